From an optimization exercise on the open Yosys and OpenROAD flow, aimed at small area, a short achievable clock period and few clock cycles; shortcuts taken in it are not production practice.
At most, simulation tests tie the RTL to the original design; equivalence was not proved.
The runs stand in the order in which they began. Some may have run side by side, so a run need not build on the results above it, and the first need not be the original design.
Not every run is shown, and edits may drop behaviour that the tests do not exercise.
Only the layout flow was run in runs 2 to 8, 11 and 13 to 16; the RTL was not checked for function there.

==> design.v <==
`timescale 1ns / 1ps
package qpsc_pkg;
    localparam int SAMPLE_BITS   = 12;
    localparam int FRACTION_BITS = 15;
    localparam int STEPS_W  = 13;
    localparam int TGT_W    = 16;
    localparam int TOL_W    = 15;
    localparam int MOVES_W  = 16;
    localparam int CFG_W    = 16;
    localparam int CFG_IDX_W = 2;
    localparam int COIL_W   = 4;
    localparam int STATUS_W = 3;
    localparam int PHASE_W  = 3;
    localparam int SUM_W  = SAMPLE_BITS + 2;
    localparam int DIFF_W = SUM_W + 1;
    localparam int ERR_W  = SUM_W + ((FRACTION_BITS > TGT_W) ? FRACTION_BITS : TGT_W) + 2;
    localparam int TPROD_W = TGT_W + SUM_W + 1;
    localparam int LPROD_W = TOL_W + SUM_W;
    localparam int IN_FIELDS_W  = 4 * SAMPLE_BITS;
    localparam int IN_DATA_W    = ((IN_FIELDS_W + 7) / 8) * 8;
    localparam int OUT_FIELDS_W = COIL_W + 1 + STEPS_W + STATUS_W;
    localparam int OUT_DATA_W   = ((OUT_FIELDS_W + 7) / 8) * 8;
    localparam logic [STEPS_W-1:0] BUDGET_MAX = STEPS_W'(4096);
    localparam logic [STEPS_W-1:0] INIT_STEPS_RST = STEPS_W'(2048);
    localparam logic [TGT_W-1:0]   TARGET_RST     = '0;
    localparam logic [TOL_W-1:0]   TOL_RST        = TOL_W'(33);
    localparam logic [MOVES_W-1:0] MAX_MOVES_RST  = MOVES_W'(65535);
    typedef enum logic [CFG_IDX_W-1:0] {
        CFG_INITIAL_STEPS = 2'd0,
        CFG_TARGET        = 2'd1,
        CFG_TOLERANCE     = 2'd2,
        CFG_MAX_MOVES     = 2'd3
    } qpsc_cfg_idx_t;
    typedef enum logic [STATUS_W-1:0] {
        ST_IDLE    = 3'd0,
        ST_MOVING  = 3'd1,
        ST_ALIGNED = 3'd2,
        ST_LIMIT   = 3'd3,
        ST_NOBEAM  = 3'd4
    } qpsc_status_t;
    typedef struct packed {
        logic no_beam;
        logic aligned;
        logic err_pos;
    } qpsc_eval_t;
    typedef struct packed {
        qpsc_status_t         status;
        logic [STEPS_W-1:0]   step_budget;
        logic                 turn_reverse;
        logic [COIL_W-1:0]    coil_pattern;
    } qpsc_result_t;
    typedef struct packed {
        qpsc_status_t         status;
        logic [STEPS_W-1:0]   budget;
        logic [STEPS_W-1:0]   steps_left;
    } qpsc_mon_t;
    function automatic logic [COIL_W-1:0] coil_lookup(input logic [PHASE_W-1:0] phase);
        case (phase)
            3'd0:    coil_lookup = 4'h1;
            3'd1:    coil_lookup = 4'h3;
            3'd2:    coil_lookup = 4'h2;
            3'd3:    coil_lookup = 4'h6;
            3'd4:    coil_lookup = 4'h4;
            3'd5:    coil_lookup = 4'hC;
            3'd6:    coil_lookup = 4'h8;
            default: coil_lookup = 4'h9;
        endcase
    endfunction
endpackage
`timescale 1ns / 1ps
module qpsc_eval (
    input  logic [qpsc_pkg::SAMPLE_BITS-1:0] quad_a,
    input  logic [qpsc_pkg::SAMPLE_BITS-1:0] quad_b,
    input  logic [qpsc_pkg::SAMPLE_BITS-1:0] quad_c,
    input  logic [qpsc_pkg::SAMPLE_BITS-1:0] quad_d,
    input  logic [qpsc_pkg::TGT_W-1:0]       target_position,
    input  logic [qpsc_pkg::TOL_W-1:0]       tolerance,
    output qpsc_pkg::qpsc_eval_t             result
);
    logic [qpsc_pkg::SUM_W-1:0]          sum;
    logic [qpsc_pkg::SAMPLE_BITS:0]      pair_bd;
    logic [qpsc_pkg::SAMPLE_BITS:0]      pair_ac;
    logic signed [qpsc_pkg::DIFF_W-1:0]  diff;
    logic signed [qpsc_pkg::ERR_W-1:0]   scaled;
    logic signed [qpsc_pkg::TPROD_W-1:0] target_prod;
    logic signed [qpsc_pkg::ERR_W-1:0]   err;
    logic [qpsc_pkg::ERR_W-1:0]          mag;
    logic [qpsc_pkg::LPROD_W-1:0]        tol_prod;
    assign pair_bd = {1'b0, quad_b} + {1'b0, quad_d};
    assign pair_ac = {1'b0, quad_a} + {1'b0, quad_c};
    assign sum     = qpsc_pkg::SUM_W'(pair_bd) + qpsc_pkg::SUM_W'(pair_ac);
    assign diff = $signed(qpsc_pkg::DIFF_W'(pair_bd)) - $signed(qpsc_pkg::DIFF_W'(pair_ac));
    assign scaled = qpsc_pkg::ERR_W'(diff) <<< qpsc_pkg::FRACTION_BITS;
    assign target_prod = $signed(target_position) * $signed({1'b0, sum});
    assign err = scaled - qpsc_pkg::ERR_W'(target_prod);
    assign mag      = err[qpsc_pkg::ERR_W-1] ? qpsc_pkg::ERR_W'(-err) : qpsc_pkg::ERR_W'(err);
    assign tol_prod = tolerance * sum;
    assign result.no_beam = (sum == '0);
    assign result.aligned = (mag <= qpsc_pkg::ERR_W'(tol_prod));
    assign result.err_pos = !err[qpsc_pkg::ERR_W-1] && (err != '0);
endmodule
`timescale 1ns / 1ps
module qpsc_seq (
    input  logic                            aclk,
    input  logic                            aresetn,
    input  logic                            fire,
    input  logic                            start_req,
    input  qpsc_pkg::qpsc_eval_t            eval_res,
    input  logic [qpsc_pkg::STEPS_W-1:0]    initial_steps,
    input  logic [qpsc_pkg::MOVES_W-1:0]    max_moves,
    output qpsc_pkg::qpsc_result_t          result,
    output qpsc_pkg::qpsc_mon_t             mon
);
    qpsc_pkg::qpsc_status_t           status_reg, status_next;
    logic [qpsc_pkg::PHASE_W-1:0]     phase_reg, phase_next;
    logic                             rev_reg, rev_next;
    logic [qpsc_pkg::STEPS_W-1:0]     budget_reg, budget_next;
    logic [qpsc_pkg::STEPS_W-1:0]     steps_reg, steps_next;
    logic [qpsc_pkg::MOVES_W-1:0]     count_reg, count_next;
    logic                             stepping;
    logic                             do_eval;
    logic                             first_test;
    logic                             move_ok;
    logic [qpsc_pkg::STEPS_W-1:0]     init_budget;
    logic [qpsc_pkg::STEPS_W-1:0]     base_budget;
    logic [qpsc_pkg::STEPS_W-1:0]     halved;
    logic [qpsc_pkg::STEPS_W-1:0]     steps_dec;
    logic [qpsc_pkg::MOVES_W-1:0]     count_base;
    logic [qpsc_pkg::COIL_W-1:0]      coil;
    always_comb begin
        if (initial_steps == '0) begin
            init_budget = qpsc_pkg::STEPS_W'(1);
        end else if (initial_steps > qpsc_pkg::BUDGET_MAX) begin
            init_budget = qpsc_pkg::BUDGET_MAX;
        end else begin
            init_budget = initial_steps;
        end
    end
    always_comb begin
        stepping    = fire && !start_req && (status_reg == qpsc_pkg::ST_MOVING);
        first_test  = fire && start_req;
        steps_dec   = (steps_reg != '0) ? steps_reg - qpsc_pkg::STEPS_W'(1) : steps_reg;
        do_eval     = first_test || (stepping && (steps_dec == '0));
        base_budget = first_test ? init_budget : budget_reg;
        count_base  = first_test ? '0 : count_reg;
        move_ok     = !eval_res.no_beam && !eval_res.aligned && (count_base < max_moves);
        halved      = base_budget >> 1;
    end
    always_comb begin
        status_next = status_reg;
        if (do_eval) begin
            if (eval_res.no_beam) begin
                status_next = qpsc_pkg::ST_NOBEAM;
            end else if (eval_res.aligned) begin
                status_next = qpsc_pkg::ST_ALIGNED;
            end else if (count_base >= max_moves) begin
                status_next = qpsc_pkg::ST_LIMIT;
            end else begin
                status_next = qpsc_pkg::ST_MOVING;
            end
        end
    end
    always_comb begin
        phase_next  = phase_reg;
        rev_next    = rev_reg;
        budget_next = first_test ? init_budget : budget_reg;
        steps_next  = steps_reg;
        count_next  = count_base;
        if (stepping) begin
            phase_next = rev_reg ? phase_reg - qpsc_pkg::PHASE_W'(1)
                                 : phase_reg + qpsc_pkg::PHASE_W'(1);
            steps_next = steps_dec;
        end
        if (do_eval) begin
            if (move_ok) begin
                if (!first_test && (eval_res.err_pos != rev_reg)) begin
                    budget_next = (halved == '0) ? qpsc_pkg::STEPS_W'(1) : halved;
                end else begin
                    budget_next = base_budget;
                end
                rev_next   = eval_res.err_pos;
                steps_next = budget_next;
                count_next = count_base + qpsc_pkg::MOVES_W'(1);
            end else begin
                steps_next = '0;
            end
        end
    end
    always_comb begin
        coil = stepping ? qpsc_pkg::coil_lookup(phase_reg) : '0;
    end
    always_ff @(posedge aclk) begin
        if (!aresetn) begin
            status_reg <= qpsc_pkg::ST_IDLE;
            phase_reg  <= '0;
            rev_reg    <= 1'b0;
            budget_reg <= '0;
            steps_reg  <= '0;
            count_reg  <= '0;
        end else if (fire) begin
            status_reg <= status_next;
            phase_reg  <= phase_next;
            rev_reg    <= rev_next;
            budget_reg <= budget_next;
            steps_reg  <= steps_next;
            count_reg  <= count_next;
        end
    end
    assign result.status       = status_next;
    assign result.step_budget  = budget_next;
    assign result.turn_reverse = rev_next;
    assign result.coil_pattern = coil;
    assign mon.status     = status_reg;
    assign mon.budget     = budget_reg;
    assign mon.steps_left = steps_reg;
endmodule
`timescale 1ns / 1ps
module quad_photodiode_stepper_centering (
    input  logic                              aclk,
    input  logic                              aresetn,
    input  logic                              s_tvalid,
    output logic                              s_tready,
    input  logic [qpsc_pkg::IN_DATA_W-1:0]    s_tdata,   
    input  logic                              s_tuser,   
    output logic                              m_tvalid,
    input  logic                              m_tready,
    output logic [qpsc_pkg::OUT_DATA_W-1:0]   m_tdata,   
    input  logic                              cfg_we,
    input  logic [qpsc_pkg::CFG_IDX_W-1:0]    cfg_index,
    input  logic [qpsc_pkg::CFG_W-1:0]        cfg_wdata
);
    localparam int SB = qpsc_pkg::SAMPLE_BITS;
    logic [qpsc_pkg::STEPS_W-1:0]  init_steps_reg;
    logic [qpsc_pkg::TGT_W-1:0]    target_reg;
    logic [qpsc_pkg::TOL_W-1:0]    tol_reg;
    logic [qpsc_pkg::MOVES_W-1:0]  max_moves_reg;
    logic                          in_valid_reg, in_valid_next;
    logic                          in_start_reg;
    logic [SB-1:0]                 in_a_reg, in_b_reg, in_c_reg, in_d_reg;
    logic                          out_valid_reg, out_valid_next;
    qpsc_pkg::qpsc_result_t        out_reg;
    logic                          out_free;
    logic                          fire;
    logic                          in_take;
    qpsc_pkg::qpsc_eval_t          eval_res;
    qpsc_pkg::qpsc_result_t        result;
    qpsc_pkg::qpsc_mon_t           mon;
    always_ff @(posedge aclk) begin
        if (!aresetn) begin
            init_steps_reg <= qpsc_pkg::INIT_STEPS_RST;
            target_reg     <= qpsc_pkg::TARGET_RST;
            tol_reg        <= qpsc_pkg::TOL_RST;
            max_moves_reg  <= qpsc_pkg::MAX_MOVES_RST;
        end else if (cfg_we) begin
            case (cfg_index)
                qpsc_pkg::CFG_INITIAL_STEPS: init_steps_reg <= cfg_wdata[qpsc_pkg::STEPS_W-1:0];
                qpsc_pkg::CFG_TARGET:        target_reg     <= cfg_wdata[qpsc_pkg::TGT_W-1:0];
                qpsc_pkg::CFG_TOLERANCE:     tol_reg        <= cfg_wdata[qpsc_pkg::TOL_W-1:0];
                qpsc_pkg::CFG_MAX_MOVES:     max_moves_reg  <= cfg_wdata[qpsc_pkg::MOVES_W-1:0];
                default: ;
            endcase
        end
    end
    assign out_free = !out_valid_reg || m_tready;
    assign fire     = in_valid_reg && out_free;
    assign s_tready = !in_valid_reg || out_free;
    assign in_take  = s_tvalid && s_tready;
    always_comb begin
        in_valid_next = in_valid_reg;
        if (in_take) begin
            in_valid_next = 1'b1;
        end else if (fire) begin
            in_valid_next = 1'b0;
        end
    end
    always_comb begin
        out_valid_next = out_valid_reg;
        if (fire) begin
            out_valid_next = 1'b1;
        end else if (m_tready) begin
            out_valid_next = 1'b0;
        end
    end
    always_ff @(posedge aclk) begin
        if (!aresetn) begin
            in_valid_reg <= 1'b0;
        end else begin
            in_valid_reg <= in_valid_next;
        end
    end
    always_ff @(posedge aclk) begin
        if (in_take) begin
            in_start_reg <= s_tuser;
            in_a_reg     <= s_tdata[SB-1:0];
            in_b_reg     <= s_tdata[2*SB-1:SB];
            in_c_reg     <= s_tdata[3*SB-1:2*SB];
            in_d_reg     <= s_tdata[4*SB-1:3*SB];
        end
    end
    qpsc_eval u_eval (
        .quad_a          (in_a_reg),
        .quad_b          (in_b_reg),
        .quad_c          (in_c_reg),
        .quad_d          (in_d_reg),
        .target_position (target_reg),
        .tolerance       (tol_reg),
        .result          (eval_res)
    );
    qpsc_seq u_seq (
        .aclk          (aclk),
        .aresetn       (aresetn),
        .fire          (fire),
        .start_req     (in_start_reg),
        .eval_res      (eval_res),
        .initial_steps (init_steps_reg),
        .max_moves     (max_moves_reg),
        .result        (result),
        .mon           (mon)
    );
    always_ff @(posedge aclk) begin
        if (!aresetn) begin
            out_valid_reg <= 1'b0;
        end else begin
            out_valid_reg <= out_valid_next;
        end
    end
    always_ff @(posedge aclk) begin
        if (fire) begin
            out_reg <= result;
        end
    end
    assign m_tvalid = out_valid_reg;
    assign m_tdata  = qpsc_pkg::OUT_DATA_W'({out_reg.status, out_reg.step_budget,
                                             out_reg.turn_reverse, out_reg.coil_pattern});
endmodule
==> run.sh <==
#!/bin/bash
# synth_recipe.tcl (not shown) runs the flow's synth.tcl, then flattens the netlist and writes it again
# the make line also repeats each setting of config.mk as NAME=value (left out here)
make -C /OpenROAD-flow-scripts/flow DESIGN_CONFIG=/design/flow/config.mk WORK_HOME=/design/flow/orfs CLKGATE_MAP_FILE= SYNTH_SCRIPT=/design/flow/synth_recipe.tcl finish
==> config.mk <==
export PLATFORM = sky130hd
export DESIGN_NAME = quad_photodiode_stepper_centering
export DESIGN_NICKNAME = quad_photodiode_stepper_centering
export VERILOG_FILES = /design/flow/design.v
export SDC_FILE = /design/flow/constraint.sdc
export NUM_CORES = 4
export LEC_CHECK = 0
export CAP_MARGIN = 20
export CORE_MARGIN = 2
export CORE_UTILIZATION = 40
export SLEW_MARGIN = 20
==> constraint.sdc <==
create_clock -name core_clock -period 12.5 [get_ports {aclk}]
set_input_delay 2.5000 -clock core_clock [delete_from_list [all_inputs] [get_ports {aclk}]]
set_output_delay 2.5000 -clock core_clock [all_outputs]
set_load 0.01 [all_outputs]
==> metrics.yaml, run 1 <==
vias: 22162
grt_pass1_wl_mm: 120
finalMaxSlewViolations: 0
ctsHtreeMaxLevel: 4
routed_wl_mm: 71.6
via_per_inst: 5.16
tritoncts: "done"
netlist_instances: 3255
critPathTopFamily: "adder cells"
crit_type: "reg -> reg"
overflow: 0
crit_required_ns: 12.88
crit_buf_inv: 10
grt_busiest_layer: "met2"
antenna_found_initial: 0
cpPeakStageDelay_ns: 0.57
cts_inserted_buffers: 17
setup_viol: 0
end_kind: "register"
ys_ff_latch: 181
drt-pass1-iter-count: 5
fin_crit_sh: 0.960
io_pins: 98
dr.first_iter.drc_count: 1180
startpoint_type: "register"
crit_top_cell: "fa_1"
std_cell_rows: 97
crit_fanout: 12
hold_viol: 0
min_period_ns: 12.00
synth_area_per_cell_sq_um: 8.73
crit_slowest_cell: "fa_1"
ant_nets: 0
synth_area_sq_um: 28400
num_antenna_cells: 0
synth_top_flop_cell: "dfxtp_1"
dp_hpwl_mm: 57.9
stdcell_count: 4299
initial_core_util: 0.405
area_delta_synth_final_pct: 12.6
largest_reg_flops: 21
final_common_cell: "inv_1"
grt_util_all_layers: 0.202
synth_edf_count: 70
die_y_microns: 271
crit_arrival_ns: 12.39
die_w_microns: 271
clock_skew_ns: 0.0129
hold_ws_ns: 0.480
fin_nets: 4107
drive_gt1_frac: 0.0851
yosys_warnings: 2
layout_common_cells: "inv_1, nand2_1, fa_1"
cts_hold_buf: 0
gp_congestion: 0.890
portBuffers: 94
globalRouteMet1Util: 0.277
synthArstFlopShare: 0
clk_path_buf_depth: 2
dp.cells: 4242
drc: 0
clk_latency_ns: 0.46
grtUsageMet3: 0.0206
use_met2: 0.339
place_area_sq_um: 30800
grt_pass1_vias: 22850
ys_seq_area_frac: 0.152
synth_cell_type_count: 89
clk_pin_slew_ns: 0.08
clock.fmax_ghz: 0.0833
drv_cap: 0
utilization: 0.456
grt_max_degree: 68
cts_sinks: 181
cts-root-buf: "clkbuf_16"
status: "no timing/DRC/antenna violations"
wire_per_inst_microns: 16.6
stdcell_area_sq_um: 32000
die_area_sq_um: 73200
hold_class: "reg -> reg"
fill_cells: 7010
core_area_sq_um: 70100
max_slew_margin: 0.317
tightest_slew_ns: 1.02
## per-layer routing
metal,share of wire,up-vias
li1,-,10669
met1,0.46,10968
met2,0.48,446
met3,0.038,79
met4,0.022,0
met5,0,-
## final cells by class
cell class                      instances  area (sq um)  share of cell area
Tap cell                              940          1180              0.0368
Sequential cell                       181          4320               0.135
Timing Repair Buffer                  221          1970              0.0617
Clock buffer                           18           429              0.0134
Inverter                              555          2080              0.0651
Multi-Input combinational cell       2370         21800               0.683
Clock inverter                         14           159             0.00497
## worst min-delay path, delay by kind of cell, from the launching register on
family,cells,cell delay [ns]
and+or+nand+nor,1,0.06
AOI/OAI and AO/OA,1,0.05
DFF,1,0.33
## Yosys cell counts, types with 6 or more instances
cell,instances,area [sq um]
a211o_1,6,52.6
a211oi_1,37,278
a21o_1,43,323
a21oi_1,170,851
a22o_1,9,78.8
a22oi_1,12,90.1
a31oi_1,9,56.3
and2_1,264,1650
and3_1,16,100
and4_1,10,87.6
buf_2,6,30.0
clkbuf_1,138,518
dfxtp_1,111,2220
edfxtp_1,70,2100
fa_1,403,8070
ha_1,286,3580
inv_1,554,2080
nand2_1,412,1550
nand2b_1,23,144
nand3_1,41,205
nand4_1,22,138
nor2_1,104,390
nor2b_1,15,93.8
nor3_1,44,220
nor4_1,13,81.3
o211ai_1,30,225
o21a_1,29,218
o21ai_0,76,380
o21bai_1,24,180
o221a_2,7,78.8
o31ai_1,10,75.1
or2_2,12,75.1
or3_1,18,113
or4_1,9,67.6
xnor2_1,78,683
xor2_1,34,298
## worst paths after layout
check,from,end,slack (ns),cells past startpoint
min,init_steps_reg[5]$_SDFFE_PN0P_,init_steps_reg[5]$_SDFFE_PN0P_,0.48,2
min reg2reg,init_steps_reg[5]$_SDFFE_PN0P_,init_steps_reg[5]$_SDFFE_PN0P_,0.48,2
max reg2reg,in_c_reg[0]$_DFFE_PP_,u_seq.count_reg[7]$_SDFFE_PN0P_,0.50,53
max,in_c_reg[0]$_DFFE_PP_,u_seq.count_reg[7]$_SDFFE_PN0P_,0.50,53
## logic make-up (layout without fill, tap and decap cells)
| group | count (synthesis) | in the layout | share of synthesized area |
|---|---|---|---|
| AND/OR/NAND/NOR | 1026 | 1026 | 0.181 |
| AO/OA/AOI/OAI | 530 | 530 | 0.125 |
| buffers and inverters | 706 | 808 | 0.0944 |
| flip-flops | 181 | 181 | 0.152 |
| XOR/XNOR | 112 | 112 | 0.0345 |
| multiplexers | 9 | 9 | 0.00335 |
| adder cells (fa/ha/maj) | 690 | 690 | 0.410 |
| other | 1 | 3 | 0.000132 |
## what timing repair did
| item | CTS | global route |
|---|---|---|
| pin swaps | 2 | 33 |
| setup endpoints to repair | 56 | 61 |
| setup buffers | 4 | 20 |
| gates resized for setup | 6 | 87 |
## stage by stage
step	TNS (ns)	worst slack [ns]
2_1_floorplan	0	0.0506
3_3_place_gp	-0.0106	-0.00763
3_5_place_dp	-6.27	-0.217
4_1_cts	0	0.00645
5_1_grt	-0.191	-0.0594
6_report	0	0.496
Testbench counts, summed over its fixed seeds: cycles 32,128.
Power of run 1 is left out: the tool's default activity adds up to more than one toggle a clock period on the data nets, which glitch-free logic cannot reach.
==> run 2, diff against run 1 <==
==> design.v (replaced) <==
`timescale 1ns / 1ps
package qpsc_pkg;
    localparam int SAMPLE_BITS   = 12;
    localparam int FRACTION_BITS = 15;
    localparam int STEPS_W  = 13;
    localparam int TGT_W    = 16;
    localparam int TOL_W    = 15;
    localparam int MOVES_W  = 16;
    localparam int CFG_W    = 16;
    localparam int CFG_IDX_W = 2;
    localparam int COIL_W   = 4;
    localparam int STATUS_W = 3;
    localparam int PHASE_W  = 3;
    localparam int SUM_W  = SAMPLE_BITS + 2;
    localparam int DIFF_W = SUM_W + 1;
    localparam int ERR_W  = SUM_W + ((FRACTION_BITS > TGT_W) ? FRACTION_BITS : TGT_W) + 2;
    localparam int TPROD_W = TGT_W + SUM_W + 1;
    localparam int LPROD_W = TOL_W + SUM_W;
    localparam int IN_FIELDS_W  = 4 * SAMPLE_BITS;
    localparam int IN_DATA_W    = ((IN_FIELDS_W + 7) / 8) * 8;
    localparam int OUT_FIELDS_W = COIL_W + 1 + STEPS_W + STATUS_W;
    localparam int OUT_DATA_W   = ((OUT_FIELDS_W + 7) / 8) * 8;
    localparam logic [STEPS_W-1:0] BUDGET_MAX = STEPS_W'(4096);
    localparam logic [STEPS_W-1:0] INIT_STEPS_RST = STEPS_W'(2048);
    localparam logic [TGT_W-1:0]   TARGET_RST     = '0;
    localparam logic [TOL_W-1:0]   TOL_RST        = TOL_W'(33);
    localparam logic [MOVES_W-1:0] MAX_MOVES_RST  = MOVES_W'(65535);
    typedef enum logic [CFG_IDX_W-1:0] {
        CFG_INITIAL_STEPS = 2'd0,
        CFG_TARGET        = 2'd1,
        CFG_TOLERANCE     = 2'd2,
        CFG_MAX_MOVES     = 2'd3
    } qpsc_cfg_idx_t;
    typedef enum logic [STATUS_W-1:0] {
        ST_IDLE    = 3'd0,
        ST_MOVING  = 3'd1,
        ST_ALIGNED = 3'd2,
        ST_LIMIT   = 3'd3,
        ST_NOBEAM  = 3'd4
    } qpsc_status_t;
    typedef struct packed {
        logic no_beam;
        logic aligned;
        logic err_pos;
    } qpsc_eval_t;
    typedef struct packed {
        qpsc_status_t         status;
        logic [STEPS_W-1:0]   step_budget;
        logic                 turn_reverse;
        logic [COIL_W-1:0]    coil_pattern;
    } qpsc_result_t;
    typedef struct packed {
        qpsc_status_t         status;
        logic [STEPS_W-1:0]   budget;
        logic [STEPS_W-1:0]   steps_left;
    } qpsc_mon_t;
    function automatic logic [COIL_W-1:0] coil_lookup(input logic [PHASE_W-1:0] phase);
        case (phase)
            3'd0:    coil_lookup = 4'h1;
            3'd1:    coil_lookup = 4'h3;
            3'd2:    coil_lookup = 4'h2;
            3'd3:    coil_lookup = 4'h6;
            3'd4:    coil_lookup = 4'h4;
            3'd5:    coil_lookup = 4'hC;
            3'd6:    coil_lookup = 4'h8;
            default: coil_lookup = 4'h9;
        endcase
    endfunction
endpackage
`timescale 1ns / 1ps
module qpsc_eval (
    input  logic [13:0]        sum,        
    input  logic signed [14:0] diff,       
    input  logic signed [17:0] band_hi,    
    input  logic signed [17:0] band_lo,    
    output logic               hi,
    output logic               lo
);
    logic lo_n;
    qpsc_band_test u_hi (.w(band_hi), .s(sum), .d(diff), .neg(hi));
    qpsc_band_test_m1 u_lo (.w(band_lo), .s(sum), .d(diff), .neg(lo_n));
    assign lo = !lo_n;
endmodule
module qpsc_band_test (
    input  logic [17:0] w,
    input  logic [13:0] s,
    input  logic [14:0] d,
    output logic        neg
);
    logic t_s0, t_c0, t_s1, t_c1, t_s2, t_c2, t_s3, t_c3, t_s4, t_c4, t_s5, t_c5, t_s6, t_c6, t_s7, t_c7, t_s8, t_c8, t_s9, t_c9, t_s10, t_c10, t_s11, t_c11, t_s12, t_c12, t_s13, t_c13, t_s14, t_c14, t_s15, t_c15, t_s16, t_c16, t_s17, t_c17, t_s18, t_c18, t_s19, t_c19, t_s20, t_c20, t_s21, t_c21, t_s22, t_c22, t_s23, t_c23, t_s24, t_c24, t_s25, t_c25, t_s26, t_c26, t_s27, t_c27, t_s28, t_c28, t_s29, t_c29, t_s30, t_c30, t_s31, t_c31, t_s32, t_c32, t_s33, t_c33, t_s34, t_c34, t_s35, t_c35, t_s36, t_c36, t_s37, t_c37, t_s38, t_c38, t_s39, t_c39, t_s40, t_c40, t_s41, t_c41, t_s42, t_c42, t_s43, t_c43, t_s44, t_c44, t_s45, t_c45, t_s46, t_c46, t_s47, t_c47, t_s48, t_c48, t_s49, t_c49, t_s50, t_c50, t_s51, t_c51, t_s52, t_c52, t_s53, t_c53, t_s54, t_c54, t_s55, t_c55, t_s56, t_c56, t_s57, t_c57, t_s58, t_c58, t_s59, t_c59, t_s60, t_c60, t_s61, t_c61, t_s62, t_c62, t_s63, t_c63, t_s64, t_c64, t_s65, t_c65, t_s66, t_c66, t_s67, t_c67, t_s68, t_c68, t_s69, t_c69, t_s70, t_c70, t_s71, t_c71, t_s72, t_c72, t_s73, t_c73, t_s74, t_c74, t_s75, t_c75, t_s76, t_c76, t_s77, t_c77, t_s78, t_c78, t_s79, t_c79, t_s80, t_c80, t_s81, t_c81, t_s82, t_c82, t_s83, t_c83, t_s84, t_c84, t_s85, t_c85, t_s86, t_c86, t_s87, t_c87, t_s88, t_c88, t_s89, t_c89, t_s90, t_c90, t_s91, t_c91, t_s92, t_c92, t_s93, t_c93, t_s94, t_c94, t_s95, t_c95, t_s96, t_c96, t_s97, t_c97, t_s98, t_c98, t_s99, t_c99, t_s100, t_c100, t_s101, t_c101, t_s102, t_c102, t_s103, t_c103, t_s104, t_c104, t_s105, t_c105, t_s106, t_c106, t_s107, t_c107, t_s108, t_c108, t_s109, t_c109, t_s110, t_c110, t_s111, t_c111, t_s112, t_c112, t_s113, t_c113, t_s114, t_c114, t_s115, t_c115, t_s116, t_c116, t_s117, t_c117, t_s118, t_c118, t_s119, t_c119, t_s120, t_c120, t_s121, t_c121, t_s122, t_c122, t_s123, t_c123, t_s124, t_c124, t_s125, t_c125, t_s126, t_c126, t_s127, t_c127, t_s128, t_c128, t_s129, t_c129, t_s130, t_c130, t_s131, t_c131, t_s132, t_c132, t_s133, t_c133, t_s134, t_c134, t_s135, t_c135, t_s136, t_c136, t_s137, t_c137, t_s138, t_c138, t_s139, t_c139, t_s140, t_c140, t_s141, t_c141, t_s142, t_c142, t_s143, t_c143, t_s144, t_c144, t_s145, t_c145, t_s146, t_c146, t_s147, t_c147, t_s148, t_c148, t_s149, t_c149, t_s150, t_c150, t_s151, t_c151, t_s152, t_c152, t_s153, t_c153, t_s154, t_c154, t_s155, t_c155, t_s156, t_c156, t_s157, t_c157, t_s158, t_c158, t_s159, t_c159, t_s160, t_c160, t_s161, t_c161, t_s162, t_c162, t_s163, t_c163, t_s164, t_c164, t_s165, t_c165, t_s166, t_c166, t_s167, t_c167, t_s168, t_c168, t_s169, t_c169, t_s170, t_c170, t_s171, t_c171, t_s172, t_c172, t_s173, t_c173, t_s174, t_c174, t_s175, t_c175, t_s176, t_c176, t_s177, t_c177, t_s178, t_c178, t_s179, t_c179, t_s180, t_c180, t_s181, t_c181, t_s182, t_c182, t_s183, t_c183, t_s184, t_c184, t_s185, t_c185, t_s186, t_c186, t_s187, t_c187, t_s188, t_c188, t_s189, t_c189, t_s190, t_c190, t_s191, t_c191, t_s192, t_c192, t_s193, t_c193, t_s194, t_c194, t_s195, t_c195, t_s196, t_c196, t_s197, t_c197, t_s198, t_c198, t_s199, t_c199, t_s200, t_c200, t_s201, t_c201, t_s202, t_c202, t_s203, t_c203, t_s204, t_c204, t_s205, t_c205, t_s206, t_c206, t_s207, t_c207, t_s208, t_c208, t_s209, t_c209, t_s210, t_c210, t_s211, t_c211, t_s212, t_c212, t_s213, t_c213, t_s214, t_c214, t_s215, t_c215, t_s216, t_c216, t_s217, t_c217, t_s218, t_c218, t_s219, t_c219, t_s220, t_c220, t_s221, t_c221, t_s222, t_c222;
    logic [31:0] t_a, t_b, total;
    assign t_s0 = w[0] & s[13] ^ w[1] & s[12];
    assign t_c0 = w[0] & s[13] & w[1] & s[12];
    qpsc_fa t_fa2 (.a(w[1] & s[13]), .b(w[2] & s[12]), .c(w[3] & s[11]), .s(t_s1), .co(t_c1));
    qpsc_fa t_fa3 (.a(w[2] & s[13]), .b(w[3] & s[12]), .c(w[4] & s[11]), .s(t_s2), .co(t_c2));
    qpsc_fa t_fa4 (.a(w[5] & s[10]), .b(w[6] & s[9]), .c(w[7] & s[8]), .s(t_s3), .co(t_c3));
    qpsc_fa t_fa5 (.a(w[3] & s[13]), .b(w[4] & s[12]), .c(w[5] & s[11]), .s(t_s4), .co(t_c4));
    qpsc_fa t_fa6 (.a(w[6] & s[10]), .b(w[7] & s[9]), .c(w[8] & s[8]), .s(t_s5), .co(t_c5));
    qpsc_fa t_fa7 (.a(w[4] & s[13]), .b(w[5] & s[12]), .c(w[6] & s[11]), .s(t_s6), .co(t_c6));
    qpsc_fa t_fa8 (.a(w[7] & s[10]), .b(w[8] & s[9]), .c(w[9] & s[8]), .s(t_s7), .co(t_c7));
    assign t_s8 = w[10] & s[7] ^ w[11] & s[6];
    assign t_c8 = w[10] & s[7] & w[11] & s[6];
    qpsc_fa t_fa10 (.a(w[5] & s[13]), .b(w[6] & s[12]), .c(w[7] & s[11]), .s(t_s9), .co(t_c9));
    qpsc_fa t_fa11 (.a(w[8] & s[10]), .b(w[9] & s[9]), .c(w[10] & s[8]), .s(t_s10), .co(t_c10));
    qpsc_fa t_fa12 (.a(w[6] & s[13]), .b(w[7] & s[12]), .c(w[8] & s[11]), .s(t_s11), .co(t_c11));
    assign t_s12 = w[0] & s[9] ^ w[1] & s[8];
    assign t_c12 = w[0] & s[9] & w[1] & s[8];
    qpsc_fa t_fa14 (.a(w[0] & s[10]), .b(w[1] & s[9]), .c(w[2] & s[8]), .s(t_s13), .co(t_c13));
    assign t_s14 = w[3] & s[7] ^ w[4] & s[6];
    assign t_c14 = w[3] & s[7] & w[4] & s[6];
    qpsc_fa t_fa16 (.a(w[0] & s[11]), .b(w[1] & s[10]), .c(w[2] & s[9]), .s(t_s15), .co(t_c15));
    qpsc_fa t_fa17 (.a(w[3] & s[8]), .b(w[4] & s[7]), .c(w[5] & s[6]), .s(t_s16), .co(t_c16));
    assign t_s17 = w[6] & s[5] ^ w[7] & s[4];
    assign t_c17 = w[6] & s[5] & w[7] & s[4];
    qpsc_fa t_fa19 (.a(w[0] & s[12]), .b(w[1] & s[11]), .c(w[2] & s[10]), .s(t_s18), .co(t_c18));
    qpsc_fa t_fa20 (.a(w[3] & s[9]), .b(w[4] & s[8]), .c(w[5] & s[7]), .s(t_s19), .co(t_c19));
    qpsc_fa t_fa21 (.a(w[6] & s[6]), .b(w[7] & s[5]), .c(w[8] & s[4]), .s(t_s20), .co(t_c20));
    assign t_s21 = w[9] & s[3] ^ w[10] & s[2];
    assign t_c21 = w[9] & s[3] & w[10] & s[2];
    qpsc_fa t_fa23 (.a(t_s0), .b(w[2] & s[11]), .c(w[3] & s[10]), .s(t_s22), .co(t_c22));
    qpsc_fa t_fa24 (.a(w[4] & s[9]), .b(w[5] & s[8]), .c(w[6] & s[7]), .s(t_s23), .co(t_c23));
    qpsc_fa t_fa25 (.a(w[7] & s[6]), .b(w[8] & s[5]), .c(w[9] & s[4]), .s(t_s24), .co(t_c24));
    qpsc_fa t_fa26 (.a(w[10] & s[3]), .b(w[11] & s[2]), .c(w[12] & s[1]), .s(t_s25), .co(t_c25));
    qpsc_fa t_fa27 (.a(t_s1), .b(w[4] & s[10]), .c(w[5] & s[9]), .s(t_s26), .co(t_c26));
    qpsc_fa t_fa28 (.a(w[6] & s[8]), .b(w[7] & s[7]), .c(w[8] & s[6]), .s(t_s27), .co(t_c27));
    qpsc_fa t_fa29 (.a(w[9] & s[5]), .b(w[10] & s[4]), .c(w[11] & s[3]), .s(t_s28), .co(t_c28));
    qpsc_fa t_fa30 (.a(w[12] & s[2]), .b(w[13] & s[1]), .c(w[14] & s[0]), .s(t_s29), .co(t_c29));
    qpsc_fa t_fa31 (.a(t_s2), .b(t_s3), .c(w[8] & s[7]), .s(t_s30), .co(t_c30));
    qpsc_fa t_fa32 (.a(w[9] & s[6]), .b(w[10] & s[5]), .c(w[11] & s[4]), .s(t_s31), .co(t_c31));
    qpsc_fa t_fa33 (.a(w[12] & s[3]), .b(w[13] & s[2]), .c(w[14] & s[1]), .s(t_s32), .co(t_c32));
    qpsc_fa t_fa34 (.a(w[15] & s[0]), .b(~(d[0])), .c(1'b1), .s(t_s33), .co(t_c33));
    qpsc_fa t_fa35 (.a(t_s4), .b(t_s5), .c(w[9] & s[7]), .s(t_s34), .co(t_c34));
    qpsc_fa t_fa36 (.a(w[10] & s[6]), .b(w[11] & s[5]), .c(w[12] & s[4]), .s(t_s35), .co(t_c35));
    qpsc_fa t_fa37 (.a(w[13] & s[3]), .b(w[14] & s[2]), .c(w[15] & s[1]), .s(t_s36), .co(t_c36));
    qpsc_fa t_fa38 (.a(w[16] & s[0]), .b(~(d[1])), .c(t_c2), .s(t_s37), .co(t_c37));
    qpsc_fa t_fa39 (.a(t_s6), .b(t_s7), .c(t_s8), .s(t_s38), .co(t_c38));
    qpsc_fa t_fa40 (.a(w[12] & s[5]), .b(w[13] & s[4]), .c(w[14] & s[3]), .s(t_s39), .co(t_c39));
    qpsc_fa t_fa41 (.a(w[15] & s[2]), .b(w[16] & s[1]), .c(~(w[17] & s[0])), .s(t_s40), .co(t_c40));
    qpsc_fa t_fa42 (.a(~(d[2])), .b(1'b1), .c(t_c4), .s(t_s41), .co(t_c41));
    qpsc_fa t_fa43 (.a(t_s9), .b(t_s10), .c(w[11] & s[7]), .s(t_s42), .co(t_c42));
    qpsc_fa t_fa44 (.a(w[12] & s[6]), .b(w[13] & s[5]), .c(w[14] & s[4]), .s(t_s43), .co(t_c43));
    qpsc_fa t_fa45 (.a(w[15] & s[3]), .b(w[16] & s[2]), .c(~(w[17] & s[1])), .s(t_s44), .co(t_c44));
    qpsc_fa t_fa46 (.a(~(d[3])), .b(t_c6), .c(t_c7), .s(t_s45), .co(t_c45));
    qpsc_fa t_fa47 (.a(t_s11), .b(w[9] & s[10]), .c(w[10] & s[9]), .s(t_s46), .co(t_c46));
    qpsc_fa t_fa48 (.a(w[11] & s[8]), .b(w[12] & s[7]), .c(w[13] & s[6]), .s(t_s47), .co(t_c47));
    qpsc_fa t_fa49 (.a(w[14] & s[5]), .b(w[15] & s[4]), .c(w[16] & s[3]), .s(t_s48), .co(t_c48));
    qpsc_fa t_fa50 (.a(~(w[17] & s[2])), .b(~(d[4])), .c(t_c9), .s(t_s49), .co(t_c49));
    qpsc_fa t_fa51 (.a(w[7] & s[13]), .b(w[8] & s[12]), .c(w[9] & s[11]), .s(t_s50), .co(t_c50));
    qpsc_fa t_fa52 (.a(w[10] & s[10]), .b(w[11] & s[9]), .c(w[12] & s[8]), .s(t_s51), .co(t_c51));
    qpsc_fa t_fa53 (.a(w[13] & s[7]), .b(w[14] & s[6]), .c(w[15] & s[5]), .s(t_s52), .co(t_c52));
    qpsc_fa t_fa54 (.a(w[16] & s[4]), .b(~(w[17] & s[3])), .c(~(d[5])), .s(t_s53), .co(t_c53));
    qpsc_fa t_fa55 (.a(w[8] & s[13]), .b(w[9] & s[12]), .c(w[10] & s[11]), .s(t_s54), .co(t_c54));
    qpsc_fa t_fa56 (.a(w[11] & s[10]), .b(w[12] & s[9]), .c(w[13] & s[8]), .s(t_s55), .co(t_c55));
    qpsc_fa t_fa57 (.a(w[14] & s[7]), .b(w[15] & s[6]), .c(w[16] & s[5]), .s(t_s56), .co(t_c56));
    qpsc_fa t_fa58 (.a(w[9] & s[13]), .b(w[10] & s[12]), .c(w[11] & s[11]), .s(t_s57), .co(t_c57));
    qpsc_fa t_fa59 (.a(w[12] & s[10]), .b(w[13] & s[9]), .c(w[14] & s[8]), .s(t_s58), .co(t_c58));
    qpsc_fa t_fa60 (.a(w[10] & s[13]), .b(w[11] & s[12]), .c(w[12] & s[11]), .s(t_s59), .co(t_c59));
    assign t_s60 = w[0] & s[6] ^ w[1] & s[5];
    assign t_c60 = w[0] & s[6] & w[1] & s[5];
    qpsc_fa t_fa62 (.a(w[0] & s[7]), .b(w[1] & s[6]), .c(w[2] & s[5]), .s(t_s61), .co(t_c61));
    assign t_s62 = w[3] & s[4] ^ w[4] & s[3];
    assign t_c62 = w[3] & s[4] & w[4] & s[3];
    qpsc_fa t_fa64 (.a(w[0] & s[8]), .b(w[1] & s[7]), .c(w[2] & s[6]), .s(t_s63), .co(t_c63));
    qpsc_fa t_fa65 (.a(w[3] & s[5]), .b(w[4] & s[4]), .c(w[5] & s[3]), .s(t_s64), .co(t_c64));
    assign t_s65 = w[6] & s[2] ^ w[7] & s[1];
    assign t_c65 = w[6] & s[2] & w[7] & s[1];
    qpsc_fa t_fa67 (.a(t_s12), .b(w[2] & s[7]), .c(w[3] & s[6]), .s(t_s66), .co(t_c66));
    qpsc_fa t_fa68 (.a(w[4] & s[5]), .b(w[5] & s[4]), .c(w[6] & s[3]), .s(t_s67), .co(t_c67));
    qpsc_fa t_fa69 (.a(w[7] & s[2]), .b(w[8] & s[1]), .c(w[9] & s[0]), .s(t_s68), .co(t_c68));
    qpsc_fa t_fa70 (.a(t_s13), .b(t_s14), .c(w[5] & s[5]), .s(t_s69), .co(t_c69));
    qpsc_fa t_fa71 (.a(w[6] & s[4]), .b(w[7] & s[3]), .c(w[8] & s[2]), .s(t_s70), .co(t_c70));
    qpsc_fa t_fa72 (.a(w[9] & s[1]), .b(w[10] & s[0]), .c(t_c12), .s(t_s71), .co(t_c71));
    qpsc_fa t_fa73 (.a(t_s15), .b(t_s16), .c(t_s17), .s(t_s72), .co(t_c72));
    qpsc_fa t_fa74 (.a(w[8] & s[3]), .b(w[9] & s[2]), .c(w[10] & s[1]), .s(t_s73), .co(t_c73));
    qpsc_fa t_fa75 (.a(w[11] & s[0]), .b(t_c13), .c(t_c14), .s(t_s74), .co(t_c74));
    qpsc_fa t_fa76 (.a(t_s18), .b(t_s19), .c(t_s20), .s(t_s75), .co(t_c75));
    qpsc_fa t_fa77 (.a(t_s21), .b(w[11] & s[1]), .c(w[12] & s[0]), .s(t_s76), .co(t_c76));
    qpsc_fa t_fa78 (.a(t_c15), .b(t_c16), .c(t_c17), .s(t_s77), .co(t_c77));
    qpsc_fa t_fa79 (.a(t_s22), .b(t_s23), .c(t_s24), .s(t_s78), .co(t_c78));
    qpsc_fa t_fa80 (.a(t_s25), .b(w[13] & s[0]), .c(t_c18), .s(t_s79), .co(t_c79));
    qpsc_fa t_fa81 (.a(t_c19), .b(t_c20), .c(t_c21), .s(t_s80), .co(t_c80));
    qpsc_fa t_fa82 (.a(t_s26), .b(t_s27), .c(t_s28), .s(t_s81), .co(t_c81));
    qpsc_fa t_fa83 (.a(t_s29), .b(t_c0), .c(t_c22), .s(t_s82), .co(t_c82));
    qpsc_fa t_fa84 (.a(t_c23), .b(t_c24), .c(t_c25), .s(t_s83), .co(t_c83));
    qpsc_fa t_fa85 (.a(t_s30), .b(t_s31), .c(t_s32), .s(t_s84), .co(t_c84));
    qpsc_fa t_fa86 (.a(t_s33), .b(t_c1), .c(t_c26), .s(t_s85), .co(t_c85));
    qpsc_fa t_fa87 (.a(t_c27), .b(t_c28), .c(t_c29), .s(t_s86), .co(t_c86));
    qpsc_fa t_fa88 (.a(t_s34), .b(t_s35), .c(t_s36), .s(t_s87), .co(t_c87));
    qpsc_fa t_fa89 (.a(t_s37), .b(t_c3), .c(t_c30), .s(t_s88), .co(t_c88));
    qpsc_fa t_fa90 (.a(t_c31), .b(t_c32), .c(t_c33), .s(t_s89), .co(t_c89));
    qpsc_fa t_fa91 (.a(t_s38), .b(t_s39), .c(t_s40), .s(t_s90), .co(t_c90));
    qpsc_fa t_fa92 (.a(t_s41), .b(t_c5), .c(t_c34), .s(t_s91), .co(t_c91));
    qpsc_fa t_fa93 (.a(t_c35), .b(t_c36), .c(t_c37), .s(t_s92), .co(t_c92));
    qpsc_fa t_fa94 (.a(t_s42), .b(t_s43), .c(t_s44), .s(t_s93), .co(t_c93));
    qpsc_fa t_fa95 (.a(t_s45), .b(t_c8), .c(t_c38), .s(t_s94), .co(t_c94));
    qpsc_fa t_fa96 (.a(t_c39), .b(t_c40), .c(t_c41), .s(t_s95), .co(t_c95));
    qpsc_fa t_fa97 (.a(t_s46), .b(t_s47), .c(t_s48), .s(t_s96), .co(t_c96));
    qpsc_fa t_fa98 (.a(t_s49), .b(t_c10), .c(t_c42), .s(t_s97), .co(t_c97));
    qpsc_fa t_fa99 (.a(t_c43), .b(t_c44), .c(t_c45), .s(t_s98), .co(t_c98));
    qpsc_fa t_fa100 (.a(t_s50), .b(t_s51), .c(t_s52), .s(t_s99), .co(t_c99));
    qpsc_fa t_fa101 (.a(t_s53), .b(t_c11), .c(t_c46), .s(t_s100), .co(t_c100));
    qpsc_fa t_fa102 (.a(t_c47), .b(t_c48), .c(t_c49), .s(t_s101), .co(t_c101));
    qpsc_fa t_fa103 (.a(t_s54), .b(t_s55), .c(t_s56), .s(t_s102), .co(t_c102));
    qpsc_fa t_fa104 (.a(~(w[17] & s[4])), .b(~(d[6])), .c(t_c50), .s(t_s103), .co(t_c103));
    qpsc_fa t_fa105 (.a(t_c51), .b(t_c52), .c(t_c53), .s(t_s104), .co(t_c104));
    qpsc_fa t_fa106 (.a(t_s57), .b(t_s58), .c(w[15] & s[7]), .s(t_s105), .co(t_c105));
    qpsc_fa t_fa107 (.a(w[16] & s[6]), .b(~(w[17] & s[5])), .c(~(d[7])), .s(t_s106), .co(t_c106));
    qpsc_fa t_fa108 (.a(t_c54), .b(t_c55), .c(t_c56), .s(t_s107), .co(t_c107));
    qpsc_fa t_fa109 (.a(t_s59), .b(w[13] & s[10]), .c(w[14] & s[9]), .s(t_s108), .co(t_c108));
    qpsc_fa t_fa110 (.a(w[15] & s[8]), .b(w[16] & s[7]), .c(~(w[17] & s[6])), .s(t_s109), .co(t_c109));
    qpsc_fa t_fa111 (.a(~(d[8])), .b(t_c57), .c(t_c58), .s(t_s110), .co(t_c110));
    qpsc_fa t_fa112 (.a(w[11] & s[13]), .b(w[12] & s[12]), .c(w[13] & s[11]), .s(t_s111), .co(t_c111));
    qpsc_fa t_fa113 (.a(w[14] & s[10]), .b(w[15] & s[9]), .c(w[16] & s[8]), .s(t_s112), .co(t_c112));
    qpsc_fa t_fa114 (.a(~(w[17] & s[7])), .b(~(d[9])), .c(t_c59), .s(t_s113), .co(t_c113));
    qpsc_fa t_fa115 (.a(w[12] & s[13]), .b(w[13] & s[12]), .c(w[14] & s[11]), .s(t_s114), .co(t_c114));
    qpsc_fa t_fa116 (.a(w[15] & s[10]), .b(w[16] & s[9]), .c(~(w[17] & s[8])), .s(t_s115), .co(t_c115));
    qpsc_fa t_fa117 (.a(w[13] & s[13]), .b(w[14] & s[12]), .c(w[15] & s[11]), .s(t_s116), .co(t_c116));
    assign t_s117 = w[0] & s[4] ^ w[1] & s[3];
    assign t_c117 = w[0] & s[4] & w[1] & s[3];
    qpsc_fa t_fa119 (.a(w[0] & s[5]), .b(w[1] & s[4]), .c(w[2] & s[3]), .s(t_s118), .co(t_c118));
    assign t_s119 = w[3] & s[2] ^ w[4] & s[1];
    assign t_c119 = w[3] & s[2] & w[4] & s[1];
    qpsc_fa t_fa121 (.a(t_s60), .b(w[2] & s[4]), .c(w[3] & s[3]), .s(t_s120), .co(t_c120));
    qpsc_fa t_fa122 (.a(w[4] & s[2]), .b(w[5] & s[1]), .c(w[6] & s[0]), .s(t_s121), .co(t_c121));
    qpsc_fa t_fa123 (.a(t_s61), .b(t_s62), .c(w[5] & s[2]), .s(t_s122), .co(t_c122));
    qpsc_fa t_fa124 (.a(w[6] & s[1]), .b(w[7] & s[0]), .c(t_c60), .s(t_s123), .co(t_c123));
    qpsc_fa t_fa125 (.a(t_s63), .b(t_s64), .c(t_s65), .s(t_s124), .co(t_c124));
    qpsc_fa t_fa126 (.a(w[8] & s[0]), .b(t_c61), .c(t_c62), .s(t_s125), .co(t_c125));
    qpsc_fa t_fa127 (.a(t_s66), .b(t_s67), .c(t_s68), .s(t_s126), .co(t_c126));
    qpsc_fa t_fa128 (.a(t_c63), .b(t_c64), .c(t_c65), .s(t_s127), .co(t_c127));
    qpsc_fa t_fa129 (.a(t_s69), .b(t_s70), .c(t_s71), .s(t_s128), .co(t_c128));
    qpsc_fa t_fa130 (.a(t_c66), .b(t_c67), .c(t_c68), .s(t_s129), .co(t_c129));
    qpsc_fa t_fa131 (.a(t_s72), .b(t_s73), .c(t_s74), .s(t_s130), .co(t_c130));
    qpsc_fa t_fa132 (.a(t_c69), .b(t_c70), .c(t_c71), .s(t_s131), .co(t_c131));
    qpsc_fa t_fa133 (.a(t_s75), .b(t_s76), .c(t_s77), .s(t_s132), .co(t_c132));
    qpsc_fa t_fa134 (.a(t_c72), .b(t_c73), .c(t_c74), .s(t_s133), .co(t_c133));
    qpsc_fa t_fa135 (.a(t_s78), .b(t_s79), .c(t_s80), .s(t_s134), .co(t_c134));
    qpsc_fa t_fa136 (.a(t_c75), .b(t_c76), .c(t_c77), .s(t_s135), .co(t_c135));
    qpsc_fa t_fa137 (.a(t_s81), .b(t_s82), .c(t_s83), .s(t_s136), .co(t_c136));
    qpsc_fa t_fa138 (.a(t_c78), .b(t_c79), .c(t_c80), .s(t_s137), .co(t_c137));
    qpsc_fa t_fa139 (.a(t_s84), .b(t_s85), .c(t_s86), .s(t_s138), .co(t_c138));
    qpsc_fa t_fa140 (.a(t_c81), .b(t_c82), .c(t_c83), .s(t_s139), .co(t_c139));
    qpsc_fa t_fa141 (.a(t_s87), .b(t_s88), .c(t_s89), .s(t_s140), .co(t_c140));
    qpsc_fa t_fa142 (.a(t_c84), .b(t_c85), .c(t_c86), .s(t_s141), .co(t_c141));
    qpsc_fa t_fa143 (.a(t_s90), .b(t_s91), .c(t_s92), .s(t_s142), .co(t_c142));
    qpsc_fa t_fa144 (.a(t_c87), .b(t_c88), .c(t_c89), .s(t_s143), .co(t_c143));
    qpsc_fa t_fa145 (.a(t_s93), .b(t_s94), .c(t_s95), .s(t_s144), .co(t_c144));
    qpsc_fa t_fa146 (.a(t_c90), .b(t_c91), .c(t_c92), .s(t_s145), .co(t_c145));
    qpsc_fa t_fa147 (.a(t_s96), .b(t_s97), .c(t_s98), .s(t_s146), .co(t_c146));
    qpsc_fa t_fa148 (.a(t_c93), .b(t_c94), .c(t_c95), .s(t_s147), .co(t_c147));
    qpsc_fa t_fa149 (.a(t_s99), .b(t_s100), .c(t_s101), .s(t_s148), .co(t_c148));
    qpsc_fa t_fa150 (.a(t_c96), .b(t_c97), .c(t_c98), .s(t_s149), .co(t_c149));
    qpsc_fa t_fa151 (.a(t_s102), .b(t_s103), .c(t_s104), .s(t_s150), .co(t_c150));
    qpsc_fa t_fa152 (.a(t_c99), .b(t_c100), .c(t_c101), .s(t_s151), .co(t_c151));
    qpsc_fa t_fa153 (.a(t_s105), .b(t_s106), .c(t_s107), .s(t_s152), .co(t_c152));
    qpsc_fa t_fa154 (.a(t_c102), .b(t_c103), .c(t_c104), .s(t_s153), .co(t_c153));
    qpsc_fa t_fa155 (.a(t_s108), .b(t_s109), .c(t_s110), .s(t_s154), .co(t_c154));
    qpsc_fa t_fa156 (.a(t_c105), .b(t_c106), .c(t_c107), .s(t_s155), .co(t_c155));
    qpsc_fa t_fa157 (.a(t_s111), .b(t_s112), .c(t_s113), .s(t_s156), .co(t_c156));
    qpsc_fa t_fa158 (.a(t_c108), .b(t_c109), .c(t_c110), .s(t_s157), .co(t_c157));
    qpsc_fa t_fa159 (.a(t_s114), .b(t_s115), .c(~(d[10])), .s(t_s158), .co(t_c158));
    qpsc_fa t_fa160 (.a(t_c111), .b(t_c112), .c(t_c113), .s(t_s159), .co(t_c159));
    qpsc_fa t_fa161 (.a(t_s116), .b(w[16] & s[10]), .c(~(w[17] & s[9])), .s(t_s160), .co(t_c160));
    qpsc_fa t_fa162 (.a(~(d[11])), .b(t_c114), .c(t_c115), .s(t_s161), .co(t_c161));
    qpsc_fa t_fa163 (.a(w[14] & s[13]), .b(w[15] & s[12]), .c(w[16] & s[11]), .s(t_s162), .co(t_c162));
    qpsc_fa t_fa164 (.a(~(w[17] & s[10])), .b(~(d[12])), .c(t_c116), .s(t_s163), .co(t_c163));
    qpsc_fa t_fa165 (.a(w[15] & s[13]), .b(w[16] & s[12]), .c(~(w[17] & s[11])), .s(t_s164), .co(t_c164));
    assign t_s165 = w[16] & s[13] ^ ~(w[17] & s[12]);
    assign t_c165 = w[16] & s[13] & ~(w[17] & s[12]);
    assign t_s166 = w[0] & s[3] ^ w[1] & s[2];
    assign t_c166 = w[0] & s[3] & w[1] & s[2];
    qpsc_fa t_fa168 (.a(t_s117), .b(w[2] & s[2]), .c(w[3] & s[1]), .s(t_s167), .co(t_c167));
    qpsc_fa t_fa169 (.a(t_s118), .b(t_s119), .c(w[5] & s[0]), .s(t_s168), .co(t_c168));
    qpsc_fa t_fa170 (.a(t_s120), .b(t_s121), .c(t_c118), .s(t_s169), .co(t_c169));
    qpsc_fa t_fa171 (.a(t_s122), .b(t_s123), .c(t_c120), .s(t_s170), .co(t_c170));
    qpsc_fa t_fa172 (.a(t_s124), .b(t_s125), .c(t_c122), .s(t_s171), .co(t_c171));
    qpsc_fa t_fa173 (.a(t_s126), .b(t_s127), .c(t_c124), .s(t_s172), .co(t_c172));
    qpsc_fa t_fa174 (.a(t_s128), .b(t_s129), .c(t_c126), .s(t_s173), .co(t_c173));
    qpsc_fa t_fa175 (.a(t_s130), .b(t_s131), .c(t_c128), .s(t_s174), .co(t_c174));
    qpsc_fa t_fa176 (.a(t_s132), .b(t_s133), .c(t_c130), .s(t_s175), .co(t_c175));
    qpsc_fa t_fa177 (.a(t_s134), .b(t_s135), .c(t_c132), .s(t_s176), .co(t_c176));
    qpsc_fa t_fa178 (.a(t_s136), .b(t_s137), .c(t_c134), .s(t_s177), .co(t_c177));
    qpsc_fa t_fa179 (.a(t_s138), .b(t_s139), .c(t_c136), .s(t_s178), .co(t_c178));
    qpsc_fa t_fa180 (.a(t_s140), .b(t_s141), .c(t_c138), .s(t_s179), .co(t_c179));
    qpsc_fa t_fa181 (.a(t_s142), .b(t_s143), .c(t_c140), .s(t_s180), .co(t_c180));
    qpsc_fa t_fa182 (.a(t_s144), .b(t_s145), .c(t_c142), .s(t_s181), .co(t_c181));
    qpsc_fa t_fa183 (.a(t_s146), .b(t_s147), .c(t_c144), .s(t_s182), .co(t_c182));
    qpsc_fa t_fa184 (.a(t_s148), .b(t_s149), .c(t_c146), .s(t_s183), .co(t_c183));
    qpsc_fa t_fa185 (.a(t_s150), .b(t_s151), .c(t_c148), .s(t_s184), .co(t_c184));
    qpsc_fa t_fa186 (.a(t_s152), .b(t_s153), .c(t_c150), .s(t_s185), .co(t_c185));
    qpsc_fa t_fa187 (.a(t_s154), .b(t_s155), .c(t_c152), .s(t_s186), .co(t_c186));
    qpsc_fa t_fa188 (.a(t_s156), .b(t_s157), .c(t_c154), .s(t_s187), .co(t_c187));
    qpsc_fa t_fa189 (.a(t_s158), .b(t_s159), .c(t_c156), .s(t_s188), .co(t_c188));
    qpsc_fa t_fa190 (.a(t_s160), .b(t_s161), .c(t_c158), .s(t_s189), .co(t_c189));
    qpsc_fa t_fa191 (.a(t_s162), .b(t_s163), .c(t_c160), .s(t_s190), .co(t_c190));
    qpsc_fa t_fa192 (.a(t_s164), .b(~(d[13])), .c(t_c162), .s(t_s191), .co(t_c191));
    qpsc_fa t_fa193 (.a(t_s165), .b(d[14]), .c(1'b1), .s(t_s192), .co(t_c192));
    assign t_s193 = ~(w[17] & s[13]) ^ 1'b1;
    assign t_c193 = ~(w[17] & s[13]) & 1'b1;
    assign t_s194 = w[0] & s[2] ^ w[1] & s[1];
    assign t_c194 = w[0] & s[2] & w[1] & s[1];
    qpsc_fa t_fa196 (.a(t_s166), .b(w[2] & s[1]), .c(w[3] & s[0]), .s(t_s195), .co(t_c195));
    qpsc_fa t_fa197 (.a(t_s167), .b(w[4] & s[0]), .c(t_c166), .s(t_s196), .co(t_c196));
    qpsc_fa t_fa198 (.a(t_s168), .b(t_c117), .c(t_c167), .s(t_s197), .co(t_c197));
    qpsc_fa t_fa199 (.a(t_s169), .b(t_c119), .c(t_c168), .s(t_s198), .co(t_c198));
    qpsc_fa t_fa200 (.a(t_s170), .b(t_c121), .c(t_c169), .s(t_s199), .co(t_c199));
    qpsc_fa t_fa201 (.a(t_s171), .b(t_c123), .c(t_c170), .s(t_s200), .co(t_c200));
    qpsc_fa t_fa202 (.a(t_s172), .b(t_c125), .c(t_c171), .s(t_s201), .co(t_c201));
    qpsc_fa t_fa203 (.a(t_s173), .b(t_c127), .c(t_c172), .s(t_s202), .co(t_c202));
    qpsc_fa t_fa204 (.a(t_s174), .b(t_c129), .c(t_c173), .s(t_s203), .co(t_c203));
    qpsc_fa t_fa205 (.a(t_s175), .b(t_c131), .c(t_c174), .s(t_s204), .co(t_c204));
    qpsc_fa t_fa206 (.a(t_s176), .b(t_c133), .c(t_c175), .s(t_s205), .co(t_c205));
    qpsc_fa t_fa207 (.a(t_s177), .b(t_c135), .c(t_c176), .s(t_s206), .co(t_c206));
    qpsc_fa t_fa208 (.a(t_s178), .b(t_c137), .c(t_c177), .s(t_s207), .co(t_c207));
    qpsc_fa t_fa209 (.a(t_s179), .b(t_c139), .c(t_c178), .s(t_s208), .co(t_c208));
    qpsc_fa t_fa210 (.a(t_s180), .b(t_c141), .c(t_c179), .s(t_s209), .co(t_c209));
    qpsc_fa t_fa211 (.a(t_s181), .b(t_c143), .c(t_c180), .s(t_s210), .co(t_c210));
    qpsc_fa t_fa212 (.a(t_s182), .b(t_c145), .c(t_c181), .s(t_s211), .co(t_c211));
    qpsc_fa t_fa213 (.a(t_s183), .b(t_c147), .c(t_c182), .s(t_s212), .co(t_c212));
    qpsc_fa t_fa214 (.a(t_s184), .b(t_c149), .c(t_c183), .s(t_s213), .co(t_c213));
    qpsc_fa t_fa215 (.a(t_s185), .b(t_c151), .c(t_c184), .s(t_s214), .co(t_c214));
    qpsc_fa t_fa216 (.a(t_s186), .b(t_c153), .c(t_c185), .s(t_s215), .co(t_c215));
    qpsc_fa t_fa217 (.a(t_s187), .b(t_c155), .c(t_c186), .s(t_s216), .co(t_c216));
    qpsc_fa t_fa218 (.a(t_s188), .b(t_c157), .c(t_c187), .s(t_s217), .co(t_c217));
    qpsc_fa t_fa219 (.a(t_s189), .b(t_c159), .c(t_c188), .s(t_s218), .co(t_c218));
    qpsc_fa t_fa220 (.a(t_s190), .b(t_c161), .c(t_c189), .s(t_s219), .co(t_c219));
    qpsc_fa t_fa221 (.a(t_s191), .b(t_c163), .c(t_c190), .s(t_s220), .co(t_c220));
    qpsc_fa t_fa222 (.a(t_s192), .b(t_c164), .c(t_c191), .s(t_s221), .co(t_c221));
    qpsc_fa t_fa223 (.a(t_s193), .b(t_c165), .c(t_c192), .s(t_s222), .co(t_c222));
    assign t_a = {t_c193, t_s222, t_s221, t_s220, t_s219, t_s218, t_s217, t_s216, t_s215, t_s214, t_s213, t_s212, t_s211, t_s210, t_s209, t_s208, t_s207, t_s206, t_s205, t_s204, t_s203, t_s202, t_s201, t_s200, t_s199, t_s198, t_s197, t_s196, t_s195, t_s194, w[0] & s[1], w[0] & s[0]};
    assign t_b = {t_c222, t_c221, t_c220, t_c219, t_c218, t_c217, t_c216, t_c215, t_c214, t_c213, t_c212, t_c211, t_c210, t_c209, t_c208, t_c207, t_c206, t_c205, t_c204, t_c203, t_c202, t_c201, t_c200, t_c199, t_c198, t_c197, t_c196, t_c195, t_c194, w[2] & s[0], w[1] & s[0], 1'b0};
    assign total = t_a + t_b;
    assign neg = total[31];
endmodule
module qpsc_band_test_m1 (
    input  logic [17:0] w,
    input  logic [13:0] s,
    input  logic [14:0] d,
    output logic        neg
);
    logic t_s0, t_c0, t_s1, t_c1, t_s2, t_c2, t_s3, t_c3, t_s4, t_c4, t_s5, t_c5, t_s6, t_c6, t_s7, t_c7, t_s8, t_c8, t_s9, t_c9, t_s10, t_c10, t_s11, t_c11, t_s12, t_c12, t_s13, t_c13, t_s14, t_c14, t_s15, t_c15, t_s16, t_c16, t_s17, t_c17, t_s18, t_c18, t_s19, t_c19, t_s20, t_c20, t_s21, t_c21, t_s22, t_c22, t_s23, t_c23, t_s24, t_c24, t_s25, t_c25, t_s26, t_c26, t_s27, t_c27, t_s28, t_c28, t_s29, t_c29, t_s30, t_c30, t_s31, t_c31, t_s32, t_c32, t_s33, t_c33, t_s34, t_c34, t_s35, t_c35, t_s36, t_c36, t_s37, t_c37, t_s38, t_c38, t_s39, t_c39, t_s40, t_c40, t_s41, t_c41, t_s42, t_c42, t_s43, t_c43, t_s44, t_c44, t_s45, t_c45, t_s46, t_c46, t_s47, t_c47, t_s48, t_c48, t_s49, t_c49, t_s50, t_c50, t_s51, t_c51, t_s52, t_c52, t_s53, t_c53, t_s54, t_c54, t_s55, t_c55, t_s56, t_c56, t_s57, t_c57, t_s58, t_c58, t_s59, t_c59, t_s60, t_c60, t_s61, t_c61, t_s62, t_c62, t_s63, t_c63, t_s64, t_c64, t_s65, t_c65, t_s66, t_c66, t_s67, t_c67, t_s68, t_c68, t_s69, t_c69, t_s70, t_c70, t_s71, t_c71, t_s72, t_c72, t_s73, t_c73, t_s74, t_c74, t_s75, t_c75, t_s76, t_c76, t_s77, t_c77, t_s78, t_c78, t_s79, t_c79, t_s80, t_c80, t_s81, t_c81, t_s82, t_c82, t_s83, t_c83, t_s84, t_c84, t_s85, t_c85, t_s86, t_c86, t_s87, t_c87, t_s88, t_c88, t_s89, t_c89, t_s90, t_c90, t_s91, t_c91, t_s92, t_c92, t_s93, t_c93, t_s94, t_c94, t_s95, t_c95, t_s96, t_c96, t_s97, t_c97, t_s98, t_c98, t_s99, t_c99, t_s100, t_c100, t_s101, t_c101, t_s102, t_c102, t_s103, t_c103, t_s104, t_c104, t_s105, t_c105, t_s106, t_c106, t_s107, t_c107, t_s108, t_c108, t_s109, t_c109, t_s110, t_c110, t_s111, t_c111, t_s112, t_c112, t_s113, t_c113, t_s114, t_c114, t_s115, t_c115, t_s116, t_c116, t_s117, t_c117, t_s118, t_c118, t_s119, t_c119, t_s120, t_c120, t_s121, t_c121, t_s122, t_c122, t_s123, t_c123, t_s124, t_c124, t_s125, t_c125, t_s126, t_c126, t_s127, t_c127, t_s128, t_c128, t_s129, t_c129, t_s130, t_c130, t_s131, t_c131, t_s132, t_c132, t_s133, t_c133, t_s134, t_c134, t_s135, t_c135, t_s136, t_c136, t_s137, t_c137, t_s138, t_c138, t_s139, t_c139, t_s140, t_c140, t_s141, t_c141, t_s142, t_c142, t_s143, t_c143, t_s144, t_c144, t_s145, t_c145, t_s146, t_c146, t_s147, t_c147, t_s148, t_c148, t_s149, t_c149, t_s150, t_c150, t_s151, t_c151, t_s152, t_c152, t_s153, t_c153, t_s154, t_c154, t_s155, t_c155, t_s156, t_c156, t_s157, t_c157, t_s158, t_c158, t_s159, t_c159, t_s160, t_c160, t_s161, t_c161, t_s162, t_c162, t_s163, t_c163, t_s164, t_c164, t_s165, t_c165, t_s166, t_c166, t_s167, t_c167, t_s168, t_c168, t_s169, t_c169, t_s170, t_c170, t_s171, t_c171, t_s172, t_c172, t_s173, t_c173, t_s174, t_c174, t_s175, t_c175, t_s176, t_c176, t_s177, t_c177, t_s178, t_c178, t_s179, t_c179, t_s180, t_c180, t_s181, t_c181, t_s182, t_c182, t_s183, t_c183, t_s184, t_c184, t_s185, t_c185, t_s186, t_c186, t_s187, t_c187, t_s188, t_c188, t_s189, t_c189, t_s190, t_c190, t_s191, t_c191, t_s192, t_c192, t_s193, t_c193, t_s194, t_c194, t_s195, t_c195, t_s196, t_c196, t_s197, t_c197, t_s198, t_c198, t_s199, t_c199, t_s200, t_c200, t_s201, t_c201, t_s202, t_c202, t_s203, t_c203, t_s204, t_c204, t_s205, t_c205, t_s206, t_c206, t_s207, t_c207, t_s208, t_c208, t_s209, t_c209, t_s210, t_c210, t_s211, t_c211, t_s212, t_c212, t_s213, t_c213, t_s214, t_c214, t_s215, t_c215, t_s216, t_c216, t_s217, t_c217, t_s218, t_c218, t_s219, t_c219, t_s220, t_c220, t_s221, t_c221, t_s222, t_c222, t_s223, t_c223, t_s224, t_c224, t_s225, t_c225, t_s226, t_c226, t_s227, t_c227, t_s228, t_c228, t_s229, t_c229, t_s230, t_c230, t_s231, t_c231, t_s232, t_c232, t_s233, t_c233, t_s234, t_c234, t_s235, t_c235, t_s236, t_c236;
    logic [31:0] t_a, t_b, total;
    assign t_s0 = w[0] & s[12] ^ w[1] & s[11];
    assign t_c0 = w[0] & s[12] & w[1] & s[11];
    qpsc_fa t_fa2 (.a(w[0] & s[13]), .b(w[1] & s[12]), .c(w[2] & s[11]), .s(t_s1), .co(t_c1));
    assign t_s2 = w[3] & s[10] ^ w[4] & s[9];
    assign t_c2 = w[3] & s[10] & w[4] & s[9];
    qpsc_fa t_fa4 (.a(w[1] & s[13]), .b(w[2] & s[12]), .c(w[3] & s[11]), .s(t_s3), .co(t_c3));
    qpsc_fa t_fa5 (.a(w[4] & s[10]), .b(w[5] & s[9]), .c(w[6] & s[8]), .s(t_s4), .co(t_c4));
    qpsc_fa t_fa6 (.a(w[2] & s[13]), .b(w[3] & s[12]), .c(w[4] & s[11]), .s(t_s5), .co(t_c5));
    qpsc_fa t_fa7 (.a(w[5] & s[10]), .b(w[6] & s[9]), .c(w[7] & s[8]), .s(t_s6), .co(t_c6));
    qpsc_fa t_fa8 (.a(w[3] & s[13]), .b(w[4] & s[12]), .c(w[5] & s[11]), .s(t_s7), .co(t_c7));
    qpsc_fa t_fa9 (.a(w[6] & s[10]), .b(w[7] & s[9]), .c(w[8] & s[8]), .s(t_s8), .co(t_c8));
    qpsc_fa t_fa10 (.a(w[4] & s[13]), .b(w[5] & s[12]), .c(w[6] & s[11]), .s(t_s9), .co(t_c9));
    qpsc_fa t_fa11 (.a(w[7] & s[10]), .b(w[8] & s[9]), .c(w[9] & s[8]), .s(t_s10), .co(t_c10));
    assign t_s11 = w[10] & s[7] ^ w[11] & s[6];
    assign t_c11 = w[10] & s[7] & w[11] & s[6];
    qpsc_fa t_fa13 (.a(w[5] & s[13]), .b(w[6] & s[12]), .c(w[7] & s[11]), .s(t_s12), .co(t_c12));
    qpsc_fa t_fa14 (.a(w[8] & s[10]), .b(w[9] & s[9]), .c(w[10] & s[8]), .s(t_s13), .co(t_c13));
    qpsc_fa t_fa15 (.a(w[6] & s[13]), .b(w[7] & s[12]), .c(w[8] & s[11]), .s(t_s14), .co(t_c14));
    assign t_s15 = w[0] & s[8] ^ w[1] & s[7];
    assign t_c15 = w[0] & s[8] & w[1] & s[7];
    qpsc_fa t_fa17 (.a(w[0] & s[9]), .b(w[1] & s[8]), .c(w[2] & s[7]), .s(t_s16), .co(t_c16));
    assign t_s17 = w[3] & s[6] ^ w[4] & s[5];
    assign t_c17 = w[3] & s[6] & w[4] & s[5];
    qpsc_fa t_fa19 (.a(w[0] & s[10]), .b(w[1] & s[9]), .c(w[2] & s[8]), .s(t_s18), .co(t_c18));
    qpsc_fa t_fa20 (.a(w[3] & s[7]), .b(w[4] & s[6]), .c(w[5] & s[5]), .s(t_s19), .co(t_c19));
    assign t_s20 = w[6] & s[4] ^ w[7] & s[3];
    assign t_c20 = w[6] & s[4] & w[7] & s[3];
    qpsc_fa t_fa22 (.a(w[0] & s[11]), .b(w[1] & s[10]), .c(w[2] & s[9]), .s(t_s21), .co(t_c21));
    qpsc_fa t_fa23 (.a(w[3] & s[8]), .b(w[4] & s[7]), .c(w[5] & s[6]), .s(t_s22), .co(t_c22));
    qpsc_fa t_fa24 (.a(w[6] & s[5]), .b(w[7] & s[4]), .c(w[8] & s[3]), .s(t_s23), .co(t_c23));
    assign t_s24 = w[9] & s[2] ^ w[10] & s[1];
    assign t_c24 = w[9] & s[2] & w[10] & s[1];
    qpsc_fa t_fa26 (.a(t_s0), .b(w[2] & s[10]), .c(w[3] & s[9]), .s(t_s25), .co(t_c25));
    qpsc_fa t_fa27 (.a(w[4] & s[8]), .b(w[5] & s[7]), .c(w[6] & s[6]), .s(t_s26), .co(t_c26));
    qpsc_fa t_fa28 (.a(w[7] & s[5]), .b(w[8] & s[4]), .c(w[9] & s[3]), .s(t_s27), .co(t_c27));
    qpsc_fa t_fa29 (.a(w[10] & s[2]), .b(w[11] & s[1]), .c(w[12] & s[0]), .s(t_s28), .co(t_c28));
    qpsc_fa t_fa30 (.a(t_s1), .b(t_s2), .c(w[5] & s[8]), .s(t_s29), .co(t_c29));
    qpsc_fa t_fa31 (.a(w[6] & s[7]), .b(w[7] & s[6]), .c(w[8] & s[5]), .s(t_s30), .co(t_c30));
    qpsc_fa t_fa32 (.a(w[9] & s[4]), .b(w[10] & s[3]), .c(w[11] & s[2]), .s(t_s31), .co(t_c31));
    qpsc_fa t_fa33 (.a(w[12] & s[1]), .b(w[13] & s[0]), .c(1'b1), .s(t_s32), .co(t_c32));
    qpsc_fa t_fa34 (.a(t_s3), .b(t_s4), .c(w[7] & s[7]), .s(t_s33), .co(t_c33));
    qpsc_fa t_fa35 (.a(w[8] & s[6]), .b(w[9] & s[5]), .c(w[10] & s[4]), .s(t_s34), .co(t_c34));
    qpsc_fa t_fa36 (.a(w[11] & s[3]), .b(w[12] & s[2]), .c(w[13] & s[1]), .s(t_s35), .co(t_c35));
    qpsc_fa t_fa37 (.a(w[14] & s[0]), .b(1'b1), .c(t_c1), .s(t_s36), .co(t_c36));
    qpsc_fa t_fa38 (.a(t_s5), .b(t_s6), .c(w[8] & s[7]), .s(t_s37), .co(t_c37));
    qpsc_fa t_fa39 (.a(w[9] & s[6]), .b(w[10] & s[5]), .c(w[11] & s[4]), .s(t_s38), .co(t_c38));
    qpsc_fa t_fa40 (.a(w[12] & s[3]), .b(w[13] & s[2]), .c(w[14] & s[1]), .s(t_s39), .co(t_c39));
    qpsc_fa t_fa41 (.a(w[15] & s[0]), .b(~(d[0])), .c(t_c3), .s(t_s40), .co(t_c40));
    qpsc_fa t_fa42 (.a(t_s7), .b(t_s8), .c(w[9] & s[7]), .s(t_s41), .co(t_c41));
    qpsc_fa t_fa43 (.a(w[10] & s[6]), .b(w[11] & s[5]), .c(w[12] & s[4]), .s(t_s42), .co(t_c42));
    qpsc_fa t_fa44 (.a(w[13] & s[3]), .b(w[14] & s[2]), .c(w[15] & s[1]), .s(t_s43), .co(t_c43));
    qpsc_fa t_fa45 (.a(w[16] & s[0]), .b(~(d[1])), .c(t_c5), .s(t_s44), .co(t_c44));
    qpsc_fa t_fa46 (.a(t_s9), .b(t_s10), .c(t_s11), .s(t_s45), .co(t_c45));
    qpsc_fa t_fa47 (.a(w[12] & s[5]), .b(w[13] & s[4]), .c(w[14] & s[3]), .s(t_s46), .co(t_c46));
    qpsc_fa t_fa48 (.a(w[15] & s[2]), .b(w[16] & s[1]), .c(~(w[17] & s[0])), .s(t_s47), .co(t_c47));
    qpsc_fa t_fa49 (.a(~(d[2])), .b(1'b1), .c(t_c7), .s(t_s48), .co(t_c48));
    qpsc_fa t_fa50 (.a(t_s12), .b(t_s13), .c(w[11] & s[7]), .s(t_s49), .co(t_c49));
    qpsc_fa t_fa51 (.a(w[12] & s[6]), .b(w[13] & s[5]), .c(w[14] & s[4]), .s(t_s50), .co(t_c50));
    qpsc_fa t_fa52 (.a(w[15] & s[3]), .b(w[16] & s[2]), .c(~(w[17] & s[1])), .s(t_s51), .co(t_c51));
    qpsc_fa t_fa53 (.a(~(d[3])), .b(t_c9), .c(t_c10), .s(t_s52), .co(t_c52));
    qpsc_fa t_fa54 (.a(t_s14), .b(w[9] & s[10]), .c(w[10] & s[9]), .s(t_s53), .co(t_c53));
    qpsc_fa t_fa55 (.a(w[11] & s[8]), .b(w[12] & s[7]), .c(w[13] & s[6]), .s(t_s54), .co(t_c54));
    qpsc_fa t_fa56 (.a(w[14] & s[5]), .b(w[15] & s[4]), .c(w[16] & s[3]), .s(t_s55), .co(t_c55));
    qpsc_fa t_fa57 (.a(~(w[17] & s[2])), .b(~(d[4])), .c(t_c12), .s(t_s56), .co(t_c56));
    qpsc_fa t_fa58 (.a(w[7] & s[13]), .b(w[8] & s[12]), .c(w[9] & s[11]), .s(t_s57), .co(t_c57));
    qpsc_fa t_fa59 (.a(w[10] & s[10]), .b(w[11] & s[9]), .c(w[12] & s[8]), .s(t_s58), .co(t_c58));
    qpsc_fa t_fa60 (.a(w[13] & s[7]), .b(w[14] & s[6]), .c(w[15] & s[5]), .s(t_s59), .co(t_c59));
    qpsc_fa t_fa61 (.a(w[16] & s[4]), .b(~(w[17] & s[3])), .c(~(d[5])), .s(t_s60), .co(t_c60));
    qpsc_fa t_fa62 (.a(w[8] & s[13]), .b(w[9] & s[12]), .c(w[10] & s[11]), .s(t_s61), .co(t_c61));
    qpsc_fa t_fa63 (.a(w[11] & s[10]), .b(w[12] & s[9]), .c(w[13] & s[8]), .s(t_s62), .co(t_c62));
    qpsc_fa t_fa64 (.a(w[14] & s[7]), .b(w[15] & s[6]), .c(w[16] & s[5]), .s(t_s63), .co(t_c63));
    qpsc_fa t_fa65 (.a(w[9] & s[13]), .b(w[10] & s[12]), .c(w[11] & s[11]), .s(t_s64), .co(t_c64));
    qpsc_fa t_fa66 (.a(w[12] & s[10]), .b(w[13] & s[9]), .c(w[14] & s[8]), .s(t_s65), .co(t_c65));
    qpsc_fa t_fa67 (.a(w[10] & s[13]), .b(w[11] & s[12]), .c(w[12] & s[11]), .s(t_s66), .co(t_c66));
    assign t_s67 = w[0] & s[5] ^ w[1] & s[4];
    assign t_c67 = w[0] & s[5] & w[1] & s[4];
    qpsc_fa t_fa69 (.a(w[0] & s[6]), .b(w[1] & s[5]), .c(w[2] & s[4]), .s(t_s68), .co(t_c68));
    assign t_s69 = w[3] & s[3] ^ w[4] & s[2];
    assign t_c69 = w[3] & s[3] & w[4] & s[2];
    qpsc_fa t_fa71 (.a(w[0] & s[7]), .b(w[1] & s[6]), .c(w[2] & s[5]), .s(t_s70), .co(t_c70));
    qpsc_fa t_fa72 (.a(w[3] & s[4]), .b(w[4] & s[3]), .c(w[5] & s[2]), .s(t_s71), .co(t_c71));
    assign t_s72 = w[6] & s[1] ^ w[7] & s[0];
    assign t_c72 = w[6] & s[1] & w[7] & s[0];
    qpsc_fa t_fa74 (.a(t_s15), .b(w[2] & s[6]), .c(w[3] & s[5]), .s(t_s73), .co(t_c73));
    qpsc_fa t_fa75 (.a(w[4] & s[4]), .b(w[5] & s[3]), .c(w[6] & s[2]), .s(t_s74), .co(t_c74));
    qpsc_fa t_fa76 (.a(w[7] & s[1]), .b(w[8] & s[0]), .c(1'b1), .s(t_s75), .co(t_c75));
    qpsc_fa t_fa77 (.a(t_s16), .b(t_s17), .c(w[5] & s[4]), .s(t_s76), .co(t_c76));
    qpsc_fa t_fa78 (.a(w[6] & s[3]), .b(w[7] & s[2]), .c(w[8] & s[1]), .s(t_s77), .co(t_c77));
    qpsc_fa t_fa79 (.a(w[9] & s[0]), .b(1'b1), .c(t_c15), .s(t_s78), .co(t_c78));
    qpsc_fa t_fa80 (.a(t_s18), .b(t_s19), .c(t_s20), .s(t_s79), .co(t_c79));
    qpsc_fa t_fa81 (.a(w[8] & s[2]), .b(w[9] & s[1]), .c(w[10] & s[0]), .s(t_s80), .co(t_c80));
    qpsc_fa t_fa82 (.a(1'b1), .b(t_c16), .c(t_c17), .s(t_s81), .co(t_c81));
    qpsc_fa t_fa83 (.a(t_s21), .b(t_s22), .c(t_s23), .s(t_s82), .co(t_c82));
    qpsc_fa t_fa84 (.a(t_s24), .b(w[11] & s[0]), .c(1'b1), .s(t_s83), .co(t_c83));
    qpsc_fa t_fa85 (.a(t_c18), .b(t_c19), .c(t_c20), .s(t_s84), .co(t_c84));
    qpsc_fa t_fa86 (.a(t_s25), .b(t_s26), .c(t_s27), .s(t_s85), .co(t_c85));
    qpsc_fa t_fa87 (.a(t_s28), .b(1'b1), .c(t_c21), .s(t_s86), .co(t_c86));
    qpsc_fa t_fa88 (.a(t_c22), .b(t_c23), .c(t_c24), .s(t_s87), .co(t_c87));
    qpsc_fa t_fa89 (.a(t_s29), .b(t_s30), .c(t_s31), .s(t_s88), .co(t_c88));
    qpsc_fa t_fa90 (.a(t_s32), .b(t_c0), .c(t_c25), .s(t_s89), .co(t_c89));
    qpsc_fa t_fa91 (.a(t_c26), .b(t_c27), .c(t_c28), .s(t_s90), .co(t_c90));
    qpsc_fa t_fa92 (.a(t_s33), .b(t_s34), .c(t_s35), .s(t_s91), .co(t_c91));
    qpsc_fa t_fa93 (.a(t_s36), .b(t_c2), .c(t_c29), .s(t_s92), .co(t_c92));
    qpsc_fa t_fa94 (.a(t_c30), .b(t_c31), .c(t_c32), .s(t_s93), .co(t_c93));
    qpsc_fa t_fa95 (.a(t_s37), .b(t_s38), .c(t_s39), .s(t_s94), .co(t_c94));
    qpsc_fa t_fa96 (.a(t_s40), .b(t_c4), .c(t_c33), .s(t_s95), .co(t_c95));
    qpsc_fa t_fa97 (.a(t_c34), .b(t_c35), .c(t_c36), .s(t_s96), .co(t_c96));
    qpsc_fa t_fa98 (.a(t_s41), .b(t_s42), .c(t_s43), .s(t_s97), .co(t_c97));
    qpsc_fa t_fa99 (.a(t_s44), .b(t_c6), .c(t_c37), .s(t_s98), .co(t_c98));
    qpsc_fa t_fa100 (.a(t_c38), .b(t_c39), .c(t_c40), .s(t_s99), .co(t_c99));
    qpsc_fa t_fa101 (.a(t_s45), .b(t_s46), .c(t_s47), .s(t_s100), .co(t_c100));
    qpsc_fa t_fa102 (.a(t_s48), .b(t_c8), .c(t_c41), .s(t_s101), .co(t_c101));
    qpsc_fa t_fa103 (.a(t_c42), .b(t_c43), .c(t_c44), .s(t_s102), .co(t_c102));
    qpsc_fa t_fa104 (.a(t_s49), .b(t_s50), .c(t_s51), .s(t_s103), .co(t_c103));
    qpsc_fa t_fa105 (.a(t_s52), .b(t_c11), .c(t_c45), .s(t_s104), .co(t_c104));
    qpsc_fa t_fa106 (.a(t_c46), .b(t_c47), .c(t_c48), .s(t_s105), .co(t_c105));
    qpsc_fa t_fa107 (.a(t_s53), .b(t_s54), .c(t_s55), .s(t_s106), .co(t_c106));
    qpsc_fa t_fa108 (.a(t_s56), .b(t_c13), .c(t_c49), .s(t_s107), .co(t_c107));
    qpsc_fa t_fa109 (.a(t_c50), .b(t_c51), .c(t_c52), .s(t_s108), .co(t_c108));
    qpsc_fa t_fa110 (.a(t_s57), .b(t_s58), .c(t_s59), .s(t_s109), .co(t_c109));
    qpsc_fa t_fa111 (.a(t_s60), .b(t_c14), .c(t_c53), .s(t_s110), .co(t_c110));
    qpsc_fa t_fa112 (.a(t_c54), .b(t_c55), .c(t_c56), .s(t_s111), .co(t_c111));
    qpsc_fa t_fa113 (.a(t_s61), .b(t_s62), .c(t_s63), .s(t_s112), .co(t_c112));
    qpsc_fa t_fa114 (.a(~(w[17] & s[4])), .b(~(d[6])), .c(t_c57), .s(t_s113), .co(t_c113));
    qpsc_fa t_fa115 (.a(t_c58), .b(t_c59), .c(t_c60), .s(t_s114), .co(t_c114));
    qpsc_fa t_fa116 (.a(t_s64), .b(t_s65), .c(w[15] & s[7]), .s(t_s115), .co(t_c115));
    qpsc_fa t_fa117 (.a(w[16] & s[6]), .b(~(w[17] & s[5])), .c(~(d[7])), .s(t_s116), .co(t_c116));
    qpsc_fa t_fa118 (.a(t_c61), .b(t_c62), .c(t_c63), .s(t_s117), .co(t_c117));
    qpsc_fa t_fa119 (.a(t_s66), .b(w[13] & s[10]), .c(w[14] & s[9]), .s(t_s118), .co(t_c118));
    qpsc_fa t_fa120 (.a(w[15] & s[8]), .b(w[16] & s[7]), .c(~(w[17] & s[6])), .s(t_s119), .co(t_c119));
    qpsc_fa t_fa121 (.a(~(d[8])), .b(t_c64), .c(t_c65), .s(t_s120), .co(t_c120));
    qpsc_fa t_fa122 (.a(w[11] & s[13]), .b(w[12] & s[12]), .c(w[13] & s[11]), .s(t_s121), .co(t_c121));
    qpsc_fa t_fa123 (.a(w[14] & s[10]), .b(w[15] & s[9]), .c(w[16] & s[8]), .s(t_s122), .co(t_c122));
    qpsc_fa t_fa124 (.a(~(w[17] & s[7])), .b(~(d[9])), .c(t_c66), .s(t_s123), .co(t_c123));
    qpsc_fa t_fa125 (.a(w[12] & s[13]), .b(w[13] & s[12]), .c(w[14] & s[11]), .s(t_s124), .co(t_c124));
    qpsc_fa t_fa126 (.a(w[15] & s[10]), .b(w[16] & s[9]), .c(~(w[17] & s[8])), .s(t_s125), .co(t_c125));
    qpsc_fa t_fa127 (.a(w[13] & s[13]), .b(w[14] & s[12]), .c(w[15] & s[11]), .s(t_s126), .co(t_c126));
    assign t_s127 = w[0] & s[3] ^ w[1] & s[2];
    assign t_c127 = w[0] & s[3] & w[1] & s[2];
    qpsc_fa t_fa129 (.a(w[0] & s[4]), .b(w[1] & s[3]), .c(w[2] & s[2]), .s(t_s128), .co(t_c128));
    assign t_s129 = w[3] & s[1] ^ w[4] & s[0];
    assign t_c129 = w[3] & s[1] & w[4] & s[0];
    qpsc_fa t_fa131 (.a(t_s67), .b(w[2] & s[3]), .c(w[3] & s[2]), .s(t_s130), .co(t_c130));
    qpsc_fa t_fa132 (.a(w[4] & s[1]), .b(w[5] & s[0]), .c(1'b1), .s(t_s131), .co(t_c131));
    qpsc_fa t_fa133 (.a(t_s68), .b(t_s69), .c(w[5] & s[1]), .s(t_s132), .co(t_c132));
    qpsc_fa t_fa134 (.a(w[6] & s[0]), .b(1'b1), .c(t_c67), .s(t_s133), .co(t_c133));
    qpsc_fa t_fa135 (.a(t_s70), .b(t_s71), .c(t_s72), .s(t_s134), .co(t_c134));
    qpsc_fa t_fa136 (.a(1'b1), .b(t_c68), .c(t_c69), .s(t_s135), .co(t_c135));
    qpsc_fa t_fa137 (.a(t_s73), .b(t_s74), .c(t_s75), .s(t_s136), .co(t_c136));
    qpsc_fa t_fa138 (.a(t_c70), .b(t_c71), .c(t_c72), .s(t_s137), .co(t_c137));
    qpsc_fa t_fa139 (.a(t_s76), .b(t_s77), .c(t_s78), .s(t_s138), .co(t_c138));
    qpsc_fa t_fa140 (.a(t_c73), .b(t_c74), .c(t_c75), .s(t_s139), .co(t_c139));
    qpsc_fa t_fa141 (.a(t_s79), .b(t_s80), .c(t_s81), .s(t_s140), .co(t_c140));
    qpsc_fa t_fa142 (.a(t_c76), .b(t_c77), .c(t_c78), .s(t_s141), .co(t_c141));
    qpsc_fa t_fa143 (.a(t_s82), .b(t_s83), .c(t_s84), .s(t_s142), .co(t_c142));
    qpsc_fa t_fa144 (.a(t_c79), .b(t_c80), .c(t_c81), .s(t_s143), .co(t_c143));
    qpsc_fa t_fa145 (.a(t_s85), .b(t_s86), .c(t_s87), .s(t_s144), .co(t_c144));
    qpsc_fa t_fa146 (.a(t_c82), .b(t_c83), .c(t_c84), .s(t_s145), .co(t_c145));
    qpsc_fa t_fa147 (.a(t_s88), .b(t_s89), .c(t_s90), .s(t_s146), .co(t_c146));
    qpsc_fa t_fa148 (.a(t_c85), .b(t_c86), .c(t_c87), .s(t_s147), .co(t_c147));
    qpsc_fa t_fa149 (.a(t_s91), .b(t_s92), .c(t_s93), .s(t_s148), .co(t_c148));
    qpsc_fa t_fa150 (.a(t_c88), .b(t_c89), .c(t_c90), .s(t_s149), .co(t_c149));
    qpsc_fa t_fa151 (.a(t_s94), .b(t_s95), .c(t_s96), .s(t_s150), .co(t_c150));
    qpsc_fa t_fa152 (.a(t_c91), .b(t_c92), .c(t_c93), .s(t_s151), .co(t_c151));
    qpsc_fa t_fa153 (.a(t_s97), .b(t_s98), .c(t_s99), .s(t_s152), .co(t_c152));
    qpsc_fa t_fa154 (.a(t_c94), .b(t_c95), .c(t_c96), .s(t_s153), .co(t_c153));
    qpsc_fa t_fa155 (.a(t_s100), .b(t_s101), .c(t_s102), .s(t_s154), .co(t_c154));
    qpsc_fa t_fa156 (.a(t_c97), .b(t_c98), .c(t_c99), .s(t_s155), .co(t_c155));
    qpsc_fa t_fa157 (.a(t_s103), .b(t_s104), .c(t_s105), .s(t_s156), .co(t_c156));
    qpsc_fa t_fa158 (.a(t_c100), .b(t_c101), .c(t_c102), .s(t_s157), .co(t_c157));
    qpsc_fa t_fa159 (.a(t_s106), .b(t_s107), .c(t_s108), .s(t_s158), .co(t_c158));
    qpsc_fa t_fa160 (.a(t_c103), .b(t_c104), .c(t_c105), .s(t_s159), .co(t_c159));
    qpsc_fa t_fa161 (.a(t_s109), .b(t_s110), .c(t_s111), .s(t_s160), .co(t_c160));
    qpsc_fa t_fa162 (.a(t_c106), .b(t_c107), .c(t_c108), .s(t_s161), .co(t_c161));
    qpsc_fa t_fa163 (.a(t_s112), .b(t_s113), .c(t_s114), .s(t_s162), .co(t_c162));
    qpsc_fa t_fa164 (.a(t_c109), .b(t_c110), .c(t_c111), .s(t_s163), .co(t_c163));
    qpsc_fa t_fa165 (.a(t_s115), .b(t_s116), .c(t_s117), .s(t_s164), .co(t_c164));
    qpsc_fa t_fa166 (.a(t_c112), .b(t_c113), .c(t_c114), .s(t_s165), .co(t_c165));
    qpsc_fa t_fa167 (.a(t_s118), .b(t_s119), .c(t_s120), .s(t_s166), .co(t_c166));
    qpsc_fa t_fa168 (.a(t_c115), .b(t_c116), .c(t_c117), .s(t_s167), .co(t_c167));
    qpsc_fa t_fa169 (.a(t_s121), .b(t_s122), .c(t_s123), .s(t_s168), .co(t_c168));
    qpsc_fa t_fa170 (.a(t_c118), .b(t_c119), .c(t_c120), .s(t_s169), .co(t_c169));
    qpsc_fa t_fa171 (.a(t_s124), .b(t_s125), .c(~(d[10])), .s(t_s170), .co(t_c170));
    qpsc_fa t_fa172 (.a(t_c121), .b(t_c122), .c(t_c123), .s(t_s171), .co(t_c171));
    qpsc_fa t_fa173 (.a(t_s126), .b(w[16] & s[10]), .c(~(w[17] & s[9])), .s(t_s172), .co(t_c172));
    qpsc_fa t_fa174 (.a(~(d[11])), .b(t_c124), .c(t_c125), .s(t_s173), .co(t_c173));
    qpsc_fa t_fa175 (.a(w[14] & s[13]), .b(w[15] & s[12]), .c(w[16] & s[11]), .s(t_s174), .co(t_c174));
    qpsc_fa t_fa176 (.a(~(w[17] & s[10])), .b(~(d[12])), .c(t_c126), .s(t_s175), .co(t_c175));
    qpsc_fa t_fa177 (.a(w[15] & s[13]), .b(w[16] & s[12]), .c(~(w[17] & s[11])), .s(t_s176), .co(t_c176));
    assign t_s177 = w[16] & s[13] ^ ~(w[17] & s[12]);
    assign t_c177 = w[16] & s[13] & ~(w[17] & s[12]);
    assign t_s178 = w[0] & s[2] ^ w[1] & s[1];
    assign t_c178 = w[0] & s[2] & w[1] & s[1];
    qpsc_fa t_fa180 (.a(t_s127), .b(w[2] & s[1]), .c(w[3] & s[0]), .s(t_s179), .co(t_c179));
    qpsc_fa t_fa181 (.a(t_s128), .b(t_s129), .c(1'b1), .s(t_s180), .co(t_c180));
    qpsc_fa t_fa182 (.a(t_s130), .b(t_s131), .c(t_c128), .s(t_s181), .co(t_c181));
    qpsc_fa t_fa183 (.a(t_s132), .b(t_s133), .c(t_c130), .s(t_s182), .co(t_c182));
    qpsc_fa t_fa184 (.a(t_s134), .b(t_s135), .c(t_c132), .s(t_s183), .co(t_c183));
    qpsc_fa t_fa185 (.a(t_s136), .b(t_s137), .c(t_c134), .s(t_s184), .co(t_c184));
    qpsc_fa t_fa186 (.a(t_s138), .b(t_s139), .c(t_c136), .s(t_s185), .co(t_c185));
    qpsc_fa t_fa187 (.a(t_s140), .b(t_s141), .c(t_c138), .s(t_s186), .co(t_c186));
    qpsc_fa t_fa188 (.a(t_s142), .b(t_s143), .c(t_c140), .s(t_s187), .co(t_c187));
    qpsc_fa t_fa189 (.a(t_s144), .b(t_s145), .c(t_c142), .s(t_s188), .co(t_c188));
    qpsc_fa t_fa190 (.a(t_s146), .b(t_s147), .c(t_c144), .s(t_s189), .co(t_c189));
    qpsc_fa t_fa191 (.a(t_s148), .b(t_s149), .c(t_c146), .s(t_s190), .co(t_c190));
    qpsc_fa t_fa192 (.a(t_s150), .b(t_s151), .c(t_c148), .s(t_s191), .co(t_c191));
    qpsc_fa t_fa193 (.a(t_s152), .b(t_s153), .c(t_c150), .s(t_s192), .co(t_c192));
    qpsc_fa t_fa194 (.a(t_s154), .b(t_s155), .c(t_c152), .s(t_s193), .co(t_c193));
    qpsc_fa t_fa195 (.a(t_s156), .b(t_s157), .c(t_c154), .s(t_s194), .co(t_c194));
    qpsc_fa t_fa196 (.a(t_s158), .b(t_s159), .c(t_c156), .s(t_s195), .co(t_c195));
    qpsc_fa t_fa197 (.a(t_s160), .b(t_s161), .c(t_c158), .s(t_s196), .co(t_c196));
    qpsc_fa t_fa198 (.a(t_s162), .b(t_s163), .c(t_c160), .s(t_s197), .co(t_c197));
    qpsc_fa t_fa199 (.a(t_s164), .b(t_s165), .c(t_c162), .s(t_s198), .co(t_c198));
    qpsc_fa t_fa200 (.a(t_s166), .b(t_s167), .c(t_c164), .s(t_s199), .co(t_c199));
    qpsc_fa t_fa201 (.a(t_s168), .b(t_s169), .c(t_c166), .s(t_s200), .co(t_c200));
    qpsc_fa t_fa202 (.a(t_s170), .b(t_s171), .c(t_c168), .s(t_s201), .co(t_c201));
    qpsc_fa t_fa203 (.a(t_s172), .b(t_s173), .c(t_c170), .s(t_s202), .co(t_c202));
    qpsc_fa t_fa204 (.a(t_s174), .b(t_s175), .c(t_c172), .s(t_s203), .co(t_c203));
    qpsc_fa t_fa205 (.a(t_s176), .b(~(d[13])), .c(t_c174), .s(t_s204), .co(t_c204));
    qpsc_fa t_fa206 (.a(t_s177), .b(d[14]), .c(1'b1), .s(t_s205), .co(t_c205));
    assign t_s206 = ~(w[17] & s[13]) ^ 1'b1;
    assign t_c206 = ~(w[17] & s[13]) & 1'b1;
    assign t_s207 = w[0] & s[1] ^ w[1] & s[0];
    assign t_c207 = w[0] & s[1] & w[1] & s[0];
    qpsc_fa t_fa209 (.a(t_s178), .b(w[2] & s[0]), .c(1'b1), .s(t_s208), .co(t_c208));
    qpsc_fa t_fa210 (.a(t_s179), .b(1'b1), .c(t_c178), .s(t_s209), .co(t_c209));
    qpsc_fa t_fa211 (.a(t_s180), .b(t_c127), .c(t_c179), .s(t_s210), .co(t_c210));
    qpsc_fa t_fa212 (.a(t_s181), .b(t_c129), .c(t_c180), .s(t_s211), .co(t_c211));
    qpsc_fa t_fa213 (.a(t_s182), .b(t_c131), .c(t_c181), .s(t_s212), .co(t_c212));
    qpsc_fa t_fa214 (.a(t_s183), .b(t_c133), .c(t_c182), .s(t_s213), .co(t_c213));
    qpsc_fa t_fa215 (.a(t_s184), .b(t_c135), .c(t_c183), .s(t_s214), .co(t_c214));
    qpsc_fa t_fa216 (.a(t_s185), .b(t_c137), .c(t_c184), .s(t_s215), .co(t_c215));
    qpsc_fa t_fa217 (.a(t_s186), .b(t_c139), .c(t_c185), .s(t_s216), .co(t_c216));
    qpsc_fa t_fa218 (.a(t_s187), .b(t_c141), .c(t_c186), .s(t_s217), .co(t_c217));
    qpsc_fa t_fa219 (.a(t_s188), .b(t_c143), .c(t_c187), .s(t_s218), .co(t_c218));
    qpsc_fa t_fa220 (.a(t_s189), .b(t_c145), .c(t_c188), .s(t_s219), .co(t_c219));
    qpsc_fa t_fa221 (.a(t_s190), .b(t_c147), .c(t_c189), .s(t_s220), .co(t_c220));
    qpsc_fa t_fa222 (.a(t_s191), .b(t_c149), .c(t_c190), .s(t_s221), .co(t_c221));
    qpsc_fa t_fa223 (.a(t_s192), .b(t_c151), .c(t_c191), .s(t_s222), .co(t_c222));
    qpsc_fa t_fa224 (.a(t_s193), .b(t_c153), .c(t_c192), .s(t_s223), .co(t_c223));
    qpsc_fa t_fa225 (.a(t_s194), .b(t_c155), .c(t_c193), .s(t_s224), .co(t_c224));
    qpsc_fa t_fa226 (.a(t_s195), .b(t_c157), .c(t_c194), .s(t_s225), .co(t_c225));
    qpsc_fa t_fa227 (.a(t_s196), .b(t_c159), .c(t_c195), .s(t_s226), .co(t_c226));
    qpsc_fa t_fa228 (.a(t_s197), .b(t_c161), .c(t_c196), .s(t_s227), .co(t_c227));
    qpsc_fa t_fa229 (.a(t_s198), .b(t_c163), .c(t_c197), .s(t_s228), .co(t_c228));
    qpsc_fa t_fa230 (.a(t_s199), .b(t_c165), .c(t_c198), .s(t_s229), .co(t_c229));
    qpsc_fa t_fa231 (.a(t_s200), .b(t_c167), .c(t_c199), .s(t_s230), .co(t_c230));
    qpsc_fa t_fa232 (.a(t_s201), .b(t_c169), .c(t_c200), .s(t_s231), .co(t_c231));
    qpsc_fa t_fa233 (.a(t_s202), .b(t_c171), .c(t_c201), .s(t_s232), .co(t_c232));
    qpsc_fa t_fa234 (.a(t_s203), .b(t_c173), .c(t_c202), .s(t_s233), .co(t_c233));
    qpsc_fa t_fa235 (.a(t_s204), .b(t_c175), .c(t_c203), .s(t_s234), .co(t_c234));
    qpsc_fa t_fa236 (.a(t_s205), .b(t_c176), .c(t_c204), .s(t_s235), .co(t_c235));
    qpsc_fa t_fa237 (.a(t_s206), .b(t_c177), .c(t_c205), .s(t_s236), .co(t_c236));
    assign t_a = {t_c206, t_s236, t_s235, t_s234, t_s233, t_s232, t_s231, t_s230, t_s229, t_s228, t_s227, t_s226, t_s225, t_s224, t_s223, t_s222, t_s221, t_s220, t_s219, t_s218, t_s217, t_s216, t_s215, t_s214, t_s213, t_s212, t_s211, t_s210, t_s209, t_s208, t_s207, w[0] & s[0]};
    assign t_b = {t_c236, t_c235, t_c234, t_c233, t_c232, t_c231, t_c230, t_c229, t_c228, t_c227, t_c226, t_c225, t_c224, t_c223, t_c222, t_c221, t_c220, t_c219, t_c218, t_c217, t_c216, t_c215, t_c214, t_c213, t_c212, t_c211, t_c210, t_c209, t_c208, t_c207, 1'b1, 1'b1};
    assign total = t_a + t_b;
    assign neg = total[31];
endmodule
module qpsc_fa (
    input  logic a,
    input  logic b,
    input  logic c,
    output logic s,
    output logic co
);
    assign s  = a ^ b ^ c;
    assign co = (a & b) | (a & c) | (b & c);
endmodule
`timescale 1ns / 1ps
module qpsc_seq (
    input  logic                            aclk,
    input  logic                            aresetn,
    input  logic                            fire,         
    input  logic                            start_req,
    input  logic                            no_beam,
    input  logic                            hi,
    input  logic                            lo,
    input  logic [qpsc_pkg::STEPS_W-1:0]    init_budget,  
    input  logic [qpsc_pkg::MOVES_W-1:0]    max_moves,
    output qpsc_pkg::qpsc_result_t          result
);
    logic [2:0]                       status_reg, status_next;
    logic [qpsc_pkg::PHASE_W-1:0]     phase_reg, phase_next;
    logic                             rev_reg, rev_next;
    logic [qpsc_pkg::STEPS_W-1:0]     budget_reg, budget_next;
    logic [qpsc_pkg::STEPS_W-1:0]     steps_reg, steps_next;
    logic [qpsc_pkg::MOVES_W-1:0]     count_reg, count_next;
    logic [qpsc_pkg::COIL_W-1:0]      coil_reg, coil_next;
    logic moving, stepping, last, do_eval, limit, off_band, move, flip;
    logic [qpsc_pkg::STEPS_W-1:0]     halved;
    always_comb begin
        moving   = (status_reg == qpsc_pkg::ST_MOVING);
        stepping = !start_req && moving;
        last     = (steps_reg[qpsc_pkg::STEPS_W-1:1] == '0);
        do_eval  = start_req || (stepping && last);
        limit    = start_req ? (max_moves == '0) : (count_reg >= max_moves);
        off_band = hi || lo;
        move     = !no_beam && off_band && !limit;
        flip     = !start_req && (hi != rev_reg);
        halved   = {1'b0, budget_reg[qpsc_pkg::STEPS_W-1:1]};
        halved[0] = halved[0] || (budget_reg[qpsc_pkg::STEPS_W-1:1] == '0);
    end
    always_comb begin
        status_next = status_reg;
        phase_next  = phase_reg;
        rev_next    = rev_reg;
        budget_next = start_req ? init_budget : budget_reg;
        steps_next  = steps_reg;
        count_next  = count_reg;
        coil_next   = '0;
        if (stepping) begin
            phase_next = rev_reg ? phase_reg - 3'd1 : phase_reg + 3'd1;
            steps_next = steps_reg - qpsc_pkg::STEPS_W'(1);
            coil_next  = qpsc_pkg::coil_lookup(phase_reg);
        end
        if (do_eval) begin
            if (no_beam)
                status_next = qpsc_pkg::ST_NOBEAM;
            else if (!off_band)
                status_next = qpsc_pkg::ST_ALIGNED;
            else if (limit)
                status_next = qpsc_pkg::ST_LIMIT;
            else
                status_next = qpsc_pkg::ST_MOVING;
            if (move) begin
                if (flip)
                    budget_next = halved;
                rev_next = hi;
            end
            steps_next = budget_next;
            count_next = start_req ? qpsc_pkg::MOVES_W'(1) : count_reg + qpsc_pkg::MOVES_W'(1);
        end
    end
    always_ff @(posedge aclk) begin
        if (!aresetn) begin
            status_reg <= qpsc_pkg::ST_IDLE;
            phase_reg  <= '0;
            rev_reg    <= 1'b0;
            budget_reg <= '0;
        end else if (fire) begin
            status_reg <= status_next;
            phase_reg  <= phase_next;
            rev_reg    <= rev_next;
            budget_reg <= budget_next;
        end
    end
    always_ff @(posedge aclk) begin
        if (fire) begin
            steps_reg <= steps_next;
            count_reg <= count_next;
            coil_reg  <= coil_next;
        end
    end
    assign result.status       = qpsc_pkg::qpsc_status_t'(status_reg);
    assign result.step_budget  = budget_reg;
    assign result.turn_reverse = rev_reg;
    assign result.coil_pattern = coil_reg;
endmodule
`timescale 1ns / 1ps
module quad_photodiode_stepper_centering (
    input  logic                              aclk,
    input  logic                              aresetn,
    input  logic                              s_tvalid,
    output logic                              s_tready,
    input  logic [qpsc_pkg::IN_DATA_W-1:0]    s_tdata,   
    input  logic                              s_tuser,   
    output logic                              m_tvalid,
    input  logic                              m_tready,
    output logic [qpsc_pkg::OUT_DATA_W-1:0]   m_tdata,   
    input  logic                              cfg_we,
    input  logic [qpsc_pkg::CFG_IDX_W-1:0]    cfg_index,
    input  logic [qpsc_pkg::CFG_W-1:0]        cfg_wdata
);
    localparam int SB = qpsc_pkg::SAMPLE_BITS;
    logic [qpsc_pkg::STEPS_W-1:0]  init_budget_reg;    
    logic [qpsc_pkg::TGT_W-1:0]    target_reg;
    logic [qpsc_pkg::TOL_W-1:0]    tol_reg;
    logic [qpsc_pkg::MOVES_W-1:0]  max_moves_reg;
    logic [qpsc_pkg::STEPS_W-1:0]  wr_budget;
    always_comb begin
        if (cfg_wdata[qpsc_pkg::STEPS_W-1:0] == '0)
            wr_budget = qpsc_pkg::STEPS_W'(1);
        else if (cfg_wdata[qpsc_pkg::STEPS_W-1:0] > qpsc_pkg::BUDGET_MAX)
            wr_budget = qpsc_pkg::BUDGET_MAX;
        else
            wr_budget = cfg_wdata[qpsc_pkg::STEPS_W-1:0];
    end
    always_ff @(posedge aclk) begin
        if (!aresetn) begin
            init_budget_reg <= qpsc_pkg::INIT_STEPS_RST;
            target_reg      <= qpsc_pkg::TARGET_RST;
            tol_reg         <= qpsc_pkg::TOL_RST;
            max_moves_reg   <= qpsc_pkg::MAX_MOVES_RST;
        end else if (cfg_we) begin
            case (cfg_index)
                qpsc_pkg::CFG_INITIAL_STEPS: init_budget_reg <= wr_budget;
                qpsc_pkg::CFG_TARGET:        target_reg      <= cfg_wdata[qpsc_pkg::TGT_W-1:0];
                qpsc_pkg::CFG_TOLERANCE:     tol_reg         <= cfg_wdata[qpsc_pkg::TOL_W-1:0];
                qpsc_pkg::CFG_MAX_MOVES:     max_moves_reg   <= cfg_wdata[qpsc_pkg::MOVES_W-1:0];
                default: ;
            endcase
        end
    end
    logic signed [17:0] band_hi, band_lo;
    assign band_hi = 18'($signed(target_reg)) + 18'({1'b0, tol_reg});
    assign band_lo = 18'($signed(target_reg)) - 18'({1'b0, tol_reg});
    logic                s1_valid;
    logic                s1_start;
    logic [13:0]         s1_sum;
    logic signed [14:0]  s1_diff;
    logic [12:0]         pair_bd, pair_ac;
    assign pair_bd = {1'b0, s_tdata[2*SB-1:SB]} + {1'b0, s_tdata[4*SB-1:3*SB]};
    assign pair_ac = {1'b0, s_tdata[SB-1:0]}    + {1'b0, s_tdata[3*SB-1:2*SB]};
    always_ff @(posedge aclk) begin
        s1_start <= s_tuser;
        s1_sum   <= {1'b0, pair_bd} + {1'b0, pair_ac};
        s1_diff  <= $signed({2'b00, pair_bd}) - $signed({2'b00, pair_ac});
    end
    logic s2_valid, s2_start, s2_nobeam, s2_hi, s2_lo;
    logic ev_hi, ev_lo;
    qpsc_eval u_eval (
        .sum     (s1_sum),
        .diff    (s1_diff),
        .band_hi (band_hi),
        .band_lo (band_lo),
        .hi      (ev_hi),
        .lo      (ev_lo)
    );
    always_ff @(posedge aclk) begin
        s2_start  <= s1_start;
        s2_nobeam <= (s1_sum == '0);
        s2_hi     <= ev_hi;
        s2_lo     <= ev_lo;
    end
    logic [3:0] q0, q1, q2;           
    logic [1:0] q_count, q_count_next;
    logic [3:0] s2_tok, head;
    logic       head_valid, fire, push, pop;
    logic       out_valid_reg;
    logic       ready_reg;
    logic       take;
    assign s2_tok     = {s2_start, s2_nobeam, s2_hi, s2_lo};
    assign head       = (q_count != 2'd0) ? q0 : s2_tok;
    assign head_valid = (q_count != 2'd0) || s2_valid;
    assign fire       = head_valid && (!out_valid_reg || m_tready);
    assign pop        = fire && (q_count != 2'd0);
    assign push       = s2_valid && !(fire && (q_count == 2'd0));
    assign q_count_next = q_count + 2'(push) - 2'(pop);
    assign s_tready = ready_reg;
    assign take     = s_tvalid && ready_reg;
    always_ff @(posedge aclk) begin
        if (pop) begin
            q0 <= q1;
            q1 <= q2;
        end
        if (push) begin
            case (q_count - 2'(pop))
                2'd0:    q0 <= s2_tok;
                2'd1:    q1 <= s2_tok;
                default: q2 <= s2_tok;
            endcase
        end
    end
    always_ff @(posedge aclk) begin
        if (!aresetn) begin
            s1_valid      <= 1'b0;
            s2_valid      <= 1'b0;
            q_count       <= 2'd0;
            ready_reg     <= 1'b0;
            out_valid_reg <= 1'b0;
        end else begin
            s1_valid      <= take;
            s2_valid      <= s1_valid;
            q_count       <= q_count_next;
            ready_reg     <= (3'(take) + 3'(s1_valid) + 3'(q_count_next) < 3'd3);
            out_valid_reg <= fire || (out_valid_reg && !m_tready);
        end
    end
    qpsc_pkg::qpsc_result_t result;
    qpsc_seq u_seq (
        .aclk        (aclk),
        .aresetn     (aresetn),
        .fire        (fire),
        .start_req   (head[3]),
        .no_beam     (head[2]),
        .hi          (head[1]),
        .lo          (head[0]),
        .init_budget (init_budget_reg),
        .max_moves   (max_moves_reg),
        .result      (result)
    );
    assign m_tvalid = out_valid_reg;
    assign m_tdata  = qpsc_pkg::OUT_DATA_W'({result.status, result.step_budget,
                                             result.turn_reverse, result.coil_pattern});
endmodule
--- a/config.mk
+++ b/config.mk
@@ -10,2 +10,4 @@
 export CORE_UTILIZATION = 40
 export SLEW_MARGIN = 20
+export SYNTH_HIERARCHICAL = 1
+export SYNTH_MINIMUM_KEEP_SIZE = 0
==> run 2 against run 1 <==
  * Sequential cell count shrank 18
  * Highest routed layer unchanged
  * Still clean on timing, DRC and antenna
  * Largest cell class unchanged
  * Via count shrank 16%
  * Area after synthesis shrank 12%
==> metrics.yaml, run 2 <==
clk_path_buf_depth: 2
fin_crit_sh: 0.628
die_w_microns: 254
area_delta_synth_final_pct: 9.95
ctsHtreeMaxLevel: 4
crit_type: "reg -> reg"
antenna_found_initial: 0
grt_pass1_wl_mm: 109
die_area_sq_um: 64300
synth_top_area_frac: 0.350
cts-root-buf: "clkbuf_16"
synthArstFlopShare: 0
fin_nets: 3286
synth_edf_count: 37
clock_skew_ns: 0.0236
drv_cap: 0
tightest_slew_ns: 1.14
status: "no timing/DRC/antenna violations"
ys_top_cells_by_area: "fa_1, and2_1, dfxtp_1"
setup_tns_ns: 0
drc: 0
fill_cells: 5841
synth_area_sq_um: 24900
cts_inserted_buffers: 17
clock.fmax_ghz: 0.127
tritoncts: "done"
cts_sinks: 163
yosysMostFrequentCell: "fa_1"
ctsResizeCount: 0
dr.first_iter.drc_count: 1265
gp_congestion: 0.883
vias: 18725
ys_ff_latch: 163
setup_viol: 0
layout_common_cells: "fa_1, and2_1, nand2_1"
synth_xor_area_frac: 0.0415
postCtsSetupRepairBufs: 0
synth_common_cells: "fa_1, and2_1, nand2_1"
synthAdderAreaFrac: 0.435
finalMaxSlewViolations: 0
ant_nets: 0
final_common_cell: "fa_1"
io_pins: 98
grt_util_all_layers: 0.216
crit_arrival_ns: 8.21
via_per_inst: 5.41
netlist_instances: 2581
drt-pass1-iter-count: 5
synth.largest_area_cell: "fa_1"
std_cell_rows: 91
drive_gt1_frac: 0.0568
grt_pass1_vias: 20094
rsz0062_at_grt: "false"
die_y_microns: 254
grt_max_degree: 70
synth_area_per_cell_sq_um: 9.65
synth_compound_area_frac: 0.0953
clk_latency_ns: 0.46
wire_per_inst_microns: 19.5
min_period_ns: 7.85
synth_cell_type_count: 85
portBuffers: 94
yosys_warnings: 8
synth_simple_gate_area_frac: 0.229
overflow: 0
cts_hold_buf: 0
dp_hpwl_mm: 48.7
multi_input_area_sq_um: 20400
crit_fanout: 14
max_slew_margin: 0.243
end_kind: "register"
muxShareOfSynthArea: 0.0121
initial_core_util: 0.404
startpoint_type: "register"
hold_viol: 0
ys_seq_area_frac: 0.146
core_area_sq_um: 61600
crit_required_ns: 12.85
synth_comb_area_leader: "adder cells"
clk_pin_slew_ns: 0.09
hold_class: "reg -> reg"
regArea_sq_um: 3650
synth_top_flop_cell: "dfxtp_1"
routed_wl_mm: 67.4
[run 2: changes by cell type in the layout (fill, tap and decap cells not counted), moves of 60 or more]
cell     change
a21oi_1     -60
buf_4       -77
and2_1     +171
inv_1      -435
nand2_1    -144
ha_1       -114
[run 2: final cells by class]
type                    count  share of cell area
diodes                      2            0.000183
clock buffers              18              0.0160
clock inverters            14             0.00576
inverters                 118              0.0162
multi-input cells        2177               0.745
flip-flops and latches    163               0.133
well taps                 837              0.0382
repair buffers            133              0.0449
[run 2: cell families after synthesis]
family	Yosys count
flops	163
simple gates	1057
other cells	3
mux	28
compound gates	349
buf+inv	259
xor+xnor	118
fa+ha+maj	604
[run 2: stage by stage]
stage / worst slack, ns / util / hold WS (ns) / cells / cell area (sq um)
after global placement: 4.86 / 0.435 / 0.312 / 3428 / 26800
final: 4.65 / 0.445 / 0.330 / 3462 / 27400
after detailed placement: 4.74 / 0.435 / 0.315 / 3428 / 26800
after global routing: 4.24 / 0.445 / 0.336 / 3460 / 27400
after CTS: 4.71 / 0.445 / 0.332 / 3460 / 27400
after floorplan: 6.02 / - / 0.310 / 2599 / 25000
[run 2: worst max-delay path, cell delays in order (launching register included)]
cell       delay (ns)
dfxtp_1          0.36
inv_1            0.05
ha_1             0.22
fa_1             0.44
nor2b_1          0.14
o21ai_0          0.16
a21o_1           0.27
a211oi_1         0.41
o21ai_0          0.22
xnor2_2          0.85
and2_1           0.26
fa_1             0.44
fa_1             0.51
fa_1             0.53
fa_1             0.52
fa_1             0.50
ha_1             0.33
nand4_1          0.19
nor2_1           0.35
o2111ai_1        0.36
and4_1           0.32
nor4_2           0.25
inv_1            0.06
[run 2: Yosys stat by module (local to each module, per instance)]
module | cells inside | times used | flops+latches | area [sq um]
quad_photodiode_stepper_centering | 914 | 1 | 110 | 7550
qpsc_seq | 405 | 1 | 53 | 3650
qpsc_band_test_m1 | 424 | 1 | 0 | 2580
qpsc_band_test | 408 | 1 | 0 | 2530
qpsc_fa | 1 | 429 | 0 | 20.0
qpsc_eval | 1 | 1 | 0 | 3.75
[run 2: metal layers]
layer | track usage | vias to the layer above | routed length (microns)
li1 | - | 8544 | -
met1 | 0.294 | 9557 | 29800
met2 | 0.366 | 557 | 33200
met3 | 0.0240 | 67 | 3400
met4 | 0.0516 | 0 | 1040
met5 | 0 | - | 0
[run 2: worst paths after layout]
check | slack, ns | depth (start not counted) | start | to
max reg2reg | 4.65 | 22 | target_reg[0]$_SDFFE_PN0P_ | s2_lo$_DFF_P_
max | 4.65 | 22 | target_reg[0]$_SDFFE_PN0P_ | s2_lo$_DFF_P_
min reg2reg | 0.33 | 0 | s1_start$_DFF_P_ | s2_start$_DFF_P_
min | 0.33 | 0 | s1_start$_DFF_P_ | s2_start$_DFF_P_
Power of run 2 is left out for the same reason.
--- run 3: outline of the changes from run 2 ---
design.v: 837 -> 709 lines; modules unchanged: 2
  qpsc_eval: edited, 13 -> 20 lines
  qpsc_band_test_dn: new, 175 lines, not shown
  qpsc_band_test_dp: new, 180 lines, shown in part
  quad_photodiode_stepper_centering: edited, 136 -> 163 lines
  removed: qpsc_band_test, qpsc_band_test_m1
==> module qpsc_eval as of run 3 <==
module qpsc_eval (
    input  logic [13:0]        sum,        
    input  logic signed [14:0] diff,       
    input  logic [7:0]         hi_one,     
    input  logic [7:0]         hi_two,
    input  logic [7:0]         hi_negn,
    input  logic               hi_over,    
    input  logic [7:0]         lo_one,     
    input  logic [7:0]         lo_two,
    input  logic [7:0]         lo_negn,
    input  logic               lo_under,   
    output logic               hi,
    output logic               lo
);
    logic hi_neg, lo_neg;
    qpsc_band_test_dn u_hi (.one(hi_one), .two(hi_two), .negn(hi_negn), .s(sum), .d(diff), .neg(hi_neg));
    qpsc_band_test_dp u_lo (.one(lo_one), .two(lo_two), .negn(lo_negn), .s(sum), .d(diff), .neg(lo_neg));
    assign hi = hi_neg && !hi_over;
    assign lo = lo_neg && !lo_under;
endmodule
==> module qpsc_band_test_dp as of run 3, first 27 of 180 lines <==
module qpsc_band_test_dp (
    input  logic [7:0] one,
    input  logic [7:0] two,
    input  logic [7:0] negn,
    input  logic [13:0] s,
    input  logic [14:0] d,
    output logic        neg
);
    logic x0, y0, x1, y1, x2, y2, x3, y3, x4, y4, x5, y5, x6, y6, x7, y7;
    logic x8, y8, x9, y9, x10, y10, x11, y11, x12, y12, x13, y13, x14, y14, x15, y15;
    logic x16, y16, x17, y17, x18, y18, x19, y19, x20, y20, x21, y21, x22, y22, x23, y23;
    logic x24, y24, x25, y25, x26, y26, x27, y27, x28, y28, x29, y29, x30, y30, x31, y31;
    logic x32, y32, x33, y33, x34, y34, x35, y35, x36, y36, x37, y37, x38, y38, x39, y39;
    logic x40, y40, x41, y41, x42, y42, x43, y43, x44, y44, x45, y45, x46, y46, x47, y47;
    logic x48, y48, x49, y49, x50, y50, x51, y51, x52, y52, x53, y53, x54, y54, x55, y55;
    logic x56, y56, x57, y57, x58, y58, x59, y59, x60, y60, x61, y61, x62, y62, x63, y63;
    logic x64, y64, x65, y65, x66, y66, x67, y67, x68, y68, x69, y69, x70, y70, x71, y71;
    logic x72, y72, x73, y73, x74, y74, x75, y75, x76, y76, x77, y77, x78, y78, x79, y79;
    logic x80, y80, x81, y81, x82, y82, x83, y83, x84, y84, x85, y85, x86, y86, x87, y87;
    logic x88, y88, x89, y89, x90, y90, x91, y91, x92, y92, x93, y93, x94, y94, x95, y95;
    logic x96, y96, x97, y97, x98, y98, x99, y99, x100, y100, x101, y101, x102, y102, x103, y103;
    logic x104, y104, x105, y105, x106, y106, x107, y107, x108, y108, x109, y109, x110, y110, x111, y111;
    logic x112, y112, x113, y113, x114, y114, x115, y115, x116, y116, x117, y117, x118, y118, x119, y119;
    logic x120, y120;
    logic [30:0] ta, tb, total;
    assign x0 = ~(~negn[0] ^ (((one[1] & s[13]) | (two[1] & s[12])) ^ negn[1]));
    assign y0 = ~negn[0] | (((one[1] & s[13]) | (two[1] & s[12])) ^ negn[1]);
==> module quad_photodiode_stepper_centering, changes in run 3 <==
@@ -14,4 +14,12 @@
 );
     localparam int SB = qpsc_pkg::SAMPLE_BITS;
+    function automatic logic booth_one(input logic [16:0] w, input int k);
+        booth_one = w[2*k] ^ ((k == 0) ? 1'b0 : w[2*k-1]);
+    endfunction
+    function automatic logic booth_two(input logic [16:0] w, input int k);
+        logic b0;
+        b0 = (k == 0) ? 1'b0 : w[2*k-1];
+        booth_two = (w[2*k+1] && !w[2*k] && !b0) || (!w[2*k+1] && w[2*k] && b0);
+    endfunction
     logic [qpsc_pkg::STEPS_W-1:0]  init_budget_reg;    
     logic [qpsc_pkg::TGT_W-1:0]    target_reg;
@@ -43,18 +51,31 @@
         end
     end
-    logic signed [17:0] band_hi, band_lo;
-    assign band_hi = 18'($signed(target_reg)) + 18'({1'b0, tol_reg});
-    assign band_lo = 18'($signed(target_reg)) - 18'({1'b0, tol_reg});
+    logic [16:0] band_hi17, band_lo17;
+    logic [7:0]  hi_one, hi_two, hi_negn, lo_one, lo_two, lo_negn;
+    logic        hi_over, lo_under;
+    assign band_hi17 = {target_reg[15], target_reg} + {2'b00, tol_reg};
+    assign band_lo17 = {target_reg[15], target_reg} - {2'b00, tol_reg};
+    always_ff @(posedge aclk) begin
+        for (int k = 0; k < 8; k++) begin
+            hi_one[k]  <= booth_one(band_hi17, k);
+            hi_two[k]  <= booth_two(band_hi17, k);
+            hi_negn[k] <= !band_hi17[2*k+1];
+            lo_one[k]  <= booth_one(band_lo17, k);
+            lo_two[k]  <= booth_two(band_lo17, k);
+            lo_negn[k] <= band_lo17[2*k+1];       
+        end
+        hi_over  <= !band_hi17[16] && band_hi17[15];
+        lo_under <= band_lo17[16] && !band_lo17[15];
+    end
     logic                s1_valid;
     logic                s1_start;
     logic [13:0]         s1_sum;
     logic signed [14:0]  s1_diff;
-    logic [12:0]         pair_bd, pair_ac;
-    assign pair_bd = {1'b0, s_tdata[2*SB-1:SB]} + {1'b0, s_tdata[4*SB-1:3*SB]};
-    assign pair_ac = {1'b0, s_tdata[SB-1:0]}    + {1'b0, s_tdata[3*SB-1:2*SB]};
+    logic [SB-1:0]       qa, qb, qc, qd;
+    assign {qd, qc, qb, qa} = s_tdata[4*SB-1:0];
     always_ff @(posedge aclk) begin
         s1_start <= s_tuser;
-        s1_sum   <= {1'b0, pair_bd} + {1'b0, pair_ac};
-        s1_diff  <= $signed({2'b00, pair_bd}) - $signed({2'b00, pair_ac});
+        s1_sum   <= 14'(qa) + 14'(qb) + 14'(qc) + 14'(qd);
+        s1_diff  <= 15'(qb) + 15'(qd) - 15'(qa) - 15'(qc);
     end
     logic s2_valid, s2_start, s2_nobeam, s2_hi, s2_lo;
@@ -63,6 +84,12 @@
         .sum     (s1_sum),
         .diff    (s1_diff),
-        .band_hi (band_hi),
-        .band_lo (band_lo),
+        .hi_one   (hi_one),
+        .hi_two   (hi_two),
+        .hi_negn  (hi_negn),
+        .hi_over  (hi_over),
+        .lo_one   (lo_one),
+        .lo_two   (lo_two),
+        .lo_negn  (lo_negn),
+        .lo_under (lo_under),
         .hi      (ev_hi),
         .lo      (ev_lo)
==> run 3 against run 2 <==
  * Via count shrank 0.90%
  * Cell area shrank 6.1%
  * Clock skew is essentially flat
  * Wire length shrank 7.9%
  * Non-clock buffer count shrank 15
  * Sequential cell count grew 51
  * Die area shrank 5.6%
  * Setup slack gained 1.8 ns
  * Area after synthesis shrank 5.7%
  * Count of clock-buffer cells in the layout grew 14
  * Cell count shrank 2.3%
  * Synthesized cell count grew 1.5%
  * Critical path type is now in -> reg
  * Critical endpoint is now s1_diff[13]$_DFF_P_
  * Largest cell class unchanged
==> metrics.yaml, run 3 <==
setup_tns_ns: 0
crit_required_ns: 12.97
end_kind: "register"
io_pins: 98
crit_type: "in -> reg"
vias: 18557
synth_common_cells: "inv_1, xnor2_1, fa_1"
ys_seq_area_frac: 0.198
cts_hold_buf: 0
globalRouteMet1Util: 0.294
netlist_instances: 2619
synth_area_per_cell_sq_um: 8.97
yosys_warnings: 8
clock.fmax_ghz: 0.166
ys_top_cells_by_area: "fa_1, dfxtp_1, ha_1"
clk_path_buf_depth: 3
crit_fanout: 3
synth_area_sq_um: 23500
setup_viol: 0
synth_cell_type_count: 88
crit_arrival_ns: 6.49
die_area_sq_um: 60700
tightest_slew_ns: 1.03
initial_core_util: 0.406
overflow: 0
area_delta_synth_final_pct: 9.40
gp_congestion: 0.887
portBuffers: 94
layout_common_cells: "inv_1, xnor2_1, fa_1"
core_area_sq_um: 57900
grt_util_all_layers: 0.207
regArea_sq_um: 4660
grt_pass1_wl_mm: 101
synth.largest_area_cell: "fa_1"
std_cell_rows: 88
routed_wl_mm: 62.1
synth_top_flop_cell: "dfxtp_1"
ctsHtreeMaxLevel: 1
synth_top_area_frac: 0.191
drc: 0
hold_class: "reg -> reg"
min_period_ns: 6.01
final_common_cell: "inv_1"
multi_input_area_sq_um: 16900
postCtsSetupRepairBufs: 0
grt_pass1_vias: 18844
grt_max_degree: 70
ctsResizeCount: 0
drv_cap: 0
path_cells: "clkdlybuf4s50_1, inv_1, fa_1, inv_1, ha_1, a21oi_1, o211ai_1, a21oi_1, o21ai_0, a21o_1, a21oi_1, xnor2_1, ha_1, nor3_1, nand3b_1, o21ai_0, or2_2, o21ai_0, a22oi_1"
fin_nets: 3097
synth_edf_count: 37
fill_cells: 5672
dr.first_iter.drc_count: 1483
ys_ff_latch: 214
tritoncts: "done"
crit_slowest_cell: "clkdlybuf4s50_1"
dp_hpwl_mm: 46.5
cts_sinks: 214
cpPeakStageDelay_ns: 0.51
cts-root-buf: "clkbuf_16"
grtUsageMet3: 0.0288
use_met2: 0.331
crit_buf_inv: 3
wire_per_inst_microns: 18.4
startpoint_type: "input pin"
max_slew_margin: 0.310
antenna_found_initial: 0
yosysMostFrequentCell: "inv_1"
hold_viol: 0
clk_latency_ns: 0.56
cts_inserted_buffers: 24
die_y_microns: 246
finalMaxSlewViolations: 0
clk_pin_slew_ns: 0.06
synthArstFlopShare: 0
status: "no timing/DRC/antenna violations"
die_w_microns: 246
grt_busiest_layer: "met2"
ant_nets: 0
via_per_inst: 5.49
drt-pass1-iter-count: 7
critPathTopFamily: "compound AO/OA/AOI/OAI gates"
clock_skew_ns: 0.0239
rsz0062_at_grt: "false"
fin_crit_sh: 0.481
drive_gt1_frac: 0.0432
[run 3: cell types whose count changed after synthesis, sizes merged, moves of 59 or more]
cell	delta
and2	-424
xnor2	+220
inv	+216
fa	-212
a22oi	+206
nand2	-59
[run 3: Yosys stat by module, one instance, submodules excluded]
module                             copies in the design  flip-flops and latches
qpsc_band_test_dn                                     1                       0
qpsc_band_test_dp                                     1                       0
qpsc_eval                                             1                       0
qpsc_fa                                             184                       0
qpsc_seq                                              1                      53
quad_photodiode_stepper_centering                     1                     161
[run 3: cell type report]
class / count / share of cell area
tap: 765 / 0.0372
multi-input combinational: 1903 / 0.657
inverter: 336 / 0.0491
clock buffer: 32 / 0.0265
antenna: 1 / 0.0000973
clock inverter: 12 / 0.00535
timing repair buffer: 118 / 0.0435
sequential: 214 / 0.181
[run 3: worst reg2reg max path: stages, from the launching register on]
cell	delay, ns
dfxtp_1	0.82
clkinv_1	0.50
fa_1	0.63
fa_1	0.52
fa_1	0.52
fa_1	0.54
inv_1	0.04
ha_1	0.29
nand3_1	0.13
nor4_2	0.52
a221oi_1	0.30
and3b_1	0.26
a221oi_2	0.41
nor2b_4	0.22
[run 3: path summary, 6_finish.rpt]
path / startpoint / cells past startpoint / end / slack [ns]
worst max register to register: hi_negn[3]$_DFF_P_ / 13 / s2_hi$_DFF_P_ / 6.77
worst min register to register: s1_start$_DFF_P_ / 0 / s2_start$_DFF_P_ / 0.33
worst min-delay path: s1_start$_DFF_P_ / 0 / s2_start$_DFF_P_ / 0.33
worst max-delay path: s_tdata[13] / 19 / s1_diff[13]$_DFF_P_ / 6.49
[run 3: kinds of logic (layout without fill, tap and decap cells)]
kind of cell | Yosys count | count (layout) | synth area share
XOR/XNOR | 328 | 328 | 0.123
flip-flops | 214 | 214 | 0.198
other | 1 | 4 | 0.000160
adder cells (fa/ha/maj) | 428 | 428 | 0.299
multiplexers | 27 | 27 | 0.0119
buffers and inverters | 504 | 498 | 0.0837
AND/OR/NAND/NOR | 573 | 573 | 0.119
AO/OA/AOI/OAI | 544 | 544 | 0.165
[run 3: stage by stage]
stage,utilization,instance area [sq um],setup slack [ns],hold WS (ns),instances
after detailed placement,0.430,24900,6.01,0.320,3336
final,0.444,25700,6.49,0.332,3381
after global placement,0.430,24900,6.04,0.317,3336
after CTS,0.444,25700,6.55,0.337,3380
after global routing,0.444,25700,6.04,0.338,3380
after floorplan,-,23500,6.90,0.310,2621
[run 3: per-layer routing]
layer,vias to the layer above,wire (microns)
li1,8765,-
met1,9185,28500
met2,511,28500
met3,96,3530
met4,0,1550
met5,-,0
Power of run 3 is left out for the same reason.
==> run 4, diff against run 3 <==
--- a/design.v
+++ b/design.v
@@ -614,14 +614,22 @@
         lo_under <= band_lo17[16] && !band_lo17[15];
     end
+    logic                s0_valid;
+    logic                s0_start;
+    logic [SB:0]         s0_bd, s0_ac;
+    logic [SB-1:0]       qa, qb, qc, qd;
+    assign {qd, qc, qb, qa} = s_tdata[4*SB-1:0];
+    always_ff @(posedge aclk) begin
+        s0_start <= s_tuser;
+        s0_bd    <= {1'b0, qb} + {1'b0, qd};
+        s0_ac    <= {1'b0, qa} + {1'b0, qc};
+    end
     logic                s1_valid;
     logic                s1_start;
     logic [13:0]         s1_sum;
     logic signed [14:0]  s1_diff;
-    logic [SB-1:0]       qa, qb, qc, qd;
-    assign {qd, qc, qb, qa} = s_tdata[4*SB-1:0];
     always_ff @(posedge aclk) begin
-        s1_start <= s_tuser;
-        s1_sum   <= 14'(qa) + 14'(qb) + 14'(qc) + 14'(qd);
-        s1_diff  <= 15'(qb) + 15'(qd) - 15'(qa) - 15'(qc);
+        s1_start <= s0_start;
+        s1_sum   <= {1'b0, s0_bd} + {1'b0, s0_ac};
+        s1_diff  <= {2'b00, s0_bd} - {2'b00, s0_ac};
     end
     logic s2_valid, s2_start, s2_nobeam, s2_hi, s2_lo;
@@ -647,6 +655,7 @@
         s2_lo     <= ev_lo;
     end
-    logic [3:0] q0, q1, q2;           
-    logic [1:0] q_count, q_count_next;
+    localparam int QN = 4;            
+    logic [3:0] q [QN];               
+    logic [2:0] q_count, q_count_next, q_wr;
     logic [3:0] s2_tok, head;
     logic       head_valid, fire, push, pop;
@@ -655,37 +664,35 @@
     logic       take;
     assign s2_tok     = {s2_start, s2_nobeam, s2_hi, s2_lo};
-    assign head       = (q_count != 2'd0) ? q0 : s2_tok;
-    assign head_valid = (q_count != 2'd0) || s2_valid;
+    assign head       = (q_count != 3'd0) ? q[0] : s2_tok;
+    assign head_valid = (q_count != 3'd0) || s2_valid;
     assign fire       = head_valid && (!out_valid_reg || m_tready);
-    assign pop        = fire && (q_count != 2'd0);
-    assign push       = s2_valid && !(fire && (q_count == 2'd0));
-    assign q_count_next = q_count + 2'(push) - 2'(pop);
+    assign pop        = fire && (q_count != 3'd0);
+    assign push       = s2_valid && !(fire && (q_count == 3'd0));
+    assign q_count_next = q_count + 3'(push) - 3'(pop);
+    assign q_wr       = q_count - 3'(pop);
     assign s_tready = ready_reg;
     assign take     = s_tvalid && ready_reg;
     always_ff @(posedge aclk) begin
-        if (pop) begin
-            q0 <= q1;
-            q1 <= q2;
-        end
-        if (push) begin
-            case (q_count - 2'(pop))
-                2'd0:    q0 <= s2_tok;
-                2'd1:    q1 <= s2_tok;
-                default: q2 <= s2_tok;
-            endcase
+        for (int i = 0; i < QN; i++) begin
+            if (push && (q_wr == 3'(i)))
+                q[i] <= s2_tok;
+            else if (pop && (i < QN - 1))
+                q[i] <= q[(i < QN - 1) ? i + 1 : i];
         end
     end
     always_ff @(posedge aclk) begin
         if (!aresetn) begin
+            s0_valid      <= 1'b0;
             s1_valid      <= 1'b0;
             s2_valid      <= 1'b0;
-            q_count       <= 2'd0;
+            q_count       <= 3'd0;
             ready_reg     <= 1'b0;
             out_valid_reg <= 1'b0;
         end else begin
-            s1_valid      <= take;
+            s0_valid      <= take;
+            s1_valid      <= s0_valid;
             s2_valid      <= s1_valid;
             q_count       <= q_count_next;
-            ready_reg     <= (3'(take) + 3'(s1_valid) + 3'(q_count_next) < 3'd3);
+            ready_reg     <= (3'(take) + 3'(s0_valid) + 3'(s1_valid) + q_count_next < 3'(QN));
             out_valid_reg <= fire || (out_valid_reg && !m_tready);
         end
==> run 4 against run 3 <==
  * Cell count is 0.27% higher
  * Hold slack worse by 0.0012 ns
  * Highest routed layer unchanged
  * Sequential cell count is 31 higher
  * Still clean on timing, DRC and antenna
  * Core utilization is 0.076 points higher
  * Largest cell class unchanged
==> metrics.yaml, run 4 <==
setup_viol: 0
max_slew_margin: 0.288
crit_arrival_ns: 5.76
ant_nets: 0
synth_area_sq_um: 23800
cpPeakStageDelay_ns: 0.83
status: "no timing/DRC/antenna violations"
hold_class: "reg -> reg"
cts_sinks: 245
die_y_microns: 248
yosys_warnings: 9
drc: 0
tritoncts: "done"
critPathTopFamily: "adder cells"
grt_pass1_vias: 18700
via_per_inst: 5.50
dr.first_iter.drc_count: 1414
crit_buf_inv: 2
ctsHtreeMaxLevel: 1
std_cell_rows: 89
synth_top_flop_cell: "dfxtp_1"
synth_edf_count: 49
synth_area_per_cell_sq_um: 9.10
grt_pass1_wl_mm: 100
cts_inserted_buffers: 30
hold_viol: 0
ys_ff_latch: 245
crit_type: "reg -> reg"
layout_common_cells: "inv_1, xnor2_1, nand2_1"
portBuffers: 94
fin_crit_sh: 0.419
clock_skew_ns: 0.0335
dp_hpwl_mm: 45.9
grt_max_degree: 72
setup_tns_ns: 0
grt_util_all_layers: 0.202
tightest_slew_ns: 1.07
yosysMostFrequentCell: "inv_1"
gp_congestion: 0.907
fin_nets: 3076
crit_required_ns: 13.02
clk_latency_ns: 0.60
die_area_sq_um: 61500
synth.largest_area_cell: "dfxtp_1"
synth_cell_type_count: 96
synthArstFlopShare: 0
die_w_microns: 248
drive_gt1_frac: 0.0501
antenna_found_initial: 2
crit_fanout: 13
wire_per_inst_microns: 18.2
drt-pass1-iter-count: 6
clk_pin_slew_ns: 0.07
clk_path_buf_depth: 3
rsz0062_at_grt: "false"
clock.fmax_ghz: 0.191
io_pins: 98
cts_hold_buf: 0
ys_seq_area_frac: 0.226
ys_top_cells_by_area: "dfxtp_1, fa_1, ha_1"
drv_cap: 0
postCtsSetupRepairBufs: 0
crit_top_cell: "fa_1"
cts-root-buf: "clkbuf_16"
fill_cells: 5661
final_common_cell: "inv_1"
overflow: 0
synth_top_area_frac: 0.165
core_area_sq_um: 58900
initial_core_util: 0.404
vias: 18649
routed_wl_mm: 61.8
synth_common_cells: "inv_1, xnor2_1, nand2_1"
path_cells: "clkinv_1, fa_1, fa_1, fa_1, fa_1, inv_1, ha_1, nand3_1, nor4_2, a221oi_1, and3b_1, a221oi_2, nor2b_4"
startpoint_type: "register"
netlist_instances: 2617
area_delta_synth_final_pct: 9.95
finalMaxSlewViolations: 0
crit_slowest_cell: "dfxtp_1"
end_kind: "register"
min_period_ns: 5.24
ctsResizeCount: 0
==> run 4: cell count changes after synthesis, moves of 10 or more <==
cell      delta
dfxtp_1     +19
edfxtp_1    +12
fa_1        -32
ha_1        +13
inv_1       -33
nand2_1     +21
nand3_1     -10
==> run 4: cell type report <==
class	instances	area, sq um	area share
Multi-Input combinational cell	1896	16600	0.632
Sequential cell	245	5400	0.206
Inverter	305	1140	0.0437
Timing Repair Buffer	117	1110	0.0423
Tap cell	773	967	0.0369
Clock buffer	44	916	0.0350
Clock inverter	9	103	0.00392
Antenna cell	1	2.50	0.0000955
==> run 4: worst register-to-register path, cell delays in order, from the launching register on <==
cell,delay (ns)
dfxtp_1,0.83
clkinv_1,0.47
fa_1,0.62
fa_1,0.52
fa_1,0.52
fa_1,0.55
inv_1,0.05
ha_1,0.30
nand3_1,0.12
nor4_2,0.42
a221oi_1,0.17
and3b_1,0.23
a221oi_2,0.23
nor2b_4,0.17
==> run 4: worst paths after layout <==
check                     start          endpoint  slack, ns  cells past startpoint
max reg2reg  hi_negn[3]$_DFF_P_     s2_hi$_DFF_P_       7.26                     13
min reg2reg    s1_start$_DFF_P_  s2_start$_DFF_P_       0.33                      0
max          hi_negn[3]$_DFF_P_     s2_hi$_DFF_P_       7.26                     13
min            s1_start$_DFF_P_  s2_start$_DFF_P_       0.33                      0
==> run 4: routing by layer <==
metal,wire [microns],vias up,global-route usage
li1,-,8783,-
met1,28000,9213,0.283
met2,28700,562,0.327
met3,3830,91,0.0302
met4,1290,0,0.0500
met5,0,-,0
==> run 4: per-stage QoR <==
step | instances | area [sq um] | setup slack (ns) | util | hold slack, ns
finish | 3390 | 26200 | 7.26 | 0.445 | 0.331
global route | 3389 | 26200 | 6.99 | 0.445 | 0.337
CTS | 3389 | 26200 | 7.28 | 0.445 | 0.334
detailed placement | 3336 | 25200 | 7.13 | 0.427 | 0.319
global placement | 3336 | 25200 | 7.16 | 0.427 | 0.321
floorplan | 2619 | 23800 | 7.82 | - | 0.310
==> run 4: cell families after synthesis <==
| group | Yosys count | share of synthesized area |
|---|---|---|
| xor+xnor | 338 | 0.124 |
| flops | 245 | 0.226 |
| simple gates | 576 | 0.118 |
| other cells | 1 | 0.000157 |
| compound gates | 541 | 0.163 |
| buf+inv | 478 | 0.0790 |
| mux | 28 | 0.0127 |
| fa+ha+maj | 410 | 0.276 |
==> run 4: Yosys stat by module, one instance, submodules excluded <==
module                             copies in the design  cells
qpsc_eval                                             1      2
qpsc_band_test_dp                                     1    504
qpsc_band_test_dn                                     1    487
qpsc_fa                                             184      1
qpsc_seq                                              1    405
quad_photodiode_stepper_centering                     1   1035
Power of run 4 is left out for the same reason.
## Run 5: large edit since run 4, in outline
design.v: 716 -> 816 lines; modules unchanged: 2
  qpsc_eval: edited, 20 -> 21 lines
  qpsc_band_test_dn: edited, 175 -> 211 lines, not shown
  qpsc_band_test_dp: edited, 180 -> 204 lines, shown in part
  qpsc_gp: new, 11 lines
  qpsc_band_g: new, 12 lines
  quad_photodiode_stepper_centering: edited, 170 -> 186 lines
==> module qpsc_eval as of run 5 <==
module qpsc_eval (
    input  logic [13:0]        sum,        
    input  logic signed [14:0] diff,       
    input  logic [7:0]         hi_one,     
    input  logic [7:0]         hi_two,
    input  logic [7:0]         hi_negn,
    input  logic               hi_over,    
    input  logic [7:0]         lo_one,     
    input  logic [7:0]         lo_two,
    input  logic [7:0]         lo_negn,
    input  logic               lo_under,   
    input  logic [15:0]        lo_gn,      
    output logic               hi,
    output logic               lo
);
    logic hi_neg, lo_neg;
    qpsc_band_test_dn u_hi (.one(hi_one), .two(hi_two), .negn(hi_negn), .s(sum), .d(diff), .neg(hi_neg));
    qpsc_band_test_dp u_lo (.one(lo_one), .two(lo_two), .negn(lo_negn), .s(sum), .d(diff), .gn(lo_gn), .neg(lo_neg));
    assign hi = hi_neg && !hi_over;
    assign lo = lo_neg && !lo_under;
endmodule
==> module qpsc_band_test_dp as of run 5, first 26 of 204 lines <==
module qpsc_band_test_dp (
    input  logic [7:0] one,
    input  logic [7:0] two,
    input  logic [7:0] negn,
    input  logic [13:0] s,
    input  logic [14:0] d,
    input  logic [15:0] gn,      
    output logic        neg
);
    logic x0, y0, x1, y1, x2, y2, x3, y3, x4, y4, x5, y5, x6, y6, x7, y7;
    logic x8, y8, x9, y9, x10, y10, x11, y11, x12, y12, x13, y13, x14, y14, x15, y15;
    logic x16, y16, x17, y17, x18, y18, x19, y19, x20, y20, x21, y21, x22, y22, x23, y23;
    logic x24, y24, x25, y25, x26, y26, x27, y27, x28, y28, x29, y29, x30, y30, x31, y31;
    logic x32, y32, x33, y33, x34, y34, x35, y35, x36, y36, x37, y37, x38, y38, x39, y39;
    logic x40, y40, x41, y41, x42, y42, x43, y43, x44, y44, x45, y45, x46, y46, x47, y47;
    logic x48, y48, x49, y49, x50, y50, x51, y51, x52, y52, x53, y53, x54, y54, x55, y55;
    logic x56, y56, x57, y57, x58, y58, x59, y59, x60, y60, x61, y61, x62, y62, x63, y63;
    logic x64, y64, x65, y65, x66, y66, x67, y67, x68, y68, x69, y69, x70, y70, x71, y71;
    logic x72, y72, x73, y73, x74, y74, x75, y75, x76, y76, x77, y77, x78, y78, x79, y79;
    logic x80, y80, x81, y81, x82, y82, x83, y83, x84, y84, x85, y85, x86, y86, x87, y87;
    logic x88, y88, x89, y89, x90, y90, x91, y91, x92, y92, x93, y93, x94, y94, x95, y95;
    logic x96, y96, x97, y97, x98, y98, x99, y99, x100, y100, x101, y101, x102, y102, x103, y103;
    logic x104, y104, x105, y105, x106, y106, x107, y107, x108, y108, x109, y109, x110, y110, x111, y111;
    logic x112, y112, x113, y113, x114, y114, x115, y115, x116, y116, x117, y117, cg0, cp0, cg1, cp1;
    logic cg2, cp2, cg3, cp3, cg4, cp4, cg5, cp5, cg6, cp6, cg7, cp7, cg8, cp8, cg9, cp9;
    logic cg10, cp10, cg11, cp11, cg12, cp12, cg13, cp13, cg14, cp14, cg15, cp15, cg16, cp16, cg17, cp17;
==> module qpsc_gp as of run 5 <==
module qpsc_gp (
    input  logic gh,
    input  logic ph,
    input  logic gl,
    input  logic pl,
    output logic g,
    output logic p
);
    assign g = gh | (ph & gl);
    assign p = ph & pl;
endmodule
==> module qpsc_band_g as of run 5 <==
module qpsc_band_g (
    input  logic [7:0]  negn,
    output logic [15:0] g
);
    logic [15:0] spread;
    always_comb begin
        spread = '0;
        for (int k = 0; k < 8; k++)
            spread[2*k] = negn[k];
    end
    assign g = spread + 16'd27307;
endmodule
==> module quad_photodiode_stepper_centering, changes in run 5 <==
@@ -54,4 +54,6 @@
     logic [7:0]  hi_one, hi_two, hi_negn, lo_one, lo_two, lo_negn;
     logic        hi_over, lo_under;
+    logic [7:0]  lo_negn_next;
+    logic [15:0] lo_g_next, lo_gn;
     assign band_hi17 = {target_reg[15], target_reg} + {2'b00, tol_reg};
     assign band_lo17 = {target_reg[15], target_reg} - {2'b00, tol_reg};
@@ -67,5 +69,11 @@
         hi_over  <= !band_hi17[16] && band_hi17[15];
         lo_under <= band_lo17[16] && !band_lo17[15];
+        lo_gn    <= ~lo_g_next;
     end
+    always_comb begin
+        for (int k = 0; k < 8; k++)
+            lo_negn_next[k] = band_lo17[2*k+1];
+    end
+    qpsc_band_g u_lo_g (.negn(lo_negn_next), .g(lo_g_next));
     logic                s0_valid;
     logic                s0_start;
@@ -100,4 +108,5 @@
         .lo_negn  (lo_negn),
         .lo_under (lo_under),
+        .lo_gn    (lo_gn),
         .hi      (ev_hi),
         .lo      (ev_lo)
@@ -117,4 +126,5 @@
     logic       ready_reg;
     logic       take;
+    logic [2:0] flight;               
     assign s2_tok     = {s2_start, s2_nobeam, s2_hi, s2_lo};
     assign head       = (q_count != 3'd0) ? q[0] : s2_tok;
@@ -141,4 +151,5 @@
             s2_valid      <= 1'b0;
             q_count       <= 3'd0;
+            flight        <= 3'd0;
             ready_reg     <= 1'b0;
             out_valid_reg <= 1'b0;
@@ -148,5 +159,10 @@
             s2_valid      <= s1_valid;
             q_count       <= q_count_next;
-            ready_reg     <= (3'(take) + 3'(s0_valid) + 3'(s1_valid) + q_count_next < 3'(QN));
+            flight        <= flight + 3'(take) - 3'(fire);
+            case ({take, fire})
+                2'b10:   ready_reg <= (flight <= 3'(QN - 2));
+                2'b01:   ready_reg <= 1'b1;
+                default: ready_reg <= (flight <= 3'(QN - 1));
+            endcase
             out_valid_reg <= fire || (out_valid_reg && !m_tready);
         end
==> run 5 against run 4 <==
  * Die area up 5.7%
  * Cell area increased by 3.4%
  * Setup slack improved by 0.094 ns
  * Clock skew down 0.014 ns
==> metrics.yaml, run 5 <==
startpoint_type: "register"
hold_viol: 0
drv_cap: 0
stdcell_area_sq_um: 27100
hold_class: "reg -> reg"
io_pins: 98
vias: 19200
crit_fanout: 33
grt_max_degree: 75
crit_slowest_cell: "dfxtp_2"
drc: 0
cts_inserted_buffers: 29
crit_type: "reg -> reg"
status: "no timing/DRC/antenna violations"
synth_area_sq_um: 25200
grt_pass1_vias: 19184
crit_top_cell: "fa_1"
ctsHtreeMaxLevel: 1
clk_path_buf_depth: 3
core_area_sq_um: 62600
num_antenna_cells: 0
initial_core_util: 0.402
cpPeakStageDelay_ns: 0.92
synth_area_per_cell_sq_um: 9.36
path_cells: "a22oi_1, xnor2_1, fa_1, fa_1, fa_1, fa_1, nand2_1, and2_1, and2_1, and2_1, a21o_1, a21o_1, xnor2_1, xnor2_1, nor2b_4"
via_per_inst: 5.45
wire_per_inst_microns: 18.3
die_area_sq_um: 65000
ctsResizeCount: 0
overflow: 0
std_cell_rows: 92
dr.first_iter.drc_count: 1346
cts_sinks: 264
netlist_instances: 2692
crit_buf_inv: 0
postCtsSetupRepairBufs: 0
grt_pass1_wl_mm: 104
cts-root-buf: "clkbuf_16"
min_period_ns: 5.15
gp_congestion: 0.859
tightest_slew_ns: 1.10
drt-pass1-iter-count: 5
clock_skew_ns: 0.0199
rsz0062_at_grt: "false"
ant_nets: 0
clock.fmax_ghz: 0.194
clk_pin_slew_ns: 0.06
critPathTopFamily: "adder cells"
yosys_warnings: 10
place_area_sq_um: 26100
drive_gt1_frac: 0.0698
clk_latency_ns: 0.57
layout_common_cells: "xnor2_1, nand2_1, dfxtp_1"
cts_hold_buf: 0
end_kind: "register"
area_delta_synth_final_pct: 7.54
portBuffers: 94
die_w_microns: 255
max_slew_margin: 0.265
dp_hpwl_mm: 47.2
fin_nets: 3088
routed_wl_mm: 64.4
grt_util_all_layers: 0.198
final_common_cell: "xnor2_1"
crit_arrival_ns: 5.64
fin_crit_sh: 0.412
finalMaxSlewViolations: 0
setup_viol: 0
die_y_microns: 255
tritoncts: "done"
crit_required_ns: 13.00
setup_tns_ns: 0
antenna_found_initial: 0
run 5: worst reg2reg max path: stages, from the launching register on:
cell     delay, ns
dfxtp_2       0.92
a22oi_1       0.29
xnor2_1       0.26
fa_1          0.48
fa_1          0.54
fa_1          0.52
fa_1          0.56
nand2_1       0.06
and2_1        0.16
and2_1        0.16
and2_1        0.15
a21o_1        0.21
a21o_1        0.22
xnor2_1       0.24
xnor2_1       0.16
nor2b_4       0.15
run 5: layer usage:
layer / GRT usage / vias to the layer above / routed length, microns
li1: - / 9045 / -
met4: 0.0531 / 0 / 1430
met1: 0.280 / 9508 / 29700
met3: 0.0222 / 85 / 3400
met2: 0.321 / 562 / 29900
met5: 0 / - / 0
run 5: metrics by stage:
stage,cells,setup slack [ns],utilization,hold slack (ns)
6_report,3526,7.35,0.433,0.342
5_1_grt,3526,7.09,0.433,0.351
4_1_cts,3525,7.41,0.433,0.341
3_5_place_dp,3471,7.44,0.416,0.320
3_3_place_gp,3471,7.51,0.416,0.318
2_1_floorplan,2694,8.16,-,0.310
run 5: final timing paths:
path	from	end	slack [ns]	cells past startpoint
setup reg to reg	s1_sum[11]$_DFF_P_	s2_lo$_DFF_P_	7.35	15
setup / recovery	s1_sum[11]$_DFF_P_	s2_lo$_DFF_P_	7.35	15
hold reg to reg	s0_start$_DFF_P_	s1_start$_DFF_P_	0.34	0
hold / removal	s0_start$_DFF_P_	s1_start$_DFF_P_	0.34	0
run 5: cell type report:
class,count,area (sq um)
clock buffers,38,823
clock inverters,16,215
repair buffers,118,1120
inverters,218,818
well taps,846,1060
multi-input cells,2026,17300
fillers,6151,35500
flip-flops and latches,264,5780
Power of run 5 is left out for the same reason.
==> run 6, diff against run 5 <==
--- a/design.v
+++ b/design.v
@@ -80,5 +80,4 @@
     input  logic [7:0]         lo_negn,
     input  logic               lo_under,   
-    input  logic [15:0]        lo_gn,      
     output logic               hi,
     output logic               lo
@@ -86,5 +85,5 @@
     logic hi_neg, lo_neg;
     qpsc_band_test_dn u_hi (.one(hi_one), .two(hi_two), .negn(hi_negn), .s(sum), .d(diff), .neg(hi_neg));
-    qpsc_band_test_dp u_lo (.one(lo_one), .two(lo_two), .negn(lo_negn), .s(sum), .d(diff), .gn(lo_gn), .neg(lo_neg));
+    qpsc_band_test_dp u_lo (.one(lo_one), .two(lo_two), .negn(lo_negn), .s(sum), .d(diff), .neg(lo_neg));
     assign hi = hi_neg && !hi_over;
     assign lo = lo_neg && !lo_under;
@@ -307,5 +306,4 @@
     input  logic [13:0] s,
     input  logic [14:0] d,
-    input  logic [15:0] gn,      
     output logic        neg
 );
@@ -324,151 +322,163 @@
     logic x96, y96, x97, y97, x98, y98, x99, y99, x100, y100, x101, y101, x102, y102, x103, y103;
     logic x104, y104, x105, y105, x106, y106, x107, y107, x108, y108, x109, y109, x110, y110, x111, y111;
-    logic x112, y112, x113, y113, x114, y114, x115, y115, x116, y116, x117, y117, cg0, cp0, cg1, cp1;
-    logic cg2, cp2, cg3, cp3, cg4, cp4, cg5, cp5, cg6, cp6, cg7, cp7, cg8, cp8, cg9, cp9;
-    logic cg10, cp10, cg11, cp11, cg12, cp12, cg13, cp13, cg14, cp14, cg15, cp15, cg16, cp16, cg17, cp17;
-    logic cg18, cp18, cg19, cp19, cg20, cp20, cg21, cp21, cg22, cp22, cg23, cp23, cg24, cp24, cg25, cp25;
-    logic cg26, cp26, cg27, cp27, cg28, cp28;
+    logic x112, y112, x113, y113, x114, y114, x115, y115, x116, y116, x117, y117, x118, y118, x119, y119;
+    logic x120, y120, cg0, cp0, cg1, cp1, cg2, cp2, cg3, cp3, cg4, cp4, cg5, cp5, cg6, cp6;
+    logic cg7, cp7, cg8, cp8, cg9, cp9, cg10, cp10, cg11, cp11, cg12, cp12, cg13, cp13, cg14, cp14;
+    logic cg15, cp15, cg16, cp16, cg17, cp17, cg18, cp18, cg19, cp19, cg20, cp20, cg21, cp21, cg22, cp22;
+    logic cg23, cp23, cg24, cp24, cg25, cp25, cg26, cp26, cg27, cp27, cg28, cp28;
     logic [30:0] ta, tb, tg, tp;
     logic total_msb;
-    assign x0 = ~((((one[0] & s[10]) | (two[0] & s[9])) ^ negn[0]) ^ (((one[1] & s[8]) | (two[1] & s[7])) ^ negn[1]));
-    assign y0 = (((one[0] & s[10]) | (two[0] & s[9])) ^ negn[0]) | (((one[1] & s[8]) | (two[1] & s[7])) ^ negn[1]);
-    assign x1 = ~((((one[0] & s[11]) | (two[0] & s[10])) ^ negn[0]) ^ (((one[1] & s[9]) | (two[1] & s[8])) ^ negn[1]));
-    assign y1 = (((one[0] & s[11]) | (two[0] & s[10])) ^ negn[0]) | (((one[1] & s[9]) | (two[1] & s[8])) ^ negn[1]);
-    qpsc_fa f2 (.a((((one[0] & s[12]) | (two[0] & s[11])) ^ negn[0])), .b((((one[1] & s[10]) | (two[1] & s[9])) ^ negn[1])), .c((((one[2] & s[8]) | (two[2] & s[7])) ^ negn[2])), .s(x2), .co(y2));
-    assign x3 = ~((((one[3] & s[6]) | (two[3] & s[5])) ^ negn[3]) ^ (((one[4] & s[4]) | (two[4] & s[3])) ^ negn[4]));
-    assign y3 = (((one[3] & s[6]) | (two[3] & s[5])) ^ negn[3]) | (((one[4] & s[4]) | (two[4] & s[3])) ^ negn[4]);
-    qpsc_fa f4 (.a((((one[0] & s[13]) | (two[0] & s[12])) ^ negn[0])), .b((((one[1] & s[11]) | (two[1] & s[10])) ^ negn[1])), .c((((one[2] & s[9]) | (two[2] & s[8])) ^ negn[2])), .s(x4), .co(y4));
-    assign x5 = ~((((one[3] & s[7]) | (two[3] & s[6])) ^ negn[3]) ^ (((one[4] & s[5]) | (two[4] & s[4])) ^ negn[4]));
-    assign y5 = (((one[3] & s[7]) | (two[3] & s[6])) ^ negn[3]) | (((one[4] & s[5]) | (two[4] & s[4])) ^ negn[4]);
-    qpsc_fa f6 (.a((((two[0] & s[13])) ^ negn[0])), .b((((one[1] & s[12]) | (two[1] & s[11])) ^ negn[1])), .c((((one[2] & s[10]) | (two[2] & s[9])) ^ negn[2])), .s(x6), .co(y6));
-    qpsc_fa f7 (.a((((one[3] & s[8]) | (two[3] & s[7])) ^ negn[3])), .b((((one[4] & s[6]) | (two[4] & s[5])) ^ negn[4])), .c((((one[5] & s[4]) | (two[5] & s[3])) ^ negn[5])), .s(x7), .co(y7));
-    assign x8 = ~((((one[6] & s[2]) | (two[6] & s[1])) ^ negn[6]) ^ (((one[7] & s[0])) ^ negn[7]));
-    assign y8 = (((one[6] & s[2]) | (two[6] & s[1])) ^ negn[6]) | (((one[7] & s[0])) ^ negn[7]);
-    qpsc_fa f9 (.a((((one[1] & s[13]) | (two[1] & s[12])) ^ negn[1])), .b((((one[2] & s[11]) | (two[2] & s[10])) ^ negn[2])), .c((((one[3] & s[9]) | (two[3] & s[8])) ^ negn[3])), .s(x9), .co(y9));
-    qpsc_fa f10 (.a((((one[4] & s[7]) | (two[4] & s[6])) ^ negn[4])), .b((((one[5] & s[5]) | (two[5] & s[4])) ^ negn[5])), .c((((one[6] & s[3]) | (two[6] & s[2])) ^ negn[6])), .s(x10), .co(y10));
-    qpsc_fa f11 (.a((((one[7] & s[1]) | (two[7] & s[0])) ^ negn[7])), .b(~d[0]), .c(gn[0]), .s(x11), .co(y11));
-    qpsc_fa f12 (.a((((two[1] & s[13])) ^ negn[1])), .b((((one[2] & s[12]) | (two[2] & s[11])) ^ negn[2])), .c((((one[3] & s[10]) | (two[3] & s[9])) ^ negn[3])), .s(x12), .co(y12));
-    qpsc_fa f13 (.a((((one[4] & s[8]) | (two[4] & s[7])) ^ negn[4])), .b((((one[5] & s[6]) | (two[5] & s[5])) ^ negn[5])), .c((((one[6] & s[4]) | (two[6] & s[3])) ^ negn[6])), .s(x13), .co(y13));
-    qpsc_fa f14 (.a((((one[7] & s[2]) | (two[7] & s[1])) ^ negn[7])), .b(~d[1]), .c(gn[1]), .s(x14), .co(y14));
-    qpsc_fa f15 (.a((((one[2] & s[13]) | (two[2] & s[12])) ^ negn[2])), .b((((one[3] & s[11]) | (two[3] & s[10])) ^ negn[3])), .c((((one[4] & s[9]) | (two[4] & s[8])) ^ negn[4])), .s(x15), .co(y15));
-    qpsc_fa f16 (.a((((one[5] & s[7]) | (two[5] & s[6])) ^ negn[5])), .b((((one[6] & s[5]) | (two[6] & s[4])) ^ negn[6])), .c((((one[7] & s[3]) | (two[7] & s[2])) ^ negn[7])), .s(x16), .co(y16));
-    assign x17 = ~(~d[2] ^ gn[2]);
-    assign y17 = ~d[2] | gn[2];
-    qpsc_fa f18 (.a((((two[2] & s[13])) ^ negn[2])), .b((((one[3] & s[12]) | (two[3] & s[11])) ^ negn[3])), .c((((one[4] & s[10]) | (two[4] & s[9])) ^ negn[4])), .s(x18), .co(y18));
-    qpsc_fa f19 (.a((((one[5] & s[8]) | (two[5] & s[7])) ^ negn[5])), .b((((one[6] & s[6]) | (two[6] & s[5])) ^ negn[6])), .c((((one[7] & s[4]) | (two[7] & s[3])) ^ negn[7])), .s(x19), .co(y19));
-    assign x20 = ~(~d[3] ^ gn[3]);
-    assign y20 = ~d[3] | gn[3];
-    qpsc_fa f21 (.a((((one[3] & s[13]) | (two[3] & s[12])) ^ negn[3])), .b((((one[4] & s[11]) | (two[4] & s[10])) ^ negn[4])), .c((((one[5] & s[9]) | (two[5] & s[8])) ^ negn[5])), .s(x21), .co(y21));
-    qpsc_fa f22 (.a((((one[6] & s[7]) | (two[6] & s[6])) ^ negn[6])), .b((((one[7] & s[5]) | (two[7] & s[4])) ^ negn[7])), .c(~d[4]), .s(x22), .co(y22));
-    qpsc_fa f23 (.a((((two[3] & s[13])) ^ negn[3])), .b((((one[4] & s[12]) | (two[4] & s[11])) ^ negn[4])), .c((((one[5] & s[10]) | (two[5] & s[9])) ^ negn[5])), .s(x23), .co(y23));
-    assign x24 = ~((((one[6] & s[8]) | (two[6] & s[7])) ^ negn[6]) ^ (((one[7] & s[6]) | (two[7] & s[5])) ^ negn[7]));
-    assign y24 = (((one[6] & s[8]) | (two[6] & s[7])) ^ negn[6]) | (((one[7] & s[6]) | (two[7] & s[5])) ^ negn[7]);
-    qpsc_fa f25 (.a((((one[4] & s[13]) | (two[4] & s[12])) ^ negn[4])), .b((((one[5] & s[11]) | (two[5] & s[10])) ^ negn[5])), .c((((one[6] & s[9]) | (two[6] & s[8])) ^ negn[6])), .s(x25), .co(y25));
-    assign x26 = ~((((two[4] & s[13])) ^ negn[4]) ^ (((one[5] & s[12]) | (two[5] & s[11])) ^ negn[5]));
-    assign y26 = (((two[4] & s[13])) ^ negn[4]) | (((one[5] & s[12]) | (two[5] & s[11])) ^ negn[5]);
-    assign x27 = ~((((one[0] & s[6]) | (two[0] & s[5])) ^ negn[0]) ^ (((one[1] & s[4]) | (two[1] & s[3])) ^ negn[1]));
-    assign y27 = (((one[0] & s[6]) | (two[0] & s[5])) ^ negn[0]) | (((one[1] & s[4]) | (two[1] & s[3])) ^ negn[1]);
-    assign x28 = ~((((one[0] & s[7]) | (two[0] & s[6])) ^ negn[0]) ^ (((one[1] & s[5]) | (two[1] & s[4])) ^ negn[1]));
-    assign y28 = (((one[0] & s[7]) | (two[0] & s[6])) ^ negn[0]) | (((one[1] & s[5]) | (two[1] & s[4])) ^ negn[1]);
-    qpsc_fa f29 (.a((((one[0] & s[8]) | (two[0] & s[7])) ^ negn[0])), .b((((one[1] & s[6]) | (two[1] & s[5])) ^ negn[1])), .c((((one[2] & s[4]) | (two[2] & s[3])) ^ negn[2])), .s(x29), .co(y29));
-    assign x30 = ~((((one[3] & s[2]) | (two[3] & s[1])) ^ negn[3]) ^ (((one[4] & s[0])) ^ negn[4]));
-    assign y30 = (((one[3] & s[2]) | (two[3] & s[1])) ^ negn[3]) | (((one[4] & s[0])) ^ negn[4]);
-    qpsc_fa f31 (.a((((one[0] & s[9]) | (two[0] & s[8])) ^ negn[0])), .b((((one[1] & s[7]) | (two[1] & s[6])) ^ negn[1])), .c((((one[2] & s[5]) | (two[2] & s[4])) ^ negn[2])), .s(x31), .co(y31));
-    assign x32 = ~((((one[3] & s[3]) | (two[3] & s[2])) ^ negn[3]) ^ (((one[4] & s[1]) | (two[4] & s[0])) ^ negn[4]));
-    assign y32 = (((one[3] & s[3]) | (two[3] & s[2])) ^ negn[3]) | (((one[4] & s[1]) | (two[4] & s[0])) ^ negn[4]);
-    qpsc_fa f33 (.a(x0), .b((((one[2] & s[6]) | (two[2] & s[5])) ^ negn[2])), .c((((one[3] & s[4]) | (two[3] & s[3])) ^ negn[3])), .s(x33), .co(y33));
-    qpsc_fa f34 (.a((((one[4] & s[2]) | (two[4] & s[1])) ^ negn[4])), .b((((one[5] & s[0])) ^ negn[5])), .c(negn[5]), .s(x34), .co(y34));
-    qpsc_fa f35 (.a(x1), .b((((one[2] & s[7]) | (two[2] & s[6])) ^ negn[2])), .c((((one[3] & s[5]) | (two[3] & s[4])) ^ negn[3])), .s(x35), .co(y35));
-    qpsc_fa f36 (.a((((one[4] & s[3]) | (two[4] & s[2])) ^ negn[4])), .b((((one[5] & s[1]) | (two[5] & s[0])) ^ negn[5])), .c(y0), .s(x36), .co(y36));
-    qpsc_fa f37 (.a(x2), .b(x3), .c((((one[5] & s[2]) | (two[5] & s[1])) ^ negn[5])), .s(x37), .co(y37));
-    qpsc_fa f38 (.a((((one[6] & s[0])) ^ negn[6])), .b(negn[6]), .c(y1), .s(x38), .co(y38));
-    qpsc_fa f39 (.a(x4), .b(x5), .c((((one[5] & s[3]) | (two[5] & s[2])) ^ negn[5])), .s(x39), .co(y39));
-    qpsc_fa f40 (.a((((one[6] & s[1]) | (two[6] & s[0])) ^ negn[6])), .b(y2), .c(y3), .s(x40), .co(y40));
-    qpsc_fa f41 (.a(x6), .b(x7), .c(x8), .s(x41), .co(y41));
-    qpsc_fa f42 (.a(negn[7]), .b(y4), .c(y5), .s(x42), .co(y42));
-    qpsc_fa f43 (.a(x9), .b(x10), .c(x11), .s(x43), .co(y43));
-    qpsc_fa f44 (.a(y6), .b(y7), .c(y8), .s(x44), .co(y44));
-    qpsc_fa f45 (.a(x12), .b(x13), .c(x14), .s(x45), .co(y45));
-    qpsc_fa f46 (.a(y9), .b(y10), .c(y11), .s(x46), .co(y46));
-    qpsc_fa f47 (.a(x15), .b(x16), .c(x17), .s(x47), .co(y47));
-    qpsc_fa f48 (.a(y12), .b(y13), .c(y14), .s(x48), .co(y48));
-    qpsc_fa f49 (.a(x18), .b(x19), .c(x20), .s(x49), .co(y49));
-    qpsc_fa f50 (.a(y15), .b(y16), .c(y17), .s(x50), .co(y50));
-    qpsc_fa f51 (.a(x21), .b(x22), .c(gn[4]), .s(x51), .co(y51));
-    qpsc_fa f52 (.a(y18), .b(y19), .c(y20), .s(x52), .co(y52));
-    qpsc_fa f53 (.a(x23), .b(x24), .c(~d[5]), .s(x53), .co(y53));
-    qpsc_fa f54 (.a(gn[5]), .b(y21), .c(y22), .s(x54), .co(y54));
-    qpsc_fa f55 (.a(x25), .b((((one[7] & s[7]) | (two[7] & s[6])) ^ negn[7])), .c(~d[6]), .s(x55), .co(y55));
-    qpsc_fa f56 (.a(gn[6]), .b(y23), .c(y24), .s(x56), .co(y56));
-    qpsc_fa f57 (.a(x26), .b((((one[6] & s[10]) | (two[6] & s[9])) ^ negn[6])), .c((((one[7] & s[8]) | (two[7] & s[7])) ^ negn[7])), .s(x57), .co(y57));
-    qpsc_fa f58 (.a(~d[7]), .b(gn[7]), .c(y25), .s(x58), .co(y58));
-    qpsc_fa f59 (.a((((one[5] & s[13]) | (two[5] & s[12])) ^ negn[5])), .b((((one[6] & s[11]) | (two[6] & s[10])) ^ negn[6])), .c((((one[7] & s[9]) | (two[7] & s[8])) ^ negn[7])), .s(x59), .co(y59));
-    qpsc_fa f60 (.a(~d[8]), .b(gn[8]), .c(y26), .s(x60), .co(y60));
-    qpsc_fa f61 (.a((((two[5] & s[13])) ^ negn[5])), .b((((one[6] & s[12]) | (two[6] & s[11])) ^ negn[6])), .c((((one[7] & s[10]) | (two[7] & s[9])) ^ negn[7])), .s(x61), .co(y61));
-    assign x62 = ~(~d[9] ^ gn[9]);
-    assign y62 = ~d[9] | gn[9];
-    qpsc_fa f63 (.a((((one[6] & s[13]) | (two[6] & s[12])) ^ negn[6])), .b((((one[7] & s[11]) | (two[7] & s[10])) ^ negn[7])), .c(~d[10]), .s(x63), .co(y63));
-    assign x64 = ~((((two[6] & s[13])) ^ negn[6]) ^ (((one[7] & s[12]) | (two[7] & s[11])) ^ negn[7]));
-    assign y64 = (((two[6] & s[13])) ^ negn[6]) | (((one[7] & s[12]) | (two[7] & s[11])) ^ negn[7]);
-    assign x65 = ~((((one[0] & s[4]) | (two[0] & s[3])) ^ negn[0]) ^ (((one[1] & s[2]) | (two[1] & s[1])) ^ negn[1]));
-    assign y65 = (((one[0] & s[4]) | (two[0] & s[3])) ^ negn[0]) | (((one[1] & s[2]) | (two[1] & s[1])) ^ negn[1]);
-    assign x66 = ~((((one[0] & s[5]) | (two[0] & s[4])) ^ negn[0]) ^ (((one[1] & s[3]) | (two[1] & s[2])) ^ negn[1]));
-    assign y66 = (((one[0] & s[5]) | (two[0] & s[4])) ^ negn[0]) | (((one[1] & s[3]) | (two[1] & s[2])) ^ negn[1]);
-    qpsc_fa f67 (.a(x27), .b((((one[2] & s[2]) | (two[2] & s[1])) ^ negn[2])), .c((((one[3] & s[0])) ^ negn[3])), .s(x67), .co(y67));
-    qpsc_fa f68 (.a(x28), .b((((one[2] & s[3]) | (two[2] & s[2])) ^ negn[2])), .c((((one[3] & s[1]) | (two[3] & s[0])) ^ negn[3])), .s(x68), .co(y68));
-    qpsc_fa f69 (.a(x29), .b(x30), .c(negn[4]), .s(x69), .co(y69));
-    qpsc_fa f70 (.a(x31), .b(x32), .c(y29), .s(x70), .co(y70));
-    qpsc_fa f71 (.a(x33), .b(x34), .c(y31), .s(x71), .co(y71));
-    qpsc_fa f72 (.a(x35), .b(x36), .c(y33), .s(x72), .co(y72));
-    qpsc_fa f73 (.a(x37), .b(x38), .c(y35), .s(x73), .co(y73));
-    qpsc_fa f74 (.a(x39), .b(x40), .c(y37), .s(x74), .co(y74));
-    qpsc_fa f75 (.a(x41), .b(x42), .c(y39), .s(x75), .co(y75));
-    qpsc_fa f76 (.a(x43), .b(x44), .c(y41), .s(x76), .co(y76));
-    qpsc_fa f77 (.a(x45), .b(x46), .c(y43), .s(x77), .co(y77));
-    qpsc_fa f78 (.a(x47), .b(x48), .c(y45), .s(x78), .co(y78));
-    qpsc_fa f79 (.a(x49), .b(x50), .c(y47), .s(x79), .co(y79));
-    qpsc_fa f80 (.a(x51), .b(x52), .c(y49), .s(x80), .co(y80));
-    qpsc_fa f81 (.a(x53), .b(x54), .c(y51), .s(x81), .co(y81));
-    qpsc_fa f82 (.a(x55), .b(x56), .c(y53), .s(x82), .co(y82));
-    qpsc_fa f83 (.a(x57), .b(x58), .c(y55), .s(x83), .co(y83));
-    qpsc_fa f84 (.a(x59), .b(x60), .c(y57), .s(x84), .co(y84));
-    qpsc_fa f85 (.a(x61), .b(x62), .c(y59), .s(x85), .co(y85));
-    qpsc_fa f86 (.a(x63), .b(gn[10]), .c(y61), .s(x86), .co(y86));
-    qpsc_fa f87 (.a(x64), .b(~d[11]), .c(gn[11]), .s(x87), .co(y87));
-    qpsc_fa f88 (.a((((one[7] & s[13]) | (two[7] & s[12])) ^ negn[7])), .b(~d[12]), .c(gn[12]), .s(x88), .co(y88));
-    assign x89 = ~((((two[7] & s[13])) ^ negn[7]) ^ ~d[13]);
-    assign y89 = (((two[7] & s[13])) ^ negn[7]) | ~d[13];
-    assign x90 = ~((((one[0] & s[2]) | (two[0] & s[1])) ^ negn[0]) ^ (((one[1] & s[0])) ^ negn[1]));
-    assign y90 = (((one[0] & s[2]) | (two[0] & s[1])) ^ negn[0]) | (((one[1] & s[0])) ^ negn[1]);
-    assign x91 = ~((((one[0] & s[3]) | (two[0] & s[2])) ^ negn[0]) ^ (((one[1] & s[1]) | (two[1] & s[0])) ^ negn[1]));
-    assign y91 = (((one[0] & s[3]) | (two[0] & s[2])) ^ negn[0]) | (((one[1] & s[1]) | (two[1] & s[0])) ^ negn[1]);
-    qpsc_fa f92 (.a(x65), .b((((one[2] & s[0])) ^ negn[2])), .c(negn[2]), .s(x92), .co(y92));
-    qpsc_fa f93 (.a(x66), .b((((one[2] & s[1]) | (two[2] & s[0])) ^ negn[2])), .c(y65), .s(x93), .co(y93));
-    qpsc_fa f94 (.a(x67), .b(negn[3]), .c(y66), .s(x94), .co(y94));
-    qpsc_fa f95 (.a(x68), .b(y27), .c(y67), .s(x95), .co(y95));
-    qpsc_fa f96 (.a(x69), .b(y28), .c(y68), .s(x96), .co(y96));
-    qpsc_fa f97 (.a(x70), .b(y30), .c(y69), .s(x97), .co(y97));
-    qpsc_fa f98 (.a(x71), .b(y32), .c(y70), .s(x98), .co(y98));
-    qpsc_fa f99 (.a(x72), .b(y34), .c(y71), .s(x99), .co(y99));
-    qpsc_fa f100 (.a(x73), .b(y36), .c(y72), .s(x100), .co(y100));
-    qpsc_fa f101 (.a(x74), .b(y38), .c(y73), .s(x101), .co(y101));
-    qpsc_fa f102 (.a(x75), .b(y40), .c(y74), .s(x102), .co(y102));
-    qpsc_fa f103 (.a(x76), .b(y42), .c(y75), .s(x103), .co(y103));
-    qpsc_fa f104 (.a(x77), .b(y44), .c(y76), .s(x104), .co(y104));
-    qpsc_fa f105 (.a(x78), .b(y46), .c(y77), .s(x105), .co(y105));
-    qpsc_fa f106 (.a(x79), .b(y48), .c(y78), .s(x106), .co(y106));
-    qpsc_fa f107 (.a(x80), .b(y50), .c(y79), .s(x107), .co(y107));
-    qpsc_fa f108 (.a(x81), .b(y52), .c(y80), .s(x108), .co(y108));
-    qpsc_fa f109 (.a(x82), .b(y54), .c(y81), .s(x109), .co(y109));
-    qpsc_fa f110 (.a(x83), .b(y56), .c(y82), .s(x110), .co(y110));
-    qpsc_fa f111 (.a(x84), .b(y58), .c(y83), .s(x111), .co(y111));
-    qpsc_fa f112 (.a(x85), .b(y60), .c(y84), .s(x112), .co(y112));
-    qpsc_fa f113 (.a(x86), .b(y62), .c(y85), .s(x113), .co(y113));
-    qpsc_fa f114 (.a(x87), .b(y63), .c(y86), .s(x114), .co(y114));
-    qpsc_fa f115 (.a(x88), .b(y64), .c(y87), .s(x115), .co(y115));
-    qpsc_fa f116 (.a(x89), .b(gn[13]), .c(y88), .s(x116), .co(y116));
-    qpsc_fa f117 (.a(d[14]), .b(gn[14]), .c(y89), .s(x117), .co(y117));
-    assign ta = {gn[15], x117, x116, x115, x114, x113, x112, x111, x110, x109, x108, x107, x106, x105, x104, x103, x102, x101, x100, x99, x98, x97, x96, x95, x94, x93, x92, x91, x90, (((one[0] & s[1]) | (two[0] & s[0])) ^ negn[0]), (((one[0] & s[0])) ^ negn[0])};
-    assign tb = {y117, y116, y115, y114, y113, y112, y111, y110, y109, y108, y107, y106, y105, y104, y103, y102, y101, y100, y99, y98, y97, y96, y95, y94, y93, y92, y91, y90, negn[1], 1'b1, negn[0]};
+    assign x0 = ~(~negn[0] ^ (((one[1] & s[13]) | (two[1] & s[12])) ^ negn[1]));
+    assign y0 = ~negn[0] | (((one[1] & s[13]) | (two[1] & s[12])) ^ negn[1]);
+    assign x1 = ~((((two[1] & s[13])) ^ negn[1]) ^ (((one[2] & s[12]) | (two[2] & s[11])) ^ negn[2]));
+    assign y1 = (((two[1] & s[13])) ^ negn[1]) | (((one[2] & s[12]) | (two[2] & s[11])) ^ negn[2]);
+    assign x2 = ~((((one[0] & s[10]) | (two[0] & s[9])) ^ negn[0]) ^ (((one[1] & s[8]) | (two[1] & s[7])) ^ negn[1]));
+    assign y2 = (((one[0] & s[10]) | (two[0] & s[9])) ^ negn[0]) | (((one[1] & s[8]) | (two[1] & s[7])) ^ negn[1]);
+    assign x3 = ~((((one[0] & s[11]) | (two[0] & s[10])) ^ negn[0]) ^ (((one[1] & s[9]) | (two[1] & s[8])) ^ negn[1]));
+    assign y3 = (((one[0] & s[11]) | (two[0] & s[10])) ^ negn[0]) | (((one[1] & s[9]) | (two[1] & s[8])) ^ negn[1]);
+    qpsc_fa f4 (.a((((one[0] & s[12]) | (two[0] & s[11])) ^ negn[0])), .b((((one[1] & s[10]) | (two[1] & s[9])) ^ negn[1])), .c((((one[2] & s[8]) | (two[2] & s[7])) ^ negn[2])), .s(x4), .co(y4));
+    assign x5 = ~((((one[3] & s[6]) | (two[3] & s[5])) ^ negn[3]) ^ (((one[4] & s[4]) | (two[4] & s[3])) ^ negn[4]));
+    assign y5 = (((one[3] & s[6]) | (two[3] & s[5])) ^ negn[3]) | (((one[4] & s[4]) | (two[4] & s[3])) ^ negn[4]);
+    qpsc_fa f6 (.a((((one[0] & s[13]) | (two[0] & s[12])) ^ negn[0])), .b((((one[1] & s[11]) | (two[1] & s[10])) ^ negn[1])), .c((((one[2] & s[9]) | (two[2] & s[8])) ^ negn[2])), .s(x6), .co(y6));
+    assign x7 = ~((((one[3] & s[7]) | (two[3] & s[6])) ^ negn[3]) ^ (((one[4] & s[5]) | (two[4] & s[4])) ^ negn[4]));
+    assign y7 = (((one[3] & s[7]) | (two[3] & s[6])) ^ negn[3]) | (((one[4] & s[5]) | (two[4] & s[4])) ^ negn[4]);
+    qpsc_fa f8 (.a((((two[0] & s[13])) ^ negn[0])), .b((((one[1] & s[12]) | (two[1] & s[11])) ^ negn[1])), .c((((one[2] & s[10]) | (two[2] & s[9])) ^ negn[2])), .s(x8), .co(y8));
+    qpsc_fa f9 (.a((((one[3] & s[8]) | (two[3] & s[7])) ^ negn[3])), .b((((one[4] & s[6]) | (two[4] & s[5])) ^ negn[4])), .c((((one[5] & s[4]) | (two[5] & s[3])) ^ negn[5])), .s(x9), .co(y9));
+    assign x10 = ~((((one[6] & s[2]) | (two[6] & s[1])) ^ negn[6]) ^ (((one[7] & s[0])) ^ negn[7]));
+    assign y10 = (((one[6] & s[2]) | (two[6] & s[1])) ^ negn[6]) | (((one[7] & s[0])) ^ negn[7]);
+    qpsc_fa f11 (.a(x0), .b((((one[2] & s[11]) | (two[2] & s[10])) ^ negn[2])), .c((((one[3] & s[9]) | (two[3] & s[8])) ^ negn[3])), .s(x11), .co(y11));
+    qpsc_fa f12 (.a((((one[4] & s[7]) | (two[4] & s[6])) ^ negn[4])), .b((((one[5] & s[5]) | (two[5] & s[4])) ^ negn[5])), .c((((one[6] & s[3]) | (two[6] & s[2])) ^ negn[6])), .s(x12), .co(y12));
+    assign x13 = (((one[7] & s[1]) | (two[7] & s[0])) ^ negn[7]) ^ ~d[0];
+    assign y13 = (((one[7] & s[1]) | (two[7] & s[0])) ^ negn[7]) & ~d[0];
+    qpsc_fa f14 (.a(x1), .b((((one[3] & s[10]) | (two[3] & s[9])) ^ negn[3])), .c((((one[4] & s[8]) | (two[4] & s[7])) ^ negn[4])), .s(x14), .co(y14));
+    qpsc_fa f15 (.a((((one[5] & s[6]) | (two[5] & s[5])) ^ negn[5])), .b((((one[6] & s[4]) | (two[6] & s[3])) ^ negn[6])), .c((((one[7] & s[2]) | (two[7] & s[1])) ^ negn[7])), .s(x15), .co(y15));
+    assign x16 = ~d[1] ^ y0;
+    assign y16 = ~d[1] & y0;
+    qpsc_fa f17 (.a(~negn[1]), .b((((one[2] & s[13]) | (two[2] & s[12])) ^ negn[2])), .c((((one[3] & s[11]) | (two[3] & s[10])) ^ negn[3])), .s(x17), .co(y17));
+    qpsc_fa f18 (.a((((one[4] & s[9]) | (two[4] & s[8])) ^ negn[4])), .b((((one[5] & s[7]) | (two[5] & s[6])) ^ negn[5])), .c((((one[6] & s[5]) | (two[6] & s[4])) ^ negn[6])), .s(x18), .co(y18));
+    qpsc_fa f19 (.a((((one[7] & s[3]) | (two[7] & s[2])) ^ negn[7])), .b(~d[2]), .c(y1), .s(x19), .co(y19));
+    qpsc_fa f20 (.a((((two[2] & s[13])) ^ negn[2])), .b((((one[3] & s[12]) | (two[3] & s[11])) ^ negn[3])), .c((((one[4] & s[10]) | (two[4] & s[9])) ^ negn[4])), .s(x20), .co(y20));
+    qpsc_fa f21 (.a((((one[5] & s[8]) | (two[5] & s[7])) ^ negn[5])), .b((((one[6] & s[6]) | (two[6] & s[5])) ^ negn[6])), .c((((one[7] & s[4]) | (two[7] & s[3])) ^ negn[7])), .s(x21), .co(y21));
+    assign x22 = ~~d[3];
+    assign y22 = ~d[3];
+    qpsc_fa f23 (.a(~negn[2]), .b((((one[3] & s[13]) | (two[3] & s[12])) ^ negn[3])), .c((((one[4] & s[11]) | (two[4] & s[10])) ^ negn[4])), .s(x23), .co(y23));
+    qpsc_fa f24 (.a((((one[5] & s[9]) | (two[5] & s[8])) ^ negn[5])), .b((((one[6] & s[7]) | (two[6] & s[6])) ^ negn[6])), .c((((one[7] & s[5]) | (two[7] & s[4])) ^ negn[7])), .s(x24), .co(y24));
+    qpsc_fa f25 (.a((((two[3] & s[13])) ^ negn[3])), .b((((one[4] & s[12]) | (two[4] & s[11])) ^ negn[4])), .c((((one[5] & s[10]) | (two[5] & s[9])) ^ negn[5])), .s(x25), .co(y25));
+    assign x26 = ~((((one[6] & s[8]) | (two[6] & s[7])) ^ negn[6]) ^ (((one[7] & s[6]) | (two[7] & s[5])) ^ negn[7]));
+    assign y26 = (((one[6] & s[8]) | (two[6] & s[7])) ^ negn[6]) | (((one[7] & s[6]) | (two[7] & s[5])) ^ negn[7]);
+    qpsc_fa f27 (.a(~negn[3]), .b((((one[4] & s[13]) | (two[4] & s[12])) ^ negn[4])), .c((((one[5] & s[11]) | (two[5] & s[10])) ^ negn[5])), .s(x27), .co(y27));
+    assign x28 = ~((((two[4] & s[13])) ^ negn[4]) ^ (((one[5] & s[12]) | (two[5] & s[11])) ^ negn[5]));
+    assign y28 = (((two[4] & s[13])) ^ negn[4]) | (((one[5] & s[12]) | (two[5] & s[11])) ^ negn[5]);
+    assign x29 = ~((((one[0] & s[6]) | (two[0] & s[5])) ^ negn[0]) ^ (((one[1] & s[4]) | (two[1] & s[3])) ^ negn[1]));
+    assign y29 = (((one[0] & s[6]) | (two[0] & s[5])) ^ negn[0]) | (((one[1] & s[4]) | (two[1] & s[3])) ^ negn[1]);
+    assign x30 = ~((((one[0] & s[7]) | (two[0] & s[6])) ^ negn[0]) ^ (((one[1] & s[5]) | (two[1] & s[4])) ^ negn[1]));
+    assign y30 = (((one[0] & s[7]) | (two[0] & s[6])) ^ negn[0]) | (((one[1] & s[5]) | (two[1] & s[4])) ^ negn[1]);
+    qpsc_fa f31 (.a((((one[0] & s[8]) | (two[0] & s[7])) ^ negn[0])), .b((((one[1] & s[6]) | (two[1] & s[5])) ^ negn[1])), .c((((one[2] & s[4]) | (two[2] & s[3])) ^ negn[2])), .s(x31), .co(y31));
+    assign x32 = ~((((one[3] & s[2]) | (two[3] & s[1])) ^ negn[3]) ^ (((one[4] & s[0])) ^ negn[4]));
+    assign y32 = (((one[3] & s[2]) | (two[3] & s[1])) ^ negn[3]) | (((one[4] & s[0])) ^ negn[4]);
+    qpsc_fa f33 (.a((((one[0] & s[9]) | (two[0] & s[8])) ^ negn[0])), .b((((one[1] & s[7]) | (two[1] & s[6])) ^ negn[1])), .c((((one[2] & s[5]) | (two[2] & s[4])) ^ negn[2])), .s(x33), .co(y33));
+    assign x34 = ~((((one[3] & s[3]) | (two[3] & s[2])) ^ negn[3]) ^ (((one[4] & s[1]) | (two[4] & s[0])) ^ negn[4]));
+    assign y34 = (((one[3] & s[3]) | (two[3] & s[2])) ^ negn[3]) | (((one[4] & s[1]) | (two[4] & s[0])) ^ negn[4]);
+    qpsc_fa f35 (.a(x2), .b((((one[2] & s[6]) | (two[2] & s[5])) ^ negn[2])), .c((((one[3] & s[4]) | (two[3] & s[3])) ^ negn[3])), .s(x35), .co(y35));
+    qpsc_fa f36 (.a((((one[4] & s[2]) | (two[4] & s[1])) ^ negn[4])), .b((((one[5] & s[0])) ^ negn[5])), .c(negn[5]), .s(x36), .co(y36));
+    qpsc_fa f37 (.a(x3), .b((((one[2] & s[7]) | (two[2] & s[6])) ^ negn[2])), .c((((one[3] & s[5]) | (two[3] & s[4])) ^ negn[3])), .s(x37), .co(y37));
+    qpsc_fa f38 (.a((((one[4] & s[3]) | (two[4] & s[2])) ^ negn[4])), .b((((one[5] & s[1]) | (two[5] & s[0])) ^ negn[5])), .c(y2), .s(x38), .co(y38));
+    qpsc_fa f39 (.a(x4), .b(x5), .c((((one[5] & s[2]) | (two[5] & s[1])) ^ negn[5])), .s(x39), .co(y39));
+    qpsc_fa f40 (.a((((one[6] & s[0])) ^ negn[6])), .b(negn[6]), .c(y3), .s(x40), .co(y40));
+    qpsc_fa f41 (.a(x6), .b(x7), .c((((one[5] & s[3]) | (two[5] & s[2])) ^ negn[5])), .s(x41), .co(y41));
+    qpsc_fa f42 (.a((((one[6] & s[1]) | (two[6] & s[0])) ^ negn[6])), .b(y4), .c(y5), .s(x42), .co(y42));
+    qpsc_fa f43 (.a(x8), .b(x9), .c(x10), .s(x43), .co(y43));
+    qpsc_fa f44 (.a(negn[7]), .b(y6), .c(y7), .s(x44), .co(y44));
+    qpsc_fa f45 (.a(x11), .b(x12), .c(x13), .s(x45), .co(y45));
+    qpsc_fa f46 (.a(y8), .b(y9), .c(y10), .s(x46), .co(y46));
+    qpsc_fa f47 (.a(x14), .b(x15), .c(x16), .s(x47), .co(y47));
+    qpsc_fa f48 (.a(y11), .b(y12), .c(y13), .s(x48), .co(y48));
+    qpsc_fa f49 (.a(x17), .b(x18), .c(x19), .s(x49), .co(y49));
+    qpsc_fa f50 (.a(y14), .b(y15), .c(y16), .s(x50), .co(y50));
+    qpsc_fa f51 (.a(x20), .b(x21), .c(x22), .s(x51), .co(y51));
+    qpsc_fa f52 (.a(y17), .b(y18), .c(y19), .s(x52), .co(y52));
+    qpsc_fa f53 (.a(x23), .b(x24), .c(~d[4]), .s(x53), .co(y53));
+    qpsc_fa f54 (.a(y20), .b(y21), .c(y22), .s(x54), .co(y54));
+    qpsc_fa f55 (.a(x25), .b(x26), .c(~d[5]), .s(x55), .co(y55));
+    assign x56 = y23 ^ y24;
+    assign y56 = y23 & y24;
+    qpsc_fa f57 (.a(x27), .b((((one[6] & s[9]) | (two[6] & s[8])) ^ negn[6])), .c((((one[7] & s[7]) | (two[7] & s[6])) ^ negn[7])), .s(x57), .co(y57));
+    qpsc_fa f58 (.a(~d[6]), .b(y25), .c(y26), .s(x58), .co(y58));
+    qpsc_fa f59 (.a(x28), .b((((one[6] & s[10]) | (two[6] & s[9])) ^ negn[6])), .c((((one[7] & s[8]) | (two[7] & s[7])) ^ negn[7])), .s(x59), .co(y59));
+    assign x60 = ~d[7] ^ y27;
+    assign y60 = ~d[7] & y27;
+    qpsc_fa f61 (.a(~negn[4]), .b((((one[5] & s[13]) | (two[5] & s[12])) ^ negn[5])), .c((((one[6] & s[11]) | (two[6] & s[10])) ^ negn[6])), .s(x61), .co(y61));
+    qpsc_fa f62 (.a((((one[7] & s[9]) | (two[7] & s[8])) ^ negn[7])), .b(~d[8]), .c(y28), .s(x62), .co(y62));
+    qpsc_fa f63 (.a((((two[5] & s[13])) ^ negn[5])), .b((((one[6] & s[12]) | (two[6] & s[11])) ^ negn[6])), .c((((one[7] & s[10]) | (two[7] & s[9])) ^ negn[7])), .s(x63), .co(y63));
+    assign x64 = ~~d[9];
+    assign y64 = ~d[9];
+    qpsc_fa f65 (.a(~negn[5]), .b((((one[6] & s[13]) | (two[6] & s[12])) ^ negn[6])), .c((((one[7] & s[11]) | (two[7] & s[10])) ^ negn[7])), .s(x65), .co(y65));
+    assign x66 = ~((((two[6] & s[13])) ^ negn[6]) ^ (((one[7] & s[12]) | (two[7] & s[11])) ^ negn[7]));
+    assign y66 = (((two[6] & s[13])) ^ negn[6]) | (((one[7] & s[12]) | (two[7] & s[11])) ^ negn[7]);
+    assign x67 = ~((((one[0] & s[4]) | (two[0] & s[3])) ^ negn[0]) ^ (((one[1] & s[2]) | (two[1] & s[1])) ^ negn[1]));
+    assign y67 = (((one[0] & s[4]) | (two[0] & s[3])) ^ negn[0]) | (((one[1] & s[2]) | (two[1] & s[1])) ^ negn[1]);
+    assign x68 = ~((((one[0] & s[5]) | (two[0] & s[4])) ^ negn[0]) ^ (((one[1] & s[3]) | (two[1] & s[2])) ^ negn[1]));
+    assign y68 = (((one[0] & s[5]) | (two[0] & s[4])) ^ negn[0]) | (((one[1] & s[3]) | (two[1] & s[2])) ^ negn[1]);
+    qpsc_fa f69 (.a(x29), .b((((one[2] & s[2]) | (two[2] & s[1])) ^ negn[2])), .c((((one[3] & s[0])) ^ negn[3])), .s(x69), .co(y69));
+    qpsc_fa f70 (.a(x30), .b((((one[2] & s[3]) | (two[2] & s[2])) ^ negn[2])), .c((((one[3] & s[1]) | (two[3] & s[0])) ^ negn[3])), .s(x70), .co(y70));
+    qpsc_fa f71 (.a(x31), .b(x32), .c(negn[4]), .s(x71), .co(y71));
+    qpsc_fa f72 (.a(x33), .b(x34), .c(y31), .s(x72), .co(y72));
+    qpsc_fa f73 (.a(x35), .b(x36), .c(y33), .s(x73), .co(y73));
+    qpsc_fa f74 (.a(x37), .b(x38), .c(y35), .s(x74), .co(y74));
+    qpsc_fa f75 (.a(x39), .b(x40), .c(y37), .s(x75), .co(y75));
+    qpsc_fa f76 (.a(x41), .b(x42), .c(y39), .s(x76), .co(y76));
+    qpsc_fa f77 (.a(x43), .b(x44), .c(y41), .s(x77), .co(y77));
+    qpsc_fa f78 (.a(x45), .b(x46), .c(y43), .s(x78), .co(y78));
+    qpsc_fa f79 (.a(x47), .b(x48), .c(y45), .s(x79), .co(y79));
+    qpsc_fa f80 (.a(x49), .b(x50), .c(y47), .s(x80), .co(y80));
+    qpsc_fa f81 (.a(x51), .b(x52), .c(y49), .s(x81), .co(y81));
+    qpsc_fa f82 (.a(x53), .b(x54), .c(y51), .s(x82), .co(y82));
+    qpsc_fa f83 (.a(x55), .b(x56), .c(y53), .s(x83), .co(y83));
+    qpsc_fa f84 (.a(x57), .b(x58), .c(y55), .s(x84), .co(y84));
+    qpsc_fa f85 (.a(x59), .b(x60), .c(y57), .s(x85), .co(y85));
+    qpsc_fa f86 (.a(x61), .b(x62), .c(y59), .s(x86), .co(y86));
+    qpsc_fa f87 (.a(x63), .b(x64), .c(y61), .s(x87), .co(y87));
+    qpsc_fa f88 (.a(x65), .b(~d[10]), .c(y63), .s(x88), .co(y88));
+    qpsc_fa f89 (.a(x66), .b(~d[11]), .c(y65), .s(x89), .co(y89));
+    qpsc_fa f90 (.a(~negn[6]), .b((((one[7] & s[13]) | (two[7] & s[12])) ^ negn[7])), .c(~d[12]), .s(x90), .co(y90));
+    assign x91 = ~((((two[7] & s[13])) ^ negn[7]) ^ ~d[13]);
+    assign y91 = (((two[7] & s[13])) ^ negn[7]) | ~d[13];
+    assign x92 = ~(~negn[7] ^ d[14]);
+    assign y92 = ~negn[7] | d[14];
+    assign x93 = ~((((one[0] & s[2]) | (two[0] & s[1])) ^ negn[0]) ^ (((one[1] & s[0])) ^ negn[1]));
+    assign y93 = (((one[0] & s[2]) | (two[0] & s[1])) ^ negn[0]) | (((one[1] & s[0])) ^ negn[1]);
+    assign x94 = ~((((one[0] & s[3]) | (two[0] & s[2])) ^ negn[0]) ^ (((one[1] & s[1]) | (two[1] & s[0])) ^ negn[1]));
+    assign y94 = (((one[0] & s[3]) | (two[0] & s[2])) ^ negn[0]) | (((one[1] & s[1]) | (two[1] & s[0])) ^ negn[1]);
+    qpsc_fa f95 (.a(x67), .b((((one[2] & s[0])) ^ negn[2])), .c(negn[2]), .s(x95), .co(y95));
+    qpsc_fa f96 (.a(x68), .b((((one[2] & s[1]) | (two[2] & s[0])) ^ negn[2])), .c(y67), .s(x96), .co(y96));
+    qpsc_fa f97 (.a(x69), .b(negn[3]), .c(y68), .s(x97), .co(y97));
+    qpsc_fa f98 (.a(x70), .b(y29), .c(y69), .s(x98), .co(y98));
+    qpsc_fa f99 (.a(x71), .b(y30), .c(y70), .s(x99), .co(y99));
+    qpsc_fa f100 (.a(x72), .b(y32), .c(y71), .s(x100), .co(y100));
+    qpsc_fa f101 (.a(x73), .b(y34), .c(y72), .s(x101), .co(y101));
+    qpsc_fa f102 (.a(x74), .b(y36), .c(y73), .s(x102), .co(y102));
+    qpsc_fa f103 (.a(x75), .b(y38), .c(y74), .s(x103), .co(y103));
+    qpsc_fa f104 (.a(x76), .b(y40), .c(y75), .s(x104), .co(y104));
+    qpsc_fa f105 (.a(x77), .b(y42), .c(y76), .s(x105), .co(y105));
+    qpsc_fa f106 (.a(x78), .b(y44), .c(y77), .s(x106), .co(y106));
+    qpsc_fa f107 (.a(x79), .b(y46), .c(y78), .s(x107), .co(y107));
+    qpsc_fa f108 (.a(x80), .b(y48), .c(y79), .s(x108), .co(y108));
+    qpsc_fa f109 (.a(x81), .b(y50), .c(y80), .s(x109), .co(y109));
+    qpsc_fa f110 (.a(x82), .b(y52), .c(y81), .s(x110), .co(y110));
+    qpsc_fa f111 (.a(x83), .b(y54), .c(y82), .s(x111), .co(y111));
+    qpsc_fa f112 (.a(x84), .b(y56), .c(y83), .s(x112), .co(y112));
+    qpsc_fa f113 (.a(x85), .b(y58), .c(y84), .s(x113), .co(y113));
+    qpsc_fa f114 (.a(x86), .b(y60), .c(y85), .s(x114), .co(y114));
+    qpsc_fa f115 (.a(x87), .b(y62), .c(y86), .s(x115), .co(y115));
+    qpsc_fa f116 (.a(x88), .b(y64), .c(y87), .s(x116), .co(y116));
+    assign x117 = x89 ^ y88;
+    assign y117 = x89 & y88;
+    qpsc_fa f118 (.a(x90), .b(y66), .c(y89), .s(x118), .co(y118));
+    assign x119 = x91 ^ y90;
+    assign y119 = x91 & y90;
+    assign x120 = x92 ^ y91;
+    assign y120 = x92 & y91;
+    assign ta = {y92, x120, x119, x118, x117, x116, x115, x114, x113, x112, x111, x110, x109, x108, x107, x106, x105, x104, x103, x102, x101, x100, x99, x98, x97, x96, x95, x94, x93, (((one[0] & s[1]) | (two[0] & s[0])) ^ negn[0]), (((one[0] & s[0])) ^ negn[0])};
+    assign tb = {y120, y119, y118, y117, y116, y115, y114, y113, y112, y111, y110, y109, y108, y107, y106, y105, y104, y103, y102, y101, y100, y99, y98, y97, y96, y95, y94, y93, negn[1], 1'b1, negn[0]};
     assign tg = ~(ta | tb);
     assign tp = ~(ta & tb);
@@ -526,16 +536,4 @@
     assign p = ph & pl;
 endmodule
-module qpsc_band_g (
-    input  logic [7:0]  negn,
-    output logic [15:0] g
-);
-    logic [15:0] spread;
-    always_comb begin
-        spread = '0;
-        for (int k = 0; k < 8; k++)
-            spread[2*k] = negn[k];
-    end
-    assign g = spread + 16'd27307;
-endmodule
 `timescale 1ns / 1ps
 module qpsc_seq (
@@ -684,6 +682,4 @@
     logic [7:0]  hi_one, hi_two, hi_negn, lo_one, lo_two, lo_negn;
     logic        hi_over, lo_under;
-    logic [7:0]  lo_negn_next;
-    logic [15:0] lo_g_next, lo_gn;
     assign band_hi17 = {target_reg[15], target_reg} + {2'b00, tol_reg};
     assign band_lo17 = {target_reg[15], target_reg} - {2'b00, tol_reg};
@@ -699,11 +695,5 @@
         hi_over  <= !band_hi17[16] && band_hi17[15];
         lo_under <= band_lo17[16] && !band_lo17[15];
-        lo_gn    <= ~lo_g_next;
-    end
-    always_comb begin
-        for (int k = 0; k < 8; k++)
-            lo_negn_next[k] = band_lo17[2*k+1];
     end
-    qpsc_band_g u_lo_g (.negn(lo_negn_next), .g(lo_g_next));
     logic                s0_valid;
     logic                s0_start;
@@ -738,5 +728,4 @@
         .lo_negn  (lo_negn),
         .lo_under (lo_under),
-        .lo_gn    (lo_gn),
         .hi      (ev_hi),
         .lo      (ev_lo)
==> run 6 against run 5 <==
  * Global-route usage is 0.16 points lower
  * Cell area down 3.2%
  * Critical endpoint unchanged
  * Highest routed layer unchanged
  * Register-to-register slack worse by 0.097 ns
  * Still clean on timing, DRC and antenna
  * Critical path depth rose by 2
  * Setup slack got worse by 0.097 ns
  * Largest cell class unchanged
==> metrics.yaml, run 6 <==
grt_util_all_layers: 0.197
antenna_found_initial: 0
clk_latency_ns: 0.56
crit_slowest_cell: "dfxtp_1"
path_cells: "inv_1, xnor2_1, ha_1, inv_1, fa_1, fa_1, fa_1, fa_1, nor2_1, a21o_1, a21o_1, a21o_1, a21o_1, a21o_1, xor2_1, xnor2_1, nor2b_4"
max_slew_margin: 0.257
netlist_instances: 2630
clock.fmax_ghz: 0.191
grt_pass1_vias: 18576
num_antenna_cells: 0
rrSetupSlack_ns: 7.26
ctsHtreeMaxLevel: 1
worstSetupStartpoint: "lo_negn[2]$_DFF_P_"
postCtsSetupRepairBufs: 0
die_area_sq_um: 63300
finalMaxSlewViolations: 0
wire_per_inst_microns: 18.4
gp_congestion: 0.854
drt-pass1-iter-count: 5
layout_common_cells: "xnor2_1, nand2_1, dfxtp_1"
drc: 0
holdPathEnd: "s1_start$_DFF_P_"
final_common_cell: "xnor2_1"
synth_area_per_cell_sq_um: 9.33
regArea_sq_um: 5460
via_per_inst: 5.50
cpPeakStageDelay_ns: 0.94
drive_gt1_frac: 0.0671
end_kind: "register"
setup_tns_ns: 0
crit_fanout: 16
ant_nets: 0
rsz0062_at_grt: "false"
r2r-end: "s2_lo$_DFF_P_"
hold_class: "reg -> reg"
multi_input_area_sq_um: 17000
drv_cap: 0
overflow: 0
core_area_sq_um: 60500
ctsResizeCount: 0
crit_arrival_ns: 5.73
clk_pin_slew_ns: 0.06
setup_viol: 0
r2r_cells: 17
status: "no timing/DRC/antenna violations"
area_delta_synth_final_pct: 6.93
clock_skew_ns: 0.0175
hold_viol: 0
cts_sinks: 248
vias: 18709
grt_max_degree: 75
r2r-start: "lo_negn[2]$_DFF_P_"
tritoncts: "done"
portBuffers: 94
hp-start: "s0_start$_DFF_P_"
routed_wl_mm: 62.6
std_cell_rows: 90
dr.first_iter.drc_count: 1603
min_period_ns: 5.24
grt_pass1_wl_mm: 101
dp_hpwl_mm: 46.2
die_y_microns: 252
fin_nets: 3033
fill_cells: 5800
die_w_microns: 252
tightest_slew_ns: 1.11
yosys_warnings: 9
startpoint_type: "register"
hold_path_depth: 0
clk_path_buf_depth: 3
cts_hold_buf: 0
cts_inserted_buffers: 28
crit_required_ns: 12.99
cts-root-buf: "clkbuf_16"
synth_area_sq_um: 24500
crit_top_cell: "a21o_1"
initial_core_util: 0.406
crit_type: "reg -> reg"
io_pins: 98
fin_crit_sh: 0.419
## run 6: through the flow
| stage | instance area, sq um | instances | hold WS [ns] | setup slack (ns) | util |
|---|---|---|---|---|---|
| finish | 26200 | 3404 | 0.335 | 7.26 | 0.434 |
| global route | 26200 | 3404 | 0.345 | 7.03 | 0.434 |
| CTS | 26200 | 3404 | 0.335 | 7.27 | 0.434 |
| detailed placement | 25300 | 3354 | 0.320 | 7.21 | 0.419 |
| global placement | 25300 | 3354 | 0.313 | 7.22 | 0.419 |
| floorplan | 24500 | 2632 | 0.310 | 7.90 | - |
## run 6: layer usage
layer	vias up	track usage	share of wire
met3	74	0.0218	0.056
li1	8861	-	-
met2	581	0.315	0.46
met4	0	0.0451	0.017
met5	-	0	0
met1	9193	0.284	0.47
## run 6: worst max-delay path, delay by kind of cell, from the launching register on
family / cells / cell delay, ns
compound gates: 5 / 0.84
xor+xnor: 3 / 0.50
fa+ha+maj: 5 / 2.41
buf+inv: 2 / 0.28
flops: 1 / 0.94
simple gates: 2 / 0.20
## run 6: final cells by class
class / instances / area share
Multi-Input combinational cell: 2009 / 0.649
Clock inverter: 14 / 0.00339
Inverter: 198 / 0.0283
Sequential cell: 248 / 0.208
Timing Repair Buffer: 117 / 0.0423
Tap cell: 782 / 0.0373
Clock buffer: 36 / 0.0315
## run 6: worst max path at each step
stage,to,slack [ns],cells after the start
global route,s2_lo$_DFF_P_,7.03,17
CTS,s2_lo$_DFF_P_,7.27,17
detailed placement,s0_bd[10]$_DFF_P_,7.21,10
finish,s2_lo$_DFF_P_,7.26,17
floorplan,s0_ac[12]$_DFF_P_,7.90,9
global placement,s0_bd[10]$_DFF_P_,7.22,10
Power of run 6 is left out for the same reason.
==> run 7, diff against run 6 <==
--- a/design.v
+++ b/design.v
@@ -539,5 +539,5 @@
 module qpsc_seq (
     input  logic                            aclk,
-    input  logic                            aresetn,
+    input  logic                            rst,          
     input  logic                            fire,         
     input  logic                            start_req,
@@ -602,5 +602,5 @@
     end
     always_ff @(posedge aclk) begin
-        if (!aresetn) begin
+        if (rst) begin
             status_reg <= qpsc_pkg::ST_IDLE;
             phase_reg  <= '0;
@@ -650,4 +650,8 @@
         booth_two = (w[2*k+1] && !w[2*k] && !b0) || (!w[2*k+1] && w[2*k] && b0);
     endfunction
+    logic rst_late;
+    always_ff @(posedge aclk) begin
+        rst_late <= !aresetn;
+    end
     logic [qpsc_pkg::STEPS_W-1:0]  init_budget_reg;    
     logic [qpsc_pkg::TGT_W-1:0]    target_reg;
@@ -663,19 +667,23 @@
             wr_budget = cfg_wdata[qpsc_pkg::STEPS_W-1:0];
     end
+    logic wr_en;
+    assign wr_en = cfg_we && aresetn;
     always_ff @(posedge aclk) begin
-        if (!aresetn) begin
+        if (wr_en && (cfg_index == qpsc_pkg::CFG_INITIAL_STEPS))
+            init_budget_reg <= wr_budget;
+        else if (rst_late)
             init_budget_reg <= qpsc_pkg::INIT_STEPS_RST;
-            target_reg      <= qpsc_pkg::TARGET_RST;
-            tol_reg         <= qpsc_pkg::TOL_RST;
-            max_moves_reg   <= qpsc_pkg::MAX_MOVES_RST;
-        end else if (cfg_we) begin
-            case (cfg_index)
-                qpsc_pkg::CFG_INITIAL_STEPS: init_budget_reg <= wr_budget;
-                qpsc_pkg::CFG_TARGET:        target_reg      <= cfg_wdata[qpsc_pkg::TGT_W-1:0];
-                qpsc_pkg::CFG_TOLERANCE:     tol_reg         <= cfg_wdata[qpsc_pkg::TOL_W-1:0];
-                qpsc_pkg::CFG_MAX_MOVES:     max_moves_reg   <= cfg_wdata[qpsc_pkg::MOVES_W-1:0];
-                default: ;
-            endcase
-        end
+        if (wr_en && (cfg_index == qpsc_pkg::CFG_TARGET))
+            target_reg <= cfg_wdata[qpsc_pkg::TGT_W-1:0];
+        else if (rst_late)
+            target_reg <= qpsc_pkg::TARGET_RST;
+        if (wr_en && (cfg_index == qpsc_pkg::CFG_TOLERANCE))
+            tol_reg <= cfg_wdata[qpsc_pkg::TOL_W-1:0];
+        else if (rst_late)
+            tol_reg <= qpsc_pkg::TOL_RST;
+        if (wr_en && (cfg_index == qpsc_pkg::CFG_MAX_MOVES))
+            max_moves_reg <= cfg_wdata[qpsc_pkg::MOVES_W-1:0];
+        else if (rst_late)
+            max_moves_reg <= qpsc_pkg::MAX_MOVES_RST;
     end
     logic [16:0] band_hi17, band_lo17;
@@ -696,22 +704,14 @@
         lo_under <= band_lo17[16] && !band_lo17[15];
     end
-    logic                s0_valid;
-    logic                s0_start;
-    logic [SB:0]         s0_bd, s0_ac;
-    logic [SB-1:0]       qa, qb, qc, qd;
-    assign {qd, qc, qb, qa} = s_tdata[4*SB-1:0];
-    always_ff @(posedge aclk) begin
-        s0_start <= s_tuser;
-        s0_bd    <= {1'b0, qb} + {1'b0, qd};
-        s0_ac    <= {1'b0, qa} + {1'b0, qc};
-    end
     logic                s1_valid;
     logic                s1_start;
     logic [13:0]         s1_sum;
     logic signed [14:0]  s1_diff;
+    logic [SB-1:0]       qa, qb, qc, qd;
+    assign {qd, qc, qb, qa} = s_tdata[4*SB-1:0];
     always_ff @(posedge aclk) begin
-        s1_start <= s0_start;
-        s1_sum   <= {1'b0, s0_bd} + {1'b0, s0_ac};
-        s1_diff  <= {2'b00, s0_bd} - {2'b00, s0_ac};
+        s1_start <= s_tuser;
+        s1_sum   <= 14'(qa) + 14'(qb) + 14'(qc) + 14'(qd);
+        s1_diff  <= 15'(qb) + 15'(qd) - 15'(qa) - 15'(qc);
     end
     logic s2_valid, s2_start, s2_nobeam, s2_hi, s2_lo;
@@ -737,50 +737,47 @@
         s2_lo     <= ev_lo;
     end
-    localparam int QN = 4;            
+    localparam int QN = 3;            
     logic [3:0] q [QN];               
-    logic [2:0] q_count, q_count_next, q_wr;
+    logic [1:0] q_wptr, q_rptr;
+    logic [2:0] q_count;              
     logic [3:0] s2_tok, head;
-    logic       head_valid, fire, push, pop;
+    logic       head_valid, fire;
     logic       out_valid_reg;
     logic       ready_reg;
     logic       take;
-    logic [2:0] flight;               
+    logic [1:0] flight;               
     assign s2_tok     = {s2_start, s2_nobeam, s2_hi, s2_lo};
-    assign head       = (q_count != 3'd0) ? q[0] : s2_tok;
+    assign head       = (q_count != 3'd0) ? q[q_rptr] : s2_tok;
     assign head_valid = (q_count != 3'd0) || s2_valid;
     assign fire       = head_valid && (!out_valid_reg || m_tready);
-    assign pop        = fire && (q_count != 3'd0);
-    assign push       = s2_valid && !(fire && (q_count == 3'd0));
-    assign q_count_next = q_count + 3'(push) - 3'(pop);
-    assign q_wr       = q_count - 3'(pop);
     assign s_tready = ready_reg;
     assign take     = s_tvalid && ready_reg;
     always_ff @(posedge aclk) begin
-        for (int i = 0; i < QN; i++) begin
-            if (push && (q_wr == 3'(i)))
-                q[i] <= s2_tok;
-            else if (pop && (i < QN - 1))
-                q[i] <= q[(i < QN - 1) ? i + 1 : i];
-        end
+        if (s2_valid)
+            q[q_wptr] <= s2_tok;
     end
     always_ff @(posedge aclk) begin
         if (!aresetn) begin
-            s0_valid      <= 1'b0;
             s1_valid      <= 1'b0;
             s2_valid      <= 1'b0;
+            q_wptr        <= 2'd0;
+            q_rptr        <= 2'd0;
             q_count       <= 3'd0;
-            flight        <= 3'd0;
+            flight        <= 2'd0;
             ready_reg     <= 1'b0;
             out_valid_reg <= 1'b0;
         end else begin
-            s0_valid      <= take;
-            s1_valid      <= s0_valid;
+            s1_valid      <= take;
             s2_valid      <= s1_valid;
-            q_count       <= q_count_next;
-            flight        <= flight + 3'(take) - 3'(fire);
+            if (s2_valid)
+                q_wptr    <= (q_wptr == 2'(QN - 1)) ? 2'd0 : q_wptr + 2'd1;
+            if (fire)
+                q_rptr    <= (q_rptr == 2'(QN - 1)) ? 2'd0 : q_rptr + 2'd1;
+            q_count       <= q_count + 3'(s2_valid) - 3'(fire);
+            flight        <= flight + 2'(take) - 2'(fire);
             case ({take, fire})
-                2'b10:   ready_reg <= (flight <= 3'(QN - 2));
+                2'b10:   ready_reg <= (flight <= 2'(QN - 2));
                 2'b01:   ready_reg <= 1'b1;
-                default: ready_reg <= (flight <= 3'(QN - 1));
+                default: ready_reg <= (flight <= 2'(QN - 1));
             endcase
             out_valid_reg <= fire || (out_valid_reg && !m_tready);
@@ -790,5 +787,5 @@
     qpsc_seq u_seq (
         .aclk        (aclk),
-        .aresetn     (aresetn),
+        .rst         (rst_late),
         .fire        (fire),
         .start_req   (head[3]),
--- a/config.mk
+++ b/config.mk
@@ -9,5 +9,5 @@
 export CORE_MARGIN = 2
 export CORE_UTILIZATION = 40
-export SLEW_MARGIN = 20
+export SLEW_MARGIN = 60
 export SYNTH_HIERARCHICAL = 1
 export SYNTH_MINIMUM_KEEP_SIZE = 0
==> run 7 against run 6 <==
  * Clock skew decreased by 0.0041 ns
  * Critical path type is now in -> reg
  * First-iteration DRC count decreased by 16%
  * Global-route usage decreased by 0.72 points
  * Count of clock-buffer cells in the layout decreased by 2
  * Via count decreased by 4.3%
==> metrics.yaml, run 7 <==
cts_inserted_buffers: 25
portBuffers: 94
clk_latency_ns: 0.54
core_area_sq_um: 60100
via_per_inst: 5.47
ctsResizeCount: 0
end_kind: "register"
routed_wl_mm: 59.2
die_area_sq_um: 62600
drt-pass1-iter-count: 5
initial_core_util: 0.404
area_delta_synth_final_pct: 7.48
hold_class: "reg -> reg"
grt_pass1_wl_mm: 97.0
overflow: 0
synth_area_per_cell_sq_um: 9.74
crit_fanout: 5
antenna_found_initial: 1
crit_type: "in -> reg"
crit_required_ns: 12.96
final_common_cell: "xnor2_1"
ctsHtreeMaxLevel: 1
die_w_microns: 250
grt_pass1_vias: 18073
clk_pin_slew_ns: 0.06
rrSetupSlack_ns: 7.24
yosys_warnings: 8
setup_viol: 0
setup_tns_ns: 0
min_period_ns: 6.21
startpoint_type: "input pin"
synth_area_sq_um: 24300
crit_buf_inv: 4
fin_nets: 2921
grt_util_all_layers: 0.189
netlist_instances: 2490
std_cell_rows: 90
postCtsSetupRepairBufs: 0
critPathTopFamily: "compound AO/OA/AOI/OAI gates"
cts-root-buf: "clkbuf_16"
status: "no timing/DRC/antenna violations"
wire_per_inst_microns: 18.1
ant_nets: 0
gp_congestion: 0.844
cts_sinks: 224
fin_crit_sh: 0.497
crit_arrival_ns: 6.67
drc: 0
tightest_slew_ns: 0.559
layout_common_cells: "xnor2_1, inv_1, fa_1"
crit_top_cell: "inv_1"
drive_gt1_frac: 0.0830
cpPeakStageDelay_ns: 0.50
drv_cap: 0
grt_max_degree: 45
hold_viol: 0
finalMaxSlewViolations: 0
tritoncts: "done"
path_cells: "clkdlybuf4s50_1, inv_1, fa_1, inv_1, ha_1, nor2b_1, o31a_1, o21a_1, nor2_1, xnor2_1, ha_1, a21oi_1, inv_1, o41ai_2, o21ai_0, o41a_1, o21bai_1, a21oi_1"
clock_skew_ns: 0.0134
cts_hold_buf: 0
io_pins: 98
clock.fmax_ghz: 0.161
clk_path_buf_depth: 3
dp_hpwl_mm: 45.0
vias: 17910
crit_slowest_cell: "clkdlybuf4s50_1"
dr.first_iter.drc_count: 1349
rsz0062_at_grt: "false"
die_y_microns: 250
max_slew_margin: 0.627
[run 7: cell count changes in the layout (fill, tap and decap cells not counted), sizes merged, moves of 32 or more]
| cell | delta |
|---|---|
| nand2 | -86 |
| dfxtp | -80 |
| edfxtp | +56 |
| inv | +39 |
| and2 | +38 |
| fa | +32 |
[run 7: path summary, 6_finish.rpt]
| check | from | cells past startpoint | to |
|---|---|---|---|
| setup / recovery | s_tdata[14] | 18 | s1_diff[13]$_DFF_P_ |
| hold / removal | s1_start$_DFF_P_ | 0 | s2_start$_DFF_P_ |
| hold reg to reg | s1_start$_DFF_P_ | 0 | s2_start$_DFF_P_ |
| setup reg to reg | lo_negn[1]$_DFF_P_ | 17 | s2_lo$_DFF_P_ |
[run 7: per-layer routing]
layer | share of wire | wire, microns | up-vias | global-route usage
li1 | - | - | 8435 | -
met1 | 0.45 | 26700 | 8854 | 0.260
met2 | 0.46 | 27500 | 525 | 0.309
met3 | 0.058 | 3420 | 96 | 0.0285
met4 | 0.028 | 1640 | 0 | 0.0551
met5 | 0 | 0 | - | 0
[run 7: final cells by class]
type,count,area (sq um)
repair buffers,118,1140
diodes,1,2.50
flip-flops and latches,224,5600
well taps,782,978
fillers,5818,34100
clock buffers,34,679
clock inverters,12,86.3
multi-input cells,1864,16700
inverters,242,910
[run 7: worst register-to-register path: cells and delay by family, from the launching register on]
kind            cells  cell delay, ns
fa+ha+maj           5            2.50
xor+xnor            3            0.53
buf+inv             2            0.35
compound gates      3            0.63
flops               1            0.63
simple gates        4            0.56
[run 7: per-stage QoR]
step / area (sq um) / setup WS [ns] / hold WS, ns / utilization / cells
after floorplan: 24300 / 6.64 / 0.310 / - / 2492
after detailed placement: 25200 / 5.78 / 0.314 / 0.420 / 3229
final: 26100 / 6.29 / 0.325 / 0.434 / 3277
after CTS: 26000 / 6.33 / 0.327 / 0.433 / 3275
after global placement: 25100 / 5.82 / 0.314 / 0.418 / 3228
after global routing: 26100 / 5.95 / 0.328 / 0.434 / 3276
Power of run 7 is left out for the same reason.
==> run 8, diff against run 7 <==
--- a/config.mk
+++ b/config.mk
@@ -9,5 +9,5 @@
 export CORE_MARGIN = 2
 export CORE_UTILIZATION = 40
-export SLEW_MARGIN = 60
+export SLEW_MARGIN = 20
 export SYNTH_HIERARCHICAL = 1
 export SYNTH_MINIMUM_KEEP_SIZE = 0
==> run 8 against run 7 <==
  * Maximum frequency increased by 0.92%
  * First-iteration DRC count increased by 0.15%
  * Global-route usage about the same
  * Area after synthesis unchanged
  * Sequential cell count unchanged
  * Clock skew increased by 0.016 ns
  * Hold slack improved by 0.0028 ns
  * Still clean
  * Via count decreased by 0.49%
  * Sequential share of layout area decreased by 0.11 points
  * Core utilization decreased by 0.21 points
==> metrics.yaml, run 8 <==
grt_max_degree: 45
crit_fanout: 5
die_area_sq_um: 62600
cts_inserted_buffers: 25
cpPeakStageDelay_ns: 0.50
yosys_warnings: 8
grt_util_all_layers: 0.190
drive_gt1_frac: 0.0574
crit_arrival_ns: 6.62
setup_viol: 0
io_pins: 98
dr.first_iter.drc_count: 1351
critPathTopFamily: "compound AO/OA/AOI/OAI gates"
portBuffers: 94
postCtsSetupRepairBufs: 0
crit_type: "in -> reg"
drt-pass1-iter-count: 5
die_y_microns: 250
via_per_inst: 5.44
cts-root-buf: "clkbuf_16"
gp_congestion: 0.844
fin_crit_sh: 0.492
clk_path_buf_depth: 3
crit_slowest_cell: "clkdlybuf4s50_1"
overflow: 0
synth_area_sq_um: 24300
final_common_cell: "xnor2_1"
clk_pin_slew_ns: 0.05
tritoncts: "done"
grt_busiest_layer: "met2"
grt_pass1_wl_mm: 96.9
vias: 17823
synth_area_per_cell_sq_um: 9.74
ctsResizeCount: 0
rsz0062_at_grt: "false"
netlist_instances: 2490
end_kind: "register"
wire_per_inst_microns: 18.1
std_cell_rows: 90
crit_top_cell: "inv_1"
layout_common_cells: "xnor2_1, inv_1, fa_1"
globalRouteMet1Util: 0.263
status: "no timing/DRC/antenna violations"
clock_skew_ns: 0.0296
min_period_ns: 6.15
hold_viol: 0
rrSetupSlack_ns: 6.98
ctsHtreeMaxLevel: 1
finalMaxSlewViolations: 0
cts_hold_buf: 0
cts_sinks: 224
fin_nets: 2919
grt_pass1_vias: 17908
setup_tns_ns: 0
startpoint_type: "input pin"
clk_latency_ns: 0.56
antenna_found_initial: 1
core_area_sq_um: 60100
routed_wl_mm: 59.4
crit_required_ns: 12.97
max_slew_margin: 0.309
tightest_slew_ns: 1.04
crit_buf_inv: 4
drv_cap: 0
grtUsageMet3: 0.0245
area_delta_synth_final_pct: 6.95
use_met2: 0.311
path_cells: "clkdlybuf4s50_1, inv_1, fa_1, inv_1, ha_1, nor2b_1, o31a_1, o21a_1, nor2_1, xnor2_1, ha_1, a21oi_1, inv_1, o41ai_2, o21ai_0, o41a_1, o21bai_1, a21oi_1"
hold_class: "reg -> reg"
ant_nets: 0
drc: 0
die_w_microns: 250
clock.fmax_ghz: 0.162
dp_hpwl_mm: 44.9
initial_core_util: 0.404
[run 8: routing by layer]
layer	vias to the layer above	share of wire
li1	8425	-
met1	8835	0.45
met2	474	0.47
met3	89	0.055
met4	0	0.025
met5	-	0
[run 8: worst paths after layout]
| kind | start | end | depth (start not counted) |
|---|---|---|---|
| worst max-delay path | s_tdata[14] | s1_diff[13]$_DFF_P_ | 18 |
| worst min-delay path | s1_start$_DFF_P_ | s2_start$_DFF_P_ | 0 |
| worst max register to register | lo_negn[1]$_DFF_P_ | s2_lo$_DFF_P_ | 17 |
| worst min register to register | s1_start$_DFF_P_ | s2_start$_DFF_P_ | 0 |
[run 8: layout make-up]
| type | instances | area, sq um |
|---|---|---|
| Fill cell | 5885 | 34200 |
| Multi-Input combinational cell | 1864 | 16600 |
| Sequential cell | 224 | 5540 |
| Timing Repair Buffer | 116 | 1110 |
| Tap cell | 782 | 978 |
| Inverter | 242 | 908 |
| Clock buffer | 38 | 736 |
| Clock inverter | 8 | 85.1 |
| Antenna cell | 1 | 2.50 |
[run 8: through the flow]
step	worst slack [ns]	std cells	hold slack (ns)	util	instance area (sq um)
floorplan	6.64	2492	0.310	-	24300
global placement	5.82	3228	0.314	0.418	25100
detailed placement	5.80	3228	0.318	0.418	25100
CTS	6.36	3274	0.331	0.432	25900
global route	6.00	3274	0.342	0.432	25900
finish	6.35	3275	0.328	0.432	26000
Power of run 8 is left out for the same reason.
==> run 9: too many edits to list; what changed since run 8 <==
design.v: 802 -> 820 lines; modules unchanged: 3
  qpsc_eval: edited, 20 -> 20 lines
  qpsc_band_test_dn: edited, 211 -> 212 lines, shown in part
  qpsc_band_test_dp: edited, 215 -> 210 lines, not shown
  quad_photodiode_stepper_centering: edited, 174 -> 187 lines
  qpsc_reg14: new, 9 lines
==> module qpsc_eval as of run 9 <==
module qpsc_eval (
    input  logic [13:0]        sum_hi,     
    input  logic [13:0]        sum_lo,
    input  logic signed [14:0] diff,       
    input  logic [7:0]         hi_one,     
    input  logic [7:0]         hi_two,
    input  logic [7:0]         hi_negn,
    input  logic [7:0]         hi_negp,    
    input  logic [7:0]         lo_one,     
    input  logic [7:0]         lo_two,
    input  logic [7:0]         lo_negn,
    input  logic [7:0]         lo_negp,    
    output logic               hi,
    output logic               lo
);
    qpsc_band_test_dn u_hi (.one(hi_one), .two(hi_two), .negn(hi_negn), .negp(hi_negp), .s(sum_hi), .d(diff),
                            .neg(hi));
    qpsc_band_test_dp u_lo (.one(lo_one), .two(lo_two), .negn(lo_negn), .negp(lo_negp), .s(sum_lo), .d(diff),
                            .neg(lo));
endmodule
==> module qpsc_band_test_dn, changes in run 9, first 20 of 119 lines <==
@@ -3,4 +3,5 @@
     input  logic [7:0] two,
     input  logic [7:0] negn,
+    input  logic [7:0] negp,
     input  logic [13:0] s,
     input  logic [14:0] d,
@@ -28,49 +29,49 @@
     logic [30:0] ta, tb, tg, tp;
     logic total_msb;
-    assign x0 = ~((((one[0] & s[10]) | (two[0] & s[9])) ^ negn[0]) ^ (((one[1] & s[8]) | (two[1] & s[7])) ^ negn[1]));
-    assign y0 = (((one[0] & s[10]) | (two[0] & s[9])) ^ negn[0]) | (((one[1] & s[8]) | (two[1] & s[7])) ^ negn[1]);
-    assign x1 = ~((((one[0] & s[11]) | (two[0] & s[10])) ^ negn[0]) ^ (((one[1] & s[9]) | (two[1] & s[8])) ^ negn[1]));
-    assign y1 = (((one[0] & s[11]) | (two[0] & s[10])) ^ negn[0]) | (((one[1] & s[9]) | (two[1] & s[8])) ^ negn[1]);
-    qpsc_fa f2 (.a((((one[0] & s[12]) | (two[0] & s[11])) ^ negn[0])), .b((((one[1] & s[10]) | (two[1] & s[9])) ^ negn[1])), .c((((one[2] & s[8]) | (two[2] & s[7])) ^ negn[2])), .s(x2), .co(y2));
+    assign x0 = ~(~(((one[0] & s[10]) | (two[0] & s[9])) ^ negp[0]) ^ ~(((one[1] & s[8]) | (two[1] & s[7])) ^ negp[1]));
+    assign y0 = ~(((one[0] & s[10]) | (two[0] & s[9])) ^ negp[0]) | ~(((one[1] & s[8]) | (two[1] & s[7])) ^ negp[1]);
+    assign x1 = ~(~(((one[0] & s[11]) | (two[0] & s[10])) ^ negp[0]) ^ ~(((one[1] & s[9]) | (two[1] & s[8])) ^ negp[1]));
+    assign y1 = ~(((one[0] & s[11]) | (two[0] & s[10])) ^ negp[0]) | ~(((one[1] & s[9]) | (two[1] & s[8])) ^ negp[1]);
+    qpsc_fa f2 (.a(~(((one[0] & s[12]) | (two[0] & s[11])) ^ negp[0])), .b(~(((one[1] & s[10]) | (two[1] & s[9])) ^ negp[1])), .c(~(((one[2] & s[8]) | (two[2] & s[7])) ^ negp[2])), .s(x2), .co(y2));
     assign x3 = ~((((one[3] & s[6]) | (two[3] & s[5])) ^ negn[3]) ^ (((one[4] & s[4]) | (two[4] & s[3])) ^ negn[4]));
==> module quad_photodiode_stepper_centering as of run 9 <==
module quad_photodiode_stepper_centering (
    input  logic                              aclk,
    input  logic                              aresetn,
    input  logic                              s_tvalid,
    output logic                              s_tready,
    input  logic [qpsc_pkg::IN_DATA_W-1:0]    s_tdata,   
    input  logic                              s_tuser,   
    output logic                              m_tvalid,
    input  logic                              m_tready,
    output logic [qpsc_pkg::OUT_DATA_W-1:0]   m_tdata,   
    input  logic                              cfg_we,
    input  logic [qpsc_pkg::CFG_IDX_W-1:0]    cfg_index,
    input  logic [qpsc_pkg::CFG_W-1:0]        cfg_wdata
);
    localparam int SB = qpsc_pkg::SAMPLE_BITS;
    function automatic logic booth_one(input logic [16:0] w, input int k);
        booth_one = w[2*k] ^ ((k == 0) ? 1'b0 : w[2*k-1]);
    endfunction
    function automatic logic booth_two(input logic [16:0] w, input int k);
        logic b0;
        b0 = (k == 0) ? 1'b0 : w[2*k-1];
        booth_two = (w[2*k+1] && !w[2*k] && !b0) || (!w[2*k+1] && w[2*k] && b0);
    endfunction
    logic rst_late;
    always_ff @(posedge aclk) begin
        rst_late <= !aresetn;
    end
    logic [qpsc_pkg::STEPS_W-1:0]  init_budget_reg;    
    logic [qpsc_pkg::TGT_W-1:0]    target_reg;
    logic [qpsc_pkg::TOL_W-1:0]    tol_reg;
    logic [qpsc_pkg::MOVES_W-1:0]  max_moves_reg;
    logic [qpsc_pkg::STEPS_W-1:0]  wr_budget;
    always_comb begin
        if (cfg_wdata[qpsc_pkg::STEPS_W-1:0] == '0)
            wr_budget = qpsc_pkg::STEPS_W'(1);
        else if (cfg_wdata[qpsc_pkg::STEPS_W-1:0] > qpsc_pkg::BUDGET_MAX)
            wr_budget = qpsc_pkg::BUDGET_MAX;
        else
            wr_budget = cfg_wdata[qpsc_pkg::STEPS_W-1:0];
    end
    logic wr_en;
    assign wr_en = cfg_we && aresetn;
    always_ff @(posedge aclk) begin
        if (wr_en && (cfg_index == qpsc_pkg::CFG_INITIAL_STEPS))
            init_budget_reg <= wr_budget;
        else if (rst_late)
            init_budget_reg <= qpsc_pkg::INIT_STEPS_RST;
        if (wr_en && (cfg_index == qpsc_pkg::CFG_TARGET))
            target_reg <= cfg_wdata[qpsc_pkg::TGT_W-1:0];
        else if (rst_late)
            target_reg <= qpsc_pkg::TARGET_RST;
        if (wr_en && (cfg_index == qpsc_pkg::CFG_TOLERANCE))
            tol_reg <= cfg_wdata[qpsc_pkg::TOL_W-1:0];
        else if (rst_late)
            tol_reg <= qpsc_pkg::TOL_RST;
        if (wr_en && (cfg_index == qpsc_pkg::CFG_MAX_MOVES))
            max_moves_reg <= cfg_wdata[qpsc_pkg::MOVES_W-1:0];
        else if (rst_late)
            max_moves_reg <= qpsc_pkg::MAX_MOVES_RST;
    end
    logic [16:0] band_hi17, band_lo17;
    logic        hi_over, lo_under;
    logic [7:0]  hi_one, hi_two, hi_negn, hi_negp, lo_one, lo_two, lo_negn, lo_negp;
    assign band_hi17 = {target_reg[15], target_reg} + {2'b00, tol_reg};
    assign band_lo17 = {target_reg[15], target_reg} - {2'b00, tol_reg};
    assign hi_over   = !band_hi17[16] && band_hi17[15];    
    assign lo_under  = band_lo17[16] && !band_lo17[15];    
    always_ff @(posedge aclk) begin
        for (int k = 0; k < 8; k++) begin
            hi_one[k]  <= !hi_over && booth_one(band_hi17, k);
            hi_two[k]  <= hi_over ? (k == 7) : booth_two(band_hi17, k);
            hi_negn[k] <= hi_over || !band_hi17[2*k+1];
            hi_negp[k] <= !hi_over && band_hi17[2*k+1];
            lo_one[k]  <= !lo_under && booth_one(band_lo17, k);
            lo_two[k]  <= lo_under ? (k == 7) : booth_two(band_lo17, k);
            lo_negn[k] <= lo_under || band_lo17[2*k+1];
            lo_negp[k] <= !lo_under && !band_lo17[2*k+1];
        end
    end
    logic                s0_valid;
    logic                s0_start;
    logic [SB:0]         s0_bd, s0_ac;
    logic [SB-1:0]       qa, qb, qc, qd;
    assign {qd, qc, qb, qa} = s_tdata[4*SB-1:0];
    always_ff @(posedge aclk) begin
        s0_start <= s_tuser;
        s0_bd    <= {1'b0, qb} + {1'b0, qd};
        s0_ac    <= {1'b0, qa} + {1'b0, qc};
    end
    logic                s1_valid;
    logic                s1_start;
    logic [13:0]         s1_sum_next, s1_sum_hi, s1_sum_lo;
    logic signed [14:0]  s1_diff;
    always_ff @(posedge aclk) begin
        s1_start <= s0_start;
        s1_diff  <= {2'b00, s0_bd} - {2'b00, s0_ac};
    end
    assign s1_sum_next = {1'b0, s0_bd} + {1'b0, s0_ac};
    qpsc_reg14 u_sum_hi (.aclk(aclk), .d(s1_sum_next), .q(s1_sum_hi));
    qpsc_reg14 u_sum_lo (.aclk(aclk), .d(s1_sum_next), .q(s1_sum_lo));
    logic s2_valid, s2_start, s2_nobeam, s2_hi, s2_lo;
    logic ev_hi, ev_lo;
    qpsc_eval u_eval (
        .sum_hi   (s1_sum_hi),
        .sum_lo   (s1_sum_lo),
        .diff    (s1_diff),
        .hi_one   (hi_one),
        .hi_two   (hi_two),
        .hi_negn  (hi_negn),
        .hi_negp  (hi_negp),
        .lo_one   (lo_one),
        .lo_two   (lo_two),
        .lo_negn  (lo_negn),
        .lo_negp  (lo_negp),
        .hi      (ev_hi),
        .lo      (ev_lo)
    );
    always_ff @(posedge aclk) begin
        s2_start  <= s1_start;
        s2_nobeam <= (s1_sum_lo == '0);
        s2_hi     <= ev_hi;
        s2_lo     <= ev_lo;
    end
    localparam int QN = 4;            
    logic [3:0] q [QN];               
    logic [1:0] q_wptr, q_rptr;
    logic [2:0] q_count;              
    logic [3:0] s2_tok, head;
    logic       head_valid, fire;
    logic       out_valid_reg;
    logic       ready_reg;
    logic       take;
    logic [2:0] flight;               
    assign s2_tok     = {s2_start, s2_nobeam, s2_hi, s2_lo};
    assign head       = (q_count != 3'd0) ? q[q_rptr] : s2_tok;
    assign head_valid = (q_count != 3'd0) || s2_valid;
    assign fire       = head_valid && (!out_valid_reg || m_tready);
    assign s_tready = ready_reg;
    assign take     = s_tvalid && ready_reg;
    always_ff @(posedge aclk) begin
        if (s2_valid)
            q[q_wptr] <= s2_tok;
    end
    always_ff @(posedge aclk) begin
        if (!aresetn) begin
            s0_valid      <= 1'b0;
            s1_valid      <= 1'b0;
            s2_valid      <= 1'b0;
            q_wptr        <= 2'd0;
            q_rptr        <= 2'd0;
            q_count       <= 3'd0;
            flight        <= 3'd0;
            ready_reg     <= 1'b0;
            out_valid_reg <= 1'b0;
        end else begin
            s0_valid      <= take;
            s1_valid      <= s0_valid;
            s2_valid      <= s1_valid;
            q_wptr        <= q_wptr + 2'(s2_valid);
            q_rptr        <= q_rptr + 2'(fire);
            q_count       <= q_count + 3'(s2_valid) - 3'(fire);
            flight        <= flight + 3'(take) - 3'(fire);
            case ({take, fire})
                2'b10:   ready_reg <= (flight <= 3'(QN - 2));
                2'b01:   ready_reg <= 1'b1;
                default: ready_reg <= (flight <= 3'(QN - 1));
            endcase
            out_valid_reg <= fire || (out_valid_reg && !m_tready);
        end
    end
    qpsc_pkg::qpsc_result_t result;
    qpsc_seq u_seq (
        .aclk        (aclk),
        .rst         (rst_late),
        .fire        (fire),
        .start_req   (head[3]),
        .no_beam     (head[2]),
        .hi          (head[1]),
        .lo          (head[0]),
        .init_budget (init_budget_reg),
        .max_moves   (max_moves_reg),
        .result      (result)
    );
    assign m_tvalid = out_valid_reg;
    assign m_tdata  = qpsc_pkg::OUT_DATA_W'({result.status, result.step_budget,
                                             result.turn_reverse, result.coil_pattern});
endmodule
==> module qpsc_reg14 as of run 9 <==
module qpsc_reg14 (
    input  logic        aclk,
    input  logic [13:0] d,
    output logic [13:0] q
);
    always_ff @(posedge aclk) begin
        q <= d;
    end
endmodule
==> run 9 against run 8 <==
  * Maximum frequency is 26% higher
  * Sequential share of layout area is 3.5 points higher
  * Setup slack better by 1.3 ns
  * Critical path depth is 4 lower
  * Critical endpoint is now s2_lo$_DFF_P_
==> metrics.yaml, run 9 <==
status: "no timing/DRC/antenna violations"
rsz0062_at_grt: "false"
drc: 0
crit_required_ns: 12.94
initial_core_util: 0.402
vias: 18238
grt_util_all_layers: 0.193
clk_latency_ns: 0.55
multi_input_area_sq_um: 16500
finalMaxSlewViolations: 0
setup_tns_ns: 0
ant_nets: 0
layout_common_cells: "xnor2_1, fa_1, inv_1"
drt-pass1-iter-count: 5
tritoncts: "done"
startpoint_type: "register"
path_cells: "a22oi_2, xnor2_1, fa_1, fa_1, fa_1, fa_1, nand2_1, and2_1, and2_1, and2_1, a21o_1, a21o_1, xor2_1, xnor2_1"
synth_area_per_cell_sq_um: 9.87
area_delta_synth_final_pct: 7.93
die_area_sq_um: 65000
min_period_ns: 4.88
setup_viol: 0
crit_arrival_ns: 5.31
synth_area_sq_um: 25200
fill_cells: 6009
hold_viol: 0
tightest_slew_ns: 1.02
cts-root-buf: "clkbuf_16"
cpPeakStageDelay_ns: 0.90
fin_crit_sh: 0.390
antenna_found_initial: 0
die_w_microns: 255
via_per_inst: 5.38
crit_top_cell: "fa_1"
ctsResizeCount: 0
routed_wl_mm: 62.4
netlist_instances: 2554
crit_slowest_cell: "dfxtp_1"
core_area_sq_um: 62600
dp_hpwl_mm: 48.7
grt_max_degree: 45
max_slew_margin: 0.314
io_pins: 98
clk_pin_slew_ns: 0.06
grt_pass1_vias: 18540
die_y_microns: 255
postCtsSetupRepairBufs: 0
regArea_sq_um: 6760
wire_per_inst_microns: 18.4
overflow: 0
portBuffers: 94
crit_fanout: 17
clk_path_buf_depth: 3
cts_sinks: 283
final_common_cell: "xnor2_1"
num_antenna_cells: 0
clock_skew_ns: 0.0249
grt_pass1_wl_mm: 101
drv_cap: 0
cts_inserted_buffers: 34
hold_class: "reg -> reg"
dr.first_iter.drc_count: 1208
end_kind: "register"
clock.fmax_ghz: 0.205
crit_type: "reg -> reg"
drive_gt1_frac: 0.0589
cts_hold_buf: 0
std_cell_rows: 92
ctsHtreeMaxLevel: 2
fin_nets: 2948
yosys_warnings: 9
gp_congestion: 0.857
run 9: changes by cell type in the layout (fill, tap and decap cells not counted), moves of 14 or more:
cell,delta
fa_1,-30
o21ai_0,-19
dfxtp_1,+59
nor2_1,+20
buf_4,-15
nand2_1,-14
inv_1,-49
xnor2_1,-62
xor2_1,+79
a21oi_1,+24
run 9: through the flow:
step	std cells	setup slack, ns	cell area [sq um]	hold WS (ns)	utilization
2_1_floorplan	2556	7.82	25200	0.310	-
3_3_place_gp	3330	7.14	26000	0.319	0.416
3_5_place_dp	3330	7.01	26000	0.319	0.416
4_1_cts	3391	7.59	27200	0.330	0.434
5_1_grt	3391	7.45	27200	0.329	0.434
6_report	3391	7.62	27200	0.323	0.434
run 9: layout make-up:
class	instances	area share
clock buffers	52	0.0382
clock inverters	9	0.00409
inverters	193	0.0266
multi-input cells	1907	0.607
flip-flops and latches	283	0.248
well taps	846	0.0389
repair buffers	101	0.0365
run 9: routing by layer:
layer / up-vias / global-route usage / wire length, microns
met5: - / 0 / 0
met4: 0 / 0.0553 / 1710
met3: 93 / 0.0232 / 2760
met2: 456 / 0.331 / 30400
met1: 9059 / 0.256 / 27500
li1: 8630 / - / -
run 9: critical path: cells and delay by family, from the launching register on:
family	cells	cell delay, ns
XOR/XNOR	3	0.55
AO/OA/AOI/OAI	3	0.66
flip-flops	1	0.90
adder cells (fa/ha/maj)	4	2.10
AND/OR/NAND/NOR	4	0.56
run 9: path summary, 6_finish.rpt:
path                                            start          endpoint  slack, ns  depth (start not counted)
worst max-delay path            u_sum_lo.q[5]$_DFF_P_     s2_lo$_DFF_P_       7.62                         14
worst min-delay path                 s1_start$_DFF_P_  s2_start$_DFF_P_       0.32                          0
worst max register to register  u_sum_lo.q[5]$_DFF_P_     s2_lo$_DFF_P_       7.62                         14
worst min register to register       s1_start$_DFF_P_  s2_start$_DFF_P_       0.32                          0
Testbench counts for the RTL of run 9, summed over its fixed seeds: cycles 32,256.
Power of run 9 is not shown: the default activity estimate is doubtful for this run.
==> run 10, diff against run 9 <==
--- a/config.mk
+++ b/config.mk
@@ -9,5 +9,5 @@
 export CORE_MARGIN = 2
 export CORE_UTILIZATION = 40
-export SLEW_MARGIN = 20
+export SLEW_MARGIN = 60
 export SYNTH_HIERARCHICAL = 1
 export SYNTH_MINIMUM_KEEP_SIZE = 0
==> run 10 against run 9 <==
  * Non-clock buffer count grew 4
  * Sequential cell count is the same
  * Hold slack gained 0.0089 ns
  * Maximum frequency grew 1.9%
  * Wire length shrank 0.37%
  * Setup slack gained 0.091 ns
  * First-iteration DRC count grew 13%
  * Count of clock-buffer cells in the layout shrank 9
  * Global-route usage shrank 0.055 points
  * Critical path type is now in -> reg
  * Largest cell class unchanged
==> metrics.yaml, run 10 <==
wire_per_inst_microns: 18.3
vias: 18246
std_cell_rows: 92
core_area_sq_um: 62600
drc: 0
drv_cap: 0
cts_sinks: 283
die_w_microns: 255
finalMaxSlewViolations: 0
drt-pass1-iter-count: 7
fin_crit_sh: 0.383
fin_nets: 2952
die_area_sq_um: 65000
tritoncts: "done"
crit_fanout: 2
rsz0062_at_grt: "false"
startpoint_type: "input pin"
max_slew_margin: 0.589
crit_type: "in -> reg"
clock_skew_ns: 0.0175
ctsHtreeMaxLevel: 2
antenna_found_initial: 1
hold_viol: 0
io_pins: 98
grt_pass1_vias: 18310
crit_required_ns: 12.93
hold_class: "reg -> reg"
synth_area_sq_um: 25200
pre_cts_slack_ns: 7.16
setup_ws_ns: 7.72
yosys_warnings: 9
portBuffers: 94
routed_wl_mm: 62.2
min_period_ns: 4.78
via_per_inst: 5.37
dp_hpwl_mm: 48.5
cts-root-buf: "clkbuf_16"
area_delta_synth_final_pct: 9.02
ant_nets: 0
postCtsSetupRepairBufs: 0
num_antenna_cells: 0
drive_gt1_frac: 0.0942
status: "no timing/DRC/antenna violations"
grt_util_all_layers: 0.193
synth_area_per_cell_sq_um: 9.87
setup_tns_ns: 0
cts_inserted_buffers: 34
grt_max_degree: 45
utilization: 0.439
clock.fmax_ghz: 0.209
end_kind: "register"
clk_path_buf_depth: 3
crit_arrival_ns: 5.21
clk_pin_slew_ns: 0.06
layout_common_cells: "xnor2_1, fa_1, inv_1"
gp_congestion: 0.857
overflow: 0
netlist_instances: 2554
final_common_cell: "xnor2_1"
initial_core_util: 0.402
dp.cells: 3332
clk_latency_ns: 0.55
die_y_microns: 255
setup_viol: 0
cts_hold_buf: 0
tightest_slew_ns: 0.613
ctsResizeCount: 0
stdcell_count: 3395
dr.first_iter.drc_count: 1371
grt_pass1_wl_mm: 99.7
[run 10: worst paths after layout]
path                           from                end  slack [ns]  cells past startpoint
setup reg to reg  lo_one[1]$_DFF_P_      s2_lo$_DFF_P_        7.85                     14
setup / recovery        s_tdata[12]  s0_bd[12]$_DFF_P_        7.72                     11
hold reg to reg    s1_start$_DFF_P_   s2_start$_DFF_P_        0.33                      0
hold / removal     s1_start$_DFF_P_   s2_start$_DFF_P_        0.33                      0
[run 10: final cells by class]
class	count	area, sq um
fillers	5985	35200
multi-input cells	1907	16700
flip-flops and latches	283	6830
well taps	846	1060
repair buffers	105	1020
clock buffers	43	926
inverters	193	726
clock inverters	18	235
[run 10: per-layer routing]
layer / part of all wire / routed length [microns] / global-route usage
met1: 0.43 / 26800 / 0.251
met2: 0.49 / 30300 / 0.326
met3: 0.052 / 3220 / 0.0307
met4: 0.029 / 1830 / 0.0613
met5: 0 / 0 / 0
[run 10: worst max-delay path, stage by stage]
cell and delay, ns:
clkdlybuf4s50_1 0.40, ha_1 0.22, fa_1 0.40, a21o_1 0.17
a21oi_1 0.22, o21bai_1 0.09, a21o_1 0.21, a311oi_1 0.43
nor2_1 0.09, a211oi_1 0.35, a21oi_1 0.11
[run 10: per-stage QoR]
step | area (sq um) | hold WS (ns)
finish | 27500 | 0.332
detailed placement | 26300 | 0.318
CTS | 27400 | 0.336
global route | 27500 | 0.334
floorplan | 25200 | 0.310
global placement | 26000 | 0.319
Power of run 10 is not shown: the default activity estimate is doubtful for this run.
## Run 11: large edit since run 10, in outline
design.v: 820 -> 803 lines; modules unchanged: 3
  qpsc_eval: edited, 20 -> 17 lines
  qpsc_band_test_dn: edited, 212 -> 206 lines, shown in part
  qpsc_band_test_dp: edited, 210 -> 204 lines, not shown
  qpsc_band_fin: new, 12 lines
  quad_photodiode_stepper_centering: edited, 187 -> 182 lines
  removed: qpsc_reg14
==> module qpsc_eval as of run 11 <==
module qpsc_eval (
    input  logic [13:0]        sum,        
    input  logic signed [14:0] diff,       
    input  logic [7:0]         hi_one,     
    input  logic [7:0]         hi_two,
    input  logic [7:0]         hi_negn,
    input  logic [7:0]         lo_one,     
    input  logic [7:0]         lo_two,
    input  logic [7:0]         lo_negn,
    output logic [7:0]        hi_part,    
    output logic [7:0]        lo_part     
);
    qpsc_band_test_dn u_hi (.one(hi_one), .two(hi_two), .negn(hi_negn), .s(sum), .d(diff),
                            .part(hi_part));
    qpsc_band_test_dp u_lo (.one(lo_one), .two(lo_two), .negn(lo_negn), .s(sum), .d(diff),
                            .part(lo_part));
endmodule
==> module qpsc_band_test_dn, changes in run 11, first 25 of 137 lines <==
@@ -3,8 +3,7 @@
     input  logic [7:0] two,
     input  logic [7:0] negn,
-    input  logic [7:0] negp,
     input  logic [13:0] s,
     input  logic [14:0] d,
-    output logic        neg
+    output logic [7:0] part     
 );
     logic x0, y0, x1, y1, x2, y2, x3, y3, x4, y4, x5, y5, x6, y6, x7, y7;
@@ -26,52 +25,51 @@
     logic cg9, cp9, cg10, cp10, cg11, cp11, cg12, cp12, cg13, cp13, cg14, cp14, cg15, cp15, cg16, cp16;
     logic cg17, cp17, cg18, cp18, cg19, cp19, cg20, cp20, cg21, cp21, cg22, cp22, cg23, cp23, cg24, cp24;
-    logic cg25, cp25, cg26, cp26, cg27, cp27, cg28, cp28;
+    logic cg25, cp25;
     logic [30:0] ta, tb, tg, tp;
-    logic total_msb;
-    assign x0 = ~(~(((one[0] & s[10]) | (two[0] & s[9])) ^ negp[0]) ^ ~(((one[1] & s[8]) | (two[1] & s[7])) ^ negp[1]));
-    assign y0 = ~(((one[0] & s[10]) | (two[0] & s[9])) ^ negp[0]) | ~(((one[1] & s[8]) | (two[1] & s[7])) ^ negp[1]);
-    assign x1 = ~(~(((one[0] & s[11]) | (two[0] & s[10])) ^ negp[0]) ^ ~(((one[1] & s[9]) | (two[1] & s[8])) ^ negp[1]));
-    assign y1 = ~(((one[0] & s[11]) | (two[0] & s[10])) ^ negp[0]) | ~(((one[1] & s[9]) | (two[1] & s[8])) ^ negp[1]);
-    qpsc_fa f2 (.a(~(((one[0] & s[12]) | (two[0] & s[11])) ^ negp[0])), .b(~(((one[1] & s[10]) | (two[1] & s[9])) ^ negp[1])), .c(~(((one[2] & s[8]) | (two[2] & s[7])) ^ negp[2])), .s(x2), .co(y2));
+    assign x0 = ~((((one[0] & s[10]) | (two[0] & s[9])) ^ negn[0]) ^ (((one[1] & s[8]) | (two[1] & s[7])) ^ negn[1]));
+    assign y0 = (((one[0] & s[10]) | (two[0] & s[9])) ^ negn[0]) | (((one[1] & s[8]) | (two[1] & s[7])) ^ negn[1]);
+    assign x1 = ~((((one[0] & s[11]) | (two[0] & s[10])) ^ negn[0]) ^ (((one[1] & s[9]) | (two[1] & s[8])) ^ negn[1]));
==> module qpsc_band_fin as of run 11 <==
module qpsc_band_fin (
    input  logic [7:0] part,
    output logic        neg
);
    logic carry;
    always_comb begin
        carry = part[0];
        for (int i = 1; 2 * i < 7; i++)
            carry = part[2*i] | (part[2*i-1] & carry);
    end
    assign neg = part[7] ^ carry;
endmodule
==> module quad_photodiode_stepper_centering, changes in run 11 <==
@@ -61,5 +61,5 @@
     logic [16:0] band_hi17, band_lo17;
     logic        hi_over, lo_under;
-    logic [7:0]  hi_one, hi_two, hi_negn, hi_negp, lo_one, lo_two, lo_negn, lo_negp;
+    logic [7:0]  hi_one, hi_two, hi_negn, lo_one, lo_two, lo_negn;
     assign band_hi17 = {target_reg[15], target_reg} + {2'b00, tol_reg};
     assign band_lo17 = {target_reg[15], target_reg} - {2'b00, tol_reg};
@@ -71,9 +71,7 @@
             hi_two[k]  <= hi_over ? (k == 7) : booth_two(band_hi17, k);
             hi_negn[k] <= hi_over || !band_hi17[2*k+1];
-            hi_negp[k] <= !hi_over && band_hi17[2*k+1];
             lo_one[k]  <= !lo_under && booth_one(band_lo17, k);
             lo_two[k]  <= lo_under ? (k == 7) : booth_two(band_lo17, k);
             lo_negn[k] <= lo_under || band_lo17[2*k+1];
-            lo_negp[k] <= !lo_under && !band_lo17[2*k+1];
         end
     end
@@ -90,36 +88,33 @@
     logic                s1_valid;
     logic                s1_start;
-    logic [13:0]         s1_sum_next, s1_sum_hi, s1_sum_lo;
+    logic [13:0]         s1_sum;
     logic signed [14:0]  s1_diff;
     always_ff @(posedge aclk) begin
         s1_start <= s0_start;
+        s1_sum   <= {1'b0, s0_bd} + {1'b0, s0_ac};
         s1_diff  <= {2'b00, s0_bd} - {2'b00, s0_ac};
     end
-    assign s1_sum_next = {1'b0, s0_bd} + {1'b0, s0_ac};
-    qpsc_reg14 u_sum_hi (.aclk(aclk), .d(s1_sum_next), .q(s1_sum_hi));
-    qpsc_reg14 u_sum_lo (.aclk(aclk), .d(s1_sum_next), .q(s1_sum_lo));
-    logic s2_valid, s2_start, s2_nobeam, s2_hi, s2_lo;
-    logic ev_hi, ev_lo;
+    logic       s2_valid, s2_start, s2_nobeam, s2_hi, s2_lo;
+    logic [7:0] ev_hi_part, ev_lo_part, s2_hi_part, s2_lo_part;
     qpsc_eval u_eval (
-        .sum_hi   (s1_sum_hi),
-        .sum_lo   (s1_sum_lo),
-        .diff    (s1_diff),
+        .sum      (s1_sum),
+        .diff     (s1_diff),
         .hi_one   (hi_one),
         .hi_two   (hi_two),
         .hi_negn  (hi_negn),
-        .hi_negp  (hi_negp),
         .lo_one   (lo_one),
         .lo_two   (lo_two),
         .lo_negn  (lo_negn),
-        .lo_negp  (lo_negp),
-        .hi      (ev_hi),
-        .lo      (ev_lo)
+        .hi_part  (ev_hi_part),
+        .lo_part  (ev_lo_part)
     );
     always_ff @(posedge aclk) begin
-        s2_start  <= s1_start;
-        s2_nobeam <= (s1_sum_lo == '0);
-        s2_hi     <= ev_hi;
-        s2_lo     <= ev_lo;
+        s2_start   <= s1_start;
+        s2_nobeam  <= (s1_sum == '0);
+        s2_hi_part <= ev_hi_part;
+        s2_lo_part <= ev_lo_part;
     end
+    qpsc_band_fin u_hi_fin (.part(s2_hi_part), .neg(s2_hi));
+    qpsc_band_fin u_lo_fin (.part(s2_lo_part), .neg(s2_lo));
     localparam int QN = 4;            
     logic [3:0] q [QN];               
==> run 11 against run 10 <==
  * Area after synthesis is 0.50% lower
  * First-iteration DRC count is 1.7% higher
  * Critical path depth stayed put
  * Wire length increased by 0.89%
  * Core utilization barely moved
  * Still clean
  * Die area down 0.49%
  * Global-route usage rose by 0.36 points
  * Clock skew grew 0.0041 ns
  * Maximum frequency rose by 3.1%
==> metrics.yaml, run 11 <==
drt-pass1-iter-count: 5
place_area_sq_um: 26000
hp-start: "s1_start$_DFF_P_"
hold_viol: 0
die_w_microns: 254
via_per_inst: 5.44
portBuffers: 94
clk_pin_slew_ns: 0.06
crit_top_cell: "a21oi_1"
path_cells: "clkdlybuf4s50_1, ha_1, fa_1, a21o_1, a21oi_1, o21bai_1, a21oi_1, o21a_1, nor2_1, a211oi_1, a21oi_1"
r2r-start: "lo_negn[3]$_DFF_P_"
fin_crit_sh: 0.371
clk_path_buf_depth: 3
gp_congestion: 0.883
cts_inserted_buffers: 34
antenna_found_initial: 0
tightest_slew_ns: 0.569
regArea_sq_um: 6490
end_kind: "register"
netlist_instances: 2530
routed_wl_mm: 62.7
setup_ws_ns: 7.86
setup_viol: 0
drv_cap: 0
finalMaxSlewViolations: 0
rrSetupSlack_ns: 8.40
wire_per_inst_microns: 18.6
setup_tns_ns: 0
dp_hpwl_mm: 45.7
grt_pass1_wl_mm: 102
rsz0062_at_grt: "false"
cts_sinks: 266
layout_common_cells: "xnor2_1, fa_1, a22oi_1"
multi_input_area_sq_um: 16700
fill_cells: 5877
final_common_cell: "xnor2_1"
r2r_cells: 9
hold_class: "reg -> reg"
clock_skew_ns: 0.0216
synth_area_per_cell_sq_um: 9.91
postCtsSetupRepairBufs: 0
crit_required_ns: 12.90
drive_gt1_frac: 0.0981
cpPeakStageDelay_ns: 0.41
vias: 18300
cts_hold_buf: 0
synth_area_sq_um: 25100
num_antenna_cells: 0
die_area_sq_um: 64700
stdcell_area_sq_um: 27100
core_area_sq_um: 61800
hold_path_depth: 0
dp.cells: 3302
r2r-end: "s2_lo_part[4]$_DFF_P_"
holdPathEnd: "s2_start$_DFF_P_"
min_period_ns: 4.64
tritoncts: "done"
clock.fmax_ghz: 0.215
die_y_microns: 254
crit_slowest_cell: "clkdlybuf4s50_1"
io_pins: 98
stdcell_count: 3364
initial_core_util: 0.406
overflow: 0
yosys_warnings: 9
status: "no timing/DRC/antenna violations"
grt_pass1_vias: 18723
fin_nets: 2929
ctsHtreeMaxLevel: 2
grt_max_degree: 45
grt_util_all_layers: 0.196
crit_arrival_ns: 5.04
crit_fanout: 2
drc: 0
ant_nets: 0
crit_type: "in -> reg"
std_cell_rows: 91
max_slew_margin: 0.620
ctsResizeCount: 0
clk_latency_ns: 0.54
dr.first_iter.drc_count: 1394
startpoint_type: "input pin"
pre_cts_slack_ns: 7.31
cts-root-buf: "clkbuf_16"
area_delta_synth_final_pct: 8.23
## run 11: changes by cell type in the layout (fill, tap and decap cells not counted), sizes merged, moves of 5 or more
cell   delta
a31oi     -6
nor2b     -8
nor2     -12
and2      -7
buf       +8
nor3      +5
o21ai     +6
dfxtp    -17
xnor2    +88
nand2    +10
xor2     -86
## run 11: layout make-up
cell class / instances / area share
inverter: 194 / 0.0270
tap: 837 / 0.0386
clock buffer: 46 / 0.0365
multi-input combinational: 1894 / 0.615
clock inverter: 16 / 0.00447
sequential: 266 / 0.239
timing repair buffer: 111 / 0.0390
## run 11: how the worst max path moves through the flow
stage | from | endpoint | slack [ns] | cells after the start
floorplan | s_tdata[12] | s0_bd[12]$_DFF_P_ | 8.04 | 10
global placement | m_tready | u_seq.budget_reg[0]$_SDFFE_PP0P_ | 7.32 | 8
detailed placement | s_tdata[12] | s0_bd[12]$_DFF_P_ | 7.31 | 11
CTS | s_tdata[12] | s0_bd[12]$_DFF_P_ | 7.87 | 11
global route | s_tdata[12] | s0_bd[12]$_DFF_P_ | 7.67 | 11
finish | s_tdata[12] | s0_bd[12]$_DFF_P_ | 7.86 | 11
## run 11: worst max-delay path, delay by kind of cell
kind	cells	cell delay, ns
buffers and inverters	1	0.41
and+or+nand+nor	1	0.06
AOI/OAI and AO/OA	7	1.45
adders and majority gates	2	0.62
## run 11: stage by stage
stage | hold WS (ns) | utilization
2_1_floorplan | 0.310 | -
3_3_place_gp | 0.318 | 0.418
3_5_place_dp | 0.316 | 0.420
4_1_cts | 0.330 | 0.438
5_1_grt | 0.335 | 0.439
6_report | 0.326 | 0.439
## run 11: routing by layer
metal / wire [microns] / global-route usage
met3: 3170 / 0.0244
met5: 0 / 0
met4: 1550 / 0.0565
met1: 28700 / 0.272
met2: 29300 / 0.322
Power of run 11 is not shown: the default activity estimate is doubtful for this run.
==> run 12, diff against run 11 <==
--- a/design.v
+++ b/design.v
@@ -70,18 +70,21 @@
 `timescale 1ns / 1ps
 module qpsc_eval (
-    input  logic [13:0]        sum,        
+    input  logic [13:0]        sum_hi,     
+    input  logic [13:0]        sum_lo,
     input  logic signed [14:0] diff,       
     input  logic [7:0]         hi_one,     
     input  logic [7:0]         hi_two,
     input  logic [7:0]         hi_negn,
+    input  logic [7:0]         hi_negp,    
     input  logic [7:0]         lo_one,     
     input  logic [7:0]         lo_two,
     input  logic [7:0]         lo_negn,
-    output logic [7:0]        hi_part,    
-    output logic [7:0]        lo_part     
+    input  logic [7:0]         lo_negp,    
+    output logic [7:0]         hi_part,    
+    output logic [7:0]         lo_part     
 );
-    qpsc_band_test_dn u_hi (.one(hi_one), .two(hi_two), .negn(hi_negn), .s(sum), .d(diff),
+    qpsc_band_test_dn u_hi (.one(hi_one), .two(hi_two), .negn(hi_negn), .negp(hi_negp), .s(sum_hi), .d(diff),
                             .part(hi_part));
-    qpsc_band_test_dp u_lo (.one(lo_one), .two(lo_two), .negn(lo_negn), .s(sum), .d(diff),
+    qpsc_band_test_dp u_lo (.one(lo_one), .two(lo_two), .negn(lo_negn), .negp(lo_negp), .s(sum_lo), .d(diff),
                             .part(lo_part));
 endmodule
@@ -90,7 +93,8 @@
     input  logic [7:0] two,
     input  logic [7:0] negn,
+    input  logic [7:0] negp,
     input  logic [13:0] s,
     input  logic [14:0] d,
-    output logic [7:0] part     
+    output logic [7:0]  part     
 );
     logic x0, y0, x1, y1, x2, y2, x3, y3, x4, y4, x5, y5, x6, y6, x7, y7;
@@ -114,49 +118,49 @@
     logic cg25, cp25;
     logic [30:0] ta, tb, tg, tp;
-    assign x0 = ~((((one[0] & s[10]) | (two[0] & s[9])) ^ negn[0]) ^ (((one[1] & s[8]) | (two[1] & s[7])) ^ negn[1]));
-    assign y0 = (((one[0] & s[10]) | (two[0] & s[9])) ^ negn[0]) | (((one[1] & s[8]) | (two[1] & s[7])) ^ negn[1]);
-    assign x1 = ~((((one[0] & s[11]) | (two[0] & s[10])) ^ negn[0]) ^ (((one[1] & s[9]) | (two[1] & s[8])) ^ negn[1]));
-    assign y1 = (((one[0] & s[11]) | (two[0] & s[10])) ^ negn[0]) | (((one[1] & s[9]) | (two[1] & s[8])) ^ negn[1]);
-    qpsc_fa f2 (.a((((one[0] & s[12]) | (two[0] & s[11])) ^ negn[0])), .b((((one[1] & s[10]) | (two[1] & s[9])) ^ negn[1])), .c((((one[2] & s[8]) | (two[2] & s[7])) ^ negn[2])), .s(x2), .co(y2));
+    assign x0 = ~(~(((one[0] & s[10]) | (two[0] & s[9])) ^ negp[0]) ^ ~(((one[1] & s[8]) | (two[1] & s[7])) ^ negp[1]));
+    assign y0 = ~(((one[0] & s[10]) | (two[0] & s[9])) ^ negp[0]) | ~(((one[1] & s[8]) | (two[1] & s[7])) ^ negp[1]);
+    assign x1 = ~(~(((one[0] & s[11]) | (two[0] & s[10])) ^ negp[0]) ^ ~(((one[1] & s[9]) | (two[1] & s[8])) ^ negp[1]));
+    assign y1 = ~(((one[0] & s[11]) | (two[0] & s[10])) ^ negp[0]) | ~(((one[1] & s[9]) | (two[1] & s[8])) ^ negp[1]);
+    qpsc_fa f2 (.a(~(((one[0] & s[12]) | (two[0] & s[11])) ^ negp[0])), .b(~(((one[1] & s[10]) | (two[1] & s[9])) ^ negp[1])), .c(~(((one[2] & s[8]) | (two[2] & s[7])) ^ negp[2])), .s(x2), .co(y2));
     assign x3 = ~((((one[3] & s[6]) | (two[3] & s[5])) ^ negn[3]) ^ (((one[4] & s[4]) | (two[4] & s[3])) ^ negn[4]));
     assign y3 = (((one[3] & s[6]) | (two[3] & s[5])) ^ negn[3]) | (((one[4] & s[4]) | (two[4] & s[3])) ^ negn[4]);
-    qpsc_fa f4 (.a((((one[0] & s[13]) | (two[0] & s[12])) ^ negn[0])), .b((((one[1] & s[11]) | (two[1] & s[10])) ^ negn[1])), .c((((one[2] & s[9]) | (two[2] & s[8])) ^ negn[2])), .s(x4), .co(y4));
+    qpsc_fa f4 (.a(~(((one[0] & s[13]) | (two[0] & s[12])) ^ negp[0])), .b(~(((one[1] & s[11]) | (two[1] & s[10])) ^ negp[1])), .c(~(((one[2] & s[9]) | (two[2] & s[8])) ^ negp[2])), .s(x4), .co(y4));
     assign x5 = ~((((one[3] & s[7]) | (two[3] & s[6])) ^ negn[3]) ^ (((one[4] & s[5]) | (two[4] & s[4])) ^ negn[4]));
     assign y5 = (((one[3] & s[7]) | (two[3] & s[6])) ^ negn[3]) | (((one[4] & s[5]) | (two[4] & s[4])) ^ negn[4]);
-    qpsc_fa f6 (.a((((two[0] & s[13])) ^ negn[0])), .b((((one[1] & s[12]) | (two[1] & s[11])) ^ negn[1])), .c((((one[2] & s[10]) | (two[2] & s[9])) ^ negn[2])), .s(x6), .co(y6));
-    qpsc_fa f7 (.a((((one[3] & s[8]) | (two[3] & s[7])) ^ negn[3])), .b((((one[4] & s[6]) | (two[4] & s[5])) ^ negn[4])), .c((((one[5] & s[4]) | (two[5] & s[3])) ^ negn[5])), .s(x7), .co(y7));
+    qpsc_fa f6 (.a(~(((two[0] & s[13])) ^ negp[0])), .b(~(((one[1] & s[12]) | (two[1] & s[11])) ^ negp[1])), .c(~(((one[2] & s[10]) | (two[2] & s[9])) ^ negp[2])), .s(x6), .co(y6));
+    qpsc_fa f7 (.a(~(((one[3] & s[8]) | (two[3] & s[7])) ^ negp[3])), .b((((one[4] & s[6]) | (two[4] & s[5])) ^ negn[4])), .c((((one[5] & s[4]) | (two[5] & s[3])) ^ negn[5])), .s(x7), .co(y7));
     assign x8 = ~((((one[6] & s[2]) | (two[6] & s[1])) ^ negn[6]) ^ (((one[7] & s[0])) ^ negn[7]));
     assign y8 = (((one[6] & s[2]) | (two[6] & s[1])) ^ negn[6]) | (((one[7] & s[0])) ^ negn[7]);
-    qpsc_fa f9 (.a(~negn[0]), .b((((one[1] & s[13]) | (two[1] & s[12])) ^ negn[1])), .c((((one[2] & s[11]) | (two[2] & s[10])) ^ negn[2])), .s(x9), .co(y9));
-    qpsc_fa f10 (.a((((one[3] & s[9]) | (two[3] & s[8])) ^ negn[3])), .b((((one[4] & s[7]) | (two[4] & s[6])) ^ negn[4])), .c((((one[5] & s[5]) | (two[5] & s[4])) ^ negn[5])), .s(x10), .co(y10));
+    qpsc_fa f9 (.a(~negn[0]), .b(~(((one[1] & s[13]) | (two[1] & s[12])) ^ negp[1])), .c(~(((one[2] & s[11]) | (two[2] & s[10])) ^ negp[2])), .s(x9), .co(y9));
+    qpsc_fa f10 (.a(~(((one[3] & s[9]) | (two[3] & s[8])) ^ negp[3])), .b((((one[4] & s[7]) | (two[4] & s[6])) ^ negn[4])), .c((((one[5] & s[5]) | (two[5] & s[4])) ^ negn[5])), .s(x10), .co(y10));
     qpsc_fa f11 (.a((((one[6] & s[3]) | (two[6] & s[2])) ^ negn[6])), .b((((one[7] & s[1]) | (two[7] & s[0])) ^ negn[7])), .c(d[0]), .s(x11), .co(y11));
-    qpsc_fa f12 (.a((((two[1] & s[13])) ^ negn[1])), .b((((one[2] & s[12]) | (two[2] & s[11])) ^ negn[2])), .c((((one[3] & s[10]) | (two[3] & s[9])) ^ negn[3])), .s(x12), .co(y12));
-    qpsc_fa f13 (.a((((one[4] & s[8]) | (two[4] & s[7])) ^ negn[4])), .b((((one[5] & s[6]) | (two[5] & s[5])) ^ negn[5])), .c((((one[6] & s[4]) | (two[6] & s[3])) ^ negn[6])), .s(x13), .co(y13));
+    qpsc_fa f12 (.a(~(((two[1] & s[13])) ^ negp[1])), .b(~(((one[2] & s[12]) | (two[2] & s[11])) ^ negp[2])), .c(~(((one[3] & s[10]) | (two[3] & s[9])) ^ negp[3])), .s(x12), .co(y12));
+    qpsc_fa f13 (.a(~(((one[4] & s[8]) | (two[4] & s[7])) ^ negp[4])), .b((((one[5] & s[6]) | (two[5] & s[5])) ^ negn[5])), .c((((one[6] & s[4]) | (two[6] & s[3])) ^ negn[6])), .s(x13), .co(y13));
     assign x14 = ~((((one[7] & s[2]) | (two[7] & s[1])) ^ negn[7]) ^ d[1]);
     assign y14 = (((one[7] & s[2]) | (two[7] & s[1])) ^ negn[7]) | d[1];
-    qpsc_fa f15 (.a(~negn[1]), .b((((one[2] & s[13]) | (two[2] & s[12])) ^ negn[2])), .c((((one[3] & s[11]) | (two[3] & s[10])) ^ negn[3])), .s(x15), .co(y15));
-    qpsc_fa f16 (.a((((one[4] & s[9]) | (two[4] & s[8])) ^ negn[4])), .b((((one[5] & s[7]) | (two[5] & s[6])) ^ negn[5])), .c((((one[6] & s[5]) | (two[6] & s[4])) ^ negn[6])), .s(x16), .co(y16));
+    qpsc_fa f15 (.a(~negn[1]), .b(~(((one[2] & s[13]) | (two[2] & s[12])) ^ negp[2])), .c(~(((one[3] & s[11]) | (two[3] & s[10])) ^ negp[3])), .s(x15), .co(y15));
+    qpsc_fa f16 (.a(~(((one[4] & s[9]) | (two[4] & s[8])) ^ negp[4])), .b((((one[5] & s[7]) | (two[5] & s[6])) ^ negn[5])), .c((((one[6] & s[5]) | (two[6] & s[4])) ^ negn[6])), .s(x16), .co(y16));
     assign x17 = (((one[7] & s[3]) | (two[7] & s[2])) ^ negn[7]) ^ d[2];
     assign y17 = (((one[7] & s[3]) | (two[7] & s[2])) ^ negn[7]) & d[2];
-    qpsc_fa f18 (.a((((two[2] & s[13])) ^ negn[2])), .b((((one[3] & s[12]) | (two[3] & s[11])) ^ negn[3])), .c((((one[4] & s[10]) | (two[4] & s[9])) ^ negn[4])), .s(x18), .co(y18));
-    qpsc_fa f19 (.a((((one[5] & s[8]) | (two[5] & s[7])) ^ negn[5])), .b((((one[6] & s[6]) | (two[6] & s[5])) ^ negn[6])), .c((((one[7] & s[4]) | (two[7] & s[3])) ^ negn[7])), .s(x19), .co(y19));
+    qpsc_fa f18 (.a(~(((two[2] & s[13])) ^ negp[2])), .b(~(((one[3] & s[12]) | (two[3] & s[11])) ^ negp[3])), .c(~(((one[4] & s[10]) | (two[4] & s[9])) ^ negp[4])), .s(x18), .co(y18));
+    qpsc_fa f19 (.a(~(((one[5] & s[8]) | (two[5] & s[7])) ^ negp[5])), .b((((one[6] & s[6]) | (two[6] & s[5])) ^ negn[6])), .c((((one[7] & s[4]) | (two[7] & s[3])) ^ negn[7])), .s(x19), .co(y19));
     assign x20 = ~d[3];
     assign y20 = d[3];
-    qpsc_fa f21 (.a(~negn[2]), .b((((one[3] & s[13]) | (two[3] & s[12])) ^ negn[3])), .c((((one[4] & s[11]) | (two[4] & s[10])) ^ negn[4])), .s(x21), .co(y21));
-    qpsc_fa f22 (.a((((one[5] & s[9]) | (two[5] & s[8])) ^ negn[5])), .b((((one[6] & s[7]) | (two[6] & s[6])) ^ negn[6])), .c((((one[7] & s[5]) | (two[7] & s[4])) ^ negn[7])), .s(x22), .co(y22));
-    qpsc_fa f23 (.a((((two[3] & s[13])) ^ negn[3])), .b((((one[4] & s[12]) | (two[4] & s[11])) ^ negn[4])), .c((((one[5] & s[10]) | (two[5] & s[9])) ^ negn[5])), .s(x23), .co(y23));
-    assign x24 = ~((((one[6] & s[8]) | (two[6] & s[7])) ^ negn[6]) ^ (((one[7] & s[6]) | (two[7] & s[5])) ^ negn[7]));
-    assign y24 = (((one[6] & s[8]) | (two[6] & s[7])) ^ negn[6]) | (((one[7] & s[6]) | (two[7] & s[5])) ^ negn[7]);
-    qpsc_fa f25 (.a(~negn[3]), .b((((one[4] & s[13]) | (two[4] & s[12])) ^ negn[4])), .c((((one[5] & s[11]) | (two[5] & s[10])) ^ negn[5])), .s(x25), .co(y25));
-    assign x26 = ~((((two[4] & s[13])) ^ negn[4]) ^ (((one[5] & s[12]) | (two[5] & s[11])) ^ negn[5]));
-    assign y26 = (((two[4] & s[13])) ^ negn[4]) | (((one[5] & s[12]) | (two[5] & s[11])) ^ negn[5]);
+    qpsc_fa f21 (.a(~negn[2]), .b(~(((one[3] & s[13]) | (two[3] & s[12])) ^ negp[3])), .c(~(((one[4] & s[11]) | (two[4] & s[10])) ^ negp[4])), .s(x21), .co(y21));
+    qpsc_fa f22 (.a(~(((one[5] & s[9]) | (two[5] & s[8])) ^ negp[5])), .b((((one[6] & s[7]) | (two[6] & s[6])) ^ negn[6])), .c((((one[7] & s[5]) | (two[7] & s[4])) ^ negn[7])), .s(x22), .co(y22));
+    qpsc_fa f23 (.a(~(((two[3] & s[13])) ^ negp[3])), .b(~(((one[4] & s[12]) | (two[4] & s[11])) ^ negp[4])), .c(~(((one[5] & s[10]) | (two[5] & s[9])) ^ negp[5])), .s(x23), .co(y23));
+    assign x24 = ~(~(((one[6] & s[8]) | (two[6] & s[7])) ^ negp[6]) ^ (((one[7] & s[6]) | (two[7] & s[5])) ^ negn[7]));
+    assign y24 = ~(((one[6] & s[8]) | (two[6] & s[7])) ^ negp[6]) | (((one[7] & s[6]) | (two[7] & s[5])) ^ negn[7]);
+    qpsc_fa f25 (.a(~negn[3]), .b(~(((one[4] & s[13]) | (two[4] & s[12])) ^ negp[4])), .c(~(((one[5] & s[11]) | (two[5] & s[10])) ^ negp[5])), .s(x25), .co(y25));
+    assign x26 = ~(~(((two[4] & s[13])) ^ negp[4]) ^ ~(((one[5] & s[12]) | (two[5] & s[11])) ^ negp[5]));
+    assign y26 = ~(((two[4] & s[13])) ^ negp[4]) | ~(((one[5] & s[12]) | (two[5] & s[11])) ^ negp[5]);
     assign x27 = ~((((one[0] & s[6]) | (two[0] & s[5])) ^ negn[0]) ^ (((one[1] & s[4]) | (two[1] & s[3])) ^ negn[1]));
     assign y27 = (((one[0] & s[6]) | (two[0] & s[5])) ^ negn[0]) | (((one[1] & s[4]) | (two[1] & s[3])) ^ negn[1]);
     assign x28 = ~((((one[0] & s[7]) | (two[0] & s[6])) ^ negn[0]) ^ (((one[1] & s[5]) | (two[1] & s[4])) ^ negn[1]));
     assign y28 = (((one[0] & s[7]) | (two[0] & s[6])) ^ negn[0]) | (((one[1] & s[5]) | (two[1] & s[4])) ^ negn[1]);
-    qpsc_fa f29 (.a((((one[0] & s[8]) | (two[0] & s[7])) ^ negn[0])), .b((((one[1] & s[6]) | (two[1] & s[5])) ^ negn[1])), .c((((one[2] & s[4]) | (two[2] & s[3])) ^ negn[2])), .s(x29), .co(y29));
+    qpsc_fa f29 (.a(~(((one[0] & s[8]) | (two[0] & s[7])) ^ negp[0])), .b((((one[1] & s[6]) | (two[1] & s[5])) ^ negn[1])), .c((((one[2] & s[4]) | (two[2] & s[3])) ^ negn[2])), .s(x29), .co(y29));
     assign x30 = ~((((one[3] & s[2]) | (two[3] & s[1])) ^ negn[3]) ^ (((one[4] & s[0])) ^ negn[4]));
     assign y30 = (((one[3] & s[2]) | (two[3] & s[1])) ^ negn[3]) | (((one[4] & s[0])) ^ negn[4]);
-    qpsc_fa f31 (.a((((one[0] & s[9]) | (two[0] & s[8])) ^ negn[0])), .b((((one[1] & s[7]) | (two[1] & s[6])) ^ negn[1])), .c((((one[2] & s[5]) | (two[2] & s[4])) ^ negn[2])), .s(x31), .co(y31));
+    qpsc_fa f31 (.a(~(((one[0] & s[9]) | (two[0] & s[8])) ^ negp[0])), .b((((one[1] & s[7]) | (two[1] & s[6])) ^ negn[1])), .c((((one[2] & s[5]) | (two[2] & s[4])) ^ negn[2])), .s(x31), .co(y31));
     assign x32 = ~((((one[3] & s[3]) | (two[3] & s[2])) ^ negn[3]) ^ (((one[4] & s[1]) | (two[4] & s[0])) ^ negn[4]));
     assign y32 = (((one[3] & s[3]) | (two[3] & s[2])) ^ negn[3]) | (((one[4] & s[1]) | (two[4] & s[0])) ^ negn[4]);
@@ -184,17 +188,17 @@
     assign x54 = y21 ^ y22;
     assign y54 = y21 & y22;
-    qpsc_fa f55 (.a(x25), .b((((one[6] & s[9]) | (two[6] & s[8])) ^ negn[6])), .c((((one[7] & s[7]) | (two[7] & s[6])) ^ negn[7])), .s(x55), .co(y55));
+    qpsc_fa f55 (.a(x25), .b(~(((one[6] & s[9]) | (two[6] & s[8])) ^ negp[6])), .c((((one[7] & s[7]) | (two[7] & s[6])) ^ negn[7])), .s(x55), .co(y55));
     qpsc_fa f56 (.a(d[6]), .b(y23), .c(y24), .s(x56), .co(y56));
-    qpsc_fa f57 (.a(x26), .b((((one[6] & s[10]) | (two[6] & s[9])) ^ negn[6])), .c((((one[7] & s[8]) | (two[7] & s[7])) ^ negn[7])), .s(x57), .co(y57));
+    qpsc_fa f57 (.a(x26), .b(~(((one[6] & s[10]) | (two[6] & s[9])) ^ negp[6])), .c(~(((one[7] & s[8]) | (two[7] & s[7])) ^ negp[7])), .s(x57), .co(y57));
     assign x58 = d[7] ^ y25;
     assign y58 = d[7] & y25;
-    qpsc_fa f59 (.a(~negn[4]), .b((((one[5] & s[13]) | (two[5] & s[12])) ^ negn[5])), .c((((one[6] & s[11]) | (two[6] & s[10])) ^ negn[6])), .s(x59), .co(y59));
-    qpsc_fa f60 (.a((((one[7] & s[9]) | (two[7] & s[8])) ^ negn[7])), .b(d[8]), .c(y26), .s(x60), .co(y60));
-    qpsc_fa f61 (.a((((two[5] & s[13])) ^ negn[5])), .b((((one[6] & s[12]) | (two[6] & s[11])) ^ negn[6])), .c((((one[7] & s[10]) | (two[7] & s[9])) ^ negn[7])), .s(x61), .co(y61));
+    qpsc_fa f59 (.a(~negn[4]), .b(~(((one[5] & s[13]) | (two[5] & s[12])) ^ negp[5])), .c(~(((one[6] & s[11]) | (two[6] & s[10])) ^ negp[6])), .s(x59), .co(y59));
+    qpsc_fa f60 (.a(~(((one[7] & s[9]) | (two[7] & s[8])) ^ negp[7])), .b(d[8]), .c(y26), .s(x60), .co(y60));
+    qpsc_fa f61 (.a(~(((two[5] & s[13])) ^ negp[5])), .b(~(((one[6] & s[12]) | (two[6] & s[11])) ^ negp[6])), .c(~(((one[7] & s[10]) | (two[7] & s[9])) ^ negp[7])), .s(x61), .co(y61));
     assign x62 = ~d[9];
     assign y62 = d[9];
-    qpsc_fa f63 (.a(~negn[5]), .b((((one[6] & s[13]) | (two[6] & s[12])) ^ negn[6])), .c((((one[7] & s[11]) | (two[7] & s[10])) ^ negn[7])), .s(x63), .co(y63));
-    assign x64 = ~((((two[6] & s[13])) ^ negn[6]) ^ (((one[7] & s[12]) | (two[7] & s[11])) ^ negn[7]));
-    assign y64 = (((two[6] & s[13])) ^ negn[6]) | (((one[7] & s[12]) | (two[7] & s[11])) ^ negn[7]);
+    qpsc_fa f63 (.a(~negn[5]), .b(~(((one[6] & s[13]) | (two[6] & s[12])) ^ negp[6])), .c(~(((one[7] & s[11]) | (two[7] & s[10])) ^ negp[7])), .s(x63), .co(y63));
+    assign x64 = ~(~(((two[6] & s[13])) ^ negp[6]) ^ ~(((one[7] & s[12]) | (two[7] & s[11])) ^ negp[7]));
+    assign y64 = ~(((two[6] & s[13])) ^ negp[6]) | ~(((one[7] & s[12]) | (two[7] & s[11])) ^ negp[7]);
     assign x65 = ~((((one[0] & s[4]) | (two[0] & s[3])) ^ negn[0]) ^ (((one[1] & s[2]) | (two[1] & s[1])) ^ negn[1]));
     assign y65 = (((one[0] & s[4]) | (two[0] & s[3])) ^ negn[0]) | (((one[1] & s[2]) | (two[1] & s[1])) ^ negn[1]);
@@ -222,7 +226,7 @@
     qpsc_fa f86 (.a(x63), .b(d[10]), .c(y61), .s(x86), .co(y86));
     qpsc_fa f87 (.a(x64), .b(d[11]), .c(y63), .s(x87), .co(y87));
-    qpsc_fa f88 (.a(~negn[6]), .b((((one[7] & s[13]) | (two[7] & s[12])) ^ negn[7])), .c(d[12]), .s(x88), .co(y88));
-    assign x89 = ~((((two[7] & s[13])) ^ negn[7]) ^ d[13]);
-    assign y89 = (((two[7] & s[13])) ^ negn[7]) | d[13];
+    qpsc_fa f88 (.a(~negn[6]), .b(~(((one[7] & s[13]) | (two[7] & s[12])) ^ negp[7])), .c(d[12]), .s(x88), .co(y88));
+    assign x89 = ~(~(((two[7] & s[13])) ^ negp[7]) ^ d[13]);
+    assign y89 = ~(((two[7] & s[13])) ^ negp[7]) | d[13];
     assign x90 = ~(~negn[7] ^ ~d[14]);
     assign y90 = ~negn[7] | ~d[14];
@@ -296,7 +300,8 @@
     input  logic [7:0] two,
     input  logic [7:0] negn,
+    input  logic [7:0] negp,
     input  logic [13:0] s,
     input  logic [14:0] d,
-    output logic [7:0] part     
+    output logic [7:0]  part     
 );
     logic x0, y0, x1, y1, x2, y2, x3, y3, x4, y4, x5, y5, x6, y6, x7, y7;
@@ -320,47 +325,47 @@
     logic cg25, cp25;
     logic [30:0] ta, tb, tg, tp;
-    assign x0 = ~((((one[0] & s[10]) | (two[0] & s[9])) ^ negn[0]) ^ (((one[1] & s[8]) | (two[1] & s[7])) ^ negn[1]));
-    assign y0 = (((one[0] & s[10]) | (two[0] & s[9])) ^ negn[0]) | (((one[1] & s[8]) | (two[1] & s[7])) ^ negn[1]);
-    assign x1 = ~((((one[0] & s[11]) | (two[0] & s[10])) ^ negn[0]) ^ (((one[1] & s[9]) | (two[1] & s[8])) ^ negn[1]));
-    assign y1 = (((one[0] & s[11]) | (two[0] & s[10])) ^ negn[0]) | (((one[1] & s[9]) | (two[1] & s[8])) ^ negn[1]);
-    qpsc_fa f2 (.a((((one[0] & s[12]) | (two[0] & s[11])) ^ negn[0])), .b((((one[1] & s[10]) | (two[1] & s[9])) ^ negn[1])), .c((((one[2] & s[8]) | (two[2] & s[7])) ^ negn[2])), .s(x2), .co(y2));
+    assign x0 = ~(~(((one[0] & s[10]) | (two[0] & s[9])) ^ negp[0]) ^ ~(((one[1] & s[8]) | (two[1] & s[7])) ^ negp[1]));
+    assign y0 = ~(((one[0] & s[10]) | (two[0] & s[9])) ^ negp[0]) | ~(((one[1] & s[8]) | (two[1] & s[7])) ^ negp[1]);
+    assign x1 = ~(~(((one[0] & s[11]) | (two[0] & s[10])) ^ negp[0]) ^ ~(((one[1] & s[9]) | (two[1] & s[8])) ^ negp[1]));
+    assign y1 = ~(((one[0] & s[11]) | (two[0] & s[10])) ^ negp[0]) | ~(((one[1] & s[9]) | (two[1] & s[8])) ^ negp[1]);
+    qpsc_fa f2 (.a(~(((one[0] & s[12]) | (two[0] & s[11])) ^ negp[0])), .b(~(((one[1] & s[10]) | (two[1] & s[9])) ^ negp[1])), .c(~(((one[2] & s[8]) | (two[2] & s[7])) ^ negp[2])), .s(x2), .co(y2));
     assign x3 = ~((((one[3] & s[6]) | (two[3] & s[5])) ^ negn[3]) ^ (((one[4] & s[4]) | (two[4] & s[3])) ^ negn[4]));
     assign y3 = (((one[3] & s[6]) | (two[3] & s[5])) ^ negn[3]) | (((one[4] & s[4]) | (two[4] & s[3])) ^ negn[4]);
-    qpsc_fa f4 (.a((((one[0] & s[13]) | (two[0] & s[12])) ^ negn[0])), .b((((one[1] & s[11]) | (two[1] & s[10])) ^ negn[1])), .c((((one[2] & s[9]) | (two[2] & s[8])) ^ negn[2])), .s(x4), .co(y4));
+    qpsc_fa f4 (.a(~(((one[0] & s[13]) | (two[0] & s[12])) ^ negp[0])), .b(~(((one[1] & s[11]) | (two[1] & s[10])) ^ negp[1])), .c(~(((one[2] & s[9]) | (two[2] & s[8])) ^ negp[2])), .s(x4), .co(y4));
     assign x5 = ~((((one[3] & s[7]) | (two[3] & s[6])) ^ negn[3]) ^ (((one[4] & s[5]) | (two[4] & s[4])) ^ negn[4]));
     assign y5 = (((one[3] & s[7]) | (two[3] & s[6])) ^ negn[3]) | (((one[4] & s[5]) | (two[4] & s[4])) ^ negn[4]);
-    qpsc_fa f6 (.a((((two[0] & s[13])) ^ negn[0])), .b((((one[1] & s[12]) | (two[1] & s[11])) ^ negn[1])), .c((((one[2] & s[10]) | (two[2] & s[9])) ^ negn[2])), .s(x6), .co(y6));
-    qpsc_fa f7 (.a((((one[3] & s[8]) | (two[3] & s[7])) ^ negn[3])), .b((((one[4] & s[6]) | (two[4] & s[5])) ^ negn[4])), .c((((one[5] & s[4]) | (two[5] & s[3])) ^ negn[5])), .s(x7), .co(y7));
+    qpsc_fa f6 (.a(~(((two[0] & s[13])) ^ negp[0])), .b(~(((one[1] & s[12]) | (two[1] & s[11])) ^ negp[1])), .c(~(((one[2] & s[10]) | (two[2] & s[9])) ^ negp[2])), .s(x6), .co(y6));
+    qpsc_fa f7 (.a(~(((one[3] & s[8]) | (two[3] & s[7])) ^ negp[3])), .b((((one[4] & s[6]) | (two[4] & s[5])) ^ negn[4])), .c((((one[5] & s[4]) | (two[5] & s[3])) ^ negn[5])), .s(x7), .co(y7));
     assign x8 = ~((((one[6] & s[2]) | (two[6] & s[1])) ^ negn[6]) ^ (((one[7] & s[0])) ^ negn[7]));
     assign y8 = (((one[6] & s[2]) | (two[6] & s[1])) ^ negn[6]) | (((one[7] & s[0])) ^ negn[7]);
-    qpsc_fa f9 (.a((((one[1] & s[13]) | (two[1] & s[12])) ^ negn[1])), .b((((one[2] & s[11]) | (two[2] & s[10])) ^ negn[2])), .c((((one[3] & s[9]) | (two[3] & s[8])) ^ negn[3])), .s(x9), .co(y9));
+    qpsc_fa f9 (.a(~(((one[1] & s[13]) | (two[1] & s[12])) ^ negp[1])), .b(~(((one[2] & s[11]) | (two[2] & s[10])) ^ negp[2])), .c(~(((one[3] & s[9]) | (two[3] & s[8])) ^ negp[3])), .s(x9), .co(y9));
     qpsc_fa f10 (.a((((one[4] & s[7]) | (two[4] & s[6])) ^ negn[4])), .b((((one[5] & s[5]) | (two[5] & s[4])) ^ negn[5])), .c((((one[6] & s[3]) | (two[6] & s[2])) ^ negn[6])), .s(x10), .co(y10));
     qpsc_fa f11 (.a((((one[7] & s[1]) | (two[7] & s[0])) ^ negn[7])), .b(~d[0]), .c(negn[0]), .s(x11), .co(y11));
-    qpsc_fa f12 (.a((((two[1] & s[13])) ^ negn[1])), .b((((one[2] & s[12]) | (two[2] & s[11])) ^ negn[2])), .c((((one[3] & s[10]) | (two[3] & s[9])) ^ negn[3])), .s(x12), .co(y12));
-    qpsc_fa f13 (.a((((one[4] & s[8]) | (two[4] & s[7])) ^ negn[4])), .b((((one[5] & s[6]) | (two[5] & s[5])) ^ negn[5])), .c((((one[6] & s[4]) | (two[6] & s[3])) ^ negn[6])), .s(x13), .co(y13));
+    qpsc_fa f12 (.a(~(((two[1] & s[13])) ^ negp[1])), .b(~(((one[2] & s[12]) | (two[2] & s[11])) ^ negp[2])), .c(~(((one[3] & s[10]) | (two[3] & s[9])) ^ negp[3])), .s(x12), .co(y12));
+    qpsc_fa f13 (.a(~(((one[4] & s[8]) | (two[4] & s[7])) ^ negp[4])), .b((((one[5] & s[6]) | (two[5] & s[5])) ^ negn[5])), .c((((one[6] & s[4]) | (two[6] & s[3])) ^ negn[6])), .s(x13), .co(y13));
     qpsc_fa f14 (.a((((one[7] & s[2]) | (two[7] & s[1])) ^ negn[7])), .b(~d[1]), .c(negn[0]), .s(x14), .co(y14));
-    qpsc_fa f15 (.a(~negn[1]), .b((((one[2] & s[13]) | (two[2] & s[12])) ^ negn[2])), .c((((one[3] & s[11]) | (two[3] & s[10])) ^ negn[3])), .s(x15), .co(y15));
-    qpsc_fa f16 (.a((((one[4] & s[9]) | (two[4] & s[8])) ^ negn[4])), .b((((one[5] & s[7]) | (two[5] & s[6])) ^ negn[5])), .c((((one[6] & s[5]) | (two[6] & s[4])) ^ negn[6])), .s(x16), .co(y16));
+    qpsc_fa f15 (.a(~negn[1]), .b(~(((one[2] & s[13]) | (two[2] & s[12])) ^ negp[2])), .c(~(((one[3] & s[11]) | (two[3] & s[10])) ^ negp[3])), .s(x15), .co(y15));
+    qpsc_fa f16 (.a(~(((one[4] & s[9]) | (two[4] & s[8])) ^ negp[4])), .b((((one[5] & s[7]) | (two[5] & s[6])) ^ negn[5])), .c((((one[6] & s[5]) | (two[6] & s[4])) ^ negn[6])), .s(x16), .co(y16));
     qpsc_fa f17 (.a((((one[7] & s[3]) | (two[7] & s[2])) ^ negn[7])), .b(~d[2]), .c(~negn[0]), .s(x17), .co(y17));
-    qpsc_fa f18 (.a((((two[2] & s[13])) ^ negn[2])), .b((((one[3] & s[12]) | (two[3] & s[11])) ^ negn[3])), .c((((one[4] & s[10]) | (two[4] & s[9])) ^ negn[4])), .s(x18), .co(y18));
-    qpsc_fa f19 (.a((((one[5] & s[8]) | (two[5] & s[7])) ^ negn[5])), .b((((one[6] & s[6]) | (two[6] & s[5])) ^ negn[6])), .c((((one[7] & s[4]) | (two[7] & s[3])) ^ negn[7])), .s(x19), .co(y19));
+    qpsc_fa f18 (.a(~(((two[2] & s[13])) ^ negp[2])), .b(~(((one[3] & s[12]) | (two[3] & s[11])) ^ negp[3])), .c(~(((one[4] & s[10]) | (two[4] & s[9])) ^ negp[4])), .s(x18), .co(y18));
+    qpsc_fa f19 (.a(~(((one[5] & s[8]) | (two[5] & s[7])) ^ negp[5])), .b((((one[6] & s[6]) | (two[6] & s[5])) ^ negn[6])), .c((((one[7] & s[4]) | (two[7] & s[3])) ^ negn[7])), .s(x19), .co(y19));
     assign x20 = ~~d[3];
     assign y20 = ~d[3];
-    qpsc_fa f21 (.a(~negn[2]), .b((((one[3] & s[13]) | (two[3] & s[12])) ^ negn[3])), .c((((one[4] & s[11]) | (two[4] & s[10])) ^ negn[4])), .s(x21), .co(y21));
-    qpsc_fa f22 (.a((((one[5] & s[9]) | (two[5] & s[8])) ^ negn[5])), .b((((one[6] & s[7]) | (two[6] & s[6])) ^ negn[6])), .c((((one[7] & s[5]) | (two[7] & s[4])) ^ negn[7])), .s(x22), .co(y22));
-    qpsc_fa f23 (.a((((two[3] & s[13])) ^ negn[3])), .b((((one[4] & s[12]) | (two[4] & s[11])) ^ negn[4])), .c((((one[5] & s[10]) | (two[5] & s[9])) ^ negn[5])), .s(x23), .co(y23));
-    assign x24 = ~((((one[6] & s[8]) | (two[6] & s[7])) ^ negn[6]) ^ (((one[7] & s[6]) | (two[7] & s[5])) ^ negn[7]));
-    assign y24 = (((one[6] & s[8]) | (two[6] & s[7])) ^ negn[6]) | (((one[7] & s[6]) | (two[7] & s[5])) ^ negn[7]);
-    qpsc_fa f25 (.a(~negn[3]), .b((((one[4] & s[13]) | (two[4] & s[12])) ^ negn[4])), .c((((one[5] & s[11]) | (two[5] & s[10])) ^ negn[5])), .s(x25), .co(y25));
-    assign x26 = ~((((two[4] & s[13])) ^ negn[4]) ^ (((one[5] & s[12]) | (two[5] & s[11])) ^ negn[5]));
-    assign y26 = (((two[4] & s[13])) ^ negn[4]) | (((one[5] & s[12]) | (two[5] & s[11])) ^ negn[5]);
+    qpsc_fa f21 (.a(~negn[2]), .b(~(((one[3] & s[13]) | (two[3] & s[12])) ^ negp[3])), .c(~(((one[4] & s[11]) | (two[4] & s[10])) ^ negp[4])), .s(x21), .co(y21));
+    qpsc_fa f22 (.a(~(((one[5] & s[9]) | (two[5] & s[8])) ^ negp[5])), .b((((one[6] & s[7]) | (two[6] & s[6])) ^ negn[6])), .c((((one[7] & s[5]) | (two[7] & s[4])) ^ negn[7])), .s(x22), .co(y22));
+    qpsc_fa f23 (.a(~(((two[3] & s[13])) ^ negp[3])), .b(~(((one[4] & s[12]) | (two[4] & s[11])) ^ negp[4])), .c(~(((one[5] & s[10]) | (two[5] & s[9])) ^ negp[5])), .s(x23), .co(y23));
+    assign x24 = ~(~(((one[6] & s[8]) | (two[6] & s[7])) ^ negp[6]) ^ (((one[7] & s[6]) | (two[7] & s[5])) ^ negn[7]));
+    assign y24 = ~(((one[6] & s[8]) | (two[6] & s[7])) ^ negp[6]) | (((one[7] & s[6]) | (two[7] & s[5])) ^ negn[7]);
+    qpsc_fa f25 (.a(~negn[3]), .b(~(((one[4] & s[13]) | (two[4] & s[12])) ^ negp[4])), .c(~(((one[5] & s[11]) | (two[5] & s[10])) ^ negp[5])), .s(x25), .co(y25));
+    assign x26 = ~(~(((two[4] & s[13])) ^ negp[4]) ^ ~(((one[5] & s[12]) | (two[5] & s[11])) ^ negp[5]));
+    assign y26 = ~(((two[4] & s[13])) ^ negp[4]) | ~(((one[5] & s[12]) | (two[5] & s[11])) ^ negp[5]);
     assign x27 = ~((((one[0] & s[6]) | (two[0] & s[5])) ^ negn[0]) ^ (((one[1] & s[4]) | (two[1] & s[3])) ^ negn[1]));
     assign y27 = (((one[0] & s[6]) | (two[0] & s[5])) ^ negn[0]) | (((one[1] & s[4]) | (two[1] & s[3])) ^ negn[1]);
     assign x28 = ~((((one[0] & s[7]) | (two[0] & s[6])) ^ negn[0]) ^ (((one[1] & s[5]) | (two[1] & s[4])) ^ negn[1]));
     assign y28 = (((one[0] & s[7]) | (two[0] & s[6])) ^ negn[0]) | (((one[1] & s[5]) | (two[1] & s[4])) ^ negn[1]);
-    qpsc_fa f29 (.a((((one[0] & s[8]) | (two[0] & s[7])) ^ negn[0])), .b((((one[1] & s[6]) | (two[1] & s[5])) ^ negn[1])), .c((((one[2] & s[4]) | (two[2] & s[3])) ^ negn[2])), .s(x29), .co(y29));
+    qpsc_fa f29 (.a(~(((one[0] & s[8]) | (two[0] & s[7])) ^ negp[0])), .b((((one[1] & s[6]) | (two[1] & s[5])) ^ negn[1])), .c((((one[2] & s[4]) | (two[2] & s[3])) ^ negn[2])), .s(x29), .co(y29));
     assign x30 = ~((((one[3] & s[2]) | (two[3] & s[1])) ^ negn[3]) ^ (((one[4] & s[0])) ^ negn[4]));
     assign y30 = (((one[3] & s[2]) | (two[3] & s[1])) ^ negn[3]) | (((one[4] & s[0])) ^ negn[4]);
-    qpsc_fa f31 (.a((((one[0] & s[9]) | (two[0] & s[8])) ^ negn[0])), .b((((one[1] & s[7]) | (two[1] & s[6])) ^ negn[1])), .c((((one[2] & s[5]) | (two[2] & s[4])) ^ negn[2])), .s(x31), .co(y31));
+    qpsc_fa f31 (.a(~(((one[0] & s[9]) | (two[0] & s[8])) ^ negp[0])), .b((((one[1] & s[7]) | (two[1] & s[6])) ^ negn[1])), .c((((one[2] & s[5]) | (two[2] & s[4])) ^ negn[2])), .s(x31), .co(y31));
     assign x32 = ~((((one[3] & s[3]) | (two[3] & s[2])) ^ negn[3]) ^ (((one[4] & s[1]) | (two[4] & s[0])) ^ negn[4]));
     assign y32 = (((one[3] & s[3]) | (two[3] & s[2])) ^ negn[3]) | (((one[4] & s[1]) | (two[4] & s[0])) ^ negn[4]);
@@ -388,17 +393,17 @@
     assign x54 = y21 ^ y22;
     assign y54 = y21 & y22;
-    qpsc_fa f55 (.a(x25), .b((((one[6] & s[9]) | (two[6] & s[8])) ^ negn[6])), .c((((one[7] & s[7]) | (two[7] & s[6])) ^ negn[7])), .s(x55), .co(y55));
+    qpsc_fa f55 (.a(x25), .b(~(((one[6] & s[9]) | (two[6] & s[8])) ^ negp[6])), .c((((one[7] & s[7]) | (two[7] & s[6])) ^ negn[7])), .s(x55), .co(y55));
     qpsc_fa f56 (.a(~d[6]), .b(y23), .c(y24), .s(x56), .co(y56));
-    qpsc_fa f57 (.a(x26), .b((((one[6] & s[10]) | (two[6] & s[9])) ^ negn[6])), .c((((one[7] & s[8]) | (two[7] & s[7])) ^ negn[7])), .s(x57), .co(y57));
+    qpsc_fa f57 (.a(x26), .b(~(((one[6] & s[10]) | (two[6] & s[9])) ^ negp[6])), .c(~(((one[7] & s[8]) | (two[7] & s[7])) ^ negp[7])), .s(x57), .co(y57));
     assign x58 = ~d[7] ^ y25;
     assign y58 = ~d[7] & y25;
-    qpsc_fa f59 (.a(~negn[4]), .b((((one[5] & s[13]) | (two[5] & s[12])) ^ negn[5])), .c((((one[6] & s[11]) | (two[6] & s[10])) ^ negn[6])), .s(x59), .co(y59));
-    qpsc_fa f60 (.a((((one[7] & s[9]) | (two[7] & s[8])) ^ negn[7])), .b(~d[8]), .c(y26), .s(x60), .co(y60));
-    qpsc_fa f61 (.a((((two[5] & s[13])) ^ negn[5])), .b((((one[6] & s[12]) | (two[6] & s[11])) ^ negn[6])), .c((((one[7] & s[10]) | (two[7] & s[9])) ^ negn[7])), .s(x61), .co(y61));
+    qpsc_fa f59 (.a(~negn[4]), .b(~(((one[5] & s[13]) | (two[5] & s[12])) ^ negp[5])), .c(~(((one[6] & s[11]) | (two[6] & s[10])) ^ negp[6])), .s(x59), .co(y59));
+    qpsc_fa f60 (.a(~(((one[7] & s[9]) | (two[7] & s[8])) ^ negp[7])), .b(~d[8]), .c(y26), .s(x60), .co(y60));
+    qpsc_fa f61 (.a(~(((two[5] & s[13])) ^ negp[5])), .b(~(((one[6] & s[12]) | (two[6] & s[11])) ^ negp[6])), .c(~(((one[7] & s[10]) | (two[7] & s[9])) ^ negp[7])), .s(x61), .co(y61));
     assign x62 = ~~d[9];
     assign y62 = ~d[9];
-    qpsc_fa f63 (.a(~negn[5]), .b((((one[6] & s[13]) | (two[6] & s[12])) ^ negn[6])), .c((((one[7] & s[11]) | (two[7] & s[10])) ^ negn[7])), .s(x63), .co(y63));
-    assign x64 = ~((((two[6] & s[13])) ^ negn[6]) ^ (((one[7] & s[12]) | (two[7] & s[11])) ^ negn[7]));
-    assign y64 = (((two[6] & s[13])) ^ negn[6]) | (((one[7] & s[12]) | (two[7] & s[11])) ^ negn[7]);
+    qpsc_fa f63 (.a(~negn[5]), .b(~(((one[6] & s[13]) | (two[6] & s[12])) ^ negp[6])), .c(~(((one[7] & s[11]) | (two[7] & s[10])) ^ negp[7])), .s(x63), .co(y63));
+    assign x64 = ~(~(((two[6] & s[13])) ^ negp[6]) ^ ~(((one[7] & s[12]) | (two[7] & s[11])) ^ negp[7]));
+    assign y64 = ~(((two[6] & s[13])) ^ negp[6]) | ~(((one[7] & s[12]) | (two[7] & s[11])) ^ negp[7]);
     assign x65 = ~((((one[0] & s[4]) | (two[0] & s[3])) ^ negn[0]) ^ (((one[1] & s[2]) | (two[1] & s[1])) ^ negn[1]));
     assign y65 = (((one[0] & s[4]) | (two[0] & s[3])) ^ negn[0]) | (((one[1] & s[2]) | (two[1] & s[1])) ^ negn[1]);
@@ -426,7 +431,7 @@
     qpsc_fa f86 (.a(x63), .b(~d[10]), .c(y61), .s(x86), .co(y86));
     qpsc_fa f87 (.a(x64), .b(~d[11]), .c(y63), .s(x87), .co(y87));
-    qpsc_fa f88 (.a(~negn[6]), .b((((one[7] & s[13]) | (two[7] & s[12])) ^ negn[7])), .c(~d[12]), .s(x88), .co(y88));
-    assign x89 = ~((((two[7] & s[13])) ^ negn[7]) ^ ~d[13]);
-    assign y89 = (((two[7] & s[13])) ^ negn[7]) | ~d[13];
+    qpsc_fa f88 (.a(~negn[6]), .b(~(((one[7] & s[13]) | (two[7] & s[12])) ^ negp[7])), .c(~d[12]), .s(x88), .co(y88));
+    assign x89 = ~(~(((two[7] & s[13])) ^ negp[7]) ^ ~d[13]);
+    assign y89 = ~(((two[7] & s[13])) ^ negp[7]) | ~d[13];
     assign x90 = ~(~negn[7] ^ d[14]);
     assign y90 = ~negn[7] | d[14];
@@ -508,13 +513,7 @@
 module qpsc_band_fin (
     input  logic [7:0] part,
-    output logic        neg
+    output logic       neg
 );
-    logic carry;
-    always_comb begin
-        carry = part[0];
-        for (int i = 1; 2 * i < 7; i++)
-            carry = part[2*i] | (part[2*i-1] & carry);
-    end
-    assign neg = part[7] ^ carry;
+    assign neg = part[7] ^ (part[6] | (part[5] & (part[4] | (part[3] & (part[2] | (part[1] & part[0]))))));
 endmodule
 module qpsc_gp (
@@ -682,5 +681,5 @@
     logic [16:0] band_hi17, band_lo17;
     logic        hi_over, lo_under;
-    logic [7:0]  hi_one, hi_two, hi_negn, lo_one, lo_two, lo_negn;
+    logic [7:0]  hi_one, hi_two, hi_negn, hi_negp, lo_one, lo_two, lo_negn, lo_negp;
     assign band_hi17 = {target_reg[15], target_reg} + {2'b00, tol_reg};
     assign band_lo17 = {target_reg[15], target_reg} - {2'b00, tol_reg};
@@ -692,7 +691,9 @@
             hi_two[k]  <= hi_over ? (k == 7) : booth_two(band_hi17, k);
             hi_negn[k] <= hi_over || !band_hi17[2*k+1];
+            hi_negp[k] <= !hi_over && band_hi17[2*k+1];
             lo_one[k]  <= !lo_under && booth_one(band_lo17, k);
             lo_two[k]  <= lo_under ? (k == 7) : booth_two(band_lo17, k);
             lo_negn[k] <= lo_under || band_lo17[2*k+1];
+            lo_negp[k] <= !lo_under && !band_lo17[2*k+1];
         end
     end
@@ -709,22 +710,27 @@
     logic                s1_valid;
     logic                s1_start;
-    logic [13:0]         s1_sum;
+    logic [13:0]         s1_sum_next, s1_sum_hi, s1_sum_lo;
     logic signed [14:0]  s1_diff;
     always_ff @(posedge aclk) begin
         s1_start <= s0_start;
-        s1_sum   <= {1'b0, s0_bd} + {1'b0, s0_ac};
         s1_diff  <= {2'b00, s0_bd} - {2'b00, s0_ac};
     end
+    assign s1_sum_next = {1'b0, s0_bd} + {1'b0, s0_ac};
+    qpsc_reg14 u_sum_hi (.aclk(aclk), .d(s1_sum_next), .q(s1_sum_hi));
+    qpsc_reg14 u_sum_lo (.aclk(aclk), .d(s1_sum_next), .q(s1_sum_lo));
     logic       s2_valid, s2_start, s2_nobeam, s2_hi, s2_lo;
     logic [7:0] ev_hi_part, ev_lo_part, s2_hi_part, s2_lo_part;
     qpsc_eval u_eval (
-        .sum      (s1_sum),
+        .sum_hi   (s1_sum_hi),
+        .sum_lo   (s1_sum_lo),
         .diff     (s1_diff),
         .hi_one   (hi_one),
         .hi_two   (hi_two),
         .hi_negn  (hi_negn),
+        .hi_negp  (hi_negp),
         .lo_one   (lo_one),
         .lo_two   (lo_two),
         .lo_negn  (lo_negn),
+        .lo_negp  (lo_negp),
         .hi_part  (ev_hi_part),
         .lo_part  (ev_lo_part)
@@ -732,5 +738,5 @@
     always_ff @(posedge aclk) begin
         s2_start   <= s1_start;
-        s2_nobeam  <= (s1_sum == '0);
+        s2_nobeam  <= (s1_sum_lo == '0);
         s2_hi_part <= ev_hi_part;
         s2_lo_part <= ev_lo_part;
@@ -802,2 +808,11 @@
                                              result.turn_reverse, result.coil_pattern});
 endmodule
+module qpsc_reg14 (
+    input  logic        aclk,
+    input  logic [13:0] d,
+    output logic [13:0] q
+);
+    always_ff @(posedge aclk) begin
+        q <= d;
+    end
+endmodule
==> run 12 against run 11 <==
  * Non-clock buffer count fell by 10
  * Via count up 0.56%
  * Cell count rose by 1.5%
  * Sequential share of layout area rose by 1.8 points
  * Critical path depth is the same
  * Synthesized cell count rose by 2.1%
  * First-iteration DRC count grew 3.2%
  * Maximum frequency grew 1.8%
  * Sequential cell count rose by 31
  * Core utilization about the same
  * Die area increased by 1.8%
  * Cell area increased by 2.1%
==> metrics.yaml, run 12 <==
finalMaxSlewViolations: 0
crit_required_ns: 12.98
crit_arrival_ns: 5.04
fin_nets: 2968
area_delta_synth_final_pct: 8.57
ctsResizeCount: 0
clock.fmax_ghz: 0.219
die_y_microns: 257
setup_viol: 0
overflow: 0
wire_per_inst_microns: 18.6
drive_gt1_frac: 0.0981
grt_pass1_vias: 18710
hold_class: "reg -> reg"
fin_crit_sh: 0.365
grt_util_all_layers: 0.193
startpoint_type: "input pin"
num_antenna_cells: 0
die_w_microns: 257
r2r_cells: 11
layout_common_cells: "fa_1, xnor2_1, inv_1"
setup_ws_ns: 7.94
worstSetupStartpoint: "s_tdata[0]"
cts_hold_buf: 0
drc: 0
drt-pass1-iter-count: 6
endpoint: "s0_ac[10]$_DFF_P_"
crit_top_cell: "a21oi_1"
ant_nets: 0
core_area_sq_um: 63100
initial_core_util: 0.405
cts_sinks: 297
synth_area_per_cell_sq_um: 9.88
portBuffers: 94
path_cells: "clkdlybuf4s50_1, ha_1, fa_1, a21o_1, a21oi_1, o21bai_1, a21oi_1, o21ai_0, a21o_1, a21oi_1, xnor2_1"
fill_cells: 6073
status: "no timing/DRC/antenna violations"
crit_type: "in -> reg"
hold_viol: 0
clk_pin_slew_ns: 0.06
grt_max_degree: 45
tightest_slew_ns: 0.568
vias: 18403
r2r-end: "s2_hi_part[2]$_DFF_P_"
setup_tns_ns: 0
crit_fanout: 2
final_common_cell: "fa_1"
clk_path_buf_depth: 3
cts_inserted_buffers: 36
routed_wl_mm: 63.6
ctsHtreeMaxLevel: 2
via_per_inst: 5.39
clock_skew_ns: 0.0261
dr.first_iter.drc_count: 1438
tritoncts: "done"
crit_buf_inv: 1
synth_area_sq_um: 25500
pre_cts_slack_ns: 7.37
rsz0062_at_grt: "false"
std_cell_rows: 92
gp_congestion: 0.856
antenna_found_initial: 0
cpPeakStageDelay_ns: 0.40
grt_pass1_wl_mm: 102
postCtsSetupRepairBufs: 0
io_pins: 98
netlist_instances: 2583
max_slew_margin: 0.615
cp_num_cells: 11
yosys_warnings: 9
multi_input_area_sq_um: 16600
end_kind: "register"
min_period_ns: 4.56
die_area_sq_um: 65900
r2r-start: "hi_negn[4]$_DFF_P_"
critPathTopFamily: "compound AO/OA/AOI/OAI gates"
rrSetupSlack_ns: 8.44
clk_latency_ns: 0.58
regArea_sq_um: 7110
dp_hpwl_mm: 48.8
drv_cap: 0
cts-root-buf: "clkbuf_16"
crit_slowest_cell: "clkdlybuf4s50_1"
[run 12: worst min path at each step]
stage	startpoint	to	cells after the start
final	s1_start$_DFF_P_	s2_start$_DFF_P_	0
after global routing	s1_start$_DFF_P_	s2_start$_DFF_P_	0
after CTS	s1_start$_DFF_P_	s2_start$_DFF_P_	0
after detailed placement	s1_start$_DFF_P_	s2_start$_DFF_P_	0
after global placement	s0_start$_DFF_P_	s1_start$_DFF_P_	0
after floorplan	s0_start$_DFF_P_	s1_start$_DFF_P_	0
[run 12: metal layers]
layer | up-vias | wire length [microns] | GRT usage
met5 | - | 0 | 0
met2 | 565 | 29800 | 0.320
li1 | 8716 | - | -
met3 | 103 | 3550 | 0.0274
met4 | 0 | 1660 | 0.0557
met1 | 9019 | 28600 | 0.261
[run 12: worst register-to-register path: cells and delay by family (launching register included)]
family                   cells  cell delay (ns)
AND/OR/NAND/NOR              1             0.07
XOR/XNOR                     1             0.33
flip-flops                   1             0.61
adder cells (fa/ha/maj)      4             1.82
AO/OA/AOI/OAI                3             0.53
buffers and inverters        2             0.57
[run 12: layout make-up]
cell class / count / share of cell area
flip-flops and latches: 297 / 0.257
multi-input cells: 1903 / 0.600
clock buffers: 45 / 0.0345
clock inverters: 21 / 0.00799
repair buffers: 101 / 0.0358
well taps: 846 / 0.0382
inverters: 201 / 0.0273
[run 12: through the flow]
stage	cells	hold slack, ns	util	cell area, sq um
global route	3414	0.333	0.439	27700
detailed placement	3347	0.318	0.420	26500
floorplan	2585	0.310	-	25500
global placement	3346	0.313	0.417	26300
CTS	3413	0.331	0.438	27700
finish	3414	0.325	0.439	27700
Testbench counts for the RTL of run 12, summed over its fixed seeds: cycles 32,256.
Power of run 12 is not shown: the default activity estimate is doubtful for this run.
==> run 13, diff against run 12 <==
--- a/design.v
+++ b/design.v
@@ -700,4 +700,5 @@
     logic                s0_valid;
     logic                s0_start;
+    logic [6:0]          s0_bd_lo, s0_bd_hi, s0_ac_lo, s0_ac_hi;    
     logic [SB:0]         s0_bd, s0_ac;
     logic [SB-1:0]       qa, qb, qc, qd;
@@ -705,7 +706,11 @@
     always_ff @(posedge aclk) begin
         s0_start <= s_tuser;
-        s0_bd    <= {1'b0, qb} + {1'b0, qd};
-        s0_ac    <= {1'b0, qa} + {1'b0, qc};
+        s0_bd_lo <= {1'b0, qb[5:0]}  + {1'b0, qd[5:0]};
+        s0_bd_hi <= {1'b0, qb[11:6]} + {1'b0, qd[11:6]};
+        s0_ac_lo <= {1'b0, qa[5:0]}  + {1'b0, qc[5:0]};
+        s0_ac_hi <= {1'b0, qa[11:6]} + {1'b0, qc[11:6]};
     end
+    assign s0_bd = {s0_bd_hi, 6'b0} + 13'(s0_bd_lo);
+    assign s0_ac = {s0_ac_hi, 6'b0} + 13'(s0_ac_lo);
     logic                s1_valid;
     logic                s1_start;
@@ -758,4 +763,7 @@
     assign head_valid = (q_count != 3'd0) || s2_valid;
     assign fire       = head_valid && (!out_valid_reg || m_tready);
+    logic [2:0] q_count_inc, q_count_dec;
+    assign q_count_inc = q_count + 3'(s2_valid);
+    assign q_count_dec = q_count + 3'(s2_valid) - 3'd1;
     assign s_tready = ready_reg;
     assign take     = s_tvalid && ready_reg;
@@ -781,6 +789,10 @@
             q_wptr        <= q_wptr + 2'(s2_valid);
             q_rptr        <= q_rptr + 2'(fire);
-            q_count       <= q_count + 3'(s2_valid) - 3'(fire);
-            flight        <= flight + 3'(take) - 3'(fire);
+            q_count       <= fire ? q_count_dec : q_count_inc;
+            case ({take, fire})
+                2'b10:   flight <= flight + 3'd1;
+                2'b01:   flight <= flight - 3'd1;
+                default: flight <= flight;
+            endcase
             case ({take, fire})
                 2'b10:   ready_reg <= (flight <= 3'(QN - 2));
==> run 13 against run 12 <==
  * Global-route usage decreased by 0.85 points
  * Non-clock buffer count up 3
  * Register-to-register slack gained 0.03 ns
  * Synthesized cell count increased by 0.97%
  * Setup slack gained 0.36 ns
  * Wire length fell by 3.4%
  * Largest cell class unchanged
==> metrics.yaml, run 13 <==
crit_type: "reg -> out"
drc: 0
clk_pin_slew_ns: 0.06
clock_skew_ns: 0.0288
num_antenna_cells: 0
cts_hold_buf: 0
drt-pass1-iter-count: 5
vias: 18381
multi_input_area_sq_um: 16700
io_pins: 98
max_slew_margin: 0.634
hold_viol: 0
ctsHtreeMaxLevel: 2
wire_per_inst_microns: 17.8
min_period_ns: 4.20
netlist_instances: 2608
crit_slowest_cell: "clkdlybuf4s50_1"
overflow: 0
place_area_sq_um: 26700
postCtsSetupRepairBufs: 0
fin_crit_sh: 0.336
die_w_microns: 258
end_kind: "output pin"
crit_buf_inv: 1
die_y_microns: 258
fill_cells: 6057
clock.fmax_ghz: 0.238
regArea_sq_um: 7150
synth_area_per_cell_sq_um: 9.88
pre_cts_slack_ns: 7.78
via_per_inst: 5.33
drv_cap: 0
std_cell_rows: 93
finalMaxSlewViolations: 0
hold_class: "reg -> reg"
crit_required_ns: 10.00
clk_path_buf_depth: 3
clk_latency_ns: 0.55
setup_ws_ns: 8.30
status: "no timing/DRC/antenna violations"
final_common_cell: "inv_1"
ant_nets: 0
tightest_slew_ns: 0.546
tritoncts: "done"
synth_area_sq_um: 25800
critPathTopFamily: "buffers and inverters"
cpPeakStageDelay_ns: 0.63
gp_congestion: 0.886
setup_tns_ns: 0
cts-root-buf: "clkbuf_16"
startpoint_type: "register"
die_area_sq_um: 66400
area_delta_synth_final_pct: 8.60
yosys_warnings: 9
core_area_sq_um: 64100
grt_max_degree: 45
stdcell_area_sq_um: 28000
cts_sinks: 299
hold_ws_ns: 0.336
routed_wl_mm: 61.4
drive_gt1_frac: 0.0941
dr.first_iter.drc_count: 1335
grt_pass1_vias: 18688
cts_inserted_buffers: 36
dp_hpwl_mm: 46.9
initial_core_util: 0.402
crit_arrival_ns: 1.70
portBuffers: 94
layout_common_cells: "inv_1, xnor2_1, fa_1"
ctsResizeCount: 0
crit_fanout: 7
fin_nets: 2996
rrSetupSlack_ns: 8.47
rsz0062_at_grt: "false"
setup_viol: 0
grt_util_all_layers: 0.184
grt_pass1_wl_mm: 99.6
path_cells: "clkdlybuf4s50_1"
antenna_found_initial: 2
==> run 13: cell count changes in the layout (fill, tap and decap cells not counted), sizes merged, moves of 5 or more <==
| cell | delta |
|---|---|
| nor2 | -15 |
| a21oi | +9 |
| or4 | -5 |
| xor2 | -6 |
| nand3 | +6 |
| and3 | +5 |
| xnor2 | +14 |
| o21ai | -11 |
| inv | +26 |
| o21bai | +7 |
| clkinv | -5 |
| nor4 | +5 |
==> run 13: final timing paths <==
| kind | startpoint | endpoint | cells after the start |
|---|---|---|---|
| hold reg to reg | s0_start$_DFF_P_ | s1_start$_DFF_P_ | 0 |
| setup / recovery | u_seq.budget_reg[5]$_SDFFE_PP0P_ | m_tdata[10] | 1 |
| hold / removal | s0_start$_DFF_P_ | s1_start$_DFF_P_ | 0 |
| setup reg to reg | hi_negn[3]$_DFF_P_ | s2_hi_part[4]$_DFF_P_ | 9 |
==> run 13: per-stage QoR <==
step	cells	util
floorplan	2610	-
CTS	3448	0.435
global placement	3381	0.414
detailed placement	3382	0.416
global route	3449	0.436
finish	3449	0.436
==> run 13: layout make-up <==
cell class / count / area share
Clock inverter: 23 / 0.00756
Sequential cell: 299 / 0.256
Multi-Input combinational cell: 1903 / 0.596
Timing Repair Buffer: 104 / 0.0365
Inverter: 222 / 0.0298
Tap cell: 855 / 0.0382
Clock buffer: 43 / 0.0365
==> run 13: routing by layer <==
layer | global-route usage | part of all wire
met1 | 0.249 | 0.45
met2 | 0.303 | 0.47
met3 | 0.0307 | 0.051
met4 | 0.0541 | 0.026
met5 | 0 | 0.00018
Power of run 13 is not shown: the default activity estimate is doubtful for this run.
==> run 14, diff against run 13 <==
--- a/design.v
+++ b/design.v
@@ -70,21 +70,18 @@
 `timescale 1ns / 1ps
 module qpsc_eval (
-    input  logic [13:0]        sum_hi,     
-    input  logic [13:0]        sum_lo,
+    input  logic [13:0]        sum,        
     input  logic signed [14:0] diff,       
     input  logic [7:0]         hi_one,     
     input  logic [7:0]         hi_two,
     input  logic [7:0]         hi_negn,
-    input  logic [7:0]         hi_negp,    
     input  logic [7:0]         lo_one,     
     input  logic [7:0]         lo_two,
     input  logic [7:0]         lo_negn,
-    input  logic [7:0]         lo_negp,    
-    output logic [7:0]         hi_part,    
-    output logic [7:0]         lo_part     
+    output logic [7:0]        hi_part,    
+    output logic [7:0]        lo_part     
 );
-    qpsc_band_test_dn u_hi (.one(hi_one), .two(hi_two), .negn(hi_negn), .negp(hi_negp), .s(sum_hi), .d(diff),
+    qpsc_band_test_dn u_hi (.one(hi_one), .two(hi_two), .negn(hi_negn), .s(sum), .d(diff),
                             .part(hi_part));
-    qpsc_band_test_dp u_lo (.one(lo_one), .two(lo_two), .negn(lo_negn), .negp(lo_negp), .s(sum_lo), .d(diff),
+    qpsc_band_test_dp u_lo (.one(lo_one), .two(lo_two), .negn(lo_negn), .s(sum), .d(diff),
                             .part(lo_part));
 endmodule
@@ -93,8 +90,7 @@
     input  logic [7:0] two,
     input  logic [7:0] negn,
-    input  logic [7:0] negp,
     input  logic [13:0] s,
     input  logic [14:0] d,
-    output logic [7:0]  part     
+    output logic [7:0] part     
 );
     logic x0, y0, x1, y1, x2, y2, x3, y3, x4, y4, x5, y5, x6, y6, x7, y7;
@@ -118,49 +114,49 @@
     logic cg25, cp25;
     logic [30:0] ta, tb, tg, tp;
-    assign x0 = ~(~(((one[0] & s[10]) | (two[0] & s[9])) ^ negp[0]) ^ ~(((one[1] & s[8]) | (two[1] & s[7])) ^ negp[1]));
-    assign y0 = ~(((one[0] & s[10]) | (two[0] & s[9])) ^ negp[0]) | ~(((one[1] & s[8]) | (two[1] & s[7])) ^ negp[1]);
-    assign x1 = ~(~(((one[0] & s[11]) | (two[0] & s[10])) ^ negp[0]) ^ ~(((one[1] & s[9]) | (two[1] & s[8])) ^ negp[1]));
-    assign y1 = ~(((one[0] & s[11]) | (two[0] & s[10])) ^ negp[0]) | ~(((one[1] & s[9]) | (two[1] & s[8])) ^ negp[1]);
-    qpsc_fa f2 (.a(~(((one[0] & s[12]) | (two[0] & s[11])) ^ negp[0])), .b(~(((one[1] & s[10]) | (two[1] & s[9])) ^ negp[1])), .c(~(((one[2] & s[8]) | (two[2] & s[7])) ^ negp[2])), .s(x2), .co(y2));
+    assign x0 = ~((((one[0] & s[10]) | (two[0] & s[9])) ^ negn[0]) ^ (((one[1] & s[8]) | (two[1] & s[7])) ^ negn[1]));
+    assign y0 = (((one[0] & s[10]) | (two[0] & s[9])) ^ negn[0]) | (((one[1] & s[8]) | (two[1] & s[7])) ^ negn[1]);
+    assign x1 = ~((((one[0] & s[11]) | (two[0] & s[10])) ^ negn[0]) ^ (((one[1] & s[9]) | (two[1] & s[8])) ^ negn[1]));
+    assign y1 = (((one[0] & s[11]) | (two[0] & s[10])) ^ negn[0]) | (((one[1] & s[9]) | (two[1] & s[8])) ^ negn[1]);
+    qpsc_fa f2 (.a((((one[0] & s[12]) | (two[0] & s[11])) ^ negn[0])), .b((((one[1] & s[10]) | (two[1] & s[9])) ^ negn[1])), .c((((one[2] & s[8]) | (two[2] & s[7])) ^ negn[2])), .s(x2), .co(y2));
     assign x3 = ~((((one[3] & s[6]) | (two[3] & s[5])) ^ negn[3]) ^ (((one[4] & s[4]) | (two[4] & s[3])) ^ negn[4]));
     assign y3 = (((one[3] & s[6]) | (two[3] & s[5])) ^ negn[3]) | (((one[4] & s[4]) | (two[4] & s[3])) ^ negn[4]);
-    qpsc_fa f4 (.a(~(((one[0] & s[13]) | (two[0] & s[12])) ^ negp[0])), .b(~(((one[1] & s[11]) | (two[1] & s[10])) ^ negp[1])), .c(~(((one[2] & s[9]) | (two[2] & s[8])) ^ negp[2])), .s(x4), .co(y4));
+    qpsc_fa f4 (.a((((one[0] & s[13]) | (two[0] & s[12])) ^ negn[0])), .b((((one[1] & s[11]) | (two[1] & s[10])) ^ negn[1])), .c((((one[2] & s[9]) | (two[2] & s[8])) ^ negn[2])), .s(x4), .co(y4));
     assign x5 = ~((((one[3] & s[7]) | (two[3] & s[6])) ^ negn[3]) ^ (((one[4] & s[5]) | (two[4] & s[4])) ^ negn[4]));
     assign y5 = (((one[3] & s[7]) | (two[3] & s[6])) ^ negn[3]) | (((one[4] & s[5]) | (two[4] & s[4])) ^ negn[4]);
-    qpsc_fa f6 (.a(~(((two[0] & s[13])) ^ negp[0])), .b(~(((one[1] & s[12]) | (two[1] & s[11])) ^ negp[1])), .c(~(((one[2] & s[10]) | (two[2] & s[9])) ^ negp[2])), .s(x6), .co(y6));
-    qpsc_fa f7 (.a(~(((one[3] & s[8]) | (two[3] & s[7])) ^ negp[3])), .b((((one[4] & s[6]) | (two[4] & s[5])) ^ negn[4])), .c((((one[5] & s[4]) | (two[5] & s[3])) ^ negn[5])), .s(x7), .co(y7));
+    qpsc_fa f6 (.a((((two[0] & s[13])) ^ negn[0])), .b((((one[1] & s[12]) | (two[1] & s[11])) ^ negn[1])), .c((((one[2] & s[10]) | (two[2] & s[9])) ^ negn[2])), .s(x6), .co(y6));
+    qpsc_fa f7 (.a((((one[3] & s[8]) | (two[3] & s[7])) ^ negn[3])), .b((((one[4] & s[6]) | (two[4] & s[5])) ^ negn[4])), .c((((one[5] & s[4]) | (two[5] & s[3])) ^ negn[5])), .s(x7), .co(y7));
     assign x8 = ~((((one[6] & s[2]) | (two[6] & s[1])) ^ negn[6]) ^ (((one[7] & s[0])) ^ negn[7]));
     assign y8 = (((one[6] & s[2]) | (two[6] & s[1])) ^ negn[6]) | (((one[7] & s[0])) ^ negn[7]);
-    qpsc_fa f9 (.a(~negn[0]), .b(~(((one[1] & s[13]) | (two[1] & s[12])) ^ negp[1])), .c(~(((one[2] & s[11]) | (two[2] & s[10])) ^ negp[2])), .s(x9), .co(y9));
-    qpsc_fa f10 (.a(~(((one[3] & s[9]) | (two[3] & s[8])) ^ negp[3])), .b((((one[4] & s[7]) | (two[4] & s[6])) ^ negn[4])), .c((((one[5] & s[5]) | (two[5] & s[4])) ^ negn[5])), .s(x10), .co(y10));
+    qpsc_fa f9 (.a(~negn[0]), .b((((one[1] & s[13]) | (two[1] & s[12])) ^ negn[1])), .c((((one[2] & s[11]) | (two[2] & s[10])) ^ negn[2])), .s(x9), .co(y9));
+    qpsc_fa f10 (.a((((one[3] & s[9]) | (two[3] & s[8])) ^ negn[3])), .b((((one[4] & s[7]) | (two[4] & s[6])) ^ negn[4])), .c((((one[5] & s[5]) | (two[5] & s[4])) ^ negn[5])), .s(x10), .co(y10));
     qpsc_fa f11 (.a((((one[6] & s[3]) | (two[6] & s[2])) ^ negn[6])), .b((((one[7] & s[1]) | (two[7] & s[0])) ^ negn[7])), .c(d[0]), .s(x11), .co(y11));
-    qpsc_fa f12 (.a(~(((two[1] & s[13])) ^ negp[1])), .b(~(((one[2] & s[12]) | (two[2] & s[11])) ^ negp[2])), .c(~(((one[3] & s[10]) | (two[3] & s[9])) ^ negp[3])), .s(x12), .co(y12));
-    qpsc_fa f13 (.a(~(((one[4] & s[8]) | (two[4] & s[7])) ^ negp[4])), .b((((one[5] & s[6]) | (two[5] & s[5])) ^ negn[5])), .c((((one[6] & s[4]) | (two[6] & s[3])) ^ negn[6])), .s(x13), .co(y13));
+    qpsc_fa f12 (.a((((two[1] & s[13])) ^ negn[1])), .b((((one[2] & s[12]) | (two[2] & s[11])) ^ negn[2])), .c((((one[3] & s[10]) | (two[3] & s[9])) ^ negn[3])), .s(x12), .co(y12));
+    qpsc_fa f13 (.a((((one[4] & s[8]) | (two[4] & s[7])) ^ negn[4])), .b((((one[5] & s[6]) | (two[5] & s[5])) ^ negn[5])), .c((((one[6] & s[4]) | (two[6] & s[3])) ^ negn[6])), .s(x13), .co(y13));
     assign x14 = ~((((one[7] & s[2]) | (two[7] & s[1])) ^ negn[7]) ^ d[1]);
     assign y14 = (((one[7] & s[2]) | (two[7] & s[1])) ^ negn[7]) | d[1];
-    qpsc_fa f15 (.a(~negn[1]), .b(~(((one[2] & s[13]) | (two[2] & s[12])) ^ negp[2])), .c(~(((one[3] & s[11]) | (two[3] & s[10])) ^ negp[3])), .s(x15), .co(y15));
-    qpsc_fa f16 (.a(~(((one[4] & s[9]) | (two[4] & s[8])) ^ negp[4])), .b((((one[5] & s[7]) | (two[5] & s[6])) ^ negn[5])), .c((((one[6] & s[5]) | (two[6] & s[4])) ^ negn[6])), .s(x16), .co(y16));
+    qpsc_fa f15 (.a(~negn[1]), .b((((one[2] & s[13]) | (two[2] & s[12])) ^ negn[2])), .c((((one[3] & s[11]) | (two[3] & s[10])) ^ negn[3])), .s(x15), .co(y15));
+    qpsc_fa f16 (.a((((one[4] & s[9]) | (two[4] & s[8])) ^ negn[4])), .b((((one[5] & s[7]) | (two[5] & s[6])) ^ negn[5])), .c((((one[6] & s[5]) | (two[6] & s[4])) ^ negn[6])), .s(x16), .co(y16));
     assign x17 = (((one[7] & s[3]) | (two[7] & s[2])) ^ negn[7]) ^ d[2];
     assign y17 = (((one[7] & s[3]) | (two[7] & s[2])) ^ negn[7]) & d[2];
-    qpsc_fa f18 (.a(~(((two[2] & s[13])) ^ negp[2])), .b(~(((one[3] & s[12]) | (two[3] & s[11])) ^ negp[3])), .c(~(((one[4] & s[10]) | (two[4] & s[9])) ^ negp[4])), .s(x18), .co(y18));
-    qpsc_fa f19 (.a(~(((one[5] & s[8]) | (two[5] & s[7])) ^ negp[5])), .b((((one[6] & s[6]) | (two[6] & s[5])) ^ negn[6])), .c((((one[7] & s[4]) | (two[7] & s[3])) ^ negn[7])), .s(x19), .co(y19));
+    qpsc_fa f18 (.a((((two[2] & s[13])) ^ negn[2])), .b((((one[3] & s[12]) | (two[3] & s[11])) ^ negn[3])), .c((((one[4] & s[10]) | (two[4] & s[9])) ^ negn[4])), .s(x18), .co(y18));
+    qpsc_fa f19 (.a((((one[5] & s[8]) | (two[5] & s[7])) ^ negn[5])), .b((((one[6] & s[6]) | (two[6] & s[5])) ^ negn[6])), .c((((one[7] & s[4]) | (two[7] & s[3])) ^ negn[7])), .s(x19), .co(y19));
     assign x20 = ~d[3];
     assign y20 = d[3];
-    qpsc_fa f21 (.a(~negn[2]), .b(~(((one[3] & s[13]) | (two[3] & s[12])) ^ negp[3])), .c(~(((one[4] & s[11]) | (two[4] & s[10])) ^ negp[4])), .s(x21), .co(y21));
-    qpsc_fa f22 (.a(~(((one[5] & s[9]) | (two[5] & s[8])) ^ negp[5])), .b((((one[6] & s[7]) | (two[6] & s[6])) ^ negn[6])), .c((((one[7] & s[5]) | (two[7] & s[4])) ^ negn[7])), .s(x22), .co(y22));
-    qpsc_fa f23 (.a(~(((two[3] & s[13])) ^ negp[3])), .b(~(((one[4] & s[12]) | (two[4] & s[11])) ^ negp[4])), .c(~(((one[5] & s[10]) | (two[5] & s[9])) ^ negp[5])), .s(x23), .co(y23));
-    assign x24 = ~(~(((one[6] & s[8]) | (two[6] & s[7])) ^ negp[6]) ^ (((one[7] & s[6]) | (two[7] & s[5])) ^ negn[7]));
-    assign y24 = ~(((one[6] & s[8]) | (two[6] & s[7])) ^ negp[6]) | (((one[7] & s[6]) | (two[7] & s[5])) ^ negn[7]);
-    qpsc_fa f25 (.a(~negn[3]), .b(~(((one[4] & s[13]) | (two[4] & s[12])) ^ negp[4])), .c(~(((one[5] & s[11]) | (two[5] & s[10])) ^ negp[5])), .s(x25), .co(y25));
-    assign x26 = ~(~(((two[4] & s[13])) ^ negp[4]) ^ ~(((one[5] & s[12]) | (two[5] & s[11])) ^ negp[5]));
-    assign y26 = ~(((two[4] & s[13])) ^ negp[4]) | ~(((one[5] & s[12]) | (two[5] & s[11])) ^ negp[5]);
+    qpsc_fa f21 (.a(~negn[2]), .b((((one[3] & s[13]) | (two[3] & s[12])) ^ negn[3])), .c((((one[4] & s[11]) | (two[4] & s[10])) ^ negn[4])), .s(x21), .co(y21));
+    qpsc_fa f22 (.a((((one[5] & s[9]) | (two[5] & s[8])) ^ negn[5])), .b((((one[6] & s[7]) | (two[6] & s[6])) ^ negn[6])), .c((((one[7] & s[5]) | (two[7] & s[4])) ^ negn[7])), .s(x22), .co(y22));
+    qpsc_fa f23 (.a((((two[3] & s[13])) ^ negn[3])), .b((((one[4] & s[12]) | (two[4] & s[11])) ^ negn[4])), .c((((one[5] & s[10]) | (two[5] & s[9])) ^ negn[5])), .s(x23), .co(y23));
+    assign x24 = ~((((one[6] & s[8]) | (two[6] & s[7])) ^ negn[6]) ^ (((one[7] & s[6]) | (two[7] & s[5])) ^ negn[7]));
+    assign y24 = (((one[6] & s[8]) | (two[6] & s[7])) ^ negn[6]) | (((one[7] & s[6]) | (two[7] & s[5])) ^ negn[7]);
+    qpsc_fa f25 (.a(~negn[3]), .b((((one[4] & s[13]) | (two[4] & s[12])) ^ negn[4])), .c((((one[5] & s[11]) | (two[5] & s[10])) ^ negn[5])), .s(x25), .co(y25));
+    assign x26 = ~((((two[4] & s[13])) ^ negn[4]) ^ (((one[5] & s[12]) | (two[5] & s[11])) ^ negn[5]));
+    assign y26 = (((two[4] & s[13])) ^ negn[4]) | (((one[5] & s[12]) | (two[5] & s[11])) ^ negn[5]);
     assign x27 = ~((((one[0] & s[6]) | (two[0] & s[5])) ^ negn[0]) ^ (((one[1] & s[4]) | (two[1] & s[3])) ^ negn[1]));
     assign y27 = (((one[0] & s[6]) | (two[0] & s[5])) ^ negn[0]) | (((one[1] & s[4]) | (two[1] & s[3])) ^ negn[1]);
     assign x28 = ~((((one[0] & s[7]) | (two[0] & s[6])) ^ negn[0]) ^ (((one[1] & s[5]) | (two[1] & s[4])) ^ negn[1]));
     assign y28 = (((one[0] & s[7]) | (two[0] & s[6])) ^ negn[0]) | (((one[1] & s[5]) | (two[1] & s[4])) ^ negn[1]);
-    qpsc_fa f29 (.a(~(((one[0] & s[8]) | (two[0] & s[7])) ^ negp[0])), .b((((one[1] & s[6]) | (two[1] & s[5])) ^ negn[1])), .c((((one[2] & s[4]) | (two[2] & s[3])) ^ negn[2])), .s(x29), .co(y29));
+    qpsc_fa f29 (.a((((one[0] & s[8]) | (two[0] & s[7])) ^ negn[0])), .b((((one[1] & s[6]) | (two[1] & s[5])) ^ negn[1])), .c((((one[2] & s[4]) | (two[2] & s[3])) ^ negn[2])), .s(x29), .co(y29));
     assign x30 = ~((((one[3] & s[2]) | (two[3] & s[1])) ^ negn[3]) ^ (((one[4] & s[0])) ^ negn[4]));
     assign y30 = (((one[3] & s[2]) | (two[3] & s[1])) ^ negn[3]) | (((one[4] & s[0])) ^ negn[4]);
-    qpsc_fa f31 (.a(~(((one[0] & s[9]) | (two[0] & s[8])) ^ negp[0])), .b((((one[1] & s[7]) | (two[1] & s[6])) ^ negn[1])), .c((((one[2] & s[5]) | (two[2] & s[4])) ^ negn[2])), .s(x31), .co(y31));
+    qpsc_fa f31 (.a((((one[0] & s[9]) | (two[0] & s[8])) ^ negn[0])), .b((((one[1] & s[7]) | (two[1] & s[6])) ^ negn[1])), .c((((one[2] & s[5]) | (two[2] & s[4])) ^ negn[2])), .s(x31), .co(y31));
     assign x32 = ~((((one[3] & s[3]) | (two[3] & s[2])) ^ negn[3]) ^ (((one[4] & s[1]) | (two[4] & s[0])) ^ negn[4]));
     assign y32 = (((one[3] & s[3]) | (two[3] & s[2])) ^ negn[3]) | (((one[4] & s[1]) | (two[4] & s[0])) ^ negn[4]);
@@ -188,17 +184,17 @@
     assign x54 = y21 ^ y22;
     assign y54 = y21 & y22;
-    qpsc_fa f55 (.a(x25), .b(~(((one[6] & s[9]) | (two[6] & s[8])) ^ negp[6])), .c((((one[7] & s[7]) | (two[7] & s[6])) ^ negn[7])), .s(x55), .co(y55));
+    qpsc_fa f55 (.a(x25), .b((((one[6] & s[9]) | (two[6] & s[8])) ^ negn[6])), .c((((one[7] & s[7]) | (two[7] & s[6])) ^ negn[7])), .s(x55), .co(y55));
     qpsc_fa f56 (.a(d[6]), .b(y23), .c(y24), .s(x56), .co(y56));
-    qpsc_fa f57 (.a(x26), .b(~(((one[6] & s[10]) | (two[6] & s[9])) ^ negp[6])), .c(~(((one[7] & s[8]) | (two[7] & s[7])) ^ negp[7])), .s(x57), .co(y57));
+    qpsc_fa f57 (.a(x26), .b((((one[6] & s[10]) | (two[6] & s[9])) ^ negn[6])), .c((((one[7] & s[8]) | (two[7] & s[7])) ^ negn[7])), .s(x57), .co(y57));
     assign x58 = d[7] ^ y25;
     assign y58 = d[7] & y25;
-    qpsc_fa f59 (.a(~negn[4]), .b(~(((one[5] & s[13]) | (two[5] & s[12])) ^ negp[5])), .c(~(((one[6] & s[11]) | (two[6] & s[10])) ^ negp[6])), .s(x59), .co(y59));
-    qpsc_fa f60 (.a(~(((one[7] & s[9]) | (two[7] & s[8])) ^ negp[7])), .b(d[8]), .c(y26), .s(x60), .co(y60));
-    qpsc_fa f61 (.a(~(((two[5] & s[13])) ^ negp[5])), .b(~(((one[6] & s[12]) | (two[6] & s[11])) ^ negp[6])), .c(~(((one[7] & s[10]) | (two[7] & s[9])) ^ negp[7])), .s(x61), .co(y61));
+    qpsc_fa f59 (.a(~negn[4]), .b((((one[5] & s[13]) | (two[5] & s[12])) ^ negn[5])), .c((((one[6] & s[11]) | (two[6] & s[10])) ^ negn[6])), .s(x59), .co(y59));
+    qpsc_fa f60 (.a((((one[7] & s[9]) | (two[7] & s[8])) ^ negn[7])), .b(d[8]), .c(y26), .s(x60), .co(y60));
+    qpsc_fa f61 (.a((((two[5] & s[13])) ^ negn[5])), .b((((one[6] & s[12]) | (two[6] & s[11])) ^ negn[6])), .c((((one[7] & s[10]) | (two[7] & s[9])) ^ negn[7])), .s(x61), .co(y61));
     assign x62 = ~d[9];
     assign y62 = d[9];
-    qpsc_fa f63 (.a(~negn[5]), .b(~(((one[6] & s[13]) | (two[6] & s[12])) ^ negp[6])), .c(~(((one[7] & s[11]) | (two[7] & s[10])) ^ negp[7])), .s(x63), .co(y63));
-    assign x64 = ~(~(((two[6] & s[13])) ^ negp[6]) ^ ~(((one[7] & s[12]) | (two[7] & s[11])) ^ negp[7]));
-    assign y64 = ~(((two[6] & s[13])) ^ negp[6]) | ~(((one[7] & s[12]) | (two[7] & s[11])) ^ negp[7]);
+    qpsc_fa f63 (.a(~negn[5]), .b((((one[6] & s[13]) | (two[6] & s[12])) ^ negn[6])), .c((((one[7] & s[11]) | (two[7] & s[10])) ^ negn[7])), .s(x63), .co(y63));
+    assign x64 = ~((((two[6] & s[13])) ^ negn[6]) ^ (((one[7] & s[12]) | (two[7] & s[11])) ^ negn[7]));
+    assign y64 = (((two[6] & s[13])) ^ negn[6]) | (((one[7] & s[12]) | (two[7] & s[11])) ^ negn[7]);
     assign x65 = ~((((one[0] & s[4]) | (two[0] & s[3])) ^ negn[0]) ^ (((one[1] & s[2]) | (two[1] & s[1])) ^ negn[1]));
     assign y65 = (((one[0] & s[4]) | (two[0] & s[3])) ^ negn[0]) | (((one[1] & s[2]) | (two[1] & s[1])) ^ negn[1]);
@@ -226,7 +222,7 @@
     qpsc_fa f86 (.a(x63), .b(d[10]), .c(y61), .s(x86), .co(y86));
     qpsc_fa f87 (.a(x64), .b(d[11]), .c(y63), .s(x87), .co(y87));
-    qpsc_fa f88 (.a(~negn[6]), .b(~(((one[7] & s[13]) | (two[7] & s[12])) ^ negp[7])), .c(d[12]), .s(x88), .co(y88));
-    assign x89 = ~(~(((two[7] & s[13])) ^ negp[7]) ^ d[13]);
-    assign y89 = ~(((two[7] & s[13])) ^ negp[7]) | d[13];
+    qpsc_fa f88 (.a(~negn[6]), .b((((one[7] & s[13]) | (two[7] & s[12])) ^ negn[7])), .c(d[12]), .s(x88), .co(y88));
+    assign x89 = ~((((two[7] & s[13])) ^ negn[7]) ^ d[13]);
+    assign y89 = (((two[7] & s[13])) ^ negn[7]) | d[13];
     assign x90 = ~(~negn[7] ^ ~d[14]);
     assign y90 = ~negn[7] | ~d[14];
@@ -300,8 +296,7 @@
     input  logic [7:0] two,
     input  logic [7:0] negn,
-    input  logic [7:0] negp,
     input  logic [13:0] s,
     input  logic [14:0] d,
-    output logic [7:0]  part     
+    output logic [7:0] part     
 );
     logic x0, y0, x1, y1, x2, y2, x3, y3, x4, y4, x5, y5, x6, y6, x7, y7;
@@ -325,47 +320,47 @@
     logic cg25, cp25;
     logic [30:0] ta, tb, tg, tp;
-    assign x0 = ~(~(((one[0] & s[10]) | (two[0] & s[9])) ^ negp[0]) ^ ~(((one[1] & s[8]) | (two[1] & s[7])) ^ negp[1]));
-    assign y0 = ~(((one[0] & s[10]) | (two[0] & s[9])) ^ negp[0]) | ~(((one[1] & s[8]) | (two[1] & s[7])) ^ negp[1]);
-    assign x1 = ~(~(((one[0] & s[11]) | (two[0] & s[10])) ^ negp[0]) ^ ~(((one[1] & s[9]) | (two[1] & s[8])) ^ negp[1]));
-    assign y1 = ~(((one[0] & s[11]) | (two[0] & s[10])) ^ negp[0]) | ~(((one[1] & s[9]) | (two[1] & s[8])) ^ negp[1]);
-    qpsc_fa f2 (.a(~(((one[0] & s[12]) | (two[0] & s[11])) ^ negp[0])), .b(~(((one[1] & s[10]) | (two[1] & s[9])) ^ negp[1])), .c(~(((one[2] & s[8]) | (two[2] & s[7])) ^ negp[2])), .s(x2), .co(y2));
+    assign x0 = ~((((one[0] & s[10]) | (two[0] & s[9])) ^ negn[0]) ^ (((one[1] & s[8]) | (two[1] & s[7])) ^ negn[1]));
+    assign y0 = (((one[0] & s[10]) | (two[0] & s[9])) ^ negn[0]) | (((one[1] & s[8]) | (two[1] & s[7])) ^ negn[1]);
+    assign x1 = ~((((one[0] & s[11]) | (two[0] & s[10])) ^ negn[0]) ^ (((one[1] & s[9]) | (two[1] & s[8])) ^ negn[1]));
+    assign y1 = (((one[0] & s[11]) | (two[0] & s[10])) ^ negn[0]) | (((one[1] & s[9]) | (two[1] & s[8])) ^ negn[1]);
+    qpsc_fa f2 (.a((((one[0] & s[12]) | (two[0] & s[11])) ^ negn[0])), .b((((one[1] & s[10]) | (two[1] & s[9])) ^ negn[1])), .c((((one[2] & s[8]) | (two[2] & s[7])) ^ negn[2])), .s(x2), .co(y2));
     assign x3 = ~((((one[3] & s[6]) | (two[3] & s[5])) ^ negn[3]) ^ (((one[4] & s[4]) | (two[4] & s[3])) ^ negn[4]));
     assign y3 = (((one[3] & s[6]) | (two[3] & s[5])) ^ negn[3]) | (((one[4] & s[4]) | (two[4] & s[3])) ^ negn[4]);
-    qpsc_fa f4 (.a(~(((one[0] & s[13]) | (two[0] & s[12])) ^ negp[0])), .b(~(((one[1] & s[11]) | (two[1] & s[10])) ^ negp[1])), .c(~(((one[2] & s[9]) | (two[2] & s[8])) ^ negp[2])), .s(x4), .co(y4));
+    qpsc_fa f4 (.a((((one[0] & s[13]) | (two[0] & s[12])) ^ negn[0])), .b((((one[1] & s[11]) | (two[1] & s[10])) ^ negn[1])), .c((((one[2] & s[9]) | (two[2] & s[8])) ^ negn[2])), .s(x4), .co(y4));
     assign x5 = ~((((one[3] & s[7]) | (two[3] & s[6])) ^ negn[3]) ^ (((one[4] & s[5]) | (two[4] & s[4])) ^ negn[4]));
     assign y5 = (((one[3] & s[7]) | (two[3] & s[6])) ^ negn[3]) | (((one[4] & s[5]) | (two[4] & s[4])) ^ negn[4]);
-    qpsc_fa f6 (.a(~(((two[0] & s[13])) ^ negp[0])), .b(~(((one[1] & s[12]) | (two[1] & s[11])) ^ negp[1])), .c(~(((one[2] & s[10]) | (two[2] & s[9])) ^ negp[2])), .s(x6), .co(y6));
-    qpsc_fa f7 (.a(~(((one[3] & s[8]) | (two[3] & s[7])) ^ negp[3])), .b((((one[4] & s[6]) | (two[4] & s[5])) ^ negn[4])), .c((((one[5] & s[4]) | (two[5] & s[3])) ^ negn[5])), .s(x7), .co(y7));
+    qpsc_fa f6 (.a((((two[0] & s[13])) ^ negn[0])), .b((((one[1] & s[12]) | (two[1] & s[11])) ^ negn[1])), .c((((one[2] & s[10]) | (two[2] & s[9])) ^ negn[2])), .s(x6), .co(y6));
+    qpsc_fa f7 (.a((((one[3] & s[8]) | (two[3] & s[7])) ^ negn[3])), .b((((one[4] & s[6]) | (two[4] & s[5])) ^ negn[4])), .c((((one[5] & s[4]) | (two[5] & s[3])) ^ negn[5])), .s(x7), .co(y7));
     assign x8 = ~((((one[6] & s[2]) | (two[6] & s[1])) ^ negn[6]) ^ (((one[7] & s[0])) ^ negn[7]));
     assign y8 = (((one[6] & s[2]) | (two[6] & s[1])) ^ negn[6]) | (((one[7] & s[0])) ^ negn[7]);
-    qpsc_fa f9 (.a(~(((one[1] & s[13]) | (two[1] & s[12])) ^ negp[1])), .b(~(((one[2] & s[11]) | (two[2] & s[10])) ^ negp[2])), .c(~(((one[3] & s[9]) | (two[3] & s[8])) ^ negp[3])), .s(x9), .co(y9));
+    qpsc_fa f9 (.a((((one[1] & s[13]) | (two[1] & s[12])) ^ negn[1])), .b((((one[2] & s[11]) | (two[2] & s[10])) ^ negn[2])), .c((((one[3] & s[9]) | (two[3] & s[8])) ^ negn[3])), .s(x9), .co(y9));
     qpsc_fa f10 (.a((((one[4] & s[7]) | (two[4] & s[6])) ^ negn[4])), .b((((one[5] & s[5]) | (two[5] & s[4])) ^ negn[5])), .c((((one[6] & s[3]) | (two[6] & s[2])) ^ negn[6])), .s(x10), .co(y10));
     qpsc_fa f11 (.a((((one[7] & s[1]) | (two[7] & s[0])) ^ negn[7])), .b(~d[0]), .c(negn[0]), .s(x11), .co(y11));
-    qpsc_fa f12 (.a(~(((two[1] & s[13])) ^ negp[1])), .b(~(((one[2] & s[12]) | (two[2] & s[11])) ^ negp[2])), .c(~(((one[3] & s[10]) | (two[3] & s[9])) ^ negp[3])), .s(x12), .co(y12));
-    qpsc_fa f13 (.a(~(((one[4] & s[8]) | (two[4] & s[7])) ^ negp[4])), .b((((one[5] & s[6]) | (two[5] & s[5])) ^ negn[5])), .c((((one[6] & s[4]) | (two[6] & s[3])) ^ negn[6])), .s(x13), .co(y13));
+    qpsc_fa f12 (.a((((two[1] & s[13])) ^ negn[1])), .b((((one[2] & s[12]) | (two[2] & s[11])) ^ negn[2])), .c((((one[3] & s[10]) | (two[3] & s[9])) ^ negn[3])), .s(x12), .co(y12));
+    qpsc_fa f13 (.a((((one[4] & s[8]) | (two[4] & s[7])) ^ negn[4])), .b((((one[5] & s[6]) | (two[5] & s[5])) ^ negn[5])), .c((((one[6] & s[4]) | (two[6] & s[3])) ^ negn[6])), .s(x13), .co(y13));
     qpsc_fa f14 (.a((((one[7] & s[2]) | (two[7] & s[1])) ^ negn[7])), .b(~d[1]), .c(negn[0]), .s(x14), .co(y14));
-    qpsc_fa f15 (.a(~negn[1]), .b(~(((one[2] & s[13]) | (two[2] & s[12])) ^ negp[2])), .c(~(((one[3] & s[11]) | (two[3] & s[10])) ^ negp[3])), .s(x15), .co(y15));
-    qpsc_fa f16 (.a(~(((one[4] & s[9]) | (two[4] & s[8])) ^ negp[4])), .b((((one[5] & s[7]) | (two[5] & s[6])) ^ negn[5])), .c((((one[6] & s[5]) | (two[6] & s[4])) ^ negn[6])), .s(x16), .co(y16));
+    qpsc_fa f15 (.a(~negn[1]), .b((((one[2] & s[13]) | (two[2] & s[12])) ^ negn[2])), .c((((one[3] & s[11]) | (two[3] & s[10])) ^ negn[3])), .s(x15), .co(y15));
+    qpsc_fa f16 (.a((((one[4] & s[9]) | (two[4] & s[8])) ^ negn[4])), .b((((one[5] & s[7]) | (two[5] & s[6])) ^ negn[5])), .c((((one[6] & s[5]) | (two[6] & s[4])) ^ negn[6])), .s(x16), .co(y16));
     qpsc_fa f17 (.a((((one[7] & s[3]) | (two[7] & s[2])) ^ negn[7])), .b(~d[2]), .c(~negn[0]), .s(x17), .co(y17));
-    qpsc_fa f18 (.a(~(((two[2] & s[13])) ^ negp[2])), .b(~(((one[3] & s[12]) | (two[3] & s[11])) ^ negp[3])), .c(~(((one[4] & s[10]) | (two[4] & s[9])) ^ negp[4])), .s(x18), .co(y18));
-    qpsc_fa f19 (.a(~(((one[5] & s[8]) | (two[5] & s[7])) ^ negp[5])), .b((((one[6] & s[6]) | (two[6] & s[5])) ^ negn[6])), .c((((one[7] & s[4]) | (two[7] & s[3])) ^ negn[7])), .s(x19), .co(y19));
+    qpsc_fa f18 (.a((((two[2] & s[13])) ^ negn[2])), .b((((one[3] & s[12]) | (two[3] & s[11])) ^ negn[3])), .c((((one[4] & s[10]) | (two[4] & s[9])) ^ negn[4])), .s(x18), .co(y18));
+    qpsc_fa f19 (.a((((one[5] & s[8]) | (two[5] & s[7])) ^ negn[5])), .b((((one[6] & s[6]) | (two[6] & s[5])) ^ negn[6])), .c((((one[7] & s[4]) | (two[7] & s[3])) ^ negn[7])), .s(x19), .co(y19));
     assign x20 = ~~d[3];
     assign y20 = ~d[3];
-    qpsc_fa f21 (.a(~negn[2]), .b(~(((one[3] & s[13]) | (two[3] & s[12])) ^ negp[3])), .c(~(((one[4] & s[11]) | (two[4] & s[10])) ^ negp[4])), .s(x21), .co(y21));
-    qpsc_fa f22 (.a(~(((one[5] & s[9]) | (two[5] & s[8])) ^ negp[5])), .b((((one[6] & s[7]) | (two[6] & s[6])) ^ negn[6])), .c((((one[7] & s[5]) | (two[7] & s[4])) ^ negn[7])), .s(x22), .co(y22));
-    qpsc_fa f23 (.a(~(((two[3] & s[13])) ^ negp[3])), .b(~(((one[4] & s[12]) | (two[4] & s[11])) ^ negp[4])), .c(~(((one[5] & s[10]) | (two[5] & s[9])) ^ negp[5])), .s(x23), .co(y23));
-    assign x24 = ~(~(((one[6] & s[8]) | (two[6] & s[7])) ^ negp[6]) ^ (((one[7] & s[6]) | (two[7] & s[5])) ^ negn[7]));
-    assign y24 = ~(((one[6] & s[8]) | (two[6] & s[7])) ^ negp[6]) | (((one[7] & s[6]) | (two[7] & s[5])) ^ negn[7]);
-    qpsc_fa f25 (.a(~negn[3]), .b(~(((one[4] & s[13]) | (two[4] & s[12])) ^ negp[4])), .c(~(((one[5] & s[11]) | (two[5] & s[10])) ^ negp[5])), .s(x25), .co(y25));
-    assign x26 = ~(~(((two[4] & s[13])) ^ negp[4]) ^ ~(((one[5] & s[12]) | (two[5] & s[11])) ^ negp[5]));
-    assign y26 = ~(((two[4] & s[13])) ^ negp[4]) | ~(((one[5] & s[12]) | (two[5] & s[11])) ^ negp[5]);
+    qpsc_fa f21 (.a(~negn[2]), .b((((one[3] & s[13]) | (two[3] & s[12])) ^ negn[3])), .c((((one[4] & s[11]) | (two[4] & s[10])) ^ negn[4])), .s(x21), .co(y21));
+    qpsc_fa f22 (.a((((one[5] & s[9]) | (two[5] & s[8])) ^ negn[5])), .b((((one[6] & s[7]) | (two[6] & s[6])) ^ negn[6])), .c((((one[7] & s[5]) | (two[7] & s[4])) ^ negn[7])), .s(x22), .co(y22));
+    qpsc_fa f23 (.a((((two[3] & s[13])) ^ negn[3])), .b((((one[4] & s[12]) | (two[4] & s[11])) ^ negn[4])), .c((((one[5] & s[10]) | (two[5] & s[9])) ^ negn[5])), .s(x23), .co(y23));
+    assign x24 = ~((((one[6] & s[8]) | (two[6] & s[7])) ^ negn[6]) ^ (((one[7] & s[6]) | (two[7] & s[5])) ^ negn[7]));
+    assign y24 = (((one[6] & s[8]) | (two[6] & s[7])) ^ negn[6]) | (((one[7] & s[6]) | (two[7] & s[5])) ^ negn[7]);
+    qpsc_fa f25 (.a(~negn[3]), .b((((one[4] & s[13]) | (two[4] & s[12])) ^ negn[4])), .c((((one[5] & s[11]) | (two[5] & s[10])) ^ negn[5])), .s(x25), .co(y25));
+    assign x26 = ~((((two[4] & s[13])) ^ negn[4]) ^ (((one[5] & s[12]) | (two[5] & s[11])) ^ negn[5]));
+    assign y26 = (((two[4] & s[13])) ^ negn[4]) | (((one[5] & s[12]) | (two[5] & s[11])) ^ negn[5]);
     assign x27 = ~((((one[0] & s[6]) | (two[0] & s[5])) ^ negn[0]) ^ (((one[1] & s[4]) | (two[1] & s[3])) ^ negn[1]));
     assign y27 = (((one[0] & s[6]) | (two[0] & s[5])) ^ negn[0]) | (((one[1] & s[4]) | (two[1] & s[3])) ^ negn[1]);
     assign x28 = ~((((one[0] & s[7]) | (two[0] & s[6])) ^ negn[0]) ^ (((one[1] & s[5]) | (two[1] & s[4])) ^ negn[1]));
     assign y28 = (((one[0] & s[7]) | (two[0] & s[6])) ^ negn[0]) | (((one[1] & s[5]) | (two[1] & s[4])) ^ negn[1]);
-    qpsc_fa f29 (.a(~(((one[0] & s[8]) | (two[0] & s[7])) ^ negp[0])), .b((((one[1] & s[6]) | (two[1] & s[5])) ^ negn[1])), .c((((one[2] & s[4]) | (two[2] & s[3])) ^ negn[2])), .s(x29), .co(y29));
+    qpsc_fa f29 (.a((((one[0] & s[8]) | (two[0] & s[7])) ^ negn[0])), .b((((one[1] & s[6]) | (two[1] & s[5])) ^ negn[1])), .c((((one[2] & s[4]) | (two[2] & s[3])) ^ negn[2])), .s(x29), .co(y29));
     assign x30 = ~((((one[3] & s[2]) | (two[3] & s[1])) ^ negn[3]) ^ (((one[4] & s[0])) ^ negn[4]));
     assign y30 = (((one[3] & s[2]) | (two[3] & s[1])) ^ negn[3]) | (((one[4] & s[0])) ^ negn[4]);
-    qpsc_fa f31 (.a(~(((one[0] & s[9]) | (two[0] & s[8])) ^ negp[0])), .b((((one[1] & s[7]) | (two[1] & s[6])) ^ negn[1])), .c((((one[2] & s[5]) | (two[2] & s[4])) ^ negn[2])), .s(x31), .co(y31));
+    qpsc_fa f31 (.a((((one[0] & s[9]) | (two[0] & s[8])) ^ negn[0])), .b((((one[1] & s[7]) | (two[1] & s[6])) ^ negn[1])), .c((((one[2] & s[5]) | (two[2] & s[4])) ^ negn[2])), .s(x31), .co(y31));
     assign x32 = ~((((one[3] & s[3]) | (two[3] & s[2])) ^ negn[3]) ^ (((one[4] & s[1]) | (two[4] & s[0])) ^ negn[4]));
     assign y32 = (((one[3] & s[3]) | (two[3] & s[2])) ^ negn[3]) | (((one[4] & s[1]) | (two[4] & s[0])) ^ negn[4]);
@@ -393,17 +388,17 @@
     assign x54 = y21 ^ y22;
     assign y54 = y21 & y22;
-    qpsc_fa f55 (.a(x25), .b(~(((one[6] & s[9]) | (two[6] & s[8])) ^ negp[6])), .c((((one[7] & s[7]) | (two[7] & s[6])) ^ negn[7])), .s(x55), .co(y55));
+    qpsc_fa f55 (.a(x25), .b((((one[6] & s[9]) | (two[6] & s[8])) ^ negn[6])), .c((((one[7] & s[7]) | (two[7] & s[6])) ^ negn[7])), .s(x55), .co(y55));
     qpsc_fa f56 (.a(~d[6]), .b(y23), .c(y24), .s(x56), .co(y56));
-    qpsc_fa f57 (.a(x26), .b(~(((one[6] & s[10]) | (two[6] & s[9])) ^ negp[6])), .c(~(((one[7] & s[8]) | (two[7] & s[7])) ^ negp[7])), .s(x57), .co(y57));
+    qpsc_fa f57 (.a(x26), .b((((one[6] & s[10]) | (two[6] & s[9])) ^ negn[6])), .c((((one[7] & s[8]) | (two[7] & s[7])) ^ negn[7])), .s(x57), .co(y57));
     assign x58 = ~d[7] ^ y25;
     assign y58 = ~d[7] & y25;
-    qpsc_fa f59 (.a(~negn[4]), .b(~(((one[5] & s[13]) | (two[5] & s[12])) ^ negp[5])), .c(~(((one[6] & s[11]) | (two[6] & s[10])) ^ negp[6])), .s(x59), .co(y59));
-    qpsc_fa f60 (.a(~(((one[7] & s[9]) | (two[7] & s[8])) ^ negp[7])), .b(~d[8]), .c(y26), .s(x60), .co(y60));
-    qpsc_fa f61 (.a(~(((two[5] & s[13])) ^ negp[5])), .b(~(((one[6] & s[12]) | (two[6] & s[11])) ^ negp[6])), .c(~(((one[7] & s[10]) | (two[7] & s[9])) ^ negp[7])), .s(x61), .co(y61));
+    qpsc_fa f59 (.a(~negn[4]), .b((((one[5] & s[13]) | (two[5] & s[12])) ^ negn[5])), .c((((one[6] & s[11]) | (two[6] & s[10])) ^ negn[6])), .s(x59), .co(y59));
+    qpsc_fa f60 (.a((((one[7] & s[9]) | (two[7] & s[8])) ^ negn[7])), .b(~d[8]), .c(y26), .s(x60), .co(y60));
+    qpsc_fa f61 (.a((((two[5] & s[13])) ^ negn[5])), .b((((one[6] & s[12]) | (two[6] & s[11])) ^ negn[6])), .c((((one[7] & s[10]) | (two[7] & s[9])) ^ negn[7])), .s(x61), .co(y61));
     assign x62 = ~~d[9];
     assign y62 = ~d[9];
-    qpsc_fa f63 (.a(~negn[5]), .b(~(((one[6] & s[13]) | (two[6] & s[12])) ^ negp[6])), .c(~(((one[7] & s[11]) | (two[7] & s[10])) ^ negp[7])), .s(x63), .co(y63));
-    assign x64 = ~(~(((two[6] & s[13])) ^ negp[6]) ^ ~(((one[7] & s[12]) | (two[7] & s[11])) ^ negp[7]));
-    assign y64 = ~(((two[6] & s[13])) ^ negp[6]) | ~(((one[7] & s[12]) | (two[7] & s[11])) ^ negp[7]);
+    qpsc_fa f63 (.a(~negn[5]), .b((((one[6] & s[13]) | (two[6] & s[12])) ^ negn[6])), .c((((one[7] & s[11]) | (two[7] & s[10])) ^ negn[7])), .s(x63), .co(y63));
+    assign x64 = ~((((two[6] & s[13])) ^ negn[6]) ^ (((one[7] & s[12]) | (two[7] & s[11])) ^ negn[7]));
+    assign y64 = (((two[6] & s[13])) ^ negn[6]) | (((one[7] & s[12]) | (two[7] & s[11])) ^ negn[7]);
     assign x65 = ~((((one[0] & s[4]) | (two[0] & s[3])) ^ negn[0]) ^ (((one[1] & s[2]) | (two[1] & s[1])) ^ negn[1]));
     assign y65 = (((one[0] & s[4]) | (two[0] & s[3])) ^ negn[0]) | (((one[1] & s[2]) | (two[1] & s[1])) ^ negn[1]);
@@ -431,7 +426,7 @@
     qpsc_fa f86 (.a(x63), .b(~d[10]), .c(y61), .s(x86), .co(y86));
     qpsc_fa f87 (.a(x64), .b(~d[11]), .c(y63), .s(x87), .co(y87));
-    qpsc_fa f88 (.a(~negn[6]), .b(~(((one[7] & s[13]) | (two[7] & s[12])) ^ negp[7])), .c(~d[12]), .s(x88), .co(y88));
-    assign x89 = ~(~(((two[7] & s[13])) ^ negp[7]) ^ ~d[13]);
-    assign y89 = ~(((two[7] & s[13])) ^ negp[7]) | ~d[13];
+    qpsc_fa f88 (.a(~negn[6]), .b((((one[7] & s[13]) | (two[7] & s[12])) ^ negn[7])), .c(~d[12]), .s(x88), .co(y88));
+    assign x89 = ~((((two[7] & s[13])) ^ negn[7]) ^ ~d[13]);
+    assign y89 = (((two[7] & s[13])) ^ negn[7]) | ~d[13];
     assign x90 = ~(~negn[7] ^ d[14]);
     assign y90 = ~negn[7] | d[14];
@@ -513,7 +508,13 @@
 module qpsc_band_fin (
     input  logic [7:0] part,
-    output logic       neg
+    output logic        neg
 );
-    assign neg = part[7] ^ (part[6] | (part[5] & (part[4] | (part[3] & (part[2] | (part[1] & part[0]))))));
+    logic carry;
+    always_comb begin
+        carry = part[0];
+        for (int i = 1; 2 * i < 7; i++)
+            carry = part[2*i] | (part[2*i-1] & carry);
+    end
+    assign neg = part[7] ^ carry;
 endmodule
 module qpsc_gp (
@@ -681,5 +682,5 @@
     logic [16:0] band_hi17, band_lo17;
     logic        hi_over, lo_under;
-    logic [7:0]  hi_one, hi_two, hi_negn, hi_negp, lo_one, lo_two, lo_negn, lo_negp;
+    logic [7:0]  hi_one, hi_two, hi_negn, lo_one, lo_two, lo_negn;
     assign band_hi17 = {target_reg[15], target_reg} + {2'b00, tol_reg};
     assign band_lo17 = {target_reg[15], target_reg} - {2'b00, tol_reg};
@@ -691,9 +692,7 @@
             hi_two[k]  <= hi_over ? (k == 7) : booth_two(band_hi17, k);
             hi_negn[k] <= hi_over || !band_hi17[2*k+1];
-            hi_negp[k] <= !hi_over && band_hi17[2*k+1];
             lo_one[k]  <= !lo_under && booth_one(band_lo17, k);
             lo_two[k]  <= lo_under ? (k == 7) : booth_two(band_lo17, k);
             lo_negn[k] <= lo_under || band_lo17[2*k+1];
-            lo_negp[k] <= !lo_under && !band_lo17[2*k+1];
         end
     end
@@ -715,27 +714,22 @@
     logic                s1_valid;
     logic                s1_start;
-    logic [13:0]         s1_sum_next, s1_sum_hi, s1_sum_lo;
+    logic [13:0]         s1_sum;
     logic signed [14:0]  s1_diff;
     always_ff @(posedge aclk) begin
         s1_start <= s0_start;
+        s1_sum   <= {1'b0, s0_bd} + {1'b0, s0_ac};
         s1_diff  <= {2'b00, s0_bd} - {2'b00, s0_ac};
     end
-    assign s1_sum_next = {1'b0, s0_bd} + {1'b0, s0_ac};
-    qpsc_reg14 u_sum_hi (.aclk(aclk), .d(s1_sum_next), .q(s1_sum_hi));
-    qpsc_reg14 u_sum_lo (.aclk(aclk), .d(s1_sum_next), .q(s1_sum_lo));
     logic       s2_valid, s2_start, s2_nobeam, s2_hi, s2_lo;
     logic [7:0] ev_hi_part, ev_lo_part, s2_hi_part, s2_lo_part;
     qpsc_eval u_eval (
-        .sum_hi   (s1_sum_hi),
-        .sum_lo   (s1_sum_lo),
+        .sum      (s1_sum),
         .diff     (s1_diff),
         .hi_one   (hi_one),
         .hi_two   (hi_two),
         .hi_negn  (hi_negn),
-        .hi_negp  (hi_negp),
         .lo_one   (lo_one),
         .lo_two   (lo_two),
         .lo_negn  (lo_negn),
-        .lo_negp  (lo_negp),
         .hi_part  (ev_hi_part),
         .lo_part  (ev_lo_part)
@@ -743,5 +737,5 @@
     always_ff @(posedge aclk) begin
         s2_start   <= s1_start;
-        s2_nobeam  <= (s1_sum_lo == '0);
+        s2_nobeam  <= (s1_sum == '0);
         s2_hi_part <= ev_hi_part;
         s2_lo_part <= ev_lo_part;
@@ -820,11 +814,2 @@
                                              result.turn_reverse, result.coil_pattern});
 endmodule
-module qpsc_reg14 (
-    input  logic        aclk,
-    input  logic [13:0] d,
-    output logic [13:0] q
-);
-    always_ff @(posedge aclk) begin
-        q <= d;
-    end
-endmodule
==> run 14 against run 13 <==
  * Die area shrank 2.5%
  * Count of clock-buffer cells in the layout rose by 4
  * Register-to-register slack is essentially flat
  * Maximum frequency down 2.6%
  * Setup slack worse by 0.11 ns
  * Via count down 1.2%
  * First-iteration DRC count up 10%
  * Sequential cell count is 31 lower
  * Critical endpoint is now flight[2]$_SDFFE_PN0N_
  * Sequential share of layout area fell by 1.5 points
==> metrics.yaml, run 14 <==
grt_pass1_vias: 18387
io_pins: 98
ctsHtreeMaxLevel: 2
std_cell_rows: 91
finalMaxSlewViolations: 0
vias: 18154
end_kind: "register"
die_w_microns: 255
cts_inserted_buffers: 35
hold_class: "reg -> reg"
netlist_instances: 2557
clock_skew_ns: 0.0196
clk_path_buf_depth: 3
grt_util_all_layers: 0.189
die_area_sq_um: 64800
crit_type: "in -> reg"
crit_required_ns: 12.96
final_common_cell: "xnor2_1"
r2r_cells: 11
grt_max_degree: 45
area_delta_synth_final_pct: 8.10
fin_crit_sh: 0.345
ant_nets: 0
postCtsSetupRepairBufs: 0
r2r-end: "s2_lo_part[4]$_DFF_P_"
cts_hold_buf: 0
r2r-start: "s1_sum[6]$_DFF_P_"
yosys_warnings: 9
setup_viol: 0
min_period_ns: 4.32
num_antenna_cells: 0
place_area_sq_um: 26000
rsz0062_at_grt: "false"
initial_core_util: 0.406
holdPathEnd: "s2_start$_DFF_P_"
synth_area_sq_um: 25100
tritoncts: "done"
drv_cap: 0
crit_fanout: 25
fin_nets: 2959
clk_pin_slew_ns: 0.06
clk_latency_ns: 0.54
die_y_microns: 255
wire_per_inst_microns: 17.9
status: "no timing/DRC/antenna violations"
cts-root-buf: "clkbuf_16"
hold_viol: 0
tightest_slew_ns: 0.579
setup_tns_ns: 0
overflow: 0
hp-start: "s1_start$_DFF_P_"
max_slew_margin: 0.611
rrSetupSlack_ns: 8.46
cts_sinks: 268
synth_area_per_cell_sq_um: 9.82
ctsResizeCount: 0
dp_hpwl_mm: 44.1
clock.fmax_ghz: 0.232
drive_gt1_frac: 0.0900
drc: 0
antenna_found_initial: 0
startpoint_type: "input pin"
core_area_sq_um: 61800
layout_common_cells: "xnor2_1, inv_1, fa_1"
grt_pass1_wl_mm: 97.7
utilization: 0.439
dr.first_iter.drc_count: 1469
hold_path_depth: 0
crit_arrival_ns: 4.77
portBuffers: 94
gp_congestion: 0.830
via_per_inst: 5.35
stdcell_area_sq_um: 27100
routed_wl_mm: 60.7
drt-pass1-iter-count: 7
==> run 14: cell types whose count changed in the layout (fill, tap and decap cells not counted), moves of 6 or more <==
cell      delta
clkbuf_1     +7
dfxtp_2     -22
xnor2_1     +88
dfxtp_1     -13
inv_1        -6
xor2_1      -83
nor3_1       -7
buf_4       +12
==> run 14: how the worst max path moves through the flow <==
stage / startpoint / to / cells after the start / slack (ns)
after floorplan: m_tready / flight[2]$_SDFFE_PN0N_ / 9 / 7.97
after global placement: m_tready / u_seq.budget_reg[1]$_SDFFE_PP0P_ / 8 / 7.60
after detailed placement: m_tready / flight[2]$_SDFFE_PN0N_ / 10 / 7.66
after CTS: m_tready / flight[2]$_SDFFE_PN0N_ / 10 / 8.21
after global routing: m_tready / flight[2]$_SDFFE_PN0N_ / 10 / 8.05
final: m_tready / flight[2]$_SDFFE_PN0N_ / 10 / 8.18
==> run 14: per-stage QoR <==
| step | hold slack [ns] | setup slack (ns) | cells |
|---|---|---|---|
| floorplan | 0.310 | 7.97 | 2559 |
| global placement | 0.318 | 7.60 | 3329 |
| detailed placement | 0.312 | 7.66 | 3329 |
| CTS | 0.325 | 8.21 | 3392 |
| global route | 0.342 | 8.05 | 3392 |
| finish | 0.323 | 8.18 | 3392 |
==> run 14: worst max-delay path, cell delays in order <==
cell and delay (ns):
clkdlybuf4s50_1 0.44, nand2b_1 0.10, nor2b_2 0.13, buf_4 0.30, ha_1 0.24, inv_1 0.07
fa_1 0.38, xor2_1 0.16, or3_1 0.31, a21oi_1 0.15
==> run 14: cell type report <==
| class | instances | area [sq um] |
|---|---|---|
| inverters | 217 | 816 |
| fillers | 5877 | 34700 |
| well taps | 837 | 1050 |
| multi-input cells | 1892 | 16600 |
| clock buffers | 47 | 973 |
| flip-flops and latches | 268 | 6520 |
| repair buffers | 115 | 1100 |
| clock inverters | 16 | 93.8 |
==> run 14: layer usage <==
layer	up-vias	part of all wire	global-route usage
met2	526	0.46	0.307
met5	-	0	0
met3	103	0.062	0.0338
li1	8628	-	-
met1	8897	0.45	0.254
met4	0	0.027	0.0597
Power of run 14 is not shown: the default activity estimate is doubtful for this run.
==> run 15, diff against run 14 <==
--- a/config.mk
+++ b/config.mk
@@ -8,5 +8,6 @@
 export CAP_MARGIN = 20
 export CORE_MARGIN = 2
-export CORE_UTILIZATION = 40
+export CORE_UTILIZATION = 60
+export CTS_CLUSTER_SIZE = 30
 export SLEW_MARGIN = 60
 export SYNTH_HIERARCHICAL = 1
==> run 15 against run 14 <==
  * Global-route usage up 9.3 points
  * Wire length down 0.30%
  * Critical path depth unchanged
  * Largest cell class unchanged
  * Register-to-register slack worse by 0.05 ns
==> metrics.yaml, run 15 <==
grt_pass1_wl_mm: 98.5
crit_arrival_ns: 4.82
wire_per_inst_microns: 19.7
min_period_ns: 4.32
crit_slowest_cell: "clkdlybuf4s50_1"
std_cell_rows: 74
cts_inserted_buffers: 31
die_y_microns: 209
fin_crit_sh: 0.345
r2r-start: "s1_sum[13]$_DFF_P_"
grt_util_all_layers: 0.281
final_common_cell: "xnor2_1"
ant_nets: 0
core_area_sq_um: 41100
gp_congestion: 0.891
die_w_microns: 209
routed_wl_mm: 60.5
grt_pass1_vias: 18245
hold_class: "reg -> reg"
crit_type: "in -> reg"
clk_latency_ns: 0.58
startpoint_type: "input pin"
critPathTopFamily: "buffers and inverters"
end_kind: "register"
num_antenna_cells: 0
synth_area_sq_um: 25100
fin_nets: 2949
crit_required_ns: 13.00
clock.fmax_ghz: 0.232
layout_common_cells: "xnor2_1, inv_1, fa_1"
crit_buf_inv: 3
ctsResizeCount: 0
initial_core_util: 0.611
cts-root-buf: "clkbuf_16"
finalMaxSlewViolations: 0
grt_max_degree: 45
setup_viol: 0
synth_area_per_cell_sq_um: 9.82
hp-start: "s0_start$_DFF_P_"
cts_hold_buf: 0
drc: 0
dp_hpwl_mm: 43.7
worstSetupStartpoint: "m_tready"
netlist_instances: 2557
yosys_warnings: 9
clock_skew_ns: 0.0272
clk_path_buf_depth: 3
die_area_sq_um: 43500
hold_viol: 0
antenna_found_initial: 0
cpPeakStageDelay_ns: 0.44
overflow: 0
portBuffers: 94
area_delta_synth_final_pct: 6.49
via_per_inst: 5.95
ctsHtreeMaxLevel: 1
rsz0062_at_grt: "false"
path_cells: "clkdlybuf4s50_1, nand2b_1, nor2b_2, buf_4, ha_1, inv_1, fa_1, xor2_1, or3_1, a21oi_1"
max_slew_margin: 0.624
status: "no timing/DRC/antenna violations"
postCtsSetupRepairBufs: 0
drive_gt1_frac: 0.0904
dr.first_iter.drc_count: 1292
drv_cap: 0
fill_cells: 3413
tritoncts: "done"
setup_tns_ns: 0
clk_pin_slew_ns: 0.06
io_pins: 98
drt-pass1-iter-count: 6
crit_fanout: 25
vias: 18317
cts_sinks: 268
tightest_slew_ns: 0.557
==> run 15: area by class of cell <==
cell class	instances	area, sq um	share of cell area
multi-input cells	1892	16600	0.621
flip-flops and latches	268	6540	0.245
repair buffers	109	1050	0.0394
clock buffers	39	816	0.0305
inverters	217	816	0.0305
well taps	532	666	0.0249
clock inverters	19	243	0.00908
==> run 15: layer usage <==
metal | global-route usage | wire length, microns | vias up
met5 | 0 | 0 | -
met1 | 0.400 | 27400 | 8964
met3 | 0.0335 | 4020 | 90
met2 | 0.454 | 27800 | 651
met4 | 0.0798 | 1290 | 0
li1 | - | - | 8612
==> run 15: worst paths after layout <==
kind	to	slack (ns)	cells past startpoint
worst min-delay path	s1_start$_DFF_P_	0.33	0
worst max-delay path	flight[2]$_SDFFE_PN0N_	8.18	10
worst min register to register	s1_start$_DFF_P_	0.33	0
worst max register to register	s2_lo_part[2]$_DFF_P_	8.41	11
==> run 15: worst register-to-register path, cell delays in order (launching register included) <==
cell	delay, ns
dfxtp_1	0.32
buf_4	0.40
a22oi_1	0.21
xnor2_1	0.19
fa_1	0.54
fa_1	0.55
fa_1	0.55
fa_1	0.65
nand2_1	0.09
and2_1	0.17
and2_1	0.18
a21o_1	0.16
==> run 15: metrics by stage <==
| stage | hold WS (ns) | cells | cell area (sq um) | util | setup WS [ns] |
|---|---|---|---|---|---|
| 2_1_floorplan | 0.310 | 2559 | 25100 | - | 7.97 |
| 3_3_place_gp | 0.318 | 3018 | 25500 | 0.620 | 7.57 |
| 3_5_place_dp | 0.313 | 3018 | 25600 | 0.623 | 7.61 |
| 4_1_cts | 0.329 | 3076 | 26700 | 0.649 | 8.21 |
| 5_1_grt | 0.339 | 3076 | 26700 | 0.650 | 8.11 |
| 6_report | 0.332 | 3076 | 26700 | 0.650 | 8.18 |
Power of run 15 is not shown: the default activity estimate is doubtful for this run.
==> run 16, diff against run 15 <==
--- a/config.mk
+++ b/config.mk
@@ -9,5 +9,6 @@
 export CORE_MARGIN = 2
 export CORE_UTILIZATION = 60
-export CTS_CLUSTER_SIZE = 30
+export CTS_BUF_LIST = sky130_fd_sc_hd__clkbuf_8
+export CTS_CLUSTER_SIZE = 24
 export SLEW_MARGIN = 60
 export SYNTH_HIERARCHICAL = 1
==> run 16 against run 15 <==
  * Clock skew is 0.0088 ns higher
  * Area after synthesis did not move
  * Register-to-register slack better by 0.02 ns
  * Core utilization about the same
  * Cell count is 1.0% higher
  * Critical path depth unchanged
  * Non-clock buffer count is the same
  * Die area did not move
  * Sequential share of layout area is essentially flat
  * Critical endpoint unchanged
==> metrics.yaml, run 16 <==
utilization: 0.650
regArea_sq_um: 6540
num_antenna_cells: 0
die_area_sq_um: 43500
grt_pass1_vias: 18320
dp_hpwl_mm: 43.7
setup_ws_ns: 8.24
portBuffers: 94
setup_viol: 0
dr.first_iter.drc_count: 1408
cts-root-buf: "clkbuf_8"
path_cells: "clkdlybuf4s50_1, nand2b_1, nor2b_2, buf_4, ha_1, inv_1, fa_1, xor2_1, or3_1, a21oi_1"
die_y_microns: 209
cts_inserted_buffers: 49
routed_wl_mm: 60.8
ctsHtreeMaxLevel: 2
netlist_instances: 2557
min_period_ns: 4.26
wire_per_inst_microns: 19.6
hold_viol: 0
tightest_slew_ns: 0.555
grt_pass1_wl_mm: 98.3
pre_cts_slack_ns: 7.61
drc: 0
crit_slowest_cell: "clkdlybuf4s50_1"
status: "no timing/DRC/antenna violations"
r2r-end: "s2_lo_part[2]$_DFF_P_"
cts_hold_buf: 0
clk_path_buf_depth: 3
vias: 18486
max_slew_margin: 0.626
grt_max_degree: 45
crit_buf_inv: 3
end_kind: "register"
io_pins: 98
crit_arrival_ns: 4.81
grt_util_all_layers: 0.282
antenna_found_initial: 0
worstSetupStartpoint: "m_tready"
critPathTopFamily: "buffers and inverters"
core_area_sq_um: 41100
finalMaxSlewViolations: 0
drv_cap: 0
hold_path_depth: 0
fin_nets: 2967
hold_class: "reg -> reg"
setup_tns_ns: 0
postCtsSetupRepairBufs: 0
r2r_cells: 11
clk_latency_ns: 0.63
multi_input_area_sq_um: 16600
final_common_cell: "xnor2_1"
startpoint_type: "input pin"
crit_required_ns: 13.05
area_delta_synth_final_pct: 6.41
r2r-start: "s1_sum[13]$_DFF_P_"
fill_cells: 3400
die_w_microns: 209
rsz0062_at_grt: "false"
layout_common_cells: "xnor2_1, inv_1, fa_1"
yosys_warnings: 9
drt-pass1-iter-count: 7
drive_gt1_frac: 0.100
crit_type: "in -> reg"
stdcell_area_sq_um: 26700
via_per_inst: 5.95
cts_sinks: 268
cpPeakStageDelay_ns: 0.44
gp_congestion: 0.891
crit_fanout: 25
clock.fmax_ghz: 0.235
holdPathEnd: "s1_start$_DFF_P_"
initial_core_util: 0.611
synth_area_sq_um: 25100
place_area_sq_um: 25600
hp-start: "s0_start$_DFF_P_"
clock_skew_ns: 0.0360
std_cell_rows: 74
clk_pin_slew_ns: 0.07
ant_nets: 0
ctsResizeCount: 0
synth_area_per_cell_sq_um: 9.82
rrSetupSlack_ns: 8.43
fin_crit_sh: 0.341
tritoncts: "done"
overflow: 0
run 16: metrics by stage:
| step | std cells | hold WS [ns] |
|---|---|---|
| floorplan | 2559 | 0.310 |
| global placement | 3018 | 0.318 |
| detailed placement | 3018 | 0.313 |
| CTS | 3108 | 0.329 |
| global route | 3108 | 0.339 |
| finish | 3108 | 0.332 |
run 16: worst max-delay path by stage:
| stage | end | depth (start not counted) |
|---|---|---|
| 2_1_floorplan | flight[2]$_SDFFE_PN0N_ | 9 |
| 5_1_grt | flight[2]$_SDFFE_PN0N_ | 10 |
| 4_1_cts | m_tdata[8] | 1 |
| 3_3_place_gp | u_seq.budget_reg[1]$_SDFFE_PP0P_ | 8 |
| 6_report | flight[2]$_SDFFE_PN0N_ | 10 |
| 3_5_place_dp | flight[2]$_SDFFE_PN0N_ | 10 |
run 16: layout make-up:
type	instances	share of cell area
clock inverter	35	0.0105
multi-input combinational	1892	0.621
timing repair buffer	109	0.0394
clock buffer	55	0.0283
sequential	268	0.245
tap	532	0.0249
inverter	217	0.0305
run 16: metal layers:
| layer | GRT usage | vias up | wire length, microns |
|---|---|---|---|
| met5 | 0 | - | 0 |
| met4 | 0.0973 | 0 | 1640 |
| met3 | 0.0397 | 114 | 4260 |
| met2 | 0.450 | 689 | 27700 |
| met1 | 0.396 | 9019 | 27200 |
| li1 | - | 8664 | - |
Power of run 16 is not shown: the default activity estimate is doubtful for this run.
==> run 17, diff against run 16 <==
--- a/design.v
+++ b/design.v
@@ -535,7 +535,5 @@
     input  logic                            fire,         
     input  logic                            start_req,
-    input  logic                            no_beam,
-    input  logic                            hi,
-    input  logic                            lo,
+    input  logic [1:0]                      outcome,      
     input  logic [qpsc_pkg::STEPS_W-1:0]    init_budget,  
     input  logic [qpsc_pkg::MOVES_W-1:0]    max_moves,
@@ -557,7 +555,7 @@
         do_eval  = start_req || (stepping && last);
         limit    = start_req ? (max_moves == '0) : (count_reg >= max_moves);
-        off_band = hi || lo;
-        move     = !no_beam && off_band && !limit;
-        flip     = !start_req && (hi != rev_reg);
+        off_band = outcome[1];
+        move     = off_band && !limit;
+        flip     = !start_req && (!outcome[0] != rev_reg);
         halved   = {1'b0, budget_reg[qpsc_pkg::STEPS_W-1:1]};
         halved[0] = halved[0] || (budget_reg[qpsc_pkg::STEPS_W-1:1] == '0);
@@ -577,8 +575,6 @@
         end
         if (do_eval) begin
-            if (no_beam)
-                status_next = qpsc_pkg::ST_NOBEAM;
-            else if (!off_band)
-                status_next = qpsc_pkg::ST_ALIGNED;
+            if (!off_band)
+                status_next = outcome[0] ? qpsc_pkg::ST_ALIGNED : qpsc_pkg::ST_NOBEAM;
             else if (limit)
                 status_next = qpsc_pkg::ST_LIMIT;
@@ -588,5 +584,5 @@
                 if (flip)
                     budget_next = halved;
-                rev_next = hi;
+                rev_next = !outcome[0];
             end
             steps_next = budget_next;
@@ -744,8 +740,8 @@
     qpsc_band_fin u_lo_fin (.part(s2_lo_part), .neg(s2_lo));
     localparam int QN = 4;            
-    logic [3:0] q [QN];               
+    logic [2:0] q [QN];               
     logic [1:0] q_wptr, q_rptr;
     logic [2:0] q_count;              
-    logic [3:0] s2_tok, head;
+    logic [2:0] s2_tok, head;
     logic       head_valid, fire;
     logic       out_valid_reg;
@@ -753,5 +749,5 @@
     logic       take;
     logic [2:0] flight;               
-    assign s2_tok     = {s2_start, s2_nobeam, s2_hi, s2_lo};
+    assign s2_tok     = {s2_start, !s2_nobeam && (s2_hi || s2_lo), !s2_nobeam && !s2_hi};
     assign head       = (q_count != 3'd0) ? q[q_rptr] : s2_tok;
     assign head_valid = (q_count != 3'd0) || s2_valid;
@@ -802,8 +798,6 @@
         .rst         (rst_late),
         .fire        (fire),
-        .start_req   (head[3]),
-        .no_beam     (head[2]),
-        .hi          (head[1]),
-        .lo          (head[0]),
+        .start_req   (head[2]),
+        .outcome     (head[1:0]),
         .init_budget (init_budget_reg),
         .max_moves   (max_moves_reg),
--- a/config.mk
+++ b/config.mk
@@ -9,6 +9,6 @@
 export CORE_MARGIN = 2
 export CORE_UTILIZATION = 60
-export CTS_BUF_LIST = sky130_fd_sc_hd__clkbuf_8
-export CTS_CLUSTER_SIZE = 24
+export CTS_CLUSTER_DIAMETER = 150
+export CTS_CLUSTER_SIZE = 20
 export SLEW_MARGIN = 60
 export SYNTH_HIERARCHICAL = 1
==> run 17 against run 16 <==
  * Global-route usage is 0.51 points lower
  * Synthesized cell count fell by 1.3%
  * Cell count shrank 2.4%
  * Count of clock-buffer cells in the layout down 29
  * Still clean
  * Maximum frequency grew 2.6%
  * Critical path depth shrank 9
  * Clock skew decreased by 0.010 ns
  * Core utilization shrank 1.5 points
  * Highest routed layer unchanged
  * Non-clock buffer count grew 7
  * Hold slack better by 0.020 ns
  * Cell area decreased by 3.2%
  * Die area fell by 1.5%
  * Largest cell class unchanged
==> metrics.yaml, run 17 <==
gp_congestion: 0.938
wire_per_inst_microns: 19.2
status: "no timing/DRC/antenna violations"
synth_area_per_cell_sq_um: 9.79
clk_latency_ns: 0.53
die_w_microns: 207
ctsResizeCount: 0
cts_hold_buf: 0
final_common_cell: "xnor2_1"
min_period_ns: 4.15
drive_gt1_frac: 0.0804
hold_viol: 0
ctsHtreeMaxLevel: 1
grt_max_degree: 36
drc: 0
stdcell_count: 3033
die_y_microns: 207
max_slew_margin: 0.597
routed_wl_mm: 58.3
fin_nets: 2921
antenna_found_initial: 0
drt-pass1-iter-count: 6
cts-root-buf: "clkbuf_16"
finalMaxSlewViolations: 0
grt_util_all_layers: 0.277
initial_core_util: 0.607
hold_ws_ns: 0.352
crit_required_ns: 10.00
tritoncts: "done"
dr.first_iter.drc_count: 1217
critPathTopFamily: "buffers and inverters"
clk_pin_slew_ns: 0.08
std_cell_rows: 74
crit_fanout: 6
setup_tns_ns: 0
tightest_slew_ns: 0.603
num_antenna_cells: 0
ant_nets: 0
core_area_sq_um: 40700
crit_slowest_cell: "clkdlybuf4s50_1"
fin_crit_sh: 0.332
vias: 17744
cts_sinks: 264
io_pins: 98
postCtsSetupRepairBufs: 0
crit_arrival_ns: 1.65
hold_class: "reg -> reg"
setup_viol: 0
dp.cells: 3002
grt_pass1_vias: 17877
netlist_instances: 2525
area_delta_synth_final_pct: 4.63
overflow: 0
cts_inserted_buffers: 17
end_kind: "output pin"
portBuffers: 94
die_area_sq_um: 42800
dp_hpwl_mm: 44.1
synth_area_sq_um: 24700
clock.fmax_ghz: 0.241
grt_pass1_wl_mm: 94.2
crit_type: "reg -> out"
clock_skew_ns: 0.0259
drv_cap: 0
clk_path_buf_depth: 3
via_per_inst: 5.85
cpPeakStageDelay_ns: 0.62
path_cells: "clkdlybuf4s50_1"
startpoint_type: "register"
rsz0062_at_grt: "false"
layout_common_cells: "xnor2_1, inv_1, fa_1"
yosys_warnings: 9
crit_buf_inv: 1
-- run 17: cell types whose count changed in the layout (fill, tap and decap cells not counted), sizes merged, moves of 7 or more --
cell    before  now
o211ai      16    8
o221ai      13    2
mux2         4   16
nor2       169  158
nor4        30   18
a311oi      12    2
nor3        23   36
clkbuf      55   26
inv        224  215
buf         15   22
clkinv      22    4
o21ai       29   55
-- run 17: final cells by class --
type | count | area, sq um
Inverter | 216 | 816
Clock inverter | 3 | 30.0
Tap cell | 532 | 666
Sequential cell | 264 | 6400
Clock buffer | 26 | 469
Timing Repair Buffer | 116 | 1110
Fill cell | 3465 | 14900
Multi-Input combinational cell | 1876 | 16400
-- run 17: path summary, 6_finish.rpt --
kind	startpoint	end	slack [ns]	cells past startpoint
worst max-delay path	u_seq.rev_reg$_SDFFE_PP0P_	m_tdata[4]	8.35	1
worst min-delay path	s1_start$_DFF_P_	s2_start$_DFF_P_	0.35	0
worst max register to register	s1_sum[5]$_DFF_P_	s2_lo_part[2]$_DFF_P_	8.39	11
worst min register to register	s1_start$_DFF_P_	s2_start$_DFF_P_	0.35	0
-- run 17: routing by layer --
| metal | vias to the layer above | GRT usage | wire (microns) |
|---|---|---|---|
| met2 | 517 | 0.473 | 28200 |
| met1 | 8668 | 0.363 | 25000 |
| li1 | 8451 | - | - |
| met4 | 0 | 0.106 | 2080 |
| met3 | 108 | 0.0298 | 2970 |
| met5 | - | 0 | 0 |
-- run 17: per-stage QoR --
stage	setup WS, ns	util	area [sq um]
2_1_floorplan	8.03	-	24700
3_3_place_gp	7.63	0.618	25200
3_5_place_dp	7.82	0.621	25300
4_1_cts	8.34	0.633	25800
5_1_grt	8.24	0.635	25900
6_report	8.35	0.635	25900
Testbench counts for the RTL of run 17, summed over its fixed seeds: cycles 32,256.
Power of run 17 is not shown: the default activity estimate is doubtful for this run.
==> run 18, diff against run 17 <==
--- a/config.mk
+++ b/config.mk
@@ -6,4 +6,5 @@
 export NUM_CORES = 4
 export LEC_CHECK = 0
+export ABC_AREA = 1
 export CAP_MARGIN = 20
 export CORE_MARGIN = 2
==> run 18 against run 17 <==
  * Maximum frequency down 4.2%
  * Highest routed layer unchanged
  * Setup slack got worse by 0.18 ns
  * First-iteration DRC count increased by 30%
  * Critical endpoint is now flight[2]$_SDFFE_PN0N_
  * Still clean on timing, DRC and antenna
  * Clock skew up 0.0026 ns
==> metrics.yaml, run 18 <==
worstSetupStartpoint: "m_tready"
status: "no timing/DRC/antenna violations"
cts_inserted_buffers: 17
tritoncts: "done"
grt_pass1_vias: 23103
drive_gt1_frac: 0.0540
r2r_cells: 15
fin_nets: 4471
netlist_instances: 4095
routed_wl_mm: 72.4
ctsResizeCount: 0
crit_required_ns: 12.92
hp-start: "s0_start$_DFF_P_"
rsz0062_at_grt: "false"
grt_util_all_layers: 0.306
clk_latency_ns: 0.54
crit_arrival_ns: 4.76
postCtsSetupRepairBufs: 0
finalMaxSlewViolations: 0
min_period_ns: 4.34
max_slew_margin: 0.601
synth_area_sq_um: 27900
gp_congestion: 0.925
wire_per_inst_microns: 15.5
std_cell_rows: 79
cts_hold_buf: 0
fill_cells: 4361
grt_pass1_wl_mm: 117
die_w_microns: 220
vias: 24324
drc: 0
grt_max_degree: 39
antenna_found_initial: 0
regArea_sq_um: 6400
fin_crit_sh: 0.347
die_area_sq_um: 48300
synth_area_per_cell_sq_um: 6.82
clock_skew_ns: 0.0285
multi_input_area_sq_um: 18100
holdPathEnd: "s1_start$_DFF_P_"
ant_nets: 0
tightest_slew_ns: 0.598
hold_viol: 0
drv_cap: 0
io_pins: 98
cts_sinks: 264
dr.first_iter.drc_count: 1586
final_common_cell: "nand2_1"
hold_path_depth: 0
place_area_sq_um: 28400
setup_viol: 0
num_antenna_cells: 0
drt-pass1-iter-count: 5
dp_hpwl_mm: 52.5
setup_tns_ns: 0
via_per_inst: 5.22
crit_type: "in -> reg"
overflow: 0
area_delta_synth_final_pct: 3.46
portBuffers: 94
startpoint_type: "input pin"
stdcell_area_sq_um: 28900
yosys_warnings: 9
clk_pin_slew_ns: 0.08
cts-root-buf: "clkbuf_16"
hold_class: "reg -> reg"
initial_core_util: 0.603
crit_fanout: 22
rrSetupSlack_ns: 8.36
layout_common_cells: "nand2_1, inv_1, nand3_1"
r2r-start: "lo_negn[7]$_DFF_P_"
r2r-end: "s2_lo_part[2]$_DFF_P_"
clk_path_buf_depth: 3
end_kind: "register"
ctsHtreeMaxLevel: 1
clock.fmax_ghz: 0.231
core_area_sq_um: 46300
die_y_microns: 220
-- run 18: per-layer routing --
layer	track usage	wire length (microns)
met1	0.407	31900
met2	0.518	33500
met3	0.0348	4710
met4	0.104	2280
met5	0	0
-- run 18: critical path, stage by stage --
cell	delay, ns
clkdlybuf4s50_1	0.45
inv_1	0.03
nand2_1	0.07
nand2_1	0.14
inv_2	0.39
ha_1	0.26
inv_1	0.08
fa_1	0.38
a21oi_1	0.15
o21ai_0	0.11
o21ai_0	0.15
a21oi_1	0.05
-- run 18: per-stage QoR --
step	util	std cells	hold slack [ns]	worst slack, ns
global placement	0.612	4628	0.315	7.31
finish	0.624	4659	0.340	8.16
global route	0.624	4659	0.358	7.93
floorplan	-	4097	0.310	8.31
detailed placement	0.613	4629	0.320	7.30
CTS	0.624	4659	0.340	7.82
-- run 18: worst max path at each step --
stage,cells after the start,to,slack [ns]
after floorplan,2,max_moves_reg[0]$_SDFFCE_PN1P_,8.31
after global placement,12,flight[2]$_SDFFE_PN0N_,7.31
after detailed placement,5,tol_reg[2]$_SDFFCE_PN0P_,7.30
after CTS,5,tol_reg[9]$_SDFFCE_PN0P_,7.82
after global routing,12,flight[2]$_SDFFE_PN0N_,7.93
final,12,flight[2]$_SDFFE_PN0N_,8.16
-- run 18: final cells by class --
cell class / instances / share of cell area
clock buffer: 28 / 0.0162
clock inverter: 2 / 0.000867
inverter: 548 / 0.0716
multi-input combinational: 3096 / 0.626
sequential: 264 / 0.222
tap: 607 / 0.0263
timing repair buffer: 114 / 0.0375
Power of run 18 is not shown: default switching activity piles up to over one toggle a cycle in this logic, so the estimate is an artifact.
==> run 19, diff against run 18 <==
--- a/config.mk
+++ b/config.mk
@@ -6,5 +6,4 @@
 export NUM_CORES = 4
 export LEC_CHECK = 0
-export ABC_AREA = 1
 export CAP_MARGIN = 20
 export CORE_MARGIN = 2
@@ -12,5 +11,5 @@
 export CTS_CLUSTER_DIAMETER = 150
 export CTS_CLUSTER_SIZE = 20
-export SLEW_MARGIN = 60
+export SLEW_MARGIN = 40
 export SYNTH_HIERARCHICAL = 1
 export SYNTH_MINIMUM_KEEP_SIZE = 0
==> run 19 against run 18 <==
  * Die area fell by 11%
  * Clock skew fell by 0.012 ns
  * Sequential share of layout area rose by 2.5 points
  * Count of clock-buffer cells in the layout shrank 2
  * Critical endpoint is now max_moves_reg[3]$_SDFFCE_PN1P_
  * Register-to-register slack got worse by 0.15 ns
  * Setup slack worse by 0.0072 ns
  * Maximum frequency down 0.17%
  * Critical path type unchanged
  * Wire length down 20%
  * Area after synthesis shrank 11%
==> metrics.yaml, run 19 <==
grt_max_degree: 36
cts-root-buf: "clkbuf_16"
crit_arrival_ns: 4.48
via_per_inst: 5.89
crit_type: "in -> reg"
cpPeakStageDelay_ns: 0.75
routed_wl_mm: 58.2
portBuffers: 94
ctsHtreeMaxLevel: 1
drt-pass1-iter-count: 5
synth_area_sq_um: 24700
gp_congestion: 0.938
min_period_ns: 4.34
fill_cells: 3459
setup_viol: 0
num_antenna_cells: 0
setup_tns_ns: 0
cts_sinks: 264
finalMaxSlewViolations: 0
postCtsSetupRepairBufs: 0
end_kind: "register"
hold_path_depth: 0
ctsResizeCount: 0
hold_viol: 0
routed.top_layer: "met4"
synth_area_per_cell_sq_um: 9.79
worstSetupStartpoint: "aresetn"
netlist_instances: 2525
fin_crit_sh: 0.347
crit_slowest_cell: "clkdlybuf4s50_1"
wl_met1_mm: 24.9
r2r-start: "hi_negn[3]$_DFF_P_"
drv_cap: 0
status: "no timing/DRC/antenna violations"
core_area_sq_um: 40700
overflow: 0
crit_fanout: 17
crit_required_ns: 12.64
clock_skew_ns: 0.0162
ant_nets: 0
layout_common_cells: "xnor2_1, inv_1, fa_1"
rsz0062_at_grt: "false"
drc: 0
antenna_found_initial: 0
hp-start: "s0_start$_DFF_P_"
io_pins: 98
die_area_sq_um: 42800
tightest_slew_ns: 0.862
die_w_microns: 207
dr.first_iter.drc_count: 1063
r2r_cells: 9
area_delta_synth_final_pct: 4.09
clk_path_buf_depth: 3
vias: 17836
path_cells: "clkdlybuf4s50_1, nand4_1, nand2b_1"
wire_per_inst_microns: 19.2
cts_hold_buf: 0
clk_latency_ns: 0.51
clk_pin_slew_ns: 0.08
drive_gt1_frac: 0.0584
die_y_microns: 207
grt_pass1_vias: 17968
startpoint_type: "input pin"
grt_util_all_layers: 0.275
std_cell_rows: 74
yosys_warnings: 9
cts_inserted_buffers: 17
hold_class: "reg -> reg"
clock.fmax_ghz: 0.230
wl_met2_mm: 28.4
fin_nets: 2918
wl_met3_mm: 2.95
tritoncts: "done"
max_slew_margin: 0.425
initial_core_util: 0.607
grt_pass1_wl_mm: 94.2
final_common_cell: "xnor2_1"
dp_hpwl_mm: 44.1
## run 19: final cells by class
| type | count | area, sq um | area share |
|---|---|---|---|
| clock buffers | 26 | 469 | 0.0182 |
| inverters | 216 | 816 | 0.0317 |
| flip-flops and latches | 264 | 6350 | 0.247 |
| repair buffers | 113 | 1080 | 0.0421 |
| well taps | 532 | 666 | 0.0259 |
| clock inverters | 3 | 50.0 | 0.00195 |
| multi-input cells | 1876 | 16300 | 0.633 |
## run 19: path summary, 6_finish.rpt
kind / end / slack, ns
max reg2reg: s2_hi_part[4]$_DFF_P_ / 8.21
min: s1_start$_DFF_P_ / 0.34
max: max_moves_reg[3]$_SDFFCE_PN1P_ / 8.16
min reg2reg: s1_start$_DFF_P_ / 0.34
## run 19: per-stage QoR
step | worst slack [ns] | instances | utilization | hold slack [ns] | cell area (sq um)
finish | 8.16 | 3030 | 0.632 | 0.342 | 25700
global route | 7.99 | 3030 | 0.632 | 0.358 | 25700
CTS | 8.10 | 3030 | 0.631 | 0.345 | 25700
detailed placement | 7.59 | 3001 | 0.619 | 0.332 | 25200
global placement | 7.63 | 3001 | 0.618 | 0.327 | 25200
floorplan | 8.03 | 2527 | - | 0.310 | 24700
## run 19: critical path, delay by kind of cell
family,cells,cell delay [ns]
buf+inv,1,0.75
simple gates,2,1.22
## run 19: metal layers
metal | global-route usage | vias to the layer above
met2 | 0.479 | 564
met1 | 0.363 | 8723
met3 | 0.0228 | 102
li1 | - | 8447
met5 | 0 | -
met4 | 0.0902 | 0
Power of run 19 is not shown: the default activity estimate is doubtful for this run.
==> run 20, diff against run 19 <==
--- a/config.mk
+++ b/config.mk
@@ -11,5 +11,5 @@
 export CTS_CLUSTER_DIAMETER = 150
 export CTS_CLUSTER_SIZE = 20
-export SLEW_MARGIN = 40
+export SLEW_MARGIN = 80
 export SYNTH_HIERARCHICAL = 1
 export SYNTH_MINIMUM_KEEP_SIZE = 0
==> run 20 against run 19 <==
  * Critical path depth rose by 11
  * Wire length rose by 2.6%
  * Area after synthesis is the same
  * Count of clock-buffer cells in the layout grew 1
  * Critical endpoint is now s2_lo_part[2]$_DFF_P_
  * Highest routed layer unchanged
  * Register-to-register slack better by 0.12 ns
  * Setup slack improved by 0.17 ns
  * Cell area rose by 6.7%
  * Via count grew 2.3%
  * Clock skew rose by 0.0095 ns
==> metrics.yaml, run 20 <==
routed_wl_mm: 59.8
overflow: 0
gp_congestion: 0.938
end_kind: "register"
rrSetupSlack_ns: 8.33
drive_gt1_frac: 0.135
netlist_instances: 2525
clock.fmax_ghz: 0.240
antenna_found_initial: 0
ctsHtreeMaxLevel: 1
std_cell_rows: 74
min_period_ns: 4.17
die_y_microns: 207
clk_path_buf_depth: 3
r2r-start: "s1_sum[2]$_DFF_P_"
status: "no timing/DRC/antenna violations"
cts_sinks: 264
hold_path_depth: 0
r2r_cells: 14
crit_fanout: 17
hp-start: "s1_start$_DFF_P_"
die_area_sq_um: 42800
finalMaxSlewViolations: 0
die_w_microns: 207
clk_latency_ns: 0.53
fin_nets: 2985
setup_tns_ns: 0
fill_cells: 3262
dp.cells: 3057
hold_viol: 0
portBuffers: 94
hold_class: "reg -> reg"
setup_viol: 0
cts_inserted_buffers: 17
clk_pin_slew_ns: 0.10
wire_per_inst_microns: 19.3
layout_common_cells: "xnor2_1, inv_1, fa_1"
synth_area_per_cell_sq_um: 9.79
fin_crit_sh: 0.334
synth_area_sq_um: 24700
drc: 0
area_delta_synth_final_pct: 11.1
core_area_sq_um: 40700
dp_hpwl_mm: 45.2
holdPathEnd: "s2_start$_DFF_P_"
rsz0062_at_grt: "false"
crit_type: "reg -> reg"
ctsResizeCount: 0
stdcell_count: 3098
startpoint_type: "register"
via_per_inst: 5.89
io_pins: 98
crit_required_ns: 12.91
r2r-end: "s2_lo_part[2]$_DFF_P_"
grt_max_degree: 36
yosys_warnings: 9
grt_pass1_vias: 18184
cts-root-buf: "clkbuf_16"
regArea_sq_um: 6510
ant_nets: 0
clock_skew_ns: 0.0257
final_common_cell: "xnor2_1"
grt_pass1_wl_mm: 96.1
crit_arrival_ns: 4.58
multi_input_area_sq_um: 17200
postCtsSetupRepairBufs: 0
tritoncts: "done"
vias: 18241
worstSetupStartpoint: "s1_sum[2]$_DFF_P_"
drv_cap: 0
drt-pass1-iter-count: 7
dr.first_iter.drc_count: 1143
cts_hold_buf: 0
num_antenna_cells: 0
grt_util_all_layers: 0.282
initial_core_util: 0.607
## run 20: stage by stage
stage | setup WS (ns) | hold WS [ns] | utilization | instance area (sq um)
5_1_grt | 8.19 | 0.357 | 0.674 | 27500
3_3_place_gp | 7.63 | 0.327 | 0.618 | 25200
3_5_place_dp | 7.84 | 0.331 | 0.650 | 26500
4_1_cts | 8.38 | 0.351 | 0.662 | 27000
6_report | 8.33 | 0.351 | 0.674 | 27500
2_1_floorplan | 8.03 | 0.310 | - | 24700
## run 20: area by class of cell
| type | count | area share |
|---|---|---|
| multi-input combinational | 1876 | 0.626 |
| sequential | 264 | 0.237 |
| timing repair buffer | 180 | 0.0638 |
| inverter | 216 | 0.0301 |
| tap | 532 | 0.0242 |
| clock buffer | 27 | 0.0176 |
| clock inverter | 3 | 0.000911 |
## run 20: worst max-delay path by stage
stage | cells after the start | slack [ns] | end
2_1_floorplan | 8 | 8.03 | flight[2]$_SDFFE_PN0N_
3_3_place_gp | 3 | 7.63 | max_moves_reg[0]$_SDFFCE_PN1P_
3_5_place_dp | 10 | 7.84 | flight[2]$_SDFFE_PN0N_
4_1_cts | 10 | 8.38 | flight[2]$_SDFFE_PN0N_
5_1_grt | 10 | 8.19 | flight[2]$_SDFFE_PN0N_
6_report | 14 | 8.33 | s2_lo_part[2]$_DFF_P_
## run 20: worst max-delay path: stages, from the launching register on
cell and delay, ns:
dfxtp_2 0.33, buf_8 0.15, buf_16 0.17, a22oi_1 0.17
clkdlybuf4s50_1 0.56, xnor2_2 0.16, ha_1 0.28, inv_1 0.07
fa_1 0.48, fa_1 0.57, fa_1 0.58, nor2_1 0.05
a21o_1 0.17, a21o_1 0.15, a21o_1 0.15
## run 20: routing by layer
layer / track usage / routed length (microns) / up-vias
met1: 0.375 / 25800 / 9027
met5: 0 / 0 / -
met3: 0.0257 / 2660 / 121
met4: 0.0978 / 2260 / 0
met2: 0.482 / 29100 / 516
li1: - / - / 8577
Power of run 20 is not shown: the default activity estimate is doubtful for this run.
==> run 21, diff against run 20 <==
--- a/config.mk
+++ b/config.mk
@@ -9,7 +9,7 @@
 export CORE_MARGIN = 2
 export CORE_UTILIZATION = 60
-export CTS_CLUSTER_DIAMETER = 150
-export CTS_CLUSTER_SIZE = 20
-export SLEW_MARGIN = 80
+export CTS_CLUSTER_DIAMETER = 200
+export CTS_CLUSTER_SIZE = 24
+export SLEW_MARGIN = 60
 export SYNTH_HIERARCHICAL = 1
 export SYNTH_MINIMUM_KEEP_SIZE = 0
==> run 21 against run 20 <==
  * Sequential share of layout area grew 1.1 points
  * Critical endpoint is now flight[2]$_SDFFE_PN0N_
  * Wire length shrank 3.1%
  * Cell area shrank 6.1%
  * Setup slack gained 0.033 ns
  * Via count shrank 2.8%
  * Synthesized cell count is the same
  * Cell count shrank 2.3%
  * Critical path depth shrank 4
  * Highest routed layer unchanged
  * Largest cell class unchanged
==> metrics.yaml, run 21 <==
hold_class: "reg -> reg"
dp_hpwl_mm: 44.1
grt_pass1_wl_mm: 94.1
postCtsSetupRepairBufs: 0
crit_buf_inv: 3
ctsResizeCount: 0
vias: 17736
layout_common_cells: "xnor2_1, inv_1, fa_1"
drive_gt1_frac: 0.0777
clk_pin_slew_ns: 0.09
antenna_found_initial: 0
synth_area_per_cell_sq_um: 9.79
clk_latency_ns: 0.50
tritoncts: "done"
rrSetupSlack_ns: 8.39
crit_type: "in -> reg"
grt_pass1_vias: 17869
cts_hold_buf: 0
setup_tns_ns: 0
cpPeakStageDelay_ns: 0.45
tightest_slew_ns: 0.580
stdcell_count: 3028
clock.fmax_ghz: 0.241
max_slew_margin: 0.613
utilization: 0.633
crit_required_ns: 12.92
clk_path_buf_depth: 3
yosys_warnings: 9
dr.first_iter.drc_count: 1205
std_cell_rows: 74
end_kind: "register"
clock_skew_ns: 0.0212
final_common_cell: "xnor2_1"
hold_viol: 0
finalMaxSlewViolations: 0
cts-root-buf: "clkbuf_16"
synth_area_sq_um: 24700
cts_inserted_buffers: 14
overflow: 0
dp.cells: 3002
portBuffers: 94
rsz0062_at_grt: "false"
ctsHtreeMaxLevel: 1
wire_per_inst_microns: 19.1
io_pins: 98
setup_viol: 0
fill_cells: 3480
drc: 0
die_y_microns: 207
drt-pass1-iter-count: 5
startpoint_type: "input pin"
fin_crit_sh: 0.331
setup_ws_ns: 8.36
crit_arrival_ns: 4.56
path_cells: "clkdlybuf4s50_1, nor2b_1, nor2_1, buf_4, ha_1, inv_1, fa_1, xor2_1, or3_1, a21oi_1"
via_per_inst: 5.86
area_delta_synth_final_pct: 4.26
die_w_microns: 207
core_area_sq_um: 40700
cts_sinks: 264
critPathTopFamily: "buffers and inverters"
ant_nets: 0
crit_slowest_cell: "clkdlybuf4s50_1"
gp_congestion: 0.938
min_period_ns: 4.14
grt_util_all_layers: 0.276
drv_cap: 0
grt_max_degree: 36
fin_nets: 2918
netlist_instances: 2525
num_antenna_cells: 0
status: "no timing/DRC/antenna violations"
routed_wl_mm: 57.9
crit_fanout: 15
die_area_sq_um: 42800
initial_core_util: 0.607
pre_cts_slack_ns: 7.82
run 21: final timing paths:
check,from,to,depth (start not counted)
max,m_tready,flight[2]$_SDFFE_PN0N_,10
min,s1_start$_DFF_P_,s2_start$_DFF_P_,0
max reg2reg,s1_sum[5]$_DFF_P_,s2_lo_part[1]$_DFF_P_,11
min reg2reg,s1_start$_DFF_P_,s2_start$_DFF_P_,0
run 21: area by class of cell:
class	count	area, sq um	area share
inverters	216	816	0.0317
multi-input cells	1876	16400	0.635
well taps	532	666	0.0258
clock buffers	24	409	0.0159
repair buffers	116	1110	0.0433
flip-flops and latches	264	6400	0.248
run 21: metal layers:
layer / global-route usage / vias up / part of all wire
li1: - / 8437 / -
met1: 0.363 / 8651 / 0.43
met2: 0.472 / 535 / 0.49
met3: 0.0295 / 113 / 0.051
met4: 0.0995 / 0 / 0.035
met5: 0 / - / 0
run 21: through the flow:
| stage | hold WS (ns) | instance area, sq um |
|---|---|---|
| global placement | 0.327 | 25200 |
| floorplan | 0.310 | 24700 |
| detailed placement | 0.335 | 25300 |
| CTS | 0.355 | 25700 |
| global route | 0.355 | 25800 |
| finish | 0.352 | 25800 |
Power of run 21 is not shown: the default activity estimate is doubtful for this run.
==> run 22, diff against run 21 <==
--- a/config.mk
+++ b/config.mk
@@ -8,7 +8,7 @@
 export CAP_MARGIN = 20
 export CORE_MARGIN = 2
-export CORE_UTILIZATION = 60
-export CTS_CLUSTER_DIAMETER = 200
-export CTS_CLUSTER_SIZE = 24
+export CORE_UTILIZATION = 70
+export CTS_CLUSTER_DIAMETER = 150
+export CTS_CLUSTER_SIZE = 20
 export SLEW_MARGIN = 60
 export SYNTH_HIERARCHICAL = 1
==> run 22 against run 21 <==
  * Synthesized cell count is the same
  * Still clean
  * Non-clock buffer count unchanged
  * Die area shrank 14%
  * Sequential cell count unchanged
==> metrics.yaml, run 22 <==
setup_viol: 0
hold_viol: 0
stdcell_count: 2957
end_kind: "output pin"
setup_ws_ns: 8.38
setup_tns_ns: 0
clk_path_buf_depth: 3
die_y_microns: 192
drv_cap: 0
min_period_ns: 4.12
std_cell_rows: 68
final_common_cell: "xnor2_1"
routed.top_layer: "met5"
wl_met2_mm: 26.7
layout_common_cells: "xnor2_1, inv_1, fa_1"
hold_class: "reg -> reg"
netlist_instances: 2525
tightest_slew_ns: 0.554
ctsResizeCount: 0
overflow: 0
rsz0062_at_grt: "false"
cts_sinks: 264
ant_nets: 0
cts-root-buf: "clkbuf_16"
dp_hpwl_mm: 42.4
fin_crit_sh: 0.330
ctsHtreeMaxLevel: 1
fin_nets: 2921
crit_buf_inv: 1
die_w_microns: 192
wl_met1_mm: 23.9
clk_latency_ns: 0.51
crit_arrival_ns: 1.62
io_pins: 98
via_per_inst: 6.10
cpPeakStageDelay_ns: 0.61
wire_per_inst_microns: 19.2
cts_hold_buf: 0
synth_area_sq_um: 24700
grt_pass1_vias: 17962
area_delta_synth_final_pct: 4.07
grt_max_degree: 36
antenna_found_initial: 1
crit_slowest_cell: "clkdlybuf4s50_1"
vias: 18033
yosys_warnings: 9
max_slew_margin: 0.630
dp.cells: 2926
clk_pin_slew_ns: 0.08
critPathTopFamily: "buffers and inverters"
portBuffers: 94
drt-pass1-iter-count: 5
drc: 0
routed_wl_mm: 56.9
wl_met3_mm: 4.10
cts_inserted_buffers: 17
crit_type: "reg -> out"
clock.fmax_ghz: 0.243
startpoint_type: "register"
synth_area_per_cell_sq_um: 9.79
status: "no timing/DRC/antenna violations"
grt_util_all_layers: 0.317
tritoncts: "done"
crit_fanout: 6
num_antenna_cells: 0
grt_pass1_wl_mm: 92.8
fill_cells: 2575
path_cells: "clkdlybuf4s50_1"
crit_required_ns: 10.00
gp_congestion: 0.937
finalMaxSlewViolations: 0
die_area_sq_um: 36800
dr.first_iter.drc_count: 1570
core_area_sq_um: 34600
initial_core_util: 0.714
drive_gt1_frac: 0.0791
clock_skew_ns: 0.0196
postCtsSetupRepairBufs: 0
pre_cts_slack_ns: 7.87
==> run 22: cell count changes in the layout (fill, tap and decap cells not counted), moves of 2 or more <==
cell / previous run / this run
xnor2_1: 301 / 304
buf_4: 19 / 21
clkbuf_16: 15 / 17
xnor2_2: 3 / 0
inv_6: 1 / 3
==> run 22: path summary, 6_finish.rpt <==
check	from	endpoint	slack (ns)	cells past startpoint
setup / recovery	u_seq.rev_reg$_SDFFE_PP0P_	m_tdata[4]	8.38	1
hold / removal	s1_start$_DFF_P_	s2_start$_DFF_P_	0.34	0
setup reg to reg	s1_diff[0]$_DFF_P_	s2_lo_part[1]$_DFF_P_	8.46	11
hold reg to reg	s1_start$_DFF_P_	s2_start$_DFF_P_	0.34	0
==> run 22: layout make-up <==
type	instances	area, sq um	share of cell area
inverters	216	816	0.0317
flip-flops and latches	264	6400	0.249
well taps	455	569	0.0221
clock buffers	26	459	0.0178
repair buffers	116	1100	0.0429
multi-input cells	1876	16300	0.635
clock inverters	4	31.3	0.00122
==> run 22: through the flow <==
stage / hold slack (ns) / utilization / area (sq um)
after global placement: 0.311 / 0.724 / 25100
after CTS: 0.341 / 0.741 / 25700
after detailed placement: 0.323 / 0.727 / 25200
final: 0.337 / 0.743 / 25700
after global routing: 0.348 / 0.743 / 25700
after floorplan: 0.310 / - / 24700
==> run 22: per-layer routing <==
metal | vias up | global-route usage
met5 | - | 0
met1 | 8723 | 0.431
met4 | 2 | 0.122
met3 | 131 | 0.0375
li1 | 8455 | -
met2 | 722 | 0.522
Power of run 22 is not shown: the default activity estimate is doubtful for this run.
==> run 23, diff against run 22 <==
--- a/config.mk
+++ b/config.mk
@@ -9,6 +9,6 @@
 export CORE_MARGIN = 2
 export CORE_UTILIZATION = 70
-export CTS_CLUSTER_DIAMETER = 150
-export CTS_CLUSTER_SIZE = 20
+export CTS_CLUSTER_DIAMETER = 200
+export CTS_CLUSTER_SIZE = 24
 export SLEW_MARGIN = 60
 export SYNTH_HIERARCHICAL = 1
==> run 23 against run 22 <==
  * Count of clock-buffer cells in the layout down 2
  * Wire length up 0.17%
  * Clock skew up 0.027 ns
  * Cell area down 0.31%
  * Synthesized cell count unchanged
  * Critical path type is now in -> reg
  * Critical endpoint is now flight[2]$_SDFFE_PN0N_
==> metrics.yaml, run 23 <==
status: "no timing/DRC/antenna violations"
routed.top_layer: "met4"
cts_hold_buf: 0
drc: 0
antenna_found_initial: 0
clk_latency_ns: 0.52
r2r_cells: 11
num_antenna_cells: 0
wl_met1_mm: 24.3
clock_skew_ns: 0.0467
die_y_microns: 192
max_slew_margin: 0.630
rsz0062_at_grt: "false"
routed_wl_mm: 57.0
via_per_inst: 6.13
wire_per_inst_microns: 19.3
end_kind: "register"
layout_common_cells: "xnor2_1, inv_1, fa_1"
crit_required_ns: 12.91
dp_hpwl_mm: 42.4
path_cells: "clkdlybuf4s50_1, nor2b_1, nor2_1, buf_4, ha_1, inv_1, fa_1, xor2_1, or3_1, a21oi_1"
portBuffers: 94
grt_pass1_vias: 17950
stdcell_area_sq_um: 25600
setup_viol: 0
die_area_sq_um: 36800
wl_met2_mm: 26.6
core_area_sq_um: 34600
fin_nets: 2918
overflow: 0
yosys_warnings: 9
hold_class: "reg -> reg"
crit_arrival_ns: 4.55
grt_max_degree: 36
place_area_sq_um: 25200
cts_sinks: 264
drv_cap: 0
drt-pass1-iter-count: 6
crit_type: "in -> reg"
tightest_slew_ns: 0.551
startpoint_type: "input pin"
ctsHtreeMaxLevel: 1
cts_inserted_buffers: 14
dr.first_iter.drc_count: 1656
std_cell_rows: 68
hold_viol: 0
synth_area_sq_um: 24700
crit_slowest_cell: "clkdlybuf4s50_1"
ctsResizeCount: 0
cts-root-buf: "clkbuf_16"
netlist_instances: 2525
tritoncts: "done"
drive_gt1_frac: 0.0769
grt_pass1_wl_mm: 92.9
hold_ws_ns: 0.337
min_period_ns: 4.14
final_common_cell: "xnor2_1"
io_pins: 98
vias: 18097
postCtsSetupRepairBufs: 0
crit_fanout: 15
finalMaxSlewViolations: 0
gp_congestion: 0.937
wl_met3_mm: 3.87
fin_crit_sh: 0.331
clock.fmax_ghz: 0.241
area_delta_synth_final_pct: 3.76
clk_pin_slew_ns: 0.09
cpPeakStageDelay_ns: 0.45
hold_path_depth: 0
initial_core_util: 0.714
setup_tns_ns: 0
grt_util_all_layers: 0.318
clk_path_buf_depth: 3
synth_area_per_cell_sq_um: 9.79
die_w_microns: 192
ant_nets: 0
==> run 23: final timing paths <==
kind	slack, ns	endpoint	start
max	8.36	flight[2]$_SDFFE_PN0N_	m_tready
min	0.34	s2_start$_DFF_P_	s1_start$_DFF_P_
max reg2reg	8.49	s2_lo_part[1]$_DFF_P_	s1_diff[0]$_DFF_P_
min reg2reg	0.34	s2_start$_DFF_P_	s1_start$_DFF_P_
==> run 23: area by class of cell <==
class | instances | area (sq um)
clock buffer | 24 | 409
fill | 2587 | 8980
inverter | 216 | 816
multi-input combinational | 1876 | 16300
sequential | 264 | 6400
tap | 455 | 569
timing repair buffer | 116 | 1110
==> run 23: critical path, delay by kind of cell <==
family / cells / cell delay, ns
buffers and inverters: 3 / 0.75
adders and majority gates: 2 / 0.58
and+or+nand+nor: 3 / 0.43
xor gates and xnor gates: 1 / 0.15
AOI/OAI and AO/OA: 1 / 0.14
==> run 23: metal layers <==
metal | global-route usage | vias to the layer above
met5 | 0 | -
met4 | 0.126 | 0
met3 | 0.0396 | 139
met2 | 0.517 | 752
met1 | 0.433 | 8767
li1 | - | 8439
==> run 23: stage by stage <==
stage                     worst slack, ns   util  std cells
final                                8.36  0.741       2951
after global routing                 8.21  0.741       2951
after CTS                            8.36  0.739       2950
after detailed placement             7.87  0.727       2926
after global placement               7.82  0.724       2924
after floorplan                      8.03      -       2527
Power of run 23 is not shown: the default activity estimate is doubtful for this run.
==> run 24, diff against run 23 <==
--- a/config.mk
+++ b/config.mk
@@ -9,7 +9,7 @@
 export CORE_MARGIN = 2
 export CORE_UTILIZATION = 70
-export CTS_CLUSTER_DIAMETER = 200
-export CTS_CLUSTER_SIZE = 24
-export SLEW_MARGIN = 60
+export CTS_CLUSTER_DIAMETER = 150
+export CTS_CLUSTER_SIZE = 20
+export SLEW_MARGIN = 70
 export SYNTH_HIERARCHICAL = 1
 export SYNTH_MINIMUM_KEEP_SIZE = 0
==> run 24 against run 23 <==
  * Area after synthesis stayed put
  * Critical path type unchanged
  * Register-to-register slack hardly changed
  * Global-route usage hardly changed
  * Still clean on timing, DRC and antenna
==> metrics.yaml, run 24 <==
cts_inserted_buffers: 17
drc: 0
area_delta_synth_final_pct: 5.25
layout_common_cells: "xnor2_1, inv_1, fa_1"
fill_cells: 2507
dp_hpwl_mm: 42.7
grt_pass1_vias: 18106
grt_pass1_wl_mm: 93.0
synth_area_sq_um: 24700
die_y_microns: 192
setup_viol: 0
cts-root-buf: "clkbuf_16"
drt-pass1-iter-count: 6
cts_sinks: 264
cpPeakStageDelay_ns: 0.45
ctsResizeCount: 0
ctsHtreeMaxLevel: 1
clock.fmax_ghz: 0.242
grt_util_all_layers: 0.318
min_period_ns: 4.14
startpoint_type: "input pin"
netlist_instances: 2525
path_cells: "clkdlybuf4s50_1, nor2b_1, nor2_1, buf_4, ha_1, inv_1, fa_1, xor2_1, or3_1, a21oi_1"
routed_wl_mm: 57.5
clk_path_buf_depth: 3
end_kind: "register"
crit_slowest_cell: "clkdlybuf4s50_1"
finalMaxSlewViolations: 0
crit_type: "in -> reg"
wire_per_inst_microns: 19.4
grt_max_degree: 36
overflow: 0
dr.first_iter.drc_count: 1615
initial_core_util: 0.714
portBuffers: 94
synth_area_per_cell_sq_um: 9.79
hold_viol: 0
yosys_warnings: 9
rsz0062_at_grt: "false"
crit_arrival_ns: 4.57
drv_cap: 0
clk_latency_ns: 0.51
clock_skew_ns: 0.0206
io_pins: 98
crit_required_ns: 12.93
hold_class: "reg -> reg"
antenna_found_initial: 0
via_per_inst: 6.13
fin_crit_sh: 0.331
std_cell_rows: 68
regArea_sq_um: 6420
gp_congestion: 0.937
crit_fanout: 15
cts_hold_buf: 0
die_w_microns: 192
num_antenna_cells: 0
critPathTopFamily: "buffers and inverters"
clk_pin_slew_ns: 0.08
core_area_sq_um: 34600
fin_nets: 2925
postCtsSetupRepairBufs: 0
vias: 18152
die_area_sq_um: 36800
setup_tns_ns: 0
status: "no timing/DRC/antenna violations"
crit_buf_inv: 3
tritoncts: "done"
final_common_cell: "xnor2_1"
multi_input_area_sq_um: 16500
utilization: 0.751
drive_gt1_frac: 0.0903
ant_nets: 0
run 24: layout make-up:
| cell class | instances | area share |
|---|---|---|
| multi-input combinational | 1876 | 0.635 |
| sequential | 264 | 0.247 |
| timing repair buffer | 120 | 0.0462 |
| inverter | 216 | 0.0314 |
| tap | 455 | 0.0219 |
| clock buffer | 26 | 0.0180 |
| clock inverter | 2 | 0.000673 |
run 24: final timing paths:
path | slack (ns) | cells after the start | endpoint | from
min | 0.34 | 0 | s1_start$_DFF_P_ | s0_start$_DFF_P_
max reg2reg | 8.50 | 11 | s2_lo_part[1]$_DFF_P_ | s1_sum[13]$_DFF_P_
max | 8.36 | 10 | flight[2]$_SDFFE_PN0N_ | m_tready
min reg2reg | 0.34 | 0 | s1_start$_DFF_P_ | s0_start$_DFF_P_
run 24: stage by stage:
stage	std cells	cell area, sq um	setup slack, ns	hold WS, ns
after floorplan	2527	24700	8.03	0.310
after global routing	2959	26000	8.23	0.351
after global placement	2924	25100	7.82	0.311
after CTS	2959	25900	8.36	0.345
after detailed placement	2931	25400	7.85	0.323
final	2959	26000	8.36	0.342
run 24: layer usage:
layer / vias up / GRT usage / routed length [microns]
met5: - / 0 / 0
met4: 0 / 0.104 / 1650
met3: 118 / 0.0437 / 4080
met2: 705 / 0.533 / 27600
met1: 8868 / 0.426 / 24200
li1: 8461 / - / -
Power of run 24 is not shown: the default activity estimate is doubtful for this run.
==> run 25, diff against run 24 <==
--- a/config.mk
+++ b/config.mk
@@ -11,5 +11,5 @@
 export CTS_CLUSTER_DIAMETER = 150
 export CTS_CLUSTER_SIZE = 20
-export SLEW_MARGIN = 70
+export SLEW_MARGIN = 50
 export SYNTH_HIERARCHICAL = 1
 export SYNTH_MINIMUM_KEEP_SIZE = 0
==> run 25 against run 24 <==
  * Global-route usage increased by 0.076 points
  * Via count decreased by 0.34%
  * Maximum frequency increased by 0.29%
==> metrics.yaml, run 25 <==
grt_max_degree: 36
ctsResizeCount: 0
die_y_microns: 192
hold_viol: 0
dr.first_iter.drc_count: 1712
hold_class: "reg -> reg"
final_common_cell: "xnor2_1"
synth_area_per_cell_sq_um: 9.79
drt-pass1-iter-count: 6
portBuffers: 94
synth_area_sq_um: 24700
startpoint_type: "register"
tightest_slew_ns: 0.706
rsz0062_at_grt: "false"
ant_nets: 0
antenna_found_initial: 1
clk_pin_slew_ns: 0.09
cpPeakStageDelay_ns: 0.61
num_antenna_cells: 0
dp_hpwl_mm: 42.4
gp_congestion: 0.937
end_kind: "output pin"
cts_inserted_buffers: 17
setup_viol: 0
fin_nets: 2919
finalMaxSlewViolations: 0
drc: 0
cts-root-buf: "clkbuf_16"
crit_required_ns: 10.00
core_area_sq_um: 34600
routed_wl_mm: 57.0
path_cells: "clkdlybuf4s50_1"
grt_util_all_layers: 0.318
crit_fanout: 6
vias: 18091
crit_slowest_cell: "clkdlybuf4s50_1"
overflow: 0
via_per_inst: 6.12
clock_skew_ns: 0.0277
clock.fmax_ghz: 0.242
cts_hold_buf: 0
layout_common_cells: "xnor2_1, inv_1, fa_1"
wire_per_inst_microns: 19.3
ctsHtreeMaxLevel: 1
die_w_microns: 192
setup_tns_ns: 0
yosys_warnings: 9
initial_core_util: 0.714
crit_type: "reg -> out"
crit_buf_inv: 1
tritoncts: "done"
status: "no timing/DRC/antenna violations"
cts_sinks: 264
netlist_instances: 2525
fin_crit_sh: 0.330
grt_pass1_vias: 18068
multi_input_area_sq_um: 16300
regArea_sq_um: 6360
max_slew_margin: 0.529
clk_latency_ns: 0.51
postCtsSetupRepairBufs: 0
die_area_sq_um: 36800
drv_cap: 0
fill_cells: 2547
min_period_ns: 4.13
std_cell_rows: 68
io_pins: 98
crit_arrival_ns: 1.63
clk_path_buf_depth: 3
critPathTopFamily: "buffers and inverters"
area_delta_synth_final_pct: 3.67
grt_pass1_wl_mm: 93.1
drive_gt1_frac: 0.0624
## run 25: area by class of cell
cell class,count,share of cell area
multi-input cells,1876,0.636
repair buffers,114,0.0427
flip-flops and latches,264,0.248
inverters,216,0.0318
clock buffers,26,0.0179
clock inverters,4,0.00117
well taps,455,0.0222
## run 25: metal layers
layer	vias up	GRT usage	part of all wire
met5	-	0	0.00021
met3	129	0.0413	0.068
met2	717	0.525	0.47
met1	8787	0.430	0.43
met4	2	0.121	0.035
li1	8456	-	-
## run 25: worst paths after layout
| path | slack, ns | depth (start not counted) | end | start |
|---|---|---|---|---|
| min | 0.34 | 0 | s2_start$_DFF_P_ | s1_start$_DFF_P_ |
| max reg2reg | 8.41 | 10 | s2_lo_part[1]$_DFF_P_ | lo_one[4]$_DFF_P_ |
| max | 8.37 | 1 | m_tdata[4] | u_seq.rev_reg$_SDFFE_PP0P_ |
| min reg2reg | 0.34 | 0 | s2_start$_DFF_P_ | s1_start$_DFF_P_ |
## run 25: stage by stage
| step | hold WS, ns | area [sq um] | std cells | worst slack, ns | util |
|---|---|---|---|---|---|
| final | 0.340 | 25600 | 2955 | 8.37 | 0.740 |
| after global routing | 0.348 | 25600 | 2955 | 8.23 | 0.740 |
| after global placement | 0.311 | 25100 | 2924 | 7.82 | 0.724 |
| after CTS | 0.341 | 25600 | 2954 | 8.30 | 0.739 |
| after detailed placement | 0.323 | 25100 | 2924 | 7.78 | 0.725 |
| after floorplan | 0.310 | 24700 | 2527 | 8.03 | - |
Power of run 25 is not shown: the default activity estimate is doubtful for this run.

## separate check: timing with driven ports
Ports are ideal in the flow. The routed layouts listed here were re-timed in OpenROAD.
Step 1: set_driving_cell puts a clkbuf_16 on aclk and a buf_2 on each other input, an assumption about the parent block.
Step 2 adds t to the input delays and takes it off the output delays; t is the mean of the earliest and latest rising clock arrival at the registers after step 1. Input paths then give back, and output paths get back, about the clock's delay inside the block.
a / b / c = ideal ports / drivers / drivers and shift; a / b = the first two.
| run | shift t [ns] | setup WS [ns] | hold slack, ns | worst setup path after step 2 |
|---|---|---|---|---|
| run 1 | 0.511 | 0.496 / 0.496 / 0.496 | 0.480 / 0.480 / 0.480 | register to register |
| run 2 | 0.497 | 4.649 / 4.649 / 4.649 | 0.330 / 0.330 / 0.330 | register to register |
| run 3 | 0.609 | 6.485 / 6.519 / 5.910 | 0.332 / 0.332 / 0.332 | input to register |
| run 4 | 0.645 | 7.260 / 7.260 / 7.103 | 0.331 / 0.331 / 0.331 | input to register |
| run 5 | 0.623 | 7.354 / 7.354 / 7.354 | 0.342 / 0.342 / 0.342 | register to register |
| run 6 | 0.610 | 7.257 / 7.257 / 7.193 | 0.335 / 0.335 / 0.335 | input to register |
| run 7 | 0.585 | 6.289 / 6.308 / 5.722 | 0.325 / 0.325 / 0.325 | input to register |
| run 8 | 0.604 | 6.345 / 6.366 / 5.762 | 0.328 / 0.328 / 0.328 | input to register |
| run 9 | 0.595 | 7.625 / 7.625 / 7.070 | 0.323 / 0.323 / 0.323 | input to register |
| run 10 | 0.600 | 7.716 / 7.751 / 7.151 | 0.332 / 0.332 / 0.332 | input to register |
| run 11 | 0.586 | 7.858 / 7.894 / 7.308 | 0.326 / 0.326 / 0.326 | input to register |
| run 12 | 0.622 | 7.941 / 7.972 / 7.350 | 0.325 / 0.325 / 0.325 | input to register |
| run 13 | 0.600 | 8.297 / 8.235 / 7.809 | 0.336 / 0.336 / 0.336 | input to register |
| run 14 | 0.586 | 8.185 / 8.211 / 7.625 | 0.323 / 0.323 / 0.323 | input to register |
| run 15 | 0.627 | 8.184 / 8.213 / 7.587 | 0.332 / 0.332 / 0.332 | input to register |
| run 16 | 0.665 | 8.238 / 8.208 / 7.602 | 0.332 / 0.332 / 0.332 | input to register |
| run 17 | 0.563 | 8.348 / 8.299 / 7.830 | 0.352 / 0.352 / 0.352 | input to register |
| run 18 | 0.585 | 8.164 / 8.201 / 7.616 | 0.340 / 0.340 / 0.340 | input to register |
| run 19 | 0.551 | 8.157 / 8.185 / 7.634 | 0.342 / 0.342 / 0.342 | input to register |
| run 20 | 0.567 | 8.325 / 8.325 / 7.835 | 0.351 / 0.351 / 0.351 | input to register |
| run 21 | 0.540 | 8.358 / 8.339 / 7.848 | 0.352 / 0.352 / 0.352 | input to register |
| run 22 | 0.560 | 8.377 / 8.322 / 7.859 | 0.337 / 0.337 / 0.337 | input to register |
| run 23 | 0.547 | 8.356 / 8.333 / 7.838 | 0.337 / 0.337 / 0.337 | input to register |
| run 24 | 0.554 | 8.360 / 8.329 / 7.836 | 0.342 / 0.342 / 0.342 | input to register |
| run 25 | 0.554 | 8.372 / 8.319 / 7.867 | 0.340 / 0.340 / 0.340 | input to register |
After both steps setup and hold are still met in every run listed. The setup slack of run 16, which loses most, moves by -0.030 ns with the drivers and by -0.636 ns with both steps.
